What follows belongs to an exercise in optimizing a design on an open flow for small area; a production flow would make more cautious choices.
RTL that was checked went through simulation tests only; none was proved equivalent to the original.
Runs are listed by start time; runs that overlapped did not see each other's results, and the first one shown may already differ from the original design.
The series may have gaps, and a smaller design here may also do less where the tests do not look.
Only the layout flow was run in runs 4 to 6, 9, 14, 16, 17 and 22; the RTL was not checked for function there.
In runs 15 to 22 the design's own scripts or RTL, not TritonCTS, make the clock network.
The clock port is modelled as an ideal driver, which makes a skipped or thinned clock tree look cheaper than it is; a real chip needs a root buffer or a tree.
Power is estimated from default activity; no workload was simulated.

--- flow/run.sh ---
#!/bin/bash
# synth_recipe.tcl (not shown) runs the flow's synth.tcl, then flattens the netlist and writes it again
# the make line also repeats each setting of config.mk as NAME=value (left out here)
make -C /OpenROAD-flow-scripts/flow DESIGN_CONFIG=/design/flow/config.mk WORK_HOME=/design/flow/orfs CLKGATE_MAP_FILE= SYNTH_SCRIPT=/design/flow/synth_recipe.tcl finish
--- flow/config.mk ---
export PLATFORM = sky130hd
export DESIGN_NAME = calc_top
export DESIGN_NICKNAME = calc_top
export VERILOG_FILES = /design/flow/design.v
export SDC_FILE = /design/flow/constraint.sdc
export NUM_CORES = 4
export LEC_CHECK = 0
export CAP_MARGIN = 20
export CORE_MARGIN = 2
export CORE_UTILIZATION = 40
export SLEW_MARGIN = 20
--- flow/design.v ---
`timescale 1ns/1ns
package calc_cfg_pkg;
    localparam int DATA_W = 8;
    localparam int REG_DEPTH = 32;
    localparam int ADDR_W = $clog2(REG_DEPTH);
    localparam int SLOT_FIRST = 1;
    localparam int SLOT_LAST_BASE = 28;
    localparam int KEY_W = 4;
    localparam int LED_W = 16;
endpackage
`timescale 1ns/1ns
package calc_ctrl_pkg;
    typedef enum logic [4:0] {
        wait_a    = 5'd0,
        check_a   = 5'd1,
        error_a   = 5'd2,
        store_a   = 5'd3,
        read_a    = 5'd4,
        show_a    = 5'd5,
        wait_op   = 5'd6,
        check_op  = 5'd7,
        error_op  = 5'd8,
        hold_op   = 5'd9,
        wait_b    = 5'd10,
        check_b   = 5'd11,
        error_b   = 5'd12,
        store_b   = 5'd13,
        read_b    = 5'd14,
        show_b    = 5'd15,
        wait_ent  = 5'd16,
        check_ent = 5'd17,
        error_ent = 5'd18,
        load      = 5'd19,
        compute   = 5'd20,
        store_res = 5'd21,
        read_res  = 5'd22,
        show_res  = 5'd23,
        next      = 5'd24
    } calc_step_e;
    localparam logic [3:0] key_max_digit = 4'd9;
    localparam logic [3:0] key_enter = 4'd15;
    typedef enum logic [3:0] {
        op_add = 4'd10,
        op_sub = 4'd11,
        op_and = 4'd12,
        op_or  = 4'd13,
        op_xor = 4'd14
    } alu_op_e;
endpackage
`timescale 1ns/1ns
module calc_alu #(
    parameter int DATA_W = calc_cfg_pkg::DATA_W
) (
    input  logic                   clk_i,
    input  logic                   store_i,
    input  calc_ctrl_pkg::alu_op_e op_i,
    input  logic [DATA_W-1:0]      a_i,
    input  logic [DATA_W-1:0]      b_i,
    output logic [DATA_W-1:0]      result_o
);
    always_comb begin
        case (op_i)
            calc_ctrl_pkg::op_add: begin
                result_o = a_i + b_i;
            end
            calc_ctrl_pkg::op_sub: begin
                result_o = a_i - b_i;
            end
            calc_ctrl_pkg::op_and: begin
                result_o = a_i & b_i;
            end
            calc_ctrl_pkg::op_or: begin
                result_o = a_i | b_i;
            end
            calc_ctrl_pkg::op_xor: begin
                result_o = a_i ^ b_i;
            end
            default: begin
                result_o = '0;
            end
        endcase
    end
endmodule
`timescale 1ns/1ns
module reg_file #(
    parameter int DATA_W = calc_cfg_pkg::DATA_W,
    parameter int REG_DEPTH = calc_cfg_pkg::REG_DEPTH,
    localparam int ADDR_W = $clog2(REG_DEPTH)
) (
    input  logic              clk_i,
    input  logic              reset_i,
    input  logic              wr_en_i,
    input  logic [ADDR_W-1:0] wr_addr_i,
    input  logic [DATA_W-1:0] wr_data_i,
    input  logic [ADDR_W-1:0] rd_addr_a_i,
    input  logic [ADDR_W-1:0] rd_addr_b_i,
    output logic [DATA_W-1:0] rd_data_a_o,
    output logic [DATA_W-1:0] rd_data_b_o
);
    logic [DATA_W-1:0] regs [REG_DEPTH];
    always_ff @(posedge clk_i, posedge reset_i) begin
        if (reset_i) begin
            for (int i = 0; i < REG_DEPTH; i++) begin
                regs[i] <= '0;
            end
        end else if (wr_en_i) begin
            regs[wr_addr_i] <= wr_data_i;
        end
    end
    assign rd_data_a_o = regs[rd_addr_a_i];
    assign rd_data_b_o = regs[rd_addr_b_i];
endmodule
`timescale 1ns/1ns
module calc_sequencer #(
    parameter int DATA_W = calc_cfg_pkg::DATA_W,
    parameter int ADDR_W = calc_cfg_pkg::ADDR_W
) (
    input  logic                           clk_i,
    input  logic                           reset_i,
    input  logic [calc_cfg_pkg::KEY_W-1:0] key_i,
    input  logic                           key_valid_i,
    input  logic [DATA_W-1:0]              alu_result_i,
    output logic                           wr_en_o,
    output logic [ADDR_W-1:0]              wr_addr_o,
    output logic [ADDR_W-1:0]              rd_addr_a_o,
    output logic [ADDR_W-1:0]              rd_addr_b_o,
    output logic [DATA_W-1:0]              wr_data_o,
    output calc_ctrl_pkg::alu_op_e         alu_op_o,
    output logic                           alu_store_o,
    output logic [calc_cfg_pkg::LED_W-1:0] led_o,
    output logic                           disp_we_o
);
    calc_ctrl_pkg::calc_step_e        step_q;
    calc_ctrl_pkg::calc_step_e        step_d;
    logic [calc_cfg_pkg::KEY_W-1:0]  key_q;
    logic [calc_cfg_pkg::KEY_W-1:0]  op_q;
    logic [ADDR_W-1:0] base_q;
    logic [ADDR_W-1:0] slot_b;
    logic [ADDR_W-1:0] slot_res;
    logic              waiting;
    logic              key_is_digit;
    logic              key_is_op;
    logic              key_is_enter;
    assign waiting = (step_q == calc_ctrl_pkg::wait_a || step_q == calc_ctrl_pkg::wait_op || step_q == calc_ctrl_pkg::wait_b || step_q == calc_ctrl_pkg::wait_ent);
    assign key_is_digit = key_q <= calc_ctrl_pkg::key_max_digit;
    assign key_is_op = (key_q >= calc_ctrl_pkg::op_add) && (key_q <= calc_ctrl_pkg::op_xor);
    assign key_is_enter = key_q == calc_ctrl_pkg::key_enter;
    always_comb begin
        step_d = step_q;
        case (step_q)
            calc_ctrl_pkg::wait_a: begin
                if (key_valid_i) begin
                    step_d = calc_ctrl_pkg::check_a;
                end
            end
            calc_ctrl_pkg::check_a:   step_d = key_is_digit ? calc_ctrl_pkg::store_a : calc_ctrl_pkg::error_a;
            calc_ctrl_pkg::error_a:   step_d = calc_ctrl_pkg::wait_a;
            calc_ctrl_pkg::store_a:   step_d = calc_ctrl_pkg::read_a;
            calc_ctrl_pkg::read_a:    step_d = calc_ctrl_pkg::show_a;
            calc_ctrl_pkg::show_a:    step_d = calc_ctrl_pkg::wait_op;
            calc_ctrl_pkg::wait_op: begin
                if (key_valid_i) begin
                    step_d = calc_ctrl_pkg::check_op;
                end
            end
            calc_ctrl_pkg::check_op:  step_d = key_is_op ? calc_ctrl_pkg::hold_op : calc_ctrl_pkg::error_op;
            calc_ctrl_pkg::error_op:  step_d = calc_ctrl_pkg::wait_op;
            calc_ctrl_pkg::hold_op:   step_d = calc_ctrl_pkg::wait_b;
            calc_ctrl_pkg::wait_b: begin
                if (key_valid_i) begin
                    step_d = calc_ctrl_pkg::check_b;
                end
            end
            calc_ctrl_pkg::check_b:   step_d = key_is_digit ? calc_ctrl_pkg::store_b : calc_ctrl_pkg::error_b;
            calc_ctrl_pkg::error_b:   step_d = calc_ctrl_pkg::wait_b;
            calc_ctrl_pkg::store_b:   step_d = calc_ctrl_pkg::read_b;
            calc_ctrl_pkg::read_b:    step_d = calc_ctrl_pkg::show_b;
            calc_ctrl_pkg::show_b:    step_d = calc_ctrl_pkg::wait_ent;
            calc_ctrl_pkg::wait_ent: begin
                if (key_valid_i) begin
                    step_d = calc_ctrl_pkg::check_ent;
                end
            end
            calc_ctrl_pkg::check_ent: step_d = key_is_enter ? calc_ctrl_pkg::load : calc_ctrl_pkg::error_ent;
            calc_ctrl_pkg::error_ent: step_d = calc_ctrl_pkg::wait_ent;
            calc_ctrl_pkg::load:      step_d = calc_ctrl_pkg::compute;
            calc_ctrl_pkg::compute:   step_d = calc_ctrl_pkg::store_res;
            calc_ctrl_pkg::store_res: step_d = calc_ctrl_pkg::read_res;
            calc_ctrl_pkg::read_res:  step_d = calc_ctrl_pkg::show_res;
            calc_ctrl_pkg::show_res:  step_d = calc_ctrl_pkg::next;
            calc_ctrl_pkg::next:      step_d = calc_ctrl_pkg::wait_a;
            default:   step_d = calc_ctrl_pkg::wait_a;
        endcase
    end
    always_ff @(posedge clk_i, posedge reset_i) begin
        if (reset_i) begin
            step_q <= calc_ctrl_pkg::wait_a;
            op_q <= '0;
            base_q <= ADDR_W'(calc_cfg_pkg::SLOT_FIRST);
        end else begin
            step_q <= step_d;
            if (step_q == calc_ctrl_pkg::check_op && key_is_op) begin
                op_q <= key_q;
            end else if (step_q == calc_ctrl_pkg::next) begin
                op_q <= '0;
            end
            if (step_q == calc_ctrl_pkg::next) begin
                if (base_q == ADDR_W'(calc_cfg_pkg::SLOT_LAST_BASE)) begin
                    base_q <= ADDR_W'(calc_cfg_pkg::SLOT_FIRST);
                end else begin
                    base_q <= base_q + ADDR_W'(3);
                end
            end
        end
    end
    always_ff @(posedge clk_i) begin
        if (waiting && key_valid_i) begin
            key_q <= key_i;
        end
    end
    assign slot_b = base_q + ADDR_W'(1);
    assign slot_res = base_q + ADDR_W'(2);
    assign wr_en_o = (step_q == calc_ctrl_pkg::store_a || step_q == calc_ctrl_pkg::store_b || step_q == calc_ctrl_pkg::store_res);
    always_comb begin
        case (step_q)
            calc_ctrl_pkg::store_b:   wr_addr_o = slot_b;
            calc_ctrl_pkg::store_res: wr_addr_o = slot_res;
            default:   wr_addr_o = base_q;
        endcase
    end
    assign wr_data_o = (step_q == calc_ctrl_pkg::store_res) ? alu_result_i : DATA_W'(key_q);
    assign rd_addr_a_o = base_q;
    always_comb begin
        case (step_q)
            calc_ctrl_pkg::read_a, calc_ctrl_pkg::show_a:     rd_addr_b_o = base_q;
            calc_ctrl_pkg::read_res, calc_ctrl_pkg::show_res: rd_addr_b_o = slot_res;
            default:            rd_addr_b_o = slot_b;
        endcase
    end
    assign disp_we_o = (step_q == calc_ctrl_pkg::show_a || step_q == calc_ctrl_pkg::show_b || step_q == calc_ctrl_pkg::show_res);
    assign alu_op_o = calc_ctrl_pkg::alu_op_e'(op_q);
    assign alu_store_o = step_q == calc_ctrl_pkg::store_res;
    always_comb begin
        if (step_q == calc_ctrl_pkg::next) begin
            led_o = '1;
        end else begin
            led_o = '0;
            led_o[15:11] = step_q;
            led_o[9:6] = op_q;
            led_o[0] = (step_q == calc_ctrl_pkg::error_a || step_q == calc_ctrl_pkg::error_op || step_q == calc_ctrl_pkg::error_b || step_q == calc_ctrl_pkg::error_ent);
        end
    end
endmodule
`timescale 1ns/1ns
module calc_top #(
    parameter int DATA_W = calc_cfg_pkg::DATA_W,
    parameter int REG_DEPTH = calc_cfg_pkg::REG_DEPTH,
    localparam int ADDR_W = $clog2(REG_DEPTH)
) (
    input  logic                           clk_i,
    input  logic                           reset_i,
    input  logic [calc_cfg_pkg::KEY_W-1:0] key_i,
    input  logic                           key_valid_i,
    output logic [calc_cfg_pkg::LED_W-1:0] led_o,
    output logic                           disp_we_o,
    output logic [DATA_W-1:0]              disp_data_o
);
    logic              wr_en;
    logic [ADDR_W-1:0] wr_addr;
    logic [DATA_W-1:0] wr_data;
    logic [ADDR_W-1:0] rd_addr_a;
    logic [ADDR_W-1:0] rd_addr_b;
    logic [DATA_W-1:0] rd_data_a;
    logic [DATA_W-1:0] rd_data_b;
    logic [DATA_W-1:0] alu_result;
    logic              alu_store;
    calc_ctrl_pkg::alu_op_e alu_op;
    calc_sequencer #(
        .DATA_W (DATA_W),
        .ADDR_W (ADDR_W)
    ) u_sequencer (
        .clk_i        (clk_i),
        .reset_i      (reset_i),
        .key_i        (key_i),
        .key_valid_i  (key_valid_i),
        .alu_result_i (alu_result),
        .wr_en_o      (wr_en),
        .wr_addr_o    (wr_addr),
        .rd_addr_a_o  (rd_addr_a),
        .rd_addr_b_o  (rd_addr_b),
        .wr_data_o    (wr_data),
        .alu_op_o     (alu_op),
        .alu_store_o  (alu_store),
        .led_o        (led_o),
        .disp_we_o    (disp_we_o)
    );
    reg_file #(
        .DATA_W    (DATA_W),
        .REG_DEPTH (REG_DEPTH)
    ) u_reg_file (
        .clk_i       (clk_i),
        .reset_i     (reset_i),
        .wr_en_i     (wr_en),
        .wr_addr_i   (wr_addr),
        .wr_data_i   (wr_data),
        .rd_addr_a_i (rd_addr_a),
        .rd_addr_b_i (rd_addr_b),
        .rd_data_a_o (rd_data_a),
        .rd_data_b_o (rd_data_b)
    );
    calc_alu #(
        .DATA_W (DATA_W)
    ) u_alu (
        .clk_i    (clk_i),
        .store_i  (alu_store),
        .op_i     (alu_op),
        .a_i      (rd_data_a),
        .b_i      (rd_data_b),
        .result_o (alu_result)
    );
    assign disp_data_o = rd_data_b;
endmodule
--- flow/constraint.sdc ---
create_clock -name core_clock -period 10.0 [get_ports {clk_i}]
set_input_delay 2.0000 -clock core_clock [delete_from_list [all_inputs] [get_ports {clk_i}]]
set_output_delay 2.0000 -clock core_clock [all_outputs]
set_load 0.01 [all_outputs]
==> results.rst, run 1 <==
.. list-table::
   :header-rows: 1

   * - Metric
     - Value
   * - Final setup violation count
     - 0
   * - Clock transition at the registers of the reported paths
     - 60 ps
   * - Count of hold-fix buffers inserted at cts
     - 0
   * - Total routing resource utilization after global routing
     - 0.385
   * - Via count
     - 16400
   * - # nets final
     - 1923
   * - Portion of the post-synthesis area used by sequential elements
     - 0.414
   * - Standard-cell row count
     - 74
   * - Total detailed-routing wirelength
     - 84.3 mm
   * - Global-route wire length before repair
     - 119 mm
   * - Class of the tightest hold or removal check
     - register to register
   * - Area growth from synthesis to final layout
     - 10.5%
   * - VDD IR-drop max
     - 0.165 mV
   * - Detailed Route Iter0 Violations
     - 2599
   * - Max Clk Rate
     - 117 MHz
   * - CTS tree
     - built
   * - Die height
     - 208 um
   * - Post-CTS setup buffer count
     - 0
   * - Async set-reset flop share out of synthesis
     - 0.985
   * - Transition at the pin with the smallest max-transition slack
     - 1390 ps
   * - Most flop-heavy register
     - u_reg_file.regs
   * - RSZ-0062 raised after global routing
     - false
   * - Critical Setup Path Class
     - register to primary output
   * - Sink Count
     - 274
   * - Drt pass-1 iters
     - 8
   * - Total count of hold-check failures in the final report
     - 0
   * - Outcome
     - finished clean
   * - Clock root buffer
     - clkbuf_16
   * - Initial antenna violation count
     - 4
   * - Part of the cycle the worst path needs
     - 0.854
   * - Max reg flops
     - 256
   * - Post-synth design cell area
     - 16600 um2
   * - Final-report max-slew violation count
     - 0
   * - Yosys reg bits
     - 274
   * - Storage element area
     - 6880 um2
   * - Via density per instance
     - 6.72
   * - Mean cell area of the mapped netlist
     - 8.64 um2
   * - Main combinational cell family by area after synthesis
     - compound AO/OA/AOI/OAI gates
   * - EDFF count, synth
     - 4
   * - Area of the multi-input gates
     - 8910 um2
   * - Synthesized-area fraction occupied by ao, oa, aoi and oai cells
     - 0.258
   * - Peak fanout along the critical path
     - 25
   * - Arrival time at the worst endpoint
     - 6540 ps
   * - Aggregate global routing overflow
     - 0
   * - DRC violations left
     - 0
   * - Post-route worst hold slack
     - 513 ps
   * - Buffers on Ports
     - 31
   * - Initial cell density of the core
     - 0.406
   * - I/O pins
     - 32
   * - Count of different cell masters after synthesis
     - 96
   * - Share of the core filled with cells in the final layout
     - 0.449
   * - Cells after synthesis
     - 1923
   * - Worst slew margin relative to its limit
     - 0.0714
   * - Remaining number of nets flagged by the antenna check after routing
     - 0
   * - Post-synthesis share of cell area spent on xor and xnor gates
     - 0.0105
   * - Post-CTS Resized
     - 0
   * - Multiplexer share of the synthesized area
     - 0.0577
   * - Data required time at the worst endpoint
     - 8000 ps
   * - Count of synthesis-stage warnings from yosys
     - 4
   * - Post-synthesis adder-cell area fraction
     - 0.0260
   * - Sum of negative setup slack
     - 0 ps
   * - Level count of the clock H-tree
     - 1
   * - Top_reg_cell synth
     - dfrtp_1
   * - Startpoint class of the critical path
     - register
   * - Detailed-placement wirelength estimate
     - 59.0 mm
   * - Maximum root-to-sink buffer count
     - 3
   * - Fill cell total of the finished layout
     - 4063
   * - Commonest non-fill, non-tap cells in the layout
     - nand2_1 (322), dfrtp_1 (269), o21ai_0 (248)
   * - Simple logic cell fraction of the synthesized area
     - 0.179
   * - Wire length per cell
     - 34.5 um
   * - Largest regs
     - u_reg_file.regs (256), u_sequencer.base_q (5), u_sequencer.step_q (5)
   * - Final worst clock skew
     - 61.3 ps
   * - Post-layout minimum cycle time
     - 8540 ps
   * - Number of max-cap violations
     - 0
   * - Floorplan die area
     - 43200 um2
   * - Clock network latency to the later pin of the worst-skew pair
     - 640 ps
   * - Placer congestion estimate
     - 1.11
   * - Total clock buffers created by CTS
     - 30
   * - Fraction of final layout cells with drive strength greater than 1
     - 0.111
   * - Die width
     - 208 um
   * - Placeable Area
     - 40900 um2
   * - Most common cell after layout, fill and taps aside
     - nand2_1
   * - LEAKAGE
     - 7.50 nW
   * - Vias in the first global route
     - 15200
   * - CP endpoint kind
     - primary output
   * - Largest net degree at the start of global routing
     - 159
   * - PwrDens
     - 240 nW/um2
## worst paths after layout
check / endpoint / depth (start not counted) / slack [ps] / from
hold / removal: u_reg_file.regs[13][4] / 2 / 510 / u_reg_file.regs[13][4]
max in group asynchronous: u_reg_file.regs[22][0] / 3 / 6680 / reset_i
setup reg to reg: u_reg_file.regs[14][7] / 26 / 1830 / u_sequencer.base_q[0]
setup / recovery: disp_data_o[2] / 15 / 1460 / u_sequencer.base_q[0]
hold reg to reg: u_reg_file.regs[13][4] / 2 / 510 / u_reg_file.regs[13][4]
min in group asynchronous: u_reg_file.regs[13][3] / 2 / 1890 / reset_i
## area by class of cell
class	instances	area share
timing repair buffer	79	0.0374
tap	532	0.0362
inverter	41	0.00879
antenna	2	0.000272
clock buffer	40	0.0462
sequential	274	0.374
clock inverter	15	0.0119
multi-input combinational	1456	0.485
## cell usage after synthesis, drive strengths merged (6+ instances only)
master,instances,area [um2]
mux2i,43,430
o22ai,21,131
a22oi,69,518
nor2,109,409
nor2b,18,113
nor3,34,175
a222oi,12,120
inv,38,143
nand2b,12,75.1
dfrtp,269,6730
nand3,86,430
nand2,324,1220
a32o,7,70.1
buf,65,420
a31oi,16,128
a21o,7,53.8
and3,12,80.1
o32ai,9,86.3
nand4,22,144
and2,11,68.8
o221ai,6,58.8
or2,6,37.5
mux2,45,507
clkbuf,87,328
or3,10,62.6
a22o,12,105
o21ai,279,1510
ha,33,413
xnor2,15,131
a211oi,9,67.6
a221oi,42,380
a21oi,101,513
## report_power, final
| part | internal (W) | switching [W] | total (W) | leakage (nW) |
|---|---|---|---|---|
| Sequential | 0.00118 | 0.000184 | 0.00137 | 3.77 |
| Clock | 0.000702 | 0.000507 | 0.00121 | 0.522 |
| Combinational | 0.000677 | 0.00115 | 0.00183 | 3.21 |
## layer usage
layer | part of all wire | vias up | global-route usage
met3 | 0.10 | 256 | 0.0843
li1 | - | 6940 | -
met2 | 0.42 | 1122 | 0.560
met4 | 0.068 | 2 | 0.218
met1 | 0.41 | 8080 | 0.528
met5 | 0.00047 | - | 0.00667
## stage by stage
step           worst slack (ps)  power, W  area [um2]  cells
2_1_floorplan               563   0.00258       16600   1923
3_3_place_gp               2190   0.00315       17300   2381
3_5_place_dp               2070   0.00316       17300   2382
4_1_cts                    1680   0.00437       18400   2437
5_1_grt                    1310   0.00459       18400   2437
6_report                   1460   0.00440       18400   2439
## logic make-up after synthesis
family                   after synthesis
AND/OR/NAND/NOR                      663
flip-flops                           274
buffers and inverters                193
multiplexers                          89
adder cells (fa/ha/maj)               34
AO/OA/AOI/OAI                        650
XOR/XNOR                              20
## worst max-delay path, cell delays in order (launching register included)
cell             delay (ps)
dfstp_2                 790
ha_1                    550
inv_1                   270
nor2_1                  200
ha_1                    170
inv_1                    70
o21ai_0                 170
o221a_2                 770
buf_4                   400
mux2_2                  380
a221oi_1                300
o211ai_1                110
nor4_1                  880
or2_2                   310
inv_1                    70
clkdlybuf4s50_1         470
==> run 2: changes to the inputs <==
==> flow/design.v (replaced) <==
`timescale 1ns/1ns
package calc_cfg_pkg;
    localparam int DATA_W = 8;
    localparam int REG_DEPTH = 32;
    localparam int ADDR_W = $clog2(REG_DEPTH);
    localparam int SLOT_FIRST = 1;
    localparam int SLOT_LAST_BASE = 28;
    localparam int KEY_W = 4;
    localparam int LED_W = 16;
endpackage
`timescale 1ns/1ns
package calc_ctrl_pkg;
    typedef enum logic [4:0] {
        wait_a    = 5'd0,
        check_a   = 5'd1,
        error_a   = 5'd2,
        store_a   = 5'd3,
        read_a    = 5'd4,
        show_a    = 5'd5,
        wait_op   = 5'd6,
        check_op  = 5'd7,
        error_op  = 5'd8,
        hold_op   = 5'd9,
        wait_b    = 5'd10,
        check_b   = 5'd11,
        error_b   = 5'd12,
        store_b   = 5'd13,
        read_b    = 5'd14,
        show_b    = 5'd15,
        wait_ent  = 5'd16,
        check_ent = 5'd17,
        error_ent = 5'd18,
        load      = 5'd19,
        compute   = 5'd20,
        store_res = 5'd21,
        read_res  = 5'd22,
        show_res  = 5'd23,
        next      = 5'd24
    } calc_step_e;
    localparam logic [3:0] key_max_digit = 4'd9;
    localparam logic [3:0] key_enter = 4'd15;
    typedef enum logic [3:0] {
        op_add = 4'd10,
        op_sub = 4'd11,
        op_and = 4'd12,
        op_or  = 4'd13,
        op_xor = 4'd14
    } alu_op_e;
endpackage
`timescale 1ns/1ns
`timescale 1ns/1ns
`timescale 1ns/1ns
`timescale 1ns/1ns
module calc_top #(
    parameter int DATA_W = calc_cfg_pkg::DATA_W,
    parameter int REG_DEPTH = calc_cfg_pkg::REG_DEPTH,
    localparam int ADDR_W = $clog2(REG_DEPTH)
) (
    input  logic                           clk_i,
    input  logic                           reset_i,
    input  logic [calc_cfg_pkg::KEY_W-1:0] key_i,
    input  logic                           key_valid_i,
    output logic [calc_cfg_pkg::LED_W-1:0] led_o,
    output logic                           disp_we_o,
    output logic [DATA_W-1:0]              disp_data_o
);
    localparam int SLOTS = 10;
    logic [4:0] step_q;
    logic [4:0] step_d;
    logic [3:0] key_q;
    logic [3:0] a_q;
    logic [2:0] op_q;
    logic [3:0] ring_q [SLOTS];
    logic waiting;
    logic key_is_digit;
    logic key_is_op;
    logic key_is_enter;
    assign waiting = (step_q == 5'd0) || (step_q == 5'd6) || (step_q == 5'd10) || (step_q == 5'd16);
    assign key_is_digit = key_q <= 4'd9;
    assign key_is_op = (key_q >= 4'd10) && (key_q <= 4'd14);
    assign key_is_enter = key_q == 4'd15;
    always_comb begin
        case (step_q)
            5'd0:    step_d = key_valid_i ? 5'd1 : 5'd0;
            5'd1:    step_d = key_is_digit ? 5'd3 : 5'd2;
            5'd2:    step_d = 5'd0;
            5'd6:    step_d = key_valid_i ? 5'd7 : 5'd6;
            5'd7:    step_d = key_is_op ? 5'd9 : 5'd8;
            5'd8:    step_d = 5'd6;
            5'd10:   step_d = key_valid_i ? 5'd11 : 5'd10;
            5'd11:   step_d = key_is_digit ? 5'd13 : 5'd12;
            5'd12:   step_d = 5'd10;
            5'd16:   step_d = key_valid_i ? 5'd17 : 5'd16;
            5'd17:   step_d = key_is_enter ? 5'd19 : 5'd18;
            5'd18:   step_d = 5'd16;
            5'd24:   step_d = 5'd0;
            default: step_d = step_q + 5'd1;
        endcase
    end
    always_ff @(posedge clk_i, posedge reset_i) begin
        if (reset_i) begin
            step_q <= 5'd0;
        end else begin
            step_q <= step_d;
        end
    end
    always_ff @(posedge clk_i) begin
        if (waiting && key_valid_i) begin
            key_q <= key_i;
        end
        if (step_q == 5'd3) begin
            a_q <= key_q;
        end
        if (step_q == 5'd7) begin
            op_q <= key_q[2:0];
        end
    end
    always_ff @(posedge clk_i, posedge reset_i) begin
        if (reset_i) begin
            for (int i = 0; i < SLOTS; i++) begin
                ring_q[i] <= '0;
            end
        end else if (step_q == 5'd13) begin
            ring_q[0] <= key_q;
        end else if (step_q == 5'd24) begin
            for (int i = 0; i < SLOTS; i++) begin
                ring_q[i] <= ring_q[(i + 1) % SLOTS];
            end
        end
    end
    logic [4:0] sum;
    logic [7:0] result;
    always_comb begin
        sum = {1'b0, a_q} + {1'b0, (op_q[0] ? ~ring_q[0] : ring_q[0])} + {4'd0, op_q[0]};
        if (!op_q[2]) begin
            result = {{3{sum[4] ^ op_q[0]}} & {3{op_q[0]}}, sum[4] ^ op_q[0], sum[3:0]};
        end else begin
            case (op_q[1:0])
                2'd0:    result = {4'd0, a_q & ring_q[0]};
                2'd1:    result = {4'd0, a_q | ring_q[0]};
                default: result = {4'd0, a_q ^ ring_q[0]};
            endcase
        end
    end
    always_comb begin
        case (step_q)
            5'd4, 5'd5:   disp_data_o = {4'd0, a_q};
            5'd22, 5'd23: disp_data_o = result;
            default:      disp_data_o = {4'd0, ring_q[0]};
        endcase
    end
    assign disp_we_o = (step_q == 5'd5) || (step_q == 5'd15) || (step_q == 5'd23);
    always_comb begin
        if (step_q == 5'd24) begin
            led_o = '1;
        end else begin
            led_o = '0;
            led_o[15:11] = step_q;
            if (step_q >= 5'd9 && step_q <= 5'd23) begin
                led_o[9:6] = {1'b1, op_q};
            end
            led_o[0] = (step_q == 5'd2) || (step_q == 5'd8) || (step_q == 5'd12) || (step_q == 5'd18);
        end
    end
endmodule
==> run 2 against run 1 <==
Net effect: area after synthesis down 81%; die area down 80%; fmax up 71%; final cell count down 81%; non-clock buffer count down 46; via count down 86%; flip-flop and latch count down 218; clock-buffer cell count down 35; register-to-register slack better by 5900 ps; setup slack better by 3500 ps; largest cell class is now registers.
==> results.rst, run 2 <==
.. list-table::
   :header-rows: 1

   * - Metric
     - Value
   * - Outcome
     - finished clean
   * - Placeable Area
     - 7730 um2 (-81%)
   * - Post-route cell area
     - 3530 um2 (-81%)
   * - Maximum root-to-sink buffer count
     - 2 (-1)
   * - Max Clk Rate
     - 200 MHz (+71%)
   * - Floorplan die area
     - 8680 um2 (-80%)
   * - Remaining number of nets flagged by the antenna check after routing
     - 0 (unchanged)
   * - Total detailed-routing wirelength
     - 6.10 mm (-93%)
   * - CP endpoint kind
     - primary output
   * - DRC violations left
     - 0 (unchanged)
   * - Startpoint class of the critical path
     - register
   * - Count of hold-fix buffers inserted at cts
     - 0 (unchanged)
   * - Vias in the first global route
     - 2329 (-85%)
   * - Clock transition at the registers of the reported paths
     - 110 ps (+50 ps)
   * - VDD IR-drop max
     - 0.104 mV (-37%)
   * - Fill cell total of the finished layout
     - 762 (-81%)
   * - Class of the tightest hold or removal check
     - register to register
   * - Cell with the most instances after synthesis
     - nand2_1
   * - PwrDens
     - 202 nW/um2 (-15%)
   * - Detailed Route Iter0 Violations
     - 98 (-96%)
   * - Share of the synthesized area in the top cell type
     - 0.354 (-0.0510)
   * - Via density per instance
     - 5.05 (-25%)
   * - Post-CTS Resized
     - 0 (unchanged)
   * - Initial antenna violation count
     - 0 (-4)
   * - Final-report max-slew violation count
     - 0 (unchanged)
   * - Mean cell area of the mapped netlist
     - 8.99 um2 (+4.0%)
   * - Count of synthesis-stage warnings from yosys
     - 2 (-2)
   * - Top cell type by total area after synthesis
     - dfrtp_1
   * - Die height
     - 93.2 um (-55%)
   * - Overall power consumption
     - 0.000715 W (-84%)
   * - Detailed-placement wirelength estimate
     - 4.17 mm (-93%)
   * - Sink Count
     - 56 (-80%)
   * - Yosys reg bits
     - 56 (-80%)
   * - Total clock buffers created by CTS
     - 5 (-83%)
   * - Via count
     - 2367 (-86%)
   * - Largest cells by area after synthesis
     - dfrtp_1 (35%), nand2_1 (14%), edfxtp_1 (10%)
   * - Hold path cells
     - 2 (unchanged)
   * - Most flop-heavy register
     - ring_q
   * - Buffers on Ports
     - 31 (unchanged)
   * - Hold worst-path end
     - ring_q[3][0]
   * - Transition at the pin with the smallest max-transition slack
     - 745 ps (-648 ps)
   * - Max reg flops
     - 40 (-84%)
   * - Largest regs
     - ring_q (40), step_q (5)
   * - Top_reg_cell synth
     - dfrtp_1
   * - Startpoint of the most critical hold path
     - ring_q[4][0]
   * - Clock root buffer
     - clkbuf_8
   * - Post-layout minimum cycle time
     - 5000 ps (-3540 ps)
   * - Total count of hold-check failures in the final report
     - 0 (unchanged)
   * - Initial cell density of the core
     - 0.412 (+0.00555)
   * - Sum of negative setup slack
     - 0 ps (unchanged)
   * - Placement-stage cell area
     - 3440 um2 (-80%)
   * - Global-route wire length before repair
     - 10.4 mm (-91%)
   * - Placer congestion estimate
     - 0.767 (-31%)
   * - Ant diodes
     - 0 (-2)
   * - Worst reg2reg path depth
     - 7 (-73%)
   * - Arrival time at the worst endpoint
     - 3000 ps (-3540 ps)
   * - Post-CTS setup buffer count
     - 0 (unchanged)
   * - FF-to-FF End
     - ring_q[0][1]
   * - LEAKAGE
     - 1.70 nW (-77%)
   * - Drt pass-1 iters
     - 4 (-4)
   * - Data required time at the worst endpoint
     - 8000 ps (about the same)
   * - # nets final
     - 391 (-80%)
   * - Part of the cycle the worst path needs
     - 0.500 (-0.354)
   * - Area growth from synthesis to final layout
     - 11.0%
   * - Worst slew margin relative to its limit
     - 0.504 (+0.432)
   * - Async set-reset flop share out of synthesis
     - 0.804 (-0.182)
   * - RSZ-0062 raised after global routing
     - false
   * - Final worst clock skew
     - 13.1 ps (-48.2 ps)
   * - Aggregate global routing overflow
     - 0 (unchanged)
   * - Clock network latency to the later pin of the worst-skew pair
     - 320 ps (-320 ps)
   * - Number of max-cap violations
     - 0 (unchanged)
   * - Portion of the post-synthesis area used by sequential elements
     - 0.458 (+0.0440)
   * - Cells after synthesis
     - 354 (-82%)
   * - Critical Setup Path Class
     - register to primary output
   * - Standard-cell row count
     - 32 (-57%)
   * - EDFF count, synth
     - 11 (+7)
   * - Commonest non-fill, non-tap cells in the layout
     - nand2_1 (121), dfrtp_1 (45), clkdlybuf4s50_1 (31)
   * - Largest net degree at the start of global routing
     - 51 (-68%)
   * - CTS tree
     - built
   * - Critical R2R Launch
     - step_q[0]
   * - Total routing resource utilization after global routing
     - 0.147 (-0.237)
   * - Count of different cell masters after synthesis
     - 55 (-43%)
   * - Peak fanout along the critical path
     - 50 (+100%)
   * - Level count of the clock H-tree
     - 2 (+1)
   * - Wire length per cell
     - 13.0 um (-62%)
   * - Slack of the worst reg-to-reg path
     - 7690 ps (+5860 ps)
   * - Die width
     - 93.2 um (-55%)
   * - Fraction of final layout cells with drive strength greater than 1
     - 0.0572 (-0.0541)
   * - Final setup violation count
     - 0 (unchanged)
   * - Most common cell after layout, fill and taps aside
     - nand2_1
   * - I/O pins
     - 32 (unchanged)
   * - Leading post-synthesis cells by instance count
     - nand2_1 (121), dfrtp_1 (45), inv_1 (18)
   * - Post-synth design cell area
     - 3180 um2 (-81%)
run 2: cell type report:
cell class | count | area (um2) | area share
sequential | 56 | 1460 | 0.412
multi-input combinational | 251 | 1460 | 0.412
timing repair buffer | 33 | 325 | 0.0921
tap | 102 | 128 | 0.0361
inverter | 19 | 71.3 | 0.0202
clock buffer | 5 | 68.8 | 0.0195
clock inverter | 3 | 26.3 | 0.00744
run 2: worst max path at each step:
stage / endpoint / from
detailed placement: led_o[7] / step_q[0]
global route: led_o[7] / step_q[0]
finish: led_o[7] / step_q[0]
global placement: led_o[6] / step_q[0]
floorplan: disp_data_o[6] / op_q[0]
CTS: led_o[7] / step_q[0]
run 2: routing by layer:
layer	wire length, um	up-vias	GRT usage
li1	-	1188	-
met1	3020	1148	0.193
met2	2880	24	0.254
met3	139	7	0.0250
met4	58	0	0.0368
met5	0	-	0
run 2: cell families (layout without fill, tap and decap cells):
family | after synthesis | in the layout | synth area share
muxes | 6 | 6 | 0.0201
DFF | 56 | 56 | 0.458
and+or+nand+nor | 166 | 166 | 0.225
xor gates and xnor gates | 8 | 8 | 0.0220
AOI/OAI and AO/OA | 53 | 53 | 0.118
buffers and inverters | 47 | 60 | 0.0845
adders and majority gates | 18 | 18 | 0.0731
run 2: metrics by stage:
step	instances	setup WS, ps	util	hold slack (ps)
after floorplan	354	5850	-	437
after global placement	461	5410	0.445	449
after detailed placement	461	5350	0.445	457
after CTS	469	4990	0.457	471
after global routing	469	4780	0.457	500
final	469	5000	0.457	472
run 2: critical path, cell delays in order, from the launching register on:
cell	delay [ps]
dfrtp_1	450
inv_1	120
ha_1	400
nand2_1	160
or2_1	290
buf_4	300
a31o_2	330
a21oi_2	100
clkdlybuf4s50_1	540
run 2: where the power goes:
| part | internal, W | switching [W] | total [W] |
|---|---|---|---|
| Clock | 0.0000518 | 0.0000775 | 0.000129 |
| Combinational | 0.000141 | 0.000141 | 0.000282 |
| Sequential | 0.000260 | 0.0000436 | 0.000304 |
| Total | 0.000453 | 0.000262 | 0.000715 |
==> run 3: changes to the inputs <==
--- a/flow/design.v
+++ b/flow/design.v
@@ -115,12 +115,8 @@
             op_q <= key_q[2:0];
         end
     end
-    always_ff @(posedge clk_i, posedge reset_i) begin
-        if (reset_i) begin
-            for (int i = 0; i < SLOTS; i++) begin
-                ring_q[i] <= '0;
-            end
-        end else if (step_q == 5'd13) begin
+    always_ff @(posedge clk_i) begin
+        if (step_q == 5'd13) begin
             ring_q[0] <= key_q;
         end else if (step_q == 5'd24) begin
             for (int i = 0; i < SLOTS; i++) begin
@@ -128,25 +124,44 @@
             end
         end
     end
-    logic [4:0] sum;
-    logic [7:0] result;
-    always_comb begin
-        sum = {1'b0, a_q} + {1'b0, (op_q[0] ? ~ring_q[0] : ring_q[0])} + {4'd0, op_q[0]};
-        if (!op_q[2]) begin
-            result = {{3{sum[4] ^ op_q[0]}} & {3{op_q[0]}}, sum[4] ^ op_q[0], sum[3:0]};
-        end else begin
-            case (op_q[1:0])
-                2'd0:    result = {4'd0, a_q & ring_q[0]};
-                2'd1:    result = {4'd0, a_q | ring_q[0]};
-                default: result = {4'd0, a_q ^ ring_q[0]};
-            endcase
+    logic [3:0] fill_q;
+    logic       full;
+    logic [3:0] b_val;
+    assign full = fill_q == 4'(SLOTS);
+    always_ff @(posedge clk_i, posedge reset_i) begin
+        if (reset_i) begin
+            fill_q <= '0;
+        end else if (step_q == 5'd24 && !full) begin
+            fill_q <= fill_q + 4'd1;
         end
     end
+    assign b_val = (full || step_q >= 5'd14) ? ring_q[0] : 4'd0;
+    logic       arith;
+    logic       sub;
+    logic [3:0] bb;
+    logic [3:0] p;
+    logic [3:0] g;
+    logic [4:0] c;
+    logic [3:0] t;
+    logic [7:0] result;
+    assign arith = !op_q[2];
+    assign sub = arith && op_q[0];
+    assign bb = ring_q[0] ^ {4{sub}};
+    assign p = a_q ^ bb;
+    assign g = a_q & bb;
+    assign c[0] = sub;
+    for (genvar i = 0; i < 4; i++) begin : g_carry
+        assign c[i+1] = g[i] | (p[i] & c[i]);
+        assign t[i] = arith ? c[i] : (g[i] & !op_q[1]);
+    end
+    assign result[3:0] = (p & {4{arith | op_q[0] | op_q[1]}}) ^ t;
+    assign result[4] = arith && (c[4] ^ sub);
+    assign result[7:5] = {3{sub && !c[4]}};
     always_comb begin
         case (step_q)
             5'd4, 5'd5:   disp_data_o = {4'd0, a_q};
             5'd22, 5'd23: disp_data_o = result;
-            default:      disp_data_o = {4'd0, ring_q[0]};
+            default:      disp_data_o = {4'd0, b_val};
         endcase
     end
     assign disp_we_o = (step_q == 5'd5) || (step_q == 5'd15) || (step_q == 5'd23);
==> run 3 against run 2 <==
Net effect: flip-flop and latch count up 4; register-to-register slack improved by 80 ps; synthesized cell count decreased by 30%; largest power group unchanged; highest routed layer unchanged.
==> results.rst, run 3 <==
.. list-table::
   :header-rows: 1

   * - Metric
     - Value
   * - Initial antenna violation count
     - 0 (unchanged)
   * - Drt pass-1 iters
     - 4 (unchanged)
   * - RSZ-0062 raised after global routing
     - false
   * - Most common cell after layout, fill and taps aside
     - edfxtp_1
   * - Post-CTS setup buffer count
     - 0 (unchanged)
   * - Detailed-placement wirelength estimate
     - 3.82 mm (-8.4%)
   * - Via count
     - 1942 (-18%)
   * - Max reg flops
     - 40 (unchanged)
   * - Top_reg_cell synth
     - edfxtp_1
   * - Data required time at the worst endpoint
     - 8000 ps (about the same)
   * - Sum of negative setup slack
     - 0 ps (unchanged)
   * - Startpoint class of the critical path
     - register
   * - Ant diodes
     - 0 (unchanged)
   * - DRC violations left
     - 0 (unchanged)
   * - Floorplan die area
     - 8300 um2 (-4.4%)
   * - PwrDens
     - 215 nW/um2 (+6.4%)
   * - Max Clk Rate
     - 188 MHz (-6.2%)
   * - Async set-reset flop share out of synthesis
     - 0.150 (-0.654)
   * - # nets final
     - 291 (-26%)
   * - Fraction of final layout cells with drive strength greater than 1
     - 0.119 (+0.0619)
   * - Maximum root-to-sink buffer count
     - 2 (unchanged)
   * - Net switching power of the design
     - 0.000252 W (-4.0%)
   * - Cell with the most instances after synthesis
     - edfxtp_1
   * - Transition at the pin with the smallest max-transition slack
     - 820 ps (+75.6 ps)
   * - EDFF count, synth
     - 51 (+40)
   * - Final worst clock skew
     - 9.52 ps (-3.58 ps)
   * - CTS tree
     - built
   * - VDD IR-drop max
     - 0.0868 mV (-17%)
   * - Remaining number of nets flagged by the antenna check after routing
     - 0 (unchanged)
   * - Share of the synthesized area in the top cell type
     - 0.505 (+0.151)
   * - Aggregate global routing overflow
     - 0 (unchanged)
   * - Cells after synthesis
     - 249 (-30%)
   * - Mean cell area of the mapped netlist
     - 12.2 um2 (+36%)
   * - Detailed Route Iter0 Violations
     - 108 (+10%)
   * - Global-route wire length before repair
     - 9.44 mm (-9.3%)
   * - Part of the cycle the worst path needs
     - 0.533 (+0.0328)
   * - Number of max-cap violations
     - 0 (unchanged)
   * - Slack of the worst reg-to-reg path
     - 7770 ps (+80 ps)
   * - Clock network latency to the later pin of the worst-skew pair
     - 330 ps (about the same)
   * - Post-synth design cell area
     - 3030 um2 (-4.6%)
   * - LEAKAGE
     - 1.29 nW (-24%)
   * - I/O pins
     - 32 (unchanged)
   * - Commonest non-fill, non-tap cells in the layout
     - edfxtp_1 (51), clkdlybuf4s50_1 (31), nand2_1 (18)
   * - Count of hold-fix buffers inserted at cts
     - 0 (unchanged)
   * - Die height
     - 91.1 um (-2.2%)
   * - Sink Count
     - 60 (+7.1%)
   * - Class of the tightest hold or removal check
     - register to register
   * - Placer congestion estimate
     - 0.840 (+9.4%)
   * - Total routing resource utilization after global routing
     - 0.147 (-0.000633)
   * - Die width
     - 91.1 um (-2.2%)
   * - Level count of the clock H-tree
     - 3 (+1)
   * - Portion of the post-synthesis area used by sequential elements
     - 0.579 (+0.121)
   * - Wire length per cell
     - 15.1 um (+16%)
   * - Count of synthesis-stage warnings from yosys
     - 2 (unchanged)
   * - CP endpoint kind
     - primary output
   * - Fraction of power consumed by combinational cells
     - 0.296 (-0.099)
   * - Total clock buffers created by CTS
     - 9 (+4)
   * - Post-route cell area
     - 3560 um2 (+0.74%)
   * - Arrival time at the worst endpoint
     - 3330 ps (+330 ps)
   * - Sw Share
     - 0.329 (-0.0380)
   * - Largest regs
     - ring_q (40), step_q (5)
   * - Largest cells by area after synthesis
     - edfxtp_1 (50%), dfrtp_1 (7.4%), ha_1 (4.9%)
   * - Final setup violation count
     - 0 (unchanged)
   * - Internal power component
     - 0.000514 W (+14%)
   * - Via density per instance
     - 5.16 (+2.3%)
   * - Clock transition at the registers of the reported paths
     - 80 ps (-30 ps)
   * - Initial cell density of the core
     - 0.416 (+0.00434)
   * - Outcome
     - finished clean
   * - Critical Setup Path Class
     - register to primary output
   * - Yosys reg bits
     - 60 (+7.1%)
   * - Area growth from synthesis to final layout
     - 17.3%
   * - Relative contribution of sequential cells to total power
     - 0.424 (about the same)
   * - Worst slew margin relative to its limit
     - 0.453 (-0.0504)
   * - Total detailed-routing wirelength
     - 5.68 mm (-6.9%)
   * - Proportion of power drawn by the clock network
     - 0.280 (+0.099)
   * - Largest net degree at the start of global routing
     - 37 (-27%)
   * - Post-layout minimum cycle time
     - 5330 ps (+328 ps)
   * - Post-CTS Resized
     - 0 (unchanged)
   * - Final-report max-slew violation count
     - 0 (unchanged)
   * - Leading post-synthesis cells by instance count
     - edfxtp_1 (51), nand2_1 (18), a21oi_1 (15)
   * - Peak fanout along the critical path
     - 14 (-72%)
   * - Total count of hold-check failures in the final report
     - 0 (unchanged)
   * - Placeable Area
     - 7290 um2 (-5.6%)
   * - Count of different cell masters after synthesis
     - 48 (-13%)
   * - Standard-cell row count
     - 31 (-3.1%)
   * - Buffers on Ports
     - 31 (unchanged)
   * - Top cell type by total area after synthesis
     - edfxtp_1
   * - Vias in the first global route
     - 1881 (-19%)
   * - Placement-stage cell area
     - 3360 um2 (-2.3%)
   * - Most flop-heavy register
     - ring_q
   * - Clock root buffer
     - clkbuf_8
==> run 3: cell types whose count changed after synthesis, moves of 6 or more <==
cell      change
o21ai_0       +6
buf_6         -7
dfrtp_1      -36
nor2b_1       +7
xnor2_1       +7
edfxtp_1     +40
nand2_1     -103
a21oi_1      +10
a31oi_1       -7
inv_1         -8
==> run 3: metrics by stage <==
step / worst slack, ps / total power [W] / hold slack [ps] / cells / utilization
after floorplan: 5750 / 0.000487 / 400 / 249 / -
after global placement: 5110 / 0.000553 / 401 / 360 / 0.461
after detailed placement: 5030 / 0.000556 / 405 / 360 / 0.461
after CTS: 4660 / 0.000775 / 418 / 376 / 0.488
after global routing: 4340 / 0.000812 / 431 / 376 / 0.488
final: 4670 / 0.000766 / 422 / 376 / 0.488
==> run 3: worst paths after layout <==
path,depth (start not counted),start,end
max,10,op_q[2],disp_data_o[4]
min,0,ring_q[5][0],ring_q[4][0]
max reg2reg,5,step_q[1],ring_q[2][2]
min reg2reg,0,ring_q[5][0],ring_q[4][0]
max in group asynchronous,2,reset_i,fill_q[1]
min in group asynchronous,2,reset_i,step_q[3]
==> run 3: layer usage <==
layer / global-route usage / wire [um] / share of wire
met4: 0.0505 / 91 / 0.016
met1: 0.218 / 2960 / 0.52
met3: 0.0481 / 210 / 0.037
met2: 0.199 / 2410 / 0.42
met5: 0 / 0 / 0
==> run 3: cell families after synthesis <==
| kind of cell | synth area share |
|---|---|
| and+or+nand+nor | 0.132 |
| DFF | 0.579 |
| AOI/OAI and AO/OA | 0.124 |
| buffers and inverters | 0.0520 |
| xor gates and xnor gates | 0.0346 |
| adders and majority gates | 0.0495 |
| muxes | 0.0289 |
==> run 3: layout make-up <==
type,count,area (um2)
Fill cell,704,3730
Clock buffer,9,124
Inverter,11,41.3
Sequential cell,60,1760
Tap cell,99,124
Clock inverter,7,75.1
Multi-Input combinational cell,158,1120
Timing Repair Buffer,32,318
==> run 3: power groups by stage <==
stage,clock [W],sequential [W],combinational (W)
3_5_place_dp,0,0.000330,0.000227
3_3_place_gp,0,0.000329,0.000223
4_1_cts,0.000223,0.000324,0.000228
5_1_grt,0.000232,0.000329,0.000251
6_report,0.000215,0.000325,0.000227
2_1_floorplan,0,0.000309,0.000178
==> run 3: critical path, stage by stage (launching register included) <==
cell and delay, ps:
edfxtp_1 570, nand2b_1 320, xnor2_1 180, ha_1 360, a21boi_0 270, o21ai_0 110
nand2b_1 80, a21oi_1 70, ha_1 280, nor3_1 180, clkdlybuf4s50_1 570
==> run 4: changes to the inputs <==
--- a/flow/design.v
+++ b/flow/design.v
@@ -65,60 +65,86 @@
     output logic [DATA_W-1:0]              disp_data_o
 );
     localparam int SLOTS = 10;
-    logic [4:0] step_q;
+    logic [4:0] s;
     logic [4:0] step_d;
     logic [3:0] key_q;
     logic [3:0] a_q;
     logic [2:0] op_q;
     logic [3:0] ring_q [SLOTS];
-    logic waiting;
+    logic is_next;       
+    logic is_store_b;    
+    logic is_a;          
+    logic is_op;         
+    logic is_res;        
+    logic op_shown;      
+    logic b_written;     
+    logic key_load;
+    assign is_next    = s[4] & s[3];
+    assign is_store_b = !s[4] & s[3] & s[2] & !s[1] & s[0];
+    assign is_a       = !s[4] & !s[3] & s[2] & !s[1];
+    assign is_op      = !s[4] & !s[3] & s[2] & s[1];
+    assign is_res     = s[4] & s[2] & s[1];
+    assign op_shown   = s[4] | (s[3] & (s[2] | s[1] | s[0]));
+    assign b_written  = s[4] | (s[3] & s[2] & s[1]);
+    assign key_load   = key_valid_i & !s[0] & (s[1] | !s[2]);
     logic key_is_digit;
     logic key_is_op;
     logic key_is_enter;
-    assign waiting = (step_q == 5'd0) || (step_q == 5'd6) || (step_q == 5'd10) || (step_q == 5'd16);
-    assign key_is_digit = key_q <= 4'd9;
-    assign key_is_op = (key_q >= 4'd10) && (key_q <= 4'd14);
-    assign key_is_enter = key_q == 4'd15;
+    assign key_is_digit = !key_q[3] | (!key_q[2] & !key_q[1]);
+    assign key_is_op    = key_q[3] & (key_q[2] | key_q[1]) & !(key_q[2] & key_q[1] & key_q[0]);
+    assign key_is_enter = &key_q;
     always_comb begin
-        case (step_q)
+        case (s)
             5'd0:    step_d = key_valid_i ? 5'd1 : 5'd0;
             5'd1:    step_d = key_is_digit ? 5'd3 : 5'd2;
             5'd2:    step_d = 5'd0;
+            5'd3:    step_d = 5'd4;
+            5'd4:    step_d = 5'd5;
+            5'd5:    step_d = 5'd6;
             5'd6:    step_d = key_valid_i ? 5'd7 : 5'd6;
             5'd7:    step_d = key_is_op ? 5'd9 : 5'd8;
             5'd8:    step_d = 5'd6;
+            5'd9:    step_d = 5'd10;
             5'd10:   step_d = key_valid_i ? 5'd11 : 5'd10;
             5'd11:   step_d = key_is_digit ? 5'd13 : 5'd12;
             5'd12:   step_d = 5'd10;
+            5'd13:   step_d = 5'd14;
+            5'd14:   step_d = 5'd15;
+            5'd15:   step_d = 5'd16;
             5'd16:   step_d = key_valid_i ? 5'd17 : 5'd16;
             5'd17:   step_d = key_is_enter ? 5'd19 : 5'd18;
             5'd18:   step_d = 5'd16;
+            5'd19:   step_d = 5'd20;
+            5'd20:   step_d = 5'd21;
+            5'd21:   step_d = 5'd22;
+            5'd22:   step_d = 5'd23;
+            5'd23:   step_d = 5'd24;
             5'd24:   step_d = 5'd0;
-            default: step_d = step_q + 5'd1;
+            default: step_d = 5'bx;
         endcase
     end
     always_ff @(posedge clk_i, posedge reset_i) begin
         if (reset_i) begin
-            step_q <= 5'd0;
+            s <= 5'd0;
         end else begin
-            step_q <= step_d;
+            s <= step_d;
         end
     end
     always_ff @(posedge clk_i) begin
-        if (waiting && key_valid_i) begin
+        if (key_load) begin
             key_q <= key_i;
         end
-        if (step_q == 5'd3) begin
+        if (is_a) begin
             a_q <= key_q;
         end
-        if (step_q == 5'd7) begin
+        if (is_op) begin
             op_q <= key_q[2:0];
         end
     end
     always_ff @(posedge clk_i) begin
-        if (step_q == 5'd13) begin
+        if (is_store_b) begin
             ring_q[0] <= key_q;
-        end else if (step_q == 5'd24) begin
+        end else if (is_next) begin
             for (int i = 0; i < SLOTS; i++) begin
                 ring_q[i] <= ring_q[(i + 1) % SLOTS];
             end
@@ -127,15 +153,15 @@
     logic [3:0] fill_q;
     logic       full;
     logic [3:0] b_val;
-    assign full = fill_q == 4'(SLOTS);
+    assign full = fill_q[3] & fill_q[1];    
     always_ff @(posedge clk_i, posedge reset_i) begin
         if (reset_i) begin
             fill_q <= '0;
-        end else if (step_q == 5'd24 && !full) begin
+        end else if (is_next && !full) begin
             fill_q <= fill_q + 4'd1;
         end
     end
-    assign b_val = (full || step_q >= 5'd14) ? ring_q[0] : 4'd0;
+    assign b_val = (full | b_written) ? ring_q[0] : 4'd0;
     logic       arith;
     logic       sub;
     logic [3:0] bb;
@@ -157,24 +183,16 @@
     assign result[3:0] = (p & {4{arith | op_q[0] | op_q[1]}}) ^ t;
     assign result[4] = arith && (c[4] ^ sub);
     assign result[7:5] = {3{sub && !c[4]}};
-    always_comb begin
-        case (step_q)
-            5'd4, 5'd5:   disp_data_o = {4'd0, a_q};
-            5'd22, 5'd23: disp_data_o = result;
-            default:      disp_data_o = {4'd0, b_val};
-        endcase
-    end
-    assign disp_we_o = (step_q == 5'd5) || (step_q == 5'd15) || (step_q == 5'd23);
-    always_comb begin
-        if (step_q == 5'd24) begin
-            led_o = '1;
-        end else begin
-            led_o = '0;
-            led_o[15:11] = step_q;
-            if (step_q >= 5'd9 && step_q <= 5'd23) begin
-                led_o[9:6] = {1'b1, op_q};
-            end
-            led_o[0] = (step_q == 5'd2) || (step_q == 5'd8) || (step_q == 5'd12) || (step_q == 5'd18);
-        end
-    end
+    assign disp_data_o[3:0] = is_a ? key_q : (is_res ? result[3:0] : b_val);
+    assign disp_data_o[7:4] = is_res ? result[7:4] : 4'd0;
+    assign disp_we_o = (s == 5'd5) || (s == 5'd15) || (s == 5'd23);
+    logic is_error;
+    assign is_error = (s == 5'd2) || (s == 5'd8) || (s == 5'd12) || (s == 5'd18);
+    assign led_o[15:14] = s[4:3];
+    assign led_o[13:11] = s[2:0] | {3{is_next}};
+    assign led_o[10]    = is_next;
+    assign led_o[9]     = op_shown;
+    assign led_o[8:6]   = (op_q & {3{op_shown}}) | {3{is_next}};
+    assign led_o[5:1]   = {5{is_next}};
+    assign led_o[0]     = is_error | is_next;
 endmodule
==> run 4 against run 3 <==
Net effect: still clean; final cell count is 8.0% lower; sequential share of layout area rose by 4.0 points; combinational power up 75%; clock power down 18%; core utilization down 0.88 points; register-to-register slack gained 140 ps; largest cell class unchanged.
==> results.rst, run 4 <==
.. list-table::
   :header-rows: 1

   * - Metric
     - Value
   * - Sink Count
     - 60 (unchanged)
   * - Sw Share
     - 0.374 (+0.0457)
   * - Fraction of power consumed by combinational cells
     - 0.407 (+0.111)
   * - Mean cell area of the mapped netlist
     - 12.6 um2 (+3.7%)
   * - Critical Setup Path Class
     - register to primary output
   * - Post-CTS Resized
     - 0 (unchanged)
   * - Post-synth design cell area
     - 2860 um2 (-5.9%)
   * - Fraction of final layout cells with drive strength greater than 1
     - 0.104 (-0.0151)
   * - PwrDens
     - 297 nW/um2 (+38%)
   * - Count of hold-fix buffers inserted at cts
     - 0 (unchanged)
   * - Buffers on Ports
     - 31 (unchanged)
   * - Number of max-cap violations
     - 0 (unchanged)
   * - EDFF count, synth
     - 51 (unchanged)
   * - Die height
     - 88.5 um (-2.9%)
   * - Yosys reg bits
     - 60 (unchanged)
   * - Most flop-heavy register
     - ring_q
   * - Proportion of power drawn by the clock network
     - 0.180 (-0.100)
   * - Total routing resource utilization after global routing
     - 0.157 (+0.0101)
   * - Max reg flops
     - 40 (unchanged)
   * - Final worst clock skew
     - 4.51 ps (-5.01 ps)
   * - Critical path's largest stage delay
     - 570 ps (about the same)
   * - Area growth from synthesis to final layout
     - 15.3%
   * - CP endpoint kind
     - primary output
   * - Slowest library cell on the worst path
     - clkdlybuf4s50_1
   * - Maximum root-to-sink buffer count
     - 2 (unchanged)
   * - Wire length per cell
     - 15.7 um (+4.1%)
   * - Largest regs
     - ring_q (40), s (5)
   * - LEAKAGE
     - 1.17 nW (-9.5%)
   * - Placement-stage cell area
     - 3140 um2 (-6.7%)
   * - Via count
     - 1754 (-9.7%)
   * - I/O pins
     - 32 (unchanged)
   * - Cell with the most instances after synthesis
     - edfxtp_1
   * - Detailed-placement wirelength estimate
     - 3.60 mm (-5.8%)
   * - Vias in the first global route
     - 1699 (-9.7%)
   * - # nets final
     - 259 (-11%)
   * - Via density per instance
     - 5.07 (-1.8%)
   * - Async set-reset flop share out of synthesis
     - 0.150 (unchanged)
   * - Part of the cycle the worst path needs
     - 0.531 (-0.00200)
   * - Class of the tightest hold or removal check
     - register to register
   * - DRC violations left
     - 0 (unchanged)
   * - Total detailed-routing wirelength
     - 5.44 mm (-4.2%)
   * - Drt pass-1 iters
     - 5 (+1)
   * - Initial cell density of the core
     - 0.416 (-0.000430)
   * - Initial antenna violation count
     - 0 (unchanged)
   * - Total count of hold-check failures in the final report
     - 0 (unchanged)
   * - Most common cell after layout, fill and taps aside
     - edfxtp_1
   * - Remaining number of nets flagged by the antenna check after routing
     - 0 (unchanged)
   * - Die width
     - 88.5 um (-2.9%)
   * - Post-route cell area
     - 3290 um2 (-7.5%)
   * - Placeable Area
     - 6870 um2 (-5.8%)
   * - Count of synthesis-stage warnings from yosys
     - 2 (unchanged)
   * - Post-layout minimum cycle time
     - 5310 ps (-20.0 ps)
   * - Internal power component
     - 0.000612 W (+19%)
   * - Placer congestion estimate
     - 0.867 (+3.3%)
   * - Max Clk Rate
     - 188 MHz (+0.38%)
   * - Outcome
     - finished clean
   * - Top_reg_cell synth
     - edfxtp_1
   * - Post-CTS setup buffer count
     - 0 (unchanged)
   * - Most used cell along the critical path
     - ha_1
   * - Floorplan die area
     - 7830 um2 (-5.6%)
   * - Transition at the pin with the smallest max-transition slack
     - 778 ps (-42.4 ps)
   * - Level count of the clock H-tree
     - 3 (unchanged)
   * - Relative contribution of sequential cells to total power
     - 0.413 (-0.011)
   * - Top cell type by total area after synthesis
     - edfxtp_1
   * - Critical Path, Cell by Cell
     - nand2b_2 -> xnor2_1 -> ha_1 -> o21a_1 -> a21oi_4 -> inv_1 -> a21oi_1 -> ha_1 -> nor3_1 -> clkdlybuf4s50_1
   * - Largest net degree at the start of global routing
     - 50 (+35%)
   * - Clock root buffer
     - clkbuf_8
   * - Detailed Route Iter0 Violations
     - 193 (+79%)
   * - Clock transition at the registers of the reported paths
     - 60 ps (-20 ps)
   * - Worst slew margin relative to its limit
     - 0.480 (+0.0272)
   * - Largest cells by area after synthesis
     - edfxtp_1 (54%), dfrtp_1 (7.9%), xnor2_1 (3.4%)
   * - Total clock buffers created by CTS
     - 9 (unchanged)
   * - Clock network latency to the later pin of the worst-skew pair
     - 330 ps (about the same)
   * - Startpoint class of the critical path
     - register
   * - Share of the synthesized area in the top cell type
     - 0.536 (+0.0316)
   * - Arrival time at the worst endpoint
     - 3310 ps (-20 ps)
   * - Aggregate global routing overflow
     - 0 (unchanged)
   * - RSZ-0062 raised after global routing
     - false
   * - Post-route worst hold slack
     - 416 ps (-6.35 ps)
   * - Count of different cell masters after synthesis
     - 52 (+8.3%)
   * - Global-route wire length before repair
     - 8.96 mm (-5.0%)
   * - Fill cell total of the finished layout
     - 632 (-10%)
   * - Leading post-synthesis cells by instance count
     - edfxtp_1 (51), nand2_1 (19), buf_4 (11), nor2_1 (11), xnor2_1 (11)
   * - Portion of the post-synthesis area used by sequential elements
     - 0.615 (+0.0363)
   * - Cells after synthesis
     - 226 (-9.2%)
   * - Net switching power of the design
     - 0.000366 W (+45%)
   * - Standard-cell row count
     - 30 (-3.2%)
   * - Ant diodes
     - 0 (unchanged)
   * - Data required time at the worst endpoint
     - 8000 ps (about the same)
   * - Final setup violation count
     - 0 (unchanged)
   * - Commonest non-fill, non-tap cells in the layout
     - edfxtp_1 (51), clkdlybuf4s50_1 (31), nand2_1 (19)
   * - Sum of negative setup slack
     - 0 ps (unchanged)
   * - Final-report max-slew violation count
     - 0 (unchanged)
   * - CTS tree
     - built
   * - VDD IR-drop max
     - 0.116 mV (+34%)
   * - Peak fanout along the critical path
     - 10 (-4)
-- run 4: cell count changes in the layout (fill, tap and decap cells not counted), sizes merged, moves of 4 or more --
cell	before	now
ha	12	6
nor2b	11	1
a32o	0	4
inv	12	8
a21oi	15	11
-- run 4: path summary, 6_finish.rpt --
| check | from | end | slack (ps) | depth (start not counted) |
|---|---|---|---|---|
| min in group asynchronous | reset_i | s[0] | 1920 | 2 |
| min reg2reg | ring_q[4][3] | ring_q[3][3] | 420 | 0 |
| max reg2reg | s[3] | fill_q[2] | 7910 | 5 |
| max in group asynchronous | reset_i | fill_q[1] | 7830 | 2 |
| max | op_q[2] | disp_data_o[4] | 4690 | 10 |
| min | ring_q[4][3] | ring_q[3][3] | 420 | 0 |
-- run 4: cell type report --
class	count	area, um2	share of cell area
flip-flops and latches	60	1760	0.534
multi-input cells	134	907	0.276
clock inverters	6	32.5	0.00988
clock buffers	9	124	0.0376
well taps	96	120	0.0365
inverters	9	33.8	0.0103
repair buffers	32	318	0.0965
-- run 4: cells by family after synthesis --
logic type | share of synthesized area
AO/OA/AOI/OAI | 0.118
XOR/XNOR | 0.0368
adder cells (fa/ha/maj) | 0.0263
AND/OR/NAND/NOR | 0.112
buffers and inverters | 0.0670
flip-flops | 0.615
multiplexers | 0.0245
-- run 4: metrics by stage --
step           setup WS (ps)  total power, W  utilization  cells
3_3_place_gp            5140        0.000803        0.456    331
5_1_grt                 4530         0.00105        0.479    346
2_1_floorplan           5680        0.000685            -    226
3_5_place_dp            5100        0.000806        0.456    331
6_report                4690        0.000978        0.479    346
4_1_cts                 4720        0.000986        0.479    346
-- run 4: power by group through the flow --
stage	Clock [W]	Sequential, W	Combinational (W)
3_3_place_gp	0	0.000408	0.000395
4_1_cts	0.000182	0.000404	0.000400
6_report	0.000176	0.000404	0.000398
3_5_place_dp	0	0.000409	0.000398
5_1_grt	0.000193	0.000414	0.000445
2_1_floorplan	0	0.000353	0.000332
-- run 4: routing by layer --
metal | part of all wire | up-vias | global-route usage
met2 | 0.44 | 43 | 0.218
met4 | 0.015 | 0 | 0.0496
li1 | - | 867 | -
met1 | 0.51 | 835 | 0.232
met5 | 0 | - | 0
met3 | 0.035 | 9 | 0.0532
-- run 4: worst max-delay path, delay by kind of cell, from the launching register on --
kind	cells	cell delay, ps
adders and majority gates	2	590
AOI/OAI and AO/OA	3	530
buffers and inverters	2	630
xor gates and xnor gates	1	170
and+or+nand+nor	2	520
DFF	1	530
==> run 5: changes to the inputs <==
==> flow/flow/run.sh (new file) <==
#!/bin/bash
# Standard synthesis, then the standard layout steps with two changes:
# the port buffers are the smallest buffer cell, and clock tree synthesis
# uses small clock buffers and adds no dummy loads.
set -uo pipefail
bash standard.sh synth > synth.log 2>&1 || exit 1
export BUFFER_PORTS_ARGS="-buffer_cell sky130_fd_sc_hd__buf_1"
export CTS_ARGS="-sink_clustering_enable -repair_clock_nets -dont_use_dummy_load -buf_list {sky130_fd_sc_hd__clkbuf_4 sky130_fd_sc_hd__clkbuf_8}"
bash standard.sh finish > layout.log 2>&1
==> flow/standard.sh (new file) <==
#!/bin/bash
# synth_recipe.tcl (not shown) runs the flow's synth.tcl, then flattens the netlist and writes it again
# the make line also repeats each setting of config.mk as NAME=value (left out here)
make -C /OpenROAD-flow-scripts/flow DESIGN_CONFIG=/design/flow/config.mk WORK_HOME=/design/flow/orfs CLKGATE_MAP_FILE= SYNTH_SCRIPT=/design/flow/synth_recipe.tcl "${@:-finish}"
removed: flow/run.sh
==> run 5 against run 4 <==
Net effect: still clean; register-to-register slack got worse by 20 ps; core utilization decreased by 3.3 points; area after synthesis unchanged; clock power decreased by about 10%; fmax increased by 8.7%; wire length decreased by 0.22%; synthesized cell count unchanged; via count decreased by 0.57%; non-clock buffer count unchanged; first-iteration DRC count increased by 7.8%; global-route usage decreased by 0.19 points; setup slack improved by 420 ps; critical endpoint unchanged; largest power group unchanged.
==> results.rst, run 5 <==
.. list-table::
   :header-rows: 1

   * - Metric
     - Value
   * - Outcome
     - finished clean
   * - Simple logic cell fraction of the synthesized area
     - 0.112 (unchanged)
   * - Commonest non-fill, non-tap cells in the layout
     - edfxtp_1 (51), buf_1 (31), nand2_1 (19)
   * - Total routing resource utilization after global routing
     - 0.155 (-0.00187)
   * - Detailed Route Iter0 Violations
     - 208 (+7.8%)
   * - Count of different cell masters after synthesis
     - 52 (unchanged)
   * - Final worst clock skew
     - 28.6 ps (+24.1 ps)
   * - Remaining number of nets flagged by the antenna check after routing
     - 0 (unchanged)
   * - Die width
     - 88.5 um (unchanged)
   * - Fill cell total of the finished layout
     - 646 (+2.2%)
   * - Post-CTS Resized
     - 0 (unchanged)
   * - Overall power consumption
     - 0.000909 W (-7.1%)
   * - Number of cells in the finished layout apart from fillers
     - 340 (-1.7%)
   * - Initial antenna violation count
     - 0 (unchanged)
   * - Leading post-synthesis cells by instance count
     - edfxtp_1 (51), nand2_1 (19), buf_4 (11), nor2_1 (11), xnor2_1 (11)
   * - Post-route worst hold slack
     - 404 ps (-11.3 ps)
   * - Top_reg_cell synth
     - edfxtp_1
   * - CTS tree
     - built
   * - Critical Setup Path Class
     - register to primary output
   * - Placement-stage cell area
     - 2940 um2 (-6.2%)
   * - Share of the synthesized area in the top cell type
     - 0.536 (unchanged)
   * - Yosys reg bits
     - 60 (unchanged)
   * - Via density per instance
     - 5.13 (+1.2%)
   * - Worst reg2reg path depth
     - 5 (unchanged)
   * - Most common cell after layout, fill and taps aside
     - edfxtp_1
   * - Floorplan die area
     - 7830 um2 (unchanged)
   * - Max Clk Rate
     - 205 MHz (+8.7%)
   * - LEAKAGE
     - 1.08 nW (-7.4%)
   * - EDFF count, synth
     - 51 (unchanged)
   * - Via count
     - 1744 (-0.57%)
   * - Maximum root-to-sink buffer count
     - 2 (unchanged)
   * - I/O pins
     - 32 (unchanged)
   * - Cells after synthesis
     - 226 (unchanged)
   * - Number of max-cap violations
     - 0 (unchanged)
   * - Count of hold-fix buffers inserted at cts
     - 0 (unchanged)
   * - Worst slew margin relative to its limit
     - 0.526 (+0.0453)
   * - RSZ-0062 raised after global routing
     - false
   * - Standard-cell row count
     - 30 (unchanged)
   * - PwrDens
     - 297 nW/um2 (-0.22%)
   * - # nets final
     - 259 (unchanged)
   * - Portion of the post-synthesis area used by sequential elements
     - 0.615 (unchanged)
   * - Drt pass-1 iters
     - 4 (-1)
   * - Area growth from synthesis to final layout
     - 7.36%
   * - Hold path cells
     - 0 (unchanged)
   * - Wire length per cell
     - 16.0 um (+1.5%)
   * - Die height
     - 88.5 um (unchanged)
   * - Cell with the most instances after synthesis
     - edfxtp_1
   * - Most flop-heavy register
     - ring_q
   * - Post-synthesis share of cell area spent on xor and xnor gates
     - 0.0368 (unchanged)
   * - Largest cells by area after synthesis
     - edfxtp_1 (54%), dfrtp_1 (7.9%), xnor2_1 (3.4%)
   * - Level count of the clock H-tree
     - 3 (unchanged)
   * - Post-route cell area
     - 3070 um2 (-6.9%)
   * - Fraction of final layout cells with drive strength greater than 1
     - 0.0902 (-0.0138)
   * - Total detailed-routing wirelength
     - 5.43 mm (-0.22%)
   * - Total clock buffers created by CTS
     - 9 (unchanged)
   * - Total count of hold-check failures in the final report
     - 0 (unchanged)
   * - Cells after DPL
     - 331 (unchanged)
   * - Final-report max-slew violation count
     - 0 (unchanged)
   * - Crit path from
     - op_q[2]
   * - Data required time at the worst endpoint
     - 8000 ps (about the same)
   * - Part of the cycle the worst path needs
     - 0.488 (-0.0424)
   * - Buffers on Ports
     - 31 (unchanged)
   * - Arrival time at the worst endpoint
     - 2880 ps (-430 ps)
   * - Main combinational cell family by area after synthesis
     - compound AO/OA/AOI/OAI gates
   * - Sink Count
     - 60 (unchanged)
   * - Post-layout minimum cycle time
     - 4880 ps (-424 ps)
   * - Area of the multi-input gates
     - 907 um2 (unchanged)
   * - Multiplexer share of the synthesized area
     - 0.0245 (unchanged)
   * - Async set-reset flop share out of synthesis
     - 0.150 (unchanged)
   * - Post-synthesis adder-cell area fraction
     - 0.0263 (unchanged)
   * - Placer congestion estimate
     - 0.849 (-2.2%)
   * - Ant diodes
     - 0 (unchanged)
   * - Post-synth design cell area
     - 2860 um2 (unchanged)
   * - Top cell type by total area after synthesis
     - edfxtp_1
   * - Mean cell area of the mapped netlist
     - 12.6 um2 (unchanged)
   * - Storage element area
     - 1760 um2 (unchanged)
   * - Final setup violation count
     - 0 (unchanged)
   * - Startpoint class of the critical path
     - register
   * - Clock transition at the registers of the reported paths
     - 80 ps (+20 ps)
   * - Initial cell density of the core
     - 0.416 (unchanged)
   * - Global-route met2 utilization
     - 0.224 (+0.00615)
   * - Placeable Area
     - 6870 um2 (unchanged)
   * - Class of the tightest hold or removal check
     - register to register
   * - Sum of negative setup slack
     - 0 ps (unchanged)
   * - Largest net degree at the start of global routing
     - 50 (unchanged)
   * - Max reg flops
     - 40 (unchanged)
   * - Post-CTS setup buffer count
     - 0 (unchanged)
   * - Transition at the pin with the smallest max-transition slack
     - 710 ps (-67.8 ps)
   * - Peak fanout along the critical path
     - 10 (unchanged)
   * - Count of synthesis-stage warnings from yosys
     - 2 (unchanged)
   * - Aggregate global routing overflow
     - 0 (unchanged)
   * - VDD IR-drop max
     - 0.119 mV (+2.8%)
   * - Detailed-placement wirelength estimate
     - 3.65 mm (+1.4%)
   * - GR met3 Demand/Resource
     - 0.0401 (-0.0131)
   * - Synthesized-area fraction occupied by ao, oa, aoi and oai cells
     - 0.118 (unchanged)
   * - Clock root buffer
     - clkbuf_8
   * - Largest regs
     - ring_q (40), s (5)
   * - Startpoint of the most critical hold path
     - ring_q[2][2]
   * - Vias in the first global route
     - 1733 (+2.0%)
   * - Critical R2R Launch
     - s[4]
   * - Clock network latency to the later pin of the worst-skew pair
     - 340 ps (about the same)
   * - Fraction of met1 tracks used by global routing
     - 0.215 (-0.0168)
   * - Global-route wire length before repair
     - 8.84 mm (-1.4%)
   * - CP endpoint kind
     - primary output
   * - DRC violations left
     - 0 (unchanged)
   * - Most used routing layer in global routing
     - met2
run 5: worst paths after layout:
check | slack (ps) | endpoint
min reg2reg | 400 | ring_q[1][2]
min in group asynchronous | 1610 | s[2]
max | 5120 | disp_data_o[4]
max in group asynchronous | 8120 | s[0]
min | 400 | ring_q[1][2]
max reg2reg | 7890 | fill_q[2]
run 5: layout make-up:
class,count,share of cell area
clock buffer,9,0.0404
timing repair buffer,32,0.0404
sequential,60,0.573
multi-input combinational,134,0.296
inverter,9,0.0110
tap,96,0.0392
run 5: report_power, final:
group,internal (W),switching [W],total [W]
clock network,0.0000797,0.0000784,0.000158
registers,0.000328,0.0000768,0.000405
logic,0.000148,0.000199,0.000347
run 5: logic make-up after synthesis:
kind of cell             count (synthesis)
AND/OR/NAND/NOR                         63
XOR/XNOR                                12
multiplexers                             6
buffers and inverters                   32
AO/OA/AOI/OAI                           47
adder cells (fa/ha/maj)                  6
flip-flops                              60
run 5: through the flow:
step | setup WS, ps | utilization
after detailed placement | 5480 | 0.428
after CTS | 5120 | 0.446
after global routing | 4910 | 0.446
after floorplan | 5680 | -
after global placement | 5530 | 0.428
final | 5120 | 0.446
run 5: worst max-delay path, cell delays in order, from the launching register on:
cell      delay, ps
edfxtp_1        530
nand2b_2        330
xnor2_1         170
ha_1            340
o21a_1          220
a21oi_4         160
inv_1            60
a21oi_1         160
ha_1            240
nor3_1          170
buf_1           170
run 5: per-layer routing:
layer / up-vias / part of all wire
met5: - / 0
met4: 0 / 0.020
met3: 10 / 0.041
met2: 37 / 0.45
met1: 839 / 0.49
li1: 858 / -
==> run 6: changes to the inputs <==
==> flow/flow/run.sh (replaced) <==
#!/bin/bash
# Standard synthesis, then the standard layout steps with two changes:
# the port buffers are the smallest buffer cell, and clock tree synthesis
# uses small clock buffers and adds no dummy loads.
set -uo pipefail
bash standard.sh synth > synth.log 2>&1 || exit 1
export BUFFER_PORTS_ARGS="-buffer_cell sky130_fd_sc_hd__buf_1"
export CTS_ARGS="-sink_clustering_enable -repair_clock_nets -dont_use_dummy_load -buf_list sky130_fd_sc_hd__clkbuf_4 -root_buf sky130_fd_sc_hd__clkbuf_4 -sink_clustering_size 20 -sink_clustering_max_diameter 100"
bash standard.sh finish > layout.log 2>&1
--- a/flow/config.mk
+++ b/flow/config.mk
@@ -7,5 +7,6 @@
 export LEC_CHECK = 0
 export CAP_MARGIN = 20
 export CORE_MARGIN = 2
-export CORE_UTILIZATION = 40
+export CORE_UTILIZATION = 65
+export PLACE_DENSITY = 0.8
 export SLEW_MARGIN = 20
==> run 6 against run 5 <==
Net effect: worst hold slack worse by 2.4 ps; combinational power decreased by 1%; area after synthesis unchanged; clock power shrank 29%; final cell count shrank 13%; via count is 2.6% higher; critical path type unchanged.
==> results.rst, run 6 <==
.. list-table::
   :header-rows: 1

   * - Metric
     - Value
   * - Outcome
     - finished clean
   * - Worst slew margin relative to its limit
     - 0.544 (+0.0187)
   * - Global-route wire length before repair
     - 8.40 mm (-5.0%)
   * - Maximum root-to-sink buffer count
     - 2 (unchanged)
   * - Sum of negative setup slack
     - 0 ps (unchanged)
   * - Max reg flops
     - 40 (unchanged)
   * - Number of cells in the finished layout apart from fillers
     - 296 (-13%)
   * - Top cell type by total area after synthesis
     - edfxtp_1
   * - Count of different cell masters after synthesis
     - 52 (unchanged)
   * - CP Depth
     - 10 (unchanged)
   * - Post-CTS Resized
     - 0 (unchanged)
   * - Portion of the post-synthesis area used by sequential elements
     - 0.615 (unchanged)
   * - Level count of the clock H-tree
     - 3 (unchanged)
   * - Die height
     - 70.3 um (-21%)
   * - Slack of the worst reg-to-reg path
     - 7850 ps (-40 ps)
   * - PwrDens
     - 290 nW/um2 (-2.2%)
   * - Worst setup margin
     - 5080 ps (-34.7 ps)
   * - Share of the synthesized area in the top cell type
     - 0.536 (unchanged)
   * - Class of the tightest hold or removal check
     - register to register
   * - Remaining number of nets flagged by the antenna check after routing
     - 0 (unchanged)
   * - Critical path's largest stage delay
     - 520 ps (about the same)
   * - Via density per instance
     - 6.04 (+18%)
   * - Peak fanout along the critical path
     - 10 (unchanged)
   * - Detailed Route Iter0 Violations
     - 207 (-0.48%)
   * - Final setup violation count
     - 0 (unchanged)
   * - Aggregate global routing overflow
     - 0 (unchanged)
   * - Initial antenna violation count
     - 0 (unchanged)
   * - I/O pins
     - 32 (unchanged)
   * - EDFF count, synth
     - 51 (unchanged)
   * - Final-report max-slew violation count
     - 0 (unchanged)
   * - Setup crit end
     - disp_data_o[4]
   * - Arrival time at the worst endpoint
     - 2920 ps (+40 ps)
   * - Top_reg_cell synth
     - edfxtp_1
   * - Total detailed-routing wirelength
     - 5.02 mm (-7.5%)
   * - Fill cell total of the finished layout
     - 320 (-50%)
   * - Most used cell along the critical path
     - ha_1
   * - Post-route cell area
     - 2950 um2 (-3.6%)
   * - Detailed-placement wirelength estimate
     - 3.30 mm (-9.5%)
   * - Count of hold-fix buffers inserted at cts
     - 0 (unchanged)
   * - Mean cell area of the mapped netlist
     - 12.6 um2 (unchanged)
   * - # nets final
     - 259 (unchanged)
   * - Count of synthesis-stage warnings from yosys
     - 2 (unchanged)
   * - Yosys reg bits
     - 60 (unchanged)
   * - Initial cell density of the core
     - 0.665 (+0.249)
   * - Post-synth design cell area
     - 2860 um2 (unchanged)
   * - Wire length per cell
     - 17.0 um (+6.2%)
   * - Cells after DPL
     - 287 (-13%)
   * - Buffers on Ports
     - 31 (unchanged)
   * - RSZ-0062 raised after global routing
     - false
   * - DRC violations left
     - 0 (unchanged)
   * - Placement-stage cell area
     - 2890 um2 (-1.9%)
   * - Total clock buffers created by CTS
     - 9 (unchanged)
   * - LEAKAGE
     - 1.06 nW (-2.2%)
   * - Die width
     - 70.3 um (-21%)
   * - Cells after synthesis
     - 226 (unchanged)
   * - Drt pass-1 iters
     - 5 (+1)
   * - Clock root buffer
     - clkbuf_4
   * - Standard-cell row count
     - 24 (-20%)
   * - Fraction of final layout cells with drive strength greater than 1
     - 0.0902 (unchanged)
   * - Number of buffer and inverter stages on the critical path
     - 2 (unchanged)
   * - Total routing resource utilization after global routing
     - 0.228 (+0.0736)
   * - Worst reg2reg path depth
     - 5 (unchanged)
   * - Max Clk Rate
     - 203 MHz (-0.70%)
   * - Most flop-heavy register
     - ring_q
   * - Async set-reset flop share out of synthesis
     - 0.150 (unchanged)
   * - Critical R2R Launch
     - s[3]
   * - Placer congestion estimate
     - 0.877 (+3.3%)
   * - Total count of hold-check failures in the final report
     - 0 (unchanged)
   * - Post-route worst hold slack
     - 402 ps (-2.43 ps)
   * - Largest net degree at the start of global routing
     - 49 (-2.0%)
   * - Startpoint class of the critical path
     - register
   * - Post-CTS setup buffer count
     - 0 (unchanged)
   * - Clock network latency to the later pin of the worst-skew pair
     - 380 ps (+40 ps)
   * - Vias in the first global route
     - 1698 (-2.0%)
   * - Critical Path, Cell by Cell
     - nand2b_2 -> xnor2_1 -> ha_1 -> o21a_1 -> a21oi_4 -> inv_1 -> a21oi_1 -> ha_1 -> nor3_1 -> buf_1
   * - CP endpoint kind
     - primary output
   * - Largest cells by area after synthesis
     - edfxtp_1 (54%), dfrtp_1 (7.9%), xnor2_1 (3.4%)
   * - CTS tree
     - built
   * - Kind of cell with the highest combined delay on the critical path
     - adder cells
   * - Via count
     - 1789 (+2.6%)
   * - Crit path from
     - op_q[2]
   * - Ant diodes
     - 0 (unchanged)
   * - Final worst clock skew
     - 43.7 ps (+15.1 ps)
   * - Largest regs
     - ring_q (40), s (5)
   * - Cell with the most instances after synthesis
     - edfxtp_1
   * - FF-to-FF End
     - fill_q[2]
   * - Post-layout minimum cycle time
     - 4920 ps (+34.7 ps)
   * - Slowest library cell on the worst path
     - edfxtp_1
   * - Number of max-cap violations
     - 0 (unchanged)
   * - Floorplan die area
     - 4940 um2 (-37%)
   * - Sink Count
     - 60 (unchanged)
   * - Part of the cycle the worst path needs
     - 0.492 (+0.00346)
   * - Transition at the pin with the smallest max-transition slack
     - 683 ps (-26.5 ps)
   * - Clock transition at the registers of the reported paths
     - 80 ps (about the same)
   * - Data required time at the worst endpoint
     - 8000 ps (about the same)
   * - Area growth from synthesis to final layout
     - 3.46%
   * - Commonest non-fill, non-tap cells in the layout
     - edfxtp_1 (51), buf_1 (31), nand2_1 (19)
   * - Leading post-synthesis cells by instance count
     - edfxtp_1 (51), nand2_1 (19), buf_4 (11), nor2_1 (11), xnor2_1 (11)
   * - Most common cell after layout, fill and taps aside
     - edfxtp_1
   * - Pre-CTS worst setup slack
     - 5480 ps (+3.23 ps)
   * - Placeable Area
     - 4290 um2 (-37%)
   * - VDD IR-drop max
     - 0.170 mV (+42%)
   * - Critical Setup Path Class
     - register to primary output
==> run 6: layer usage <==
layer  share of wire  track usage  up-vias
li1                -            -      865
met1            0.44        0.330      854
met2            0.48        0.323       64
met3           0.071       0.0794        6
met4          0.0074       0.0855        0
met5               0            0        -
==> run 6: power breakdown <==
group / internal, W / switching [W]
logic: 0.000148 / 0.000194
registers: 0.000327 / 0.0000762
clock network: 0.0000417 / 0.0000700
==> run 6: cell families after synthesis <==
group	share of synthesized area
AO/OA/AOI/OAI	0.118
XOR/XNOR	0.0368
adder cells (fa/ha/maj)	0.0263
buffers and inverters	0.0670
flip-flops	0.615
multiplexers	0.0245
AND/OR/NAND/NOR	0.112
==> run 6: worst reg2reg max path, cell delays in order, from the launching register on <==
cell and delay [ps]:
dfrtp_1 730, nand2_1 380, clkinv_1 130, buf_4 460
nand3_1 180, xnor2_1 160
==> run 6: how the worst min path moves through the flow <==
stage / start / slack (ps) / cells after the start / end
after detailed placement: ring_q[4][3] / 410 / 0 / ring_q[3][3]
after global placement: ring_q[4][2] / 400 / 0 / ring_q[3][2]
after global routing: ring_q[4][3] / 410 / 0 / ring_q[3][3]
final: ring_q[4][3] / 400 / 0 / ring_q[3][3]
after floorplan: ring_q[2][0] / 400 / 0 / ring_q[1][0]
after CTS: ring_q[4][3] / 400 / 0 / ring_q[3][3]
==> run 6: layout make-up <==
class                           instances  area (um2)  area share
Clock buffer                            9        67.6      0.0229
Tap cell                               52        65.1      0.0220
Sequential cell                        60        1760       0.595
Multi-Input combinational cell        134         907       0.307
Inverter                                9        33.8      0.0114
Timing Repair Buffer                   32         124      0.0419
==> run 6: per-stage QoR <==
stage,util,total power (W)
3_3_place_gp,0.672,0.000741
4_1_cts,0.688,0.000863
6_report,0.688,0.000857
3_5_place_dp,0.672,0.000748
2_1_floorplan,-,0.000685
5_1_grt,0.688,0.000928
==> run 7: changes to the inputs <==
--- a/flow/design.v
+++ b/flow/design.v
@@ -72,7 +72,6 @@
     logic [2:0] op_q;
     logic [3:0] ring_q [SLOTS];
     logic is_next;       
-    logic is_store_b;    
     logic is_a;          
     logic is_op;         
     logic is_res;        
@@ -80,19 +79,22 @@
     logic b_written;     
     logic key_load;
     assign is_next    = s[4] & s[3];
-    assign is_store_b = !s[4] & s[3] & s[2] & !s[1] & s[0];
     assign is_a       = !s[4] & !s[3] & s[2] & !s[1];
     assign is_op      = !s[4] & !s[3] & s[2] & s[1];
     assign is_res     = s[4] & s[2] & s[1];
     assign op_shown   = s[4] | (s[3] & (s[2] | s[1] | s[0]));
     assign b_written  = s[4] | (s[3] & s[2] & s[1]);
-    assign key_load   = key_valid_i & !s[0] & (s[1] | !s[2]);
+    assign key_load   = key_valid_i & !s[4] & !s[0] & (s[1] | !s[2]) & !(s[3] & s[2]);
     logic key_is_digit;
     logic key_is_op;
     logic key_is_enter;
     assign key_is_digit = !key_q[3] | (!key_q[2] & !key_q[1]);
     assign key_is_op    = key_q[3] & (key_q[2] | key_q[1]) & !(key_q[2] & key_q[1] & key_q[0]);
-    assign key_is_enter = &key_q;
+    logic ent_q;
+    always_ff @(posedge clk_i) begin
+        ent_q <= &key_i;
+    end
+    assign key_is_enter = ent_q;
     always_comb begin
         case (s)
             5'd0:    step_d = key_valid_i ? 5'd1 : 5'd0;
@@ -142,12 +144,11 @@
         end
     end
     always_ff @(posedge clk_i) begin
-        if (is_store_b) begin
-            ring_q[0] <= key_q;
-        end else if (is_next) begin
-            for (int i = 0; i < SLOTS; i++) begin
-                ring_q[i] <= ring_q[(i + 1) % SLOTS];
+        if (is_next) begin
+            for (int i = 0; i < SLOTS - 1; i++) begin
+                ring_q[i] <= ring_q[i + 1];
             end
+            ring_q[SLOTS-1] <= key_q;
         end
     end
     logic [3:0] fill_q;
@@ -161,7 +162,7 @@
             fill_q <= fill_q + 4'd1;
         end
     end
-    assign b_val = (full | b_written) ? ring_q[0] : 4'd0;
+    assign b_val = full ? ring_q[0] : 4'd0;
     logic       arith;
     logic       sub;
     logic [3:0] bb;
@@ -172,7 +173,7 @@
     logic [7:0] result;
     assign arith = !op_q[2];
     assign sub = arith && op_q[0];
-    assign bb = ring_q[0] ^ {4{sub}};
+    assign bb = key_q ^ {4{sub}};
     assign p = a_q ^ bb;
     assign g = a_q & bb;
     assign c[0] = sub;
@@ -183,7 +184,7 @@
     assign result[3:0] = (p & {4{arith | op_q[0] | op_q[1]}}) ^ t;
     assign result[4] = arith && (c[4] ^ sub);
     assign result[7:5] = {3{sub && !c[4]}};
-    assign disp_data_o[3:0] = is_a ? key_q : (is_res ? result[3:0] : b_val);
+    assign disp_data_o[3:0] = is_res ? result[3:0] : ((is_a | b_written) ? key_q : b_val);
     assign disp_data_o[7:4] = is_res ? result[7:4] : 4'd0;
     assign disp_we_o = (s == 5'd5) || (s == 5'd15) || (s == 5'd23);
     logic is_error;
==> run 7 against run 6 <==
Net effect: still clean; clock skew fell by 16 ps; clock-buffer cell count stayed put; sequential share of layout area is 0.83 points higher; critical path depth unchanged; synthesized cell count is 5.3% lower; non-clock buffer count unchanged; via count decreased by 3.5%; flip-flop and latch count is 1 higher; die area fell by 0.70%.
==> results.rst, run 7 <==
.. list-table::
   :header-rows: 1

   * - Metric
     - Value
   * - Outcome
     - finished clean
   * - Placer congestion estimate
     - 0.876 (about the same)
   * - Post-layout minimum cycle time
     - 4990 ps (+72.8 ps)
   * - Final setup violation count
     - 0 (unchanged)
   * - Total count of hold-check failures in the final report
     - 0 (unchanged)
   * - Commonest non-fill, non-tap cells in the layout
     - edfxtp_1 (51), buf_1 (31), xnor2_1 (10)
   * - Cells after DPL
     - 273 (-4.9%)
   * - Sink Count
     - 61 (+1.7%)
   * - Via density per instance
     - 6.12 (+1.3%)
   * - EDFF count, synth
     - 51 (unchanged)
   * - Arrival time at the worst endpoint
     - 2990 ps (+70 ps)
   * - Remaining number of nets flagged by the antenna check after routing
     - 0 (unchanged)
   * - Die height
     - 70.0 um (-0.35%)
   * - Startpoint of the most critical hold path
     - ring_q[6][1]
   * - Worst slew margin relative to its limit
     - 0.597 (+0.0526)
   * - Most flop-heavy register
     - ring_q
   * - Total routing resource utilization after global routing
     - 0.213 (-0.0150)
   * - Yosys reg bits
     - 61 (+1.7%)
   * - VDD IR-drop max
     - 0.241 mV (+42%)
   * - Post-synth design cell area
     - 2830 um2 (-0.74%)
   * - Critical R2R Launch
     - s[3]
   * - Part of the cycle the worst path needs
     - 0.499 (+0.00728)
   * - Final worst clock skew
     - 28.1 ps (-15.6 ps)
   * - Cells after synthesis
     - 214 (-5.3%)
   * - Number of max-cap violations
     - 0 (unchanged)
   * - LEAKAGE
     - 1.04 nW (-1.4%)
   * - Global-route wire length before repair
     - 7.91 mm (-5.8%)
   * - Buffers on Ports
     - 31 (unchanged)
   * - Hold path cells
     - 0 (unchanged)
   * - Data required time at the worst endpoint
     - 8000 ps (about the same)
   * - Largest cells by area after synthesis
     - edfxtp_1 (54%), dfrtp_1 (7.9%), xnor2_1 (3.1%)
   * - I/O pins
     - 32 (unchanged)
   * - Mean cell area of the mapped netlist
     - 13.2 um2 (+4.8%)
   * - Die width
     - 70.0 um (-0.35%)
   * - DRC violations left
     - 0 (unchanged)
   * - Met3 layer wire length in the routed design
     - 280 um (-22%)
   * - # nets final
     - 245 (-5.4%)
   * - Clock root buffer
     - clkbuf_4
   * - Placeable Area
     - 4260 um2 (-0.70%)
   * - Critical Setup Path Class
     - register to primary output
   * - Standard-cell row count
     - 24 (unchanged)
   * - Total clock buffers created by CTS
     - 9 (unchanged)
   * - Aggregate global routing overflow
     - 0 (unchanged)
   * - FF-to-FF End
     - s[0]
   * - Top_reg_cell synth
     - edfxtp_1
   * - Sum of negative setup slack
     - 0 ps (unchanged)
   * - Highest Signal Layer
     - met4
   * - Routed wl met2
     - 2.28 mm (-5.0%)
   * - Largest net degree at the start of global routing
     - 58 (+18%)
   * - Post-CTS setup buffer count
     - 0 (unchanged)
   * - Peak fanout along the critical path
     - 14 (+4)
   * - Final-report max-slew violation count
     - 0 (unchanged)
   * - Startpoint class of the critical path
     - register
   * - Most common cell after layout, fill and taps aside
     - edfxtp_1
   * - Via count
     - 1726 (-3.5%)
   * - Vias in the first global route
     - 1642 (-3.3%)
   * - CTS tree
     - built
   * - Max Clk Rate
     - 200 MHz (-1.5%)
   * - Initial antenna violation count
     - 0 (unchanged)
   * - PwrDens
     - 290 nW/um2 (about the same)
   * - Count of synthesis-stage warnings from yosys
     - 2 (unchanged)
   * - Detailed Route Iter0 Violations
     - 135 (-35%)
   * - Fraction of final layout cells with drive strength greater than 1
     - 0.0783 (-0.0119)
   * - Initial cell density of the core
     - 0.665 (about the same)
   * - RSZ-0062 raised after global routing
     - false
   * - Detailed-placement wirelength estimate
     - 3.16 mm (-4.4%)
   * - Worst reg2reg path depth
     - 5 (unchanged)
   * - Count of hold-fix buffers inserted at cts
     - 0 (unchanged)
   * - Top cell type by total area after synthesis
     - edfxtp_1
   * - Class of the tightest hold or removal check
     - register to register
   * - Clock network latency to the later pin of the worst-skew pair
     - 390 ps (about the same)
   * - Share of the synthesized area in the top cell type
     - 0.540 (+0.00403)
   * - Leading post-synthesis cells by instance count
     - edfxtp_1 (51), buf_4 (11), xnor2_1 (10)
   * - Max reg flops
     - 40 (unchanged)
   * - Total detailed-routing wirelength
     - 4.80 mm (-4.3%)
   * - Largest regs
     - ring_q (40), s (5)
   * - Area growth from synthesis to final layout
     - 3.97%
   * - Hold worst-path end
     - ring_q[5][1]
   * - Clock transition at the registers of the reported paths
     - 100 ps (+20 ps)
   * - Placement-stage cell area
     - 2880 um2 (-0.26%)
   * - Pre-CTS worst setup slack
     - 5390 ps (-85.5 ps)
   * - Routed metal-1 wirelength
     - 2.11 mm (-4.9%)
   * - Async set-reset flop share out of synthesis
     - 0.148 (-0.00246)
   * - Portion of the post-synthesis area used by sequential elements
     - 0.627 (+0.0117)
   * - Worst setup margin
     - 5010 ps (-72.8 ps)
   * - Post-route cell area
     - 2950 um2 (-0.25%)
   * - Post-CTS Resized
     - 0 (unchanged)
   * - Level count of the clock H-tree
     - 3 (unchanged)
   * - Ant diodes
     - 0 (unchanged)
   * - Drt pass-1 iters
     - 5 (unchanged)
   * - Floorplan die area
     - 4900 um2 (-0.70%)
   * - Wire length per cell
     - 17.0 um (+0.45%)
   * - Cell with the most instances after synthesis
     - edfxtp_1
   * - Transition at the pin with the smallest max-transition slack
     - 604 ps (-78.9 ps)
   * - Number of cells in the finished layout apart from fillers
     - 282 (-4.7%)
   * - Share of the core filled with cells in the final layout
     - 0.691 (+0.00308)
   * - CP endpoint kind
     - primary output
   * - Slack of the worst reg-to-reg path
     - 7950 ps (+100 ps)
   * - Fill cell total of the finished layout
     - 315 (-1.6%)
   * - Count of different cell masters after synthesis
     - 52 (unchanged)
   * - Maximum root-to-sink buffer count
     - 2 (unchanged)
[run 7: cell types whose count changed after synthesis, sizes merged, moves of 3 or more]
cell    previous run  this run
nand2             19         7
a21oi             11         4
nand3             10         5
o21a               2         7
o21ai             11         6
a32o               4         0
mux2               5         1
nor2              11         7
clkbuf             3         6
mux2i              1         4
or2                0         3
[run 7: routing by layer]
| metal | GRT usage | vias up |
|---|---|---|
| met5 | 0 | - |
| met4 | 0.107 | 0 |
| met3 | 0.0577 | 12 |
| met2 | 0.326 | 68 |
| met1 | 0.285 | 819 |
| li1 | - | 827 |
[run 7: critical path, cell delays in order (launching register included)]
cell	delay, ps
edfxtp_1	560
nand2b_1	350
xnor2_1	200
ha_1	360
o21a_1	200
o22ai_1	220
nor2b_1	80
nor2_1	90
ha_1	230
nor3_1	170
buf_1	180
[run 7: layout make-up]
| class | instances | area, um2 | share of cell area |
|---|---|---|---|
| flip-flops and latches | 61 | 1780 | 0.603 |
| clock buffers | 9 | 67.6 | 0.0229 |
| inverters | 6 | 22.5 | 0.00764 |
| repair buffers | 32 | 124 | 0.0420 |
| multi-input cells | 122 | 891 | 0.302 |
| well taps | 52 | 65.1 | 0.0221 |
[run 7: stage by stage]
stage / power (W) / hold WS [ps]
after global placement: 0.000727 / 402
after detailed placement: 0.000747 / 405
after CTS: 0.000857 / 403
final: 0.000856 / 395
after global routing: 0.000913 / 399
after floorplan: 0.000679 / 400
[run 7: worst max path at each step]
stage,from,endpoint,slack [ps]
after global placement,op_q[2],disp_data_o[4],5500
after global routing,op_q[2],disp_data_o[4],4770
after CTS,op_q[2],disp_data_o[4],5000
final,op_q[2],disp_data_o[4],5010
after detailed placement,op_q[2],disp_data_o[4],5390
after floorplan,op_q[2],disp_data_o[4],5810
[run 7: power breakdown]
group	internal (W)	total [W]	switching, W
clock network	0.0000417	0.000108	0.0000660
registers	0.000332	0.000411	0.0000795
logic	0.000149	0.000337	0.000188
[run 7: kinds of logic (layout without fill, tap and decap cells)]
kind of cell	after synthesis	after routing	synth area share
AOI/OAI and AO/OA	43	43	0.120
xor gates and xnor gates	12	12	0.0371
adders and majority gates	6	6	0.0265
buffers and inverters	31	47	0.0592
DFF	61	61	0.627
muxes	5	5	0.0181
and+or+nand+nor	56	56	0.112
==> run 8: changes to the inputs <==
==> flow/design.v (replaced) <==
`timescale 1ns/1ns
package calc_cfg_pkg;
    localparam int DATA_W = 8;
    localparam int REG_DEPTH = 32;
    localparam int ADDR_W = $clog2(REG_DEPTH);
    localparam int SLOT_FIRST = 1;
    localparam int SLOT_LAST_BASE = 28;
    localparam int KEY_W = 4;
    localparam int LED_W = 16;
endpackage
`timescale 1ns/1ns
package calc_ctrl_pkg;
    typedef enum logic [4:0] {
        wait_a    = 5'd0,
        check_a   = 5'd1,
        error_a   = 5'd2,
        store_a   = 5'd3,
        read_a    = 5'd4,
        show_a    = 5'd5,
        wait_op   = 5'd6,
        check_op  = 5'd7,
        error_op  = 5'd8,
        hold_op   = 5'd9,
        wait_b    = 5'd10,
        check_b   = 5'd11,
        error_b   = 5'd12,
        store_b   = 5'd13,
        read_b    = 5'd14,
        show_b    = 5'd15,
        wait_ent  = 5'd16,
        check_ent = 5'd17,
        error_ent = 5'd18,
        load      = 5'd19,
        compute   = 5'd20,
        store_res = 5'd21,
        read_res  = 5'd22,
        show_res  = 5'd23,
        next      = 5'd24
    } calc_step_e;
    localparam logic [3:0] key_max_digit = 4'd9;
    localparam logic [3:0] key_enter = 4'd15;
    typedef enum logic [3:0] {
        op_add = 4'd10,
        op_sub = 4'd11,
        op_and = 4'd12,
        op_or  = 4'd13,
        op_xor = 4'd14
    } alu_op_e;
endpackage
`timescale 1ns/1ns
`timescale 1ns/1ns
`timescale 1ns/1ns
`timescale 1ns/1ns
module calc_top(clk_i, reset_i, key_i, key_valid_i, led_o, disp_we_o, disp_data_o);
  input clk_i;
  wire clk_i;
  input reset_i;
  wire reset_i;
  input [3:0] key_i;
  wire [3:0] key_i;
  input key_valid_i;
  wire key_valid_i;
  output [15:0] led_o;
  wire [15:0] led_o;
  output disp_we_o;
  wire disp_we_o;
  output [7:0] disp_data_o;
  wire [7:0] disp_data_o;
  wire _000_;
  wire _001_;
  wire _002_;
  wire _003_;
  wire _004_;
  wire _005_;
  wire _006_;
  wire _007_;
  wire _008_;
  wire _009_;
  wire _010_;
  wire _011_;
  wire _012_;
  wire _013_;
  wire _014_;
  wire _015_;
  wire _016_;
  wire _017_;
  wire _018_;
  wire _019_;
  wire _020_;
  wire _021_;
  wire _022_;
  wire _023_;
  wire _024_;
  wire _025_;
  wire _026_;
  wire _027_;
  wire _028_;
  wire _029_;
  wire _030_;
  wire _031_;
  wire _032_;
  wire _033_;
  wire _034_;
  wire _035_;
  wire _036_;
  wire _037_;
  wire _038_;
  wire _039_;
  wire _040_;
  wire _041_;
  wire _042_;
  wire _043_;
  wire _044_;
  wire _045_;
  wire _046_;
  wire _047_;
  wire _048_;
  wire _049_;
  wire _050_;
  wire _051_;
  wire _052_;
  wire _053_;
  wire _054_;
  wire _055_;
  wire _056_;
  wire _057_;
  wire _058_;
  wire _059_;
  wire _060_;
  wire _061_;
  wire _062_;
  wire _063_;
  wire _064_;
  wire _065_;
  wire _066_;
  wire _067_;
  wire _068_;
  wire _069_;
  wire _070_;
  wire _071_;
  wire _072_;
  wire _073_;
  wire _074_;
  wire _075_;
  wire _076_;
  wire _077_;
  wire _078_;
  wire _079_;
  wire _080_;
  wire _081_;
  wire _082_;
  wire _083_;
  wire _084_;
  wire _085_;
  wire _086_;
  wire _087_;
  wire _088_;
  wire _089_;
  wire _090_;
  wire _091_;
  wire _092_;
  wire _093_;
  wire _094_;
  wire _095_;
  wire _096_;
  wire _097_;
  wire _098_;
  wire _099_;
  wire _100_;
  wire _101_;
  wire _102_;
  wire _103_;
  wire _104_;
  wire _105_;
  wire _106_;
  wire _107_;
  wire _108_;
  wire _109_;
  wire _110_;
  wire _111_;
  wire _112_;
  wire _113_;
  wire _114_;
  wire _115_;
  wire _116_;
  wire _117_;
  wire _118_;
  wire _119_;
  wire _120_;
  wire _121_;
  wire _122_;
  wire _123_;
  wire _124_;
  wire _125_;
  wire _126_;
  wire _127_;
  wire _128_;
  wire _129_;
  wire _130_;
  wire _131_;
  wire _132_;
  wire _133_;
  wire _134_;
  wire _135_;
  wire _136_;
  wire _137_;
  wire _138_;
  wire _139_;
  wire _140_;
  wire _141_;
  wire [3:0] _142_;
  wire [3:0] _143_;
  reg [3:0] a_q;
  reg ent_q;
  reg [3:0] fill_q;
  wire is_a;
  wire is_next;
  wire is_op;
  wire key_load;
  reg [3:0] key_q;
  reg [2:0] op_q;
  wire op_shown;
  reg [3:0] \ring_q[0] ;
  reg [3:0] \ring_q[1] ;
  reg [3:0] \ring_q[2] ;
  reg [3:0] \ring_q[3] ;
  reg [3:0] \ring_q[4] ;
  reg [3:0] \ring_q[5] ;
  reg [3:0] \ring_q[6] ;
  reg [3:0] \ring_q[7] ;
  reg [3:0] \ring_q[8] ;
  reg [3:0] \ring_q[9] ;
  wire [4:0] s;
  wire [4:0] step_d;
  assign _111_ = 4'h2 >> { led_o[14], s[1] };
  assign _112_ = 4'h1 >> s[1:0];
  assign _113_ = 4'h8 >> { _112_, led_o[14] };
  assign _114_ = 4'h1 >> { _113_, _111_ };
  assign _115_ = 4'h1 >> { _114_, s[2] };
  assign _116_ = 4'h2 >> { _115_, led_o[14] };
  assign _117_ = 4'h8 >> { _111_, s[2] };
  assign is_op = 4'h4 >> { _117_, led_o[15] };
  assign _118_ = 4'h2 >> { is_op, s[2] };
  assign _119_ = 4'h8 >> s[1:0];
  assign _120_ = 4'h8 >> { _119_, _118_ };
  assign _121_ = 4'h1 >> { _120_, led_o[15] };
  assign _122_ = 4'h8 >> { _121_, _116_ };
  assign _123_ = 4'h8 >> { _117_, s[0] };
  assign step_d[3] = 4'he >> { _123_, _122_ };
  assign _124_ = 4'h8 >> fill_q[1:0];
  assign _125_ = 4'h8 >> { _124_, fill_q[2] };
  assign _126_ = 4'h1 >> { _125_, fill_q[3] };
  assign _127_ = 4'h8 >> { _125_, fill_q[3] };
  assign _143_[3] = 4'h1 >> { _127_, _126_ };
  assign _128_ = 4'h1 >> { _119_, _113_ };
  assign _129_ = 4'h2 >> { _128_, s[2] };
  assign is_next = 4'h8 >> led_o[15:14];
  assign _130_ = 4'h4 >> { _128_, s[2] };
  assign _131_ = 4'h1 >> { _130_, is_next };
  assign step_d[2] = 4'h4 >> { _131_, _129_ };
  assign _132_ = 4'h1 >> fill_q[1:0];
  assign _143_[1] = 4'h1 >> { _132_, _124_ };
  assign _133_ = 4'h1 >> { led_o[15], s[1] };
  assign _134_ = 4'h8 >> { _133_, led_o[14] };
  assign _135_ = 4'h1 >> { _134_, _115_ };
  assign _136_ = 4'h1 >> { _135_, s[0] };
  assign led_o[0] = 4'he >> { _136_, is_next };
  assign _137_ = 4'h1 >> { _119_, _112_ };
  assign _138_ = 4'h4 >> { _137_, led_o[0] };
  assign step_d[1] = 4'he >> { _138_, _134_ };
  assign _139_ = 4'h2 >> { is_next, _118_ };
  assign _140_ = 4'h2 >> { is_next, s[0] };
  assign _141_ = 4'h1 >> { _140_, key_valid_i };
  assign _002_ = 4'h4 >> { _141_, _139_ };
  assign _003_ = 4'h8 >> key_q[2:1];
  assign _004_ = 4'h8 >> { _003_, key_q[0] };
  assign _005_ = 4'h1 >> key_q[2:1];
  assign _006_ = 4'h4 >> { key_q[3], led_o[15] };
  assign _007_ = 4'h4 >> { _006_, _005_ };
  assign _008_ = 4'h8 >> { _007_, _111_ };
  assign _009_ = 4'h4 >> { _008_, _004_ };
  assign _010_ = 4'h2 >> { ent_q, led_o[15] };
  assign _011_ = 4'h1 >> { _010_, s[2] };
  assign _012_ = 4'h4 >> { _011_, _007_ };
  assign _013_ = 4'h2 >> { _012_, _140_ };
  assign _014_ = 4'h4 >> { _013_, _009_ };
  assign _015_ = 4'h2 >> { _014_, _135_ };
  assign step_d[0] = 4'h4 >> { _015_, _002_ };
  assign step_d[4] = 4'h1 >> { is_next, _121_ };
  assign _016_ = 4'h1 >> { _124_, fill_q[2] };
  assign _143_[2] = 4'h1 >> { _016_, _125_ };
  assign op_shown = 4'he >> { _116_, led_o[15] };
  assign _017_ = 4'h1 >> { is_next, op_q[1] };
  assign led_o[7] = 4'h2 >> { _017_, op_shown };
  assign _018_ = 4'h1 >> { is_next, op_q[0] };
  assign led_o[6] = 4'h2 >> { _018_, op_shown };
  assign led_o[12] = 4'he >> { is_next, s[1] };
  assign led_o[11] = 4'he >> { is_next, s[0] };
  assign _019_ = 4'h1 >> { a_q[2], op_q[0] };
  assign _020_ = 4'h8 >> { a_q[2], op_q[0] };
  assign _021_ = 4'h1 >> { _020_, op_q[2] };
  assign _022_ = 4'h4 >> { _021_, _019_ };
  assign _023_ = 4'h1 >> { _022_, key_q[2] };
  assign _024_ = 4'h8 >> { _022_, key_q[2] };
  assign _025_ = 4'h1 >> { a_q[0], op_q[0] };
  assign _026_ = 4'h8 >> { a_q[0], op_q[0] };
  assign _027_ = 4'h2 >> { _026_, key_q[0] };
  assign _028_ = 4'h4 >> { _027_, _025_ };
  assign _029_ = 4'h1 >> { a_q[1], op_q[0] };
  assign _030_ = 4'h8 >> { a_q[1], op_q[0] };
  assign _031_ = 4'h1 >> { _030_, _029_ };
  assign _032_ = 4'h8 >> { _031_, key_q[1] };
  assign _033_ = 4'h1 >> { _032_, _028_ };
  assign _034_ = 4'h1 >> { _031_, key_q[1] };
  assign _035_ = 4'h1 >> { _034_, op_q[2] };
  assign _036_ = 4'h4 >> { _035_, _033_ };
  assign _037_ = 4'h1 >> { _036_, _024_ };
  assign _038_ = 4'h1 >> { _037_, _023_ };
  assign _039_ = 4'h8 >> { _038_, key_q[3] };
  assign _040_ = 4'h8 >> { a_q[3], op_q[0] };
  assign _041_ = 4'h1 >> { a_q[3], op_q[0] };
  assign _042_ = 4'h1 >> { _041_, _040_ };
  assign _043_ = 4'h1 >> { _042_, _039_ };
  assign _044_ = 4'h8 >> s[2:1];
  assign _045_ = 4'h8 >> { _044_, led_o[15] };
  assign _046_ = 4'h2 >> { op_q[2], key_q[3] };
  assign _047_ = 4'h1 >> { _046_, _038_ };
  assign _048_ = 4'h2 >> { _047_, _045_ };
  assign disp_data_o[4] = 4'h4 >> { _048_, _043_ };
  assign _049_ = 4'h1 >> { _118_, led_o[15] };
  assign _050_ = 4'h1 >> { _049_, _134_ };
  assign is_a = 4'h8 >> { _050_, _133_ };
  assign _051_ = 4'h8 >> { fill_q[3], fill_q[1] };
  assign _052_ = 4'h4 >> { _051_, _050_ };
  assign _053_ = 4'h8 >> { _052_, \ring_q[0] [2] };
  assign _054_ = 4'h4 >> { _050_, _045_ };
  assign _055_ = 4'h8 >> { _054_, key_q[2] };
  assign _056_ = 4'h8 >> { a_q[2], key_q[2] };
  assign _057_ = 4'h4 >> op_q[2:1];
  assign _058_ = 4'h2 >> { _057_, _056_ };
  assign _059_ = 4'h1 >> { a_q[2], key_q[2] };
  assign _060_ = 4'h1 >> { _059_, _058_ };
  assign _061_ = 4'h1 >> { _060_, _036_ };
  assign _062_ = 4'h8 >> { _060_, _036_ };
  assign _063_ = 4'h4 >> { _057_, op_q[0] };
  assign _064_ = 4'h4 >> { _063_, _056_ };
  assign _065_ = 4'h2 >> { _064_, _045_ };
  assign _066_ = 4'h4 >> { _065_, _062_ };
  assign _067_ = 4'h4 >> { _066_, _061_ };
  assign _068_ = 4'h1 >> { _067_, _055_ };
  assign disp_data_o[2] = 4'hb >> { _068_, _053_ };
  assign _069_ = 4'h8 >> { _054_, key_q[1] };
  assign _070_ = 4'h8 >> { _052_, \ring_q[0] [1] };
  assign _071_ = 4'h4 >> { _028_, op_q[2] };
  assign _072_ = 4'h8 >> { a_q[1], key_q[1] };
  assign _073_ = 4'h4 >> { _072_, _057_ };
  assign _074_ = 4'h1 >> { a_q[1], key_q[1] };
  assign _075_ = 4'h1 >> { _074_, _073_ };
  assign _076_ = 4'h2 >> { _075_, _071_ };
  assign _077_ = 4'h4 >> { _075_, _071_ };
  assign _078_ = 4'h1 >> { _077_, _076_ };
  assign _079_ = 4'h2 >> { _072_, _063_ };
  assign _080_ = 4'h2 >> { _079_, _045_ };
  assign _081_ = 4'h4 >> { _080_, _078_ };
  assign _082_ = 4'h1 >> { _081_, _070_ };
  assign disp_data_o[1] = 4'hb >> { _082_, _069_ };
  assign _083_ = 4'h8 >> { _052_, \ring_q[0] [0] };
  assign _084_ = 4'h1 >> { _063_, a_q[0] };
  assign _085_ = 4'h2 >> { _084_, _045_ };
  assign _086_ = 4'h4 >> { _085_, _063_ };
  assign _087_ = 4'h1 >> { _086_, key_q[0] };
  assign _088_ = 4'h2 >> { _057_, key_q[0] };
  assign _089_ = 4'h2 >> { _088_, a_q[0] };
  assign _090_ = 4'h2 >> { _089_, _085_ };
  assign _091_ = 4'h2 >> { _090_, _050_ };
  assign _092_ = 4'h4 >> { _091_, _087_ };
  assign disp_data_o[0] = 4'he >> { _092_, _083_ };
  assign _093_ = 4'h1 >> { is_next, op_q[2] };
  assign led_o[8] = 4'h2 >> { _093_, op_shown };
  assign led_o[13] = 4'he >> { is_next, s[2] };
  assign _094_ = 4'h1 >> { is_a, _120_ };
  assign disp_we_o = 4'h2 >> { _094_, _140_ };
  assign disp_data_o[5] = 4'h8 >> { disp_data_o[4], op_q[0] };
  assign _095_ = 4'h8 >> { a_q[3], key_q[3] };
  assign _096_ = 4'h4 >> { _095_, _057_ };
  assign _097_ = 4'h1 >> { a_q[3], key_q[3] };
  assign _098_ = 4'h1 >> { _097_, _096_ };
  assign _099_ = 4'h1 >> { _098_, _038_ };
  assign _100_ = 4'h8 >> { _098_, _038_ };
  assign _101_ = 4'h2 >> { _095_, _063_ };
  assign _102_ = 4'h2 >> { _101_, _045_ };
  assign _103_ = 4'h4 >> { _102_, _100_ };
  assign _104_ = 4'h4 >> { _103_, _099_ };
  assign _105_ = 4'h8 >> { _052_, \ring_q[0] [3] };
  assign _106_ = 4'h8 >> { _054_, key_q[3] };
  assign _107_ = 4'h1 >> { _106_, _105_ };
  assign disp_data_o[3] = 4'hb >> { _107_, _104_ };
  assign _001_ = 4'h2 >> { _051_, is_next };
  assign _108_ = 4'h8 >> { key_i[0], key_i[1] };
  assign _109_ = 4'h8 >> { key_i[2], key_i[3] };
  assign _000_ = 4'h8 >> { _109_, _108_ };
  assign _110_ = 4'h4 >> { key_valid_i, s[0] };
  assign key_load = 4'h8 >> { _110_, _049_ };
  assign _142_[0] = 2'h1 >> fill_q[0];
  always @(posedge clk_i)
    if (is_a) a_q[0] <= key_q[0];
  always @(posedge clk_i)
    if (is_a) a_q[1] <= key_q[1];
  always @(posedge clk_i)
    if (is_a) a_q[2] <= key_q[2];
  always @(posedge clk_i)
    if (is_a) a_q[3] <= key_q[3];
  always @(posedge clk_i)
    if (key_load) key_q[0] <= key_i[0];
  always @(posedge clk_i)
    if (key_load) key_q[1] <= key_i[1];
  always @(posedge clk_i)
    if (key_load) key_q[2] <= key_i[2];
  always @(posedge clk_i)
    if (key_load) key_q[3] <= key_i[3];
  always @(posedge clk_i)
    if (is_next) \ring_q[9] [0] <= key_q[0];
  always @(posedge clk_i)
    if (is_next) \ring_q[9] [1] <= key_q[1];
  always @(posedge clk_i)
    if (is_next) \ring_q[9] [2] <= key_q[2];
  always @(posedge clk_i)
    if (is_next) \ring_q[9] [3] <= key_q[3];
  always @(posedge clk_i)
    if (is_next) \ring_q[8] [0] <= \ring_q[9] [0];
  always @(posedge clk_i)
    if (is_next) \ring_q[8] [1] <= \ring_q[9] [1];
  always @(posedge clk_i)
    if (is_next) \ring_q[8] [2] <= \ring_q[9] [2];
  always @(posedge clk_i)
    if (is_next) \ring_q[8] [3] <= \ring_q[9] [3];
  always @(posedge clk_i)
    if (is_next) \ring_q[7] [0] <= \ring_q[8] [0];
  always @(posedge clk_i)
    if (is_next) \ring_q[7] [1] <= \ring_q[8] [1];
  always @(posedge clk_i)
    if (is_next) \ring_q[7] [2] <= \ring_q[8] [2];
  always @(posedge clk_i)
    if (is_next) \ring_q[7] [3] <= \ring_q[8] [3];
  always @(posedge clk_i)
    if (is_next) \ring_q[6] [0] <= \ring_q[7] [0];
  always @(posedge clk_i)
    if (is_next) \ring_q[6] [1] <= \ring_q[7] [1];
  always @(posedge clk_i)
    if (is_next) \ring_q[6] [2] <= \ring_q[7] [2];
  always @(posedge clk_i)
    if (is_next) \ring_q[6] [3] <= \ring_q[7] [3];
  always @(posedge clk_i)
    if (is_next) \ring_q[5] [0] <= \ring_q[6] [0];
  always @(posedge clk_i)
    if (is_next) \ring_q[5] [1] <= \ring_q[6] [1];
  always @(posedge clk_i)
    if (is_next) \ring_q[5] [2] <= \ring_q[6] [2];
  always @(posedge clk_i)
    if (is_next) \ring_q[5] [3] <= \ring_q[6] [3];
  always @(posedge clk_i)
    if (is_next) \ring_q[4] [0] <= \ring_q[5] [0];
  always @(posedge clk_i)
    if (is_next) \ring_q[4] [1] <= \ring_q[5] [1];
  always @(posedge clk_i)
    if (is_next) \ring_q[4] [2] <= \ring_q[5] [2];
  always @(posedge clk_i)
    if (is_next) \ring_q[4] [3] <= \ring_q[5] [3];
  always @(posedge clk_i)
    if (is_next) \ring_q[3] [0] <= \ring_q[4] [0];
  always @(posedge clk_i)
    if (is_next) \ring_q[3] [1] <= \ring_q[4] [1];
  always @(posedge clk_i)
    if (is_next) \ring_q[3] [2] <= \ring_q[4] [2];
  always @(posedge clk_i)
    if (is_next) \ring_q[3] [3] <= \ring_q[4] [3];
  always @(posedge clk_i)
    if (is_next) \ring_q[2] [0] <= \ring_q[3] [0];
  always @(posedge clk_i)
    if (is_next) \ring_q[2] [1] <= \ring_q[3] [1];
  always @(posedge clk_i)
    if (is_next) \ring_q[2] [2] <= \ring_q[3] [2];
  always @(posedge clk_i)
    if (is_next) \ring_q[2] [3] <= \ring_q[3] [3];
  always @(posedge clk_i)
    if (is_next) \ring_q[1] [0] <= \ring_q[2] [0];
  always @(posedge clk_i)
    if (is_next) \ring_q[1] [1] <= \ring_q[2] [1];
  always @(posedge clk_i)
    if (is_next) \ring_q[1] [2] <= \ring_q[2] [2];
  always @(posedge clk_i)
    if (is_next) \ring_q[1] [3] <= \ring_q[2] [3];
  always @(posedge clk_i)
    if (is_next) \ring_q[0] [0] <= \ring_q[1] [0];
  always @(posedge clk_i)
    if (is_next) \ring_q[0] [1] <= \ring_q[1] [1];
  always @(posedge clk_i)
    if (is_next) \ring_q[0] [2] <= \ring_q[1] [2];
  always @(posedge clk_i)
    if (is_next) \ring_q[0] [3] <= \ring_q[1] [3];
  always @(posedge clk_i)
    if (is_op) op_q[0] <= key_q[0];
  always @(posedge clk_i)
    if (is_op) op_q[1] <= key_q[1];
  always @(posedge clk_i)
    if (is_op) op_q[2] <= key_q[2];
  always @(posedge clk_i, posedge reset_i)
    if (reset_i) fill_q[0] <= 1'h0;
    else if (_001_) fill_q[0] <= _142_[0];
  always @(posedge clk_i, posedge reset_i)
    if (reset_i) fill_q[1] <= 1'h0;
    else if (_001_) fill_q[1] <= _143_[1];
  always @(posedge clk_i, posedge reset_i)
    if (reset_i) fill_q[2] <= 1'h0;
    else if (_001_) fill_q[2] <= _143_[2];
  always @(posedge clk_i, posedge reset_i)
    if (reset_i) fill_q[3] <= 1'h0;
    else if (_001_) fill_q[3] <= _143_[3];
  reg \s_reg[0] ;
  always @(posedge clk_i, posedge reset_i)
    if (reset_i) \s_reg[0]  <= 1'h0;
    else \s_reg[0]  <= step_d[0];
  assign s[0] = \s_reg[0] ;
  reg \s_reg[1] ;
  always @(posedge clk_i, posedge reset_i)
    if (reset_i) \s_reg[1]  <= 1'h0;
    else \s_reg[1]  <= step_d[1];
  assign s[1] = \s_reg[1] ;
  reg \s_reg[2] ;
  always @(posedge clk_i, posedge reset_i)
    if (reset_i) \s_reg[2]  <= 1'h0;
    else \s_reg[2]  <= step_d[2];
  assign s[2] = \s_reg[2] ;
  reg \led_o_reg[14] ;
  always @(posedge clk_i, posedge reset_i)
    if (reset_i) \led_o_reg[14]  <= 1'h0;
    else \led_o_reg[14]  <= step_d[3];
  assign led_o[14] = \led_o_reg[14] ;
  reg \led_o_reg[15] ;
  always @(posedge clk_i, posedge reset_i)
    if (reset_i) \led_o_reg[15]  <= 1'h0;
    else \led_o_reg[15]  <= step_d[4];
  assign led_o[15] = \led_o_reg[15] ;
  always @(posedge clk_i)
    ent_q <= _000_;
  assign _143_[0] = _142_[0];
  assign _142_[3:1] = fill_q[3:1];
  assign s[4:3] = led_o[15:14];
  assign disp_data_o[7:6] = { disp_data_o[5], disp_data_o[5] };
  assign { led_o[10:9], led_o[5:1] } = { is_next, op_shown, is_next, is_next, is_next, is_next, is_next };
endmodule
--- a/flow/config.mk
+++ b/flow/config.mk
@@ -5,6 +5,7 @@
 export SDC_FILE = /design/flow/constraint.sdc
 export NUM_CORES = 4
 export LEC_CHECK = 0
+export ABC_AREA = 1
 export CAP_MARGIN = 20
 export CORE_MARGIN = 2
 export CORE_UTILIZATION = 65
==> run 8 against run 7 <==
Net effect: largest cell class unchanged; die area down 7.2%; clock-buffer cell count unchanged; combinational power down 16%; clock power about the same.
==> results.rst, run 8 <==
.. list-table::
   :header-rows: 1

   * - Metric
     - Value
   * - Outcome
     - finished clean
   * - VDD IR-drop max
     - 0.171 mV (-29%)
   * - Level count of the clock H-tree
     - 3 (unchanged)
   * - Aggregate global routing overflow
     - 0 (unchanged)
   * - Detailed Route Iter0 Violations
     - 104 (-23%)
   * - Count of different cell masters after synthesis
     - 28 (-46%)
   * - Async set-reset flop share out of synthesis
     - 0.148 (unchanged)
   * - Post-CTS Resized
     - 0 (unchanged)
   * - Arrival time at the worst endpoint
     - 2080 ps (-910 ps)
   * - Clock network latency to the later pin of the worst-skew pair
     - 360 ps (-30 ps)
   * - LEAKAGE
     - 1.10 nW (+5.9%)
   * - Class of the tightest hold or removal check
     - register to register
   * - Post-synth design cell area
     - 2620 um2 (-7.6%)
   * - Detailed-placement wirelength estimate
     - 3.02 mm (-4.4%)
   * - Portion of the post-synthesis area used by sequential elements
     - 0.678 (+0.0515)
   * - Wire length per cell
     - 13.9 um (-18%)
   * - Part of the cycle the worst path needs
     - 0.408 (-0.0906)
   * - Drt pass-1 iters
     - 4 (-1)
   * - CTS tree
     - built
   * - Area growth from synthesis to final layout
     - 6.55%
   * - Vias in the first global route
     - 1436 (-13%)
   * - Number of max-cap violations
     - 0 (unchanged)
   * - Share of the synthesized area in the top cell type
     - 0.585 (+0.0444)
   * - Max reg flops
     - 40 (unchanged)
   * - # nets final
     - 269 (+9.8%)
   * - I/O pins
     - 32 (unchanged)
   * - Worst slew margin relative to its limit
     - 0.617 (+0.0202)
   * - Count of synthesis-stage warnings from yosys
     - 1 (-1)
   * - RSZ-0062 raised after global routing
     - false
   * - Buffers on Ports
     - 31 (unchanged)
   * - Leading post-synthesis cells by instance count
     - edfxtp_1 (51), nand2_1 (42), inv_1 (25)
   * - Sum of negative setup slack
     - 0 ps (unchanged)
   * - Cells after synthesis
     - 226 (+5.6%)
   * - Startpoint class of the critical path
     - register
   * - Die height
     - 67.5 um (-3.6%)
   * - Clock root buffer
     - clkbuf_4
   * - Critical Path, Cell by Cell
     - nand2_2 -> inv_2 -> buf_4 -> nor2_1 -> o21a_1 -> buf_1
   * - CP Depth
     - 6 (-4)
   * - Top cell type by total area after synthesis
     - edfxtp_1
   * - Peak fanout along the critical path
     - 52 (+38)
   * - Clock transition at the registers of the reported paths
     - 80 ps (-20 ps)
   * - Most flop-heavy register
     - ring_q
   * - Commonest non-fill, non-tap cells in the layout
     - edfxtp_1 (51), nand2_1 (42), buf_1 (31)
   * - Maximum root-to-sink buffer count
     - 2 (unchanged)
   * - Worst reg2reg path depth
     - 5 (unchanged)
   * - Remaining number of nets flagged by the antenna check after routing
     - 0 (unchanged)
   * - Post-CTS setup buffer count
     - 0 (unchanged)
   * - Post-layout minimum cycle time
     - 4080 ps (-906 ps)
   * - Total count of hold-check failures in the final report
     - 0 (unchanged)
   * - PwrDens
     - 277 nW/um2 (-4.6%)
   * - Transition at the pin with the smallest max-transition slack
     - 574 ps (-30.3 ps)
   * - Most common cell after layout, fill and taps aside
     - edfxtp_1
   * - EDFF count, synth
     - 51 (unchanged)
   * - Total clock buffers created by CTS
     - 9 (unchanged)
   * - Yosys reg bits
     - 61 (unchanged)
   * - Initial antenna violation count
     - 0 (unchanged)
   * - Slowest library cell on the worst path
     - dfrtp_1
   * - Total detailed-routing wirelength
     - 4.25 mm (-11%)
   * - Mean cell area of the mapped netlist
     - 11.6 um2 (-13%)
   * - Sink Count
     - 61 (unchanged)
   * - Post-route worst hold slack
     - 400 ps (+4.95 ps)
   * - Top_reg_cell synth
     - edfxtp_1
   * - Final-report max-slew violation count
     - 0 (unchanged)
   * - Kind of cell with the highest combined delay on the critical path
     - buffers and inverters
   * - Initial cell density of the core
     - 0.664 (about the same)
   * - Hold path cells
     - 0 (unchanged)
   * - Critical path's largest stage delay
     - 530 ps (-30 ps)
   * - Final setup violation count
     - 0 (unchanged)
   * - Final worst clock skew
     - 21.1 ps (-7.03 ps)
   * - Placer congestion estimate
     - 0.873 (-0.37%)
   * - Total routing resource utilization after global routing
     - 0.213 (-0.000838)
   * - Count of hold-fix buffers inserted at cts
     - 0 (unchanged)
   * - Via count
     - 1616 (-6.4%)
   * - Cell with the most instances after synthesis
     - edfxtp_1
   * - Floorplan die area
     - 4550 um2 (-7.2%)
   * - Global-route wire length before repair
     - 6.64 mm (-16%)
   * - Max Clk Rate
     - 245 MHz (+22%)
   * - Largest cells by area after synthesis
     - edfxtp_1 (58%), dfrtp_1 (8.6%), nand2_1 (6.0%)
   * - Standard-cell row count
     - 23 (-4.2%)
   * - Number of buffer and inverter stages on the critical path
     - 3 (+2)
   * - CP endpoint kind
     - primary output
   * - Fraction of final layout cells with drive strength greater than 1
     - 0.0938 (+0.0155)
   * - Ant diodes
     - 0 (unchanged)
   * - Die width
     - 67.5 um (-3.6%)
   * - Fill cell total of the finished layout
     - 291 (-7.6%)
   * - Largest net degree at the start of global routing
     - 53 (-8.6%)
   * - Via density per instance
     - 5.28 (-14%)
   * - DRC violations left
     - 0 (unchanged)
   * - Critical Setup Path Class
     - register to primary output
   * - Placeable Area
     - 3940 um2 (-7.5%)
   * - Data required time at the worst endpoint
     - 8000 ps (about the same)
==> run 8: cell types whose count changed in the layout (fill, tap and decap cells not counted), sizes merged, moves of 6 or more <==
cell / delta
nand2: +36
inv: +25
nor2: +15
o21ai: +13
nand2b: -8
xnor2: -7
nand3: +6
o21a: -6
==> run 8: final cells by class <==
cell class                      count  area [um2]  share of cell area
Multi-Input combinational cell    123         643               0.230
Clock buffer                        9        67.6              0.0242
Sequential cell                    61        1780               0.637
Timing Repair Buffer               32         124              0.0444
Inverter                           31         116              0.0417
Tap cell                           50        62.6              0.0224
==> run 8: worst reg2reg max path: cells and delay by family (launching register included) <==
family / cells / cell delay, ps
and+or+nand+nor: 2 / 420
buffers and inverters: 2 / 550
DFF: 1 / 530
muxes: 1 / 310
==> run 8: where the power goes <==
part           leakage (nW)  internal, W  switching (W)
Sequential            0.582     0.000343      0.0000387
Combinational         0.478    0.0000911       0.000192
Clock                0.0414    0.0000418      0.0000664
Total                  1.10     0.000476       0.000298
==> run 8: logic make-up (layout without fill, tap and decap cells) <==
group,count (synthesis),in the layout,share of synthesized area
AO/OA/AOI/OAI,31,31,0.0650
XOR/XNOR,4,4,0.0134
adder cells (fa/ha/maj),4,4,0.0191
buffers and inverters,42,72,0.0760
flip-flops,61,61,0.678
multiplexers,1,1,0.00430
AND/OR/NAND/NOR,83,83,0.144
==> run 8: final timing paths <==
kind / start / endpoint / slack, ps
max: led_o_reg[15] / disp_we_o / 5920
min: ring_q[4][0] / ring_q[3][0] / 400
max reg2reg: led_o_reg[15] / fill_q[2] / 8050
min reg2reg: ring_q[4][0] / ring_q[3][0] / 400
max in group asynchronous: reset_i / fill_q[2] / 8130
min in group asynchronous: reset_i / led_o_reg[15] / 1570
==> run 8: metrics by stage <==
stage | std cells | instance area (um2) | utilization | worst slack, ps | total power (W)
floorplan | 226 | 2620 | - | 6480 | 0.000600
global placement | 297 | 2720 | 0.691 | 6330 | 0.000658
detailed placement | 297 | 2720 | 0.691 | 6300 | 0.000670
CTS | 306 | 2790 | 0.708 | 5890 | 0.000780
global route | 306 | 2790 | 0.708 | 5710 | 0.000831
finish | 306 | 2790 | 0.708 | 5920 | 0.000773
==> run 8: per-layer routing <==
metal	track usage	wire length, um	up-vias
met5	0	0	-
met4	0.117	58	0
met3	0.0567	213	5
met2	0.304	1970	45
met1	0.298	2010	748
li1	-	-	818
==> run 9: changes to the inputs <==
==> flow/design.v (replaced) <==
`timescale 1ns/1ns
package calc_cfg_pkg;
    localparam int DATA_W = 8;
    localparam int REG_DEPTH = 32;
    localparam int ADDR_W = $clog2(REG_DEPTH);
    localparam int SLOT_FIRST = 1;
    localparam int SLOT_LAST_BASE = 28;
    localparam int KEY_W = 4;
    localparam int LED_W = 16;
endpackage
`timescale 1ns/1ns
package calc_ctrl_pkg;
    typedef enum logic [4:0] {
        wait_a    = 5'd0,
        check_a   = 5'd1,
        error_a   = 5'd2,
        store_a   = 5'd3,
        read_a    = 5'd4,
        show_a    = 5'd5,
        wait_op   = 5'd6,
        check_op  = 5'd7,
        error_op  = 5'd8,
        hold_op   = 5'd9,
        wait_b    = 5'd10,
        check_b   = 5'd11,
        error_b   = 5'd12,
        store_b   = 5'd13,
        read_b    = 5'd14,
        show_b    = 5'd15,
        wait_ent  = 5'd16,
        check_ent = 5'd17,
        error_ent = 5'd18,
        load      = 5'd19,
        compute   = 5'd20,
        store_res = 5'd21,
        read_res  = 5'd22,
        show_res  = 5'd23,
        next      = 5'd24
    } calc_step_e;
    localparam logic [3:0] key_max_digit = 4'd9;
    localparam logic [3:0] key_enter = 4'd15;
    typedef enum logic [3:0] {
        op_add = 4'd10,
        op_sub = 4'd11,
        op_and = 4'd12,
        op_or  = 4'd13,
        op_xor = 4'd14
    } alu_op_e;
endpackage
`timescale 1ns/1ns
`timescale 1ns/1ns
`timescale 1ns/1ns
`timescale 1ns/1ns
module calc_top #(
    parameter int DATA_W = calc_cfg_pkg::DATA_W,
    parameter int REG_DEPTH = calc_cfg_pkg::REG_DEPTH,
    localparam int ADDR_W = $clog2(REG_DEPTH)
) (
    input  logic                           clk_i,
    input  logic                           reset_i,
    input  logic [calc_cfg_pkg::KEY_W-1:0] key_i,
    input  logic                           key_valid_i,
    output logic [calc_cfg_pkg::LED_W-1:0] led_o,
    output logic                           disp_we_o,
    output logic [DATA_W-1:0]              disp_data_o
);
    localparam int SLOTS = 10;
    logic [4:0] s;
    logic [4:0] step_d;
    logic [3:0] key_q;
    logic [3:0] a_q;
    logic [2:0] op_q;
    logic [3:0] ring_q [SLOTS];
    logic is_next;       
    logic is_res;        
    logic sel_key;       
    logic key_step;      
    logic a_load;        
    logic op_load;       
    logic op_shown;      
    logic key_is_digit;
    logic key_is_op;
    assign key_is_digit = !key_q[3] | (!key_q[2] & !key_q[1]);
    assign key_is_op    = key_q[3] & (key_q[2] | key_q[1]) & !(key_q[2] & key_q[1] & key_q[0]);
    logic ent_q;
    always_ff @(posedge clk_i) begin
        ent_q <= &key_i;
    end
    assign is_next = s[4] & s[3];
    assign is_res = s[4] & !s[3] & s[2] & s[1];
    assign sel_key = s[4] | (!s[3] & s[2] & !s[1]) | (s[3] & s[2] & s[1]);
    assign key_step = (!s[4] & !s[2] & !s[0]) | (!s[4] & !s[3] & s[1] & !s[0]);
    assign a_load = !s[4] & !s[3] & !s[1];
    assign op_load = !s[4] & !s[3];
    assign op_shown = s[4] | (s[3] & s[1]) | (s[3] & s[0]) | (s[3] & s[2]);
    assign disp_we_o = (!s[4] & s[3] & s[2] & s[1] & s[0]) | (!s[4] & !s[3] & s[2] & !s[1] & s[0]) | (s[4] & !s[3] & s[2] & s[1] & s[0]);
    assign led_o[0] = (s[3] & !s[1] & !s[0]) | (!s[3] & !s[2] & s[1] & !s[0]) | (s[4] & s[3]);
    assign step_d[0] = (s[4] & !s[3] & s[2] & s[1]) | (!s[3] & s[2] & !s[1] & !s[0]) | (s[3] & s[1] & !s[0] & key_valid_i) | (!s[3] & !s[1] & !s[0] & key_valid_i) | (s[3] & s[2] & s[1] & !s[0]) | (s[3] & !s[2] & s[1] & s[0] & key_is_digit) | (s[4] & !s[2] & !s[1] & s[0] & ent_q) | (!s[3] & s[2] & s[1] & s[0] & key_is_op) | (!s[4] & !s[3] & !s[2] & !s[1] & s[0] & key_is_digit) | (!s[3] & s[2] & !s[0] & key_valid_i);
    assign step_d[1] = (!s[1] & s[0]) | (s[3] & !s[0]) | (s[2] & s[1] & !s[0]) | (s[4] & !s[3] & s[2] & s[1]);
    assign step_d[2] = (s[2] & s[1] & !s[0]) | (!s[2] & s[1] & s[0]) | (s[2] & !s[1] & s[0]) | (s[3] & !s[2] & !s[1] & !s[0]) | (!s[3] & s[2] & !s[0]) | (s[4] & !s[3] & s[2]);
    assign step_d[3] = (!s[3] & s[2] & s[1] & s[0]) | (s[3] & s[1] & !s[0]) | (s[3] & !s[1] & s[0]) | (s[3] & s[2] & !s[0]) | (s[3] & !s[2] & s[0]);
    assign step_d[4] = (s[4] & !s[3]) | (!s[4] & s[3] & s[2] & s[1] & s[0]);
    always_ff @(posedge clk_i, posedge reset_i) begin
        if (reset_i) begin
            s <= 5'd0;
        end else begin
            s <= step_d;
        end
    end
    always_ff @(posedge clk_i) begin
        if (key_valid_i && key_step) begin
            key_q <= key_i;
        end
        if (a_load) begin
            a_q <= key_q;
        end
        if (op_load) begin
            op_q <= key_q[2:0];
        end
    end
    always_ff @(posedge clk_i) begin
        if (is_next) begin
            for (int i = 0; i < SLOTS - 1; i++) begin
                ring_q[i] <= ring_q[i + 1];
            end
            ring_q[SLOTS-1] <= key_q;
        end
    end
    logic [3:0] fill_q;
    logic       full;
    logic [3:0] b_val;
    assign full = fill_q[3] & fill_q[1];    
    always_ff @(posedge clk_i, posedge reset_i) begin
        if (reset_i) begin
            fill_q <= '0;
        end else if (is_next && !full) begin
            fill_q <= fill_q + 4'd1;
        end
    end
    assign b_val = full ? ring_q[0] : 4'd0;
    logic       arith;
    logic       sub;
    logic [3:0] bb;
    logic [3:0] p;
    logic [3:0] g;
    logic [4:0] c;
    logic [3:0] t;
    logic [7:0] result;
    assign arith = !op_q[2];
    assign sub = arith && op_q[0];
    assign bb = key_q ^ {4{sub}};
    assign p = a_q ^ bb;
    assign g = a_q & bb;
    assign c[0] = sub;
    for (genvar i = 0; i < 4; i++) begin : g_carry
        assign c[i+1] = g[i] | (p[i] & c[i]);
        assign t[i] = arith ? c[i] : (g[i] & !op_q[1]);
    end
    assign result[3:0] = (p & {4{arith | op_q[0] | op_q[1]}}) ^ t;
    assign result[4] = arith && (c[4] ^ sub);
    assign result[7:5] = {3{sub && !c[4]}};
    assign disp_data_o[3:0] = is_res ? result[3:0] : (sel_key ? key_q : b_val);
    assign disp_data_o[7:4] = is_res ? result[7:4] : 4'd0;
    assign led_o[15:11] = s;
    assign led_o[10]    = is_next;
    assign led_o[9]     = op_shown;
    assign led_o[8:6]   = (op_q & {3{op_shown}}) | {3{is_next}};
    assign led_o[5:1]   = {5{is_next}};
endmodule
==> flow/flow/run.sh (replaced) <==
#!/bin/bash
# Standard synthesis, then the standard layout steps with these changes:
#  - after floorplan, abc's buffers are removed and each logic cell is set to
#    the smallest drive of its family (placement repair upsizes where needed);
#  - the port buffers are the smallest buffer cell;
#  - clock tree synthesis uses small clock buffers and adds no dummy loads.
set -uo pipefail
HERE=$(pwd)
bash standard.sh synth > synth.log 2>&1 || exit 1
export REMOVE_ABC_BUFFERS=1
export POST_FLOORPLAN_TCL=$HERE/flow/downsize.tcl
export BUFFER_PORTS_ARGS="-buffer_cell sky130_fd_sc_hd__buf_1"
export CTS_ARGS="-sink_clustering_enable -repair_clock_nets -dont_use_dummy_load -buf_list sky130_fd_sc_hd__clkbuf_4 -root_buf sky130_fd_sc_hd__clkbuf_4 -sink_clustering_size 20 -sink_clustering_max_diameter 100"
bash standard.sh finish > layout.log 2>&1
==> flow/flow/downsize.tcl (new file) <==
# Swap each combinational cell for the smallest cell of the same family
# (same function, lower drive); later repair steps upsize where timing,
# slew or capacitance need it.
proc downsize_cells {} {
  set db [ord::get_db]
  set block [ord::get_db_block]
  set saved 0.0
  set n 0
  foreach inst [$block getInsts] {
    set m [$inst getMaster]
    set name [$m getName]
    if {![regexp {^sky130_fd_sc_hd__([a-z0-9]+)_([0-9]+)$} $name -> base drive]} { continue }
    if {[regexp {^(s?e?df|dl|tap|fill|decap|conb|diode|clkbuf|clkdly|dlygate|dlymetal|probe|lpflow)} $base]} { continue }
    set best $name
    set best_area [expr {[$m getWidth] * [$m getHeight]}]
    foreach lc [get_lib_cells */sky130_fd_sc_hd__${base}_*] {
      set cname [get_name $lc]
      if {![regexp "^sky130_fd_sc_hd__${base}_\[0-9\]+\$" $cname]} { continue }
      if {[get_property $lc dont_use]} { continue }
      set cm [$db findMaster $cname]
      if {$cm == "NULL"} { continue }
      set a [expr {[$cm getWidth] * [$cm getHeight]}]
      if {$a < $best_area} { set best $cname; set best_area $a }
    }
    if {$best ne $name} {
      set old [expr {[$m getWidth] * [$m getHeight]}]
      replace_cell [$inst getName] $best
      set saved [expr {$saved + ($old - $best_area) / 1e6}]
      incr n
    }
  }
  puts "downsize_cells: $n cells, [format %.2f $saved] um2 saved"
}
downsize_cells
==> run 9 against run 8 <==
Net effect: setup slack got worse by 580 ps; largest cell class unchanged; worst hold slack improved by 15 ps; clock-buffer cell count did not move; wire length rose by 0.87%; still clean on timing, DRC and antenna; highest routed layer unchanged; critical path type unchanged.
==> results.rst, run 9 <==
.. list-table::
   :header-rows: 1

   * - Metric
     - Value
   * - Initial cell density of the core
     - 0.676 (+0.0120)
   * - Top_reg_cell synth
     - edfxtp_1
   * - Placer congestion estimate
     - 0.808 (-7.5%)
   * - # nets final
     - 269 (unchanged)
   * - Sum of negative setup slack
     - 0 ps (unchanged)
   * - I/O pins
     - 32 (unchanged)
   * - EDFF count, synth
     - 51 (unchanged)
   * - Level count of the clock H-tree
     - 3 (unchanged)
   * - Largest regs
     - ring_q (40), s (5)
   * - Arrival time at the worst endpoint
     - 2660 ps (+580 ps)
   * - Standard-cell row count
     - 23 (unchanged)
   * - Total routing resource utilization after global routing
     - 0.205 (-0.00738)
   * - Via count
     - 1679 (+3.9%)
   * - Aggregate global routing overflow
     - 0 (unchanged)
   * - Fill cell total of the finished layout
     - 291 (unchanged)
   * - Area of the multi-input gates
     - 626 um2 (-2.7%)
   * - Detailed-placement wirelength estimate
     - 2.99 mm (-0.95%)
   * - Post-CTS setup buffer count
     - 0 (unchanged)
   * - Relative contribution of sequential cells to total power
     - 0.487 (-0.006)
   * - Max reg flops
     - 40 (unchanged)
   * - Remaining number of nets flagged by the antenna check after routing
     - 0 (unchanged)
   * - Cells after DPL
     - 295 (-0.67%)
   * - Part of the cycle the worst path needs
     - 0.466 (+0.0578)
   * - Vias in the first global route
     - 1395 (-2.9%)
   * - VDD IR-drop max
     - 0.160 mV (-6.4%)
   * - Most common cell after layout, fill and taps aside
     - edfxtp_1
   * - Startpoint class of the critical path
     - register
   * - Via density per instance
     - 5.52 (+4.6%)
   * - Leading post-synthesis cells by instance count
     - edfxtp_1 (51), nand2_1 (36), inv_1 (25)
   * - Total detailed-routing wirelength
     - 4.29 mm (+0.87%)
   * - Post-synth design cell area
     - 2710 um2 (+3.3%)
   * - Cells after synthesis
     - 225 (-0.44%)
   * - Proportion of power drawn by the clock network
     - 0.146 (+0.006)
   * - Top cell type by total area after synthesis
     - edfxtp_1
   * - DRC violations left
     - 0 (unchanged)
   * - Yosys reg bits
     - 61 (unchanged)
   * - Post-route worst hold slack
     - 416 ps (+15.5 ps)
   * - Die width
     - 68.5 um (+1.5%)
   * - Clock root buffer
     - clkbuf_4
   * - Initial antenna violation count
     - 0 (unchanged)
   * - CP endpoint kind
     - primary output
   * - Post-CTS Resized
     - 0 (unchanged)
   * - Final setup violation count
     - 0 (unchanged)
   * - Async set-reset flop share out of synthesis
     - 0.148 (unchanged)
   * - Wire length per cell
     - 14.1 um (+1.5%)
   * - Transition at the pin with the smallest max-transition slack
     - 543 ps (-30.6 ps)
   * - Count of synthesis-stage warnings from yosys
     - 2 (+1)
   * - Global-route wire length before repair
     - 6.63 mm (-0.21%)
   * - Fraction of power consumed by combinational cells
     - 0.367 (about the same)
   * - Detailed Route Iter0 Violations
     - 102 (-1.9%)
   * - Maximum root-to-sink buffer count
     - 2 (unchanged)
   * - Clock network latency to the later pin of the worst-skew pair
     - 380 ps (+20 ps)
   * - Largest net degree at the start of global routing
     - 50 (-5.7%)
   * - Data required time at the worst endpoint
     - 8000 ps (about the same)
   * - Die height
     - 68.5 um (+1.5%)
   * - Count of hold-fix buffers inserted at cts
     - 0 (unchanged)
   * - Drt pass-1 iters
     - 4 (unchanged)
   * - LEAKAGE
     - 1.11 nW (+0.42%)
   * - Count of different cell masters after synthesis
     - 33 (+18%)
   * - Most flop-heavy register
     - ring_q
   * - Net switching power of the design
     - 0.000299 W (+0.33%)
   * - Critical Setup Path Class
     - register to primary output
   * - Worst slew margin relative to its limit
     - 0.638 (+0.0204)
   * - Placeable Area
     - 4000 um2 (+1.5%)
   * - Sw Share
     - 0.393 (+0.00837)
   * - Post-layout minimum cycle time
     - 4660 ps (+578 ps)
   * - Class of the tightest hold or removal check
     - register to register
   * - Outcome
     - finished clean
   * - Total count of hold-check failures in the final report
     - 0 (unchanged)
   * - RSZ-0062 raised after global routing
     - false
   * - Number of max-cap violations
     - 0 (unchanged)
   * - Commonest non-fill, non-tap cells in the layout
     - edfxtp_1 (51), nand2_1 (40), buf_1 (31)
   * - Floorplan die area
     - 4690 um2 (+3.1%)
   * - Portion of the post-synthesis area used by sequential elements
     - 0.657 (-0.0217)
   * - Share of the synthesized area in the top cell type
     - 0.566 (-0.0187)
   * - Area growth from synthesis to final layout
     - 2.64%
   * - CTS tree
     - built
   * - Storage element area
     - 1780 um2 (unchanged)
   * - Peak fanout along the critical path
     - 5 (-90%)
   * - Total clock buffers created by CTS
     - 9 (unchanged)
   * - Cell with the most instances after synthesis
     - edfxtp_1
   * - Ant diodes
     - 0 (unchanged)
   * - Number of cells in the finished layout apart from fillers
     - 304 (-0.65%)
   * - Sink Count
     - 61 (unchanged)
   * - Internal power component
     - 0.000461 W (-3.1%)
   * - PwrDens
     - 273 nW/um2 (-1.3%)
   * - Final worst clock skew
     - 16.9 ps (-4.16 ps)
   * - Largest cells by area after synthesis
     - edfxtp_1 (57%), dfrtp_1 (8.3%), nand2_1 (5.0%)
   * - Final-report max-slew violation count
     - 0 (unchanged)
   * - Max Clk Rate
     - 215 MHz (-12%)
   * - Buffers on Ports
     - 31 (unchanged)
   * - Clock transition at the registers of the reported paths
     - 90 ps (about the same)
   * - Fraction of final layout cells with drive strength greater than 1
     - 0.0669 (-0.0268)
   * - Mean cell area of the mapped netlist
     - 12.0 um2 (+3.8%)
run 9: changes by cell type after synthesis, moves of 3 or more:
| cell | before | now |
|---|---|---|
| nor2_1 | 20 | 11 |
| nand2_1 | 42 | 36 |
| xor2_1 | 1 | 6 |
| nand3_2 | 0 | 3 |
| o21ai_0 | 13 | 10 |
| xnor2_1 | 3 | 0 |
run 9: cells by family after synthesis:
| kind of cell | Yosys count | synth area share |
|---|---|---|
| AOI/OAI and AO/OA | 34 | 0.0833 |
| adders and majority gates | 6 | 0.0278 |
| DFF | 61 | 0.657 |
| xor gates and xnor gates | 6 | 0.0194 |
| buffers and inverters | 44 | 0.0796 |
| and+or+nand+nor | 74 | 0.133 |
run 9: final timing paths:
path,startpoint,end,slack (ps),depth (start not counted)
setup / recovery,op_q[2],disp_data_o[4],5340,12
hold / removal,ring_q[8][0],ring_q[7][0],420,0
setup reg to reg,s[3],fill_q[0],8250,5
hold reg to reg,ring_q[8][0],ring_q[7][0],420,0
max in group asynchronous,reset_i,fill_q[1],8150,2
min in group asynchronous,reset_i,fill_q[3],1560,2
run 9: worst max-delay path, cell delays in order, from the launching register on:
cell	delay, ps
edfxtp_1	460
inv_2	140
nand2_1	170
xor2_1	200
ha_1	310
nand3_1	110
nand2_1	60
nand2_1	80
nand2_1	60
a21oi_1	130
ha_1	240
nor3_1	170
buf_1	170
run 9: layout make-up:
| cell class | count | share of cell area |
|---|---|---|
| Clock buffer | 9 | 0.0243 |
| Inverter | 32 | 0.0433 |
| Multi-Input combinational cell | 120 | 0.225 |
| Sequential cell | 61 | 0.640 |
| Tap cell | 50 | 0.0225 |
| Timing Repair Buffer | 32 | 0.0446 |
run 9: stage by stage:
stage               instance area [um2]  utilization  setup WS (ps)  power, W
finish                             2780        0.694           5340  0.000759
floorplan                          2610            -           5980  0.000602
CTS                                2780        0.694           5360  0.000759
global placement                   2710        0.677           5880  0.000638
detailed placement                 2710        0.677           5770  0.000648
global route                       2780        0.694           5180  0.000822
run 9: layer usage:
layer	wire, um	vias to the layer above	share of wire	GRT usage
li1	-	820	-	-
met5	0	-	0	0
met2	1930	71	0.45	0.294
met4	110	0	0.026	0.105
met3	301	15	0.070	0.0649
met1	1950	773	0.45	0.284
run 9: power by group through the flow:
| stage | combinational, W | clock [W] | sequential, W |
|---|---|---|---|
| after CTS | 0.000276 | 0.000114 | 0.000369 |
| after floorplan | 0.000232 | 0 | 0.000370 |
| after global routing | 0.000321 | 0.000126 | 0.000375 |
| final | 0.000279 | 0.000111 | 0.000370 |
| after detailed placement | 0.000274 | 0 | 0.000374 |
| after global placement | 0.000265 | 0 | 0.000373 |
==> run 10: changes to the inputs <==
==> flow/design.v (replaced) <==
`timescale 1ns/1ns
package calc_cfg_pkg;
    localparam int DATA_W = 8;
    localparam int REG_DEPTH = 32;
    localparam int ADDR_W = $clog2(REG_DEPTH);
    localparam int SLOT_FIRST = 1;
    localparam int SLOT_LAST_BASE = 28;
    localparam int KEY_W = 4;
    localparam int LED_W = 16;
endpackage
`timescale 1ns/1ns
package calc_ctrl_pkg;
    typedef enum logic [4:0] {
        wait_a    = 5'd0,
        check_a   = 5'd1,
        error_a   = 5'd2,
        store_a   = 5'd3,
        read_a    = 5'd4,
        show_a    = 5'd5,
        wait_op   = 5'd6,
        check_op  = 5'd7,
        error_op  = 5'd8,
        hold_op   = 5'd9,
        wait_b    = 5'd10,
        check_b   = 5'd11,
        error_b   = 5'd12,
        store_b   = 5'd13,
        read_b    = 5'd14,
        show_b    = 5'd15,
        wait_ent  = 5'd16,
        check_ent = 5'd17,
        error_ent = 5'd18,
        load      = 5'd19,
        compute   = 5'd20,
        store_res = 5'd21,
        read_res  = 5'd22,
        show_res  = 5'd23,
        next      = 5'd24
    } calc_step_e;
    localparam logic [3:0] key_max_digit = 4'd9;
    localparam logic [3:0] key_enter = 4'd15;
    typedef enum logic [3:0] {
        op_add = 4'd10,
        op_sub = 4'd11,
        op_and = 4'd12,
        op_or  = 4'd13,
        op_xor = 4'd14
    } alu_op_e;
endpackage
`timescale 1ns/1ns
`timescale 1ns/1ns
`timescale 1ns/1ns
`timescale 1ns/1ns
module calc_top(clk_i, reset_i, key_i, key_valid_i, led_o, disp_we_o, disp_data_o);
  input clk_i;
  wire clk_i;
  input reset_i;
  wire reset_i;
  input [3:0] key_i;
  wire [3:0] key_i;
  input key_valid_i;
  wire key_valid_i;
  output [15:0] led_o;
  wire [15:0] led_o;
  output disp_we_o;
  wire disp_we_o;
  output [7:0] disp_data_o;
  wire [7:0] disp_data_o;
  wire _000_;
  wire _001_;
  wire _002_;
  wire _003_;
  wire _004_;
  wire _005_;
  wire _006_;
  wire _007_;
  wire _008_;
  wire _009_;
  wire _010_;
  wire _011_;
  wire _012_;
  wire _013_;
  wire _014_;
  wire _015_;
  wire _016_;
  wire _017_;
  wire _018_;
  wire _019_;
  wire _020_;
  wire _021_;
  wire _022_;
  wire _023_;
  wire _024_;
  wire _025_;
  wire _026_;
  wire _027_;
  wire _028_;
  wire _029_;
  wire _030_;
  wire _031_;
  wire _032_;
  wire _033_;
  wire _034_;
  wire _035_;
  wire _036_;
  wire _037_;
  wire _038_;
  wire _039_;
  wire _040_;
  wire _041_;
  wire _042_;
  wire _043_;
  wire _044_;
  wire _045_;
  wire _046_;
  wire _047_;
  wire _048_;
  wire _049_;
  wire _050_;
  wire _051_;
  wire _052_;
  wire _053_;
  wire _054_;
  wire _055_;
  wire _056_;
  wire _057_;
  wire _058_;
  wire _059_;
  wire _060_;
  wire _061_;
  wire _062_;
  wire _063_;
  wire _064_;
  wire _065_;
  wire _066_;
  wire _067_;
  wire _068_;
  wire _069_;
  wire _070_;
  wire _071_;
  wire _072_;
  wire _073_;
  wire _074_;
  wire _075_;
  wire _076_;
  wire _077_;
  wire _078_;
  wire _079_;
  wire _080_;
  wire _081_;
  wire _082_;
  wire _083_;
  wire _084_;
  wire _085_;
  wire _086_;
  wire _087_;
  wire _088_;
  wire _089_;
  wire _090_;
  wire _091_;
  wire _092_;
  wire _093_;
  wire _094_;
  wire _095_;
  wire _096_;
  wire _097_;
  wire _098_;
  wire _099_;
  wire _100_;
  wire _101_;
  wire _102_;
  wire _103_;
  wire _104_;
  wire _105_;
  wire _106_;
  wire _107_;
  wire _108_;
  wire _109_;
  wire _110_;
  wire _111_;
  wire _112_;
  wire _113_;
  wire _114_;
  wire _115_;
  wire _116_;
  wire _117_;
  wire _118_;
  wire _119_;
  wire _120_;
  wire _121_;
  wire _122_;
  wire _123_;
  wire _124_;
  wire _125_;
  wire _126_;
  wire _127_;
  wire _128_;
  wire _129_;
  wire _130_;
  wire _131_;
  wire _132_;
  wire _133_;
  wire _134_;
  wire _135_;
  wire _136_;
  wire _137_;
  wire _138_;
  wire _139_;
  wire _140_;
  wire _141_;
  wire _142_;
  wire _143_;
  wire [3:0] _144_;
  wire [3:0] _145_;
  wire a_load;
  reg [3:0] a_q;
  reg ent_q;
  reg [3:0] fill_q;
  wire is_next;
  reg [3:0] key_q;
  wire op_load;
  reg [2:0] op_q;
  wire op_shown;
  reg [3:0] \ring_q[0] ;
  reg [3:0] \ring_q[1] ;
  reg [3:0] \ring_q[2] ;
  reg [3:0] \ring_q[3] ;
  reg [3:0] \ring_q[4] ;
  reg [3:0] \ring_q[5] ;
  reg [3:0] \ring_q[6] ;
  reg [3:0] \ring_q[7] ;
  reg [3:0] \ring_q[8] ;
  reg [3:0] \ring_q[9] ;
  wire [4:0] step_d;
  assign _033_ = 4'h2 >> { _028_, _004_ };
  assign _034_ = 4'h2 >> { _033_, _141_ };
  assign _035_ = 4'h4 >> { _034_, _032_ };
  assign _036_ = 4'h4 >> { _035_, _031_ };
  assign _037_ = 4'h2 >> { _020_, key_q[1] };
  assign _038_ = 4'h8 >> { _024_, \ring_q[0] [1] };
  assign _039_ = 4'h1 >> { _038_, _037_ };
  assign disp_data_o[1] = 4'hb >> { _039_, _036_ };
  assign _040_ = 4'h8 >> { _024_, \ring_q[0] [0] };
  assign _041_ = 4'h2 >> { _020_, key_q[0] };
  assign _042_ = 4'h8 >> { key_q[0], a_q[0] };
  assign _043_ = 4'h2 >> { _042_, _004_ };
  assign _044_ = 4'h4 >> { _042_, _003_ };
  assign _045_ = 4'h1 >> { key_q[0], a_q[0] };
  assign _046_ = 4'h1 >> { _045_, _044_ };
  assign _047_ = 4'h8 >> { _046_, _141_ };
  assign _048_ = 4'h4 >> { _047_, _043_ };
  assign _049_ = 4'h1 >> { _048_, _041_ };
  assign disp_data_o[0] = 4'hb >> { _049_, _040_ };
  assign _050_ = 4'h8 >> { fill_q[0], fill_q[1] };
  assign _051_ = 4'h8 >> { _050_, fill_q[2] };
  assign _052_ = 4'h1 >> { _050_, fill_q[2] };
  assign _145_[2] = 4'h1 >> { _052_, _051_ };
  assign _053_ = 4'h1 >> { _051_, fill_q[3] };
  assign _054_ = 4'h8 >> { _051_, fill_q[3] };
  assign _145_[3] = 4'h1 >> { _054_, _053_ };
  assign _055_ = 4'h1 >> { fill_q[0], fill_q[1] };
  assign _145_[1] = 4'h1 >> { _055_, _050_ };
  assign _056_ = 4'h1 >> { _139_, led_o[11] };
  assign _057_ = 4'h4 >> { _056_, led_o[14] };
  assign _058_ = 4'h8 >> { led_o[11], led_o[12] };
  assign _059_ = 4'h4 >> { _058_, _141_ };
  assign step_d[1] = 4'h1 >> { _059_, _057_ };
  assign _001_ = 4'h2 >> { _022_, is_next };
  assign op_load = 4'h1 >> { led_o[14], led_o[15] };
  assign _060_ = 4'h2 >> { led_o[12], led_o[15] };
  assign _061_ = 4'h1 >> { key_q[1], key_q[2] };
  assign _062_ = 4'h2 >> { _061_, key_q[3] };
  assign _063_ = 4'h2 >> { _062_, _017_ };
  assign _064_ = 4'h1 >> { _063_, _060_ };
  assign _065_ = 4'h4 >> { _060_, ent_q };
  assign _066_ = 4'h1 >> { _065_, led_o[13] };
  assign _067_ = 4'h4 >> { _066_, _064_ };
  assign _068_ = 4'h8 >> { key_q[1], key_q[2] };
  assign _069_ = 4'h8 >> { _068_, key_q[0] };
  assign _070_ = 4'h8 >> { _062_, _140_ };
  assign _071_ = 4'h4 >> { _070_, _069_ };
  assign _072_ = 4'h1 >> { _071_, _067_ };
  assign _073_ = 4'h2 >> { _072_, led_o[11] };
  assign _074_ = 4'h4 >> { _056_, _017_ };
  assign _075_ = 4'h2 >> { _016_, led_o[13] };
  assign _076_ = 4'h1 >> { _075_, key_valid_i };
  assign _077_ = 4'h1 >> { _076_, led_o[11] };
  assign _078_ = 4'h4 >> { _077_, _074_ };
  assign _079_ = 4'h1 >> { _078_, _141_ };
  assign step_d[0] = 4'hb >> { _079_, _073_ };
  assign _080_ = 4'h1 >> { _075_, led_o[15] };
  assign _002_ = 4'h8 >> { _080_, _077_ };
  assign _081_ = 4'h8 >> { _058_, led_o[13] };
  assign _082_ = 4'h8 >> { _081_, led_o[14] };
  assign _083_ = 4'h1 >> { _082_, led_o[15] };
  assign step_d[4] = 4'h1 >> { _083_, is_next };
  assign led_o[0] = 4'he >> { _074_, is_next };
  assign _084_ = 4'h2 >> { _019_, led_o[11] };
  assign disp_we_o = 4'h4 >> { _084_, _023_ };
  assign _085_ = 4'h4 >> { _015_, led_o[11] };
  assign _086_ = 4'h1 >> { _085_, _058_ };
  assign _087_ = 4'h2 >> { _141_, led_o[13] };
  assign _088_ = 4'h1 >> { _087_, _086_ };
  assign _089_ = 4'h8 >> { _086_, led_o[13] };
  assign step_d[2] = 4'he >> { _089_, _088_ };
  assign _090_ = 4'h1 >> { _081_, _109_ };
  assign step_d[3] = 4'h1 >> { _090_, _082_ };
  assign _091_ = 4'h8 >> { op_shown, op_q[2] };
  assign led_o[8] = 4'he >> { _091_, is_next };
  assign disp_data_o[5] = 4'h8 >> { disp_data_o[4], op_q[0] };
  assign _092_ = 4'h8 >> { key_q[3], a_q[3] };
  assign _093_ = 4'h1 >> { key_q[3], a_q[3] };
  assign _094_ = 4'h2 >> { _093_, _132_ };
  assign _095_ = 4'h1 >> { _094_, _004_ };
  assign _096_ = 4'h1 >> { _095_, _092_ };
  assign _097_ = 4'h4 >> { _092_, _003_ };
  assign _098_ = 4'h1 >> { _097_, _093_ };
  assign _099_ = 4'h1 >> { _098_, _132_ };
  assign _100_ = 4'h2 >> { _099_, _141_ };
  assign _101_ = 4'h4 >> { _100_, _096_ };
  assign _102_ = 4'h2 >> { _020_, key_q[3] };
  assign _103_ = 4'h8 >> { _024_, \ring_q[0] [3] };
  assign _104_ = 4'h1 >> { _103_, _102_ };
  assign disp_data_o[3] = 4'hb >> { _104_, _101_ };
  assign a_load = 4'h4 >> { op_load, led_o[12] };
  assign _105_ = 4'h8 >> { key_i[0], key_i[1] };
  assign _106_ = 4'h8 >> { key_i[2], key_i[3] };
  assign _000_ = 4'h8 >> { _106_, _105_ };
  assign _144_[0] = 2'h1 >> fill_q[0];
  assign is_next = 4'h8 >> { led_o[14], led_o[15] };
  assign _107_ = 4'h1 >> { led_o[11], led_o[12] };
  assign _108_ = 4'h4 >> { _107_, led_o[13] };
  assign _109_ = 4'h2 >> { _108_, led_o[14] };
  assign op_shown = 4'he >> { _109_, led_o[15] };
  assign _110_ = 4'h8 >> { op_shown, op_q[1] };
  assign led_o[7] = 4'he >> { _110_, is_next };
  assign _111_ = 4'h8 >> { op_shown, op_q[0] };
  assign led_o[6] = 4'he >> { _111_, is_next };
  assign _112_ = 4'h1 >> { a_q[1], op_q[0] };
  assign _113_ = 4'h8 >> { a_q[1], op_q[0] };
  assign _114_ = 4'h1 >> { _113_, _112_ };
  assign _115_ = 4'h1 >> { _114_, key_q[1] };
  assign _116_ = 4'h2 >> { a_q[0], op_q[0] };
  assign _117_ = 4'h4 >> { a_q[0], op_q[0] };
  assign _118_ = 4'h1 >> { _117_, _116_ };
  assign _119_ = 4'h4 >> { key_q[0], op_q[2] };
  assign _120_ = 4'h4 >> { _119_, _118_ };
  assign _121_ = 4'h4 >> { _120_, _115_ };
  assign _122_ = 4'h4 >> { key_q[1], op_q[2] };
  assign _123_ = 4'h8 >> { _122_, _114_ };
  assign _124_ = 4'h1 >> { _123_, _121_ };
  assign _125_ = 4'h2 >> { a_q[2], op_q[0] };
  assign _126_ = 4'h4 >> { a_q[2], op_q[0] };
  assign _127_ = 4'h1 >> { _126_, _125_ };
  assign _128_ = 4'h4 >> { key_q[2], op_q[2] };
  assign _129_ = 4'h4 >> { _128_, _127_ };
  assign _130_ = 4'h2 >> { _129_, _124_ };
  assign _131_ = 4'h4 >> { _127_, key_q[2] };
  assign _132_ = 4'h1 >> { _131_, _130_ };
  assign _133_ = 4'h1 >> { a_q[3], op_q[0] };
  assign _134_ = 4'h8 >> { a_q[3], op_q[0] };
  assign _135_ = 4'h1 >> { _134_, _133_ };
  assign _136_ = 4'h8 >> { _135_, key_q[3] };
  assign _137_ = 4'h1 >> { _136_, _132_ };
  assign _138_ = 4'h1 >> { _135_, key_q[3] };
  assign _139_ = 4'h8 >> led_o[13:12];
  assign _140_ = 4'h4 >> { _139_, led_o[14] };
  assign _141_ = 4'h8 >> { _140_, led_o[15] };
  assign _142_ = 4'h4 >> { _141_, op_q[2] };
  assign _143_ = 4'h4 >> { _142_, _138_ };
  assign disp_data_o[4] = 4'h4 >> { _143_, _137_ };
  assign _003_ = 4'h4 >> op_q[2:1];
  assign _004_ = 4'h4 >> { _003_, op_q[0] };
  assign _005_ = 4'h8 >> { key_q[2], a_q[2] };
  assign _006_ = 4'h1 >> { key_q[2], a_q[2] };
  assign _007_ = 4'h1 >> { _006_, _005_ };
  assign _008_ = 4'h4 >> { _007_, _004_ };
  assign _009_ = 4'h4 >> { _008_, _124_ };
  assign _010_ = 4'h8 >> { _005_, _003_ };
  assign _011_ = 4'h1 >> { _010_, _008_ };
  assign _012_ = 4'h8 >> { _011_, _124_ };
  assign _013_ = 4'h2 >> { _012_, _141_ };
  assign _014_ = 4'h4 >> { _013_, _009_ };
  assign _015_ = 4'h2 >> { led_o[12], led_o[14] };
  assign _016_ = 4'h4 >> { led_o[12], led_o[14] };
  assign _017_ = 4'h1 >> { _016_, _015_ };
  assign _018_ = 4'h8 >> { _017_, led_o[13] };
  assign _019_ = 4'h2 >> { _140_, led_o[15] };
  assign _020_ = 4'h1 >> { _019_, _018_ };
  assign _021_ = 4'h2 >> { _020_, key_q[2] };
  assign _022_ = 4'h8 >> { fill_q[1], fill_q[3] };
  assign _023_ = 4'h1 >> { _018_, led_o[15] };
  assign _024_ = 4'h8 >> { _023_, _022_ };
  assign _025_ = 4'h8 >> { _024_, \ring_q[0] [2] };
  assign _026_ = 4'h1 >> { _025_, _021_ };
  assign disp_data_o[2] = 4'hb >> { _026_, _014_ };
  assign _027_ = 4'h1 >> { key_q[1], a_q[1] };
  assign _028_ = 4'h8 >> { key_q[1], a_q[1] };
  assign _029_ = 4'h4 >> { _028_, _003_ };
  assign _030_ = 4'h1 >> { _029_, _027_ };
  assign _031_ = 4'h1 >> { _030_, _120_ };
  assign _032_ = 4'h8 >> { _030_, _120_ };
  always @(posedge clk_i)
    if (is_next) \ring_q[6] [0] <= \ring_q[7] [0];
  always @(posedge clk_i)
    if (is_next) \ring_q[6] [1] <= \ring_q[7] [1];
  always @(posedge clk_i)
    if (is_next) \ring_q[6] [2] <= \ring_q[7] [2];
  always @(posedge clk_i)
    if (is_next) \ring_q[6] [3] <= \ring_q[7] [3];
  always @(posedge clk_i)
    if (is_next) \ring_q[5] [0] <= \ring_q[6] [0];
  always @(posedge clk_i)
    if (is_next) \ring_q[5] [1] <= \ring_q[6] [1];
  always @(posedge clk_i)
    if (is_next) \ring_q[5] [2] <= \ring_q[6] [2];
  always @(posedge clk_i)
    if (is_next) \ring_q[5] [3] <= \ring_q[6] [3];
  always @(posedge clk_i)
    if (is_next) \ring_q[4] [0] <= \ring_q[5] [0];
  always @(posedge clk_i)
    if (is_next) \ring_q[4] [1] <= \ring_q[5] [1];
  always @(posedge clk_i)
    if (is_next) \ring_q[4] [2] <= \ring_q[5] [2];
  always @(posedge clk_i)
    if (is_next) \ring_q[4] [3] <= \ring_q[5] [3];
  always @(posedge clk_i)
    if (is_next) \ring_q[3] [0] <= \ring_q[4] [0];
  always @(posedge clk_i)
    if (is_next) \ring_q[3] [1] <= \ring_q[4] [1];
  always @(posedge clk_i)
    if (is_next) \ring_q[3] [2] <= \ring_q[4] [2];
  always @(posedge clk_i)
    if (is_next) \ring_q[3] [3] <= \ring_q[4] [3];
  always @(posedge clk_i)
    if (is_next) \ring_q[2] [0] <= \ring_q[3] [0];
  always @(posedge clk_i)
    if (is_next) \ring_q[2] [1] <= \ring_q[3] [1];
  always @(posedge clk_i)
    if (is_next) \ring_q[2] [2] <= \ring_q[3] [2];
  always @(posedge clk_i)
    if (is_next) \ring_q[2] [3] <= \ring_q[3] [3];
  always @(posedge clk_i)
    if (is_next) \ring_q[1] [0] <= \ring_q[2] [0];
  always @(posedge clk_i)
    if (is_next) \ring_q[1] [1] <= \ring_q[2] [1];
  always @(posedge clk_i)
    if (is_next) \ring_q[1] [2] <= \ring_q[2] [2];
  always @(posedge clk_i)
    if (is_next) \ring_q[1] [3] <= \ring_q[2] [3];
  always @(posedge clk_i)
    if (is_next) \ring_q[0] [0] <= \ring_q[1] [0];
  always @(posedge clk_i)
    if (is_next) \ring_q[0] [1] <= \ring_q[1] [1];
  always @(posedge clk_i)
    if (is_next) \ring_q[0] [2] <= \ring_q[1] [2];
  always @(posedge clk_i)
    if (is_next) \ring_q[0] [3] <= \ring_q[1] [3];
  always @(posedge clk_i)
    if (op_load) op_q[0] <= key_q[0];
  always @(posedge clk_i)
    if (op_load) op_q[1] <= key_q[1];
  always @(posedge clk_i)
    if (op_load) op_q[2] <= key_q[2];
  always @(posedge clk_i, posedge reset_i)
    if (reset_i) fill_q[0] <= 1'h0;
    else if (_001_) fill_q[0] <= _144_[0];
  always @(posedge clk_i, posedge reset_i)
    if (reset_i) fill_q[1] <= 1'h0;
    else if (_001_) fill_q[1] <= _145_[1];
  always @(posedge clk_i, posedge reset_i)
    if (reset_i) fill_q[2] <= 1'h0;
    else if (_001_) fill_q[2] <= _145_[2];
  always @(posedge clk_i, posedge reset_i)
    if (reset_i) fill_q[3] <= 1'h0;
    else if (_001_) fill_q[3] <= _145_[3];
  always @(posedge clk_i)
    if (a_load) a_q[0] <= key_q[0];
  always @(posedge clk_i)
    if (a_load) a_q[1] <= key_q[1];
  always @(posedge clk_i)
    if (a_load) a_q[2] <= key_q[2];
  always @(posedge clk_i)
    if (a_load) a_q[3] <= key_q[3];
  always @(posedge clk_i)
    if (_002_) key_q[0] <= key_i[0];
  always @(posedge clk_i)
    if (_002_) key_q[1] <= key_i[1];
  always @(posedge clk_i)
    if (_002_) key_q[2] <= key_i[2];
  always @(posedge clk_i)
    if (_002_) key_q[3] <= key_i[3];
  always @(posedge clk_i)
    if (is_next) \ring_q[9] [0] <= key_q[0];
  always @(posedge clk_i)
    if (is_next) \ring_q[9] [1] <= key_q[1];
  always @(posedge clk_i)
    if (is_next) \ring_q[9] [2] <= key_q[2];
  always @(posedge clk_i)
    if (is_next) \ring_q[9] [3] <= key_q[3];
  always @(posedge clk_i)
    if (is_next) \ring_q[7] [0] <= \ring_q[8] [0];
  always @(posedge clk_i)
    if (is_next) \ring_q[7] [1] <= \ring_q[8] [1];
  always @(posedge clk_i)
    if (is_next) \ring_q[7] [2] <= \ring_q[8] [2];
  always @(posedge clk_i)
    if (is_next) \ring_q[7] [3] <= \ring_q[8] [3];
  always @(posedge clk_i)
    if (is_next) \ring_q[8] [0] <= \ring_q[9] [0];
  always @(posedge clk_i)
    if (is_next) \ring_q[8] [1] <= \ring_q[9] [1];
  always @(posedge clk_i)
    if (is_next) \ring_q[8] [2] <= \ring_q[9] [2];
  always @(posedge clk_i)
    if (is_next) \ring_q[8] [3] <= \ring_q[9] [3];
  reg \led_o_reg[11] ;
  always @(posedge clk_i, posedge reset_i)
    if (reset_i) \led_o_reg[11]  <= 1'h0;
    else \led_o_reg[11]  <= step_d[0];
  assign led_o[11] = \led_o_reg[11] ;
  reg \led_o_reg[12] ;
  always @(posedge clk_i, posedge reset_i)
    if (reset_i) \led_o_reg[12]  <= 1'h0;
    else \led_o_reg[12]  <= step_d[1];
  assign led_o[12] = \led_o_reg[12] ;
  reg \led_o_reg[13] ;
  always @(posedge clk_i, posedge reset_i)
    if (reset_i) \led_o_reg[13]  <= 1'h0;
    else \led_o_reg[13]  <= step_d[2];
  assign led_o[13] = \led_o_reg[13] ;
  reg \led_o_reg[14] ;
  always @(posedge clk_i, posedge reset_i)
    if (reset_i) \led_o_reg[14]  <= 1'h0;
    else \led_o_reg[14]  <= step_d[3];
  assign led_o[14] = \led_o_reg[14] ;
  reg \led_o_reg[15] ;
  always @(posedge clk_i, posedge reset_i)
    if (reset_i) \led_o_reg[15]  <= 1'h0;
    else \led_o_reg[15]  <= step_d[4];
  assign led_o[15] = \led_o_reg[15] ;
  always @(posedge clk_i)
    ent_q <= _000_;
  assign _145_[0] = _144_[0];
  assign _144_[3:1] = fill_q[3:1];
  assign disp_data_o[7:6] = { disp_data_o[5], disp_data_o[5] };
  assign { led_o[10:9], led_o[5:1] } = { is_next, op_shown, is_next, is_next, is_next, is_next, is_next };
endmodule
==> run 10 against run 9 <==
Net effect: still clean; wire length increased by 1.4%; via count decreased by 0.60%; critical path depth decreased by 4; worst hold slack improved by 4.3 ps; combinational power increased by 1%; clock skew increased by 13 ps; core utilization decreased by 1.1 points; setup slack improved by 530 ps; fmax increased by 13%; largest power group unchanged; highest routed layer unchanged.
==> results.rst, run 10 <==
.. list-table::
   :header-rows: 1

   * - Metric
     - Value
   * - Outcome
     - finished clean
   * - RSZ-0062 raised after global routing
     - false
   * - Share of the synthesized area in the top cell type
     - 0.563 (-0.00338)
   * - Hold path cells
     - 0 (unchanged)
   * - Mean cell area of the mapped netlist
     - 12.1 um2 (+0.60%)
   * - Sink Count
     - 61 (unchanged)
   * - Transition at the pin with the smallest max-transition slack
     - 583 ps (+39.5 ps)
   * - Count of different cell masters after synthesis
     - 36 (+9.1%)
   * - Crit path from
     - led_o_reg[12]
   * - Slack of the worst reg-to-reg path
     - 8150 ps (-100 ps)
   * - Most flop-heavy register
     - ring_q
   * - Kind of cell with the highest combined delay on the critical path
     - flip-flops
   * - Met3 layer wire length in the routed design
     - 292 um (-3.0%)
   * - Critical Path, Cell by Cell
     - inv_1 -> ha_1 -> a21oi_1 -> inv_1 -> nor2_1 -> a22oi_1 -> nand2_1 -> buf_1
   * - Cells after synthesis
     - 225 (unchanged)
   * - Total detailed-routing wirelength
     - 4.35 mm (+1.4%)
   * - EDFF count, synth
     - 51 (unchanged)
   * - Critical R2R Launch
     - led_o_reg[14]
   * - Placeable Area
     - 4030 um2 (+0.72%)
   * - Number of max-cap violations
     - 0 (unchanged)
   * - Part of the cycle the worst path needs
     - 0.413 (-0.0535)
   * - Final setup violation count
     - 0 (unchanged)
   * - Area growth from synthesis to final layout
     - 1.06%
   * - CP endpoint kind
     - primary output
   * - VDD IR-drop max
     - 0.188 mV (+18%)
   * - Most used cell along the critical path
     - inv_1
   * - Standard-cell row count
     - 23 (unchanged)
   * - Wire length per cell
     - 14.5 um (+2.7%)
   * - Most common cell after layout, fill and taps aside
     - edfxtp_1
   * - Async set-reset flop share out of synthesis
     - 0.148 (unchanged)
   * - Final worst clock skew
     - 29.8 ps (+12.9 ps)
   * - Cell with the most instances after synthesis
     - edfxtp_1
   * - Arrival time at the worst endpoint
     - 2130 ps (-530 ps)
   * - Total routing resource utilization after global routing
     - 0.210 (+0.00448)
   * - Initial cell density of the core
     - 0.675 (-0.000793)
   * - Count of synthesis-stage warnings from yosys
     - 1 (-1)
   * - Critical Setup Path Class
     - register to primary output
   * - Routed metal-1 wirelength
     - 2.03 mm (+3.9%)
   * - Setup crit end
     - disp_data_o[2]
   * - DRC violations left
     - 0 (unchanged)
   * - Drt pass-1 iters
     - 5 (+1)
   * - Placer congestion estimate
     - 0.914 (+13%)
   * - Fraction of final layout cells with drive strength greater than 1
     - 0.0600 (-0.00693)
   * - Max Clk Rate
     - 242 MHz (+13%)
   * - Clock root buffer
     - clkbuf_4
   * - Buffers on Ports
     - 31 (unchanged)
   * - Level count of the clock H-tree
     - 3 (unchanged)
   * - Worst setup margin
     - 5870 ps (+535 ps)
   * - Ant diodes
     - 0 (unchanged)
   * - Largest cells by area after synthesis
     - edfxtp_1 (56%), dfrtp_1 (8.3%), nand2_1 (4.1%)
   * - Portion of the post-synthesis area used by sequential elements
     - 0.653 (-0.00393)
   * - Yosys reg bits
     - 61 (unchanged)
   * - Slowest library cell on the worst path
     - dfrtp_1
   * - Max reg flops
     - 40 (unchanged)
   * - PwrDens
     - 291 nW/um2 (+6.3%)
   * - Detailed Route Iter0 Violations
     - 142 (+39%)
   * - Floorplan die area
     - 4720 um2 (+0.57%)
   * - Total clock buffers created by CTS
     - 9 (unchanged)
   * - Die height
     - 68.7 um (+0.28%)
   * - Peak fanout along the critical path
     - 6 (+1)
   * - Top_reg_cell synth
     - edfxtp_1
   * - Remaining number of nets flagged by the antenna check after routing
     - 0 (unchanged)
   * - Data required time at the worst endpoint
     - 8000 ps (about the same)
   * - Startpoint class of the critical path
     - register
   * - I/O pins
     - 32 (unchanged)
   * - Critical path's largest stage delay
     - 420 ps (-40 ps)
   * - Total count of hold-check failures in the final report
     - 0 (unchanged)
   * - Via density per instance
     - 5.56 (+0.73%)
   * - LEAKAGE
     - 1.10 nW (-0.94%)
   * - Largest net degree at the start of global routing
     - 48 (-4.0%)
   * - Post-CTS setup buffer count
     - 0 (unchanged)
   * - Initial antenna violation count
     - 0 (unchanged)
   * - Highest Signal Layer
     - met4
   * - Post-layout minimum cycle time
     - 4130 ps (-535 ps)
   * - Commonest non-fill, non-tap cells in the layout
     - edfxtp_1 (51), nand2_1 (42), buf_1 (31)
   * - # nets final
     - 264 (-1.9%)
   * - Global-route wire length before repair
     - 6.89 mm (+3.9%)
   * - Clock network latency to the later pin of the worst-skew pair
     - 370 ps (about the same)
   * - Count of hold-fix buffers inserted at cts
     - 0 (unchanged)
   * - Worst slew margin relative to its limit
     - 0.608 (-0.0293)
   * - Final-report max-slew violation count
     - 0 (unchanged)
   * - Post-synth design cell area
     - 2720 um2 (+0.60%)
   * - Number of buffer and inverter stages on the critical path
     - 3 (+1)
   * - Post-CTS Resized
     - 0 (unchanged)
   * - Vias in the first global route
     - 1500 (+7.5%)
   * - FF-to-FF End
     - key_q[2]
   * - Top cell type by total area after synthesis
     - edfxtp_1
   * - Sum of negative setup slack
     - 0 ps (unchanged)
   * - Leading post-synthesis cells by instance count
     - edfxtp_1 (51), nand2_1 (30), nor2_1 (23)
   * - Die width
     - 68.7 um (+0.28%)
   * - CP Depth
     - 8 (-4)
   * - Via count
     - 1669 (-0.60%)
   * - Detailed-placement wirelength estimate
     - 3.04 mm (+1.6%)
   * - CTS tree
     - built
   * - Class of the tightest hold or removal check
     - register to register
   * - Aggregate global routing overflow
     - 0 (unchanged)
   * - Clock transition at the registers of the reported paths
     - 90 ps (about the same)
   * - Maximum root-to-sink buffer count
     - 2 (unchanged)
   * - Pre-CTS worst setup slack
     - 6240 ps (+468 ps)
   * - Routed wl met2
     - 1.97 mm (+2.5%)
   * - Worst reg2reg path depth
     - 5 (unchanged)
-- run 10: cell count changes after synthesis, sizes merged, moves of 5 or more --
cell	change
a21oi	-5
inv	-8
nor2	+13
o21ai	-10
-- run 10: routing by layer --
layer / global-route usage / vias to the layer above
met5: 0 / -
met4: 0.0980 / 0
met3: 0.0747 / 6
met2: 0.297 / 68
met1: 0.290 / 788
li1: - / 807
-- run 10: cells by family after synthesis --
group,count (synthesis),synth area share
mux,1,0.00552
fa+ha+maj,5,0.0230
xor+xnor,5,0.0161
simple gates,88,0.161
compound gates,24,0.0593
buf+inv,41,0.0823
flops,61,0.653
-- run 10: layout make-up --
cell class,instances,area [um2]
Timing Repair Buffer,32,124
Multi-Input combinational cell,123,626
Sequential cell,61,1780
Inverter,25,93.8
Clock buffer,9,67.6
Tap cell,50,62.6
Fill cell,282,1280
-- run 10: stage by stage --
| step | power (W) | cells | util | hold slack, ps | cell area [um2] |
|---|---|---|---|---|---|
| 6_report | 0.000799 | 300 | 0.683 | 420 | 2750 |
| 5_1_grt | 0.000861 | 300 | 0.683 | 432 | 2750 |
| 4_1_cts | 0.000801 | 300 | 0.683 | 421 | 2750 |
| 3_5_place_dp | 0.000690 | 291 | 0.666 | 405 | 2680 |
| 3_3_place_gp | 0.000677 | 291 | 0.666 | 401 | 2680 |
| 2_1_floorplan | 0.000635 | 209 | - | 400 | 2600 |
-- run 10: power breakdown --
group | leakage (nW) | internal, W | switching (W)
Sequential | 0.587 | 0.000352 | 0.0000521
Clock | 0.0414 | 0.0000416 | 0.0000706
Combinational | 0.467 | 0.0000939 | 0.000189
-- run 10: worst min path at each step --
stage	startpoint	end	slack, ps
global placement	ring_q[5][3]	ring_q[4][3]	400
global route	ring_q[2][2]	ring_q[1][2]	430
detailed placement	ring_q[4][1]	ring_q[3][1]	400
floorplan	ring_q[1][0]	ring_q[0][0]	400
finish	ring_q[7][3]	ring_q[6][3]	420
CTS	ring_q[7][3]	ring_q[6][3]	420
==> run 11: changes to the inputs <==
==> flow/design.v: back to that of run 8 <==
==> run 11 against run 10 <==
Net effect: still clean; clock-buffer cell count did not move; fmax decreased by 3.0%; worst hold slack improved by 2.0 ps; core utilization is 1.3 points higher; die area decreased by 3.5%; synthesized cell count up 0.44%; critical path type unchanged; largest cell class unchanged; highest routed layer unchanged.
==> results.rst, run 11 <==
.. list-table::
   :header-rows: 1

   * - Metric
     - Value
   * - Post-layout minimum cycle time
     - 4260 ps (+128 ps)
   * - Vias in the first global route
     - 1430 (-4.7%)
   * - CTS tree
     - built
   * - Total clock buffers created by CTS
     - 9 (unchanged)
   * - Cells after synthesis
     - 226 (+0.44%)
   * - Critical Setup Path Class
     - register to primary output
   * - Class of the tightest hold or removal check
     - register to register
   * - Portion of the post-synthesis area used by sequential elements
     - 0.678 (+0.0256)
   * - Post-route worst hold slack
     - 422 ps (+2.03 ps)
   * - Transition at the pin with the smallest max-transition slack
     - 936 ps (+353 ps)
   * - Standard-cell row count
     - 23 (unchanged)
   * - Post-CTS Resized
     - 0 (unchanged)
   * - Slack of the worst reg-to-reg path
     - 7840 ps (-310 ps)
   * - RSZ-0062 raised after global routing
     - false
   * - Count of hold-fix buffers inserted at cts
     - 0 (unchanged)
   * - Ant diodes
     - 0 (unchanged)
   * - Count of different cell masters after synthesis
     - 28 (-22%)
   * - Sink Count
     - 61 (unchanged)
   * - LEAKAGE
     - 1.09 nW (-0.94%)
   * - Cells after DPL
     - 296 (+1.7%)
   * - Peak fanout along the critical path
     - 52 (+46)
   * - Drt pass-1 iters
     - 4 (-1)
   * - Yosys reg bits
     - 61 (unchanged)
   * - Initial antenna violation count
     - 0 (unchanged)
   * - Outcome
     - finished clean
   * - Data required time at the worst endpoint
     - 8000 ps (about the same)
   * - Placeable Area
     - 3940 um2 (-2.1%)
   * - Top_reg_cell synth
     - edfxtp_1
   * - Detailed-placement wirelength estimate
     - 2.81 mm (-7.6%)
   * - Level count of the clock H-tree
     - 3 (unchanged)
   * - Most common cell after layout, fill and taps aside
     - edfxtp_1
   * - Die width
     - 67.5 um (-1.8%)
   * - Number of cells in the finished layout apart from fillers
     - 305 (+1.7%)
   * - Mean cell area of the mapped netlist
     - 11.6 um2 (-4.2%)
   * - # nets final
     - 268 (+1.5%)
   * - Wire length per cell
     - 13.3 um (-8.3%)
   * - DRC violations left
     - 0 (unchanged)
   * - VDD IR-drop max
     - 0.153 mV (-19%)
   * - Final-report max-slew violation count
     - 0 (unchanged)
   * - Number of max-cap violations
     - 0 (unchanged)
   * - Total routing resource utilization after global routing
     - 0.200 (-0.00977)
   * - PwrDens
     - 274 nW/um2 (-5.7%)
   * - Top cell type by total area after synthesis
     - edfxtp_1
   * - EDFF count, synth
     - 51 (unchanged)
   * - Die height
     - 67.5 um (-1.8%)
   * - Most flop-heavy register
     - ring_q
   * - Global-route wire length before repair
     - 6.29 mm (-8.6%)
   * - Post-synth design cell area
     - 2620 um2 (-3.8%)
   * - Total detailed-routing wirelength
     - 4.06 mm (-6.8%)
   * - Worst slew margin relative to its limit
     - 0.375 (-0.233)
   * - I/O pins
     - 32 (unchanged)
   * - Sum of negative setup slack
     - 0 ps (unchanged)
   * - Total count of hold-check failures in the final report
     - 0 (unchanged)
   * - Remaining number of nets flagged by the antenna check after routing
     - 0 (unchanged)
   * - Via count
     - 1642 (-1.6%)
   * - Share of the synthesized area in the top cell type
     - 0.585 (+0.0220)
   * - Arrival time at the worst endpoint
     - 2260 ps (+130 ps)
   * - Aggregate global routing overflow
     - 0 (unchanged)
   * - Placement-stage cell area
     - 2680 um2 (-0.28%)
   * - Post-route cell area
     - 2740 um2 (-0.27%)
   * - CP endpoint kind
     - primary output
   * - Clock network latency to the later pin of the worst-skew pair
     - 360 ps (about the same)
   * - Async set-reset flop share out of synthesis
     - 0.148 (unchanged)
   * - Detailed Route Iter0 Violations
     - 160 (+13%)
   * - Max reg flops
     - 40 (unchanged)
   * - Count of synthesis-stage warnings from yosys
     - 1 (unchanged)
   * - Fill cell total of the finished layout
     - 274 (-2.8%)
   * - Clock transition at the registers of the reported paths
     - 80 ps (about the same)
   * - Max Clk Rate
     - 235 MHz (-3.0%)
   * - Commonest non-fill, non-tap cells in the layout
     - edfxtp_1 (51), nand2_1 (43), buf_1 (31)
   * - Maximum root-to-sink buffer count
     - 2 (unchanged)
   * - Final worst clock skew
     - 10.0 ps (-19.8 ps)
   * - Via density per instance
     - 5.38 (-3.2%)
   * - Cell with the most instances after synthesis
     - edfxtp_1
   * - Leading post-synthesis cells by instance count
     - edfxtp_1 (51), nand2_1 (42), inv_1 (25)
   * - Initial cell density of the core
     - 0.664 (-0.0112)
   * - Largest net degree at the start of global routing
     - 53 (+10%)
   * - Largest cells by area after synthesis
     - edfxtp_1 (58%), dfrtp_1 (8.6%), nand2_1 (6.0%)
   * - Pre-CTS worst setup slack
     - 6120 ps (-122 ps)
   * - Final setup violation count
     - 0 (unchanged)
   * - Placer congestion estimate
     - 0.844 (-7.7%)
   * - Buffers on Ports
     - 31 (unchanged)
   * - Fraction of final layout cells with drive strength greater than 1
     - 0.0627 (+0.00275)
   * - Part of the cycle the worst path needs
     - 0.426 (+0.0128)
   * - Startpoint class of the critical path
     - register
   * - Post-CTS setup buffer count
     - 0 (unchanged)
   * - Area growth from synthesis to final layout
     - 4.73%
   * - Clock root buffer
     - clkbuf_4
   * - Floorplan die area
     - 4550 um2 (-3.5%)
   * - Worst setup margin
     - 5740 ps (-128 ps)
==> run 11: changes by cell type after synthesis, moves of 3 or more <==
cell     previous run  this run
o21ai_1             0         5
a21oi_1             4         8
inv_1              19        25
buf_4              14        11
a22oi_1             4         0
o21ai_0             6        13
nand3_2             3         0
nor2_1             23        20
nand2_2            10         1
nand2_1            30        42
==> run 11: final cells by class <==
class                           count  area (um2)  area share
Sequential cell                    61        1780       0.648
Multi-Input combinational cell    123         603       0.220
Timing Repair Buffer               31         116      0.0424
Inverter                           31         116      0.0424
Clock buffer                        9        67.6      0.0246
Tap cell                           50        62.6      0.0228
==> run 11: path summary, 6_finish.rpt <==
| check | start | end | depth (start not counted) |
|---|---|---|---|
| max in group asynchronous | reset_i | s_reg[2] | 2 |
| min in group asynchronous | reset_i | fill_q[2] | 2 |
| max reg2reg | led_o_reg[15] | fill_q[2] | 4 |
| max | led_o_reg[15] | disp_we_o | 5 |
| min | ring_q[5][2] | ring_q[4][2] | 0 |
| min reg2reg | ring_q[5][2] | ring_q[4][2] | 0 |
==> run 11: critical path: stages (launching register included) <==
cell and delay [ps]:
dfrtp_1 470, nand2_1 240, inv_2 740, nor2_1 160, o21a_1 150, buf_1 120
==> run 11: routing by layer <==
layer  global-route usage  routed length (um)
met5                    0                   0
met4                0.133                  49
met3               0.0567                 222
met2                0.266                1860
met1                0.287                1920
==> run 11: cells by family (layout without fill, tap and decap cells) <==
family          count (synthesis)  count (layout)  share of synthesized area
fa+ha+maj                       4               4                     0.0191
mux                             1               1                    0.00430
flops                          61              61                      0.678
simple gates                   83              83                      0.144
compound gates                 31              31                     0.0650
xor+xnor                        4               4                     0.0134
buf+inv                        42              71                     0.0760
==> run 11: power by group <==
group / switching [W] / internal [W] / total (W)
registers: 0.0000362 / 0.000343 / 0.000379
clock network: 0.0000689 / 0.0000418 / 0.000111
logic: 0.000179 / 0.0000824 / 0.000262
total: 0.000284 / 0.000467 / 0.000752
==> run 11: metrics by stage <==
stage	utilization	power, W
after floorplan	-	0.000580
after global placement	0.679	0.000637
after detailed placement	0.679	0.000645
after CTS	0.696	0.000757
after global routing	0.696	0.000808
final	0.696	0.000752
==> run 12: changes to the inputs <==
==> flow/flow/run.sh (replaced) <==
#!/bin/bash
# Standard synthesis, then the standard layout steps with these changes:
#  - after floorplan, abc's buffers are removed, the logic is remapped for area
#    (restructure) and each logic cell is set to
#    the smallest drive of its family (placement repair upsizes where needed);
#  - the port buffers are the smallest buffer cell;
#  - clock tree synthesis uses small clock buffers and adds no dummy loads.
set -uo pipefail
HERE=$(pwd)
bash standard.sh synth > synth.log 2>&1 || exit 1
export REMOVE_ABC_BUFFERS=1
export POST_FLOORPLAN_TCL=$HERE/flow/post_floorplan.tcl
export BUFFER_PORTS_ARGS="-buffer_cell sky130_fd_sc_hd__buf_1"
export CTS_ARGS="-sink_clustering_enable -repair_clock_nets -dont_use_dummy_load -buf_list sky130_fd_sc_hd__clkbuf_4 -root_buf sky130_fd_sc_hd__clkbuf_4 -sink_clustering_size 20 -sink_clustering_max_diameter 100"
bash standard.sh finish > layout.log 2>&1
==> flow/flow/post_floorplan.tcl (new file) <==
# After floorplan: remap the logic between registers and ports for area
# (OpenROAD's restructure, which runs abc), then set each logic cell to the
# smallest drive of its family; placement repair upsizes where needed.
set lib [lindex [glob $::env(PLATFORM_DIR)/lib/sky130_fd_sc_hd__tt_025C_1v80.lib] 0]
file mkdir $::env(OBJECTS_DIR)/restructure
restructure -target area -liberty_file $lib \
  -tielo_port sky130_fd_sc_hd__conb_1/LO -tiehi_port sky130_fd_sc_hd__conb_1/HI \
  -work_dir $::env(OBJECTS_DIR)/restructure
source [file join [file dirname [info script]] downsize.tcl]
==> run 12 against run 11 <==
Net effect: still clean; final cell count fell by 11%; wire length is 2.6% higher; worst hold slack got worse by 11 ps; synthesized cell count stayed put; fmax shrank 10%; sequential power barely moved; sequential share of layout area rose by 2.2 points; die area unchanged; first-iteration DRC count up 16%.
==> results.rst, run 12 <==
.. list-table::
   :header-rows: 1

   * - Metric
     - Value
   * - Outcome
     - finished clean
   * - Aggregate global routing overflow
     - 0 (unchanged)
   * - Max Clk Rate
     - 211 MHz (-10%)
   * - Class of the tightest hold or removal check
     - register to register
   * - Overall power consumption
     - 0.000752 W (about the same)
   * - Total routing resource utilization after global routing
     - 0.205 (+0.00509)
   * - Final worst clock skew
     - 16.5 ps (+6.51 ps)
   * - Ant diodes
     - 0 (unchanged)
   * - Critical Path, Cell by Cell
     - clkinv_1 -> a22oi_1 -> o22a_1 -> a211oi_1 -> o22ai_1 -> a2111oi_0 -> a221o_1 -> buf_1
   * - Most flop-heavy register
     - ring_q
   * - Part of the cycle the worst path needs
     - 0.475 (+0.0490)
   * - Post-layout minimum cycle time
     - 4750 ps (+490 ps)
   * - Largest cells by area after synthesis
     - edfxtp_1 (58%), dfrtp_1 (8.6%), nand2_1 (6.0%)
   * - Transition at the pin with the smallest max-transition slack
     - 667 ps (-269 ps)
   * - Level count of the clock H-tree
     - 3 (unchanged)
   * - Data required time at the worst endpoint
     - 8000 ps (about the same)
   * - Die height
     - 67.5 um (unchanged)
   * - Die width
     - 67.5 um (unchanged)
   * - Vias in the first global route
     - 1333 (-6.8%)
   * - Mean cell area of the mapped netlist
     - 11.6 um2 (unchanged)
   * - Post-CTS setup buffer count
     - 0 (unchanged)
   * - RSZ-0062 raised after global routing
     - false
   * - Fill cell total of the finished layout
     - 282 (+2.9%)
   * - Via density per instance
     - 6.00 (+12%)
   * - Leading post-synthesis cells by instance count
     - edfxtp_1 (51), nand2_1 (42), inv_1 (25)
   * - Portion of the post-synthesis area used by sequential elements
     - 0.678 (unchanged)
   * - Clock network latency to the later pin of the worst-skew pair
     - 380 ps (+20 ps)
   * - Async set-reset flop share out of synthesis
     - 0.148 (unchanged)
   * - Share of the synthesized area in the top cell type
     - 0.585 (unchanged)
   * - Worst setup margin
     - 5250 ps (-490 ps)
   * - DRC violations left
     - 0 (unchanged)
   * - Critical Setup Path Class
     - register to primary output
   * - Count of hold-fix buffers inserted at cts
     - 0 (unchanged)
   * - Number of max-cap violations
     - 0 (unchanged)
   * - Yosys reg bits
     - 61 (unchanged)
   * - LEAKAGE
     - 0.876 nW (-19%)
   * - Worst slew margin relative to its limit
     - 0.552 (+0.177)
   * - Initial cell density of the core
     - 0.664 (unchanged)
   * - VDD IR-drop max
     - 0.205 mV (+34%)
   * - Wire length per cell
     - 15.4 um (+16%)
   * - Final setup violation count
     - 0 (unchanged)
   * - Buffers on Ports
     - 31 (unchanged)
   * - CP endpoint kind
     - primary output
   * - Remaining number of nets flagged by the antenna check after routing
     - 0 (unchanged)
   * - Post-CTS Resized
     - 0 (unchanged)
   * - Count of synthesis-stage warnings from yosys
     - 1 (unchanged)
   * - Via count
     - 1621 (-1.3%)
   * - Detailed-placement wirelength estimate
     - 2.76 mm (-1.8%)
   * - CTS tree
     - built
   * - Total count of hold-check failures in the final report
     - 0 (unchanged)
   * - Cells after synthesis
     - 226 (unchanged)
   * - Fraction of final layout cells with drive strength greater than 1
     - 0.0500 (-0.0127)
   * - Max reg flops
     - 40 (unchanged)
   * - Sum of negative setup slack
     - 0 ps (unchanged)
   * - Arrival time at the worst endpoint
     - 2750 ps (+490 ps)
   * - Cell with the most instances after synthesis
     - edfxtp_1
   * - Count of different cell masters after synthesis
     - 28 (unchanged)
   * - Slowest library cell on the worst path
     - a2111oi_0
   * - Number of buffer and inverter stages on the critical path
     - 2 (unchanged)
   * - Final-report max-slew violation count
     - 0 (unchanged)
   * - Drt pass-1 iters
     - 5 (+1)
   * - Detailed Route Iter0 Violations
     - 185 (+16%)
   * - Clock transition at the registers of the reported paths
     - 90 ps (about the same)
   * - Peak fanout along the critical path
     - 7 (-87%)
   * - Kind of cell with the highest combined delay on the critical path
     - compound AO/OA/AOI/OAI gates
   * - EDFF count, synth
     - 51 (unchanged)
   * - Most common cell after layout, fill and taps aside
     - edfxtp_1
   * - Top cell type by total area after synthesis
     - edfxtp_1
   * - Placer congestion estimate
     - 1.03 (+22%)
   * - # nets final
     - 229 (-15%)
   * - Post-synth design cell area
     - 2620 um2 (unchanged)
   * - Global-route wire length before repair
     - 6.30 mm (+0.11%)
   * - Top_reg_cell synth
     - edfxtp_1
   * - Clock root buffer
     - clkbuf_4
   * - Total detailed-routing wirelength
     - 4.16 mm (+2.6%)
   * - Standard-cell row count
     - 23 (unchanged)
   * - PwrDens
     - 283 nW/um2 (+3.4%)
   * - Critical path's largest stage delay
     - 490 ps (-250 ps)
   * - Startpoint class of the critical path
     - register
   * - Total clock buffers created by CTS
     - 9 (unchanged)
   * - Initial antenna violation count
     - 0 (unchanged)
   * - I/O pins
     - 32 (unchanged)
   * - Maximum root-to-sink buffer count
     - 2 (unchanged)
   * - Area growth from synthesis to final layout
     - 1.34%
   * - Sink Count
     - 61 (unchanged)
   * - Pre-CTS worst setup slack
     - 5760 ps (-364 ps)
   * - Placeable Area
     - 3940 um2 (unchanged)
   * - Commonest non-fill, non-tap cells in the layout
     - edfxtp_1 (51), buf_1 (31), clkinv_1 (27)
   * - Floorplan die area
     - 4550 um2 (unchanged)
   * - Largest net degree at the start of global routing
     - 53 (unchanged)
## run 12: logic make-up (layout without fill, tap and decap cells)
logic type / after synthesis / in the layout / share of synthesized area
flip-flops: 61 / 61 / 0.678
buffers and inverters: 42 / 68 / 0.0760
adder cells (fa/ha/maj): 4 / 0 / 0.0191
AO/OA/AOI/OAI: 31 / 43 / 0.0650
XOR/XNOR: 4 / 1 / 0.0134
multiplexers: 1 / 0 / 0.00430
AND/OR/NAND/NOR: 83 / 47 / 0.144
## run 12: area by class of cell
cell class / count / area [um2] / share of cell area
inverters: 27 / 101 / 0.0382
flip-flops and latches: 61 / 1780 / 0.669
well taps: 50 / 62.6 / 0.0236
multi-input cells: 91 / 522 / 0.197
repair buffers: 32 / 124 / 0.0467
clock buffers: 9 / 67.6 / 0.0255
## run 12: through the flow
| step | instance area [um2] | cells | util | hold WS [ps] |
|---|---|---|---|---|
| final | 2650 | 270 | 0.673 | 411 |
| after CTS | 2650 | 270 | 0.673 | 416 |
| after detailed placement | 2590 | 261 | 0.656 | 405 |
| after global placement | 2590 | 261 | 0.656 | 402 |
| after global routing | 2650 | 270 | 0.673 | 430 |
| after floorplan | 2540 | 215 | - | 400 |
## run 12: layer usage
metal,routed length [um],vias to the layer above,global-route usage
met2,1910,85,0.278
met1,1830,772,0.290
met3,288,14,0.0450
li1,-,750,-
met4,131,0,0.153
met5,0,-,0
## run 12: worst paths after layout
check / startpoint / cells after the start / to / slack, ps
setup / recovery: op_q[0] / 8 / disp_data_o[3] / 5250
hold / removal: ring_q[6][2] / 0 / ring_q[5][2] / 410
setup reg to reg: led_o_reg[15] / 6 / fill_q[2] / 7930
hold reg to reg: ring_q[6][2] / 0 / ring_q[5][2] / 410
max in group asynchronous: reset_i / 2 / fill_q[1] / 8280
min in group asynchronous: reset_i / 2 / s_reg[1] / 1520
## run 12: worst reg2reg max path: stages, from the launching register on
cell and delay [ps]:
dfrtp_1 460, clkinv_1 230, nor2_4 140, buf_4 500
nand2_1 210, nor3_1 300, o2bb2ai_1 150
## run 12: power breakdown
part / switching (W) / leakage [nW] / total (W) / internal (W)
clock: 0.0000689 / 0.0414 / 0.000111 / 0.0000417
sequential: 0.0000359 / 0.582 / 0.000380 / 0.000344
combinational: 0.000179 / 0.253 / 0.000262 / 0.0000831
total: 0.000284 / 0.876 / 0.000752 / 0.000469
==> run 13: changes to the inputs <==
==> flow/design.v: back to that of run 10 <==
==> run 13 against run 12 <==
Net effect: synthesized cell count down 0.44%; global-route usage rose by 1.9 points; critical path depth rose by 2; still clean on timing, DRC and antenna; highest routed layer unchanged; wire length up 13%; non-clock buffer count stayed put; clock-buffer cell count is the same; register-to-register slack better by 80 ps; setup slack got worse by 41 ps; first-iteration DRC count shrank 39%; via count decreased by 4.6%; sequential share of layout area increased by 0.54 points; clock skew up 9.9 ps.
==> results.rst, run 13 <==
.. list-table::
   :header-rows: 1

   * - Metric
     - Value
   * - Outcome
     - finished clean
   * - Startpoint of the most critical hold path
     - ring_q[2][3]
   * - Max reg flops
     - 40 (unchanged)
   * - Cell with the most instances after synthesis
     - edfxtp_1
   * - Clock network latency to the later pin of the worst-skew pair
     - 380 ps (about the same)
   * - Via count
     - 1547 (-4.6%)
   * - Cells after synthesis
     - 225 (-0.44%)
   * - Largest net degree at the start of global routing
     - 50 (-5.7%)
   * - Leading post-synthesis cells by instance count
     - edfxtp_1 (51), nand2_1 (30), nor2_1 (23)
   * - Global-route wire length before repair
     - 7.15 mm (+13%)
   * - Slowest library cell on the worst path
     - edfxtp_1
   * - Wire length per cell
     - 18.3 um (+19%)
   * - Initial cell density of the core
     - 0.675 (+0.0112)
   * - Placer congestion estimate
     - 0.866 (-16%)
   * - Via density per instance
     - 6.00 (-0.13%)
   * - Share of the synthesized area in the top cell type
     - 0.563 (-0.0220)
   * - Count of hold-fix buffers inserted at cts
     - 0 (unchanged)
   * - Hold path cells
     - 0 (unchanged)
   * - Die height
     - 68.7 um (+1.8%)
   * - Critical R2R Launch
     - led_o_reg[14]
   * - Aggregate global routing overflow
     - 0 (unchanged)
   * - Data required time at the worst endpoint
     - 8000 ps (about the same)
   * - CTS tree
     - built
   * - Remaining number of nets flagged by the antenna check after routing
     - 0 (unchanged)
   * - Post-layout minimum cycle time
     - 4790 ps (+40.8 ps)
   * - Number of max-cap violations
     - 0 (unchanged)
   * - RSZ-0062 raised after global routing
     - false
   * - Standard-cell row count
     - 23 (unchanged)
   * - Level count of the clock H-tree
     - 3 (unchanged)
   * - Most common cell after layout, fill and taps aside
     - edfxtp_1
   * - Hold worst-path end
     - ring_q[1][3]
   * - Maximum root-to-sink buffer count
     - 2 (unchanged)
   * - Area growth from synthesis to final layout
     - -3.26%
   * - Pre-CTS worst setup slack
     - 5670 ps (-84.0 ps)
   * - Detailed-placement wirelength estimate
     - 3.31 mm (+20%)
   * - Total clock buffers created by CTS
     - 9 (unchanged)
   * - # nets final
     - 217 (-5.2%)
   * - Class of the tightest hold or removal check
     - register to register
   * - Placeable Area
     - 4030 um2 (+2.2%)
   * - Count of different cell masters after synthesis
     - 36 (+29%)
   * - Part of the cycle the worst path needs
     - 0.479 (+0.00409)
   * - Peak fanout along the critical path
     - 7 (unchanged)
   * - Die width
     - 68.7 um (+1.8%)
   * - Most flop-heavy register
     - ring_q
   * - Total routing resource utilization after global routing
     - 0.224 (+0.0186)
   * - Critical path's largest stage delay
     - 520 ps (+30 ps)
   * - Total detailed-routing wirelength
     - 4.72 mm (+13%)
   * - Buffers on Ports
     - 31 (unchanged)
   * - Final-report max-slew violation count
     - 0 (unchanged)
   * - CP endpoint kind
     - primary output
   * - Fraction of final layout cells with drive strength greater than 1
     - 0.0529 (+0.00288)
   * - Startpoint class of the critical path
     - register
   * - PwrDens
     - 317 nW/um2 (+12%)
   * - Drt pass-1 iters
     - 5 (unchanged)
   * - Post-CTS setup buffer count
     - 0 (unchanged)
   * - Top cell type by total area after synthesis
     - edfxtp_1
   * - Transition at the pin with the smallest max-transition slack
     - 557 ps (-110 ps)
   * - VDD IR-drop max
     - 0.177 mV (-14%)
   * - Share of the core filled with cells in the final layout
     - 0.653 (-0.0197)
   * - EDFF count, synth
     - 51 (unchanged)
   * - Worst reg2reg path depth
     - 4 (-2)
   * - Count of synthesis-stage warnings from yosys
     - 1 (unchanged)
   * - Portion of the post-synthesis area used by sequential elements
     - 0.653 (-0.0256)
   * - Ant diodes
     - 0 (unchanged)
   * - Max Clk Rate
     - 209 MHz (-0.85%)
   * - Sink Count
     - 61 (unchanged)
   * - Initial antenna violation count
     - 0 (unchanged)
   * - Arrival time at the worst endpoint
     - 2790 ps (+40 ps)
   * - Yosys reg bits
     - 61 (unchanged)
   * - Slack of the worst reg-to-reg path
     - 8010 ps (+80 ps)
   * - Critical Path, Cell by Cell
     - clkinv_1 -> o22ai_1 -> nor3_1 -> o21ai_0 -> a32oi_1 -> o21a_1 -> o22ai_1 -> a222oi_1 -> clkinv_1 -> buf_1
   * - Post-synth design cell area
     - 2720 um2 (+3.9%)
   * - I/O pins
     - 32 (unchanged)
   * - Largest cells by area after synthesis
     - edfxtp_1 (56%), dfrtp_1 (8.3%), nand2_1 (4.1%)
   * - Async set-reset flop share out of synthesis
     - 0.148 (unchanged)
   * - Final worst clock skew
     - 26.4 ps (+9.92 ps)
   * - Vias in the first global route
     - 1474 (+11%)
   * - Mean cell area of the mapped netlist
     - 12.1 um2 (+4.4%)
   * - Detailed Route Iter0 Violations
     - 112 (-39%)
   * - DRC violations left
     - 0 (unchanged)
   * - Floorplan die area
     - 4720 um2 (+3.7%)
   * - Top_reg_cell synth
     - edfxtp_1
   * - LEAKAGE
     - 0.844 nW (-3.7%)
   * - Worst setup margin
     - 5210 ps (-40.8 ps)
   * - Worst slew margin relative to its limit
     - 0.626 (+0.0742)
   * - FF-to-FF End
     - key_q[1]
   * - Sum of negative setup slack
     - 0 ps (unchanged)
   * - Commonest non-fill, non-tap cells in the layout
     - edfxtp_1 (51), buf_1 (31), clkinv_1 (25)
   * - Total count of hold-check failures in the final report
     - 0 (unchanged)
   * - Critical Setup Path Class
     - register to primary output
   * - Clock root buffer
     - clkbuf_4
   * - Post-CTS Resized
     - 0 (unchanged)
   * - Clock transition at the registers of the reported paths
     - 110 ps (+20 ps)
   * - Final setup violation count
     - 0 (unchanged)
==> run 13: cell count changes after synthesis, sizes merged, moves of 3 or more <==
cell and change:
a21oi -4, a22oi +4, buf +5, inv -7
nand3 +3, nor2 +6, o21ai -12
==> run 13: worst max-delay path, delay by kind of cell, from the launching register on <==
kind | cells | cell delay (ps)
AOI/OAI and AO/OA | 6 | 1200
DFF | 1 | 520
buffers and inverters | 3 | 420
and+or+nand+nor | 1 | 280
==> run 13: cell type report <==
type                       instances  area (um2)
clock buffer                       9        67.6
fill                             314        1400
inverter                          25        93.8
multi-input combinational         81         508
sequential                        61        1780
tap                               50        62.6
timing repair buffer              32         124
==> run 13: worst max-delay path by stage <==
stage	slack (ps)	from	to	cells past startpoint
global placement	5690	led_o_reg[12]	disp_data_o[0]	8
finish	5210	op_q[0]	disp_data_o[3]	10
global route	4890	led_o_reg[12]	disp_data_o[6]	8
detailed placement	5670	op_q[0]	disp_data_o[3]	10
floorplan	6400	led_o_reg[15]	led_o[7]	4
CTS	5230	op_q[0]	disp_data_o[3]	10
==> run 13: kinds of logic after synthesis <==
| kind of cell | count (synthesis) | share of synthesized area |
|---|---|---|
| xor+xnor | 5 | 0.0161 |
| buf+inv | 41 | 0.0823 |
| flops | 61 | 0.653 |
| simple gates | 88 | 0.161 |
| compound gates | 24 | 0.0593 |
| fa+ha+maj | 5 | 0.0230 |
| mux | 1 | 0.00552 |
==> run 13: power breakdown <==
| part | total [W] | switching (W) | leakage [nW] | internal [W] |
|---|---|---|---|---|
| clock | 0.000111 | 0.0000694 | 0.0414 | 0.0000417 |
| sequential | 0.000429 | 0.0000570 | 0.585 | 0.000372 |
| combinational | 0.000294 | 0.000196 | 0.217 | 0.0000986 |
| total | 0.000834 | 0.000322 | 0.844 | 0.000512 |
==> run 13: per-layer routing <==
metal | up-vias | share of wire | GRT usage
met1 | 736 | 0.45 | 0.293
li1 | 731 | - | -
met5 | - | 0 | 0
met3 | 11 | 0.060 | 0.0666
met4 | 0 | 0.022 | 0.145
met2 | 69 | 0.46 | 0.325
==> run 13: per-stage QoR <==
step           cell area [um2]  cells  total power, W  hold slack (ps)
3_3_place_gp              2560    249        0.000713              401
6_report                  2630    258        0.000834              405
2_1_floorplan             2600    209        0.000635              400
3_5_place_dp              2560    249        0.000725              405
5_1_grt                   2630    258        0.000889              413
4_1_cts                   2630    258        0.000837              415
==> run 14: changes to the inputs <==
==> flow/design.v: back to that of run 9 <==
==> run 14 against run 13 <==
Net effect: clock-buffer cell count is the same; critical path type unchanged; largest power group unchanged; still clean on timing, DRC and antenna; highest routed layer unchanged; non-clock buffer count is the same; largest cell class unchanged; design area grew 0.90%; first-iteration DRC count grew 29%.
==> results.rst, run 14 <==
.. list-table::
   :header-rows: 1

   * - Metric
     - Value
   * - Wire length per cell
     - 16.1 um (-12%)
   * - Fill cell total of the finished layout
     - 285 (-9.2%)
   * - Via density per instance
     - 5.89 (-1.8%)
   * - Data required time at the worst endpoint
     - 8000 ps (about the same)
   * - Max Clk Rate
     - 199 MHz (-4.5%)
   * - Most common cell after layout, fill and taps aside
     - edfxtp_1
   * - Final worst clock skew
     - 26.7 ps (+0.222 ps)
   * - Clock transition at the registers of the reported paths
     - 90 ps (-20 ps)
   * - Post-CTS setup buffer count
     - 0 (unchanged)
   * - Outcome
     - finished clean
   * - Async set-reset flop share out of synthesis
     - 0.148 (unchanged)
   * - Startpoint class of the critical path
     - register
   * - Area of the multi-input gates
     - 558 um2 (+9.9%)
   * - Share of the synthesized area in the top cell type
     - 0.566 (+0.00338)
   * - Ant diodes
     - 0 (unchanged)
   * - Yosys reg bits
     - 61 (unchanged)
   * - Drt pass-1 iters
     - 4 (-1)
   * - Critical Setup Path Class
     - register to primary output
   * - Count of synthesis-stage warnings from yosys
     - 2 (+1)
   * - Floorplan die area
     - 4690 um2 (-0.57%)
   * - Count of hold-fix buffers inserted at cts
     - 0 (unchanged)
   * - Maximum root-to-sink buffer count
     - 2 (unchanged)
   * - Aggregate global routing overflow
     - 0 (unchanged)
   * - Die height
     - 68.5 um (-0.28%)
   * - Placeable Area
     - 4000 um2 (-0.71%)
   * - Total clock buffers created by CTS
     - 9 (unchanged)
   * - Storage element area
     - 1780 um2 (unchanged)
   * - Top cell type by total area after synthesis
     - edfxtp_1
   * - Max reg flops
     - 40 (unchanged)
   * - Total routing resource utilization after global routing
     - 0.202 (-0.0214)
   * - Class of the tightest hold or removal check
     - register to register
   * - Standard-cell row count
     - 23 (unchanged)
   * - Critical R2R Launch
     - s[1]
   * - Number of max-cap violations
     - 0 (unchanged)
   * - Part of the cycle the worst path needs
     - 0.501 (+0.0226)
   * - Sink Count
     - 61 (unchanged)
   * - Mean cell area of the mapped netlist
     - 12.0 um2 (-0.60%)
   * - Post-layout minimum cycle time
     - 5010 ps (+226 ps)
   * - VDD IR-drop max
     - 0.173 mV (-2.6%)
   * - Final setup violation count
     - 0 (unchanged)
   * - Via count
     - 1567 (+1.3%)
   * - RSZ-0062 raised after global routing
     - false
   * - EDFF count, synth
     - 51 (unchanged)
   * - Global-route wire length before repair
     - 6.58 mm (-7.9%)
   * - Largest regs
     - ring_q (40), s (5)
   * - Die width
     - 68.5 um (-0.28%)
   * - Total detailed-routing wirelength
     - 4.28 mm (-9.3%)
   * - Clock root buffer
     - clkbuf_4
   * - Cells after DPL
     - 257 (+3.2%)
   * - CTS tree
     - built
   * - Initial antenna violation count
     - 0 (unchanged)
   * - Final-report max-slew violation count
     - 0 (unchanged)
   * - Crit path from
     - s[1]
   * - Post-synth design cell area
     - 2710 um2 (-0.60%)
   * - CP endpoint kind
     - primary output
   * - Cells after synthesis
     - 225 (unchanged)
   * - Sum of negative setup slack
     - 0 ps (unchanged)
   * - Buffers on Ports
     - 31 (unchanged)
   * - Post-CTS Resized
     - 0 (unchanged)
   * - Commonest non-fill, non-tap cells in the layout
     - edfxtp_1 (51), buf_1 (31), clkinv_1 (18)
   * - Placement-stage cell area
     - 2590 um2 (+0.93%)
   * - Most flop-heavy register
     - ring_q
   * - Clock network latency to the later pin of the worst-skew pair
     - 380 ps (about the same)
   * - Total count of hold-check failures in the final report
     - 0 (unchanged)
   * - Post-route cell area
     - 2660 um2 (+0.90%)
   * - LEAKAGE
     - 0.878 nW (+4.0%)
   * - # nets final
     - 225 (+3.7%)
   * - Largest net degree at the start of global routing
     - 50 (unchanged)
   * - DRC violations left
     - 0 (unchanged)
   * - Top_reg_cell synth
     - edfxtp_1
   * - Initial cell density of the core
     - 0.676 (+0.000793)
   * - Startpoint of the most critical hold path
     - ring_q[2][2]
   * - Arrival time at the worst endpoint
     - 3010 ps (+220 ps)
   * - Count of different cell masters after synthesis
     - 33 (-8.3%)
   * - Remaining number of nets flagged by the antenna check after routing
     - 0 (unchanged)
   * - Portion of the post-synthesis area used by sequential elements
     - 0.657 (+0.00393)
   * - Peak fanout along the critical path
     - 10 (+3)
   * - I/O pins
     - 32 (unchanged)
   * - Transition at the pin with the smallest max-transition slack
     - 663 ps (+106 ps)
   * - Detailed Route Iter0 Violations
     - 144 (+29%)
   * - Leading post-synthesis cells by instance count
     - edfxtp_1 (51), nand2_1 (36), inv_1 (25)
   * - Detailed-placement wirelength estimate
     - 2.92 mm (-12%)
   * - Cell with the most instances after synthesis
     - edfxtp_1
   * - Worst slew margin relative to its limit
     - 0.554 (-0.0715)
   * - Vias in the first global route
     - 1374 (-6.8%)
   * - PwrDens
     - 276 nW/um2 (-13%)
   * - Placer congestion estimate
     - 0.860 (-0.68%)
   * - Area growth from synthesis to final layout
     - -1.80%
   * - Level count of the clock H-tree
     - 3 (unchanged)
   * - Largest cells by area after synthesis
     - edfxtp_1 (57%), dfrtp_1 (8.3%), nand2_1 (5.0%)
   * - Fraction of final layout cells with drive strength greater than 1
     - 0.0509 (-0.00196)
   * - Number of cells in the finished layout apart from fillers
     - 266 (+3.1%)
-- run 14: worst paths after layout --
check	endpoint	slack, ps	cells past startpoint
max in group asynchronous	s[1]	8250	2
worst min register to register	ring_q[1][2]	400	0
min in group asynchronous	fill_q[2]	1530	2
worst min-delay path	ring_q[1][2]	400	0
worst max register to register	s[0]	7640	7
worst max-delay path	disp_data_o[6]	4990	7
-- run 14: critical path, stage by stage (launching register included) --
cell	delay [ps]
dfrtp_1	470
clkinv_1	220
nor2_1	260
clkinv_1	140
nor3_1	470
clkinv_1	440
nor3_1	470
buf_1	200
-- run 14: routing by layer --
| metal | track usage | vias up | share of wire |
|---|---|---|---|
| met4 | 0.103 | 0 | 0.011 |
| met3 | 0.0747 | 7 | 0.073 |
| met1 | 0.298 | 752 | 0.46 |
| li1 | - | 747 | - |
| met2 | 0.262 | 61 | 0.45 |
| met5 | 0 | - | 0 |
-- run 14: logic make-up after synthesis --
kind of cell               after synthesis  synth area share
and+or+nand+nor                         74             0.133
buffers and inverters                   44            0.0796
DFF                                     61             0.657
adders and majority gates                6            0.0278
AOI/OAI and AO/OA                       34            0.0833
xor gates and xnor gates                 6            0.0194
-- run 14: final cells by class --
class                   instances  area share
well taps                      50      0.0236
repair buffers                 32      0.0466
inverters                      18      0.0254
clock buffers                   9      0.0254
multi-input cells              96       0.210
flip-flops and latches         61       0.669
-- run 14: power breakdown --
part	leakage (nW)	switching, W	internal [W]
clock	0.0414	0.0000690	0.0000418
sequential	0.593	0.0000442	0.000324
combinational	0.244	0.000160	0.0000947
-- run 14: stage by stage --
stage,setup slack [ps],hold WS (ps),total power (W),utilization
3_3_place_gp,5470,401,0.000614,0.647
4_1_cts,5050,399,0.000733,0.664
3_5_place_dp,5460,405,0.000622,0.647
2_1_floorplan,5980,400,0.000602,-
5_1_grt,4810,392,0.000786,0.664
6_report,4990,404,0.000733,0.664
==> run 15: changes to the inputs <==
==> flow/design.v: back to that of run 10 <==
--- a/flow/flow/run.sh
+++ b/flow/flow/run.sh
@@ -4,12 +4,14 @@
 #    (restructure) and each logic cell is set to
 #    the smallest drive of its family (placement repair upsizes where needed);
 #  - the port buffers are the smallest buffer cell;
-#  - clock tree synthesis uses small clock buffers and adds no dummy loads.
+#  - the clock tree is four clkbuf_8, each driving a quarter of the registers
+#    (balanced k-means clusters), fed from the clock port (flow/clock_tree.tcl).
 set -uo pipefail
 HERE=$(pwd)
 bash standard.sh synth > synth.log 2>&1 || exit 1
 export REMOVE_ABC_BUFFERS=1
 export POST_FLOORPLAN_TCL=$HERE/flow/post_floorplan.tcl
 export BUFFER_PORTS_ARGS="-buffer_cell sky130_fd_sc_hd__buf_1"
+export PRE_CTS_TCL=$HERE/flow/clock_tree.tcl
 export CTS_ARGS="-sink_clustering_enable -repair_clock_nets -dont_use_dummy_load -buf_list sky130_fd_sc_hd__clkbuf_4 -root_buf sky130_fd_sc_hd__clkbuf_4 -sink_clustering_size 20 -sink_clustering_max_diameter 100"
 bash standard.sh finish > layout.log 2>&1
==> flow/flow/clock_tree.tcl (new file) <==
# Clock tree of K leaf buffers, each driving one k-means cluster of the
# registers, all fed straight from the clock port.
proc my_clock_tree {K master_name} {
  set db [ord::get_db]
  set block [ord::get_db_block]
  set master [$db findMaster $master_name]
  set clk [$block findNet clk_i]
  set sinks {}
  foreach it [$clk getITerms] {
    set inst [$it getInst]
    set xy [$inst getLocation]
    lappend sinks [list $it [expr {[lindex $xy 0] + [[$inst getMaster] getWidth]/2}] [expr {[lindex $xy 1] + [[$inst getMaster] getHeight]/2}]]
  }
  set n [llength $sinks]
  # k-means, seeded with sinks spread through the list sorted by x+y
  set sorted [lsort -real -index 1 $sinks]
  set cents {}
  for {set k 0} {$k < $K} {incr k} {
    set s [lindex $sorted [expr {int(($k + 0.5) * $n / $K)}]]
    lappend cents [list [lindex $s 1] [lindex $s 2]]
  }
  for {set iter 0} {$iter < 50} {incr iter} {
    # balanced assignment: closest (sink, centre) pairs first, at most cap per centre
    set cap [expr {int(ceil(double($n) / $K))}]
    set pairs {}
    set i 0
    foreach s $sinks {
      for {set k 0} {$k < $K} {incr k} {
        set c [lindex $cents $k]
        lappend pairs [list [expr {abs([lindex $s 1]-[lindex $c 0]) + abs([lindex $s 2]-[lindex $c 1])}] $i $k]
      }
      incr i
    }
    set assign [lrepeat $n -1]
    set cnt [lrepeat $K 0]
    foreach p [lsort -real -index 0 $pairs] {
      lassign $p d i k
      if {[lindex $assign $i] >= 0 || [lindex $cnt $k] >= $cap} { continue }
      lset assign $i $k
      lset cnt $k [expr {[lindex $cnt $k] + 1}]
    }
    set newc {}
    for {set k 0} {$k < $K} {incr k} {
      set sx 0; set sy 0; set m 0
      foreach s $sinks a $assign {
        if {$a == $k} { set sx [expr {$sx + [lindex $s 1]}]; set sy [expr {$sy + [lindex $s 2]}]; incr m }
      }
      if {$m > 0} { lappend newc [list [expr {$sx / $m}] [expr {$sy / $m}]] } else { lappend newc [lindex $cents $k] }
    }
    set cents $newc
  }
  for {set k 0} {$k < $K} {incr k} {
    set net [odb::dbNet_create $block "clknet_leaf_$k"]
    $net setSigType CLOCK
    set buf [odb::dbInst_create $block $master "clkbuf_leaf_$k"]
    [$buf findITerm A] connect $clk
    [$buf findITerm X] connect $net
    set c [lindex $cents $k]
    $buf setLocation [expr {int([lindex $c 0])}] [expr {int([lindex $c 1])}]
    $buf setPlacementStatus PLACED
    set m 0
    foreach s $sinks a $assign {
      if {$a == $k} { set it [lindex $s 0]; $it disconnect; $it connect $net; incr m }
    }
    puts "my_clock_tree: clkbuf_leaf_$k drives $m registers"
  }
}

# Used as PRE_CTS_TCL: ORFS's cts.tcl then calls this in place of TritonCTS,
# and goes on with its own placement legalisation and timing repair.
rename clock_tree_synthesis tritoncts_clock_tree_synthesis
proc clock_tree_synthesis {args} {
  my_clock_tree 4 sky130_fd_sc_hd__clkbuf_8
  set_propagated_clock [all_clocks]
}
==> run 15 against run 14 <==
Net effect: still clean; global-route usage is 0.079 points lower; flip-flop and latch count is the same; sequential share of layout area grew 0.93 points; sequential power increased by 17%; setup slack improved by 450 ps; total power rose by 11%; critical path depth rose by 3; via count fell by 2.7%; combinational power rose by 15%; design area down 1.4%; synthesized cell count stayed put; fmax increased by 10%; critical path type unchanged; critical endpoint is now disp_data_o[3]; largest power group unchanged.
==> results.rst, run 15 <==
.. list-table::
   :header-rows: 1

   * - Metric
     - Value
   * - Remaining number of nets flagged by the antenna check after routing
     - 0 (unchanged)
   * - Cell with the most instances after synthesis
     - edfxtp_1
   * - Detailed Route Iter0 Violations
     - 152 (+5.6%)
   * - Number of max-cap violations
     - 0 (unchanged)
   * - Final-report max-slew violation count
     - 0 (unchanged)
   * - CP endpoint kind
     - primary output
   * - Leading post-synthesis cells by instance count
     - edfxtp_1 (51), nand2_1 (30), nor2_1 (23)
   * - Critical path's largest stage delay
     - 520 ps (+50 ps)
   * - Commonest non-fill, non-tap cells in the layout
     - edfxtp_1 (51), buf_1 (31), clkinv_1 (25)
   * - Final setup violation count
     - 0 (unchanged)
   * - Count of different cell masters after synthesis
     - 36 (+9.1%)
   * - Slowest library cell on the worst path
     - edfxtp_1
   * - Outcome
     - finished clean
   * - Detailed-placement wirelength estimate
     - 3.31 mm (+13%)
   * - Buffers on Ports
     - 31 (unchanged)
   * - Peak fanout along the critical path
     - 7 (-3)
   * - Critical R2R Launch
     - led_o_reg[14]
   * - Top cell type by total area after synthesis
     - edfxtp_1
   * - # nets final
     - 212 (-5.8%)
   * - Sum of negative setup slack
     - 0 ps (unchanged)
   * - Critical Path, Cell by Cell
     - clkinv_1 -> o22ai_1 -> nor3_1 -> o21ai_0 -> a32oi_1 -> o21a_1 -> o22ai_1 -> a222oi_1 -> clkinv_1 -> buf_1
   * - Startpoint of the most critical hold path
     - ring_q[5][3]
   * - Kind of cell with the highest combined delay on the critical path
     - compound AO/OA/AOI/OAI gates
   * - Post-route cell area
     - 2620 um2 (-1.4%)
   * - Number of buffer and inverter stages on the critical path
     - 3 (-1)
   * - Total routing resource utilization after global routing
     - 0.201 (-0.000795)
   * - Via density per instance
     - 6.02 (+2.3%)
   * - Count of synthesis-stage warnings from yosys
     - 1 (-1)
   * - Async set-reset flop share out of synthesis
     - 0.148 (unchanged)
   * - Post-layout minimum cycle time
     - 4560 ps (-454 ps)
   * - Arrival time at the worst endpoint
     - 2560 ps (-450 ps)
   * - Crit path from
     - op_q[0]
   * - DRC violations left
     - 0 (unchanged)
   * - Most flop-heavy register
     - ring_q
   * - Fraction of final layout cells with drive strength greater than 1
     - 0.0296 (-0.0214)
   * - Floorplan die area
     - 4720 um2 (+0.57%)
   * - Total count of hold-check failures in the final report
     - 0 (unchanged)
   * - Initial cell density of the core
     - 0.675 (-0.000793)
   * - Worst slew margin relative to its limit
     - 0.619 (+0.0649)
   * - Part of the cycle the worst path needs
     - 0.456 (-0.0454)
   * - Transition at the pin with the smallest max-transition slack
     - 567 ps (-96.6 ps)
   * - Critical Setup Path Class
     - register to primary output
   * - Clock transition at the registers of the reported paths
     - 100 ps (about the same)
   * - RSZ-0062 raised after global routing
     - false
   * - Count of hold-fix buffers inserted at cts
     - 0 (unchanged)
   * - Most common cell after layout, fill and taps aside
     - edfxtp_1
   * - Max reg flops
     - 40 (unchanged)
   * - Cells after synthesis
     - 225 (unchanged)
   * - Top_reg_cell synth
     - edfxtp_1
   * - VDD IR-drop max
     - 0.211 mV (+22%)
   * - Die height
     - 68.7 um (+0.28%)
   * - Clock network latency to the later pin of the worst-skew pair
     - 160 ps (-220 ps)
   * - Aggregate global routing overflow
     - 0 (unchanged)
   * - Data required time at the worst endpoint
     - 8000 ps (about the same)
   * - Class of the tightest hold or removal check
     - register to register
   * - Post-CTS setup buffer count
     - 0 (unchanged)
   * - Placeable Area
     - 4030 um2 (+0.72%)
   * - Drt pass-1 iters
     - 5 (+1)
   * - Final worst clock skew
     - 12.7 ps (-13.9 ps)
   * - Placer congestion estimate
     - 0.866 (+0.69%)
   * - Initial antenna violation count
     - 0 (unchanged)
   * - Total detailed-routing wirelength
     - 4.62 mm (+7.9%)
   * - EDFF count, synth
     - 51 (unchanged)
   * - Standard-cell row count
     - 23 (unchanged)
   * - Share of the synthesized area in the top cell type
     - 0.563 (-0.00338)
   * - Largest cells by area after synthesis
     - edfxtp_1 (56%), dfrtp_1 (8.3%), nand2_1 (4.1%)
   * - Mean cell area of the mapped netlist
     - 12.1 um2 (+0.60%)
   * - Global-route wire length before repair
     - 7.01 mm (+6.5%)
   * - I/O pins
     - 32 (unchanged)
   * - Area growth from synthesis to final layout
     - -3.72%
   * - Largest net degree at the start of global routing
     - 50 (unchanged)
   * - PwrDens
     - 312 nW/um2 (+13%)
   * - Via count
     - 1524 (-2.7%)
   * - Post-CTS Resized
     - 0 (unchanged)
   * - Portion of the post-synthesis area used by sequential elements
     - 0.653 (-0.00393)
   * - Wire length per cell
     - 18.3 um (+13%)
   * - Max Clk Rate
     - 219 MHz (+10%)
   * - Yosys reg bits
     - 61 (unchanged)
   * - Vias in the first global route
     - 1434 (+4.4%)
   * - Startpoint class of the critical path
     - register
   * - Placement-stage cell area
     - 2560 um2 (-0.92%)
   * - Die width
     - 68.7 um (+0.28%)
   * - Post-synth design cell area
     - 2720 um2 (+0.60%)
   * - LEAKAGE
     - 0.831 nW (-5.3%)
   * - Ant diodes
     - 0 (unchanged)
## run 15: cell types whose count changed after synthesis, moves of 2 or more
cell	delta
o21ai_0	-4
nor2_1	+12
xor2_1	-4
o21ai_1	-5
nand2_2	+8
a21oi_2	-2
a22oi_1	+4
xnor2_1	+3
buf_4	+5
nand2_1	-6
inv_2	-3
a21oi_1	-2
inv_1	-6
## run 15: final timing paths
kind / to / slack, ps / cells past startpoint
worst min-delay path: ring_q[4][3] / 420 / 0
worst max-delay path: disp_data_o[3] / 5440 / 10
min in group asynchronous: led_o_reg[11] / 1720 / 2
worst max register to register: key_q[3] / 8020 / 4
worst min register to register: ring_q[4][3] / 420 / 0
max in group asynchronous: led_o_reg[15] / 8070 / 2
## run 15: cell type report
type	count	area, um2
multi-input cells	81	508
fillers	312	1410
inverters	25	93.8
well taps	50	62.6
flip-flops and latches	61	1780
repair buffers	32	124
plain buffers	4	55.1
## run 15: report_power, final
group / switching, W / internal (W) / leakage, nW
clock: 0.0000576 / 0.0000369 / 0.0288
sequential: 0.0000569 / 0.000372 / 0.585
combinational: 0.000195 / 0.0000986 / 0.217
total: 0.000310 / 0.000507 / 0.831
## run 15: kinds of logic after synthesis
| group | share of synthesized area |
|---|---|
| compound gates | 0.0593 |
| xor+xnor | 0.0161 |
| fa+ha+maj | 0.0230 |
| buf+inv | 0.0823 |
| flops | 0.653 |
| mux | 0.00552 |
| simple gates | 0.161 |
## run 15: worst reg2reg max path: stages, from the launching register on
cell and delay (ps):
dfrtp_1 500, clkinv_1 250, a21oi_1 240, o21ai_0 140, nor3_1 510
## run 15: per-stage QoR
| stage | cells | utilization | hold slack [ps] | worst slack (ps) | total power (W) |
|---|---|---|---|---|---|
| finish | 253 | 0.650 | 416 | 5440 | 0.000817 |
| global route | 253 | 0.650 | 422 | 5130 | 0.000868 |
| CTS | 253 | 0.650 | 418 | 5470 | 0.000820 |
| detailed placement | 249 | 0.637 | 405 | 5670 | 0.000725 |
| global placement | 249 | 0.637 | 401 | 5690 | 0.000713 |
| floorplan | 209 | - | 400 | 6400 | 0.000635 |
## run 15: layer usage
| layer | vias up | GRT usage | wire length (um) |
|---|---|---|---|
| li1 | 713 | - | - |
| met1 | 719 | 0.285 | 2080 |
| met2 | 79 | 0.338 | 2150 |
| met3 | 13 | 0.0211 | 302 |
| met4 | 0 | 0.0490 | 93 |
| met5 | - | 0 | 0 |
==> run 16: changes to the inputs <==
--- a/flow/design.v
+++ b/flow/design.v
@@ -204,14 +204,8 @@
   wire _135_;
   wire _136_;
   wire _137_;
-  wire _138_;
-  wire _139_;
-  wire _140_;
-  wire _141_;
-  wire _142_;
-  wire _143_;
-  wire [3:0] _144_;
-  wire [3:0] _145_;
+  wire [3:0] _138_;
+  wire [3:0] _139_;
   wire a_load;
   reg [3:0] a_q;
   reg ent_q;
@@ -232,174 +226,168 @@
   reg [3:0] \ring_q[8] ;
   reg [3:0] \ring_q[9] ;
   wire [4:0] step_d;
-  assign _033_ = 4'h2 >> { _028_, _004_ };
-  assign _034_ = 4'h2 >> { _033_, _141_ };
-  assign _035_ = 4'h4 >> { _034_, _032_ };
-  assign _036_ = 4'h4 >> { _035_, _031_ };
-  assign _037_ = 4'h2 >> { _020_, key_q[1] };
-  assign _038_ = 4'h8 >> { _024_, \ring_q[0] [1] };
-  assign _039_ = 4'h1 >> { _038_, _037_ };
-  assign disp_data_o[1] = 4'hb >> { _039_, _036_ };
-  assign _040_ = 4'h8 >> { _024_, \ring_q[0] [0] };
-  assign _041_ = 4'h2 >> { _020_, key_q[0] };
-  assign _042_ = 4'h8 >> { key_q[0], a_q[0] };
-  assign _043_ = 4'h2 >> { _042_, _004_ };
-  assign _044_ = 4'h4 >> { _042_, _003_ };
-  assign _045_ = 4'h1 >> { key_q[0], a_q[0] };
-  assign _046_ = 4'h1 >> { _045_, _044_ };
-  assign _047_ = 4'h8 >> { _046_, _141_ };
-  assign _048_ = 4'h4 >> { _047_, _043_ };
-  assign _049_ = 4'h1 >> { _048_, _041_ };
-  assign disp_data_o[0] = 4'hb >> { _049_, _040_ };
-  assign _050_ = 4'h8 >> { fill_q[0], fill_q[1] };
-  assign _051_ = 4'h8 >> { _050_, fill_q[2] };
-  assign _052_ = 4'h1 >> { _050_, fill_q[2] };
-  assign _145_[2] = 4'h1 >> { _052_, _051_ };
-  assign _053_ = 4'h1 >> { _051_, fill_q[3] };
-  assign _054_ = 4'h8 >> { _051_, fill_q[3] };
-  assign _145_[3] = 4'h1 >> { _054_, _053_ };
-  assign _055_ = 4'h1 >> { fill_q[0], fill_q[1] };
-  assign _145_[1] = 4'h1 >> { _055_, _050_ };
-  assign _056_ = 4'h1 >> { _139_, led_o[11] };
-  assign _057_ = 4'h4 >> { _056_, led_o[14] };
-  assign _058_ = 4'h8 >> { led_o[11], led_o[12] };
-  assign _059_ = 4'h4 >> { _058_, _141_ };
-  assign step_d[1] = 4'h1 >> { _059_, _057_ };
-  assign _001_ = 4'h2 >> { _022_, is_next };
+  assign _033_ = 4'h1 >> { _032_, _027_ };
+  assign _034_ = 4'h8 >> { _031_, _027_ };
+  assign disp_data_o[1] = 4'he >> { _034_, _033_ };
+  assign _035_ = 4'h8 >> { _017_, \ring_q[0] [0] };
+  assign _036_ = 4'h4 >> { _006_, a_q[0] };
+  assign _037_ = 4'h8 >> { key_q[0], a_q[0] };
+  assign _038_ = 4'h4 >> { _037_, _005_ };
+  assign _039_ = 4'h1 >> { _038_, _036_ };
+  assign _040_ = 4'h2 >> { _039_, _133_ };
+  assign _041_ = 4'h8 >> { _133_, a_q[0] };
+  assign _042_ = 4'h4 >> { _041_, _006_ };
+  assign _043_ = 4'h1 >> { _042_, key_q[0] };
+  assign _044_ = 4'h1 >> { _043_, _016_ };
+  assign _045_ = 4'h4 >> { _044_, _040_ };
+  assign disp_data_o[0] = 4'he >> { _045_, _035_ };
+  assign _046_ = 4'h8 >> { fill_q[0], fill_q[1] };
+  assign _047_ = 4'h8 >> { _046_, fill_q[2] };
+  assign _048_ = 4'h1 >> { _046_, fill_q[2] };
+  assign _139_[2] = 4'h1 >> { _048_, _047_ };
+  assign _049_ = 4'h1 >> { _047_, fill_q[3] };
+  assign _050_ = 4'h8 >> { _047_, fill_q[3] };
+  assign _139_[3] = 4'h1 >> { _050_, _049_ };
+  assign _051_ = 4'h1 >> { fill_q[0], fill_q[1] };
+  assign _139_[1] = 4'h1 >> { _051_, _046_ };
+  assign _052_ = 4'h1 >> { _013_, _132_ };
+  assign _053_ = 4'h1 >> { _052_, led_o[11] };
+  assign _054_ = 4'h1 >> { led_o[11], led_o[14] };
+  assign _055_ = 4'h2 >> { _134_, led_o[12] };
+  assign _056_ = 4'h1 >> { _055_, _054_ };
+  assign step_d[1] = 4'he >> { _056_, _053_ };
+  assign _001_ = 4'h2 >> { _011_, is_next };
   assign op_load = 4'h1 >> { led_o[14], led_o[15] };
-  assign _060_ = 4'h2 >> { led_o[12], led_o[15] };
-  assign _061_ = 4'h1 >> { key_q[1], key_q[2] };
-  assign _062_ = 4'h2 >> { _061_, key_q[3] };
-  assign _063_ = 4'h2 >> { _062_, _017_ };
-  assign _064_ = 4'h1 >> { _063_, _060_ };
-  assign _065_ = 4'h4 >> { _060_, ent_q };
-  assign _066_ = 4'h1 >> { _065_, led_o[13] };
-  assign _067_ = 4'h4 >> { _066_, _064_ };
-  assign _068_ = 4'h8 >> { key_q[1], key_q[2] };
-  assign _069_ = 4'h8 >> { _068_, key_q[0] };
-  assign _070_ = 4'h8 >> { _062_, _140_ };
-  assign _071_ = 4'h4 >> { _070_, _069_ };
-  assign _072_ = 4'h1 >> { _071_, _067_ };
-  assign _073_ = 4'h2 >> { _072_, led_o[11] };
-  assign _074_ = 4'h4 >> { _056_, _017_ };
-  assign _075_ = 4'h2 >> { _016_, led_o[13] };
-  assign _076_ = 4'h1 >> { _075_, key_valid_i };
-  assign _077_ = 4'h1 >> { _076_, led_o[11] };
-  assign _078_ = 4'h4 >> { _077_, _074_ };
-  assign _079_ = 4'h1 >> { _078_, _141_ };
-  assign step_d[0] = 4'hb >> { _079_, _073_ };
-  assign _080_ = 4'h1 >> { _075_, led_o[15] };
-  assign _002_ = 4'h8 >> { _080_, _077_ };
-  assign _081_ = 4'h8 >> { _058_, led_o[13] };
-  assign _082_ = 4'h8 >> { _081_, led_o[14] };
-  assign _083_ = 4'h1 >> { _082_, led_o[15] };
-  assign step_d[4] = 4'h1 >> { _083_, is_next };
-  assign led_o[0] = 4'he >> { _074_, is_next };
-  assign _084_ = 4'h2 >> { _019_, led_o[11] };
-  assign disp_we_o = 4'h4 >> { _084_, _023_ };
-  assign _085_ = 4'h4 >> { _015_, led_o[11] };
-  assign _086_ = 4'h1 >> { _085_, _058_ };
-  assign _087_ = 4'h2 >> { _141_, led_o[13] };
-  assign _088_ = 4'h1 >> { _087_, _086_ };
-  assign _089_ = 4'h8 >> { _086_, led_o[13] };
-  assign step_d[2] = 4'he >> { _089_, _088_ };
-  assign _090_ = 4'h1 >> { _081_, _109_ };
-  assign step_d[3] = 4'h1 >> { _090_, _082_ };
-  assign _091_ = 4'h8 >> { op_shown, op_q[2] };
-  assign led_o[8] = 4'he >> { _091_, is_next };
+  assign _057_ = 4'h8 >> { led_o[13], led_o[11] };
+  assign _058_ = 4'h1 >> { _133_, _101_ };
+  assign _059_ = 4'h1 >> { _058_, key_valid_i };
+  assign _060_ = 4'h1 >> { _059_, _057_ };
+  assign _061_ = 4'h8 >> { led_o[11], led_o[15] };
+  assign _062_ = 4'h2 >> { _061_, _012_ };
+  assign _063_ = 4'h2 >> { _062_, _052_ };
+  assign _064_ = 4'h1 >> { key_q[1], key_q[2] };
+  assign _065_ = 4'h8 >> { key_q[3], led_o[11] };
+  assign _066_ = 4'h4 >> { _065_, _064_ };
+  assign _067_ = 4'h1 >> { _066_, _063_ };
+  assign _068_ = 4'h4 >> { ent_q, led_o[12] };
+  assign _069_ = 4'h8 >> { _068_, _061_ };
+  assign _070_ = 4'h1 >> { _069_, _067_ };
+  assign _071_ = 4'h2 >> { _070_, _060_ };
+  assign _072_ = 4'h8 >> { key_q[1], key_q[2] };
+  assign _073_ = 4'h8 >> { _072_, key_q[0] };
+  assign _074_ = 4'h2 >> { _073_, _066_ };
+  assign _075_ = 4'h1 >> { _074_, led_o[15] };
+  assign _076_ = 4'h2 >> { _075_, _133_ };
+  assign step_d[0] = 4'he >> { _076_, _071_ };
+  assign _077_ = 4'h1 >> { _058_, led_o[15] };
+  assign _002_ = 4'h8 >> { _077_, _060_ };
+  assign _078_ = 4'h2 >> { _133_, led_o[15] };
+  assign _079_ = 4'h2 >> { _078_, led_o[11] };
+  assign disp_we_o = 4'h4 >> { _079_, _016_ };
+  assign _080_ = 4'h2 >> { disp_we_o, led_o[14] };
+  assign step_d[4] = 4'h1 >> { _080_, op_load };
+  assign _081_ = 4'h4 >> { _063_, led_o[11] };
+  assign led_o[0] = 4'he >> { _081_, is_next };
+  assign _082_ = 4'h1 >> { _057_, _101_ };
+  assign _083_ = 4'h2 >> { _082_, _056_ };
+  assign _084_ = 4'h4 >> { _082_, _056_ };
+  assign step_d[2] = 4'he >> { _084_, _083_ };
+  assign _085_ = 4'h1 >> { _057_, _103_ };
+  assign _086_ = 4'h4 >> { _057_, _014_ };
+  assign step_d[3] = 4'h1 >> { _086_, _085_ };
+  assign _087_ = 4'h8 >> { op_shown, op_q[2] };
+  assign led_o[8] = 4'he >> { _087_, is_next };
   assign disp_data_o[5] = 4'h8 >> { disp_data_o[4], op_q[0] };
-  assign _092_ = 4'h8 >> { key_q[3], a_q[3] };
-  assign _093_ = 4'h1 >> { key_q[3], a_q[3] };
-  assign _094_ = 4'h2 >> { _093_, _132_ };
-  assign _095_ = 4'h1 >> { _094_, _004_ };
-  assign _096_ = 4'h1 >> { _095_, _092_ };
-  assign _097_ = 4'h4 >> { _092_, _003_ };
+  assign _088_ = 4'h1 >> { _131_, _126_ };
+  assign _089_ = 4'h1 >> { _088_, a_q[3] };
+  assign _090_ = 4'h8 >> { _088_, a_q[3] };
+  assign _091_ = 4'h2 >> { _090_, _007_ };
+  assign _092_ = 4'h4 >> { _091_, _089_ };
+  assign _093_ = 4'h8 >> { _017_, \ring_q[0] [3] };
+  assign _094_ = 4'h8 >> { _005_, a_q[3] };
+  assign _095_ = 4'h2 >> { _094_, _133_ };
+  assign _096_ = 4'h2 >> { _095_, key_q[3] };
+  assign _097_ = 4'h4 >> { _096_, _016_ };
   assign _098_ = 4'h1 >> { _097_, _093_ };
-  assign _099_ = 4'h1 >> { _098_, _132_ };
-  assign _100_ = 4'h2 >> { _099_, _141_ };
-  assign _101_ = 4'h4 >> { _100_, _096_ };
-  assign _102_ = 4'h2 >> { _020_, key_q[3] };
-  assign _103_ = 4'h8 >> { _024_, \ring_q[0] [3] };
-  assign _104_ = 4'h1 >> { _103_, _102_ };
-  assign disp_data_o[3] = 4'hb >> { _104_, _101_ };
+  assign disp_data_o[3] = 4'hb >> { _098_, _092_ };
   assign a_load = 4'h4 >> { op_load, led_o[12] };
-  assign _105_ = 4'h8 >> { key_i[0], key_i[1] };
-  assign _106_ = 4'h8 >> { key_i[2], key_i[3] };
-  assign _000_ = 4'h8 >> { _106_, _105_ };
-  assign _144_[0] = 2'h1 >> fill_q[0];
+  assign _099_ = 4'h8 >> { key_i[0], key_i[1] };
+  assign _100_ = 4'h8 >> { key_i[2], key_i[3] };
+  assign _000_ = 4'h8 >> { _100_, _099_ };
+  assign _138_[0] = 2'h1 >> fill_q[0];
   assign is_next = 4'h8 >> { led_o[14], led_o[15] };
-  assign _107_ = 4'h1 >> { led_o[11], led_o[12] };
-  assign _108_ = 4'h4 >> { _107_, led_o[13] };
-  assign _109_ = 4'h2 >> { _108_, led_o[14] };
-  assign op_shown = 4'he >> { _109_, led_o[15] };
-  assign _110_ = 4'h8 >> { op_shown, op_q[1] };
-  assign led_o[7] = 4'he >> { _110_, is_next };
-  assign _111_ = 4'h8 >> { op_shown, op_q[0] };
-  assign led_o[6] = 4'he >> { _111_, is_next };
-  assign _112_ = 4'h1 >> { a_q[1], op_q[0] };
-  assign _113_ = 4'h8 >> { a_q[1], op_q[0] };
-  assign _114_ = 4'h1 >> { _113_, _112_ };
-  assign _115_ = 4'h1 >> { _114_, key_q[1] };
-  assign _116_ = 4'h2 >> { a_q[0], op_q[0] };
-  assign _117_ = 4'h4 >> { a_q[0], op_q[0] };
-  assign _118_ = 4'h1 >> { _117_, _116_ };
-  assign _119_ = 4'h4 >> { key_q[0], op_q[2] };
-  assign _120_ = 4'h4 >> { _119_, _118_ };
-  assign _121_ = 4'h4 >> { _120_, _115_ };
-  assign _122_ = 4'h4 >> { key_q[1], op_q[2] };
-  assign _123_ = 4'h8 >> { _122_, _114_ };
-  assign _124_ = 4'h1 >> { _123_, _121_ };
-  assign _125_ = 4'h2 >> { a_q[2], op_q[0] };
-  assign _126_ = 4'h4 >> { a_q[2], op_q[0] };
-  assign _127_ = 4'h1 >> { _126_, _125_ };
-  assign _128_ = 4'h4 >> { key_q[2], op_q[2] };
-  assign _129_ = 4'h4 >> { _128_, _127_ };
-  assign _130_ = 4'h2 >> { _129_, _124_ };
-  assign _131_ = 4'h4 >> { _127_, key_q[2] };
-  assign _132_ = 4'h1 >> { _131_, _130_ };
-  assign _133_ = 4'h1 >> { a_q[3], op_q[0] };
-  assign _134_ = 4'h8 >> { a_q[3], op_q[0] };
-  assign _135_ = 4'h1 >> { _134_, _133_ };
-  assign _136_ = 4'h8 >> { _135_, key_q[3] };
-  assign _137_ = 4'h1 >> { _136_, _132_ };
-  assign _138_ = 4'h1 >> { _135_, key_q[3] };
-  assign _139_ = 4'h8 >> led_o[13:12];
-  assign _140_ = 4'h4 >> { _139_, led_o[14] };
-  assign _141_ = 4'h8 >> { _140_, led_o[15] };
-  assign _142_ = 4'h4 >> { _141_, op_q[2] };
-  assign _143_ = 4'h4 >> { _142_, _138_ };
-  assign disp_data_o[4] = 4'h4 >> { _143_, _137_ };
-  assign _003_ = 4'h4 >> op_q[2:1];
-  assign _004_ = 4'h4 >> { _003_, op_q[0] };
-  assign _005_ = 4'h8 >> { key_q[2], a_q[2] };
-  assign _006_ = 4'h1 >> { key_q[2], a_q[2] };
-  assign _007_ = 4'h1 >> { _006_, _005_ };
-  assign _008_ = 4'h4 >> { _007_, _004_ };
-  assign _009_ = 4'h4 >> { _008_, _124_ };
-  assign _010_ = 4'h8 >> { _005_, _003_ };
-  assign _011_ = 4'h1 >> { _010_, _008_ };
-  assign _012_ = 4'h8 >> { _011_, _124_ };
-  assign _013_ = 4'h2 >> { _012_, _141_ };
-  assign _014_ = 4'h4 >> { _013_, _009_ };
-  assign _015_ = 4'h2 >> { led_o[12], led_o[14] };
-  assign _016_ = 4'h4 >> { led_o[12], led_o[14] };
-  assign _017_ = 4'h1 >> { _016_, _015_ };
-  assign _018_ = 4'h8 >> { _017_, led_o[13] };
-  assign _019_ = 4'h2 >> { _140_, led_o[15] };
-  assign _020_ = 4'h1 >> { _019_, _018_ };
+  assign _101_ = 4'h1 >> { led_o[13], led_o[11] };
+  assign _102_ = 4'h4 >> { _101_, led_o[12] };
+  assign _103_ = 4'h2 >> { _102_, led_o[14] };
+  assign op_shown = 4'he >> { _103_, led_o[15] };
+  assign _104_ = 4'h8 >> { op_shown, op_q[1] };
+  assign led_o[7] = 4'he >> { _104_, is_next };
+  assign _105_ = 4'h8 >> { op_shown, op_q[0] };
+  assign led_o[6] = 4'he >> { _105_, is_next };
+  assign _106_ = 4'h1 >> { op_q[2], op_q[0] };
+  assign _107_ = 4'h2 >> { _106_, a_q[0] };
+  assign _108_ = 4'h2 >> { op_q[2], op_q[0] };
+  assign _109_ = 4'h1 >> { _108_, a_q[0] };
+  assign _110_ = 4'h2 >> { _109_, key_q[0] };
+  assign _111_ = 4'h4 >> { _110_, _107_ };
+  assign _112_ = 4'h1 >> { _111_, key_q[1] };
+  assign _113_ = 4'h8 >> { _111_, key_q[1] };
+  assign _114_ = 4'h4 >> { _108_, a_q[1] };
+  assign _115_ = 4'h8 >> { _106_, a_q[1] };
+  assign _116_ = 4'h1 >> { _115_, _114_ };
+  assign _117_ = 4'h4 >> { _116_, _113_ };
+  assign _118_ = 4'h1 >> { _117_, _112_ };
+  assign _119_ = 4'h8 >> { _118_, key_q[2] };
+  assign _120_ = 4'h1 >> { _118_, key_q[2] };
+  assign _121_ = 4'h4 >> { _108_, a_q[2] };
+  assign _122_ = 4'h8 >> { _106_, a_q[2] };
+  assign _123_ = 4'h1 >> { _122_, _121_ };
+  assign _124_ = 4'h1 >> { _123_, _120_ };
+  assign _125_ = 4'h1 >> { _124_, _119_ };
+  assign _126_ = 4'h2 >> { _125_, key_q[3] };
+  assign _127_ = 4'h1 >> { _108_, a_q[3] };
+  assign _128_ = 4'h2 >> { _106_, a_q[3] };
+  assign _129_ = 4'h1 >> { _128_, _127_ };
+  assign _130_ = 4'h1 >> { _129_, _126_ };
+  assign _131_ = 4'h4 >> { _125_, key_q[3] };
+  assign _132_ = 4'h8 >> led_o[13:12];
+  assign _133_ = 4'h4 >> { _132_, led_o[14] };
+  assign _134_ = 4'h8 >> { _133_, led_o[15] };
+  assign _135_ = 4'h4 >> { _134_, _131_ };
+  assign disp_data_o[4] = 4'h4 >> { _135_, _130_ };
+  assign _136_ = 4'h2 >> { key_q[2], a_q[2] };
+  assign _137_ = 4'h4 >> { key_q[2], a_q[2] };
+  assign _003_ = 4'h1 >> { _137_, _136_ };
+  assign _004_ = 4'h2 >> { _003_, _118_ };
+  assign _005_ = 4'h4 >> op_q[2:1];
+  assign _006_ = 4'h4 >> { _005_, op_q[0] };
+  assign _007_ = 4'h2 >> { _006_, _134_ };
+  assign _008_ = 4'h4 >> { _003_, _118_ };
+  assign _009_ = 4'h2 >> { _008_, _007_ };
+  assign _010_ = 4'h4 >> { _009_, _004_ };
+  assign _011_ = 4'h8 >> { fill_q[1], fill_q[3] };
+  assign _012_ = 4'h1 >> { led_o[12], led_o[14] };
+  assign _013_ = 4'h8 >> { led_o[12], led_o[14] };
+  assign _014_ = 4'h1 >> { _013_, _012_ };
+  assign _015_ = 4'h2 >> { _014_, led_o[13] };
+  assign _016_ = 4'h1 >> { _015_, led_o[15] };
+  assign _017_ = 4'h8 >> { _016_, _011_ };
+  assign _018_ = 4'h8 >> { _017_, \ring_q[0] [2] };
+  assign _019_ = 4'h8 >> { _005_, a_q[2] };
+  assign _020_ = 4'h2 >> { _019_, _133_ };
   assign _021_ = 4'h2 >> { _020_, key_q[2] };
-  assign _022_ = 4'h8 >> { fill_q[1], fill_q[3] };
-  assign _023_ = 4'h1 >> { _018_, led_o[15] };
-  assign _024_ = 4'h8 >> { _023_, _022_ };
-  assign _025_ = 4'h8 >> { _024_, \ring_q[0] [2] };
-  assign _026_ = 4'h1 >> { _025_, _021_ };
-  assign disp_data_o[2] = 4'hb >> { _026_, _014_ };
-  assign _027_ = 4'h1 >> { key_q[1], a_q[1] };
-  assign _028_ = 4'h8 >> { key_q[1], a_q[1] };
-  assign _029_ = 4'h4 >> { _028_, _003_ };
-  assign _030_ = 4'h1 >> { _029_, _027_ };
-  assign _031_ = 4'h1 >> { _030_, _120_ };
-  assign _032_ = 4'h8 >> { _030_, _120_ };
+  assign _022_ = 4'h4 >> { _021_, _016_ };
+  assign _023_ = 4'h1 >> { _022_, _018_ };
+  assign disp_data_o[2] = 4'hb >> { _023_, _010_ };
+  assign _024_ = 4'h8 >> { _017_, \ring_q[0] [1] };
+  assign _025_ = 4'h4 >> { _007_, _112_ };
+  assign _026_ = 4'h4 >> { _025_, _113_ };
+  assign _027_ = 4'h1 >> { _026_, _024_ };
+  assign _028_ = 4'h1 >> { _007_, key_q[1] };
+  assign _029_ = 4'h4 >> { _133_, a_q[1] };
+  assign _030_ = 4'h1 >> { _029_, _016_ };
+  assign _031_ = 4'h4 >> { _030_, _028_ };
+  assign _032_ = 4'h4 >> { _031_, _005_ };
   always @(posedge clk_i)
     if (is_next) \ring_q[6] [0] <= \ring_q[7] [0];
   always @(posedge clk_i)
@@ -464,16 +452,16 @@
     if (op_load) op_q[2] <= key_q[2];
   always @(posedge clk_i, posedge reset_i)
     if (reset_i) fill_q[0] <= 1'h0;
-    else if (_001_) fill_q[0] <= _144_[0];
+    else if (_001_) fill_q[0] <= _138_[0];
   always @(posedge clk_i, posedge reset_i)
     if (reset_i) fill_q[1] <= 1'h0;
-    else if (_001_) fill_q[1] <= _145_[1];
+    else if (_001_) fill_q[1] <= _139_[1];
   always @(posedge clk_i, posedge reset_i)
     if (reset_i) fill_q[2] <= 1'h0;
-    else if (_001_) fill_q[2] <= _145_[2];
+    else if (_001_) fill_q[2] <= _139_[2];
   always @(posedge clk_i, posedge reset_i)
     if (reset_i) fill_q[3] <= 1'h0;
-    else if (_001_) fill_q[3] <= _145_[3];
+    else if (_001_) fill_q[3] <= _139_[3];
   always @(posedge clk_i)
     if (a_load) a_q[0] <= key_q[0];
   always @(posedge clk_i)
@@ -541,8 +529,8 @@
   assign led_o[15] = \led_o_reg[15] ;
   always @(posedge clk_i)
     ent_q <= _000_;
-  assign _145_[0] = _144_[0];
-  assign _144_[3:1] = fill_q[3:1];
+  assign _139_[0] = _138_[0];
+  assign _138_[3:1] = fill_q[3:1];
   assign disp_data_o[7:6] = { disp_data_o[5], disp_data_o[5] };
   assign { led_o[10:9], led_o[5:1] } = { is_next, op_shown, is_next, is_next, is_next, is_next, is_next };
 endmodule
==> run 16 against run 15 <==
Net effect: still clean; area after synthesis shrank 2.6%; clock skew grew 9.1 ps; synthesized cell count shrank 4.0%; total power grew 5.0%; critical endpoint is now disp_data_o[1]; largest power group unchanged.
==> results.rst, run 16 <==
.. list-table::
   :header-rows: 1

   * - Metric
     - Value
   * - Initial antenna violation count
     - 0 (unchanged)
   * - Sum of negative setup slack
     - 0 ps (unchanged)
   * - Proportion of power drawn by the clock network
     - 0.108 (-0.008)
   * - Final setup violation count
     - 0 (unchanged)
   * - Part of the cycle the worst path needs
     - 0.479 (+0.0232)
   * - Arrival time at the worst endpoint
     - 2790 ps (+230 ps)
   * - Internal power component
     - 0.000535 W (+5.5%)
   * - # nets final
     - 212 (unchanged)
   * - Area growth from synthesis to final layout
     - -1.13%
   * - Most flop-heavy register
     - ring_q
   * - Remaining number of nets flagged by the antenna check after routing
     - 0 (unchanged)
   * - Total detailed-routing wirelength
     - 4.21 mm (-8.8%)
   * - Commonest non-fill, non-tap cells in the layout
     - edfxtp_1 (51), buf_1 (31), clkinv_1 (26)
   * - Cells after DPL
     - 249 (unchanged)
   * - Fraction of final layout cells with drive strength greater than 1
     - 0.0296 (unchanged)
   * - Transition at the pin with the smallest max-transition slack
     - 635 ps (+68.2 ps)
   * - Top cell type by total area after synthesis
     - edfxtp_1
   * - Count of different cell masters after synthesis
     - 25 (-31%)
   * - Critical Path, Cell by Cell
     - clkinv_1 -> nor3_1 -> clkinv_1 -> nor3_1 -> a32oi_1 -> o22ai_1 -> buf_1
   * - Class of the tightest hold or removal check
     - register to register
   * - Largest cells by area after synthesis
     - edfxtp_1 (58%), dfrtp_1 (8.5%), nand2_1 (5.7%)
   * - Post-CTS Resized
     - 0 (unchanged)
   * - Async set-reset flop share out of synthesis
     - 0.148 (unchanged)
   * - Most common cell after layout, fill and taps aside
     - edfxtp_1
   * - Post-synth design cell area
     - 2650 um2 (-2.6%)
   * - Mean cell area of the mapped netlist
     - 12.3 um2 (+1.4%)
   * - Outcome
     - finished clean
   * - Via count
     - 1476 (-3.1%)
   * - GR met3 Demand/Resource
     - 0.0148 (-0.00630)
   * - Number of max-cap violations
     - 0 (unchanged)
   * - Critical path's largest stage delay
     - 590 ps (+70 ps)
   * - Top_reg_cell synth
     - edfxtp_1
   * - Floorplan die area
     - 4600 um2 (-2.5%)
   * - Worst slew margin relative to its limit
     - 0.576 (-0.0436)
   * - Standard-cell row count
     - 23 (unchanged)
   * - Wire length per cell
     - 16.7 um (-8.8%)
   * - LEAKAGE
     - 0.849 nW (+2.1%)
   * - VDD IR-drop max
     - 0.312 mV (+48%)
   * - Peak fanout along the critical path
     - 9 (+2)
   * - Number of cells in the finished layout apart from fillers
     - 253 (unchanged)
   * - Clock network latency to the later pin of the worst-skew pair
     - 160 ps (about the same)
   * - Data required time at the worst endpoint
     - 8000 ps (about the same)
   * - Global-route wire length before repair
     - 6.61 mm (-5.7%)
   * - Post-layout minimum cycle time
     - 4790 ps (+232 ps)
   * - Slack of the worst reg-to-reg path
     - 7880 ps (-140 ps)
   * - Buffers on Ports
     - 31 (unchanged)
   * - Startpoint class of the critical path
     - register
   * - Cells after synthesis
     - 216 (-4.0%)
   * - Aggregate global routing overflow
     - 0 (unchanged)
   * - Detailed Route Iter0 Violations
     - 115 (-24%)
   * - Share of the synthesized area in the top cell type
     - 0.578 (+0.0151)
   * - Final-report max-slew violation count
     - 0 (unchanged)
   * - Via density per instance
     - 5.83 (-3.1%)
   * - Clock transition at the registers of the reported paths
     - 90 ps (about the same)
   * - Drt pass-1 iters
     - 4 (-1)
   * - Global-route met2 utilization
     - 0.319 (-0.0191)
   * - Vias in the first global route
     - 1354 (-5.6%)
   * - Portion of the post-synthesis area used by sequential elements
     - 0.670 (+0.0176)
   * - EDFF count, synth
     - 51 (unchanged)
   * - Ant diodes
     - 0 (unchanged)
   * - Critical Setup Path Class
     - register to primary output
   * - Kind of cell with the highest combined delay on the critical path
     - simple AND/OR/NAND/NOR gates
   * - Leading post-synthesis cells by instance count
     - edfxtp_1 (51), nand2_1 (40), inv_1 (21)
   * - Slowest library cell on the worst path
     - nor3_1
   * - Placeable Area
     - 3970 um2 (-1.4%)
   * - Most used routing layer in global routing
     - met2
   * - Detailed-placement wirelength estimate
     - 3.06 mm (-7.6%)
   * - Max Clk Rate
     - 209 MHz (-4.8%)
   * - PwrDens
     - 327 nW/um2 (+5.0%)
   * - Fill cell total of the finished layout
     - 287 (-8.0%)
   * - DRC violations left
     - 0 (unchanged)
   * - Count of hold-fix buffers inserted at cts
     - 0 (unchanged)
   * - Total routing resource utilization after global routing
     - 0.188 (-0.0137)
   * - Fraction of met1 tracks used by global routing
     - 0.277 (-0.00870)
   * - Number of buffer and inverter stages on the critical path
     - 3 (unchanged)
   * - Cell with the most instances after synthesis
     - edfxtp_1
   * - Total count of hold-check failures in the final report
     - 0 (unchanged)
   * - Final worst clock skew
     - 21.8 ps (+9.06 ps)
   * - Max reg flops
     - 40 (unchanged)
   * - I/O pins
     - 32 (unchanged)
   * - Die height
     - 67.9 um (-1.2%)
   * - RSZ-0062 raised after global routing
     - false
   * - Fraction of power consumed by combinational cells
     - 0.367 (+0.007)
   * - Overall power consumption
     - 0.000858 W (+5.0%)
   * - Relative contribution of sequential cells to total power
     - 0.525 (about the same)
   * - Die width
     - 67.9 um (-1.2%)
   * - Yosys reg bits
     - 61 (unchanged)
   * - Largest net degree at the start of global routing
     - 29 (-42%)
   * - Post-CTS setup buffer count
     - 0 (unchanged)
   * - Initial cell density of the core
     - 0.667 (-0.00817)
   * - Placer congestion estimate
     - 0.998 (+15%)
   * - Net switching power of the design
     - 0.000323 W (+4.1%)
   * - Count of synthesis-stage warnings from yosys
     - 1 (unchanged)
   * - Sw Share
     - 0.376 (-0.00309)
   * - CP endpoint kind
     - primary output
-- run 16: changes by cell type after synthesis, moves of 3 or more --
cell / delta
nand2_1: +10
nand2_2: -9
nor2_1: -8
a21oi_1: +4
o21ai_0: +4
a22oi_1: -3
ha_1: +3
inv_2: -3
nand3_2: -3
nor3_1: +3
-- run 16: cells by family after synthesis --
kind of cell | share of synthesized area
flops | 0.670
compound gates | 0.0548
mux | 0.00850
fa+ha+maj | 0.0378
buf+inv | 0.0760
xor+xnor | 0.0132
simple gates | 0.139
-- run 16: layer usage --
layer | routed length [um] | share of wire
met1 | 1910 | 0.45
met2 | 2030 | 0.48
met5 | 0 | 0
met3 | 216 | 0.051
met4 | 59 | 0.014
-- run 16: per-stage QoR --
step | util | area (um2) | hold WS (ps) | setup WS, ps
global placement | 0.646 | 2560 | 402 | 5530
global route | 0.660 | 2620 | 426 | 5030
finish | 0.660 | 2620 | 411 | 5210
detailed placement | 0.646 | 2560 | 405 | 5470
floorplan | - | 2530 | 400 | 5690
CTS | 0.660 | 2620 | 416 | 5280
-- run 16: final timing paths --
check,cells past startpoint,startpoint,to
hold / removal,0,ring_q[9][2],ring_q[8][2]
max in group asynchronous,2,reset_i,led_o_reg[11]
min in group asynchronous,2,reset_i,fill_q[3]
setup reg to reg,3,register,ring_q[6][1]
setup / recovery,7,led_o_reg[12],disp_data_o[1]
hold reg to reg,0,ring_q[9][2],ring_q[8][2]
-- run 16: power by group through the flow --
stage | Clock, W | Combinational [W] | Sequential (W)
6_report | 0.0000927 | 0.000315 | 0.000450
3_3_place_gp | 0 | 0.000302 | 0.000450
4_1_cts | 0.0000962 | 0.000314 | 0.000450
5_1_grt | 0.000104 | 0.000348 | 0.000459
3_5_place_dp | 0 | 0.000314 | 0.000454
2_1_floorplan | 0 | 0.000225 | 0.000422
-- run 16: cell type report --
type,count,area (um2),area share
buffer,4,55.1,0.0210
inverter,26,97.6,0.0372
multi-input combinational,80,504,0.192
sequential,61,1780,0.678
tap,50,62.6,0.0239
timing repair buffer,32,124,0.0473
==> run 17: changes to the inputs <==
==> flow/design.v (replaced) <==
`timescale 1ns/1ns
package calc_cfg_pkg;
    localparam int DATA_W = 8;
    localparam int REG_DEPTH = 32;
    localparam int ADDR_W = $clog2(REG_DEPTH);
    localparam int SLOT_FIRST = 1;
    localparam int SLOT_LAST_BASE = 28;
    localparam int KEY_W = 4;
    localparam int LED_W = 16;
endpackage
`timescale 1ns/1ns
package calc_ctrl_pkg;
    typedef enum logic [4:0] {
        wait_a    = 5'd0,
        check_a   = 5'd1,
        error_a   = 5'd2,
        store_a   = 5'd3,
        read_a    = 5'd4,
        show_a    = 5'd5,
        wait_op   = 5'd6,
        check_op  = 5'd7,
        error_op  = 5'd8,
        hold_op   = 5'd9,
        wait_b    = 5'd10,
        check_b   = 5'd11,
        error_b   = 5'd12,
        store_b   = 5'd13,
        read_b    = 5'd14,
        show_b    = 5'd15,
        wait_ent  = 5'd16,
        check_ent = 5'd17,
        error_ent = 5'd18,
        load      = 5'd19,
        compute   = 5'd20,
        store_res = 5'd21,
        read_res  = 5'd22,
        show_res  = 5'd23,
        next      = 5'd24
    } calc_step_e;
    localparam logic [3:0] key_max_digit = 4'd9;
    localparam logic [3:0] key_enter = 4'd15;
    typedef enum logic [3:0] {
        op_add = 4'd10,
        op_sub = 4'd11,
        op_and = 4'd12,
        op_or  = 4'd13,
        op_xor = 4'd14
    } alu_op_e;
endpackage
`timescale 1ns/1ns
`timescale 1ns/1ns
`timescale 1ns/1ns
`timescale 1ns/1ns
module calc_top(clk_i, reset_i, key_i, key_valid_i, led_o, disp_we_o, disp_data_o);
  input clk_i;
  wire clk_i;
  input reset_i;
  wire reset_i;
  input [3:0] key_i;
  wire [3:0] key_i;
  input key_valid_i;
  wire key_valid_i;
  output [15:0] led_o;
  wire [15:0] led_o;
  output disp_we_o;
  wire disp_we_o;
  output [7:0] disp_data_o;
  wire [7:0] disp_data_o;
  wire _000_;
  wire _001_;
  wire _002_;
  wire _003_;
  wire _004_;
  wire _005_;
  wire _006_;
  wire _007_;
  wire _008_;
  wire _009_;
  wire _010_;
  wire _011_;
  wire _012_;
  wire _013_;
  wire _014_;
  wire _015_;
  wire _016_;
  wire _017_;
  wire _018_;
  wire _019_;
  wire _020_;
  wire _021_;
  wire _022_;
  wire _023_;
  wire _024_;
  wire _025_;
  wire _026_;
  wire _027_;
  wire _028_;
  wire _029_;
  wire _030_;
  wire _031_;
  wire _032_;
  wire _033_;
  wire _034_;
  wire _035_;
  wire _036_;
  wire _037_;
  wire _038_;
  wire _039_;
  wire _040_;
  wire _041_;
  wire _042_;
  wire _043_;
  wire _044_;
  wire _045_;
  wire _046_;
  wire _047_;
  wire _048_;
  wire _049_;
  wire _050_;
  wire _051_;
  wire _052_;
  wire _053_;
  wire _054_;
  wire _055_;
  wire _056_;
  wire _057_;
  wire _058_;
  wire _059_;
  wire _060_;
  wire _061_;
  wire _062_;
  wire _063_;
  wire _064_;
  wire _065_;
  wire _066_;
  wire _067_;
  wire _068_;
  wire _069_;
  wire _070_;
  wire _071_;
  wire _072_;
  wire _073_;
  wire _074_;
  wire _075_;
  wire _076_;
  wire _077_;
  wire _078_;
  wire _079_;
  wire _080_;
  wire _081_;
  wire _082_;
  wire _083_;
  wire _084_;
  wire _085_;
  wire _086_;
  wire _087_;
  wire _088_;
  wire _089_;
  wire _090_;
  wire _091_;
  wire _092_;
  wire _093_;
  wire _094_;
  wire _095_;
  wire _096_;
  wire _097_;
  wire _098_;
  wire _099_;
  wire _100_;
  wire _101_;
  wire _102_;
  wire _103_;
  wire _104_;
  wire _105_;
  wire _106_;
  wire _107_;
  wire _108_;
  wire _109_;
  wire _110_;
  wire _111_;
  wire _112_;
  wire _113_;
  wire _114_;
  wire _115_;
  wire _116_;
  wire _117_;
  wire _118_;
  wire _119_;
  wire _120_;
  wire _121_;
  wire _122_;
  wire _123_;
  wire _124_;
  wire _125_;
  wire _126_;
  wire _127_;
  wire _128_;
  wire _129_;
  wire _130_;
  wire _131_;
  wire _132_;
  wire _133_;
  wire _134_;
  wire _135_;
  wire _136_;
  wire _137_;
  wire _138_;
  wire _139_;
  wire _140_;
  wire _141_;
  wire _142_;
  wire _143_;
  wire _144_;
  wire _145_;
  wire _146_;
  wire _147_;
  wire [3:0] _148_;
  wire [3:0] _149_;
  wire a_load;
  reg [3:0] a_q;
  reg ent_q;
  reg [3:0] fill_q;
  wire is_next;
  reg [3:0] key_n_q;
  wire [3:0] key_q;
  wire op_load;
  reg [2:0] op_q;
  wire op_shown;
  reg [3:0] \ring_q[0] ;
  reg [3:0] \ring_q[1] ;
  reg [3:0] \ring_q[2] ;
  reg [3:0] \ring_q[3] ;
  reg [3:0] \ring_q[4] ;
  reg [3:0] \ring_q[5] ;
  reg [3:0] \ring_q[6] ;
  reg [3:0] \ring_q[7] ;
  reg [3:0] \ring_q[8] ;
  reg [3:0] \ring_q[9] ;
  wire [4:0] step_d;
  assign _021_ = 4'h1 >> { _020_, _011_ };
  assign _022_ = 4'h2 >> { _021_, _009_ };
  assign _023_ = 4'h4 >> { _022_, _018_ };
  assign _024_ = 4'h8 >> { fill_q[1], fill_q[3] };
  assign _025_ = 4'h4 >> { led_o[12], led_o[14] };
  assign _026_ = 4'h2 >> { led_o[12], led_o[14] };
  assign _027_ = 4'h1 >> { _026_, _025_ };
  assign _028_ = 4'h8 >> { _027_, led_o[13] };
  assign _029_ = 4'h1 >> { _028_, led_o[15] };
  assign _030_ = 4'h8 >> { _029_, _024_ };
  assign _031_ = 4'h4 >> { _030_, \ring_q[0] [2] };
  assign _032_ = 4'h1 >> { _029_, _009_ };
  assign _033_ = 4'h4 >> { _032_, key_n_q[2] };
  assign _034_ = 4'h1 >> { _033_, _031_ };
  assign disp_data_o[2] = 4'hb >> { _034_, _023_ };
  assign _035_ = 4'h2 >> { _128_, op_q[0] };
  assign _036_ = 4'h1 >> { _134_, op_q[2] };
  assign _037_ = 4'h4 >> { _036_, _035_ };
  assign _038_ = 4'h4 >> { _037_, _130_ };
  assign _039_ = 4'h1 >> { _038_, _015_ };
  assign _040_ = 4'h1 >> { _039_, _136_ };
  assign _041_ = 4'h2 >> { _014_, _136_ };
  assign _042_ = 4'h1 >> { _041_, _130_ };
  assign _043_ = 4'h1 >> { _042_, _037_ };
  assign _044_ = 4'h2 >> { _043_, _009_ };
  assign _045_ = 4'h4 >> { _044_, _040_ };
  assign _046_ = 4'h4 >> { _030_, \ring_q[0] [1] };
  assign _047_ = 4'h4 >> { _032_, key_n_q[1] };
  assign _048_ = 4'h1 >> { _047_, _046_ };
  assign disp_data_o[1] = 4'hb >> { _048_, _045_ };
  assign _049_ = 4'h4 >> { _030_, \ring_q[0] [0] };
  assign _050_ = 4'h4 >> { _032_, key_n_q[0] };
  assign _051_ = 4'h8 >> { _014_, _134_ };
  assign _052_ = 4'h4 >> { key_n_q[0], a_q[0] };
  assign _053_ = 4'h2 >> { _014_, _133_ };
  assign _054_ = 4'h1 >> { _053_, _052_ };
  assign _055_ = 4'h8 >> { _054_, _009_ };
  assign _056_ = 4'h4 >> { _055_, _051_ };
  assign _057_ = 4'h1 >> { _056_, _050_ };
  assign disp_data_o[0] = 4'hb >> { _057_, _049_ };
  assign _058_ = 4'h8 >> { fill_q[0], fill_q[1] };
  assign _059_ = 4'h8 >> { _058_, fill_q[2] };
  assign _060_ = 4'h1 >> { _058_, fill_q[2] };
  assign _149_[2] = 4'h1 >> { _060_, _059_ };
  assign _061_ = 4'h2 >> { _059_, fill_q[3] };
  assign _062_ = 4'h4 >> { _059_, fill_q[3] };
  assign _149_[3] = 4'he >> { _062_, _061_ };
  assign _063_ = 4'h8 >> led_o[13:12];
  assign _064_ = 4'h1 >> { _063_, led_o[11] };
  assign _065_ = 4'h4 >> { _064_, led_o[14] };
  assign _066_ = 4'h8 >> { led_o[11], led_o[12] };
  assign _067_ = 4'h4 >> { _066_, _008_ };
  assign step_d[1] = 4'h1 >> { _067_, _065_ };
  assign _001_ = 4'h2 >> { _024_, is_next };
  assign op_load = 4'h1 >> { led_o[14], led_o[15] };
  assign _068_ = 4'h8 >> { key_n_q[1], key_n_q[2] };
  assign _069_ = 4'h1 >> { _068_, key_n_q[3] };
  assign _070_ = 4'h4 >> { _027_, _007_ };
  assign _071_ = 4'h4 >> { _070_, _069_ };
  assign _072_ = 4'h2 >> { led_o[12], led_o[15] };
  assign _073_ = 4'h8 >> { _072_, ent_q };
  assign _074_ = 4'h1 >> { _073_, _071_ };
  assign _075_ = 4'h2 >> { led_o[13], led_o[11] };
  assign _076_ = 4'h4 >> { _075_, _074_ };
  assign _077_ = 4'h4 >> { _064_, _027_ };
  assign _078_ = 4'h2 >> { _025_, led_o[13] };
  assign _079_ = 4'h1 >> { _078_, key_valid_i };
  assign _080_ = 4'h1 >> { _079_, led_o[11] };
  assign _081_ = 4'h4 >> { _080_, _077_ };
  assign _082_ = 4'h8 >> { _066_, led_o[13] };
  assign _083_ = 4'h4 >> { _082_, led_o[14] };
  assign _084_ = 4'h1 >> { key_n_q[1], key_n_q[2] };
  assign _085_ = 4'h4 >> { _084_, key_n_q[0] };
  assign _086_ = 4'h2 >> { _085_, _069_ };
  assign _087_ = 4'h8 >> { _086_, _083_ };
  assign _088_ = 4'h1 >> { _087_, _009_ };
  assign _089_ = 4'h4 >> { _088_, _081_ };
  assign step_d[0] = 4'hb >> { _089_, _076_ };
  assign _090_ = 4'h4 >> { led_o[11], led_o[15] };
  assign _091_ = 4'h2 >> { _090_, led_o[13] };
  assign _092_ = 4'h1 >> { _091_, led_o[14] };
  assign _093_ = 4'h1 >> { _092_, _120_ };
  assign _094_ = 4'h1 >> { _064_, _118_ };
  assign _095_ = 4'h4 >> { _094_, _082_ };
  assign step_d[2] = 4'he >> { _095_, _093_ };
  assign _096_ = 4'h1 >> { _078_, led_o[15] };
  assign _002_ = 4'h8 >> { _096_, _080_ };
  assign _097_ = 4'h1 >> { _090_, _083_ };
  assign disp_we_o = 4'h1 >> { _097_, _029_ };
  assign _098_ = 4'h2 >> { disp_we_o, led_o[14] };
  assign step_d[4] = 4'h1 >> { _098_, op_load };
  assign led_o[0] = 4'he >> { _077_, is_next };
  assign _099_ = 4'h1 >> { is_next, op_q[2] };
  assign led_o[8] = 4'h2 >> { _099_, op_shown };
  assign disp_data_o[5] = 4'h8 >> { disp_data_o[4], op_q[0] };
  assign _100_ = 4'h1 >> { _140_, op_q[2] };
  assign _101_ = 4'h4 >> { key_n_q[3], a_q[3] };
  assign _102_ = 4'h2 >> { _101_, _100_ };
  assign _103_ = 4'h1 >> { _102_, _015_ };
  assign _104_ = 4'h2 >> { key_n_q[3], a_q[3] };
  assign _105_ = 4'h1 >> { _104_, _103_ };
  assign _106_ = 4'h4 >> { _104_, _014_ };
  assign _107_ = 4'h1 >> { _106_, _101_ };
  assign _108_ = 4'h1 >> { _107_, _100_ };
  assign _109_ = 4'h2 >> { _108_, _009_ };
  assign _110_ = 4'h4 >> { _109_, _105_ };
  assign _111_ = 4'h4 >> { _030_, \ring_q[0] [3] };
  assign _112_ = 4'h4 >> { _032_, key_n_q[3] };
  assign _113_ = 4'h1 >> { _112_, _111_ };
  assign disp_data_o[3] = 4'hb >> { _113_, _110_ };
  assign a_load = 4'h4 >> { op_load, led_o[12] };
  assign _114_ = 4'h2 >> { _082_, _120_ };
  assign step_d[3] = 4'he >> { _114_, _083_ };
  assign _115_ = 4'h8 >> { key_i[1], key_i[2] };
  assign _116_ = 4'h8 >> { key_i[3], key_i[0] };
  assign _000_ = 4'h8 >> { _116_, _115_ };
  assign _117_ = 4'h1 >> { fill_q[0], fill_q[1] };
  assign _149_[1] = 4'h1 >> { _117_, _058_ };
  assign key_q[0] = 2'h1 >> key_n_q[0];
  assign key_q[2] = 2'h1 >> key_n_q[2];
  assign key_q[1] = 2'h1 >> key_n_q[1];
  assign _005_ = 2'h1 >> key_i[2];
  assign _004_ = 2'h1 >> key_i[1];
  assign _003_ = 2'h1 >> key_i[0];
  assign _148_[0] = 2'h1 >> fill_q[0];
  assign _006_ = 2'h1 >> key_i[3];
  assign key_q[3] = 2'h1 >> key_n_q[3];
  assign is_next = 4'h8 >> { led_o[14], led_o[15] };
  assign _118_ = 4'h1 >> led_o[13:12];
  assign _119_ = 4'h4 >> { _118_, led_o[11] };
  assign _120_ = 4'h2 >> { _119_, led_o[14] };
  assign op_shown = 4'he >> { _120_, led_o[15] };
  assign _121_ = 4'h1 >> { is_next, op_q[1] };
  assign led_o[7] = 4'h2 >> { _121_, op_shown };
  assign _122_ = 4'h1 >> { is_next, op_q[0] };
  assign led_o[6] = 4'h2 >> { _122_, op_shown };
  assign _123_ = 4'h1 >> { a_q[2], op_q[0] };
  assign _124_ = 4'h8 >> { a_q[2], op_q[0] };
  assign _125_ = 4'h1 >> { _124_, _123_ };
  assign _126_ = 4'h4 >> { _125_, key_n_q[2] };
  assign _127_ = 4'h2 >> { _125_, key_n_q[2] };
  assign _128_ = 4'h1 >> { key_n_q[0], a_q[0] };
  assign _129_ = 4'h8 >> { a_q[1], op_q[0] };
  assign _130_ = 4'h4 >> { key_n_q[1], a_q[1] };
  assign _131_ = 4'h1 >> { _130_, _129_ };
  assign _132_ = 4'h1 >> { _131_, _128_ };
  assign _133_ = 4'h2 >> { key_n_q[0], a_q[0] };
  assign _134_ = 4'h1 >> { _133_, op_q[0] };
  assign _135_ = 4'h1 >> { _134_, _129_ };
  assign _136_ = 4'h2 >> { key_n_q[1], a_q[1] };
  assign _137_ = 4'h1 >> { _136_, _135_ };
  assign _138_ = 4'h1 >> { _137_, _132_ };
  assign _139_ = 4'h4 >> { _138_, _127_ };
  assign _140_ = 4'h1 >> { _139_, _126_ };
  assign _141_ = 4'h4 >> { a_q[3], op_q[0] };
  assign _142_ = 4'h2 >> { a_q[3], op_q[0] };
  assign _143_ = 4'h1 >> { _142_, _141_ };
  assign _144_ = 4'h8 >> { _143_, key_n_q[3] };
  assign _145_ = 4'h1 >> { _144_, _140_ };
  assign _146_ = 4'h1 >> { _143_, key_n_q[3] };
  assign _147_ = 4'h1 >> { _146_, _145_ };
  assign _007_ = 4'h2 >> { led_o[14], led_o[15] };
  assign _008_ = 4'h8 >> { _007_, led_o[13] };
  assign _009_ = 4'h8 >> { _008_, led_o[12] };
  assign _010_ = 4'h4 >> { _009_, op_q[2] };
  assign disp_data_o[4] = 4'h4 >> { _010_, _147_ };
  assign _011_ = 4'h4 >> { _138_, op_q[2] };
  assign _012_ = 4'h4 >> { key_n_q[2], a_q[2] };
  assign _013_ = 4'h2 >> { _012_, _011_ };
  assign _014_ = 4'h4 >> op_q[2:1];
  assign _015_ = 4'h4 >> { _014_, op_q[0] };
  assign _016_ = 4'h1 >> { _015_, _013_ };
  assign _017_ = 4'h2 >> { key_n_q[2], a_q[2] };
  assign _018_ = 4'h1 >> { _017_, _016_ };
  assign _019_ = 4'h4 >> { _017_, _014_ };
  assign _020_ = 4'h1 >> { _019_, _012_ };
  always @(posedge clk_i)
    if (is_next) \ring_q[7] [0] <= \ring_q[8] [0];
  always @(posedge clk_i)
    if (is_next) \ring_q[7] [1] <= \ring_q[8] [1];
  always @(posedge clk_i)
    if (is_next) \ring_q[7] [2] <= \ring_q[8] [2];
  always @(posedge clk_i)
    if (is_next) \ring_q[7] [3] <= \ring_q[8] [3];
  always @(posedge clk_i)
    if (is_next) \ring_q[6] [0] <= \ring_q[7] [0];
  always @(posedge clk_i)
    if (is_next) \ring_q[6] [1] <= \ring_q[7] [1];
  always @(posedge clk_i)
    if (is_next) \ring_q[6] [2] <= \ring_q[7] [2];
  always @(posedge clk_i)
    if (is_next) \ring_q[6] [3] <= \ring_q[7] [3];
  always @(posedge clk_i)
    if (is_next) \ring_q[5] [0] <= \ring_q[6] [0];
  always @(posedge clk_i)
    if (is_next) \ring_q[5] [1] <= \ring_q[6] [1];
  always @(posedge clk_i)
    if (is_next) \ring_q[5] [2] <= \ring_q[6] [2];
  always @(posedge clk_i)
    if (is_next) \ring_q[5] [3] <= \ring_q[6] [3];
  always @(posedge clk_i)
    if (is_next) \ring_q[4] [0] <= \ring_q[5] [0];
  always @(posedge clk_i)
    if (is_next) \ring_q[4] [1] <= \ring_q[5] [1];
  always @(posedge clk_i)
    if (is_next) \ring_q[4] [2] <= \ring_q[5] [2];
  always @(posedge clk_i)
    if (is_next) \ring_q[4] [3] <= \ring_q[5] [3];
  always @(posedge clk_i)
    if (is_next) \ring_q[3] [0] <= \ring_q[4] [0];
  always @(posedge clk_i)
    if (is_next) \ring_q[3] [1] <= \ring_q[4] [1];
  always @(posedge clk_i)
    if (is_next) \ring_q[3] [2] <= \ring_q[4] [2];
  always @(posedge clk_i)
    if (is_next) \ring_q[3] [3] <= \ring_q[4] [3];
  always @(posedge clk_i)
    if (is_next) \ring_q[2] [0] <= \ring_q[3] [0];
  always @(posedge clk_i)
    if (is_next) \ring_q[2] [1] <= \ring_q[3] [1];
  always @(posedge clk_i)
    if (is_next) \ring_q[2] [2] <= \ring_q[3] [2];
  always @(posedge clk_i)
    if (is_next) \ring_q[2] [3] <= \ring_q[3] [3];
  always @(posedge clk_i)
    if (is_next) \ring_q[1] [0] <= \ring_q[2] [0];
  always @(posedge clk_i)
    if (is_next) \ring_q[1] [1] <= \ring_q[2] [1];
  always @(posedge clk_i)
    if (is_next) \ring_q[1] [2] <= \ring_q[2] [2];
  always @(posedge clk_i)
    if (is_next) \ring_q[1] [3] <= \ring_q[2] [3];
  always @(posedge clk_i)
    if (is_next) \ring_q[0] [0] <= \ring_q[1] [0];
  always @(posedge clk_i)
    if (is_next) \ring_q[0] [1] <= \ring_q[1] [1];
  always @(posedge clk_i)
    if (is_next) \ring_q[0] [2] <= \ring_q[1] [2];
  always @(posedge clk_i)
    if (is_next) \ring_q[0] [3] <= \ring_q[1] [3];
  always @(posedge clk_i)
    if (op_load) op_q[0] <= key_q[0];
  always @(posedge clk_i)
    if (op_load) op_q[1] <= key_q[1];
  always @(posedge clk_i)
    if (op_load) op_q[2] <= key_q[2];
  always @(posedge clk_i, posedge reset_i)
    if (reset_i) fill_q[0] <= 1'h0;
    else if (_001_) fill_q[0] <= _148_[0];
  always @(posedge clk_i, posedge reset_i)
    if (reset_i) fill_q[1] <= 1'h0;
    else if (_001_) fill_q[1] <= _149_[1];
  always @(posedge clk_i, posedge reset_i)
    if (reset_i) fill_q[2] <= 1'h0;
    else if (_001_) fill_q[2] <= _149_[2];
  always @(posedge clk_i, posedge reset_i)
    if (reset_i) fill_q[3] <= 1'h0;
    else if (_001_) fill_q[3] <= _149_[3];
  always @(posedge clk_i)
    if (a_load) a_q[0] <= key_q[0];
  always @(posedge clk_i)
    if (a_load) a_q[1] <= key_q[1];
  always @(posedge clk_i)
    if (a_load) a_q[2] <= key_q[2];
  always @(posedge clk_i)
    if (a_load) a_q[3] <= key_q[3];
  always @(posedge clk_i)
    if (is_next) \ring_q[8] [0] <= \ring_q[9] [0];
  always @(posedge clk_i)
    if (is_next) \ring_q[8] [1] <= \ring_q[9] [1];
  always @(posedge clk_i)
    if (is_next) \ring_q[8] [2] <= \ring_q[9] [2];
  always @(posedge clk_i)
    if (is_next) \ring_q[8] [3] <= \ring_q[9] [3];
  always @(posedge clk_i)
    if (_002_) key_n_q[0] <= _003_;
  always @(posedge clk_i)
    if (_002_) key_n_q[1] <= _004_;
  always @(posedge clk_i)
    if (_002_) key_n_q[2] <= _005_;
  always @(posedge clk_i)
    if (_002_) key_n_q[3] <= _006_;
  always @(posedge clk_i)
    if (is_next) \ring_q[9] [0] <= key_n_q[0];
  always @(posedge clk_i)
    if (is_next) \ring_q[9] [1] <= key_n_q[1];
  always @(posedge clk_i)
    if (is_next) \ring_q[9] [2] <= key_n_q[2];
  always @(posedge clk_i)
    if (is_next) \ring_q[9] [3] <= key_n_q[3];
  reg \led_o_reg[11] ;
  always @(posedge clk_i, posedge reset_i)
    if (reset_i) \led_o_reg[11]  <= 1'h0;
    else \led_o_reg[11]  <= step_d[0];
  assign led_o[11] = \led_o_reg[11] ;
  reg \led_o_reg[12] ;
  always @(posedge clk_i, posedge reset_i)
    if (reset_i) \led_o_reg[12]  <= 1'h0;
    else \led_o_reg[12]  <= step_d[1];
  assign led_o[12] = \led_o_reg[12] ;
  reg \led_o_reg[13] ;
  always @(posedge clk_i, posedge reset_i)
    if (reset_i) \led_o_reg[13]  <= 1'h0;
    else \led_o_reg[13]  <= step_d[2];
  assign led_o[13] = \led_o_reg[13] ;
  reg \led_o_reg[14] ;
  always @(posedge clk_i, posedge reset_i)
    if (reset_i) \led_o_reg[14]  <= 1'h0;
    else \led_o_reg[14]  <= step_d[3];
  assign led_o[14] = \led_o_reg[14] ;
  reg \led_o_reg[15] ;
  always @(posedge clk_i, posedge reset_i)
    if (reset_i) \led_o_reg[15]  <= 1'h0;
    else \led_o_reg[15]  <= step_d[4];
  assign led_o[15] = \led_o_reg[15] ;
  always @(posedge clk_i)
    ent_q <= _000_;
  assign _148_[3:1] = fill_q[3:1];
  assign _149_[0] = _148_[0];
  assign disp_data_o[7:6] = { disp_data_o[5], disp_data_o[5] };
  assign { led_o[10:9], led_o[5:1] } = { is_next, op_shown, is_next, is_next, is_next, is_next, is_next };
endmodule
==> run 17 against run 16 <==
Net effect: highest routed layer unchanged; critical path type unchanged; wire length is 6.2% lower; clock skew is 11 ps lower; first-iteration DRC count is 5.2% higher; core utilization is 1.0 points higher; final cell count is 4.0% higher; combinational power is 8.3% lower.
==> results.rst, run 17 <==
.. list-table::
   :header-rows: 1

   * - Metric
     - Value
   * - Class of the tightest hold or removal check
     - register to register
   * - Sum of negative setup slack
     - 0 ps (unchanged)
   * - Slowest library cell on the worst path
     - dfrtp_1
   * - Worst slew margin relative to its limit
     - 0.621 (+0.0452)
   * - Area growth from synthesis to final layout
     - 0.524%
   * - Simple logic cell fraction of the synthesized area
     - 0.134 (-0.00547)
   * - Via density per instance
     - 5.84 (+0.17%)
   * - Fraction of final layout cells with drive strength greater than 1
     - 0.0282 (-0.00139)
   * - Detailed-placement wirelength estimate
     - 2.78 mm (-9.2%)
   * - Standard-cell row count
     - 23 (unchanged)
   * - RSZ-0062 raised after global routing
     - false
   * - Startpoint class of the critical path
     - register
   * - Post-CTS setup buffer count
     - 0 (unchanged)
   * - Part of the cycle the worst path needs
     - 0.428 (-0.0508)
   * - Buffers on Ports
     - 31 (unchanged)
   * - Max Clk Rate
     - 233 MHz (+12%)
   * - Ant diodes
     - 0 (unchanged)
   * - Total routing resource utilization after global routing
     - 0.172 (-0.0159)
   * - VDD IR-drop max
     - 0.207 mV (-34%)
   * - Main combinational cell family by area after synthesis
     - simple AND/OR/NAND/NOR gates
   * - Clock transition at the registers of the reported paths
     - 90 ps (about the same)
   * - Detailed Route Iter0 Violations
     - 121 (+5.2%)
   * - Aggregate global routing overflow
     - 0 (unchanged)
   * - Final setup violation count
     - 0 (unchanged)
   * - Die width
     - 67.6 um (-0.40%)
   * - Post-route worst hold slack
     - 425 ps (+13.6 ps)
   * - Floorplan die area
     - 4570 um2 (-0.79%)
   * - Outcome
     - finished clean
   * - Count of different cell masters after synthesis
     - 31 (+24%)
   * - Critical path's largest stage delay
     - 520 ps (-70 ps)
   * - Top_reg_cell synth
     - edfxtp_1
   * - Commonest non-fill, non-tap cells in the layout
     - edfxtp_1 (51), buf_1 (31), clkinv_1 (28)
   * - Global-route wire length before repair
     - 5.94 mm (-10%)
   * - Largest net degree at the start of global routing
     - 49 (+69%)
   * - LEAKAGE
     - 0.849 nW (about the same)
   * - Post-synthesis share of cell area spent on xor and xnor gates
     - 0.0100 (-0.00322)
   * - Vias in the first global route
     - 1266 (-6.5%)
   * - Yosys reg bits
     - 61 (unchanged)
   * - Remaining number of nets flagged by the antenna check after routing
     - 0 (unchanged)
   * - Count of hold-fix buffers inserted at cts
     - 0 (unchanged)
   * - Share of the synthesized area in the top cell type
     - 0.583 (+0.00495)
   * - Post-synth design cell area
     - 2630 um2 (-0.85%)
   * - Via count
     - 1537 (+4.1%)
   * - Transition at the pin with the smallest max-transition slack
     - 564 ps (-70.6 ps)
   * - Count of synthesis-stage warnings from yosys
     - 1 (unchanged)
   * - EDFF count, synth
     - 51 (unchanged)
   * - Cell with the most instances after synthesis
     - edfxtp_1
   * - Peak fanout along the critical path
     - 9 (unchanged)
   * - Post-layout minimum cycle time
     - 4280 ps (-508 ps)
   * - Multiplexer share of the synthesized area
     - 0 (-0.00850)
   * - Top cell type by total area after synthesis
     - edfxtp_1
   * - Arrival time at the worst endpoint
     - 2280 ps (-510 ps)
   * - Leading post-synthesis cells by instance count
     - edfxtp_1 (51), nand2_1 (41), inv_1 (28)
   * - DRC violations left
     - 0 (unchanged)
   * - Drt pass-1 iters
     - 4 (unchanged)
   * - Total detailed-routing wirelength
     - 3.95 mm (-6.2%)
   * - Final-report max-slew violation count
     - 0 (unchanged)
   * - Number of buffer and inverter stages on the critical path
     - 2 (-1)
   * - Initial antenna violation count
     - 0 (unchanged)
   * - # nets final
     - 222 (+4.7%)
   * - Post-route cell area
     - 2640 um2 (+0.81%)
   * - Kind of cell with the highest combined delay on the critical path
     - simple AND/OR/NAND/NOR gates
   * - Most common cell after layout, fill and taps aside
     - edfxtp_1
   * - Placeable Area
     - 3940 um2 (-0.72%)
   * - Synthesized-area fraction occupied by ao, oa, aoi and oai cells
     - 0.0757 (+0.0209)
   * - I/O pins
     - 32 (unchanged)
   * - Async set-reset flop share out of synthesis
     - 0.148 (unchanged)
   * - PwrDens
     - 309 nW/um2 (-5.6%)
   * - Critical Setup Path Class
     - register to primary output
   * - Total count of hold-check failures in the final report
     - 0 (unchanged)
   * - Clock network latency to the later pin of the worst-skew pair
     - 150 ps (about the same)
   * - Portion of the post-synthesis area used by sequential elements
     - 0.676 (+0.00575)
   * - Data required time at the worst endpoint
     - 8000 ps (about the same)
   * - Initial cell density of the core
     - 0.666 (-0.000842)
   * - Cells after synthesis
     - 225 (+4.2%)
   * - Placer congestion estimate
     - 0.943 (-5.5%)
   * - Die height
     - 67.6 um (-0.40%)
   * - Wire length per cell
     - 15.0 um (-9.8%)
   * - CP endpoint kind
     - primary output
   * - Post-CTS Resized
     - 0 (unchanged)
   * - Mean cell area of the mapped netlist
     - 11.7 um2 (-4.8%)
   * - Critical Path, Cell by Cell
     - clkinv_1 -> nor3_1 -> nand2_1 -> a2111oi_0 -> nor2b_1 -> buf_1
   * - Largest cells by area after synthesis
     - edfxtp_1 (58%), dfrtp_1 (8.6%), nand2_1 (5.9%)
   * - Max reg flops
     - 40 (unchanged)
   * - Final worst clock skew
     - 10.4 ps (-11.4 ps)
   * - Placement-stage cell area
     - 2590 um2 (+0.83%)
   * - Number of max-cap violations
     - 0 (unchanged)
   * - Most flop-heavy register
     - ring_q
   * - Post-synthesis adder-cell area fraction
     - 0.0143 (-0.0235)
[run 17: worst paths after layout]
kind	cells past startpoint	slack (ps)	end	from
max in group asynchronous	2	8070	led_o_reg[11]	reset_i
worst min register to register	0	420	ring_q[3][1]	ring_q[4][1]
worst max-delay path	6	5720	disp_data_o[7]	register
worst min-delay path	0	420	ring_q[3][1]	ring_q[4][1]
worst max register to register	6	7910	fill_q[2]	led_o_reg[14]
min in group asynchronous	2	1720	fill_q[2]	reset_i
[run 17: where the power goes]
group / total (W) / switching [W] / internal (W)
logic: 0.000289 / 0.000194 / 0.0000949
clock network: 0.0000911 / 0.0000542 / 0.0000368
registers: 0.000436 / 0.0000523 / 0.000384
total: 0.000816 / 0.000301 / 0.000516
[run 17: metal layers]
layer / wire [um] / global-route usage / part of all wire / vias to the layer above
met1: 1810 / 0.265 / 0.46 / 737
met4: 26 / 0.0204 / 0.0066 / 0
li1: - / - / - / 741
met5: 0 / 0 / 0 / -
met2: 1810 / 0.276 / 0.46 / 57
met3: 300 / 0.0183 / 0.076 / 2
[run 17: final cells by class]
class / count / area (um2)
Buffer: 4 / 55.1
Tap cell: 50 / 62.6
Sequential cell: 61 / 1780
Fill cell: 285 / 1300
Timing Repair Buffer: 32 / 124
Multi-Input combinational cell: 88 / 518
Inverter: 28 / 105
[run 17: through the flow]
step	power, W	setup WS, ps	utilization	std cells
floorplan	0.000588	5850	-	210
global placement	0.000722	6010	0.656	259
detailed placement	0.000728	5950	0.656	259
CTS	0.000819	5750	0.670	263
global route	0.000866	5490	0.670	263
finish	0.000816	5720	0.670	263
[run 17: worst reg2reg max path, cell delays in order (launching register included)]
cell and delay, ps:
dfrtp_1 480, clkinv_1 270, nor2_4 170, buf_4 470
nand2_1 200, nor3_1 270, xor2_1 180
[run 17: cells by family after synthesis]
group / after synthesis
AO/OA/AOI/OAI: 31
XOR/XNOR: 3
adder cells (fa/ha/maj): 3
buffers and inverters: 47
flip-flops: 61
AND/OR/NAND/NOR: 80
==> run 18: changes to the inputs <==
==> flow/design.v: back to that of run 10 <==
--- a/flow/flow/run.sh
+++ b/flow/flow/run.sh
@@ -4,7 +4,7 @@
 #    (restructure) and each logic cell is set to
 #    the smallest drive of its family (placement repair upsizes where needed);
 #  - the port buffers are the smallest buffer cell;
-#  - the clock tree is four clkbuf_8, each driving a quarter of the registers
+#  - the clock tree is three clkbuf_8, each driving a third of the registers
 #    (balanced k-means clusters), fed from the clock port (flow/clock_tree.tcl).
 set -uo pipefail
 HERE=$(pwd)
--- a/flow/flow/clock_tree.tcl
+++ b/flow/flow/clock_tree.tcl
@@ -70,6 +70,6 @@
 # and goes on with its own placement legalisation and timing repair.
 rename clock_tree_synthesis tritoncts_clock_tree_synthesis
 proc clock_tree_synthesis {args} {
-  my_clock_tree 4 sky130_fd_sc_hd__clkbuf_8
+  my_clock_tree 3 sky130_fd_sc_hd__clkbuf_8
   set_propagated_clock [all_clocks]
 }
==> run 18 against run 17 <==
Net effect: highest routed layer unchanged; total power down 1.5%; design area down 1.3%; flip-flop and latch count unchanged; setup slack worse by 300 ps; clock skew about the same; fmax down 6.6%.
==> results.rst, run 18 <==
.. list-table::
   :header-rows: 1

   * - Metric
     - Value
   * - Arrival time at the worst endpoint
     - 2590 ps (+310 ps)
   * - Post-route worst hold slack
     - 421 ps (-4.02 ps)
   * - Cells after synthesis
     - 225 (unchanged)
   * - Placeable Area
     - 4030 um2 (+2.2%)
   * - Leading post-synthesis cells by instance count
     - edfxtp_1 (51), nand2_1 (30), nor2_1 (23)
   * - Remaining number of nets flagged by the antenna check after routing
     - 0 (unchanged)
   * - Total count of hold-check failures in the final report
     - 0 (unchanged)
   * - FF-to-FF End
     - key_q[3]
   * - Global-route wire length before repair
     - 6.89 mm (+16%)
   * - Area growth from synthesis to final layout
     - -4.23%
   * - Post-synth design cell area
     - 2720 um2 (+3.6%)
   * - Clock transition at the registers of the reported paths
     - 110 ps (+20 ps)
   * - Drt pass-1 iters
     - 4 (unchanged)
   * - PwrDens
     - 309 nW/um2 (-0.20%)
   * - Async set-reset flop share out of synthesis
     - 0.148 (unchanged)
   * - Via density per instance
     - 6.07 (+3.9%)
   * - Portion of the post-synthesis area used by sequential elements
     - 0.653 (-0.0233)
   * - Data required time at the worst endpoint
     - 8000 ps (about the same)
   * - Count of synthesis-stage warnings from yosys
     - 1 (unchanged)
   * - Critical R2R Launch
     - led_o_reg[14]
   * - Worst slew margin relative to its limit
     - 0.628 (+0.00698)
   * - DRC violations left
     - 0 (unchanged)
   * - Die height
     - 68.7 um (+1.7%)
   * - Aggregate global routing overflow
     - 0 (unchanged)
   * - Top cell type by total area after synthesis
     - edfxtp_1
   * - Top_reg_cell synth
     - edfxtp_1
   * - Wire length per cell
     - 17.9 um (+19%)
   * - Most flop-heavy register
     - ring_q
   * - Cells after DPL
     - 249 (-3.9%)
   * - Part of the cycle the worst path needs
     - 0.459 (+0.0305)
   * - Transition at the pin with the smallest max-transition slack
     - 554 ps (-10.4 ps)
   * - Cell with the most instances after synthesis
     - edfxtp_1
   * - Die width
     - 68.7 um (+1.7%)
   * - Total routing resource utilization after global routing
     - 0.198 (+0.0257)
   * - Slack of the worst reg-to-reg path
     - 7990 ps (+80 ps)
   * - Worst reg2reg path depth
     - 4 (-2)
   * - Initial cell density of the core
     - 0.675 (+0.00901)
   * - Share of the synthesized area in the top cell type
     - 0.563 (-0.0201)
   * - Post-CTS setup buffer count
     - 0 (unchanged)
   * - RSZ-0062 raised after global routing
     - false
   * - # nets final
     - 211 (-5.0%)
   * - Post-CTS Resized
     - 0 (unchanged)
   * - Max Clk Rate
     - 218 MHz (-6.6%)
   * - Post-layout minimum cycle time
     - 4590 ps (+305 ps)
   * - Largest cells by area after synthesis
     - edfxtp_1 (56%), dfrtp_1 (8.3%), nand2_1 (4.1%)
   * - Class of the tightest hold or removal check
     - register to register
   * - Initial antenna violation count
     - 0 (unchanged)
   * - Detailed-placement wirelength estimate
     - 3.31 mm (+19%)
   * - Floorplan die area
     - 4720 um2 (+3.4%)
   * - Via count
     - 1530 (-0.46%)
   * - Overall power consumption
     - 0.000804 W (-1.5%)
   * - Yosys reg bits
     - 61 (unchanged)
   * - Number of max-cap violations
     - 0 (unchanged)
   * - Buffers on Ports
     - 31 (unchanged)
   * - I/O pins
     - 32 (unchanged)
   * - Final worst clock skew
     - 10.7 ps (+0.364 ps)
   * - Commonest non-fill, non-tap cells in the layout
     - edfxtp_1 (51), buf_1 (31), clkinv_1 (25)
   * - Final setup violation count
     - 0 (unchanged)
   * - EDFF count, synth
     - 51 (unchanged)
   * - CP endpoint kind
     - primary output
   * - LEAKAGE
     - 0.824 nW (-2.9%)
   * - Setup crit end
     - disp_data_o[7]
   * - Most common cell after layout, fill and taps aside
     - edfxtp_1
   * - Placer congestion estimate
     - 0.866 (-8.2%)
   * - Sum of negative setup slack
     - 0 ps (unchanged)
   * - Critical Setup Path Class
     - register to primary output
   * - Clock network latency to the later pin of the worst-skew pair
     - 170 ps (+20 ps)
   * - Outcome
     - finished clean
   * - Vias in the first global route
     - 1404 (+11%)
   * - Mean cell area of the mapped netlist
     - 12.1 um2 (+3.6%)
   * - Largest net degree at the start of global routing
     - 50 (+2.0%)
   * - Ant diodes
     - 0 (unchanged)
   * - Number of cells in the finished layout apart from fillers
     - 252 (-4.2%)
   * - Max reg flops
     - 40 (unchanged)
   * - Count of different cell masters after synthesis
     - 36 (+16%)
   * - Fraction of final layout cells with drive strength greater than 1
     - 0.0248 (-0.00342)
   * - Peak fanout along the critical path
     - 8 (-1)
   * - Count of hold-fix buffers inserted at cts
     - 0 (unchanged)
   * - Crit path from
     - led_o_reg[12]
   * - Total detailed-routing wirelength
     - 4.52 mm (+14%)
   * - VDD IR-drop max
     - 0.155 mV (-25%)
   * - Final-report max-slew violation count
     - 0 (unchanged)
   * - Startpoint class of the critical path
     - register
   * - Standard-cell row count
     - 23 (unchanged)
   * - Detailed Route Iter0 Violations
     - 134 (+11%)
[run 18: cell type report]
class / instances / area [um2]
multi-input cells: 81 / 508
repair buffers: 32 / 124
inverters: 25 / 93.8
fillers: 312 / 1420
plain buffers: 3 / 41.3
well taps: 50 / 62.6
flip-flops and latches: 61 / 1780
[run 18: layer usage]
metal,GRT usage,up-vias,share of wire,wire length [um]
met5,0,-,0,0
met4,0.0392,0,0.016,72
met3,0.0179,8,0.058,264
met2,0.335,71,0.47,2130
met1,0.282,740,0.45,2050
li1,-,711,-,-
[run 18: worst min path at each step]
stage	start	to	slack (ps)	cells past startpoint
2_1_floorplan	ring_q[1][0]	ring_q[0][0]	400	0
3_3_place_gp	ring_q[1][2]	ring_q[0][2]	400	0
3_5_place_dp	ring_q[3][0]	ring_q[2][0]	400	0
4_1_cts	ring_q[4][2]	ring_q[3][2]	420	0
5_1_grt	ring_q[5][3]	ring_q[4][3]	430	0
6_report	ring_q[4][2]	ring_q[3][2]	420	0
[run 18: stage by stage]
stage	area, um2	worst slack [ps]	utilization
floorplan	2600	6400	-
global placement	2560	5690	0.637
detailed placement	2560	5670	0.637
CTS	2610	5460	0.647
global route	2610	5110	0.647
finish	2610	5410	0.647
[run 18: cells by family after synthesis]
| logic type | synth area share |
|---|---|
| AND/OR/NAND/NOR | 0.161 |
| flip-flops | 0.653 |
| buffers and inverters | 0.0823 |
| AO/OA/AOI/OAI | 0.0593 |
| XOR/XNOR | 0.0161 |
| adder cells (fa/ha/maj) | 0.0230 |
| multiplexers | 0.00552 |
[run 18: critical path, cell delays in order (launching register included)]
cell and delay (ps):
dfrtp_1 530, clkinv_1 250, nor3_1 470, nand2_1 210, clkinv_1 150, o21ai_0 130, nor3_1 280, nor2b_1 230
buf_1 170
[run 18: where the power goes]
group	switching [W]	total [W]	leakage, nW	internal, W
combinational	0.000195	0.000294	0.217	0.0000986
sequential	0.0000572	0.000429	0.585	0.000371
clock	0.0000538	0.0000818	0.0216	0.0000280
==> run 19: changes to the inputs <==
==> flow/design.v (replaced) <==
`timescale 1ns/1ns
package calc_cfg_pkg;
    localparam int DATA_W = 8;
    localparam int REG_DEPTH = 32;
    localparam int ADDR_W = $clog2(REG_DEPTH);
    localparam int SLOT_FIRST = 1;
    localparam int SLOT_LAST_BASE = 28;
    localparam int KEY_W = 4;
    localparam int LED_W = 16;
endpackage
`timescale 1ns/1ns
package calc_ctrl_pkg;
    typedef enum logic [4:0] {
        wait_a    = 5'd0,
        check_a   = 5'd1,
        error_a   = 5'd2,
        store_a   = 5'd3,
        read_a    = 5'd4,
        show_a    = 5'd5,
        wait_op   = 5'd6,
        check_op  = 5'd7,
        error_op  = 5'd8,
        hold_op   = 5'd9,
        wait_b    = 5'd10,
        check_b   = 5'd11,
        error_b   = 5'd12,
        store_b   = 5'd13,
        read_b    = 5'd14,
        show_b    = 5'd15,
        wait_ent  = 5'd16,
        check_ent = 5'd17,
        error_ent = 5'd18,
        load      = 5'd19,
        compute   = 5'd20,
        store_res = 5'd21,
        read_res  = 5'd22,
        show_res  = 5'd23,
        next      = 5'd24
    } calc_step_e;
    localparam logic [3:0] key_max_digit = 4'd9;
    localparam logic [3:0] key_enter = 4'd15;
    typedef enum logic [3:0] {
        op_add = 4'd10,
        op_sub = 4'd11,
        op_and = 4'd12,
        op_or  = 4'd13,
        op_xor = 4'd14
    } alu_op_e;
endpackage
`timescale 1ns/1ns
`timescale 1ns/1ns
`timescale 1ns/1ns
`timescale 1ns/1ns
module calc_top(clk_i, reset_i, key_i, key_valid_i, led_o, disp_we_o, disp_data_o);
  input clk_i;
  wire clk_i;
  input reset_i;
  wire reset_i;
  input [3:0] key_i;
  wire [3:0] key_i;
  input key_valid_i;
  wire key_valid_i;
  output [15:0] led_o;
  wire [15:0] led_o;
  output disp_we_o;
  wire disp_we_o;
  output [7:0] disp_data_o;
  wire [7:0] disp_data_o;
  wire _000_;
  wire _001_;
  wire _002_;
  wire _003_;
  wire _004_;
  wire _005_;
  wire _006_;
  wire _007_;
  wire _008_;
  wire _009_;
  wire _010_;
  wire _011_;
  wire _012_;
  wire _013_;
  wire _014_;
  wire _015_;
  wire _016_;
  wire _017_;
  wire _018_;
  wire _019_;
  wire _020_;
  wire _021_;
  wire _022_;
  wire _023_;
  wire _024_;
  wire _025_;
  wire _026_;
  wire _027_;
  wire _028_;
  wire _029_;
  wire _030_;
  wire _031_;
  wire _032_;
  wire _033_;
  wire _034_;
  wire _035_;
  wire _036_;
  wire _037_;
  wire _038_;
  wire _039_;
  wire _040_;
  wire _041_;
  wire _042_;
  wire _043_;
  wire _044_;
  wire _045_;
  wire _046_;
  wire _047_;
  wire _048_;
  wire _049_;
  wire _050_;
  wire _051_;
  wire _052_;
  wire _053_;
  wire _054_;
  wire _055_;
  wire _056_;
  wire _057_;
  wire _058_;
  wire _059_;
  wire _060_;
  wire _061_;
  wire _062_;
  wire _063_;
  wire _064_;
  wire _065_;
  wire _066_;
  wire _067_;
  wire _068_;
  wire _069_;
  wire _070_;
  wire _071_;
  wire _072_;
  wire _073_;
  wire _074_;
  wire _075_;
  wire _076_;
  wire _077_;
  wire _078_;
  wire _079_;
  wire _080_;
  wire _081_;
  wire _082_;
  wire _083_;
  wire _084_;
  wire _085_;
  wire _086_;
  wire _087_;
  wire _088_;
  wire _089_;
  wire _090_;
  wire _091_;
  wire _092_;
  wire _093_;
  wire _094_;
  wire _095_;
  wire _096_;
  wire _097_;
  wire _098_;
  wire _099_;
  wire _100_;
  wire _101_;
  wire _102_;
  wire _103_;
  wire _104_;
  wire _105_;
  wire _106_;
  wire _107_;
  wire _108_;
  wire _109_;
  wire _110_;
  wire _111_;
  wire _112_;
  wire _113_;
  wire _114_;
  wire _115_;
  wire _116_;
  wire _117_;
  wire _118_;
  wire _119_;
  wire _120_;
  wire _121_;
  wire _122_;
  wire _123_;
  wire _124_;
  wire _125_;
  wire _126_;
  wire _127_;
  wire _128_;
  wire _129_;
  wire _130_;
  wire _131_;
  wire _132_;
  wire _133_;
  wire _134_;
  wire _135_;
  wire _136_;
  wire [3:0] _137_;
  wire [3:0] _138_;
  wire a_load;
  reg [3:0] a_q;
  reg [3:0] fill_q;
  wire is_next;
  reg key_ok_q;
  reg [3:0] key_q;
  wire op_load;
  reg [2:0] op_q;
  wire op_shown;
  reg [3:0] \ring_q[0] ;
  reg [3:0] \ring_q[1] ;
  reg [3:0] \ring_q[2] ;
  reg [3:0] \ring_q[3] ;
  reg [3:0] \ring_q[4] ;
  reg [3:0] \ring_q[5] ;
  reg [3:0] \ring_q[6] ;
  reg [3:0] \ring_q[7] ;
  reg [3:0] \ring_q[8] ;
  reg [3:0] \ring_q[9] ;
  wire [4:0] step_d;
  assign _046_ = 4'h1 >> { _045_, _039_ };
  assign disp_data_o[0] = 4'hb >> { _046_, _038_ };
  assign _047_ = 4'h8 >> { fill_q[0], fill_q[1] };
  assign _048_ = 4'h8 >> { _047_, fill_q[2] };
  assign _049_ = 4'h1 >> { _047_, fill_q[2] };
  assign _138_[2] = 4'h1 >> { _049_, _048_ };
  assign _050_ = 4'h1 >> { _048_, fill_q[3] };
  assign _051_ = 4'h8 >> { _048_, fill_q[3] };
  assign _138_[3] = 4'h1 >> { _051_, _050_ };
  assign _052_ = 4'h1 >> { fill_q[0], fill_q[1] };
  assign _138_[1] = 4'h1 >> { _052_, _047_ };
  assign _053_ = 4'h8 >> { led_o[11], led_o[12] };
  assign _054_ = 4'h4 >> { _053_, _135_ };
  assign _055_ = 4'h1 >> { led_o[11], led_o[14] };
  assign _056_ = 4'h4 >> { _055_, _133_ };
  assign step_d[1] = 4'h1 >> { _056_, _054_ };
  assign _001_ = 4'h2 >> { _020_, is_next };
  assign _057_ = 4'h4 >> { _101_, key_valid_i };
  assign _058_ = 4'h4 >> { _099_, led_o[13] };
  assign _059_ = 4'h1 >> { _058_, _015_ };
  assign _060_ = 4'h2 >> { _100_, key_ok_q };
  assign _061_ = 4'h2 >> { _060_, led_o[11] };
  assign _062_ = 4'h2 >> { _061_, _059_ };
  assign _063_ = 4'h4 >> { _062_, _057_ };
  assign step_d[0] = 4'he >> { _063_, _135_ };
  assign op_load = 4'h1 >> { led_o[14], led_o[15] };
  assign _064_ = 4'h4 >> { key_valid_i, led_o[15] };
  assign _002_ = 4'h8 >> { _064_, _101_ };
  assign _065_ = 4'h8 >> { _016_, led_o[11] };
  assign _066_ = 4'h4 >> { _065_, led_o[15] };
  assign _067_ = 4'h2 >> { _066_, led_o[14] };
  assign step_d[4] = 4'h1 >> { _067_, op_load };
  assign _068_ = 4'h4 >> { _015_, led_o[11] };
  assign _069_ = 4'h1 >> { _068_, _053_ };
  assign _070_ = 4'h1 >> { _069_, _134_ };
  assign _071_ = 4'h2 >> { _070_, led_o[13] };
  assign _072_ = 4'h1 >> { _069_, led_o[13] };
  assign step_d[2] = 4'he >> { _072_, _071_ };
  assign _073_ = 4'h1 >> { _059_, led_o[11] };
  assign led_o[0] = 4'he >> { _073_, is_next };
  assign _074_ = 4'h8 >> { _133_, led_o[11] };
  assign _075_ = 4'h8 >> { _074_, _134_ };
  assign disp_we_o = 4'he >> { _075_, _066_ };
  assign _076_ = 4'h8 >> { op_shown, op_q[2] };
  assign led_o[8] = 4'he >> { _076_, is_next };
  assign a_load = 4'h4 >> { op_load, led_o[12] };
  assign disp_data_o[5] = 4'h8 >> { disp_data_o[4], op_q[0] };
  assign _077_ = 4'h1 >> { _132_, _126_ };
  assign _078_ = 4'h8 >> { _077_, a_q[3] };
  assign _079_ = 4'h2 >> { _078_, _005_ };
  assign _080_ = 4'h4 >> { _078_, _004_ };
  assign _081_ = 4'h1 >> { _077_, a_q[3] };
  assign _082_ = 4'h2 >> { _081_, _135_ };
  assign _083_ = 4'h4 >> { _082_, _080_ };
  assign _084_ = 4'h4 >> { _083_, _079_ };
  assign _085_ = 4'h8 >> { _018_, key_q[3] };
  assign _086_ = 4'h8 >> { _021_, \ring_q[0] [3] };
  assign _087_ = 4'h1 >> { _086_, _085_ };
  assign disp_data_o[3] = 4'hb >> { _087_, _084_ };
  assign _088_ = 4'h1 >> { _074_, _103_ };
  assign step_d[3] = 4'h1 >> { _088_, _065_ };
  assign _089_ = 4'h1 >> { _133_, led_o[15] };
  assign _090_ = 4'h8 >> key_i[2:1];
  assign _091_ = 4'h8 >> { key_i[0], key_i[3] };
  assign _092_ = 4'h8 >> { _091_, _090_ };
  assign _093_ = 4'h1 >> { _092_, _089_ };
  assign _094_ = 4'h1 >> key_i[2:1];
  assign _095_ = 4'h4 >> { key_i[3], led_o[15] };
  assign _096_ = 4'h4 >> { _095_, _094_ };
  assign _097_ = 4'h4 >> { _096_, _093_ };
  assign _098_ = 4'h2 >> { _096_, _093_ };
  assign _000_ = 4'h1 >> { _098_, _097_ };
  assign _137_[0] = 2'h1 >> fill_q[0];
  assign is_next = 4'h8 >> { led_o[14], led_o[15] };
  assign _099_ = 4'h4 >> { led_o[12], led_o[14] };
  assign _100_ = 4'h2 >> { _099_, led_o[13] };
  assign _101_ = 4'h1 >> { _100_, led_o[11] };
  assign _102_ = 4'h4 >> { _101_, led_o[12] };
  assign _103_ = 4'h2 >> { _102_, led_o[14] };
  assign op_shown = 4'he >> { _103_, led_o[15] };
  assign _104_ = 4'h8 >> { op_shown, op_q[1] };
  assign led_o[7] = 4'he >> { _104_, is_next };
  assign _105_ = 4'h8 >> { op_shown, op_q[0] };
  assign led_o[6] = 4'he >> { _105_, is_next };
  assign _106_ = 4'h8 >> { key_q[1], a_q[1] };
  assign _107_ = 4'h8 >> { a_q[1], op_q[0] };
  assign _108_ = 4'h8 >> { key_q[0], a_q[0] };
  assign _109_ = 4'h1 >> { _108_, op_q[0] };
  assign _110_ = 4'h1 >> { _109_, _107_ };
  assign _111_ = 4'h1 >> { _110_, _106_ };
  assign _112_ = 4'h4 >> { key_q[0], a_q[0] };
  assign _113_ = 4'h1 >> { key_q[1], a_q[1] };
  assign _114_ = 4'h1 >> { _113_, _107_ };
  assign _115_ = 4'h1 >> { _114_, _112_ };
  assign _116_ = 4'h1 >> { _115_, op_q[2] };
  assign _117_ = 4'h4 >> { _116_, _111_ };
  assign _118_ = 4'h8 >> { _117_, key_q[2] };
  assign _119_ = 4'h1 >> { _117_, key_q[2] };
  assign _120_ = 4'h8 >> { a_q[2], op_q[0] };
  assign _121_ = 4'h1 >> { a_q[2], op_q[0] };
  assign _122_ = 4'h1 >> { _121_, op_q[2] };
  assign _123_ = 4'h4 >> { _122_, _120_ };
  assign _124_ = 4'h4 >> { _123_, _119_ };
  assign _125_ = 4'h1 >> { _124_, _118_ };
  assign _126_ = 4'h2 >> { _125_, key_q[3] };
  assign _127_ = 4'h8 >> { a_q[3], op_q[0] };
  assign _128_ = 4'h1 >> { a_q[3], op_q[0] };
  assign _129_ = 4'h1 >> { _128_, op_q[2] };
  assign _130_ = 4'h4 >> { _129_, _127_ };
  assign _131_ = 4'h1 >> { _130_, _126_ };
  assign _132_ = 4'h4 >> { _125_, key_q[3] };
  assign _133_ = 4'h8 >> led_o[13:12];
  assign _134_ = 4'h2 >> { led_o[14], led_o[15] };
  assign _135_ = 4'h8 >> { _134_, _133_ };
  assign _136_ = 4'h4 >> { _135_, _132_ };
  assign disp_data_o[4] = 4'h4 >> { _136_, _131_ };
  assign _003_ = 4'h8 >> { key_q[2], a_q[2] };
  assign _004_ = 4'h4 >> op_q[2:1];
  assign _005_ = 4'h4 >> { _004_, op_q[0] };
  assign _006_ = 4'h4 >> { _005_, _003_ };
  assign _007_ = 4'h2 >> { _004_, _003_ };
  assign _008_ = 4'h1 >> { key_q[2], a_q[2] };
  assign _009_ = 4'h1 >> { _008_, _007_ };
  assign _010_ = 4'h4 >> { _009_, _006_ };
  assign _011_ = 4'h1 >> { _010_, _117_ };
  assign _012_ = 4'h8 >> { _010_, _117_ };
  assign _013_ = 4'h2 >> { _012_, _135_ };
  assign _014_ = 4'h4 >> { _013_, _011_ };
  assign _015_ = 4'h2 >> { led_o[12], led_o[14] };
  assign _016_ = 4'h2 >> { _015_, _100_ };
  assign _017_ = 4'h1 >> { _016_, led_o[15] };
  assign _018_ = 4'h1 >> { _017_, _135_ };
  assign _019_ = 4'h8 >> { _018_, key_q[2] };
  assign _020_ = 4'h8 >> { fill_q[1], fill_q[3] };
  assign _021_ = 4'h8 >> { _020_, _017_ };
  assign _022_ = 4'h8 >> { _021_, \ring_q[0] [2] };
  assign _023_ = 4'h1 >> { _022_, _019_ };
  assign disp_data_o[2] = 4'hb >> { _023_, _014_ };
  assign _024_ = 4'h2 >> { _004_, _106_ };
  assign _025_ = 4'h1 >> { _024_, _113_ };
  assign _026_ = 4'h2 >> { _112_, op_q[0] };
  assign _027_ = 4'h1 >> { _109_, op_q[2] };
  assign _028_ = 4'h4 >> { _027_, _026_ };
  assign _029_ = 4'h2 >> { _028_, _025_ };
  assign _030_ = 4'h4 >> { _028_, _025_ };
  assign _031_ = 4'h1 >> { _030_, _029_ };
  assign _032_ = 4'h4 >> { _005_, _106_ };
  assign _033_ = 4'h2 >> { _032_, _135_ };
  assign _034_ = 4'h4 >> { _033_, _031_ };
  assign _035_ = 4'h8 >> { _018_, key_q[1] };
  assign _036_ = 4'h8 >> { _021_, \ring_q[0] [1] };
  assign _037_ = 4'h1 >> { _036_, _035_ };
  assign disp_data_o[1] = 4'hb >> { _037_, _034_ };
  assign _038_ = 4'h8 >> { _021_, \ring_q[0] [0] };
  assign _039_ = 4'h8 >> { _018_, key_q[0] };
  assign _040_ = 4'h8 >> { _004_, _109_ };
  assign _041_ = 4'h2 >> { _004_, _108_ };
  assign _042_ = 4'h1 >> { key_q[0], a_q[0] };
  assign _043_ = 4'h2 >> { _042_, _135_ };
  assign _044_ = 4'h4 >> { _043_, _041_ };
  assign _045_ = 4'h4 >> { _044_, _040_ };
  always @(posedge clk_i)
    if (is_next) \ring_q[6] [0] <= \ring_q[7] [0];
  always @(posedge clk_i)
    if (is_next) \ring_q[6] [1] <= \ring_q[7] [1];
  always @(posedge clk_i)
    if (is_next) \ring_q[6] [2] <= \ring_q[7] [2];
  always @(posedge clk_i)
    if (is_next) \ring_q[6] [3] <= \ring_q[7] [3];
  always @(posedge clk_i)
    if (is_next) \ring_q[5] [0] <= \ring_q[6] [0];
  always @(posedge clk_i)
    if (is_next) \ring_q[5] [1] <= \ring_q[6] [1];
  always @(posedge clk_i)
    if (is_next) \ring_q[5] [2] <= \ring_q[6] [2];
  always @(posedge clk_i)
    if (is_next) \ring_q[5] [3] <= \ring_q[6] [3];
  always @(posedge clk_i)
    if (is_next) \ring_q[4] [0] <= \ring_q[5] [0];
  always @(posedge clk_i)
    if (is_next) \ring_q[4] [1] <= \ring_q[5] [1];
  always @(posedge clk_i)
    if (is_next) \ring_q[4] [2] <= \ring_q[5] [2];
  always @(posedge clk_i)
    if (is_next) \ring_q[4] [3] <= \ring_q[5] [3];
  always @(posedge clk_i)
    if (is_next) \ring_q[3] [0] <= \ring_q[4] [0];
  always @(posedge clk_i)
    if (is_next) \ring_q[3] [1] <= \ring_q[4] [1];
  always @(posedge clk_i)
    if (is_next) \ring_q[3] [2] <= \ring_q[4] [2];
  always @(posedge clk_i)
    if (is_next) \ring_q[3] [3] <= \ring_q[4] [3];
  always @(posedge clk_i)
    if (is_next) \ring_q[2] [0] <= \ring_q[3] [0];
  always @(posedge clk_i)
    if (is_next) \ring_q[2] [1] <= \ring_q[3] [1];
  always @(posedge clk_i)
    if (is_next) \ring_q[2] [2] <= \ring_q[3] [2];
  always @(posedge clk_i)
    if (is_next) \ring_q[2] [3] <= \ring_q[3] [3];
  always @(posedge clk_i)
    if (is_next) \ring_q[1] [0] <= \ring_q[2] [0];
  always @(posedge clk_i)
    if (is_next) \ring_q[1] [1] <= \ring_q[2] [1];
  always @(posedge clk_i)
    if (is_next) \ring_q[1] [2] <= \ring_q[2] [2];
  always @(posedge clk_i)
    if (is_next) \ring_q[1] [3] <= \ring_q[2] [3];
  always @(posedge clk_i)
    if (is_next) \ring_q[0] [0] <= \ring_q[1] [0];
  always @(posedge clk_i)
    if (is_next) \ring_q[0] [1] <= \ring_q[1] [1];
  always @(posedge clk_i)
    if (is_next) \ring_q[0] [2] <= \ring_q[1] [2];
  always @(posedge clk_i)
    if (is_next) \ring_q[0] [3] <= \ring_q[1] [3];
  always @(posedge clk_i)
    if (op_load) op_q[0] <= key_q[0];
  always @(posedge clk_i)
    if (op_load) op_q[1] <= key_q[1];
  always @(posedge clk_i)
    if (op_load) op_q[2] <= key_q[2];
  always @(posedge clk_i, posedge reset_i)
    if (reset_i) fill_q[0] <= 1'h0;
    else if (_001_) fill_q[0] <= _137_[0];
  always @(posedge clk_i, posedge reset_i)
    if (reset_i) fill_q[1] <= 1'h0;
    else if (_001_) fill_q[1] <= _138_[1];
  always @(posedge clk_i, posedge reset_i)
    if (reset_i) fill_q[2] <= 1'h0;
    else if (_001_) fill_q[2] <= _138_[2];
  always @(posedge clk_i, posedge reset_i)
    if (reset_i) fill_q[3] <= 1'h0;
    else if (_001_) fill_q[3] <= _138_[3];
  always @(posedge clk_i)
    if (a_load) a_q[0] <= key_q[0];
  always @(posedge clk_i)
    if (a_load) a_q[1] <= key_q[1];
  always @(posedge clk_i)
    if (a_load) a_q[2] <= key_q[2];
  always @(posedge clk_i)
    if (a_load) a_q[3] <= key_q[3];
  always @(posedge clk_i)
    if (is_next) \ring_q[7] [0] <= \ring_q[8] [0];
  always @(posedge clk_i)
    if (is_next) \ring_q[7] [1] <= \ring_q[8] [1];
  always @(posedge clk_i)
    if (is_next) \ring_q[7] [2] <= \ring_q[8] [2];
  always @(posedge clk_i)
    if (is_next) \ring_q[7] [3] <= \ring_q[8] [3];
  always @(posedge clk_i)
    if (_002_) key_q[0] <= key_i[0];
  always @(posedge clk_i)
    if (_002_) key_q[1] <= key_i[1];
  always @(posedge clk_i)
    if (_002_) key_q[2] <= key_i[2];
  always @(posedge clk_i)
    if (_002_) key_q[3] <= key_i[3];
  always @(posedge clk_i)
    if (is_next) \ring_q[9] [0] <= key_q[0];
  always @(posedge clk_i)
    if (is_next) \ring_q[9] [1] <= key_q[1];
  always @(posedge clk_i)
    if (is_next) \ring_q[9] [2] <= key_q[2];
  always @(posedge clk_i)
    if (is_next) \ring_q[9] [3] <= key_q[3];
  always @(posedge clk_i)
    if (is_next) \ring_q[8] [0] <= \ring_q[9] [0];
  always @(posedge clk_i)
    if (is_next) \ring_q[8] [1] <= \ring_q[9] [1];
  always @(posedge clk_i)
    if (is_next) \ring_q[8] [2] <= \ring_q[9] [2];
  always @(posedge clk_i)
    if (is_next) \ring_q[8] [3] <= \ring_q[9] [3];
  reg \led_o_reg[11] ;
  always @(posedge clk_i, posedge reset_i)
    if (reset_i) \led_o_reg[11]  <= 1'h0;
    else \led_o_reg[11]  <= step_d[0];
  assign led_o[11] = \led_o_reg[11] ;
  reg \led_o_reg[12] ;
  always @(posedge clk_i, posedge reset_i)
    if (reset_i) \led_o_reg[12]  <= 1'h0;
    else \led_o_reg[12]  <= step_d[1];
  assign led_o[12] = \led_o_reg[12] ;
  reg \led_o_reg[13] ;
  always @(posedge clk_i, posedge reset_i)
    if (reset_i) \led_o_reg[13]  <= 1'h0;
    else \led_o_reg[13]  <= step_d[2];
  assign led_o[13] = \led_o_reg[13] ;
  reg \led_o_reg[14] ;
  always @(posedge clk_i, posedge reset_i)
    if (reset_i) \led_o_reg[14]  <= 1'h0;
    else \led_o_reg[14]  <= step_d[3];
  assign led_o[14] = \led_o_reg[14] ;
  reg \led_o_reg[15] ;
  always @(posedge clk_i, posedge reset_i)
    if (reset_i) \led_o_reg[15]  <= 1'h0;
    else \led_o_reg[15]  <= step_d[4];
  assign led_o[15] = \led_o_reg[15] ;
  always @(posedge clk_i)
    key_ok_q <= _000_;
  assign _138_[0] = _137_[0];
  assign _137_[3:1] = fill_q[3:1];
  assign disp_data_o[7:6] = { disp_data_o[5], disp_data_o[5] };
  assign { led_o[10:9], led_o[5:1] } = { is_next, op_shown, is_next, is_next, is_next, is_next, is_next };
endmodule
--- a/flow/flow/run.sh
+++ b/flow/flow/run.sh
@@ -4,7 +4,7 @@
 #    (restructure) and each logic cell is set to
 #    the smallest drive of its family (placement repair upsizes where needed);
 #  - the port buffers are the smallest buffer cell;
-#  - the clock tree is three clkbuf_8, each driving a third of the registers
+#  - the clock tree is four clkbuf_8, each driving a quarter of the registers
 #    (balanced k-means clusters), fed from the clock port (flow/clock_tree.tcl).
 set -uo pipefail
 HERE=$(pwd)
--- a/flow/flow/clock_tree.tcl
+++ b/flow/flow/clock_tree.tcl
@@ -70,6 +70,6 @@
 # and goes on with its own placement legalisation and timing repair.
 rename clock_tree_synthesis tritoncts_clock_tree_synthesis
 proc clock_tree_synthesis {args} {
-  my_clock_tree 3 sky130_fd_sc_hd__clkbuf_8
+  my_clock_tree 4 sky130_fd_sc_hd__clkbuf_8
   set_propagated_clock [all_clocks]
 }
==> run 19 against run 18 <==
Net effect: register-to-register slack lost 180 ps; combinational power shrank 15%; clock skew shrank 8.5 ps; largest power group unchanged; area after synthesis shrank 1.7%.
==> results.rst, run 19 <==
.. list-table::
   :header-rows: 1

   * - Metric
     - Value
   * - Post-synthesis adder-cell area fraction
     - 0.0187 (-0.00428)
   * - Largest cells by area after synthesis
     - edfxtp_1 (57%), dfrtp_1 (8.4%), nand2_1 (5.9%)
   * - Detailed-placement wirelength estimate
     - 2.96 mm (-11%)
   * - Number of buffer and inverter stages on the critical path
     - 3 (unchanged)
   * - Post-CTS setup buffer count
     - 0 (unchanged)
   * - Class of the tightest hold or removal check
     - register to register
   * - Post-route worst hold slack
     - 426 ps (+4.79 ps)
   * - Largest net degree at the start of global routing
     - 51 (+2.0%)
   * - VDD IR-drop max
     - 0.132 mV (-15%)
   * - Max reg flops
     - 40 (unchanged)
   * - Cells after DPL
     - 251 (+0.80%)
   * - Count of hold-fix buffers inserted at cts
     - 0 (unchanged)
   * - Count of different cell masters after synthesis
     - 31 (-14%)
   * - Post-synth design cell area
     - 2680 um2 (-1.7%)
   * - Most flop-heavy register
     - ring_q
   * - LEAKAGE
     - 0.848 nW (+2.9%)
   * - Critical Setup Path Class
     - register to primary output
   * - PwrDens
     - 280 nW/um2 (-9.2%)
   * - DRC violations left
     - 0 (unchanged)
   * - Total detailed-routing wirelength
     - 4.19 mm (-7.3%)
   * - Sum of negative setup slack
     - 0 ps (unchanged)
   * - Commonest non-fill, non-tap cells in the layout
     - edfxtp_1 (51), buf_1 (31), clkinv_1 (25)
   * - Mean cell area of the mapped netlist
     - 11.6 um2 (-3.8%)
   * - Via count
     - 1531 (+0.065%)
   * - Multiplexer share of the synthesized area
     - 0.00561 (+0.0000955)
   * - Data required time at the worst endpoint
     - 8000 ps (about the same)
   * - Final setup violation count
     - 0 (unchanged)
   * - Share of the synthesized area in the top cell type
     - 0.572 (+0.00974)
   * - Worst slew margin relative to its limit
     - 0.515 (-0.113)
   * - Peak fanout along the critical path
     - 10 (+2)
   * - Post-synthesis share of cell area spent on xor and xnor gates
     - 0.00982 (-0.00627)
   * - Slowest library cell on the worst path
     - edfxtp_1
   * - Floorplan die area
     - 4640 um2 (-1.6%)
   * - Placer congestion estimate
     - 0.911 (+5.2%)
   * - Top_reg_cell synth
     - edfxtp_1
   * - Outcome
     - finished clean
   * - Count of synthesis-stage warnings from yosys
     - 1 (unchanged)
   * - Transition at the pin with the smallest max-transition slack
     - 722 ps (+168 ps)
   * - Pre-CTS worst setup slack
     - 5580 ps (-91.7 ps)
   * - Buffers on Ports
     - 31 (unchanged)
   * - Main combinational cell family by area after synthesis
     - simple AND/OR/NAND/NOR gates
   * - Cells after synthesis
     - 230 (+2.2%)
   * - Synthesized-area fraction occupied by ao, oa, aoi and oai cells
     - 0.0585 (-0.000844)
   * - Standard-cell row count
     - 23 (unchanged)
   * - Yosys reg bits
     - 61 (unchanged)
   * - Placeable Area
     - 3970 um2 (-1.4%)
   * - Vias in the first global route
     - 1351 (-3.8%)
   * - Arrival time at the worst endpoint
     - 2740 ps (+150 ps)
   * - Fraction of met1 tracks used by global routing
     - 0.278 (-0.00411)
   * - Ant diodes
     - 0 (unchanged)
   * - Final-report max-slew violation count
     - 0 (unchanged)
   * - Total count of hold-check failures in the final report
     - 0 (unchanged)
   * - Portion of the post-synthesis area used by sequential elements
     - 0.664 (+0.0113)
   * - Die height
     - 68.2 um (-0.81%)
   * - Drt pass-1 iters
     - 5 (+1)
   * - Detailed Route Iter0 Violations
     - 221 (+65%)
   * - Wire length per cell
     - 16.4 um (-8.4%)
   * - EDFF count, synth
     - 51 (unchanged)
   * - Post-CTS Resized
     - 0 (unchanged)
   * - Most used routing layer in global routing
     - met2
   * - Die width
     - 68.2 um (-0.81%)
   * - Top cell type by total area after synthesis
     - edfxtp_1
   * - Post-layout minimum cycle time
     - 4740 ps (+153 ps)
   * - Overall power consumption
     - 0.000733 W (-8.9%)
   * - Remaining number of nets flagged by the antenna check after routing
     - 0 (unchanged)
   * - Area growth from synthesis to final layout
     - -2.20%
   * - Simple logic cell fraction of the synthesized area
     - 0.162 (+0.00138)
   * - Clock network latency to the later pin of the worst-skew pair
     - 150 ps (-20 ps)
   * - Most common cell after layout, fill and taps aside
     - edfxtp_1
   * - Max Clk Rate
     - 211 MHz (-3.2%)
   * - Startpoint class of the critical path
     - register
   * - Global-route wire length before repair
     - 6.59 mm (-4.3%)
   * - Initial cell density of the core
     - 0.674 (-0.00187)
   * - Async set-reset flop share out of synthesis
     - 0.148 (unchanged)
   * - Leading post-synthesis cells by instance count
     - edfxtp_1 (51), nand2_1 (42), inv_1 (22)
   * - RSZ-0062 raised after global routing
     - false
   * - Final worst clock skew
     - 2.25 ps (-8.48 ps)
   * - # nets final
     - 214 (+1.4%)
   * - Number of cells in the finished layout apart from fillers
     - 255 (+1.2%)
   * - GR met3 Demand/Resource
     - 0.0280 (+0.0101)
   * - Critical Path, Cell by Cell
     - clkinv_1 -> a22oi_1 -> o22ai_1 -> nor2_1 -> o22ai_1 -> nor2b_1 -> nor2_1 -> o21ai_0 -> a21oi_1 -> a222oi_1 -> clkinv_1 -> buf_1
   * - Total routing resource utilization after global routing
     - 0.191 (-0.00682)
   * - Part of the cycle the worst path needs
     - 0.474 (+0.0153)
   * - Critical path's largest stage delay
     - 530 ps (about the same)
   * - Aggregate global routing overflow
     - 0 (unchanged)
   * - Fraction of final layout cells with drive strength greater than 1
     - 0.0293 (+0.00452)
   * - Initial antenna violation count
     - 0 (unchanged)
   * - I/O pins
     - 32 (unchanged)
   * - Cell with the most instances after synthesis
     - edfxtp_1
   * - Worst setup margin
     - 5260 ps (-153 ps)
   * - Via density per instance
     - 6.00 (-1.1%)
   * - Clock transition at the registers of the reported paths
     - 90 ps (-20 ps)
   * - Kind of cell with the highest combined delay on the critical path
     - compound AO/OA/AOI/OAI gates
   * - Number of max-cap violations
     - 0 (unchanged)
   * - Global-route met2 utilization
     - 0.303 (-0.0319)
   * - CP endpoint kind
     - primary output
==> run 19: metal layers <==
| layer | wire length, um | vias up |
|---|---|---|
| met3 | 359 | 11 |
| met5 | 0 | - |
| met1 | 1790 | 704 |
| li1 | - | 715 |
| met2 | 1970 | 101 |
| met4 | 73 | 0 |
==> run 19: worst register-to-register path, stage by stage (launching register included) <==
cell	delay [ps]
dfrtp_1	440
clkinv_1	330
nor2_4	200
buf_4	490
nand2_1	210
nor3_1	290
o2bb2ai_1	160
==> run 19: kinds of logic after synthesis <==
logic type / Yosys count
adder cells (fa/ha/maj): 4
flip-flops: 61
AO/OA/AOI/OAI: 27
XOR/XNOR: 3
buffers and inverters: 41
multiplexers: 1
AND/OR/NAND/NOR: 93
==> run 19: layout make-up <==
| type | count | area (um2) |
|---|---|---|
| inverter | 25 | 93.8 |
| multi-input combinational | 83 | 504 |
| buffer | 4 | 55.1 |
| sequential | 61 | 1780 |
| tap | 50 | 62.6 |
| timing repair buffer | 32 | 124 |
| fill | 290 | 1360 |
==> run 19: metrics by stage <==
stage,cell area [um2],utilization
final,2620,0.659
after detailed placement,2560,0.645
after global routing,2620,0.659
after global placement,2560,0.645
after floorplan,2560,-
after CTS,2620,0.659
==> run 19: path summary, 6_finish.rpt <==
kind	from	to	slack, ps	depth (start not counted)
worst max-delay path	op_q[0]	disp_data_o[3]	5260	12
worst min-delay path	ring_q[7][0]	ring_q[6][0]	430	0
worst max register to register	register	fill_q[2]	7810	6
worst min register to register	ring_q[7][0]	ring_q[6][0]	430	0
max in group asynchronous	reset_i	async pin	8090	2
min in group asynchronous	reset_i	fill_q[2]	1720	2
==> run 19: report_power, final <==
group          switching [W]  internal, W  total [W]
clock network      0.0000555    0.0000369  0.0000923
registers          0.0000490     0.000341   0.000390
logic               0.000163    0.0000880   0.000251
==> run 20: changes to the inputs <==
--- a/flow/flow/run.sh
+++ b/flow/flow/run.sh
@@ -4,7 +4,7 @@
 #    (restructure) and each logic cell is set to
 #    the smallest drive of its family (placement repair upsizes where needed);
 #  - the port buffers are the smallest buffer cell;
-#  - the clock tree is four clkbuf_8, each driving a quarter of the registers
+#  - the clock tree is three clkbuf_8, each driving a third of the registers
 #    (balanced k-means clusters), fed from the clock port (flow/clock_tree.tcl).
 set -uo pipefail
 HERE=$(pwd)
--- a/flow/flow/clock_tree.tcl
+++ b/flow/flow/clock_tree.tcl
@@ -70,6 +70,6 @@
 # and goes on with its own placement legalisation and timing repair.
 rename clock_tree_synthesis tritoncts_clock_tree_synthesis
 proc clock_tree_synthesis {args} {
-  my_clock_tree 4 sky130_fd_sc_hd__clkbuf_8
+  my_clock_tree 3 sky130_fd_sc_hd__clkbuf_8
   set_propagated_clock [all_clocks]
 }
==> run 20 against run 19 <==
Net effect: setup slack got worse by 5.1 ps; register-to-register slack got worse by 20 ps; fmax decreased by 0.11%; flip-flop and latch count unchanged; critical path type unchanged; synthesized cell count unchanged; global-route usage decreased by 0.25 points; sequential share of layout area increased by 0.36 points; worst hold slack improved by 1.9 ps; design area decreased by 0.53%; first-iteration DRC count decreased by 3.6%; via count decreased by 2.5%.
==> results.rst, run 20 <==
.. list-table::
   :header-rows: 1

   * - Metric
     - Value
   * - Max reg flops
     - 40 (unchanged)
   * - Clock transition at the registers of the reported paths
     - 120 ps (+30 ps)
   * - Clock network latency to the later pin of the worst-skew pair
     - 170 ps (+20 ps)
   * - Post-layout minimum cycle time
     - 4750 ps (+5.09 ps)
   * - Total detailed-routing wirelength
     - 4.11 mm (-1.8%)
   * - Count of synthesis-stage warnings from yosys
     - 1 (unchanged)
   * - Post-synth design cell area
     - 2680 um2 (unchanged)
   * - Via count
     - 1492 (-2.5%)
   * - Final worst clock skew
     - 12.7 ps (+10.4 ps)
   * - Fraction of final layout cells with drive strength greater than 1
     - 0.0245 (-0.00476)
   * - Final-report max-slew violation count
     - 0 (unchanged)
   * - Transition at the pin with the smallest max-transition slack
     - 676 ps (-46.7 ps)
   * - Part of the cycle the worst path needs
     - 0.475 (+0.000509)
   * - Ant diodes
     - 0 (unchanged)
   * - Vias in the first global route
     - 1345 (-0.44%)
   * - Worst setup margin
     - 5250 ps (-5.09 ps)
   * - Post-route worst hold slack
     - 428 ps (+1.90 ps)
   * - DRC violations left
     - 0 (unchanged)
   * - Max Clk Rate
     - 211 MHz (-0.11%)
   * - Detailed Route Iter0 Violations
     - 213 (-3.6%)
   * - Buffers on Ports
     - 31 (unchanged)
   * - EDFF count, synth
     - 51 (unchanged)
   * - Count of different cell masters after synthesis
     - 31 (unchanged)
   * - # nets final
     - 213 (-0.47%)
   * - Cell with the most instances after synthesis
     - edfxtp_1
   * - Pre-CTS worst setup slack
     - 5580 ps (unchanged)
   * - Number of max-cap violations
     - 0 (unchanged)
   * - I/O pins
     - 32 (unchanged)
   * - FF-to-FF End
     - fill_q[2]
   * - Count of hold-fix buffers inserted at cts
     - 0 (unchanged)
   * - Top_reg_cell synth
     - edfxtp_1
   * - Cells after synthesis
     - 230 (unchanged)
   * - Area growth from synthesis to final layout
     - -2.71%
   * - Class of the tightest hold or removal check
     - register to register
   * - Yosys reg bits
     - 61 (unchanged)
   * - Most flop-heavy register
     - ring_q
   * - LEAKAGE
     - 0.841 nW (-0.85%)
   * - Via density per instance
     - 5.87 (-2.2%)
   * - PwrDens
     - 278 nW/um2 (-0.83%)
   * - Post-CTS Resized
     - 0 (unchanged)
   * - Crit path from
     - op_q[0]
   * - Data required time at the worst endpoint
     - 8000 ps (about the same)
   * - Floorplan die area
     - 4640 um2 (unchanged)
   * - Aggregate global routing overflow
     - 0 (unchanged)
   * - Placeable Area
     - 3970 um2 (unchanged)
   * - Post-CTS setup buffer count
     - 0 (unchanged)
   * - Worst slew margin relative to its limit
     - 0.546 (+0.0314)
   * - Commonest non-fill, non-tap cells in the layout
     - edfxtp_1 (51), buf_1 (31), clkinv_1 (25)
   * - VDD IR-drop max
     - 0.141 mV (+6.4%)
   * - CP endpoint kind
     - primary output
   * - Arrival time at the worst endpoint
     - 2750 ps (about the same)
   * - Worst reg2reg path depth
     - 6 (unchanged)
   * - Portion of the post-synthesis area used by sequential elements
     - 0.664 (unchanged)
   * - Peak fanout along the critical path
     - 10 (unchanged)
   * - RSZ-0062 raised after global routing
     - false
   * - Largest cells by area after synthesis
     - edfxtp_1 (57%), dfrtp_1 (8.4%), nand2_1 (5.9%)
   * - Die height
     - 68.2 um (unchanged)
   * - Die width
     - 68.2 um (unchanged)
   * - Share of the synthesized area in the top cell type
     - 0.572 (unchanged)
   * - Critical Setup Path Class
     - register to primary output
   * - Number of cells in the finished layout apart from fillers
     - 254 (-0.39%)
   * - Sum of negative setup slack
     - 0 ps (unchanged)
   * - Placer congestion estimate
     - 0.911 (unchanged)
   * - Largest net degree at the start of global routing
     - 51 (unchanged)
   * - Standard-cell row count
     - 23 (unchanged)
   * - Initial cell density of the core
     - 0.674 (unchanged)
   * - Global-route wire length before repair
     - 6.53 mm (-0.83%)
   * - Mean cell area of the mapped netlist
     - 11.6 um2 (unchanged)
   * - Top cell type by total area after synthesis
     - edfxtp_1
   * - Setup crit end
     - disp_data_o[3]
   * - Outcome
     - finished clean
   * - Most common cell after layout, fill and taps aside
     - edfxtp_1
   * - Async set-reset flop share out of synthesis
     - 0.148 (unchanged)
   * - Final setup violation count
     - 0 (unchanged)
   * - Drt pass-1 iters
     - 8 (+3)
   * - Total count of hold-check failures in the final report
     - 0 (unchanged)
   * - Fill cell total of the finished layout
     - 293 (+1.0%)
   * - Remaining number of nets flagged by the antenna check after routing
     - 0 (unchanged)
   * - Total routing resource utilization after global routing
     - 0.188 (-0.00252)
   * - Detailed-placement wirelength estimate
     - 2.96 mm (unchanged)
   * - Initial antenna violation count
     - 0 (unchanged)
   * - Slack of the worst reg-to-reg path
     - 7790 ps (-20 ps)
   * - Wire length per cell
     - 16.2 um (-1.4%)
   * - Cells after DPL
     - 251 (unchanged)
   * - Leading post-synthesis cells by instance count
     - edfxtp_1 (51), nand2_1 (42), inv_1 (22)
   * - Startpoint class of the critical path
     - register
==> run 20: cell counts after synthesis <==
No cell type changed its count.
==> run 20: kinds of logic after synthesis <==
group | synth area share
AO/OA/AOI/OAI | 0.0585
XOR/XNOR | 0.00982
adder cells (fa/ha/maj) | 0.0187
buffers and inverters | 0.0809
flip-flops | 0.664
multiplexers | 0.00561
AND/OR/NAND/NOR | 0.162
==> run 20: critical path: stages, from the launching register on <==
cell and delay [ps]:
edfxtp_1 540, clkinv_1 210, a22oi_1 230, o22ai_1 130, nor2_1 220, o22ai_1 160
nor2b_1 200, nor2_1 100, o21ai_0 190, a21oi_1 70, a222oi_1 300, clkinv_1 100
buf_1 140
==> run 20: worst min path at each step <==
stage	from	to	slack, ps	cells after the start
floorplan	ring_q[1][0]	ring_q[0][0]	400	0
global placement	ring_q[7][2]	ring_q[6][2]	400	0
detailed placement	ring_q[7][1]	ring_q[6][1]	410	0
CTS	ring_q[3][1]	ring_q[2][1]	430	0
global route	ring_q[3][1]	ring_q[2][1]	440	0
finish	ring_q[4][3]	ring_q[3][3]	430	0
==> run 20: power breakdown <==
part / internal [W] / switching [W]
logic: 0.0000880 / 0.000163
registers: 0.000341 / 0.0000484
clock network: 0.0000281 / 0.0000553
total: 0.000457 / 0.000266
==> run 20: final cells by class <==
class,count,area (um2),share of cell area
well taps,50,62.6,0.0240
multi-input cells,83,504,0.194
repair buffers,32,124,0.0476
flip-flops and latches,61,1780,0.683
plain buffers,3,41.3,0.0159
inverters,25,93.8,0.0361
==> run 20: per-stage QoR <==
step / cell area, um2 / utilization / power (W)
after detailed placement: 2560 / 0.645 / 0.000641
after global routing: 2600 / 0.655 / 0.000770
after global placement: 2560 / 0.645 / 0.000622
after CTS: 2600 / 0.655 / 0.000723
after floorplan: 2560 / - / 0.000595
final: 2600 / 0.655 / 0.000723
==> run 20: per-layer routing <==
| metal | vias up | GRT usage | part of all wire | routed length [um] |
|---|---|---|---|---|
| met5 | - | 0 | 0 | 0 |
| met4 | 0 | 0.0500 | 0.015 | 63 |
| met3 | 12 | 0.0214 | 0.065 | 266 |
| met2 | 75 | 0.306 | 0.48 | 1950 |
| met1 | 696 | 0.275 | 0.44 | 1830 |
| li1 | 709 | - | - | - |
==> run 21: changes to the inputs <==
--- a/flow/config.mk
+++ b/flow/config.mk
@@ -8,6 +8,6 @@
 export ABC_AREA = 1
 export CAP_MARGIN = 20
 export CORE_MARGIN = 2
-export CORE_UTILIZATION = 65
-export PLACE_DENSITY = 0.8
+export CORE_UTILIZATION = 75
+export PLACE_DENSITY = 0.9
 export SLEW_MARGIN = 20
==> run 21 against run 20 <==
Net effect: sequential share of layout area up 0.13 points; setup slack got worse by 150 ps; still clean; core utilization is 11 points higher; clock power is 1% lower; flip-flop and latch count unchanged; area after synthesis unchanged; largest power group unchanged; combinational power grew 3%.
==> results.rst, run 21 <==
.. list-table::
   :header-rows: 1

   * - Metric
     - Value
   * - Placeable Area
     - 3390 um2 (-15%)
   * - Initial cell density of the core
     - 0.789 (+0.116)
   * - Total routing resource utilization after global routing
     - 0.237 (+0.0493)
   * - Count of hold-fix buffers inserted at cts
     - 0 (unchanged)
   * - Drt pass-1 iters
     - 5 (-3)
   * - Kind of cell with the highest combined delay on the critical path
     - simple AND/OR/NAND/NOR gates
   * - Sum of negative setup slack
     - 0 ps (unchanged)
   * - Count of synthesis-stage warnings from yosys
     - 1 (unchanged)
   * - Cells after synthesis
     - 230 (unchanged)
   * - Area growth from synthesis to final layout
     - -2.90%
   * - LEAKAGE
     - 0.841 nW (unchanged)
   * - Clock network latency to the later pin of the worst-skew pair
     - 160 ps (about the same)
   * - Data required time at the worst endpoint
     - 8000 ps (about the same)
   * - Initial antenna violation count
     - 0 (unchanged)
   * - Buffers on Ports
     - 31 (unchanged)
   * - Fraction of power consumed by combinational cells
     - 0.354 (+0.007)
   * - Post-route worst hold slack
     - 433 ps (+5.88 ps)
   * - Die width
     - 63.7 um (-6.5%)
   * - Most flop-heavy register
     - ring_q
   * - Worst reg2reg path depth
     - 6 (unchanged)
   * - Count of different cell masters after synthesis
     - 31 (unchanged)
   * - FF-to-FF End
     - led_o_reg[12]
   * - Startpoint class of the critical path
     - register
   * - Wire length per cell
     - 18.5 um (+14%)
   * - Fraction of final layout cells with drive strength greater than 1
     - 0.0245 (unchanged)
   * - Floorplan die area
     - 4060 um2 (-13%)
   * - Peak fanout along the critical path
     - 7 (-3)
   * - Max Clk Rate
     - 204 MHz (-3.0%)
   * - Largest cells by area after synthesis
     - edfxtp_1 (57%), dfrtp_1 (8.4%), nand2_1 (5.9%)
   * - Post-synth design cell area
     - 2680 um2 (unchanged)
   * - Critical R2R Launch
     - led_o_reg[12]
   * - Part of the cycle the worst path needs
     - 0.489 (+0.0148)
   * - Number of buffer and inverter stages on the critical path
     - 4 (+1)
   * - VDD IR-drop max
     - 0.196 mV (+39%)
   * - Class of the tightest hold or removal check
     - register to register
   * - Number of cells in the finished layout apart from fillers
     - 250 (-1.6%)
   * - Max reg flops
     - 40 (unchanged)
   * - EDFF count, synth
     - 51 (unchanged)
   * - Proportion of power drawn by the clock network
     - 0.112 (-0.003)
   * - Most used cell along the critical path
     - clkinv_1
   * - RSZ-0062 raised after global routing
     - false
   * - Detailed-placement wirelength estimate
     - 3.36 mm (+13%)
   * - Top_reg_cell synth
     - edfxtp_1
   * - Leading post-synthesis cells by instance count
     - edfxtp_1 (51), nand2_1 (42), inv_1 (22)
   * - Critical Path, Cell by Cell
     - clkinv_1 -> nor2_1 -> clkinv_1 -> nor3_1 -> clkinv_1 -> nor3_1 -> nor2b_1 -> buf_1
   * - Via density per instance
     - 6.26 (+6.5%)
   * - Mean cell area of the mapped netlist
     - 11.6 um2 (unchanged)
   * - Cell with the most instances after synthesis
     - edfxtp_1
   * - Critical Setup Path Class
     - register to primary output
   * - Aggregate global routing overflow
     - 0 (unchanged)
   * - Arrival time at the worst endpoint
     - 2890 ps (+140 ps)
   * - Portion of the post-synthesis area used by sequential elements
     - 0.664 (unchanged)
   * - Final setup violation count
     - 0 (unchanged)
   * - Number of max-cap violations
     - 0 (unchanged)
   * - Slack of the worst reg-to-reg path
     - 7650 ps (-140 ps)
   * - Total detailed-routing wirelength
     - 4.62 mm (+12%)
   * - Outcome
     - finished clean
   * - Relative contribution of sequential cells to total power
     - 0.534 (-0.004)
   * - Remaining number of nets flagged by the antenna check after routing
     - 0 (unchanged)
   * - PwrDens
     - 282 nW/um2 (+1.5%)
   * - CP Depth
     - 8 (-4)
   * - Die height
     - 63.7 um (-6.5%)
   * - Async set-reset flop share out of synthesis
     - 0.148 (unchanged)
   * - Transition at the pin with the smallest max-transition slack
     - 801 ps (+126 ps)
   * - I/O pins
     - 32 (unchanged)
   * - Placer congestion estimate
     - 0.840 (-7.8%)
   * - Ant diodes
     - 0 (unchanged)
   * - Clock transition at the registers of the reported paths
     - 110 ps (about the same)
   * - Largest net degree at the start of global routing
     - 51 (unchanged)
   * - Most common cell after layout, fill and taps aside
     - edfxtp_1
   * - Global-route wire length before repair
     - 7.39 mm (+13%)
   * - CP endpoint kind
     - primary output
   * - Net switching power of the design
     - 0.000276 W (+3.5%)
   * - # nets final
     - 213 (unchanged)
   * - Standard-cell row count
     - 21 (-8.7%)
   * - Final-report max-slew violation count
     - 0 (unchanged)
   * - Cells after DPL
     - 247 (-1.6%)
   * - DRC violations left
     - 0 (unchanged)
   * - Vias in the first global route
     - 1450 (+7.8%)
   * - Crit path from
     - led_o_reg[12]
   * - Slowest library cell on the worst path
     - nor3_1
   * - Commonest non-fill, non-tap cells in the layout
     - edfxtp_1 (51), buf_1 (31), clkinv_1 (25)
   * - Share of the synthesized area in the top cell type
     - 0.572 (unchanged)
   * - Sw Share
     - 0.376 (+0.00784)
   * - Total count of hold-check failures in the final report
     - 0 (unchanged)
   * - Yosys reg bits
     - 61 (unchanged)
   * - Critical path's largest stage delay
     - 630 ps (+90 ps)
   * - Post-CTS setup buffer count
     - 0 (unchanged)
   * - Setup crit end
     - disp_data_o[7]
   * - Post-CTS Resized
     - 0 (unchanged)
   * - Worst slew margin relative to its limit
     - 0.462 (-0.0845)
   * - Fill cell total of the finished layout
     - 199 (-32%)
   * - Top cell type by total area after synthesis
     - edfxtp_1
   * - Share of the core filled with cells in the final layout
     - 0.766 (+0.111)
   * - Final worst clock skew
     - 4.78 ps (-7.89 ps)
   * - Post-layout minimum cycle time
     - 4890 ps (+148 ps)
   * - Internal power component
     - 0.000457 W (about the same)
   * - Via count
     - 1564 (+4.8%)
   * - Detailed Route Iter0 Violations
     - 209 (-1.9%)
   * - Overall power consumption
     - 0.000733 W (+1.3%)
[run 21: cell counts after synthesis]
Identical to the previous run, type by type.
[run 21: power by group through the flow]
| stage | sequential, W | combinational (W) | clock [W] |
|---|---|---|---|
| after CTS | 0.000390 | 0.000254 | 0.0000842 |
| after floorplan | 0.000390 | 0.000205 | 0 |
| after global routing | 0.000399 | 0.000282 | 0.0000912 |
| after global placement | 0.000391 | 0.000239 | 0 |
| after detailed placement | 0.000395 | 0.000254 | 0 |
| final | 0.000391 | 0.000259 | 0.0000822 |
[run 21: cell families after synthesis]
group           after synthesis  synth area share
compound gates               27            0.0585
xor+xnor                      3           0.00982
fa+ha+maj                     4            0.0187
buf+inv                      41            0.0809
flops                        61             0.664
mux                           1           0.00561
simple gates                 93             0.162
[run 21: worst min path at each step]
| stage | from | to | slack, ps | cells after the start |
|---|---|---|---|---|
| after floorplan | ring_q[1][0] | ring_q[0][0] | 400 | 0 |
| after global placement | ring_q[4][2] | ring_q[3][2] | 400 | 0 |
| after detailed placement | ring_q[2][0] | ring_q[1][0] | 410 | 0 |
| after CTS | ring_q[3][3] | ring_q[2][3] | 430 | 0 |
| after global routing | ring_q[3][3] | ring_q[2][3] | 440 | 0 |
| final | ring_q[3][3] | ring_q[2][3] | 430 | 0 |
[run 21: per-stage QoR]
step	instance area, um2	setup WS (ps)
floorplan	2560	6150
CTS	2600	5220
global placement	2560	5460
detailed placement	2560	5430
global route	2600	4890
finish	2600	5110
[run 21: area by class of cell]
type | instances | area, um2 | share of cell area
buffer | 3 | 41.3 | 0.0159
inverter | 25 | 93.8 | 0.0361
multi-input combinational | 83 | 504 | 0.194
sequential | 61 | 1780 | 0.684
tap | 46 | 57.6 | 0.0222
timing repair buffer | 32 | 124 | 0.0477
[run 21: layer usage]
metal / routed length [um] / share of wire / global-route usage
met5: 0 / 0 / 0
met4: 79 / 0.017 / 0.0326
met3: 383 / 0.083 / 0.0179
met2: 2340 / 0.51 / 0.426
met1: 1810 / 0.39 / 0.330
==> run 22: changes to the inputs <==
==> flow/design.v (replaced) <==
`timescale 1ns/1ns
package calc_cfg_pkg;
    localparam int DATA_W = 8;
    localparam int REG_DEPTH = 32;
    localparam int ADDR_W = $clog2(REG_DEPTH);
    localparam int SLOT_FIRST = 1;
    localparam int SLOT_LAST_BASE = 28;
    localparam int KEY_W = 4;
    localparam int LED_W = 16;
endpackage
`timescale 1ns/1ns
package calc_ctrl_pkg;
    typedef enum logic [4:0] {
        wait_a    = 5'd0,
        check_a   = 5'd1,
        error_a   = 5'd2,
        store_a   = 5'd3,
        read_a    = 5'd4,
        show_a    = 5'd5,
        wait_op   = 5'd6,
        check_op  = 5'd7,
        error_op  = 5'd8,
        hold_op   = 5'd9,
        wait_b    = 5'd10,
        check_b   = 5'd11,
        error_b   = 5'd12,
        store_b   = 5'd13,
        read_b    = 5'd14,
        show_b    = 5'd15,
        wait_ent  = 5'd16,
        check_ent = 5'd17,
        error_ent = 5'd18,
        load      = 5'd19,
        compute   = 5'd20,
        store_res = 5'd21,
        read_res  = 5'd22,
        show_res  = 5'd23,
        next      = 5'd24
    } calc_step_e;
    localparam logic [3:0] key_max_digit = 4'd9;
    localparam logic [3:0] key_enter = 4'd15;
    typedef enum logic [3:0] {
        op_add = 4'd10,
        op_sub = 4'd11,
        op_and = 4'd12,
        op_or  = 4'd13,
        op_xor = 4'd14
    } alu_op_e;
endpackage
`timescale 1ns/1ns
`timescale 1ns/1ns
`timescale 1ns/1ns
`timescale 1ns/1ns
module calc_top(clk_i, reset_i, key_i, key_valid_i, led_o, disp_we_o, disp_data_o);
  input clk_i;
  wire clk_i;
  input reset_i;
  wire reset_i;
  input [3:0] key_i;
  wire [3:0] key_i;
  input key_valid_i;
  wire key_valid_i;
  output [15:0] led_o;
  wire [15:0] led_o;
  output disp_we_o;
  wire disp_we_o;
  output [7:0] disp_data_o;
  wire [7:0] disp_data_o;
  wire _000_;
  wire _001_;
  wire _002_;
  wire _003_;
  wire _004_;
  wire _005_;
  wire _006_;
  wire _007_;
  wire _008_;
  wire _009_;
  wire _010_;
  wire _011_;
  wire _012_;
  wire _013_;
  wire _014_;
  wire _015_;
  wire _016_;
  wire _017_;
  wire _018_;
  wire _019_;
  wire _020_;
  wire _021_;
  wire _022_;
  wire _023_;
  wire _024_;
  wire _025_;
  wire _026_;
  wire _027_;
  wire _028_;
  wire _029_;
  wire _030_;
  wire _031_;
  wire _032_;
  wire _033_;
  wire _034_;
  wire _035_;
  wire _036_;
  wire _037_;
  wire _038_;
  wire _039_;
  wire _040_;
  wire _041_;
  wire _042_;
  wire _043_;
  wire _044_;
  wire _045_;
  wire _046_;
  wire _047_;
  wire _048_;
  wire _049_;
  wire _050_;
  wire _051_;
  wire _052_;
  wire _053_;
  wire _054_;
  wire _055_;
  wire _056_;
  wire _057_;
  wire _058_;
  wire _059_;
  wire _060_;
  wire _061_;
  wire _062_;
  wire _063_;
  wire _064_;
  wire _065_;
  wire _066_;
  wire _067_;
  wire _068_;
  wire _069_;
  wire _070_;
  wire _071_;
  wire _072_;
  wire _073_;
  wire _074_;
  wire _075_;
  wire _076_;
  wire _077_;
  wire _078_;
  wire _079_;
  wire _080_;
  wire _081_;
  wire _082_;
  wire _083_;
  wire _084_;
  wire _085_;
  wire _086_;
  wire _087_;
  wire _088_;
  wire _089_;
  wire _090_;
  wire _091_;
  wire _092_;
  wire _093_;
  wire _094_;
  wire _095_;
  wire _096_;
  wire _097_;
  wire _098_;
  wire _099_;
  wire _100_;
  wire _101_;
  wire _102_;
  wire _103_;
  wire _104_;
  wire _105_;
  wire _106_;
  wire _107_;
  wire _108_;
  wire _109_;
  wire _110_;
  wire _111_;
  wire _112_;
  wire _113_;
  wire _114_;
  wire _115_;
  wire _116_;
  wire _117_;
  wire _118_;
  wire _119_;
  wire _120_;
  wire _121_;
  wire _122_;
  wire _123_;
  wire _124_;
  wire _125_;
  wire _126_;
  wire _127_;
  wire _128_;
  wire _129_;
  wire _130_;
  wire _131_;
  wire _132_;
  wire _133_;
  wire _134_;
  wire _135_;
  wire _136_;
  wire _137_;
  wire _138_;
  wire _139_;
  wire _140_;
  wire _141_;
  wire _142_;
  wire _143_;
  wire _144_;
  wire a_load;
  reg [3:0] a_q;
  reg [3:0] fill_q;
  wire is_next;
  reg key_ok_q;
  reg [3:0] key_q;
  wire op_load;
  reg [2:0] op_q;
  wire op_shown;
  reg [3:0] \ring_q[0] ;
  reg [3:0] \ring_q[1] ;
  reg [3:0] \ring_q[2] ;
  reg [3:0] \ring_q[3] ;
  reg [3:0] \ring_q[4] ;
  reg [3:0] \ring_q[5] ;
  reg [3:0] \ring_q[6] ;
  reg [3:0] \ring_q[7] ;
  reg [3:0] \ring_q[8] ;
  reg [3:0] \ring_q[9] ;
  wire [4:0] step_d;
  assign _095_ = 4'h8 >> { _094_, key_i[3] };
  assign _096_ = 4'h2 >> { _095_, led_o[15] };
  assign _097_ = 4'h1 >> key_i[2:1];
  assign _098_ = 4'h2 >> { _097_, key_i[3] };
  assign _099_ = 4'h2 >> { _094_, _141_ };
  assign _100_ = 4'h8 >> { _099_, _098_ };
  assign _101_ = 4'h1 >> { _098_, _141_ };
  assign _102_ = 4'h1 >> { _101_, led_o[15] };
  assign _103_ = 4'h4 >> { _102_, _100_ };
  assign _000_ = 4'h1 >> { _103_, _096_ };
  assign is_next = 4'h8 >> { led_o[14], led_o[15] };
  assign _104_ = 4'h1 >> { led_o[11], led_o[12] };
  assign _105_ = 4'h4 >> { _104_, led_o[13] };
  assign _106_ = 4'h2 >> { _105_, led_o[14] };
  assign op_shown = 4'he >> { _106_, led_o[15] };
  assign _107_ = 4'h8 >> { op_shown, op_q[1] };
  assign led_o[7] = 4'he >> { _107_, is_next };
  assign _108_ = 4'h8 >> { op_shown, op_q[0] };
  assign led_o[6] = 4'he >> { _108_, is_next };
  assign _109_ = 4'h2 >> { op_q[2], op_q[0] };
  assign _110_ = 4'h2 >> { _109_, key_q[2] };
  assign _111_ = 4'h4 >> { _109_, key_q[2] };
  assign _112_ = 4'h1 >> { _111_, _110_ };
  assign _113_ = 4'h2 >> { _112_, a_q[2] };
  assign _114_ = 4'h4 >> { _112_, a_q[2] };
  assign _115_ = 4'h4 >> { _109_, key_q[0] };
  assign _116_ = 4'h8 >> { key_q[0], a_q[0] };
  assign _117_ = 4'h1 >> { _116_, _115_ };
  assign _118_ = 4'h2 >> { key_q[1], a_q[1] };
  assign _119_ = 4'h4 >> { key_q[1], a_q[1] };
  assign _120_ = 4'h1 >> { _119_, _118_ };
  assign _121_ = 4'h4 >> { _120_, _109_ };
  assign _122_ = 4'h2 >> { _120_, _109_ };
  assign _123_ = 4'h1 >> { _122_, _121_ };
  assign _124_ = 4'h4 >> { _123_, _117_ };
  assign _125_ = 4'h2 >> { _123_, a_q[1] };
  assign _126_ = 4'h1 >> { _125_, _124_ };
  assign _127_ = 4'h1 >> { _126_, _114_ };
  assign _128_ = 4'h1 >> { _127_, _113_ };
  assign _129_ = 4'h2 >> { key_q[3], a_q[3] };
  assign _130_ = 4'h4 >> { key_q[3], a_q[3] };
  assign _131_ = 4'h1 >> { _130_, _129_ };
  assign _132_ = 4'h4 >> { _131_, _109_ };
  assign _133_ = 4'h2 >> { _131_, _109_ };
  assign _134_ = 4'h1 >> { _133_, _132_ };
  assign _135_ = 4'h4 >> { _134_, _128_ };
  assign _136_ = 4'h2 >> { _134_, a_q[3] };
  assign _137_ = 4'h1 >> { _136_, _135_ };
  assign _138_ = 4'h1 >> { _137_, _109_ };
  assign _139_ = 4'h8 >> { _137_, _109_ };
  assign _140_ = 4'h1 >> { _139_, _138_ };
  assign _141_ = 4'h8 >> led_o[13:12];
  assign _142_ = 4'h2 >> { led_o[14], led_o[15] };
  assign _143_ = 4'h8 >> { _142_, _141_ };
  assign _144_ = 4'h4 >> { _143_, op_q[2] };
  assign disp_data_o[4] = 4'h4 >> { _144_, _140_ };
  assign _003_ = 4'h4 >> op_q[2:1];
  assign _004_ = 4'h8 >> { _003_, _113_ };
  assign _005_ = 4'h1 >> { _126_, op_q[2] };
  assign _006_ = 4'h1 >> { _005_, _004_ };
  assign _007_ = 4'h4 >> { _003_, op_q[0] };
  assign _008_ = 4'h1 >> { _007_, _113_ };
  assign _009_ = 4'h4 >> { _008_, _114_ };
  assign _010_ = 4'h1 >> { _009_, _006_ };
  assign _011_ = 4'h8 >> { _009_, _006_ };
  assign _012_ = 4'h2 >> { _011_, _143_ };
  assign _013_ = 4'h4 >> { _012_, _010_ };
  assign _014_ = 4'h2 >> { led_o[12], led_o[14] };
  assign _015_ = 4'h4 >> { led_o[12], led_o[14] };
  assign _016_ = 4'h2 >> { _015_, led_o[13] };
  assign _017_ = 4'h4 >> { _016_, _014_ };
  assign _018_ = 4'h1 >> { _017_, led_o[15] };
  assign _019_ = 4'h8 >> { fill_q[0], fill_q[1] };
  assign _020_ = 4'h8 >> { fill_q[2], fill_q[3] };
  assign _021_ = 4'h8 >> { _020_, _019_ };
  assign _022_ = 4'h8 >> { _021_, \ring_q[0] [2] };
  assign _023_ = 4'h8 >> { _022_, _018_ };
  assign _024_ = 4'h2 >> { _018_, key_q[2] };
  assign _025_ = 4'h1 >> { _024_, _143_ };
  assign _026_ = 4'h4 >> { _025_, _023_ };
  assign disp_data_o[2] = 4'h1 >> { _026_, _013_ };
  assign _027_ = 4'h1 >> { _117_, op_q[2] };
  assign _028_ = 4'h8 >> { _003_, _125_ };
  assign _029_ = 4'h1 >> { _028_, _027_ };
  assign _030_ = 4'h2 >> { _007_, _123_ };
  assign _031_ = 4'h8 >> { _030_, _029_ };
  assign _032_ = 4'h1 >> { _030_, _029_ };
  assign _033_ = 4'h2 >> { _032_, _143_ };
  assign _034_ = 4'h4 >> { _033_, _031_ };
  assign _035_ = 4'h8 >> { _021_, \ring_q[0] [1] };
  assign _036_ = 4'h8 >> { _035_, _018_ };
  assign _037_ = 4'h2 >> { _018_, key_q[1] };
  assign _038_ = 4'h1 >> { _037_, _143_ };
  assign _039_ = 4'h4 >> { _038_, _036_ };
  assign disp_data_o[1] = 4'h1 >> { _039_, _034_ };
  assign _040_ = 4'h2 >> { _018_, key_q[0] };
  assign _041_ = 4'h8 >> { _021_, \ring_q[0] [0] };
  assign _042_ = 4'h8 >> { _041_, _018_ };
  assign _043_ = 4'h1 >> { _042_, _040_ };
  assign _044_ = 4'h1 >> { _043_, _143_ };
  assign _045_ = 4'h4 >> { _007_, _116_ };
  assign _046_ = 4'h2 >> { _003_, _116_ };
  assign _047_ = 4'h1 >> { key_q[0], a_q[0] };
  assign _048_ = 4'h2 >> { _047_, _143_ };
  assign _049_ = 4'h4 >> { _048_, _046_ };
  assign _050_ = 4'h4 >> { _049_, _045_ };
  assign disp_data_o[0] = 4'he >> { _050_, _044_ };
  assign _051_ = 4'h1 >> { fill_q[0], fill_q[1] };
  assign _052_ = 4'h1 >> { fill_q[2], fill_q[3] };
  assign _002_ = 4'hb >> { _052_, _051_ };
  assign _053_ = 4'h8 >> { led_o[11], led_o[12] };
  assign _054_ = 4'h1 >> { led_o[11], led_o[14] };
  assign _055_ = 4'h1 >> { _054_, _053_ };
  assign _056_ = 4'h4 >> { _014_, led_o[11] };
  assign _057_ = 4'h1 >> { _056_, _053_ };
  assign _058_ = 4'h2 >> { _142_, led_o[13] };
  assign _059_ = 4'h4 >> { _058_, _057_ };
  assign _060_ = 4'h2 >> { _059_, _141_ };
  assign step_d[1] = 4'he >> { _060_, _055_ };
  assign _061_ = 4'h4 >> { _015_, led_o[13] };
  assign _062_ = 4'h1 >> { _061_, _014_ };
  assign _063_ = 4'h1 >> { _016_, key_valid_i };
  assign _064_ = 4'h1 >> { _063_, led_o[11] };
  assign _065_ = 4'h8 >> { key_ok_q, led_o[11] };
  assign _066_ = 4'h4 >> { _065_, _016_ };
  assign _067_ = 4'h1 >> { _066_, _143_ };
  assign _068_ = 4'h4 >> { _067_, _064_ };
  assign step_d[0] = 4'h2 >> { _068_, _062_ };
  assign op_load = 4'h1 >> { led_o[14], led_o[15] };
  assign _069_ = 4'h1 >> { _016_, led_o[15] };
  assign _001_ = 4'h8 >> { _069_, _064_ };
  assign _070_ = 4'h4 >> { _057_, led_o[13] };
  assign step_d[2] = 4'h1 >> { _070_, _059_ };
  assign _071_ = 4'h8 >> { _053_, led_o[13] };
  assign _072_ = 4'h8 >> { _071_, led_o[14] };
  assign _073_ = 4'h4 >> { _072_, led_o[15] };
  assign step_d[4] = 4'he >> { _073_, _142_ };
  assign _074_ = 4'h1 >> { _062_, led_o[11] };
  assign led_o[0] = 4'he >> { _074_, is_next };
  assign a_load = 4'h4 >> { op_load, led_o[12] };
  assign _075_ = 4'h8 >> { a_load, led_o[13] };
  assign _076_ = 4'h1 >> { _075_, _143_ };
  assign _077_ = 4'h2 >> { _076_, led_o[11] };
  assign disp_we_o = 4'he >> { _077_, _073_ };
  assign _078_ = 4'h8 >> { op_shown, op_q[2] };
  assign led_o[8] = 4'he >> { _078_, is_next };
  assign disp_data_o[5] = 4'h8 >> { _143_, _139_ };
  assign _079_ = 4'h8 >> { _003_, _136_ };
  assign _080_ = 4'h1 >> { _128_, op_q[2] };
  assign _081_ = 4'h1 >> { _080_, _079_ };
  assign _082_ = 4'h2 >> { _007_, _134_ };
  assign _083_ = 4'h8 >> { _082_, _081_ };
  assign _084_ = 4'h1 >> { _082_, _081_ };
  assign _085_ = 4'h2 >> { _084_, _143_ };
  assign _086_ = 4'h4 >> { _085_, _083_ };
  assign _087_ = 4'h8 >> { _021_, \ring_q[0] [3] };
  assign _088_ = 4'h8 >> { _087_, _018_ };
  assign _089_ = 4'h2 >> { _018_, key_q[3] };
  assign _090_ = 4'h1 >> { _089_, _143_ };
  assign _091_ = 4'h4 >> { _090_, _088_ };
  assign disp_data_o[3] = 4'h1 >> { _091_, _086_ };
  assign _092_ = 4'h1 >> { _071_, _106_ };
  assign step_d[3] = 4'h1 >> { _092_, _072_ };
  assign _093_ = 4'h8 >> key_i[2:1];
  assign _094_ = 4'h8 >> { _093_, key_i[0] };
  always @(posedge clk_i)
    if (is_next) \ring_q[6] [0] <= \ring_q[7] [0];
  always @(posedge clk_i)
    if (is_next) \ring_q[6] [1] <= \ring_q[7] [1];
  always @(posedge clk_i)
    if (is_next) \ring_q[6] [2] <= \ring_q[7] [2];
  always @(posedge clk_i)
    if (is_next) \ring_q[6] [3] <= \ring_q[7] [3];
  always @(posedge clk_i)
    if (is_next) \ring_q[5] [0] <= \ring_q[6] [0];
  always @(posedge clk_i)
    if (is_next) \ring_q[5] [1] <= \ring_q[6] [1];
  always @(posedge clk_i)
    if (is_next) \ring_q[5] [2] <= \ring_q[6] [2];
  always @(posedge clk_i)
    if (is_next) \ring_q[5] [3] <= \ring_q[6] [3];
  always @(posedge clk_i)
    if (is_next) \ring_q[4] [0] <= \ring_q[5] [0];
  always @(posedge clk_i)
    if (is_next) \ring_q[4] [1] <= \ring_q[5] [1];
  always @(posedge clk_i)
    if (is_next) \ring_q[4] [2] <= \ring_q[5] [2];
  always @(posedge clk_i)
    if (is_next) \ring_q[4] [3] <= \ring_q[5] [3];
  always @(posedge clk_i)
    if (is_next) \ring_q[3] [0] <= \ring_q[4] [0];
  always @(posedge clk_i)
    if (is_next) \ring_q[3] [1] <= \ring_q[4] [1];
  always @(posedge clk_i)
    if (is_next) \ring_q[3] [2] <= \ring_q[4] [2];
  always @(posedge clk_i)
    if (is_next) \ring_q[3] [3] <= \ring_q[4] [3];
  always @(posedge clk_i)
    if (is_next) \ring_q[2] [0] <= \ring_q[3] [0];
  always @(posedge clk_i)
    if (is_next) \ring_q[2] [1] <= \ring_q[3] [1];
  always @(posedge clk_i)
    if (is_next) \ring_q[2] [2] <= \ring_q[3] [2];
  always @(posedge clk_i)
    if (is_next) \ring_q[2] [3] <= \ring_q[3] [3];
  always @(posedge clk_i)
    if (is_next) \ring_q[1] [0] <= \ring_q[2] [0];
  always @(posedge clk_i)
    if (is_next) \ring_q[1] [1] <= \ring_q[2] [1];
  always @(posedge clk_i)
    if (is_next) \ring_q[1] [2] <= \ring_q[2] [2];
  always @(posedge clk_i)
    if (is_next) \ring_q[1] [3] <= \ring_q[2] [3];
  always @(posedge clk_i)
    if (is_next) \ring_q[0] [0] <= \ring_q[1] [0];
  always @(posedge clk_i)
    if (is_next) \ring_q[0] [1] <= \ring_q[1] [1];
  always @(posedge clk_i)
    if (is_next) \ring_q[0] [2] <= \ring_q[1] [2];
  always @(posedge clk_i)
    if (is_next) \ring_q[0] [3] <= \ring_q[1] [3];
  always @(posedge clk_i)
    if (op_load) op_q[0] <= key_q[0];
  always @(posedge clk_i)
    if (op_load) op_q[1] <= key_q[1];
  always @(posedge clk_i)
    if (op_load) op_q[2] <= key_q[2];
  always @(posedge clk_i, posedge reset_i)
    if (reset_i) fill_q[0] <= 1'h0;
    else if (is_next) fill_q[0] <= _002_;
  always @(posedge clk_i, posedge reset_i)
    if (reset_i) fill_q[1] <= 1'h0;
    else if (is_next) fill_q[1] <= fill_q[0];
  always @(posedge clk_i, posedge reset_i)
    if (reset_i) fill_q[2] <= 1'h0;
    else if (is_next) fill_q[2] <= fill_q[1];
  always @(posedge clk_i, posedge reset_i)
    if (reset_i) fill_q[3] <= 1'h0;
    else if (is_next) fill_q[3] <= fill_q[2];
  always @(posedge clk_i)
    if (a_load) a_q[0] <= key_q[0];
  always @(posedge clk_i)
    if (a_load) a_q[1] <= key_q[1];
  always @(posedge clk_i)
    if (a_load) a_q[2] <= key_q[2];
  always @(posedge clk_i)
    if (a_load) a_q[3] <= key_q[3];
  always @(posedge clk_i)
    if (_001_) key_q[0] <= key_i[0];
  always @(posedge clk_i)
    if (_001_) key_q[1] <= key_i[1];
  always @(posedge clk_i)
    if (_001_) key_q[2] <= key_i[2];
  always @(posedge clk_i)
    if (_001_) key_q[3] <= key_i[3];
  always @(posedge clk_i)
    if (is_next) \ring_q[7] [0] <= \ring_q[8] [0];
  always @(posedge clk_i)
    if (is_next) \ring_q[7] [1] <= \ring_q[8] [1];
  always @(posedge clk_i)
    if (is_next) \ring_q[7] [2] <= \ring_q[8] [2];
  always @(posedge clk_i)
    if (is_next) \ring_q[7] [3] <= \ring_q[8] [3];
  always @(posedge clk_i)
    if (is_next) \ring_q[9] [0] <= key_q[0];
  always @(posedge clk_i)
    if (is_next) \ring_q[9] [1] <= key_q[1];
  always @(posedge clk_i)
    if (is_next) \ring_q[9] [2] <= key_q[2];
  always @(posedge clk_i)
    if (is_next) \ring_q[9] [3] <= key_q[3];
  always @(posedge clk_i)
    if (is_next) \ring_q[8] [0] <= \ring_q[9] [0];
  always @(posedge clk_i)
    if (is_next) \ring_q[8] [1] <= \ring_q[9] [1];
  always @(posedge clk_i)
    if (is_next) \ring_q[8] [2] <= \ring_q[9] [2];
  always @(posedge clk_i)
    if (is_next) \ring_q[8] [3] <= \ring_q[9] [3];
  reg \led_o_reg[11] ;
  always @(posedge clk_i, posedge reset_i)
    if (reset_i) \led_o_reg[11]  <= 1'h0;
    else \led_o_reg[11]  <= step_d[0];
  assign led_o[11] = \led_o_reg[11] ;
  reg \led_o_reg[12] ;
  always @(posedge clk_i, posedge reset_i)
    if (reset_i) \led_o_reg[12]  <= 1'h0;
    else \led_o_reg[12]  <= step_d[1];
  assign led_o[12] = \led_o_reg[12] ;
  reg \led_o_reg[13] ;
  always @(posedge clk_i, posedge reset_i)
    if (reset_i) \led_o_reg[13]  <= 1'h0;
    else \led_o_reg[13]  <= step_d[2];
  assign led_o[13] = \led_o_reg[13] ;
  reg \led_o_reg[14] ;
  always @(posedge clk_i, posedge reset_i)
    if (reset_i) \led_o_reg[14]  <= 1'h0;
    else \led_o_reg[14]  <= step_d[3];
  assign led_o[14] = \led_o_reg[14] ;
  reg \led_o_reg[15] ;
  always @(posedge clk_i, posedge reset_i)
    if (reset_i) \led_o_reg[15]  <= 1'h0;
    else \led_o_reg[15]  <= step_d[4];
  assign led_o[15] = \led_o_reg[15] ;
  always @(posedge clk_i)
    key_ok_q <= _000_;
  assign disp_data_o[7:6] = { disp_data_o[5], disp_data_o[5] };
  assign { led_o[10:9], led_o[5:1] } = { is_next, op_shown, is_next, is_next, is_next, is_next, is_next };
endmodule
==> run 22 against run 21 <==
Net effect: still clean on timing, DRC and antenna; setup slack got worse by 130 ps; global-route usage decreased by 0.70 points; worst hold slack got worse by 3.2 ps; die area decreased by 2.1%; combinational power increased by 19%.
==> results.rst, run 22 <==
.. list-table::
   :header-rows: 1

   * - Metric
     - Value
   * - PwrDens
     - 308 nW/um2 (+9.1%)
   * - Max reg flops
     - 40 (unchanged)
   * - Vias in the first global route
     - 1469 (+1.3%)
   * - Proportion of power drawn by the clock network
     - 0.103 (-0.009)
   * - RSZ-0062 raised after global routing
     - false
   * - DRC violations left
     - 0 (unchanged)
   * - Slack of the worst reg-to-reg path
     - 7580 ps (-70 ps)
   * - Sum of negative setup slack
     - 0 ps (unchanged)
   * - # nets final
     - 215 (+0.94%)
   * - Portion of the post-synthesis area used by sequential elements
     - 0.679 (+0.0149)
   * - Arrival time at the worst endpoint
     - 3020 ps (+130 ps)
   * - Largest cells by area after synthesis
     - edfxtp_1 (59%), dfrtp_1 (8.6%), buf_4 (4.3%)
   * - Count of different cell masters after synthesis
     - 33 (+6.5%)
   * - Top cell type by total area after synthesis
     - edfxtp_1
   * - Detailed-placement wirelength estimate
     - 3.12 mm (-7.0%)
   * - Post-synth design cell area
     - 2620 um2 (-2.2%)
   * - Drt pass-1 iters
     - 5 (unchanged)
   * - Post-layout minimum cycle time
     - 5020 ps (+126 ps)
   * - Relative contribution of sequential cells to total power
     - 0.515 (-0.019)
   * - Peak fanout along the critical path
     - 8 (+1)
   * - Max Clk Rate
     - 199 MHz (-2.5%)
   * - Initial cell density of the core
     - 0.784 (-0.00519)
   * - Fraction of power consumed by combinational cells
     - 0.382 (+0.028)
   * - Critical Path, Cell by Cell
     - clkinv_1 -> nor2_1 -> clkinv_1 -> nor3_1 -> clkinv_1 -> a2111o_1 -> o21ai_0 -> buf_1
   * - Count of synthesis-stage warnings from yosys
     - 1 (unchanged)
   * - Final-report max-slew violation count
     - 0 (unchanged)
   * - Outcome
     - finished clean
   * - Overall power consumption
     - 0.000804 W (+9.7%)
   * - Total count of hold-check failures in the final report
     - 0 (unchanged)
   * - Cell with the most instances after synthesis
     - edfxtp_1
   * - Clock network latency to the later pin of the worst-skew pair
     - 170 ps (about the same)
   * - Most used cell along the critical path
     - clkinv_1
   * - Number of buffer and inverter stages on the critical path
     - 4 (unchanged)
   * - Placeable Area
     - 3340 um2 (-1.6%)
   * - Async set-reset flop share out of synthesis
     - 0.148 (unchanged)
   * - Aggregate global routing overflow
     - 0 (unchanged)
   * - Clock transition at the registers of the reported paths
     - 110 ps (about the same)
   * - Total detailed-routing wirelength
     - 4.55 mm (-1.6%)
   * - Share of the synthesized area in the top cell type
     - 0.585 (+0.0129)
   * - Yosys reg bits
     - 61 (unchanged)
   * - Placer congestion estimate
     - 0.954 (+14%)
   * - Commonest non-fill, non-tap cells in the layout
     - edfxtp_1 (51), buf_1 (31), clkinv_1 (23)
   * - Data required time at the worst endpoint
     - 8000 ps (about the same)
   * - CP endpoint kind
     - primary output
   * - Die width
     - 63.1 um (-1.0%)
   * - Floorplan die area
     - 3980 um2 (-2.1%)
   * - Count of hold-fix buffers inserted at cts
     - 0 (unchanged)
   * - EDFF count, synth
     - 51 (unchanged)
   * - Buffers on Ports
     - 31 (unchanged)
   * - Ant diodes
     - 0 (unchanged)
   * - Final setup violation count
     - 0 (unchanged)
   * - Kind of cell with the highest combined delay on the critical path
     - simple AND/OR/NAND/NOR gates
   * - Leading post-synthesis cells by instance count
     - edfxtp_1 (51), nand2_1 (30), nor2_1 (27)
   * - Via density per instance
     - 6.29 (+0.54%)
   * - Transition at the pin with the smallest max-transition slack
     - 844 ps (+43.0 ps)
   * - Wire length per cell
     - 18.0 um (-2.4%)
   * - Internal power component
     - 0.000490 W (+7.2%)
   * - Initial antenna violation count
     - 0 (unchanged)
   * - I/O pins
     - 32 (unchanged)
   * - Startpoint class of the critical path
     - register
   * - Mean cell area of the mapped netlist
     - 11.8 um2 (+1.3%)
   * - Die height
     - 63.1 um (-1.0%)
   * - Global-route wire length before repair
     - 7.13 mm (-3.5%)
   * - Slowest library cell on the worst path
     - nor3_1
   * - Cells after synthesis
     - 222 (-3.5%)
   * - Standard-cell row count
     - 21 (unchanged)
   * - LEAKAGE
     - 0.846 nW (+0.54%)
   * - Part of the cycle the worst path needs
     - 0.502 (+0.0126)
   * - Area growth from synthesis to final layout
     - -0.143%
   * - Top_reg_cell synth
     - edfxtp_1
   * - Final worst clock skew
     - 6.18 ps (+1.40 ps)
   * - Critical Setup Path Class
     - register to primary output
   * - Detailed Route Iter0 Violations
     - 202 (-3.3%)
   * - Worst slew margin relative to its limit
     - 0.433 (-0.0289)
   * - Critical path's largest stage delay
     - 680 ps (+50 ps)
   * - Share of the core filled with cells in the final layout
     - 0.783 (+0.0166)
   * - Net switching power of the design
     - 0.000314 W (+14%)
   * - Post-CTS Resized
     - 0 (unchanged)
   * - Class of the tightest hold or removal check
     - register to register
   * - VDD IR-drop max
     - 0.218 mV (+11%)
   * - Largest net degree at the start of global routing
     - 53 (+3.9%)
   * - Via count
     - 1585 (+1.3%)
   * - Remaining number of nets flagged by the antenna check after routing
     - 0 (unchanged)
   * - Post-CTS setup buffer count
     - 0 (unchanged)
   * - Most common cell after layout, fill and taps aside
     - edfxtp_1
   * - Total routing resource utilization after global routing
     - 0.231 (-0.00695)
   * - Fraction of final layout cells with drive strength greater than 1
     - 0.0243 (-0.000238)
   * - Sw Share
     - 0.391 (+0.0145)
   * - Most flop-heavy register
     - ring_q
   * - Number of max-cap violations
     - 0 (unchanged)
[run 22: final cells by class]
class,instances,area (um2)
Timing Repair Buffer,32,124
Tap cell,46,57.6
Buffer,3,41.3
Multi-Input combinational cell,87,527
Fill cell,209,724
Inverter,23,86.3
Sequential cell,61,1780
[run 22: cells by family after synthesis]
family	count (synthesis)	share of synthesized area
and+or+nand+nor	86	0.152
adders and majority gates	1	0.00478
DFF	61	0.679
AOI/OAI and AO/OA	32	0.0756
xor gates and xnor gates	2	0.00957
buffers and inverters	40	0.0789
[run 22: worst paths after layout]
path | from | endpoint | cells after the start
worst max register to register | led_o_reg[12] | led_o_reg[11] | 6
worst min-delay path | ring_q[7][3] | ring_q[6][3] | 0
min in group asynchronous | reset_i | led_o_reg[15] | 2
worst max-delay path | led_o_reg[12] | disp_data_o[0] | 8
max in group asynchronous | reset_i | async pin | 2
worst min register to register | ring_q[7][3] | ring_q[6][3] | 0
[run 22: stage by stage]
step	setup WS [ps]	std cells	area, um2	hold slack (ps)
after floorplan	5810	207	2500	400
after global placement	5570	249	2570	401
after detailed placement	5270	249	2570	405
after CTS	5040	252	2610	430
after global routing	4680	252	2610	441
final	4980	252	2610	430
[run 22: layer usage]
metal	track usage	part of all wire	up-vias
li1	-	-	722
met1	0.321	0.40	760
met2	0.411	0.51	82
met3	0.0143	0.063	21
met4	0.0444	0.029	0
met5	0	0	-
[run 22: power by group through the flow]
| stage | logic, W | clock network [W] | registers [W] |
|---|---|---|---|
| 6_report | 0.000307 | 0.0000831 | 0.000414 |
| 5_1_grt | 0.000336 | 0.0000931 | 0.000421 |
| 4_1_cts | 0.000302 | 0.0000845 | 0.000413 |
| 3_5_place_dp | 0.000301 | 0 | 0.000417 |
| 3_3_place_gp | 0.000281 | 0 | 0.000409 |
| 2_1_floorplan | 0.000244 | 0 | 0.000402 |

[re-timing with driven ports]
The results above use ideal ports. As a check the final layouts listed here were re-extracted and re-timed, cells and wires unchanged. Step 1 assumes that a clkbuf_16 drives the clock port and a buf_2 every other input. Step 2 adds t to the input delays and takes it off the output delays; t is the mean of the earliest and latest rising clock arrival at the registers after step 1. Input paths then give back, and output paths get back, about the clock's delay inside the block. a / b / c = ideal / step 1 / step 2; a / b = the first two.
| run | t, ns | setup WS [ns] | pins driven straight from the clock port |
|---|---|---|---|
| run 1 | 0.671 | 1.460 / 1.401 / 1.833 | 1 |
| run 2 | 0.339 | 5.002 / 4.973 / 5.312 | 1 |
| run 3 | 0.355 | 4.674 / 4.645 / 5.001 | 1 |
| run 4 | 0.359 | 4.694 / 4.666 / 5.025 | 1 |
| run 5 | 0.352 | 5.118 / 5.092 / 5.443 | 1 |
| run 6 | 0.389 | 5.083 / 5.057 / 5.446 | 1 |
| run 7 | 0.390 | 5.011 / 4.985 / 5.376 | 1 |
| run 8 | 0.377 | 5.916 / 5.894 / 6.270 | 1 |
| run 9 | 0.398 | 5.338 / 5.315 / 5.713 | 1 |
| run 10 | 0.387 | 5.873 / 5.851 / 6.238 | 1 |
| run 11 | 0.382 | 5.745 / 5.721 / 6.103 | 1 |
| run 12 | 0.397 | 5.254 / 5.230 / 5.627 | 1 |
| run 13 | 0.396 | 5.213 / 5.189 / 5.585 | 1 |
| run 14 | 0.389 | 4.987 / 4.964 / 5.352 | 1 |
| run 15 | 0.203 | 5.441 / 5.388 / 5.590 | 4 |
| run 16 | 0.198 | 5.209 / 5.157 / 5.355 | 4 |
| run 17 | 0.196 | 5.717 / 5.666 / 5.861 | 4 |
| run 18 | 0.207 | 5.412 / 5.367 / 5.574 | 3 |
| run 19 | 0.197 | 5.259 / 5.208 / 5.404 | 4 |
| run 20 | 0.206 | 5.254 / 5.211 / 5.417 | 3 |
| run 21 | 0.203 | 5.105 / 5.063 / 5.266 | 3 |
| run 22 | 0.206 | 4.980 / 4.936 / 5.142 | 3 |
After both steps setup and hold are still met in every run listed.
